What follows belongs to an exercise in optimizing a design on an open flow for small area, a short achievable clock period and few clock cycles per item; a production flow would make more cautious choices.
At most, simulation tests tie the RTL to the original design; equivalence was not proved.
The runs stand in the order in which they began. Some may have run side by side, so a run need not build on the results above it, and the first need not be the original design.
Some runs may be left out. An edit can pass the tests and still lose a function that they never use.
No functional check of the RTL was part of runs 11 to 13, 18 to 21 and 27 to 30.
No activity file was given, so power comes from the tool's default toggle rates.

<file path="design.v">
package output_eval_pkg;
	localparam int DATA_W = 12;
	localparam int INT_BITS = 3;
	localparam int FRAC_BITS = DATA_W - INT_BITS - 1;  
	localparam int NEURONS = 4;  
	localparam int IDX_W = 2;  
	localparam int CNT_W = 8;  
	typedef logic signed [DATA_W-1:0] fxp_t;
	typedef fxp_t [NEURONS-1:0] fxp_vec_t;  
	typedef logic signed [2*DATA_W-1:0] product_t;  
	localparam fxp_t FXP_MAX = {1'b0, {(DATA_W-1){1'b1}}};
	localparam fxp_t FXP_MIN = {1'b1, {(DATA_W-1){1'b0}}};
	localparam fxp_t FXP_NEG_ONE = {{(INT_BITS+1){1'b1}}, {FRAC_BITS{1'b0}}};
	typedef struct packed {
		fxp_vec_t act;  
		fxp_vec_t deriv;  
		logic [NEURONS-1:0] label;  
	} sample_t;
	typedef struct packed {
		logic valid;  
		logic [IDX_W-1:0] idx;  
		fxp_t max_val;  
	} class_t;
	typedef struct packed {
		fxp_vec_t delta;  
		logic [IDX_W-1:0] idx;
		logic correct;  
		logic [CNT_W-1:0] count;  
	} result_t;
	localparam int SAMPLE_W = 2 * NEURONS * DATA_W + NEURONS;  
	localparam int RESULT_W = NEURONS * DATA_W + IDX_W + 1 + CNT_W;  
endpackage
`timescale 1ns/1ps
module output_eval_top (
	input logic clk,
	input logic reset,
	input logic wb_cyc_i,
	input logic wb_stb_i,
	input logic wb_we_i,
	input logic [99:0] wb_dat_i,
	output logic [58:0] wb_dat_o,
	output logic wb_ack_o
);
	logic wr;  
	logic rd;  
	logic held_q;  
	logic [7:0] count_q;
	logic [47:0] delta_q;
	logic [1:0] idx_q;
	logic correct_q;
	logic [47:0] delta_d;
	logic [1:0] idx_d;
	logic hit;
	assign wr = wb_cyc_i && wb_stb_i && wb_we_i;
	assign rd = wb_cyc_i && wb_stb_i && !wb_we_i && held_q;
	assign wb_ack_o = wr || rd;
	for (genvar g = 0; g < 4; g++) begin : g_neuron
		logic signed [11:0] a;
		logic signed [11:0] d;
		logic signed [12:0] s;  
		logic signed [11:0] c;
		logic signed [23:0] p;  
		logic signed [15:0] q;
		assign a = wb_dat_i[52 + 12*g +: 12];
		assign d = wb_dat_i[4 + 12*g +: 12];
		assign s = a - (wb_dat_i[g] ? 13'sd256 : 13'sd0);
		assign c = (s < -13'sd2048) ? -12'sd2048 : s[11:0];
		assign p = c * d + 24'sd128;
		assign q = p[23:8];
		assign delta_d[12*g +: 12] = (q > 16'sd2047) ? 12'sd2047 :
			(q < -16'sd2048) ? -12'sd2048 : q[11:0];
	end
	logic signed [11:0] a0, a1, a2, a3, m01, m23;
	logic [1:0] i01, i23;
	assign a0 = wb_dat_i[52 +: 12];
	assign a1 = wb_dat_i[64 +: 12];
	assign a2 = wb_dat_i[76 +: 12];
	assign a3 = wb_dat_i[88 +: 12];
	assign i01 = (a1 > a0) ? 2'd1 : 2'd0;
	assign m01 = (a1 > a0) ? a1 : a0;
	assign i23 = (a3 > a2) ? 2'd3 : 2'd2;
	assign m23 = (a3 > a2) ? a3 : a2;
	assign idx_d = (m23 > m01) ? i23 : i01;
	assign hit = wb_dat_i[idx_d];
	always_ff @(posedge clk or posedge reset) begin
		if (reset) begin
			held_q <= 1'b0;
			count_q <= '0;
		end else if (wr) begin
			held_q <= 1'b1;
			count_q <= count_q + {7'd0, hit};
		end
	end
	always_ff @(posedge clk) begin
		if (wr) begin
			delta_q <= delta_d;
			idx_q <= idx_d;
			correct_q <= hit;
		end
	end
	assign wb_dat_o = {delta_q, idx_q, correct_q, count_q};
endmodule
</file>
<file path="run.sh">
#!/bin/bash
# synth_recipe.tcl (not shown) runs the flow's synth.tcl, then flattens the netlist and writes it again
# the make line also repeats each setting of config.mk as NAME=value (left out here)
make -C /OpenROAD-flow-scripts/flow DESIGN_CONFIG=/design/flow/config.mk WORK_HOME=/design/flow/orfs CLKGATE_MAP_FILE= SYNTH_SCRIPT=/design/flow/synth_recipe.tcl finish
</file>
<file path="config.mk">
export PLATFORM = sky130hd
export DESIGN_NAME = output_eval_top
export DESIGN_NICKNAME = output_eval_top
export VERILOG_FILES = /design/flow/design.v
export SDC_FILE = /design/flow/constraint.sdc
export NUM_CORES = 4
export LEC_CHECK = 0
export CAP_MARGIN = 20
export CORE_MARGIN = 2
export CORE_UTILIZATION = 40
export SLEW_MARGIN = 20
</file>
<file path="constraint.sdc">
create_clock -name core_clock -period 7.5 [get_ports {clk}]
set_input_delay 1.5000 -clock core_clock [delete_from_list [all_inputs] [get_ports {clk}]]
set_output_delay 1.5000 -clock core_clock [all_outputs]
set_load 0.01 [all_outputs]
</file>
==> impl_metrics.csv, run 1 <==
group,metric,value,unit
run_status,status,"finished with violations",
run_status,violations,"negative setup slack",
clock_network,holdBufCountCts,0,
synth,syn_area_per_cell,8.98,um2
clock_network,cts_max_level,3,
synth,synth-edff-count,51,
drt,wl_per_cell,15.7,um
floorplan,fp.dieArea,0.0656,mm2
timing,rsz0062_at_grt,"yes",
drt,firstDrtPassIters,7,
synth,synth_cell_type_count,78,
timing,tightest_slew,0.891,ns
floorplan,core_area,0.0630,mm2
timing,holdWs,0.479,ns
synth,ys_warn_count,1,
clock_network,cts.clk_slew.worst_paths,0.06,ns
timing,finalSetupTns,-1.18,ns
clock_network,cts_buffer_depth,2,
synth,synth-main-ff-cell,"edfxtp_1",
grt,grt_first_pass_wirelength,114000,um
drt,route.vias.total,20758,
placement,pre_cts_slack,-1.33,ns
timing,hold_viol_final,0,
timing,fin_worst_skew,0.000334,ns
drt,wl,67400,um
timing,fin_crit,7.58,ns
worst_setup_path,start_kind,"input pin",
grt,grt.overflow.total,0,
cells_and_area,area.growth.synth_to_final,32.4,%
drt,final_antenna_net_count,0,
timing,setup_viol_count_final,22,
worst_setup_path,crit_fanout,6,
timing,max_slew_margin,40.6,%
grt,track_usage,21.4,%
clock_network,clk_latency,0.36,ns
clock_network,cts_tree,"built",
placement,dp_hpwl,57100,um
floorplan,start_util,40.4,%
worst_setup_path,rrSetupSlack,6.27,ns
floorplan,dieWidth,256,um
placement,io_buffers,164,
clock_network,numClockSinks,60,
clock_network,ctsRootBufferMaster,"clkbuf_16",
drt,drt_iter0_markers,903,
grt,grt_max_degree,57,
cells_and_area,fin_util,53.5,%
cells_and_area,drive_gt1_share,24.5,%
timing,drv_slew,0,
floorplan,rows,92,
worst_setup_path,r2r_start,"count_q[0]",
synth,synthesis.instances,2833,
timing,fin_ws,-0.0757,ns
worst_setup_path,startpoint,"wb_dat_i[61]",
min_path,hold_start,"count_q[7]",
synth,async_flop_share,15.0,%
timing,fmax,132,MHz
floorplan,die_h,256,um
drt,vias_per_cell,4.85,
cells_and_area,nFillCells,5731,
placement,routabilityCongestion,0.879,
worst_setup_path,cp.required,7.63,ns
min_path,worstHoldPathType,"reg2reg",
timing,min_period_over_period,101,%
drt,drc,0,
synth,syn_nets,3716,
worst_setup_path,crit_arrival,7.70,ns
cells_and_area,final_net_count,4308,
synth,ys_seq_area_share,6.91,%
grt,antenna_found_initial,7,
floorplan,num_io_pins,165,
grt,grt_pass1_vias,23475,
synth,ys_ff_latch,60,
synth,synth_area,0.0254,mm2
clock_network,cts_made_buffers,9,
worst_setup_path,path_class,"in2reg",
worst_setup_path,worstSetupEndpointType,"flip-flop",
job,maxCapViolations,0,
repair_timing:
action | 4_1_cts | 5_1_grt
setup buffers | 44 | 35
resized for setup | 217 | 145
pin swaps | 112 | 129
setup endpoints to repair | 48 | 47
gates cloned | 5 | 1
synth_stat cells, types with 6 or more instances:
library cell,number,area (um2)
a211oi_1,13,97.6
a21o_1,33,248
a21oi_1,66,330
a31oi_1,7,43.8
and2_1,173,1080
and3_1,16,100
and4_1,6,52.6
buf_2,6,30.0
clkbuf_1,98,368
dfrtp_1,9,225
edfxtp_1,51,1530
fa_1,548,11000
ha_1,230,2880
inv_1,685,2570
mux2_2,9,101
mux2i_1,14,140
nand2_1,378,1420
nand2b_1,11,68.8
nand3_1,31,155
nand3b_1,6,45.0
nand4_1,16,100
nor2_1,100,375
nor2b_1,36,225
nor3_1,18,90.1
o211ai_1,10,75.1
o21a_1,10,75.1
o21ai_0,62,310
o21ai_1,7,35.0
or2_2,11,68.8
xnor2_1,73,639
xor2_1,22,193
state kept, by name, indices dropped and copies added (netlist names):
name       cells
correct_q      1
count_q        8
delta_q       48
held_q         1
idx_q          2
layout make-up:
| type | instances | area, um2 | share of cell area [%] |
|---|---|---|---|
| antenna | 4 | 10.0 | 0.0297 |
| clock buffer | 9 | 225 | 0.669 |
| clock inverter | 7 | 76.3 | 0.227 |
| inverter | 689 | 2610 | 7.76 |
| multi-input combinational | 1977 | 22100 | 65.7 |
| sequential | 60 | 1760 | 5.22 |
| tap | 846 | 1060 | 3.14 |
| timing repair buffer | 688 | 5820 | 17.3 |
critical path, cell delays in order:
cell and delay [ns]:
clkdlybuf4s15_1 0.20, inv_2 0.09, ha_4 0.13, or3b_4 0.41, a21oi_4 0.22, buf_6 0.14
buf_4 0.11, nor2_4 0.05, buf_4 0.13, buf_4 0.14, and2_1 0.17, fa_1 0.57
fa_1 0.44, fa_1 0.52, fa_1 0.42, fa_1 0.49, ha_4 0.32, nand2_1 0.05
o21ai_0 0.17, buf_4 0.15, o211ai_1 0.09, a21oi_2 0.23, o21a_1 0.19, a21oi_1 0.07
o31a_1 0.31, buf_6 0.14, buf_12 0.12, a21o_1 0.15
logic make-up (layout without fill, tap and decap cells):
group,Yosys count,count (layout),share of synthesized area (%)
compound gates,252,254,6.75
xor+xnor,96,96,3.34
fa+ha+maj,778,778,54.5
buf+inv,798,1393,11.9
flops,60,60,6.91
mux,23,23,0.950
other cells,0,4,0
simple gates,826,826,15.7
placed cells by master (no fill, tap or decap), types with 11 or more instances in the layout:
cell | Yosys | final
nand2_1 | 378 | 365
clkdlybuf4s50_1 | 0 | 145
nand3_1 | 31 | 22
nor2b_1 | 36 | 17
xnor2_1 | 73 | 70
nor2_1 | 100 | 77
o21ai_2 | 3 | 18
inv_1 | 685 | 653
a21oi_1 | 66 | 49
nor2b_4 | 0 | 12
and2_1 | 173 | 160
a21o_1 | 33 | 33
fa_1 | 548 | 529
nor2_4 | 0 | 18
o21ai_0 | 62 | 43
edfxtp_1 | 51 | 51
nand4_1 | 16 | 16
and2_4 | 0 | 13
mux2i_1 | 14 | 13
buf_4 | 3 | 484
and3_1 | 16 | 14
ha_1 | 230 | 192
a21oi_2 | 1 | 13
ha_4 | 0 | 36
inv_2 | 0 | 28
xor2_1 | 22 | 22
nand2_2 | 0 | 11
fa_2 | 0 | 19
buf_6 | 1 | 34
per-layer routing:
layer | share of wire (%) | track usage [%] | vias up
met2 | 50 | 37.6 | 370
met4 | 2.5 | 6.14 | 6
met3 | 3.7 | 3.06 | 83
met1 | 43 | 27.5 | 10555
li1 | - | - | 9744
met5 | 0.055 | 0 | -
final timing paths:
check,endpoint,cells past startpoint
min in group asynchronous,held_q,2
hold / removal,count_q[7],1
max in group asynchronous,count_q[4],2
setup reg to reg,count_q[7],5
hold reg to reg,count_q[7],1
setup / recovery,delta_q[3],28
per-stage QoR:
step | cells | area (um2)
after floorplan | 2833 | 25900
after global placement | 4182 | 31500
after detailed placement | 4182 | 31500
after CTS | 4245 | 32900
after global routing | 4280 | 33700
final | 4280 | 33700
Testbench counts, summed over its fixed seeds: cycles 6,400, items 3,200.
Power of run 1 is not shown: default switching activity piles up to over one toggle a cycle in this logic, so the estimate is an artifact.
==> run 2: changes to the inputs <==
--- a/design.v
+++ b/design.v
@@ -31,6 +31,366 @@
 	localparam int RESULT_W = NEURONS * DATA_W + IDX_W + 1 + CNT_W;  
 endpackage
 `timescale 1ns/1ps
+module fxp_mul (
+	input logic [11:0] c_i,  
+	input logic [11:0] d_i,  
+	output logic [15:0] ra_o,  
+	output logic [15:0] rb_o,
+	output logic c8_o  
+);
+	logic neg0, one0, two0;
+	logic [12:0] pp0;
+	logic neg1, one1, two1;
+	logic [12:0] pp1;
+	logic neg2, one2, two2;
+	logic [12:0] pp2;
+	logic neg3, one3, two3;
+	logic [12:0] pp3;
+	logic neg4, one4, two4;
+	logic [12:0] pp4;
+	logic neg5, one5, two5;
+	logic [12:0] pp5;
+	logic s0, k0;
+	logic s1, k1;
+	logic s2, k2;
+	logic s3, k3;
+	logic s4, k4;
+	logic s5, k5;
+	logic s6, k6;
+	logic s7, k7;
+	logic s8, k8;
+	logic s9, k9;
+	logic s10, k10;
+	logic s11, k11;
+	logic s12, k12;
+	logic s13, k13;
+	logic s14, k14;
+	logic s15, k15;
+	logic s16, k16;
+	logic s17, k17;
+	logic s18, k18;
+	logic s19, k19;
+	logic s20, k20;
+	logic s21, k21;
+	logic s22, k22;
+	logic s23, k23;
+	logic s24, k24;
+	logic s25, k25;
+	logic s26, k26;
+	logic s27, k27;
+	logic s28, k28;
+	logic s29, k29;
+	logic s30, k30;
+	logic s31, k31;
+	logic s32, k32;
+	logic s33, k33;
+	logic s34, k34;
+	logic s35, k35;
+	logic s36, k36;
+	logic s37, k37;
+	logic s38, k38;
+	logic s39, k39;
+	logic s40, k40;
+	logic s41, k41;
+	logic s42, k42;
+	logic s43, k43;
+	logic s44, k44;
+	logic s45, k45;
+	logic s46, k46;
+	logic s47, k47;
+	logic s48, k48;
+	logic s49, k49;
+	logic s50, k50;
+	logic s51, k51;
+	logic s52, k52;
+	logic s53, k53;
+	logic s54, k54;
+	logic s55, k55;
+	logic s56, k56;
+	logic s57, k57;
+	logic s58, k58;
+	logic s59, k59;
+	logic [7:0] la, lb;
+	logic [8:0] lsum;
+	assign neg0 = d_i[1];
+	assign one0 = d_i[0] ^ 1'b0;
+	assign two0 = (d_i[1] & ~d_i[0] & ~1'b0) | (~d_i[1] & d_i[0] & 1'b0);
+	assign pp0[0] = ((c_i[0] & one0) | (1'b0 & two0)) ^ neg0;
+	assign pp0[1] = ((c_i[1] & one0) | (c_i[0] & two0)) ^ neg0;
+	assign pp0[2] = ((c_i[2] & one0) | (c_i[1] & two0)) ^ neg0;
+	assign pp0[3] = ((c_i[3] & one0) | (c_i[2] & two0)) ^ neg0;
+	assign pp0[4] = ((c_i[4] & one0) | (c_i[3] & two0)) ^ neg0;
+	assign pp0[5] = ((c_i[5] & one0) | (c_i[4] & two0)) ^ neg0;
+	assign pp0[6] = ((c_i[6] & one0) | (c_i[5] & two0)) ^ neg0;
+	assign pp0[7] = ((c_i[7] & one0) | (c_i[6] & two0)) ^ neg0;
+	assign pp0[8] = ((c_i[8] & one0) | (c_i[7] & two0)) ^ neg0;
+	assign pp0[9] = ((c_i[9] & one0) | (c_i[8] & two0)) ^ neg0;
+	assign pp0[10] = ((c_i[10] & one0) | (c_i[9] & two0)) ^ neg0;
+	assign pp0[11] = ((c_i[11] & one0) | (c_i[10] & two0)) ^ neg0;
+	assign pp0[12] = ((c_i[11] & one0) | (c_i[11] & two0)) ^ neg0;
+	assign neg1 = d_i[3];
+	assign one1 = d_i[2] ^ d_i[1];
+	assign two1 = (d_i[3] & ~d_i[2] & ~d_i[1]) | (~d_i[3] & d_i[2] & d_i[1]);
+	assign pp1[0] = ((c_i[0] & one1) | (1'b0 & two1)) ^ neg1;
+	assign pp1[1] = ((c_i[1] & one1) | (c_i[0] & two1)) ^ neg1;
+	assign pp1[2] = ((c_i[2] & one1) | (c_i[1] & two1)) ^ neg1;
+	assign pp1[3] = ((c_i[3] & one1) | (c_i[2] & two1)) ^ neg1;
+	assign pp1[4] = ((c_i[4] & one1) | (c_i[3] & two1)) ^ neg1;
+	assign pp1[5] = ((c_i[5] & one1) | (c_i[4] & two1)) ^ neg1;
+	assign pp1[6] = ((c_i[6] & one1) | (c_i[5] & two1)) ^ neg1;
+	assign pp1[7] = ((c_i[7] & one1) | (c_i[6] & two1)) ^ neg1;
+	assign pp1[8] = ((c_i[8] & one1) | (c_i[7] & two1)) ^ neg1;
+	assign pp1[9] = ((c_i[9] & one1) | (c_i[8] & two1)) ^ neg1;
+	assign pp1[10] = ((c_i[10] & one1) | (c_i[9] & two1)) ^ neg1;
+	assign pp1[11] = ((c_i[11] & one1) | (c_i[10] & two1)) ^ neg1;
+	assign pp1[12] = ((c_i[11] & one1) | (c_i[11] & two1)) ^ neg1;
+	assign neg2 = d_i[5];
+	assign one2 = d_i[4] ^ d_i[3];
+	assign two2 = (d_i[5] & ~d_i[4] & ~d_i[3]) | (~d_i[5] & d_i[4] & d_i[3]);
+	assign pp2[0] = ((c_i[0] & one2) | (1'b0 & two2)) ^ neg2;
+	assign pp2[1] = ((c_i[1] & one2) | (c_i[0] & two2)) ^ neg2;
+	assign pp2[2] = ((c_i[2] & one2) | (c_i[1] & two2)) ^ neg2;
+	assign pp2[3] = ((c_i[3] & one2) | (c_i[2] & two2)) ^ neg2;
+	assign pp2[4] = ((c_i[4] & one2) | (c_i[3] & two2)) ^ neg2;
+	assign pp2[5] = ((c_i[5] & one2) | (c_i[4] & two2)) ^ neg2;
+	assign pp2[6] = ((c_i[6] & one2) | (c_i[5] & two2)) ^ neg2;
+	assign pp2[7] = ((c_i[7] & one2) | (c_i[6] & two2)) ^ neg2;
+	assign pp2[8] = ((c_i[8] & one2) | (c_i[7] & two2)) ^ neg2;
+	assign pp2[9] = ((c_i[9] & one2) | (c_i[8] & two2)) ^ neg2;
+	assign pp2[10] = ((c_i[10] & one2) | (c_i[9] & two2)) ^ neg2;
+	assign pp2[11] = ((c_i[11] & one2) | (c_i[10] & two2)) ^ neg2;
+	assign pp2[12] = ((c_i[11] & one2) | (c_i[11] & two2)) ^ neg2;
+	assign neg3 = d_i[7];
+	assign one3 = d_i[6] ^ d_i[5];
+	assign two3 = (d_i[7] & ~d_i[6] & ~d_i[5]) | (~d_i[7] & d_i[6] & d_i[5]);
+	assign pp3[0] = ((c_i[0] & one3) | (1'b0 & two3)) ^ neg3;
+	assign pp3[1] = ((c_i[1] & one3) | (c_i[0] & two3)) ^ neg3;
+	assign pp3[2] = ((c_i[2] & one3) | (c_i[1] & two3)) ^ neg3;
+	assign pp3[3] = ((c_i[3] & one3) | (c_i[2] & two3)) ^ neg3;
+	assign pp3[4] = ((c_i[4] & one3) | (c_i[3] & two3)) ^ neg3;
+	assign pp3[5] = ((c_i[5] & one3) | (c_i[4] & two3)) ^ neg3;
+	assign pp3[6] = ((c_i[6] & one3) | (c_i[5] & two3)) ^ neg3;
+	assign pp3[7] = ((c_i[7] & one3) | (c_i[6] & two3)) ^ neg3;
+	assign pp3[8] = ((c_i[8] & one3) | (c_i[7] & two3)) ^ neg3;
+	assign pp3[9] = ((c_i[9] & one3) | (c_i[8] & two3)) ^ neg3;
+	assign pp3[10] = ((c_i[10] & one3) | (c_i[9] & two3)) ^ neg3;
+	assign pp3[11] = ((c_i[11] & one3) | (c_i[10] & two3)) ^ neg3;
+	assign pp3[12] = ((c_i[11] & one3) | (c_i[11] & two3)) ^ neg3;
+	assign neg4 = d_i[9];
+	assign one4 = d_i[8] ^ d_i[7];
+	assign two4 = (d_i[9] & ~d_i[8] & ~d_i[7]) | (~d_i[9] & d_i[8] & d_i[7]);
+	assign pp4[0] = ((c_i[0] & one4) | (1'b0 & two4)) ^ neg4;
+	assign pp4[1] = ((c_i[1] & one4) | (c_i[0] & two4)) ^ neg4;
+	assign pp4[2] = ((c_i[2] & one4) | (c_i[1] & two4)) ^ neg4;
+	assign pp4[3] = ((c_i[3] & one4) | (c_i[2] & two4)) ^ neg4;
+	assign pp4[4] = ((c_i[4] & one4) | (c_i[3] & two4)) ^ neg4;
+	assign pp4[5] = ((c_i[5] & one4) | (c_i[4] & two4)) ^ neg4;
+	assign pp4[6] = ((c_i[6] & one4) | (c_i[5] & two4)) ^ neg4;
+	assign pp4[7] = ((c_i[7] & one4) | (c_i[6] & two4)) ^ neg4;
+	assign pp4[8] = ((c_i[8] & one4) | (c_i[7] & two4)) ^ neg4;
+	assign pp4[9] = ((c_i[9] & one4) | (c_i[8] & two4)) ^ neg4;
+	assign pp4[10] = ((c_i[10] & one4) | (c_i[9] & two4)) ^ neg4;
+	assign pp4[11] = ((c_i[11] & one4) | (c_i[10] & two4)) ^ neg4;
+	assign pp4[12] = ((c_i[11] & one4) | (c_i[11] & two4)) ^ neg4;
+	assign neg5 = d_i[11];
+	assign one5 = d_i[10] ^ d_i[9];
+	assign two5 = (d_i[11] & ~d_i[10] & ~d_i[9]) | (~d_i[11] & d_i[10] & d_i[9]);
+	assign pp5[0] = ((c_i[0] & one5) | (1'b0 & two5)) ^ neg5;
+	assign pp5[1] = ((c_i[1] & one5) | (c_i[0] & two5)) ^ neg5;
+	assign pp5[2] = ((c_i[2] & one5) | (c_i[1] & two5)) ^ neg5;
+	assign pp5[3] = ((c_i[3] & one5) | (c_i[2] & two5)) ^ neg5;
+	assign pp5[4] = ((c_i[4] & one5) | (c_i[3] & two5)) ^ neg5;
+	assign pp5[5] = ((c_i[5] & one5) | (c_i[4] & two5)) ^ neg5;
+	assign pp5[6] = ((c_i[6] & one5) | (c_i[5] & two5)) ^ neg5;
+	assign pp5[7] = ((c_i[7] & one5) | (c_i[6] & two5)) ^ neg5;
+	assign pp5[8] = ((c_i[8] & one5) | (c_i[7] & two5)) ^ neg5;
+	assign pp5[9] = ((c_i[9] & one5) | (c_i[8] & two5)) ^ neg5;
+	assign pp5[10] = ((c_i[10] & one5) | (c_i[9] & two5)) ^ neg5;
+	assign pp5[11] = ((c_i[11] & one5) | (c_i[10] & two5)) ^ neg5;
+	assign pp5[12] = ((c_i[11] & one5) | (c_i[11] & two5)) ^ neg5;
+	assign s0 = pp0[10] ^ pp1[8];
+	assign k0 = pp0[10] & pp1[8];
+	assign s1 = pp0[11] ^ pp1[9];
+	assign k1 = pp0[11] & pp1[9];
+	assign s2 = ~pp0[12] ^ pp1[10] ^ pp2[8];
+	assign k2 = (~pp0[12] & pp1[10]) | (pp2[8] & (~pp0[12] ^ pp1[10]));
+	assign s3 = pp1[11] ^ pp2[9];
+	assign k3 = pp1[11] & pp2[9];
+	assign s4 = pp0[6] ^ pp1[4];
+	assign k4 = pp0[6] & pp1[4];
+	assign s5 = pp0[7] ^ pp1[5] ^ pp2[3];
+	assign k5 = (pp0[7] & pp1[5]) | (pp2[3] & (pp0[7] ^ pp1[5]));
+	assign s6 = pp0[8] ^ pp1[6] ^ pp2[4];
+	assign k6 = (pp0[8] & pp1[6]) | (pp2[4] & (pp0[8] ^ pp1[6]));
+	assign s7 = pp3[2] ^ pp4[0];
+	assign k7 = pp3[2] & pp4[0];
+	assign s8 = pp0[9] ^ pp1[7] ^ pp2[5];
+	assign k8 = (pp0[9] & pp1[7]) | (pp2[5] & (pp0[9] ^ pp1[7]));
+	assign s9 = pp3[3] ^ pp4[1];
+	assign k9 = pp3[3] & pp4[1];
+	assign s10 = pp2[6] ^ pp3[4] ^ pp4[2];
+	assign k10 = (pp2[6] & pp3[4]) | (pp4[2] & (pp2[6] ^ pp3[4]));
+	assign s11 = pp5[0] ^ neg5 ^ s0;
+	assign k11 = (pp5[0] & neg5) | (s0 & (pp5[0] ^ neg5));
+	assign s12 = pp2[7] ^ pp3[5] ^ pp4[3];
+	assign k12 = (pp2[7] & pp3[5]) | (pp4[3] & (pp2[7] ^ pp3[5]));
+	assign s13 = pp5[1] ^ s1 ^ k0;
+	assign k13 = (pp5[1] & s1) | (k0 & (pp5[1] ^ s1));
+	assign s14 = pp3[6] ^ pp4[4] ^ pp5[2];
+	assign k14 = (pp3[6] & pp4[4]) | (pp5[2] & (pp3[6] ^ pp4[4]));
+	assign s15 = 1'b1 ^ s2 ^ k1;
+	assign k15 = (1'b1 & s2) | (k1 & (1'b1 ^ s2));
+	assign s16 = pp3[7] ^ pp4[5] ^ pp5[3];
+	assign k16 = (pp3[7] & pp4[5]) | (pp5[3] & (pp3[7] ^ pp4[5]));
+	assign s17 = 1'b1 ^ s3 ^ k2;
+	assign k17 = (1'b1 & s3) | (k2 & (1'b1 ^ s3));
+	assign s18 = ~pp1[12] ^ pp2[10] ^ pp3[8];
+	assign k18 = (~pp1[12] & pp2[10]) | (pp3[8] & (~pp1[12] ^ pp2[10]));
+	assign s19 = pp4[6] ^ pp5[4] ^ k3;
+	assign k19 = (pp4[6] & pp5[4]) | (k3 & (pp4[6] ^ pp5[4]));
+	assign s20 = pp2[11] ^ pp3[9] ^ pp4[7];
+	assign k20 = (pp2[11] & pp3[9]) | (pp4[7] & (pp2[11] ^ pp3[9]));
+	assign s21 = pp5[5] ^ 1'b1;
+	assign k21 = pp5[5] & 1'b1;
+	assign s22 = ~pp2[12] ^ pp3[10] ^ pp4[8];
+	assign k22 = (~pp2[12] & pp3[10]) | (pp4[8] & (~pp2[12] ^ pp3[10]));
+	assign s23 = pp3[11] ^ pp4[9];
+	assign k23 = pp3[11] & pp4[9];
+	assign s24 = pp0[4] ^ pp1[2];
+	assign k24 = pp0[4] & pp1[2];
+	assign s25 = pp0[5] ^ pp1[3];
+	assign k25 = pp0[5] & pp1[3];
+	assign s26 = pp2[2] ^ pp3[0] ^ neg3;
+	assign k26 = (pp2[2] & pp3[0]) | (neg3 & (pp2[2] ^ pp3[0]));
+	assign s27 = pp3[1] ^ 1'b1 ^ s5;
+	assign k27 = (pp3[1] & 1'b1) | (s5 & (pp3[1] ^ 1'b1));
+	assign s28 = neg4 ^ s6 ^ s7;
+	assign k28 = (neg4 & s6) | (s7 & (neg4 ^ s6));
+	assign s29 = s8 ^ s9 ^ k6;
+	assign k29 = (s8 & s9) | (k6 & (s8 ^ s9));
+	assign s30 = s10 ^ s11 ^ k8;
+	assign k30 = (s10 & s11) | (k8 & (s10 ^ s11));
+	assign s31 = s12 ^ s13 ^ k10;
+	assign k31 = (s12 & s13) | (k10 & (s12 ^ s13));
+	assign s32 = s14 ^ s15 ^ k12;
+	assign k32 = (s14 & s15) | (k12 & (s14 ^ s15));
+	assign s33 = s16 ^ s17 ^ k14;
+	assign k33 = (s16 & s17) | (k14 & (s16 ^ s17));
+	assign s34 = s18 ^ s19 ^ k16;
+	assign k34 = (s18 & s19) | (k16 & (s18 ^ s19));
+	assign s35 = s20 ^ s21 ^ k18;
+	assign k35 = (s20 & s21) | (k18 & (s20 ^ s21));
+	assign s36 = pp5[6] ^ s22 ^ k20;
+	assign k36 = (pp5[6] & s22) | (k20 & (pp5[6] ^ s22));
+	assign s37 = pp5[7] ^ 1'b1 ^ s23;
+	assign k37 = (pp5[7] & 1'b1) | (s23 & (pp5[7] ^ 1'b1));
+	assign s38 = ~pp3[12] ^ pp4[10] ^ pp5[8];
+	assign k38 = (~pp3[12] & pp4[10]) | (pp5[8] & (~pp3[12] ^ pp4[10]));
+	assign s39 = pp4[11] ^ pp5[9];
+	assign k39 = pp4[11] & pp5[9];
+	assign s40 = pp0[2] ^ pp1[0];
+	assign k40 = pp0[2] & pp1[0];
+	assign s41 = pp0[3] ^ pp1[1];
+	assign k41 = pp0[3] & pp1[1];
+	assign s42 = pp2[0] ^ neg2 ^ s24;
+	assign k42 = (pp2[0] & neg2) | (s24 & (pp2[0] ^ neg2));
+	assign s43 = pp2[1] ^ s25 ^ k24;
+	assign k43 = (pp2[1] & s25) | (k24 & (pp2[1] ^ s25));
+	assign s44 = s4 ^ s26 ^ k25;
+	assign k44 = (s4 & s26) | (k25 & (s4 ^ s26));
+	assign s45 = k4 ^ s27 ^ k26;
+	assign k45 = (k4 & s27) | (k26 & (k4 ^ s27));
+	assign s46 = k5 ^ s28 ^ k27;
+	assign k46 = (k5 & s28) | (k27 & (k5 ^ s28));
+	assign s47 = k7 ^ s29 ^ k28;
+	assign k47 = (k7 & s29) | (k28 & (k7 ^ s29));
+	assign s48 = k9 ^ s30 ^ k29;
+	assign k48 = (k9 & s30) | (k29 & (k9 ^ s30));
+	assign s49 = k11 ^ s31 ^ k30;
+	assign k49 = (k11 & s31) | (k30 & (k11 ^ s31));
+	assign s50 = k13 ^ s32 ^ k31;
+	assign k50 = (k13 & s32) | (k31 & (k13 ^ s32));
+	assign s51 = k15 ^ s33 ^ k32;
+	assign k51 = (k15 & s33) | (k32 & (k15 ^ s33));
+	assign s52 = k17 ^ s34 ^ k33;
+	assign k52 = (k17 & s34) | (k33 & (k17 ^ s34));
+	assign s53 = k19 ^ s35 ^ k34;
+	assign k53 = (k19 & s35) | (k34 & (k19 ^ s35));
+	assign s54 = k21 ^ s36 ^ k35;
+	assign k54 = (k21 & s36) | (k35 & (k21 ^ s36));
+	assign s55 = k22 ^ s37 ^ k36;
+	assign k55 = (k22 & s37) | (k36 & (k22 ^ s37));
+	assign s56 = k23 ^ s38 ^ k37;
+	assign k56 = (k23 & s38) | (k37 & (k23 ^ s38));
+	assign s57 = 1'b1 ^ s39 ^ k38;
+	assign k57 = (1'b1 & s39) | (k38 & (1'b1 ^ s39));
+	assign s58 = ~pp4[12] ^ pp5[10] ^ k39;
+	assign k58 = (~pp4[12] & pp5[10]) | (k39 & (~pp4[12] ^ pp5[10]));
+	assign s59 = pp5[11] ^ 1'b1;
+	assign k59 = pp5[11] & 1'b1;
+	assign la[0] = pp0[0];
+	assign lb[0] = neg0;
+	assign la[1] = pp0[1];
+	assign lb[1] = 1'b0;
+	assign la[2] = neg1;
+	assign lb[2] = s40;
+	assign la[3] = s41;
+	assign lb[3] = k40;
+	assign la[4] = s42;
+	assign lb[4] = k41;
+	assign la[5] = s43;
+	assign lb[5] = k42;
+	assign la[6] = s44;
+	assign lb[6] = k43;
+	assign la[7] = s45;
+	assign lb[7] = k44;
+	assign ra_o[0] = s46;
+	assign rb_o[0] = k45;
+	assign ra_o[1] = s47;
+	assign rb_o[1] = k46;
+	assign ra_o[2] = s48;
+	assign rb_o[2] = k47;
+	assign ra_o[3] = s49;
+	assign rb_o[3] = k48;
+	assign ra_o[4] = s50;
+	assign rb_o[4] = k49;
+	assign ra_o[5] = s51;
+	assign rb_o[5] = k50;
+	assign ra_o[6] = s52;
+	assign rb_o[6] = k51;
+	assign ra_o[7] = s53;
+	assign rb_o[7] = k52;
+	assign ra_o[8] = s54;
+	assign rb_o[8] = k53;
+	assign ra_o[9] = s55;
+	assign rb_o[9] = k54;
+	assign ra_o[10] = s56;
+	assign rb_o[10] = k55;
+	assign ra_o[11] = s57;
+	assign rb_o[11] = k56;
+	assign ra_o[12] = s58;
+	assign rb_o[12] = k57;
+	assign ra_o[13] = s59;
+	assign rb_o[13] = k58;
+	assign ra_o[14] = ~pp5[12];
+	assign rb_o[14] = k59;
+	assign ra_o[15] = 1'b1;
+	assign rb_o[15] = 1'b0;
+	assign lsum = la + lb;
+	assign c8_o = lsum[8];  
+endmodule
+module fxp_mul_round (
+	input logic [15:0] ra_i,
+	input logic [15:0] rb_i,
+	input logic c8_i,
+	output logic [11:0] p_o
+);
+	logic [15:0] q;
+	assign q = ra_i + rb_i + {15'd0, c8_i};
+	assign p_o = (q[15:11] == 5'b00000 || q[15:11] == 5'b11111) ? q[11:0] :
+		(q[15] ? 12'h800 : 12'h7ff);
+endmodule
+`timescale 1ns/1ps
 module output_eval_top (
 	input logic clk,
 	input logic reset,
@@ -45,30 +405,44 @@
 	logic rd;  
 	logic held_q;  
 	logic [7:0] count_q;
-	logic [47:0] delta_q;
 	logic [1:0] idx_q;
 	logic correct_q;
-	logic [47:0] delta_d;
+	logic [63:0] ra_q;  
+	logic [63:0] rb_q;
+	logic [3:0] c8_q;  
+	logic [47:0] cost;  
+	logic [63:0] ra_d;
+	logic [63:0] rb_d;
+	logic [3:0] c8_d;
+	logic [47:0] delta;
 	logic [1:0] idx_d;
 	logic hit;
 	assign wr = wb_cyc_i && wb_stb_i && wb_we_i;
 	assign rd = wb_cyc_i && wb_stb_i && !wb_we_i && held_q;
 	assign wb_ack_o = wr || rd;
 	for (genvar g = 0; g < 4; g++) begin : g_neuron
-		logic signed [11:0] a;
-		logic signed [11:0] d;
-		logic signed [12:0] s;  
-		logic signed [11:0] c;
-		logic signed [23:0] p;  
-		logic signed [15:0] q;
+		logic [11:0] a;
+		logic y;
+		logic sat;
+		logic [3:0] hi;
 		assign a = wb_dat_i[52 + 12*g +: 12];
-		assign d = wb_dat_i[4 + 12*g +: 12];
-		assign s = a - (wb_dat_i[g] ? 13'sd256 : 13'sd0);
-		assign c = (s < -13'sd2048) ? -12'sd2048 : s[11:0];
-		assign p = c * d + 24'sd128;
-		assign q = p[23:8];
-		assign delta_d[12*g +: 12] = (q > 16'sd2047) ? 12'sd2047 :
-			(q < -16'sd2048) ? -12'sd2048 : q[11:0];
+		assign y = wb_dat_i[g];
+		assign sat = y && (a[11:8] == 4'b1000);
+		assign hi = a[11:8] - {3'b000, y};
+		assign cost[12*g +: 12] = sat ? 12'h800 : {hi, a[7:0]};
+		fxp_mul u_mul (
+			.c_i(cost[12*g +: 12]),
+			.d_i(wb_dat_i[4 + 12*g +: 12]),
+			.ra_o(ra_d[16*g +: 16]),
+			.rb_o(rb_d[16*g +: 16]),
+			.c8_o(c8_d[g])
+		);
+		fxp_mul_round u_round (
+			.ra_i(ra_q[16*g +: 16]),
+			.rb_i(rb_q[16*g +: 16]),
+			.c8_i(c8_q[g]),
+			.p_o(delta[12*g +: 12])
+		);
 	end
 	logic signed [11:0] a0, a1, a2, a3, m01, m23;
 	logic [1:0] i01, i23;
@@ -93,10 +467,12 @@
 	end
 	always_ff @(posedge clk) begin
 		if (wr) begin
-			delta_q <= delta_d;
+			ra_q <= ra_d;
+			rb_q <= rb_d;
+			c8_q <= c8_d;
 			idx_q <= idx_d;
 			correct_q <= hit;
 		end
 	end
-	assign wb_dat_o = {delta_q, idx_q, correct_q, count_q};
+	assign wb_dat_o = {delta, idx_q, correct_q, count_q};
 endmodule
==> impl_metrics.csv, run 2 <==
group,metric,value,unit
drt,wl_per_cell,16.7,um
grt,grt_first_pass_wirelength,124000,um
grt,track_usage,21.5,%
worst_setup_path,crit_arrival,6.78,ns
floorplan,rows,96,
synth,ys_ff_latch,136,
clock_network,cts_made_buffers,17,
synth,syn_nets,4345,
synth,synth-edff-count,127,
timing,fmax,156,MHz
placement,io_buffers,164,
placement,dp_hpwl,57100,um
clock_network,cts.clk_slew.worst_paths,0.07,ns
timing,hold_viol_final,0,
synth,synth_cell_type_count,66,
synth,synth_most_common_cell,"nand2_1",
synth,ys_warn_count,1,
timing,rsz0062_at_grt,"no",
synth,synthesis.instances,3886,
timing,finalSetupTns,0,ns
power,p_leak,12.1,nW
clock_network,cts_max_level,4,
drt,drc,0,
clock_network,cts_buffer_depth,2,
synth,synth-main-ff-cell,"edfxtp_1",
clock_network,ctsRootBufferMaster,"clkbuf_16",
grt,grt.overflow.total,0,
timing,max_slew_margin,27.0,%
cells_and_area,layout_commonest_cell,"nand2_1",
cells_and_area,seq_area,0.00404,mm2
worst_setup_path,worstRegToRegCells,5,
clock_network,cts_tree,"built",
floorplan,die_h,266,um
cells_and_area,final_net_count,4219,
worst_setup_path,crit_fanout,14,
synth,netlist_top_cells_count,"nand2_1 (629), o21ai_0 (396), a21oi_1 (390), nor2_1 (367), clkbuf_1 (330)",
cells_and_area,multi_input_area,0.0211,mm2
placement,place_area,0.0293,mm2
synth,synth_top_area_share,13.9,%
drt,wl,77700,um
min_path,worstHoldPathType,"reg2reg",
drt,drt_iter0_markers,2057,
power,power.ir.vdd_worst,0.119,mV
synth,synth_area_leader_cell,"edfxtp_1",
power,p_per_area,187,mW/mm2
clock_network,clk_latency,0.47,ns
floorplan,dieWidth,266,um
drt,route.vias.total,26222,
synth,async_flop_share,6.62,%
worst_setup_path,r2r_start,"count_q[0]",
clock_network,cts.repair.resized,0,
timing,min_period_over_period,85.6,%
timing,drv_slew,0,
min_path,min_to,"held_q",
min_path,hold_start,"held_q",
worst_setup_path,path_class,"in2reg",
synth,synth_top_cells_by_area,"edfxtp_1 (14%), fa_1 (12%), ha_1 (8.8%)",
grt,grt_max_degree,79,
floorplan,core_area,0.0683,mm2
synth,ys_seq_area_share,14.7,%
run_status,status,"no timing/DRC/antenna violations",
floorplan,start_util,40.3,%
synth,syn_area_per_cell,7.08,um2
clock_network,holdBufCountCts,0,
job,maxCapViolations,0,
worst_setup_path,worstSetupEndpointType,"flip-flop",
cells_and_area,area.growth.synth_to_final,8.59,%
cells_and_area,design_area,0.0299,mm2
floorplan,fp.dieArea,0.0709,mm2
worst_setup_path,start_kind,"input pin",
worst_setup_path,rrSetupSlack,6.11,ns
timing,fin_worst_skew,0.00121,ns
placement,routabilityCongestion,0.866,
floorplan,num_io_pins,165,
grt,grt_pass1_vias,23202,
clock_network,postCtsSetupBuffers,0,
clock_network,numClockSinks,136,
drt,final_antenna_net_count,0,
cells_and_area,nFillCells,7049,
cells_and_area,most-common-layout-cells,"nand2_1 (629), o21ai_0 (394), a21oi_1 (388), nor2_1 (367), inv_1 (248)",
synth,synth_area,0.0275,mm2
min_path,hold_depth,1,
drt,firstDrtPassIters,5,
drt,vias_per_cell,5.63,
timing,setup_viol_count_final,0,
timing,tightest_slew,1.09,ns
timing,fin_crit,6.42,ns
cells_and_area,drive_gt1_share,4.67,%
worst_setup_path,r2r_end,"count_q[5]",
grt,antenna_found_initial,6,
worst_setup_path,cp.required,7.85,ns
-- run 2: worst max-delay path, stage by stage --
cell,delay (ns)
clkdlybuf4s50_1,0.56
inv_1,0.09
ha_1,0.31
nand4_1,0.11
or2_2,0.30
o221ai_1,0.21
o221a_2,0.58
mux2i_1,0.54
ha_1,0.33
nor2b_1,0.14
o21a_1,0.16
o21ai_0,0.15
nand2b_1,0.07
a211oi_1,0.27
mux2i_1,0.11
a21oi_1,0.28
mux2i_1,0.28
ha_1,0.21
nand3_1,0.08
nor2_1,0.21
nand3_1,0.13
xnor2_1,0.15
-- run 2: cell type report --
| cell class | instances | area share [%] |
|---|---|---|
| clock buffers | 17 | 1.42 |
| multi-input cells | 3110 | 70.5 |
| inverters | 251 | 3.17 |
| flip-flops and latches | 136 | 13.5 |
| well taps | 882 | 3.69 |
| diodes | 1 | 0.00837 |
| clock inverters | 14 | 0.661 |
| repair buffers | 244 | 7.03 |
-- run 2: routing by layer --
metal	up-vias	share of wire, %	wire (um)	track usage, %
li1	13273	-	-	-
met1	12293	47	36600	30.0
met2	570	46	35600	34.8
met3	76	5.5	4240	3.58
met4	10	1.6	1250	4.68
met5	-	0.076	59	0
-- run 2: cell families (layout without fill, tap and decap cells) --
logic type | after synthesis | count (layout) | share of synthesized area, %
and+or+nand+nor | 1183 | 1183 | 17.7
other | 0 | 1 | 0
AOI/OAI and AO/OA | 1241 | 1241 | 26.8
DFF | 136 | 136 | 14.7
xor gates and xnor gates | 139 | 139 | 4.42
muxes | 30 | 30 | 1.14
buffers and inverters | 640 | 526 | 8.82
adders and majority gates | 517 | 517 | 26.4
-- run 2: worst max path at each step --
stage          cells past startpoint          to          from
2_1_floorplan                     23  count_q[6]  wb_dat_i[63]
3_3_place_gp                      25  count_q[5]  wb_dat_i[89]
3_5_place_dp                      26  count_q[5]  wb_dat_i[77]
4_1_cts                           26  count_q[5]  wb_dat_i[77]
5_1_grt                           26  count_q[7]  wb_dat_i[77]
6_report                          22  count_q[5]  wb_dat_i[57]
-- run 2: where the power goes --
part	internal (mW)	switching, mW
Clock	0.556	0.356
Sequential	1.11	0.0543
Combinational	1.51	1.99
Total	3.17	2.40
-- run 2: metrics by stage --
| step | hold WS, ns | total power [mW] | util [%] | cells | setup WS [ns] |
|---|---|---|---|---|---|
| 2_1_floorplan | 0.436 | 3.65 | - | 3886 | 1.49 |
| 3_3_place_gp | 0.459 | 4.68 | 42.8 | 4623 | 0.723 |
| 3_5_place_dp | 0.456 | 4.71 | 42.8 | 4623 | 0.710 |
| 4_1_cts | 0.478 | 5.66 | 43.7 | 4654 | 1.19 |
| 5_1_grt | 0.482 | 6.17 | 43.7 | 4654 | 0.738 |
| 6_report | 0.473 | 5.58 | 43.7 | 4655 | 1.08 |
Testbench counts for the RTL of run 2, summed over its fixed seeds: cycles 6,400, items 3,200.
==> run 3: changes to the inputs <==
--- a/config.mk
+++ b/config.mk
@@ -5,6 +5,7 @@
 export SDC_FILE = /design/flow/constraint.sdc
 export NUM_CORES = 4
 export LEC_CHECK = 0
+export ABC_AREA = 1
 export CAP_MARGIN = 20
 export CORE_MARGIN = 2
 export CORE_UTILIZATION = 40
==> impl_metrics.csv, run 3 <==
group,metric,value,unit
power,p_per_area,251,mW/mm2
floorplan,start_util,40.4,%
timing,setup_viol_count_final,0,
synth,synthesis.instances,2618,
placement,dp_hpwl,44400,um
synth,ys_seq_area_share,19.5,%
worst_setup_path,crit_top_cell,"nand2_1",
cells_and_area,most-common-layout-cells,"nand2_1 (508), inv_1 (412), xor2_1 (315), o22ai_1 (228), ha_1 (194)",
synth,ys_ff_latch,136,
synth,synth-edff-count,127,
placement,dpl.cell_count,3353,
timing,fmax,163,MHz
worst_setup_path,cp_slowest_cell,"o21ai_0",
timing,tightest_slew,0.843,ns
synth,synth_compound_area_share,12.8,%
worst_setup_path,critPathMaxStageDelay,0.59,ns
synth,synth_area,0.0207,mm2
clock_network,clk_latency,0.45,ns
synth,synth-main-ff-cell,"edfxtp_1",
timing,max_slew_margin,43.8,%
grt,grt_max_degree,69,
synth,ys_warn_count,1,
timing,fin_crit,6.13,ns
synth,synth_cell_type_count,49,
synth,synth-simple-area-share,15.4,%
cells_and_area,fin_util,45.6,%
clock_network,cts.repair.resized,0,
synth,synthMuxAreaShare,0.193,%
drt,drc,0,
clock_network,postCtsSetupBuffers,0,
timing,finalSetupTns,0,ns
worst_setup_path,path_class,"in2reg",
placement,routabilityCongestion,0.891,
clock_network,holdBufCountCts,0,
drt,wl,54600,um
floorplan,die_h,232,um
clock_network,ctsRootBufferMaster,"clkbuf_16",
synth,yosys.area_share.adder,27.1,%
grt,antenna_found_initial,6,
timing,drv_slew,0,
floorplan,core_area,0.0513,mm2
synth,synth_top_area_share,18.4,%
grt,grt_pass1_vias,17073,
cells_and_area,drive_gt1_share,3.11,%
cells_and_area,finalNonFillerCells,3391,
drt,route.vias.total,17518,
grt,grt.overflow.total,0,
drt,vias_per_cell,5.17,
placement,place_area,0.0227,mm2
worst_setup_path,cp.required,7.84,ns
cells_and_area,area.growth.synth_to_final,12.9,%
worst_setup_path,start_kind,"input pin",
clock_network,numClockSinks,136,
power,p_leak,11.3,nW
synth,synth_top_cells_by_area,"edfxtp_1 (18%), fa_1 (15%), xor2_1 (13%)",
power,power.ir.vdd_worst,0.178,mV
min_path,worstHoldPathType,"reg2reg",
grt,track_usage,20.4,%
grt,grt_first_pass_wirelength,87900,um
synth,async_flop_share,6.62,%
placement,io_buffers,164,
timing,fin_worst_skew,0.000358,ns
timing,holdWs,0.459,ns
run_status,status,"no timing/DRC/antenna violations",
synth,synthXorXnorAreaFrac,14.1,%
drt,drt_iter0_markers,1256,
synth,syn_nets,3077,
cells_and_area,layout_commonest_cell,"nand2_1",
timing,fin_ws,1.37,ns
synth,synth_comb_area_leader,"adder cells",
cells_and_area,final_net_count,3151,
timing,hold_viol_final,0,
floorplan,num_io_pins,165,
clock_network,cts_max_level,4,
clock_network,cts.clk_slew.worst_paths,0.06,ns
floorplan,fp.dieArea,0.0537,mm2
worst_setup_path,crit_fanout,26,
synth,syn_area_per_cell,7.92,um2
synth,synth_area_leader_cell,"edfxtp_1",
synth,netlist_top_cells_count,"nand2_1 (508), inv_1 (412), xor2_1 (315), o22ai_1 (228), ha_1 (194)",
synth,synth_most_common_cell,"nand2_1",
clock_network,cts_buffer_depth,2,
placement,pre_cts_slack,0.987,ns
drt,firstDrtPassIters,6,
worst_setup_path,worstSetupEndpointType,"flip-flop",
timing,rsz0062_at_grt,"no",
clock_network,cts_made_buffers,17,
drt,wl_per_cell,16.1,um
worst_setup_path,cp_num_buf_inv,4,
floorplan,dieWidth,232,um
job,maxCapViolations,0,
floorplan,rows,83,
worst_setup_path,cpLargestDelayFamily,"simple AND/OR/NAND/NOR gates",
timing,min_period_over_period,81.8,%
worst_setup_path,crit_arrival,6.47,ns
cells_and_area,design_area,0.0234,mm2
power,total_power,5.87,mW
drt,final_antenna_net_count,0,
clock_network,cts_tree,"built",
==> run 3: cell types whose count changed after synthesis, sizes merged, moves of 46 or more <==
cell    change
o211ai     -48
maj3      -163
o221ai     -74
a21oi     -309
a21o       -47
o21a       -46
xnor2      -76
nand2     -117
o21ai     -296
nor2      -212
inv       +177
xor2      +270
clkbuf    -290
o22ai     +118
==> run 3: worst paths after layout <==
| check | from | end | slack (ns) | cells after the start |
|---|---|---|---|---|
| setup / recovery | wb_dat_i[63] | count_q[6] | 1.37 | 31 |
| setup reg to reg | count_q[0] | count_q[6] | 6.05 | 8 |
| min in group asynchronous | reset | held_q | 1.31 | 2 |
| hold / removal | held_q | held_q | 0.46 | 2 |
| hold reg to reg | held_q | held_q | 0.46 | 2 |
| max in group asynchronous | reset | count_q[1] | 5.95 | 2 |
==> run 3: cell type report <==
type                       count  area (um2)
antenna                        6        15.0
clock buffer                  27         622
clock inverter                 5        37.5
fill                        5046       27900
inverter                     431        1620
multi-input combinational   1923       14400
sequential                   136        4040
tap                          680         851
timing repair buffer         183        1780
==> run 3: kinds of logic (layout without fill, tap and decap cells) <==
kind of cell,Yosys count,in the layout
buf+inv,559,646
mux,4,4
compound gates,450,450
simple gates,782,782
fa+ha+maj,354,354
flops,136,136
xor+xnor,333,333
other cells,0,6
==> run 3: routing by layer <==
layer  routed length, um  part of all wire (%)  vias to the layer above  track usage, %
met3                3090                   5.7                       86            2.91
met4                1550                   2.8                        4            8.09
met1               24400                    45                     8210            26.9
li1                    -                     -                     8702               -
met2               25500                    47                      516            33.7
met5                  30                 0.055                        -               0
==> run 3: tightest hold or removal path: cells and delay by family, from the launching register on <==
kind          cells  cell delay [ns]
buf+inv           1             0.05
simple gates      1             0.06
flops             1             0.32
==> run 3: power by group <==
group	total (mW)	switching [mW]	internal, mW	leakage (nW)
Clock	0.900	0.329	0.571	0.318
Combinational	3.74	2.17	1.57	9.68
Sequential	1.23	0.0515	1.18	1.28
==> run 4: changes to the inputs <==
--- a/design.v
+++ b/design.v
@@ -32,12 +32,13 @@
 endpackage
 `timescale 1ns/1ps
 module fxp_mul (
-	input logic [11:0] c_i,  
+	input logic [11:0] a_i,  
+	input logic y_i,  
 	input logic [11:0] d_i,  
-	output logic [15:0] ra_o,  
-	output logic [15:0] rb_o,
-	output logic c8_o  
+	output logic [31:0] t_o  
 );
+	logic sat;  
+	logic [11:0] ap;  
 	logic neg0, one0, two0;
 	logic [12:0] pp0;
 	logic neg1, one1, two1;
@@ -112,102 +113,104 @@
 	logic s59, k59;
 	logic [7:0] la, lb;
 	logic [8:0] lsum;
+	assign sat = y_i & a_i[11] & ~a_i[10] & ~a_i[9] & ~a_i[8];
+	assign ap = sat ? 12'h800 : {a_i[11:8] - {3'b000, y_i}, a_i[7:0]};
 	assign neg0 = d_i[1];
 	assign one0 = d_i[0] ^ 1'b0;
 	assign two0 = (d_i[1] & ~d_i[0] & ~1'b0) | (~d_i[1] & d_i[0] & 1'b0);
-	assign pp0[0] = ((c_i[0] & one0) | (1'b0 & two0)) ^ neg0;
-	assign pp0[1] = ((c_i[1] & one0) | (c_i[0] & two0)) ^ neg0;
-	assign pp0[2] = ((c_i[2] & one0) | (c_i[1] & two0)) ^ neg0;
-	assign pp0[3] = ((c_i[3] & one0) | (c_i[2] & two0)) ^ neg0;
-	assign pp0[4] = ((c_i[4] & one0) | (c_i[3] & two0)) ^ neg0;
-	assign pp0[5] = ((c_i[5] & one0) | (c_i[4] & two0)) ^ neg0;
-	assign pp0[6] = ((c_i[6] & one0) | (c_i[5] & two0)) ^ neg0;
-	assign pp0[7] = ((c_i[7] & one0) | (c_i[6] & two0)) ^ neg0;
-	assign pp0[8] = ((c_i[8] & one0) | (c_i[7] & two0)) ^ neg0;
-	assign pp0[9] = ((c_i[9] & one0) | (c_i[8] & two0)) ^ neg0;
-	assign pp0[10] = ((c_i[10] & one0) | (c_i[9] & two0)) ^ neg0;
-	assign pp0[11] = ((c_i[11] & one0) | (c_i[10] & two0)) ^ neg0;
-	assign pp0[12] = ((c_i[11] & one0) | (c_i[11] & two0)) ^ neg0;
+	assign pp0[0] = ((ap[0] & one0) | (1'b0 & two0)) ^ neg0;
+	assign pp0[1] = ((ap[1] & one0) | (ap[0] & two0)) ^ neg0;
+	assign pp0[2] = ((ap[2] & one0) | (ap[1] & two0)) ^ neg0;
+	assign pp0[3] = ((ap[3] & one0) | (ap[2] & two0)) ^ neg0;
+	assign pp0[4] = ((ap[4] & one0) | (ap[3] & two0)) ^ neg0;
+	assign pp0[5] = ((ap[5] & one0) | (ap[4] & two0)) ^ neg0;
+	assign pp0[6] = ((ap[6] & one0) | (ap[5] & two0)) ^ neg0;
+	assign pp0[7] = ((ap[7] & one0) | (ap[6] & two0)) ^ neg0;
+	assign pp0[8] = ((ap[8] & one0) | (ap[7] & two0)) ^ neg0;
+	assign pp0[9] = ((ap[9] & one0) | (ap[8] & two0)) ^ neg0;
+	assign pp0[10] = ((ap[10] & one0) | (ap[9] & two0)) ^ neg0;
+	assign pp0[11] = ((ap[11] & one0) | (ap[10] & two0)) ^ neg0;
+	assign pp0[12] = ((ap[11] & one0) | (ap[11] & two0)) ^ neg0;
 	assign neg1 = d_i[3];
 	assign one1 = d_i[2] ^ d_i[1];
 	assign two1 = (d_i[3] & ~d_i[2] & ~d_i[1]) | (~d_i[3] & d_i[2] & d_i[1]);
-	assign pp1[0] = ((c_i[0] & one1) | (1'b0 & two1)) ^ neg1;
-	assign pp1[1] = ((c_i[1] & one1) | (c_i[0] & two1)) ^ neg1;
-	assign pp1[2] = ((c_i[2] & one1) | (c_i[1] & two1)) ^ neg1;
-	assign pp1[3] = ((c_i[3] & one1) | (c_i[2] & two1)) ^ neg1;
-	assign pp1[4] = ((c_i[4] & one1) | (c_i[3] & two1)) ^ neg1;
-	assign pp1[5] = ((c_i[5] & one1) | (c_i[4] & two1)) ^ neg1;
-	assign pp1[6] = ((c_i[6] & one1) | (c_i[5] & two1)) ^ neg1;
-	assign pp1[7] = ((c_i[7] & one1) | (c_i[6] & two1)) ^ neg1;
-	assign pp1[8] = ((c_i[8] & one1) | (c_i[7] & two1)) ^ neg1;
-	assign pp1[9] = ((c_i[9] & one1) | (c_i[8] & two1)) ^ neg1;
-	assign pp1[10] = ((c_i[10] & one1) | (c_i[9] & two1)) ^ neg1;
-	assign pp1[11] = ((c_i[11] & one1) | (c_i[10] & two1)) ^ neg1;
-	assign pp1[12] = ((c_i[11] & one1) | (c_i[11] & two1)) ^ neg1;
+	assign pp1[0] = ((ap[0] & one1) | (1'b0 & two1)) ^ neg1;
+	assign pp1[1] = ((ap[1] & one1) | (ap[0] & two1)) ^ neg1;
+	assign pp1[2] = ((ap[2] & one1) | (ap[1] & two1)) ^ neg1;
+	assign pp1[3] = ((ap[3] & one1) | (ap[2] & two1)) ^ neg1;
+	assign pp1[4] = ((ap[4] & one1) | (ap[3] & two1)) ^ neg1;
+	assign pp1[5] = ((ap[5] & one1) | (ap[4] & two1)) ^ neg1;
+	assign pp1[6] = ((ap[6] & one1) | (ap[5] & two1)) ^ neg1;
+	assign pp1[7] = ((ap[7] & one1) | (ap[6] & two1)) ^ neg1;
+	assign pp1[8] = ((ap[8] & one1) | (ap[7] & two1)) ^ neg1;
+	assign pp1[9] = ((ap[9] & one1) | (ap[8] & two1)) ^ neg1;
+	assign pp1[10] = ((ap[10] & one1) | (ap[9] & two1)) ^ neg1;
+	assign pp1[11] = ((ap[11] & one1) | (ap[10] & two1)) ^ neg1;
+	assign pp1[12] = ((ap[11] & one1) | (ap[11] & two1)) ^ neg1;
 	assign neg2 = d_i[5];
 	assign one2 = d_i[4] ^ d_i[3];
 	assign two2 = (d_i[5] & ~d_i[4] & ~d_i[3]) | (~d_i[5] & d_i[4] & d_i[3]);
-	assign pp2[0] = ((c_i[0] & one2) | (1'b0 & two2)) ^ neg2;
-	assign pp2[1] = ((c_i[1] & one2) | (c_i[0] & two2)) ^ neg2;
-	assign pp2[2] = ((c_i[2] & one2) | (c_i[1] & two2)) ^ neg2;
-	assign pp2[3] = ((c_i[3] & one2) | (c_i[2] & two2)) ^ neg2;
-	assign pp2[4] = ((c_i[4] & one2) | (c_i[3] & two2)) ^ neg2;
-	assign pp2[5] = ((c_i[5] & one2) | (c_i[4] & two2)) ^ neg2;
-	assign pp2[6] = ((c_i[6] & one2) | (c_i[5] & two2)) ^ neg2;
-	assign pp2[7] = ((c_i[7] & one2) | (c_i[6] & two2)) ^ neg2;
-	assign pp2[8] = ((c_i[8] & one2) | (c_i[7] & two2)) ^ neg2;
-	assign pp2[9] = ((c_i[9] & one2) | (c_i[8] & two2)) ^ neg2;
-	assign pp2[10] = ((c_i[10] & one2) | (c_i[9] & two2)) ^ neg2;
-	assign pp2[11] = ((c_i[11] & one2) | (c_i[10] & two2)) ^ neg2;
-	assign pp2[12] = ((c_i[11] & one2) | (c_i[11] & two2)) ^ neg2;
+	assign pp2[0] = ((ap[0] & one2) | (1'b0 & two2)) ^ neg2;
+	assign pp2[1] = ((ap[1] & one2) | (ap[0] & two2)) ^ neg2;
+	assign pp2[2] = ((ap[2] & one2) | (ap[1] & two2)) ^ neg2;
+	assign pp2[3] = ((ap[3] & one2) | (ap[2] & two2)) ^ neg2;
+	assign pp2[4] = ((ap[4] & one2) | (ap[3] & two2)) ^ neg2;
+	assign pp2[5] = ((ap[5] & one2) | (ap[4] & two2)) ^ neg2;
+	assign pp2[6] = ((ap[6] & one2) | (ap[5] & two2)) ^ neg2;
+	assign pp2[7] = ((ap[7] & one2) | (ap[6] & two2)) ^ neg2;
+	assign pp2[8] = ((ap[8] & one2) | (ap[7] & two2)) ^ neg2;
+	assign pp2[9] = ((ap[9] & one2) | (ap[8] & two2)) ^ neg2;
+	assign pp2[10] = ((ap[10] & one2) | (ap[9] & two2)) ^ neg2;
+	assign pp2[11] = ((ap[11] & one2) | (ap[10] & two2)) ^ neg2;
+	assign pp2[12] = ((ap[11] & one2) | (ap[11] & two2)) ^ neg2;
 	assign neg3 = d_i[7];
 	assign one3 = d_i[6] ^ d_i[5];
 	assign two3 = (d_i[7] & ~d_i[6] & ~d_i[5]) | (~d_i[7] & d_i[6] & d_i[5]);
-	assign pp3[0] = ((c_i[0] & one3) | (1'b0 & two3)) ^ neg3;
-	assign pp3[1] = ((c_i[1] & one3) | (c_i[0] & two3)) ^ neg3;
-	assign pp3[2] = ((c_i[2] & one3) | (c_i[1] & two3)) ^ neg3;
-	assign pp3[3] = ((c_i[3] & one3) | (c_i[2] & two3)) ^ neg3;
-	assign pp3[4] = ((c_i[4] & one3) | (c_i[3] & two3)) ^ neg3;
-	assign pp3[5] = ((c_i[5] & one3) | (c_i[4] & two3)) ^ neg3;
-	assign pp3[6] = ((c_i[6] & one3) | (c_i[5] & two3)) ^ neg3;
-	assign pp3[7] = ((c_i[7] & one3) | (c_i[6] & two3)) ^ neg3;
-	assign pp3[8] = ((c_i[8] & one3) | (c_i[7] & two3)) ^ neg3;
-	assign pp3[9] = ((c_i[9] & one3) | (c_i[8] & two3)) ^ neg3;
-	assign pp3[10] = ((c_i[10] & one3) | (c_i[9] & two3)) ^ neg3;
-	assign pp3[11] = ((c_i[11] & one3) | (c_i[10] & two3)) ^ neg3;
-	assign pp3[12] = ((c_i[11] & one3) | (c_i[11] & two3)) ^ neg3;
+	assign pp3[0] = ((ap[0] & one3) | (1'b0 & two3)) ^ neg3;
+	assign pp3[1] = ((ap[1] & one3) | (ap[0] & two3)) ^ neg3;
+	assign pp3[2] = ((ap[2] & one3) | (ap[1] & two3)) ^ neg3;
+	assign pp3[3] = ((ap[3] & one3) | (ap[2] & two3)) ^ neg3;
+	assign pp3[4] = ((ap[4] & one3) | (ap[3] & two3)) ^ neg3;
+	assign pp3[5] = ((ap[5] & one3) | (ap[4] & two3)) ^ neg3;
+	assign pp3[6] = ((ap[6] & one3) | (ap[5] & two3)) ^ neg3;
+	assign pp3[7] = ((ap[7] & one3) | (ap[6] & two3)) ^ neg3;
+	assign pp3[8] = ((ap[8] & one3) | (ap[7] & two3)) ^ neg3;
+	assign pp3[9] = ((ap[9] & one3) | (ap[8] & two3)) ^ neg3;
+	assign pp3[10] = ((ap[10] & one3) | (ap[9] & two3)) ^ neg3;
+	assign pp3[11] = ((ap[11] & one3) | (ap[10] & two3)) ^ neg3;
+	assign pp3[12] = ((ap[11] & one3) | (ap[11] & two3)) ^ neg3;
 	assign neg4 = d_i[9];
 	assign one4 = d_i[8] ^ d_i[7];
 	assign two4 = (d_i[9] & ~d_i[8] & ~d_i[7]) | (~d_i[9] & d_i[8] & d_i[7]);
-	assign pp4[0] = ((c_i[0] & one4) | (1'b0 & two4)) ^ neg4;
-	assign pp4[1] = ((c_i[1] & one4) | (c_i[0] & two4)) ^ neg4;
-	assign pp4[2] = ((c_i[2] & one4) | (c_i[1] & two4)) ^ neg4;
-	assign pp4[3] = ((c_i[3] & one4) | (c_i[2] & two4)) ^ neg4;
-	assign pp4[4] = ((c_i[4] & one4) | (c_i[3] & two4)) ^ neg4;
-	assign pp4[5] = ((c_i[5] & one4) | (c_i[4] & two4)) ^ neg4;
-	assign pp4[6] = ((c_i[6] & one4) | (c_i[5] & two4)) ^ neg4;
-	assign pp4[7] = ((c_i[7] & one4) | (c_i[6] & two4)) ^ neg4;
-	assign pp4[8] = ((c_i[8] & one4) | (c_i[7] & two4)) ^ neg4;
-	assign pp4[9] = ((c_i[9] & one4) | (c_i[8] & two4)) ^ neg4;
-	assign pp4[10] = ((c_i[10] & one4) | (c_i[9] & two4)) ^ neg4;
-	assign pp4[11] = ((c_i[11] & one4) | (c_i[10] & two4)) ^ neg4;
-	assign pp4[12] = ((c_i[11] & one4) | (c_i[11] & two4)) ^ neg4;
+	assign pp4[0] = ((ap[0] & one4) | (1'b0 & two4)) ^ neg4;
+	assign pp4[1] = ((ap[1] & one4) | (ap[0] & two4)) ^ neg4;
+	assign pp4[2] = ((ap[2] & one4) | (ap[1] & two4)) ^ neg4;
+	assign pp4[3] = ((ap[3] & one4) | (ap[2] & two4)) ^ neg4;
+	assign pp4[4] = ((ap[4] & one4) | (ap[3] & two4)) ^ neg4;
+	assign pp4[5] = ((ap[5] & one4) | (ap[4] & two4)) ^ neg4;
+	assign pp4[6] = ((ap[6] & one4) | (ap[5] & two4)) ^ neg4;
+	assign pp4[7] = ((ap[7] & one4) | (ap[6] & two4)) ^ neg4;
+	assign pp4[8] = ((ap[8] & one4) | (ap[7] & two4)) ^ neg4;
+	assign pp4[9] = ((ap[9] & one4) | (ap[8] & two4)) ^ neg4;
+	assign pp4[10] = ((ap[10] & one4) | (ap[9] & two4)) ^ neg4;
+	assign pp4[11] = ((ap[11] & one4) | (ap[10] & two4)) ^ neg4;
+	assign pp4[12] = ((ap[11] & one4) | (ap[11] & two4)) ^ neg4;
 	assign neg5 = d_i[11];
 	assign one5 = d_i[10] ^ d_i[9];
 	assign two5 = (d_i[11] & ~d_i[10] & ~d_i[9]) | (~d_i[11] & d_i[10] & d_i[9]);
-	assign pp5[0] = ((c_i[0] & one5) | (1'b0 & two5)) ^ neg5;
-	assign pp5[1] = ((c_i[1] & one5) | (c_i[0] & two5)) ^ neg5;
-	assign pp5[2] = ((c_i[2] & one5) | (c_i[1] & two5)) ^ neg5;
-	assign pp5[3] = ((c_i[3] & one5) | (c_i[2] & two5)) ^ neg5;
-	assign pp5[4] = ((c_i[4] & one5) | (c_i[3] & two5)) ^ neg5;
-	assign pp5[5] = ((c_i[5] & one5) | (c_i[4] & two5)) ^ neg5;
-	assign pp5[6] = ((c_i[6] & one5) | (c_i[5] & two5)) ^ neg5;
-	assign pp5[7] = ((c_i[7] & one5) | (c_i[6] & two5)) ^ neg5;
-	assign pp5[8] = ((c_i[8] & one5) | (c_i[7] & two5)) ^ neg5;
-	assign pp5[9] = ((c_i[9] & one5) | (c_i[8] & two5)) ^ neg5;
-	assign pp5[10] = ((c_i[10] & one5) | (c_i[9] & two5)) ^ neg5;
-	assign pp5[11] = ((c_i[11] & one5) | (c_i[10] & two5)) ^ neg5;
-	assign pp5[12] = ((c_i[11] & one5) | (c_i[11] & two5)) ^ neg5;
+	assign pp5[0] = ((ap[0] & one5) | (1'b0 & two5)) ^ neg5;
+	assign pp5[1] = ((ap[1] & one5) | (ap[0] & two5)) ^ neg5;
+	assign pp5[2] = ((ap[2] & one5) | (ap[1] & two5)) ^ neg5;
+	assign pp5[3] = ((ap[3] & one5) | (ap[2] & two5)) ^ neg5;
+	assign pp5[4] = ((ap[4] & one5) | (ap[3] & two5)) ^ neg5;
+	assign pp5[5] = ((ap[5] & one5) | (ap[4] & two5)) ^ neg5;
+	assign pp5[6] = ((ap[6] & one5) | (ap[5] & two5)) ^ neg5;
+	assign pp5[7] = ((ap[7] & one5) | (ap[6] & two5)) ^ neg5;
+	assign pp5[8] = ((ap[8] & one5) | (ap[7] & two5)) ^ neg5;
+	assign pp5[9] = ((ap[9] & one5) | (ap[8] & two5)) ^ neg5;
+	assign pp5[10] = ((ap[10] & one5) | (ap[9] & two5)) ^ neg5;
+	assign pp5[11] = ((ap[11] & one5) | (ap[10] & two5)) ^ neg5;
+	assign pp5[12] = ((ap[11] & one5) | (ap[11] & two5)) ^ neg5;
 	assign s0 = pp0[10] ^ pp1[8];
 	assign k0 = pp0[10] & pp1[8];
 	assign s1 = pp0[11] ^ pp1[9];
@@ -344,49 +347,78 @@
 	assign lb[6] = k43;
 	assign la[7] = s45;
 	assign lb[7] = k44;
-	assign ra_o[0] = s46;
-	assign rb_o[0] = k45;
-	assign ra_o[1] = s47;
-	assign rb_o[1] = k46;
-	assign ra_o[2] = s48;
-	assign rb_o[2] = k47;
-	assign ra_o[3] = s49;
-	assign rb_o[3] = k48;
-	assign ra_o[4] = s50;
-	assign rb_o[4] = k49;
-	assign ra_o[5] = s51;
-	assign rb_o[5] = k50;
-	assign ra_o[6] = s52;
-	assign rb_o[6] = k51;
-	assign ra_o[7] = s53;
-	assign rb_o[7] = k52;
-	assign ra_o[8] = s54;
-	assign rb_o[8] = k53;
-	assign ra_o[9] = s55;
-	assign rb_o[9] = k54;
-	assign ra_o[10] = s56;
-	assign rb_o[10] = k55;
-	assign ra_o[11] = s57;
-	assign rb_o[11] = k56;
-	assign ra_o[12] = s58;
-	assign rb_o[12] = k57;
-	assign ra_o[13] = s59;
-	assign rb_o[13] = k58;
-	assign ra_o[14] = ~pp5[12];
-	assign rb_o[14] = k59;
-	assign ra_o[15] = 1'b1;
-	assign rb_o[15] = 1'b0;
 	assign lsum = la + lb;
-	assign c8_o = lsum[8];  
+	assign t_o[0] = s46;  
+	assign t_o[1] = k45;  
+	assign t_o[2] = s47;  
+	assign t_o[3] = k46;  
+	assign t_o[4] = s48;  
+	assign t_o[5] = k47;  
+	assign t_o[6] = s49;  
+	assign t_o[7] = k48;  
+	assign t_o[8] = s50;  
+	assign t_o[9] = k49;  
+	assign t_o[10] = s51;  
+	assign t_o[11] = k50;  
+	assign t_o[12] = s52;  
+	assign t_o[13] = k51;  
+	assign t_o[14] = s53;  
+	assign t_o[15] = k52;  
+	assign t_o[16] = s54;  
+	assign t_o[17] = k53;  
+	assign t_o[18] = s55;  
+	assign t_o[19] = k54;  
+	assign t_o[20] = s56;  
+	assign t_o[21] = k55;  
+	assign t_o[22] = s57;  
+	assign t_o[23] = k56;  
+	assign t_o[24] = s58;  
+	assign t_o[25] = k57;  
+	assign t_o[26] = s59;  
+	assign t_o[27] = k58;  
+	assign t_o[28] = ~pp5[12];  
+	assign t_o[29] = k59;  
+	assign t_o[30] = 1'b1;  
+	assign t_o[31] = lsum[8];  
 endmodule
 module fxp_mul_round (
-	input logic [15:0] ra_i,
-	input logic [15:0] rb_i,
-	input logic c8_i,
+	input logic [31:0] t_i,
 	output logic [11:0] p_o
 );
-	logic [15:0] q;
-	assign q = ra_i + rb_i + {15'd0, c8_i};
+	logic [15:0] ra, rb, q;
+	assign ra[0] = t_i[0];
+	assign rb[0] = t_i[1];
+	assign ra[1] = t_i[2];
+	assign rb[1] = t_i[3];
+	assign ra[2] = t_i[4];
+	assign rb[2] = t_i[5];
+	assign ra[3] = t_i[6];
+	assign rb[3] = t_i[7];
+	assign ra[4] = t_i[8];
+	assign rb[4] = t_i[9];
+	assign ra[5] = t_i[10];
+	assign rb[5] = t_i[11];
+	assign ra[6] = t_i[12];
+	assign rb[6] = t_i[13];
+	assign ra[7] = t_i[14];
+	assign rb[7] = t_i[15];
+	assign ra[8] = t_i[16];
+	assign rb[8] = t_i[17];
+	assign ra[9] = t_i[18];
+	assign rb[9] = t_i[19];
+	assign ra[10] = t_i[20];
+	assign rb[10] = t_i[21];
+	assign ra[11] = t_i[22];
+	assign rb[11] = t_i[23];
+	assign ra[12] = t_i[24];
+	assign rb[12] = t_i[25];
+	assign ra[13] = t_i[26];
+	assign rb[13] = t_i[27];
+	assign ra[14] = t_i[28];
+	assign rb[14] = t_i[29];
+	assign ra[15] = t_i[30];
+	assign rb[15] = 1'b0;
+	assign q = ra + rb + {15'd0, t_i[31]};
 	assign p_o = (q[15:11] == 5'b00000 || q[15:11] == 5'b11111) ? q[11:0] :
 		(q[15] ? 12'h800 : 12'h7ff);
 endmodule
@@ -401,75 +433,66 @@
 	output logic [58:0] wb_dat_o,
 	output logic wb_ack_o
 );
+	localparam int TB = 32;  
 	logic wr;  
 	logic rd;  
 	logic held_q;  
 	logic [7:0] count_q;
 	logic [1:0] idx_q;
 	logic correct_q;
-	logic [63:0] ra_q;  
-	logic [63:0] rb_q;
-	logic [3:0] c8_q;  
-	logic [47:0] cost;  
-	logic [63:0] ra_d;
-	logic [63:0] rb_d;
-	logic [3:0] c8_d;
+	logic [4*TB-1:0] t_q;  
+	logic [4*TB-1:0] t_d;
 	logic [47:0] delta;
+	logic signed [11:0] act [4];  
+	logic [3:0] win;  
 	logic [1:0] idx_d;
 	logic hit;
 	assign wr = wb_cyc_i && wb_stb_i && wb_we_i;
 	assign rd = wb_cyc_i && wb_stb_i && !wb_we_i && held_q;
 	assign wb_ack_o = wr || rd;
 	for (genvar g = 0; g < 4; g++) begin : g_neuron
-		logic [11:0] a;
-		logic y;
-		logic sat;
-		logic [3:0] hi;
-		assign a = wb_dat_i[52 + 12*g +: 12];
-		assign y = wb_dat_i[g];
-		assign sat = y && (a[11:8] == 4'b1000);
-		assign hi = a[11:8] - {3'b000, y};
-		assign cost[12*g +: 12] = sat ? 12'h800 : {hi, a[7:0]};
+		assign act[g] = wb_dat_i[52 + 12*g +: 12];
 		fxp_mul u_mul (
-			.c_i(cost[12*g +: 12]),
+			.a_i(act[g]),
+			.y_i(wb_dat_i[g]),
 			.d_i(wb_dat_i[4 + 12*g +: 12]),
-			.ra_o(ra_d[16*g +: 16]),
-			.rb_o(rb_d[16*g +: 16]),
-			.c8_o(c8_d[g])
+			.t_o(t_d[TB*g +: TB])
 		);
 		fxp_mul_round u_round (
-			.ra_i(ra_q[16*g +: 16]),
-			.rb_i(rb_q[16*g +: 16]),
-			.c8_i(c8_q[g]),
+			.t_i(t_q[TB*g +: TB]),
 			.p_o(delta[12*g +: 12])
 		);
 	end
-	logic signed [11:0] a0, a1, a2, a3, m01, m23;
-	logic [1:0] i01, i23;
-	assign a0 = wb_dat_i[52 +: 12];
-	assign a1 = wb_dat_i[64 +: 12];
-	assign a2 = wb_dat_i[76 +: 12];
-	assign a3 = wb_dat_i[88 +: 12];
-	assign i01 = (a1 > a0) ? 2'd1 : 2'd0;
-	assign m01 = (a1 > a0) ? a1 : a0;
-	assign i23 = (a3 > a2) ? 2'd3 : 2'd2;
-	assign m23 = (a3 > a2) ? a3 : a2;
-	assign idx_d = (m23 > m01) ? i23 : i01;
-	assign hit = wb_dat_i[idx_d];
+	logic ge01, ge02, ge03, ge12, ge13, ge23;
+	assign ge01 = act[0] >= act[1];
+	assign ge02 = act[0] >= act[2];
+	assign ge03 = act[0] >= act[3];
+	assign ge12 = act[1] >= act[2];
+	assign ge13 = act[1] >= act[3];
+	assign ge23 = act[2] >= act[3];
+	assign win[0] = ge01 && ge02 && ge03;
+	assign win[1] = !ge01 && ge12 && ge13;
+	assign win[2] = !ge02 && !ge12 && ge23;
+	assign win[3] = !ge03 && !ge13 && !ge23;
+	assign idx_d = {win[2] || win[3], win[1] || win[3]};
+	assign hit = |(win & wb_dat_i[3:0]);
 	always_ff @(posedge clk or posedge reset) begin
 		if (reset) begin
 			held_q <= 1'b0;
-			count_q <= '0;
 		end else if (wr) begin
 			held_q <= 1'b1;
-			count_q <= count_q + {7'd0, hit};
+		end
+	end
+	always_ff @(posedge clk or posedge reset) begin
+		if (reset) begin
+			count_q <= '0;
+		end else if (wr && hit) begin
+			count_q <= count_q + 8'd1;
 		end
 	end
 	always_ff @(posedge clk) begin
 		if (wr) begin
-			ra_q <= ra_d;
-			rb_q <= rb_d;
-			c8_q <= c8_d;
+			t_q <= t_d;
 			idx_q <= idx_d;
 			correct_q <= hit;
 		end
--- a/config.mk
+++ b/config.mk
@@ -9,4 +9,5 @@
 export CAP_MARGIN = 20
 export CORE_MARGIN = 2
 export CORE_UTILIZATION = 40
+export SETUP_SLACK_MARGIN = 2.0
 export SLEW_MARGIN = 20
==> impl_metrics.csv, run 4 <==
group,metric,value,unit
timing,setup_viol_count_final,0,
worst_setup_path,start_kind,"input pin",
worst_setup_path,path_class,"in2reg",
synth,synth_top_area_share,17.9,%
floorplan,rows,84,
clock_network,cts.clk_slew.worst_paths,0.06,ns
synth,ys_ff_latch,136,
drt,wl,56600,um
synth,ys_warn_count,3,
cells_and_area,layout_commonest_cell,"nand2_1",
grt,antenna_found_initial,9,
worst_setup_path,critPathMaxStageDelay,0.54,ns
placement,routabilityCongestion,0.880,
drt,drt_iter0_markers,997,
worst_setup_path,rrSetupSlack,6.29,ns
grt,grt_max_degree,137,
drt,vias_per_cell,5.18,
drt,wl_per_cell,16.6,um
synth,synthesis.instances,2629,
clock_network,cts_tree,"built",
synth,syn_area_per_cell,8.12,um2
drt,route.vias.total,17683,
grt,grt_first_pass_wirelength,91800,um
clock_network,cts_max_level,4,
clock_network,numClockSinks,136,
timing,fin_worst_skew,0.00197,ns
synth,netlist_top_cells_count,"nand2_1 (462), inv_1 (429), xor2_1 (325), o22ai_1 (236), ha_1 (229)",
power,total_power,5.93,mW
synth,synth_most_common_cell,"nand2_1",
timing,hold_viol_final,0,
floorplan,core_area,0.0527,mm2
synth,synth_cell_type_count,52,
cells_and_area,final_net_count,3201,
timing,fmax,188,MHz
placement,dp_hpwl,45700,um
drt,drc,0,
synth,synth_area_leader_cell,"edfxtp_1",
cells_and_area,most-common-layout-cells,"nand2_1 (461), inv_1 (427), xor2_1 (325), o22ai_1 (236), ha_1 (229)",
min_path,worstHoldPathType,"reg2reg",
floorplan,fp.dieArea,0.0552,mm2
synth,async_flop_share,6.62,%
floorplan,dieWidth,235,um
timing,min_period_over_period,71.0,%
timing,holdWs,0.481,ns
power,p_per_area,246,mW/mm2
synth,synth-edff-count,127,
timing,tightest_slew,1.09,ns
cells_and_area,finalNonFillerCells,3411,
run_status,status,"no timing/DRC/antenna violations",
floorplan,die_h,235,um
power,p_leak,11.7,nW
timing,rsz0062_at_grt,"yes",
clock_network,cts_made_buffers,17,
cells_and_area,nFillCells,5124,
clock_network,holdBufCountCts,0,
timing,finalSetupTns,0,ns
worst_setup_path,crit_arrival,5.50,ns
worst_setup_path,worstPathCellList,"clkdlybuf4s50_1 -> inv_1 -> ha_1 -> ha_1 -> xor2_1 -> nand2_1 -> o21ai_0 -> nand2_1 -> o21ai_0 -> fa_1 -> ha_1 -> fa_1 -> inv_1 -> fa_1",
clock_network,cts_buffer_depth,2,
synth,syn_nets,3123,
worst_setup_path,crit_fanout,12,
worst_setup_path,worstSetupEndpointType,"flip-flop",
floorplan,num_io_pins,165,
floorplan,start_util,40.5,%
worst_setup_path,cp.required,7.68,ns
synth,synth_area,0.0213,mm2
clock_network,postCtsSetupBuffers,0,
synth,synth-main-ff-cell,"edfxtp_1",
placement,dpl.cell_count,3376,
placement,io_buffers,164,
grt,grt_pass1_vias,17794,
drt,final_antenna_net_count,0,
clock_network,ctsRootBufferMaster,"clkbuf_16",
timing,drv_slew,0,
cells_and_area,area.growth.synth_to_final,13.0,%
cells_and_area,drive_gt1_share,5.44,%
job,maxCapViolations,0,
synth,ys_seq_area_share,18.9,%
synth,synth_top_cells_by_area,"edfxtp_1 (18%), fa_1 (15%), ha_1 (13%)",
grt,track_usage,20.6,%
clock_network,clk_latency,0.45,ns
worst_setup_path,cp_slowest_cell,"clkdlybuf4s50_1",
timing,max_slew_margin,26.8,%
cells_and_area,largest_reg_flops,124,
drt,firstDrtPassIters,5,
grt,grt.overflow.total,0,
power,power.ir.vdd_worst,0.147,mV
timing,fin_crit,5.32,ns
## run 4: cell types whose count changed after synthesis, sizes merged, moves of 6 or more
cell,previous run,this run
ha,194,229
nor2,155,125
buf,88,62
inv,427,452
nand2,512,495
clkbuf,40,55
o21ai,102,87
nand3,66,53
xor2,315,326
o22ai,228,236
clkinv,4,10
## run 4: metal layers
layer / vias to the layer above / routed length (um) / track usage [%]
met5: - / 91 / 0
met4: 14 / 1620 / 7.59
met3: 86 / 2770 / 3.03
met2: 444 / 27000 / 34.8
met1: 8407 / 25100 / 26.5
li1: 8732 / - / -
## run 4: kinds of logic after synthesis
logic type,share of synthesized area (%)
buf+inv,10.7
compound gates,12.9
simple gates,14.6
mux,0.188
flops,18.9
xor+xnor,14.3
fa+ha+maj,28.4
## run 4: repair_timing
item	4_1_cts	5_1_grt
gates resized for setup	1	14
endpoints found under the hold margin	0	0
setup endpoints to repair	9	18
## run 4: power by group
part	internal [mW]	total (mW)	switching, mW	leakage [nW]
logic	1.58	3.72	2.14	10.1
registers	1.18	1.23	0.0567	1.28
clock network	0.626	0.974	0.348	0.325
## run 4: final timing paths
kind,depth (start not counted),to,start
min in group asynchronous,2,held_q,reset
min,2,held_q,held_q
min reg2reg,2,held_q,held_q
max reg2reg,5,count_q[7],count_q[2]
max,14,t_q[104],wb_dat_i[96]
max in group asynchronous,2,count_q[4],reset
## run 4: metrics by stage
step / worst slack [ns] / utilization (%) / instance area [um2]
final: 2.18 / 45.8 / 24100
after global routing: 1.98 / 45.8 / 24100
after CTS: 2.01 / 45.7 / 24100
after detailed placement: 1.22 / 44.4 / 23400
after global placement: 1.32 / 44.4 / 23400
after floorplan: 2.66 / - / 21300
## run 4: area by class of cell
type | instances | area, um2 | share of cell area [%]
antenna | 3 | 7.51 | 0.0311
clock buffer | 18 | 429 | 1.78
clock inverter | 14 | 245 | 1.02
inverter | 462 | 1730 | 7.19
multi-input combinational | 1914 | 15000 | 62.4
sequential | 136 | 4040 | 16.8
tap | 688 | 861 | 3.57
timing repair buffer | 176 | 1760 | 7.29
## run 4: critical path: cells and delay by family
family                     cells  cell delay (ns)
and+or+nand+nor                2             0.39
buffers and inverters          3             0.76
xor gates and xnor gates       1             0.12
adders and majority gates      6             2.20
AOI/OAI and AO/OA              2             0.52
Testbench counts for the RTL of run 4, summed over its fixed seeds: cycles 6,400, items 3,200.
==> run 5: changes to the inputs <==
--- a/design.v
+++ b/design.v
@@ -51,6 +51,7 @@
 	logic [12:0] pp4;
 	logic neg5, one5, two5;
 	logic [12:0] pp5;
+	logic [11:0] yn;  
 	logic s0, k0;
 	logic s1, k1;
 	logic s2, k2;
@@ -111,10 +112,24 @@
 	logic s57, k57;
 	logic s58, k58;
 	logic s59, k59;
+	logic s60, k60;
+	logic s61, k61;
+	logic s62, k62;
+	logic s63, k63;
+	logic s64, k64;
+	logic s65, k65;
+	logic s66, k66;
+	logic s67, k67;
+	logic s68, k68;
+	logic s69, k69;
+	logic s70, k70;
+	logic s71, k71;
+	logic s72, k72;
+	logic s73, k73;
 	logic [7:0] la, lb;
 	logic [8:0] lsum;
 	assign sat = y_i & a_i[11] & ~a_i[10] & ~a_i[9] & ~a_i[8];
-	assign ap = sat ? 12'h800 : {a_i[11:8] - {3'b000, y_i}, a_i[7:0]};
+	assign ap = {a_i[11:9], a_i[8] | sat, a_i[7:0] & {8{~sat}}};
 	assign neg0 = d_i[1];
 	assign one0 = d_i[0] ^ 1'b0;
 	assign two0 = (d_i[1] & ~d_i[0] & ~1'b0) | (~d_i[1] & d_i[0] & 1'b0);
@@ -211,173 +226,202 @@
 	assign pp5[10] = ((ap[10] & one5) | (ap[9] & two5)) ^ neg5;
 	assign pp5[11] = ((ap[11] & one5) | (ap[10] & two5)) ^ neg5;
 	assign pp5[12] = ((ap[11] & one5) | (ap[11] & two5)) ^ neg5;
-	assign s0 = pp0[10] ^ pp1[8];
-	assign k0 = pp0[10] & pp1[8];
-	assign s1 = pp0[11] ^ pp1[9];
-	assign k1 = pp0[11] & pp1[9];
-	assign s2 = ~pp0[12] ^ pp1[10] ^ pp2[8];
-	assign k2 = (~pp0[12] & pp1[10]) | (pp2[8] & (~pp0[12] ^ pp1[10]));
-	assign s3 = pp1[11] ^ pp2[9];
-	assign k3 = pp1[11] & pp2[9];
-	assign s4 = pp0[6] ^ pp1[4];
-	assign k4 = pp0[6] & pp1[4];
-	assign s5 = pp0[7] ^ pp1[5] ^ pp2[3];
-	assign k5 = (pp0[7] & pp1[5]) | (pp2[3] & (pp0[7] ^ pp1[5]));
-	assign s6 = pp0[8] ^ pp1[6] ^ pp2[4];
-	assign k6 = (pp0[8] & pp1[6]) | (pp2[4] & (pp0[8] ^ pp1[6]));
-	assign s7 = pp3[2] ^ pp4[0];
-	assign k7 = pp3[2] & pp4[0];
-	assign s8 = pp0[9] ^ pp1[7] ^ pp2[5];
-	assign k8 = (pp0[9] & pp1[7]) | (pp2[5] & (pp0[9] ^ pp1[7]));
-	assign s9 = pp3[3] ^ pp4[1];
-	assign k9 = pp3[3] & pp4[1];
-	assign s10 = pp2[6] ^ pp3[4] ^ pp4[2];
-	assign k10 = (pp2[6] & pp3[4]) | (pp4[2] & (pp2[6] ^ pp3[4]));
-	assign s11 = pp5[0] ^ neg5 ^ s0;
-	assign k11 = (pp5[0] & neg5) | (s0 & (pp5[0] ^ neg5));
-	assign s12 = pp2[7] ^ pp3[5] ^ pp4[3];
-	assign k12 = (pp2[7] & pp3[5]) | (pp4[3] & (pp2[7] ^ pp3[5]));
-	assign s13 = pp5[1] ^ s1 ^ k0;
-	assign k13 = (pp5[1] & s1) | (k0 & (pp5[1] ^ s1));
-	assign s14 = pp3[6] ^ pp4[4] ^ pp5[2];
-	assign k14 = (pp3[6] & pp4[4]) | (pp5[2] & (pp3[6] ^ pp4[4]));
-	assign s15 = 1'b1 ^ s2 ^ k1;
-	assign k15 = (1'b1 & s2) | (k1 & (1'b1 ^ s2));
-	assign s16 = pp3[7] ^ pp4[5] ^ pp5[3];
-	assign k16 = (pp3[7] & pp4[5]) | (pp5[3] & (pp3[7] ^ pp4[5]));
-	assign s17 = 1'b1 ^ s3 ^ k2;
-	assign k17 = (1'b1 & s3) | (k2 & (1'b1 ^ s3));
-	assign s18 = ~pp1[12] ^ pp2[10] ^ pp3[8];
-	assign k18 = (~pp1[12] & pp2[10]) | (pp3[8] & (~pp1[12] ^ pp2[10]));
-	assign s19 = pp4[6] ^ pp5[4] ^ k3;
-	assign k19 = (pp4[6] & pp5[4]) | (k3 & (pp4[6] ^ pp5[4]));
-	assign s20 = pp2[11] ^ pp3[9] ^ pp4[7];
-	assign k20 = (pp2[11] & pp3[9]) | (pp4[7] & (pp2[11] ^ pp3[9]));
-	assign s21 = pp5[5] ^ 1'b1;
-	assign k21 = pp5[5] & 1'b1;
-	assign s22 = ~pp2[12] ^ pp3[10] ^ pp4[8];
-	assign k22 = (~pp2[12] & pp3[10]) | (pp4[8] & (~pp2[12] ^ pp3[10]));
-	assign s23 = pp3[11] ^ pp4[9];
-	assign k23 = pp3[11] & pp4[9];
-	assign s24 = pp0[4] ^ pp1[2];
-	assign k24 = pp0[4] & pp1[2];
-	assign s25 = pp0[5] ^ pp1[3];
-	assign k25 = pp0[5] & pp1[3];
-	assign s26 = pp2[2] ^ pp3[0] ^ neg3;
-	assign k26 = (pp2[2] & pp3[0]) | (neg3 & (pp2[2] ^ pp3[0]));
-	assign s27 = pp3[1] ^ 1'b1 ^ s5;
-	assign k27 = (pp3[1] & 1'b1) | (s5 & (pp3[1] ^ 1'b1));
-	assign s28 = neg4 ^ s6 ^ s7;
-	assign k28 = (neg4 & s6) | (s7 & (neg4 ^ s6));
-	assign s29 = s8 ^ s9 ^ k6;
-	assign k29 = (s8 & s9) | (k6 & (s8 ^ s9));
-	assign s30 = s10 ^ s11 ^ k8;
-	assign k30 = (s10 & s11) | (k8 & (s10 ^ s11));
-	assign s31 = s12 ^ s13 ^ k10;
-	assign k31 = (s12 & s13) | (k10 & (s12 ^ s13));
-	assign s32 = s14 ^ s15 ^ k12;
-	assign k32 = (s14 & s15) | (k12 & (s14 ^ s15));
-	assign s33 = s16 ^ s17 ^ k14;
-	assign k33 = (s16 & s17) | (k14 & (s16 ^ s17));
-	assign s34 = s18 ^ s19 ^ k16;
-	assign k34 = (s18 & s19) | (k16 & (s18 ^ s19));
-	assign s35 = s20 ^ s21 ^ k18;
-	assign k35 = (s20 & s21) | (k18 & (s20 ^ s21));
-	assign s36 = pp5[6] ^ s22 ^ k20;
-	assign k36 = (pp5[6] & s22) | (k20 & (pp5[6] ^ s22));
-	assign s37 = pp5[7] ^ 1'b1 ^ s23;
-	assign k37 = (pp5[7] & 1'b1) | (s23 & (pp5[7] ^ 1'b1));
-	assign s38 = ~pp3[12] ^ pp4[10] ^ pp5[8];
-	assign k38 = (~pp3[12] & pp4[10]) | (pp5[8] & (~pp3[12] ^ pp4[10]));
-	assign s39 = pp4[11] ^ pp5[9];
-	assign k39 = pp4[11] & pp5[9];
-	assign s40 = pp0[2] ^ pp1[0];
-	assign k40 = pp0[2] & pp1[0];
-	assign s41 = pp0[3] ^ pp1[1];
-	assign k41 = pp0[3] & pp1[1];
-	assign s42 = pp2[0] ^ neg2 ^ s24;
-	assign k42 = (pp2[0] & neg2) | (s24 & (pp2[0] ^ neg2));
-	assign s43 = pp2[1] ^ s25 ^ k24;
-	assign k43 = (pp2[1] & s25) | (k24 & (pp2[1] ^ s25));
-	assign s44 = s4 ^ s26 ^ k25;
-	assign k44 = (s4 & s26) | (k25 & (s4 ^ s26));
-	assign s45 = k4 ^ s27 ^ k26;
-	assign k45 = (k4 & s27) | (k26 & (k4 ^ s27));
-	assign s46 = k5 ^ s28 ^ k27;
-	assign k46 = (k5 & s28) | (k27 & (k5 ^ s28));
-	assign s47 = k7 ^ s29 ^ k28;
-	assign k47 = (k7 & s29) | (k28 & (k7 ^ s29));
-	assign s48 = k9 ^ s30 ^ k29;
-	assign k48 = (k9 & s30) | (k29 & (k9 ^ s30));
-	assign s49 = k11 ^ s31 ^ k30;
-	assign k49 = (k11 & s31) | (k30 & (k11 ^ s31));
-	assign s50 = k13 ^ s32 ^ k31;
-	assign k50 = (k13 & s32) | (k31 & (k13 ^ s32));
-	assign s51 = k15 ^ s33 ^ k32;
-	assign k51 = (k15 & s33) | (k32 & (k15 ^ s33));
-	assign s52 = k17 ^ s34 ^ k33;
-	assign k52 = (k17 & s34) | (k33 & (k17 ^ s34));
-	assign s53 = k19 ^ s35 ^ k34;
-	assign k53 = (k19 & s35) | (k34 & (k19 ^ s35));
-	assign s54 = k21 ^ s36 ^ k35;
-	assign k54 = (k21 & s36) | (k35 & (k21 ^ s36));
-	assign s55 = k22 ^ s37 ^ k36;
-	assign k55 = (k22 & s37) | (k36 & (k22 ^ s37));
-	assign s56 = k23 ^ s38 ^ k37;
-	assign k56 = (k23 & s38) | (k37 & (k23 ^ s38));
-	assign s57 = 1'b1 ^ s39 ^ k38;
-	assign k57 = (1'b1 & s39) | (k38 & (1'b1 ^ s39));
-	assign s58 = ~pp4[12] ^ pp5[10] ^ k39;
-	assign k58 = (~pp4[12] & pp5[10]) | (k39 & (~pp4[12] ^ pp5[10]));
-	assign s59 = pp5[11] ^ 1'b1;
-	assign k59 = pp5[11] & 1'b1;
+	assign yn = {12{y_i}} & ~d_i;
+	assign s0 = pp0[8] ^ pp1[6] ^ pp2[4];
+	assign k0 = (pp0[8] & pp1[6]) | (pp2[4] & (pp0[8] ^ pp1[6]));
+	assign s1 = pp0[9] ^ pp1[7];
+	assign k1 = pp0[9] & pp1[7];
+	assign s2 = pp0[10] ^ pp1[8] ^ pp2[6];
+	assign k2 = (pp0[10] & pp1[8]) | (pp2[6] & (pp0[10] ^ pp1[8]));
+	assign s3 = pp3[4] ^ pp4[2];
+	assign k3 = pp3[4] & pp4[2];
+	assign s4 = pp0[11] ^ pp1[9] ^ pp2[7];
+	assign k4 = (pp0[11] & pp1[9]) | (pp2[7] & (pp0[11] ^ pp1[9]));
+	assign s5 = pp3[5] ^ pp4[3];
+	assign k5 = pp3[5] & pp4[3];
+	assign s6 = ~pp0[12] ^ pp1[10] ^ pp2[8];
+	assign k6 = (~pp0[12] & pp1[10]) | (pp2[8] & (~pp0[12] ^ pp1[10]));
+	assign s7 = pp3[6] ^ pp4[4] ^ pp5[2];
+	assign k7 = (pp3[6] & pp4[4]) | (pp5[2] & (pp3[6] ^ pp4[4]));
+	assign s8 = pp1[11] ^ pp2[9] ^ pp3[7];
+	assign k8 = (pp1[11] & pp2[9]) | (pp3[7] & (pp1[11] ^ pp2[9]));
+	assign s9 = pp4[5] ^ pp5[3];
+	assign k9 = pp4[5] & pp5[3];
+	assign s10 = ~pp1[12] ^ pp2[10] ^ pp3[8];
+	assign k10 = (~pp1[12] & pp2[10]) | (pp3[8] & (~pp1[12] ^ pp2[10]));
+	assign s11 = pp2[11] ^ pp3[9];
+	assign k11 = pp2[11] & pp3[9];
+	assign s12 = pp0[6] ^ pp1[4];
+	assign k12 = pp0[6] & pp1[4];
+	assign s13 = pp0[7] ^ pp1[5] ^ pp2[3];
+	assign k13 = (pp0[7] & pp1[5]) | (pp2[3] & (pp0[7] ^ pp1[5]));
+	assign s14 = pp3[2] ^ pp4[0] ^ neg4;
+	assign k14 = (pp3[2] & pp4[0]) | (neg4 & (pp3[2] ^ pp4[0]));
+	assign s15 = yn[0] ^ y_i;
+	assign k15 = yn[0] & y_i;
+	assign s16 = pp2[5] ^ pp3[3] ^ pp4[1];
+	assign k16 = (pp2[5] & pp3[3]) | (pp4[1] & (pp2[5] ^ pp3[3]));
+	assign s17 = yn[1] ^ s1 ^ k0;
+	assign k17 = (yn[1] & s1) | (k0 & (yn[1] ^ s1));
+	assign s18 = pp5[0] ^ neg5 ^ yn[2];
+	assign k18 = (pp5[0] & neg5) | (yn[2] & (pp5[0] ^ neg5));
+	assign s19 = s2 ^ s3 ^ k1;
+	assign k19 = (s2 & s3) | (k1 & (s2 ^ s3));
+	assign s20 = pp5[1] ^ yn[3] ^ s4;
+	assign k20 = (pp5[1] & yn[3]) | (s4 & (pp5[1] ^ yn[3]));
+	assign s21 = s5 ^ k2 ^ k3;
+	assign k21 = (s5 & k2) | (k3 & (s5 ^ k2));
+	assign s22 = yn[4] ^ 1'b1 ^ s6;
+	assign k22 = (yn[4] & 1'b1) | (s6 & (yn[4] ^ 1'b1));
+	assign s23 = s7 ^ k4 ^ k5;
+	assign k23 = (s7 & k4) | (k5 & (s7 ^ k4));
+	assign s24 = yn[5] ^ 1'b1 ^ s8;
+	assign k24 = (yn[5] & 1'b1) | (s8 & (yn[5] ^ 1'b1));
+	assign s25 = s9 ^ k6 ^ k7;
+	assign k25 = (s9 & k6) | (k7 & (s9 ^ k6));
+	assign s26 = pp4[6] ^ pp5[4] ^ yn[6];
+	assign k26 = (pp4[6] & pp5[4]) | (yn[6] & (pp4[6] ^ pp5[4]));
+	assign s27 = s10 ^ k8 ^ k9;
+	assign k27 = (s10 & k8) | (k9 & (s10 ^ k8));
+	assign s28 = pp4[7] ^ pp5[5] ^ yn[7];
+	assign k28 = (pp4[7] & pp5[5]) | (yn[7] & (pp4[7] ^ pp5[5]));
+	assign s29 = 1'b1 ^ s11 ^ k10;
+	assign k29 = (1'b1 & s11) | (k10 & (1'b1 ^ s11));
+	assign s30 = ~pp2[12] ^ pp3[10] ^ pp4[8];
+	assign k30 = (~pp2[12] & pp3[10]) | (pp4[8] & (~pp2[12] ^ pp3[10]));
+	assign s31 = pp5[6] ^ yn[8] ^ k11;
+	assign k31 = (pp5[6] & yn[8]) | (k11 & (pp5[6] ^ yn[8]));
+	assign s32 = pp3[11] ^ pp4[9] ^ pp5[7];
+	assign k32 = (pp3[11] & pp4[9]) | (pp5[7] & (pp3[11] ^ pp4[9]));
+	assign s33 = yn[9] ^ 1'b1;
+	assign k33 = yn[9] & 1'b1;
+	assign s34 = ~pp3[12] ^ pp4[10] ^ pp5[8];
+	assign k34 = (~pp3[12] & pp4[10]) | (pp5[8] & (~pp3[12] ^ pp4[10]));
+	assign s35 = pp4[11] ^ pp5[9];
+	assign k35 = pp4[11] & pp5[9];
+	assign s36 = ~pp4[12] ^ pp5[10];
+	assign k36 = ~pp4[12] & pp5[10];
+	assign s37 = pp0[4] ^ pp1[2];
+	assign k37 = pp0[4] & pp1[2];
+	assign s38 = pp0[5] ^ pp1[3];
+	assign k38 = pp0[5] & pp1[3];
+	assign s39 = pp2[2] ^ pp3[0] ^ neg3;
+	assign k39 = (pp2[2] & pp3[0]) | (neg3 & (pp2[2] ^ pp3[0]));
+	assign s40 = pp3[1] ^ 1'b1 ^ s13;
+	assign k40 = (pp3[1] & 1'b1) | (s13 & (pp3[1] ^ 1'b1));
+	assign s41 = s0 ^ s14 ^ s15;
+	assign k41 = (s0 & s14) | (s15 & (s0 ^ s14));
+	assign s42 = s16 ^ s17 ^ k14;
+	assign k42 = (s16 & s17) | (k14 & (s16 ^ s17));
+	assign s43 = s18 ^ s19 ^ k16;
+	assign k43 = (s18 & s19) | (k16 & (s18 ^ s19));
+	assign s44 = s20 ^ s21 ^ k18;
+	assign k44 = (s20 & s21) | (k18 & (s20 ^ s21));
+	assign s45 = s22 ^ s23 ^ k20;
+	assign k45 = (s22 & s23) | (k20 & (s22 ^ s23));
+	assign s46 = s24 ^ s25 ^ k22;
+	assign k46 = (s24 & s25) | (k22 & (s24 ^ s25));
+	assign s47 = s26 ^ s27 ^ k24;
+	assign k47 = (s26 & s27) | (k24 & (s26 ^ s27));
+	assign s48 = s28 ^ s29 ^ k26;
+	assign k48 = (s28 & s29) | (k26 & (s28 ^ s29));
+	assign s49 = s30 ^ s31 ^ k28;
+	assign k49 = (s30 & s31) | (k28 & (s30 ^ s31));
+	assign s50 = s32 ^ s33 ^ k30;
+	assign k50 = (s32 & s33) | (k30 & (s32 ^ s33));
+	assign s51 = yn[10] ^ s34 ^ k32;
+	assign k51 = (yn[10] & s34) | (k32 & (yn[10] ^ s34));
+	assign s52 = yn[11] ^ 1'b1 ^ s35;
+	assign k52 = (yn[11] & 1'b1) | (s35 & (yn[11] ^ 1'b1));
+	assign s53 = ~yn[11] ^ 1'b1 ^ s36;
+	assign k53 = (~yn[11] & 1'b1) | (s36 & (~yn[11] ^ 1'b1));
+	assign s54 = pp0[2] ^ pp1[0];
+	assign k54 = pp0[2] & pp1[0];
+	assign s55 = pp0[3] ^ pp1[1];
+	assign k55 = pp0[3] & pp1[1];
+	assign s56 = pp2[0] ^ neg2 ^ s37;
+	assign k56 = (pp2[0] & neg2) | (s37 & (pp2[0] ^ neg2));
+	assign s57 = pp2[1] ^ s38 ^ k37;
+	assign k57 = (pp2[1] & s38) | (k37 & (pp2[1] ^ s38));
+	assign s58 = s12 ^ s39 ^ k38;
+	assign k58 = (s12 & s39) | (k38 & (s12 ^ s39));
+	assign s59 = k12 ^ s40 ^ k39;
+	assign k59 = (k12 & s40) | (k39 & (k12 ^ s40));
+	assign s60 = k13 ^ s41 ^ k40;
+	assign k60 = (k13 & s41) | (k40 & (k13 ^ s41));
+	assign s61 = k15 ^ s42 ^ k41;
+	assign k61 = (k15 & s42) | (k41 & (k15 ^ s42));
+	assign s62 = k17 ^ s43 ^ k42;
+	assign k62 = (k17 & s43) | (k42 & (k17 ^ s43));
+	assign s63 = k19 ^ s44 ^ k43;
+	assign k63 = (k19 & s44) | (k43 & (k19 ^ s44));
+	assign s64 = k21 ^ s45 ^ k44;
+	assign k64 = (k21 & s45) | (k44 & (k21 ^ s45));
+	assign s65 = k23 ^ s46 ^ k45;
+	assign k65 = (k23 & s46) | (k45 & (k23 ^ s46));
+	assign s66 = k25 ^ s47 ^ k46;
+	assign k66 = (k25 & s47) | (k46 & (k25 ^ s47));
+	assign s67 = k27 ^ s48 ^ k47;
+	assign k67 = (k27 & s48) | (k47 & (k27 ^ s48));
+	assign s68 = k29 ^ s49 ^ k48;
+	assign k68 = (k29 & s49) | (k48 & (k29 ^ s49));
+	assign s69 = k31 ^ s50 ^ k49;
+	assign k69 = (k31 & s50) | (k49 & (k31 ^ s50));
+	assign s70 = k33 ^ s51 ^ k50;
+	assign k70 = (k33 & s51) | (k50 & (k33 ^ s51));
+	assign s71 = k34 ^ s52 ^ k51;
+	assign k71 = (k34 & s52) | (k51 & (k34 ^ s52));
+	assign s72 = k35 ^ s53 ^ k52;
+	assign k72 = (k35 & s53) | (k52 & (k35 ^ s53));
+	assign s73 = pp5[11] ^ k36 ^ k53;
+	assign k73 = (pp5[11] & k36) | (k53 & (pp5[11] ^ k36));
 	assign la[0] = pp0[0];
 	assign lb[0] = neg0;
 	assign la[1] = pp0[1];
 	assign lb[1] = 1'b0;
 	assign la[2] = neg1;
-	assign lb[2] = s40;
-	assign la[3] = s41;
-	assign lb[3] = k40;
-	assign la[4] = s42;
-	assign lb[4] = k41;
-	assign la[5] = s43;
-	assign lb[5] = k42;
-	assign la[6] = s44;
-	assign lb[6] = k43;
-	assign la[7] = s45;
-	assign lb[7] = k44;
+	assign lb[2] = s54;
+	assign la[3] = s55;
+	assign lb[3] = k54;
+	assign la[4] = s56;
+	assign lb[4] = k55;
+	assign la[5] = s57;
+	assign lb[5] = k56;
+	assign la[6] = s58;
+	assign lb[6] = k57;
+	assign la[7] = s59;
+	assign lb[7] = k58;
 	assign lsum = la + lb;
-	assign t_o[0] = s46;  
-	assign t_o[1] = k45;  
-	assign t_o[2] = s47;  
-	assign t_o[3] = k46;  
-	assign t_o[4] = s48;  
-	assign t_o[5] = k47;  
-	assign t_o[6] = s49;  
-	assign t_o[7] = k48;  
-	assign t_o[8] = s50;  
-	assign t_o[9] = k49;  
-	assign t_o[10] = s51;  
-	assign t_o[11] = k50;  
-	assign t_o[12] = s52;  
-	assign t_o[13] = k51;  
-	assign t_o[14] = s53;  
-	assign t_o[15] = k52;  
-	assign t_o[16] = s54;  
-	assign t_o[17] = k53;  
-	assign t_o[18] = s55;  
-	assign t_o[19] = k54;  
-	assign t_o[20] = s56;  
-	assign t_o[21] = k55;  
-	assign t_o[22] = s57;  
-	assign t_o[23] = k56;  
-	assign t_o[24] = s58;  
-	assign t_o[25] = k57;  
-	assign t_o[26] = s59;  
-	assign t_o[27] = k58;  
+	assign t_o[0] = s60;  
+	assign t_o[1] = k59;  
+	assign t_o[2] = s61;  
+	assign t_o[3] = k60;  
+	assign t_o[4] = s62;  
+	assign t_o[5] = k61;  
+	assign t_o[6] = s63;  
+	assign t_o[7] = k62;  
+	assign t_o[8] = s64;  
+	assign t_o[9] = k63;  
+	assign t_o[10] = s65;  
+	assign t_o[11] = k64;  
+	assign t_o[12] = s66;  
+	assign t_o[13] = k65;  
+	assign t_o[14] = s67;  
+	assign t_o[15] = k66;  
+	assign t_o[16] = s68;  
+	assign t_o[17] = k67;  
+	assign t_o[18] = s69;  
+	assign t_o[19] = k68;  
+	assign t_o[20] = s70;  
+	assign t_o[21] = k69;  
+	assign t_o[22] = s71;  
+	assign t_o[23] = k70;  
+	assign t_o[24] = s72;  
+	assign t_o[25] = k71;  
+	assign t_o[26] = s73;  
+	assign t_o[27] = k72;  
 	assign t_o[28] = ~pp5[12];  
-	assign t_o[29] = k59;  
+	assign t_o[29] = k73;  
 	assign t_o[30] = 1'b1;  
 	assign t_o[31] = lsum[8];  
 endmodule
==> impl_metrics.csv, run 5 <==
group,metric,value,unit
clock_network,clk_latency,0.48,ns
worst_setup_path,crit_top_cell,"fa_1",
synth,synth_top_area_share,18.4,%
min_path,hold_depth,2,
synth,synth-main-ff-cell,"edfxtp_1",
clock_network,cts_max_level,4,
worst_setup_path,worstSetupEndpointType,"flip-flop",
floorplan,core_area,0.0562,mm2
drt,vias_per_cell,5.27,
timing,drv_slew,0,
synth,synth_most_common_cell,"inv_1",
timing,max_slew_margin,39.1,%
worst_setup_path,start_kind,"input pin",
cells_and_area,diodes,0,
min_path,worstHoldPathType,"reg2reg",
cells_and_area,most-common-layout-cells,"inv_1 (515), nand2_1 (452), xor2_1 (303), o22ai_1 (256), ha_1 (225)",
clock_network,cts.clk_slew.worst_paths,0.07,ns
timing,min_period_over_period,71.7,%
timing,fin_ws,2.12,ns
synth,synthesis.instances,2787,
timing,setup_viol_count_final,0,
timing,fmax,186,MHz
placement,dp_hpwl,50800,um
synth,synth_top_cells_by_area,"fa_1 (18%), edfxtp_1 (17%), ha_1 (12%)",
grt,antenna_found_initial,2,
timing,hold_viol_final,0,
clock_network,holdBufCountCts,0,
drt,drt_iter0_markers,1427,
drt,drc,0,
grt,grt_max_degree,128,
clock_network,cts_tree,"built",
synth,synth_area,0.0226,mm2
worst_setup_path,crit_arrival,5.60,ns
synth,netlist_top_cells_count,"inv_1 (517), nand2_1 (472), xor2_1 (303), o22ai_1 (256), ha_1 (225)",
drt,wl_per_cell,17.6,um
cells_and_area,largest_reg_flops,124,
floorplan,fp.dieArea,0.0584,mm2
worst_setup_path,worstRegToRegCells,5,
power,p_per_area,251,mW/mm2
power,p_leak,12.5,nW
worst_setup_path,cp_num_buf_inv,4,
worst_setup_path,worstPathCellList,"clkdlybuf4s50_1 -> inv_2 -> nor4_4 -> nand2_2 -> nand2_1 -> o22ai_1 -> xor2_1 -> fa_1 -> inv_1 -> fa_1 -> fa_1 -> inv_1 -> fa_1",
timing,fin_worst_skew,0.00267,ns
timing,fin_crit,5.38,ns
floorplan,num_io_pins,165,
job,maxCapViolations,0,
synth,syn_nets,3325,
worst_setup_path,cpLargestDelayFamily,"adder cells",
clock_network,ctsRootBufferMaster,"clkbuf_16",
drt,firstDrtPassIters,6,
drt,route.vias.total,19089,
worst_setup_path,critPathMaxStageDelay,0.65,ns
grt,grt_first_pass_wirelength,103000,um
grt,grt.overflow.total,0,
placement,routabilityCongestion,0.945,
synth,synth_area_leader_cell,"fa_1",
cells_and_area,layout_commonest_cell,"inv_1",
worst_setup_path,crit_fanout,12,
timing,rsz0062_at_grt,"yes",
timing,finalSetupTns,0,ns
cells_and_area,drive_gt1_share,5.69,%
synth,ys_warn_count,3,
timing,tightest_slew,0.911,ns
floorplan,die_h,242,um
worst_setup_path,cp.required,7.73,ns
floorplan,rows,87,
grt,grt_pass1_vias,19119,
floorplan,dieWidth,242,um
clock_network,numClockSinks,136,
grt,track_usage,22.1,%
clock_network,cts_buffer_depth,2,
synth,syn_area_per_cell,8.11,um2
run_status,status,"no timing/DRC/antenna violations",
synth,async_flop_share,6.62,%
worst_setup_path,cp_slowest_cell,"clkdlybuf4s50_1",
drt,final_antenna_net_count,0,
cells_and_area,final_net_count,3392,
synth,ys_ff_latch,136,
floorplan,start_util,40.3,%
worst_setup_path,path_class,"in2reg",
clock_network,cts_made_buffers,17,
synth,synth_cell_type_count,48,
power,power.ir.vdd_worst,0.166,mV
cells_and_area,nFillCells,5587,
power,total_power,6.40,mW
synth,synth-edff-count,127,
cells_and_area,area.growth.synth_to_final,12.7,%
worst_setup_path,path_depth,13,
placement,io_buffers,164,
drt,wl,63800,um
synth,ys_seq_area_share,17.9,%
placement,pre_cts_slack,1.29,ns
## run 5: worst paths after layout
kind                             start         end  slack [ns]
min reg2reg                     held_q      held_q        0.46
max reg2reg                 count_q[2]  count_q[7]        6.26
max                        wb_dat_i[2]     t_q[72]        2.12
max in group asynchronous        reset  count_q[1]        5.93
min                             held_q      held_q        0.46
min in group asynchronous        reset  count_q[6]        1.29
## run 5: what timing repair did
item                                    CTS  global route
endpoints found under the setup margin   21            47
gates resized for setup                  10            45
setup buffers                             2             0
## run 5: logic make-up after synthesis
family / after synthesis / synth area share (%)
fa+ha+maj: 433 / 30.9
mux: 4 / 0.177
flops: 136 / 17.9
buf+inv: 672 / 11.7
simple gates: 755 / 14.3
compound gates: 465 / 12.6
xor+xnor: 322 / 12.5
## run 5: per-stage QoR
stage / cell area (um2) / utilization [%] / std cells / hold WS (ns)
floorplan: 22600 / - / 2787 / 0.427
global placement: 24700 / 44.0 / 3589 / 0.443
detailed placement: 24700 / 44.0 / 3589 / 0.455
CTS: 25400 / 45.2 / 3623 / 0.471
global route: 25500 / 45.4 / 3623 / 0.488
finish: 25500 / 45.4 / 3623 / 0.461
## run 5: layout make-up
class | count | area, um2 | area share [%]
clock buffer | 19 | 433 | 1.70
tap | 756 | 946 | 3.71
timing repair buffer | 180 | 1810 | 7.09
inverter | 540 | 2040 | 7.99
multi-input combinational | 1979 | 16000 | 62.9
clock inverter | 13 | 196 | 0.771
sequential | 136 | 4040 | 15.9
## run 5: power breakdown
group	internal, mW	leakage [nW]	switching [mW]
sequential	1.22	1.27	0.0614
combinational	1.76	10.9	2.43
clock	0.560	0.304	0.379
## run 5: layer usage
metal	part of all wire (%)	wire length [um]	global-route usage, %	vias to the layer above
li1	-	-	-	9123
met1	45	28500	29.7	9122
met2	46	29400	35.8	687
met3	6.0	3830	3.54	153
met4	3.2	2020	8.33	4
met5	0.038	24	0	-
## run 5: tightest hold or removal path, cell delays in order, from the launching register on
cell and delay, ns:
dfrtp_1 0.32, inv_1 0.04, o21ai_0 0.06
Testbench counts for the RTL of run 5, summed over its fixed seeds: cycles 6,400, items 3,200.
==> run 6: changes to the inputs <==
==> design.v: back to that of run 4 <==
--- a/config.mk
+++ b/config.mk
@@ -9,5 +9,5 @@
 export CAP_MARGIN = 20
 export CORE_MARGIN = 2
 export CORE_UTILIZATION = 40
-export SETUP_SLACK_MARGIN = 2.0
+export SETUP_SLACK_MARGIN = 3.5
 export SLEW_MARGIN = 20
==> impl_metrics.csv, run 6 <==
group,metric,value,unit
run_status,status,"no timing/DRC/antenna violations",
power,total_power,6.90,mW
job,maxCapViolations,0,
synth,syn_nets,3123,
clock_network,ctsRootBufferMaster,"clkbuf_16",
placement,dpl.cell_count,3374,
clock_network,clk_latency,0.48,ns
synth,ys_warn_count,3,
synth,synth_top_cells_by_area,"edfxtp_1 (18%), fa_1 (15%), ha_1 (13%)",
cells_and_area,nFillCells,4429,
worst_setup_path,crit_fanout,3,
clock_network,cts.clk_slew.worst_paths,0.06,ns
timing,fin_worst_skew,0.00312,ns
placement,dp_hpwl,46500,um
drt,vias_per_cell,5.28,
timing,rsz0062_at_grt,"yes",
synth,synth_compound_area_share,12.9,%
worst_setup_path,critPathMaxStageDelay,0.39,ns
grt,track_usage,23.5,%
drt,final_antenna_net_count,0,
cells_and_area,area.growth.synth_to_final,43.5,%
floorplan,start_util,40.5,%
drt,drc,0,
worst_setup_path,cp_slowest_cell,"edfxtp_1",
cells_and_area,most-common-layout-cells,"nand2_1 (365), inv_1 (298), xor2_1 (279), buf_4 (256), ha_1 (183)",
power,power.ir.vdd_worst,0.198,mV
power,p_leak,14.1,nW
grt,grt_max_degree,65,
synth,synth_most_common_cell,"nand2_1",
worst_setup_path,worstPathCellList,"inv_2 -> fa_2 -> inv_2 -> fa_2 -> nand3_2 -> nand2_2 -> a21oi_4 -> o21ai_2 -> nand2_1 -> nand2_1 -> nand2_1 -> nand2_1 -> nor2_1 -> nand2_2 -> nand2_4 -> buf_6 -> nand2_2 -> nand2_1 -> buf_2",
floorplan,dieWidth,235,um
timing,max_slew_margin,39.9,%
floorplan,fp.dieArea,0.0552,mm2
cells_and_area,final_net_count,3536,
clock_network,cts_made_buffers,17,
power,p_per_area,225,mW/mm2
timing,min_period_over_period,59.0,%
synth,async_flop_share,6.62,%
worst_setup_path,worstSetupEndpointType,"primary output",
timing,hold_viol_final,0,
floorplan,core_area,0.0527,mm2
synth,syn_area_per_cell,8.12,um2
synth,synthesis.instances,2629,
timing,fin_crit,4.42,ns
cells_and_area,finalNonFillerCells,3746,
synth,synth-edff-count,127,
timing,fmax,226,MHz
clock_network,cts_buffer_depth,2,
synth,yosys.area_share.adder,28.4,%
grt,grt_pass1_vias,19595,
clock_network,cts_tree,"built",
synth,ys_seq_area_share,18.9,%
cells_and_area,largest_reg_flops,124,
synth,synth_cell_type_count,52,
drt,wl_per_cell,18.1,um
timing,setup_viol_count_final,0,
worst_setup_path,start_kind,"flip-flop",
worst_setup_path,crit_arrival,2.92,ns
timing,holdWs,0.485,ns
drt,route.vias.total,19769,
synth,synth_area,0.0213,mm2
grt,grt.overflow.total,0,
clock_network,numClockSinks,136,
min_path,worstHoldPathType,"reg2reg",
clock_network,holdBufCountCts,0,
placement,io_buffers,164,
grt,antenna_found_initial,12,
synth,synth-simple-area-share,14.6,%
drt,drt_iter0_markers,1121,
synth,synth-main-ff-cell,"edfxtp_1",
worst_setup_path,crit_top_cell,"nand2_1",
synth,ys_ff_latch,136,
timing,drv_slew,0,
timing,finalSetupTns,0,ns
placement,routabilityCongestion,0.902,
synth,synthMuxAreaShare,0.188,%
floorplan,num_io_pins,165,
floorplan,die_h,235,um
floorplan,rows,84,
cells_and_area,fin_util,58.1,%
synth,synth_area_leader_cell,"edfxtp_1",
worst_setup_path,path_class,"reg2out",
clock_network,cts_max_level,4,
drt,firstDrtPassIters,5,
synth,synth_comb_area_leader,"adder cells",
cells_and_area,drive_gt1_share,38.8,%
cells_and_area,layout_commonest_cell,"nand2_1",
grt,grt_first_pass_wirelength,104000,um
synth,synth_top_area_share,17.9,%
worst_setup_path,cp.required,6.00,ns
drt,wl,67800,um
synth,synthXorXnorAreaFrac,14.3,%
synth,netlist_top_cells_count,"nand2_1 (462), inv_1 (429), xor2_1 (325), o22ai_1 (236), ha_1 (229)",
timing,tightest_slew,0.902,ns
run 6: cells by family (layout without fill, tap and decap cells):
logic type | count (synthesis) | count (layout)
flops | 136 | 136
buf+inv | 579 | 999
other cells | 0 | 3
simple gates | 730 | 736
compound gates | 443 | 443
fa+ha+maj | 389 | 389
xor+xnor | 348 | 348
mux | 4 | 4
run 6: routing by layer:
layer,up-vias,GRT usage (%),wire (um)
met5,-,0,26
met4,4,9.36,2580
met3,168,3.69,3910
met2,621,40.4,33700
met1,9565,29.4,27600
li1,9411,-,-
run 6: critical path, delay by kind of cell, from the launching register on:
family	cells	cell delay [ns]
AO/OA/AOI/OAI	2	0.27
flip-flops	1	0.39
adder cells (fa/ha/maj)	2	0.54
AND/OR/NAND/NOR	11	0.85
buffers and inverters	4	0.40
run 6: cell type report:
class                           count  area [um2]  share of cell area [%]
Clock inverter                     14         174                   0.568
Multi-Input combinational cell   1920       18600                    60.8
Tap cell                          688         861                    2.81
Timing Repair Buffer              500        4510                    14.7
Antenna cell                        3        7.51                  0.0245
Sequential cell                   136        4040                    13.2
Clock buffer                       18         429                    1.40
Inverter                          462        1960                    6.39
Timing Repair inverter              5        33.8                   0.110
run 6: per-stage QoR:
| step | worst slack [ns] | instance area [um2] |
|---|---|---|
| finish | 3.08 | 30600 |
| global route | 2.85 | 30600 |
| CTS | 2.93 | 28300 |
| detailed placement | 1.41 | 24300 |
| global placement | 1.53 | 24300 |
| floorplan | 2.94 | 22600 |
run 6: power by group:
group | total, mW | internal, mW | switching (mW)
clock network | 0.885 | 0.522 | 0.363
logic | 4.76 | 2.16 | 2.60
registers | 1.25 | 1.18 | 0.0711
total | 6.90 | 3.86 | 3.04
run 6: timing repair:
item,4_1_cts,5_1_grt
pin swaps,198,190
hold endpoints to repair,0,0
setup buffers,225,101
gates cloned,11,0
endpoints found under the setup margin,153,119
resized for setup,920,369
run 6: worst paths after layout:
| path | slack, ns | cells after the start | end | start |
|---|---|---|---|---|
| worst max register to register | 6.30 | 5 | count_q[7] | count_q[2] |
| worst min-delay path | 0.48 | 2 | held_q | held_q |
| max in group asynchronous | 5.95 | 2 | held_q | reset |
| worst max-delay path | 3.08 | 19 | wb_dat_o[14] | t_q[1] |
| worst min register to register | 0.48 | 2 | held_q | held_q |
| min in group asynchronous | 1.28 | 2 | count_q[0] | reset |
Testbench counts for the RTL of run 6, summed over its fixed seeds: cycles 6,400, items 3,200.
==> run 7: changes to the inputs <==
--- a/config.mk
+++ b/config.mk
@@ -9,5 +9,5 @@
 export CAP_MARGIN = 20
 export CORE_MARGIN = 2
 export CORE_UTILIZATION = 40
-export SETUP_SLACK_MARGIN = 3.5
+export SETUP_SLACK_MARGIN = 3.0
 export SLEW_MARGIN = 20
==> impl_metrics.csv, run 7 <==
group,metric,value,unit
drt,final_antenna_net_count,0,
cells_and_area,area.growth.synth_to_final,22.2,%
power,total_power,6.07,mW
power,internal-power,3.35,mW
grt,grt_max_degree,75,
synth,yosys.area_share.adder,28.4,%
worst_setup_path,worstSetupEndpointType,"flip-flop",
min_path,hold_depth,2,
worst_setup_path,cpLargestDelayFamily,"adder cells",
synth,synth_cell_type_count,52,
min_path,min_to,"held_q",
cells_and_area,final_net_count,3335,
drt,vias_per_cell,5.23,
floorplan,start_util,40.5,%
clock_network,clk_latency,0.48,ns
synth,ys_seq_area_share,18.9,%
timing,tightest_slew,1.02,ns
power,pwr-share-seq,20.3,%
timing,setup_viol_count_final,0,
power,p_leak,12.6,nW
worst_setup_path,worstPathCellList,"dlygate4sd2_1 -> nand4_4 -> buf_12 -> inv_4 -> nor2_1 -> inv_2 -> o22ai_1 -> xor2_1 -> fa_1 -> inv_1 -> ha_1 -> inv_1 -> fa_1 -> ha_1 -> a21oi_1 -> o221ai_1",
synth,synth_compound_area_share,12.9,%
timing,fin_crit,4.49,ns
timing,fin_worst_skew,0.00551,ns
grt,grt_pass1_vias,17974,
synth,synth_area_leader_cell,"edfxtp_1",
floorplan,dieWidth,235,um
run_status,status,"no timing/DRC/antenna violations",
clock_network,cts.clk_slew.worst_paths,0.06,ns
power,p_sw,2.72,mW
worst_setup_path,crit_arrival,4.70,ns
clock_network,cts_buffer_depth,2,
synth,synth_most_common_cell,"nand2_1",
timing,min_period_over_period,59.9,%
grt,grt.overflow.total,0,
synth,synth_top_cells_by_area,"edfxtp_1 (18%), fa_1 (15%), ha_1 (13%)",
timing,fmax,223,MHz
placement,dpl.cell_count,3375,
clock_network,cts_tree,"built",
timing,max_slew_margin,32.1,%
worst_setup_path,r2r_start,"count_q[0]",
synth,synthesis.instances,2629,
synth,synth_area,0.0213,mm2
cells_and_area,finalNonFillerCells,3550,
power,p_sw_share,44.8,%
worst_setup_path,critPathMaxStageDelay,0.50,ns
synth,synth-edff-count,127,
clock_network,ctsRootBufferMaster,"clkbuf_16",
cells_and_area,largest_reg_flops,124,
timing,rsz0062_at_grt,"yes",
grt,track_usage,21.3,%
worst_setup_path,r2r_end,"count_q[6]",
timing,drv_slew,0,
floorplan,rows,84,
floorplan,die_h,235,um
floorplan,core_area,0.0527,mm2
placement,routabilityCongestion,0.901,
synth,syn_area_per_cell,8.12,um2
worst_setup_path,start_kind,"input pin",
power,p_per_area,233,mW/mm2
drt,drt_iter0_markers,1091,
clock_network,cts_max_level,4,
synth,synth_top_area_share,17.9,%
synth,syn_nets,3123,
worst_setup_path,cp_num_buf_inv,6,
placement,pre_cts_slack,1.33,ns
clock_network,holdBufCountCts,0,
job,maxCapViolations,0,
worst_setup_path,crit_fanout,8,
drt,route.vias.total,18582,
synth,ys_ff_latch,136,
worst_setup_path,cp_slowest_cell,"fa_1",
power,power_frac_clock,13.6,%
floorplan,fp.dieArea,0.0552,mm2
timing,fin_ws,3.01,ns
placement,io_buffers,164,
drt,wl_per_cell,16.9,um
synth,synth_comb_area_leader,"adder cells",
min_path,worstHoldPathType,"reg2reg",
worst_setup_path,rrSetupSlack,6.24,ns
placement,dp_hpwl,45800,um
drt,firstDrtPassIters,5,
cells_and_area,layout_commonest_cell,"nand2_1",
power,power.ir.vdd_worst,0.170,mV
power,comb_power_share,66.1,%
worst_setup_path,path_class,"in2reg",
floorplan,num_io_pins,165,
synth,synth-main-ff-cell,"edfxtp_1",
drt,drc,0,
timing,hold_viol_final,0,
clock_network,numClockSinks,136,
clock_network,cts_made_buffers,17,
drt,wl,59800,um
timing,holdWs,0.494,ns
cells_and_area,most-common-layout-cells,"nand2_1 (386), inv_1 (373), xor2_1 (320), ha_1 (215), o22ai_1 (213)",
synth,synthXorXnorAreaFrac,14.3,%
synth,synthMuxAreaShare,0.188,%
synth,ys_warn_count,3,
min_path,hold_start,"held_q",
grt,antenna_found_initial,15,
synth,async_flop_share,6.62,%
synth,netlist_top_cells_count,"nand2_1 (462), inv_1 (429), xor2_1 (325), o22ai_1 (236), ha_1 (229)",
timing,finalSetupTns,0,ns
grt,grt_first_pass_wirelength,94300,um
worst_setup_path,worstRegToRegCells,5,
cells_and_area,drive_gt1_share,21.2,%
synth,synth-simple-area-share,14.6,%
worst_setup_path,cp.required,7.71,ns
[run 7: cell counts after synthesis]
No cell type changed its count.
[run 7: power groups by stage]
| stage | clock network [mW] | registers [mW] | logic, mW |
|---|---|---|---|
| 2_1_floorplan | 0 | 1.23 | 2.71 |
| 3_3_place_gp | 0 | 1.25 | 3.65 |
| 3_5_place_dp | 0 | 1.25 | 3.75 |
| 4_1_cts | 0.857 | 1.23 | 3.83 |
| 5_1_grt | 0.882 | 1.25 | 4.62 |
| 6_report | 0.827 | 1.23 | 4.01 |
[run 7: per-stage QoR]
stage	cell area (um2)	util [%]
after global placement	23600	44.9
after global routing	26100	49.5
after floorplan	21700	-
after detailed placement	23600	44.9
final	26100	49.5
after CTS	25000	47.4
[run 7: cell families (layout without fill, tap and decap cells)]
family	count (synthesis)	in the layout
fa+ha+maj	389	389
simple gates	730	735
other cells	0	8
compound gates	443	443
mux	4	4
buf+inv	579	799
xor+xnor	348	348
flops	136	136
[run 7: worst max-delay path by stage]
stage	start	to	cells after the start
detailed placement	wb_dat_i[19]	t_q[63]	13
CTS	wb_dat_i[21]	t_q[63]	13
global placement	wb_dat_i[19]	t_q[63]	13
global route	t_q[33]	wb_dat_o[33]	20
finish	wb_dat_i[75]	t_q[63]	16
floorplan	wb_dat_i[96]	t_q[104]	11
[run 7: timing repair]
item	in CTS	in global routing
setup buffers	53	77
endpoints found under the hold margin	0	0
gates cloned	5	0
endpoints found under the setup margin	134	111
resized for setup	420	228
pin swaps	47	75
[run 7: area by class of cell]
cell class                 instances  area (um2)
inverter                         462        1800
clock buffer                      17         425
sequential                       136        4040
clock inverter                    15         143
antenna                            8        20.0
timing repair buffer             305        2550
multi-input combinational       1919       16200
tap                              688         861
fill                            5058       26600
[run 7: layer usage]
| layer | vias to the layer above | share of wire (%) | track usage [%] |
|---|---|---|---|
| li1 | 9037 | - | - |
| met1 | 8932 | 44 | 28.0 |
| met2 | 481 | 47 | 34.7 |
| met3 | 120 | 5.4 | 3.82 |
| met4 | 12 | 3.3 | 8.65 |
| met5 | - | 0.11 | 0 |
[run 7: worst min-delay path: cells and delay by family, from the launching register on]
| family | cells | cell delay, ns |
|---|---|---|
| buffers and inverters | 1 | 0.05 |
| AOI/OAI and AO/OA | 1 | 0.07 |
| DFF | 1 | 0.33 |
==> run 8: changes to the inputs <==
--- a/design.v
+++ b/design.v
@@ -51,6 +51,9 @@
 	logic [12:0] pp4;
 	logic neg5, one5, two5;
 	logic [12:0] pp5;
+	logic [12:0] sel5;
+	logic [5:0] z5;  
+	logic negc5;  
 	logic s0, k0;
 	logic s1, k1;
 	logic s2, k2;
@@ -107,10 +110,6 @@
 	logic s53, k53;
 	logic s54, k54;
 	logic s55, k55;
-	logic s56, k56;
-	logic s57, k57;
-	logic s58, k58;
-	logic s59, k59;
 	logic [7:0] la, lb;
 	logic [8:0] lsum;
 	assign sat = y_i & a_i[11] & ~a_i[10] & ~a_i[9] & ~a_i[8];
@@ -198,186 +197,198 @@
 	assign neg5 = d_i[11];
 	assign one5 = d_i[10] ^ d_i[9];
 	assign two5 = (d_i[11] & ~d_i[10] & ~d_i[9]) | (~d_i[11] & d_i[10] & d_i[9]);
-	assign pp5[0] = ((ap[0] & one5) | (1'b0 & two5)) ^ neg5;
-	assign pp5[1] = ((ap[1] & one5) | (ap[0] & two5)) ^ neg5;
-	assign pp5[2] = ((ap[2] & one5) | (ap[1] & two5)) ^ neg5;
-	assign pp5[3] = ((ap[3] & one5) | (ap[2] & two5)) ^ neg5;
-	assign pp5[4] = ((ap[4] & one5) | (ap[3] & two5)) ^ neg5;
-	assign pp5[5] = ((ap[5] & one5) | (ap[4] & two5)) ^ neg5;
-	assign pp5[6] = ((ap[6] & one5) | (ap[5] & two5)) ^ neg5;
-	assign pp5[7] = ((ap[7] & one5) | (ap[6] & two5)) ^ neg5;
-	assign pp5[8] = ((ap[8] & one5) | (ap[7] & two5)) ^ neg5;
-	assign pp5[9] = ((ap[9] & one5) | (ap[8] & two5)) ^ neg5;
-	assign pp5[10] = ((ap[10] & one5) | (ap[9] & two5)) ^ neg5;
-	assign pp5[11] = ((ap[11] & one5) | (ap[10] & two5)) ^ neg5;
-	assign pp5[12] = ((ap[11] & one5) | (ap[11] & two5)) ^ neg5;
-	assign s0 = pp0[10] ^ pp1[8];
-	assign k0 = pp0[10] & pp1[8];
-	assign s1 = pp0[11] ^ pp1[9];
-	assign k1 = pp0[11] & pp1[9];
-	assign s2 = ~pp0[12] ^ pp1[10] ^ pp2[8];
-	assign k2 = (~pp0[12] & pp1[10]) | (pp2[8] & (~pp0[12] ^ pp1[10]));
-	assign s3 = pp1[11] ^ pp2[9];
-	assign k3 = pp1[11] & pp2[9];
-	assign s4 = pp0[6] ^ pp1[4];
-	assign k4 = pp0[6] & pp1[4];
-	assign s5 = pp0[7] ^ pp1[5] ^ pp2[3];
-	assign k5 = (pp0[7] & pp1[5]) | (pp2[3] & (pp0[7] ^ pp1[5]));
-	assign s6 = pp0[8] ^ pp1[6] ^ pp2[4];
-	assign k6 = (pp0[8] & pp1[6]) | (pp2[4] & (pp0[8] ^ pp1[6]));
-	assign s7 = pp3[2] ^ pp4[0];
-	assign k7 = pp3[2] & pp4[0];
-	assign s8 = pp0[9] ^ pp1[7] ^ pp2[5];
-	assign k8 = (pp0[9] & pp1[7]) | (pp2[5] & (pp0[9] ^ pp1[7]));
-	assign s9 = pp3[3] ^ pp4[1];
-	assign k9 = pp3[3] & pp4[1];
-	assign s10 = pp2[6] ^ pp3[4] ^ pp4[2];
-	assign k10 = (pp2[6] & pp3[4]) | (pp4[2] & (pp2[6] ^ pp3[4]));
-	assign s11 = pp5[0] ^ neg5 ^ s0;
-	assign k11 = (pp5[0] & neg5) | (s0 & (pp5[0] ^ neg5));
-	assign s12 = pp2[7] ^ pp3[5] ^ pp4[3];
-	assign k12 = (pp2[7] & pp3[5]) | (pp4[3] & (pp2[7] ^ pp3[5]));
-	assign s13 = pp5[1] ^ s1 ^ k0;
-	assign k13 = (pp5[1] & s1) | (k0 & (pp5[1] ^ s1));
-	assign s14 = pp3[6] ^ pp4[4] ^ pp5[2];
-	assign k14 = (pp3[6] & pp4[4]) | (pp5[2] & (pp3[6] ^ pp4[4]));
-	assign s15 = 1'b1 ^ s2 ^ k1;
-	assign k15 = (1'b1 & s2) | (k1 & (1'b1 ^ s2));
-	assign s16 = pp3[7] ^ pp4[5] ^ pp5[3];
-	assign k16 = (pp3[7] & pp4[5]) | (pp5[3] & (pp3[7] ^ pp4[5]));
-	assign s17 = 1'b1 ^ s3 ^ k2;
-	assign k17 = (1'b1 & s3) | (k2 & (1'b1 ^ s3));
-	assign s18 = ~pp1[12] ^ pp2[10] ^ pp3[8];
-	assign k18 = (~pp1[12] & pp2[10]) | (pp3[8] & (~pp1[12] ^ pp2[10]));
-	assign s19 = pp4[6] ^ pp5[4] ^ k3;
-	assign k19 = (pp4[6] & pp5[4]) | (k3 & (pp4[6] ^ pp5[4]));
-	assign s20 = pp2[11] ^ pp3[9] ^ pp4[7];
-	assign k20 = (pp2[11] & pp3[9]) | (pp4[7] & (pp2[11] ^ pp3[9]));
-	assign s21 = pp5[5] ^ 1'b1;
-	assign k21 = pp5[5] & 1'b1;
-	assign s22 = ~pp2[12] ^ pp3[10] ^ pp4[8];
-	assign k22 = (~pp2[12] & pp3[10]) | (pp4[8] & (~pp2[12] ^ pp3[10]));
-	assign s23 = pp3[11] ^ pp4[9];
-	assign k23 = pp3[11] & pp4[9];
-	assign s24 = pp0[4] ^ pp1[2];
-	assign k24 = pp0[4] & pp1[2];
-	assign s25 = pp0[5] ^ pp1[3];
-	assign k25 = pp0[5] & pp1[3];
-	assign s26 = pp2[2] ^ pp3[0] ^ neg3;
-	assign k26 = (pp2[2] & pp3[0]) | (neg3 & (pp2[2] ^ pp3[0]));
-	assign s27 = pp3[1] ^ 1'b1 ^ s5;
-	assign k27 = (pp3[1] & 1'b1) | (s5 & (pp3[1] ^ 1'b1));
-	assign s28 = neg4 ^ s6 ^ s7;
-	assign k28 = (neg4 & s6) | (s7 & (neg4 ^ s6));
-	assign s29 = s8 ^ s9 ^ k6;
-	assign k29 = (s8 & s9) | (k6 & (s8 ^ s9));
-	assign s30 = s10 ^ s11 ^ k8;
-	assign k30 = (s10 & s11) | (k8 & (s10 ^ s11));
-	assign s31 = s12 ^ s13 ^ k10;
-	assign k31 = (s12 & s13) | (k10 & (s12 ^ s13));
-	assign s32 = s14 ^ s15 ^ k12;
-	assign k32 = (s14 & s15) | (k12 & (s14 ^ s15));
-	assign s33 = s16 ^ s17 ^ k14;
-	assign k33 = (s16 & s17) | (k14 & (s16 ^ s17));
-	assign s34 = s18 ^ s19 ^ k16;
-	assign k34 = (s18 & s19) | (k16 & (s18 ^ s19));
-	assign s35 = s20 ^ s21 ^ k18;
-	assign k35 = (s20 & s21) | (k18 & (s20 ^ s21));
-	assign s36 = pp5[6] ^ s22 ^ k20;
-	assign k36 = (pp5[6] & s22) | (k20 & (pp5[6] ^ s22));
-	assign s37 = pp5[7] ^ 1'b1 ^ s23;
-	assign k37 = (pp5[7] & 1'b1) | (s23 & (pp5[7] ^ 1'b1));
-	assign s38 = ~pp3[12] ^ pp4[10] ^ pp5[8];
-	assign k38 = (~pp3[12] & pp4[10]) | (pp5[8] & (~pp3[12] ^ pp4[10]));
-	assign s39 = pp4[11] ^ pp5[9];
-	assign k39 = pp4[11] & pp5[9];
-	assign s40 = pp0[2] ^ pp1[0];
-	assign k40 = pp0[2] & pp1[0];
-	assign s41 = pp0[3] ^ pp1[1];
-	assign k41 = pp0[3] & pp1[1];
-	assign s42 = pp2[0] ^ neg2 ^ s24;
-	assign k42 = (pp2[0] & neg2) | (s24 & (pp2[0] ^ neg2));
-	assign s43 = pp2[1] ^ s25 ^ k24;
-	assign k43 = (pp2[1] & s25) | (k24 & (pp2[1] ^ s25));
-	assign s44 = s4 ^ s26 ^ k25;
-	assign k44 = (s4 & s26) | (k25 & (s4 ^ s26));
-	assign s45 = k4 ^ s27 ^ k26;
-	assign k45 = (k4 & s27) | (k26 & (k4 ^ s27));
-	assign s46 = k5 ^ s28 ^ k27;
-	assign k46 = (k5 & s28) | (k27 & (k5 ^ s28));
-	assign s47 = k7 ^ s29 ^ k28;
-	assign k47 = (k7 & s29) | (k28 & (k7 ^ s29));
-	assign s48 = k9 ^ s30 ^ k29;
-	assign k48 = (k9 & s30) | (k29 & (k9 ^ s30));
-	assign s49 = k11 ^ s31 ^ k30;
-	assign k49 = (k11 & s31) | (k30 & (k11 ^ s31));
-	assign s50 = k13 ^ s32 ^ k31;
-	assign k50 = (k13 & s32) | (k31 & (k13 ^ s32));
-	assign s51 = k15 ^ s33 ^ k32;
-	assign k51 = (k15 & s33) | (k32 & (k15 ^ s33));
-	assign s52 = k17 ^ s34 ^ k33;
-	assign k52 = (k17 & s34) | (k33 & (k17 ^ s34));
-	assign s53 = k19 ^ s35 ^ k34;
-	assign k53 = (k19 & s35) | (k34 & (k19 ^ s35));
-	assign s54 = k21 ^ s36 ^ k35;
-	assign k54 = (k21 & s36) | (k35 & (k21 ^ s36));
-	assign s55 = k22 ^ s37 ^ k36;
-	assign k55 = (k22 & s37) | (k36 & (k22 ^ s37));
-	assign s56 = k23 ^ s38 ^ k37;
-	assign k56 = (k23 & s38) | (k37 & (k23 ^ s38));
-	assign s57 = 1'b1 ^ s39 ^ k38;
-	assign k57 = (1'b1 & s39) | (k38 & (1'b1 ^ s39));
-	assign s58 = ~pp4[12] ^ pp5[10] ^ k39;
-	assign k58 = (~pp4[12] & pp5[10]) | (k39 & (~pp4[12] ^ pp5[10]));
-	assign s59 = pp5[11] ^ 1'b1;
-	assign k59 = pp5[11] & 1'b1;
+	assign z5[0] = 1'b1;
+	assign sel5[0] = (ap[0] & one5) | (1'b0 & two5);
+	assign z5[1] = z5[0] & ~sel5[0];
+	assign pp5[0] = sel5[0] ^ (neg5 & ~z5[0]);
+	assign sel5[1] = (ap[1] & one5) | (ap[0] & two5);
+	assign z5[2] = z5[1] & ~sel5[1];
+	assign pp5[1] = sel5[1] ^ (neg5 & ~z5[1]);
+	assign sel5[2] = (ap[2] & one5) | (ap[1] & two5);
+	assign z5[3] = z5[2] & ~sel5[2];
+	assign pp5[2] = sel5[2] ^ (neg5 & ~z5[2]);
+	assign sel5[3] = (ap[3] & one5) | (ap[2] & two5);
+	assign z5[4] = z5[3] & ~sel5[3];
+	assign pp5[3] = sel5[3] ^ (neg5 & ~z5[3]);
+	assign sel5[4] = (ap[4] & one5) | (ap[3] & two5);
+	assign z5[5] = z5[4] & ~sel5[4];
+	assign pp5[4] = sel5[4] ^ (neg5 & ~z5[4]);
+	assign sel5[5] = (ap[5] & one5) | (ap[4] & two5);
+	assign pp5[5] = sel5[5] ^ neg5;
+	assign sel5[6] = (ap[6] & one5) | (ap[5] & two5);
+	assign pp5[6] = sel5[6] ^ neg5;
+	assign sel5[7] = (ap[7] & one5) | (ap[6] & two5);
+	assign pp5[7] = sel5[7] ^ neg5;
+	assign sel5[8] = (ap[8] & one5) | (ap[7] & two5);
+	assign pp5[8] = sel5[8] ^ neg5;
+	assign sel5[9] = (ap[9] & one5) | (ap[8] & two5);
+	assign pp5[9] = sel5[9] ^ neg5;
+	assign sel5[10] = (ap[10] & one5) | (ap[9] & two5);
+	assign pp5[10] = sel5[10] ^ neg5;
+	assign sel5[11] = (ap[11] & one5) | (ap[10] & two5);
+	assign pp5[11] = sel5[11] ^ neg5;
+	assign sel5[12] = (ap[11] & one5) | (ap[11] & two5);
+	assign pp5[12] = sel5[12] ^ neg5;
+	assign negc5 = neg5 & z5[5];
+	assign s0 = pp0[6] ^ pp1[4];
+	assign k0 = pp0[6] & pp1[4];
+	assign s1 = pp0[7] ^ pp1[5] ^ pp2[3];
+	assign k1 = (pp0[7] & pp1[5]) | (pp2[3] & (pp0[7] ^ pp1[5]));
+	assign s2 = pp0[8] ^ pp1[6] ^ pp2[4];
+	assign k2 = (pp0[8] & pp1[6]) | (pp2[4] & (pp0[8] ^ pp1[6]));
+	assign s3 = pp3[2] ^ pp4[0];
+	assign k3 = pp3[2] & pp4[0];
+	assign s4 = pp0[9] ^ pp1[7] ^ pp2[5];
+	assign k4 = (pp0[9] & pp1[7]) | (pp2[5] & (pp0[9] ^ pp1[7]));
+	assign s5 = pp3[3] ^ pp4[1];
+	assign k5 = pp3[3] & pp4[1];
+	assign s6 = pp0[10] ^ pp1[8] ^ pp2[6];
+	assign k6 = (pp0[10] & pp1[8]) | (pp2[6] & (pp0[10] ^ pp1[8]));
+	assign s7 = pp3[4] ^ pp4[2] ^ pp5[0];
+	assign k7 = (pp3[4] & pp4[2]) | (pp5[0] & (pp3[4] ^ pp4[2]));
+	assign s8 = pp0[11] ^ pp1[9] ^ pp2[7];
+	assign k8 = (pp0[11] & pp1[9]) | (pp2[7] & (pp0[11] ^ pp1[9]));
+	assign s9 = pp3[5] ^ pp4[3] ^ pp5[1];
+	assign k9 = (pp3[5] & pp4[3]) | (pp5[1] & (pp3[5] ^ pp4[3]));
+	assign s10 = pp1[10] ^ pp2[8] ^ pp3[6];
+	assign k10 = (pp1[10] & pp2[8]) | (pp3[6] & (pp1[10] ^ pp2[8]));
+	assign s11 = pp4[4] ^ pp5[2] ^ pp0[12];
+	assign k11 = (pp4[4] & pp5[2]) | (pp0[12] & (pp4[4] ^ pp5[2]));
+	assign s12 = pp2[9] ^ pp3[7] ^ pp4[5];
+	assign k12 = (pp2[9] & pp3[7]) | (pp4[5] & (pp2[9] ^ pp3[7]));
+	assign s13 = pp5[3] ^ ~pp0[12] ^ ~pp1[11];
+	assign k13 = (pp5[3] & ~pp0[12]) | (~pp1[11] & (pp5[3] ^ ~pp0[12]));
+	assign s14 = ~pp1[12] ^ pp2[10] ^ pp3[8];
+	assign k14 = (~pp1[12] & pp2[10]) | (pp3[8] & (~pp1[12] ^ pp2[10]));
+	assign s15 = pp4[6] ^ pp5[4] ^ pp1[11];
+	assign k15 = (pp4[6] & pp5[4]) | (pp1[11] & (pp4[6] ^ pp5[4]));
+	assign s16 = pp2[11] ^ pp3[9] ^ pp4[7];
+	assign k16 = (pp2[11] & pp3[9]) | (pp4[7] & (pp2[11] ^ pp3[9]));
+	assign s17 = pp5[5] ^ negc5 ^ 1'b1;
+	assign k17 = (pp5[5] & negc5) | (1'b1 & (pp5[5] ^ negc5));
+	assign s18 = ~pp2[12] ^ pp3[10] ^ pp4[8];
+	assign k18 = (~pp2[12] & pp3[10]) | (pp4[8] & (~pp2[12] ^ pp3[10]));
+	assign s19 = pp3[11] ^ pp4[9];
+	assign k19 = pp3[11] & pp4[9];
+	assign s20 = pp0[4] ^ pp1[2];
+	assign k20 = pp0[4] & pp1[2];
+	assign s21 = pp0[5] ^ pp1[3];
+	assign k21 = pp0[5] & pp1[3];
+	assign s22 = pp2[2] ^ pp3[0] ^ neg3;
+	assign k22 = (pp2[2] & pp3[0]) | (neg3 & (pp2[2] ^ pp3[0]));
+	assign s23 = pp3[1] ^ 1'b1 ^ s1;
+	assign k23 = (pp3[1] & 1'b1) | (s1 & (pp3[1] ^ 1'b1));
+	assign s24 = neg4 ^ s2 ^ s3;
+	assign k24 = (neg4 & s2) | (s3 & (neg4 ^ s2));
+	assign s25 = s4 ^ s5 ^ k2;
+	assign k25 = (s4 & s5) | (k2 & (s4 ^ s5));
+	assign s26 = s6 ^ s7 ^ k4;
+	assign k26 = (s6 & s7) | (k4 & (s6 ^ s7));
+	assign s27 = s8 ^ s9 ^ k6;
+	assign k27 = (s8 & s9) | (k6 & (s8 ^ s9));
+	assign s28 = s10 ^ s11 ^ k8;
+	assign k28 = (s10 & s11) | (k8 & (s10 ^ s11));
+	assign s29 = s12 ^ s13 ^ k10;
+	assign k29 = (s12 & s13) | (k10 & (s12 ^ s13));
+	assign s30 = s14 ^ s15 ^ k12;
+	assign k30 = (s14 & s15) | (k12 & (s14 ^ s15));
+	assign s31 = s16 ^ s17 ^ k14;
+	assign k31 = (s16 & s17) | (k14 & (s16 ^ s17));
+	assign s32 = pp5[6] ^ s18 ^ k16;
+	assign k32 = (pp5[6] & s18) | (k16 & (pp5[6] ^ s18));
+	assign s33 = pp5[7] ^ 1'b1 ^ s19;
+	assign k33 = (pp5[7] & 1'b1) | (s19 & (pp5[7] ^ 1'b1));
+	assign s34 = ~pp3[12] ^ pp4[10] ^ pp5[8];
+	assign k34 = (~pp3[12] & pp4[10]) | (pp5[8] & (~pp3[12] ^ pp4[10]));
+	assign s35 = pp4[11] ^ pp5[9];
+	assign k35 = pp4[11] & pp5[9];
+	assign s36 = pp0[2] ^ pp1[0];
+	assign k36 = pp0[2] & pp1[0];
+	assign s37 = pp0[3] ^ pp1[1];
+	assign k37 = pp0[3] & pp1[1];
+	assign s38 = pp2[0] ^ neg2 ^ s20;
+	assign k38 = (pp2[0] & neg2) | (s20 & (pp2[0] ^ neg2));
+	assign s39 = pp2[1] ^ s21 ^ k20;
+	assign k39 = (pp2[1] & s21) | (k20 & (pp2[1] ^ s21));
+	assign s40 = s0 ^ s22 ^ k21;
+	assign k40 = (s0 & s22) | (k21 & (s0 ^ s22));
+	assign s41 = k0 ^ s23 ^ k22;
+	assign k41 = (k0 & s23) | (k22 & (k0 ^ s23));
+	assign s42 = k1 ^ s24 ^ k23;
+	assign k42 = (k1 & s24) | (k23 & (k1 ^ s24));
+	assign s43 = k3 ^ s25 ^ k24;
+	assign k43 = (k3 & s25) | (k24 & (k3 ^ s25));
+	assign s44 = k5 ^ s26 ^ k25;
+	assign k44 = (k5 & s26) | (k25 & (k5 ^ s26));
+	assign s45 = k7 ^ s27 ^ k26;
+	assign k45 = (k7 & s27) | (k26 & (k7 ^ s27));
+	assign s46 = k9 ^ s28 ^ k27;
+	assign k46 = (k9 & s28) | (k27 & (k9 ^ s28));
+	assign s47 = k11 ^ s29 ^ k28;
+	assign k47 = (k11 & s29) | (k28 & (k11 ^ s29));
+	assign s48 = k13 ^ s30 ^ k29;
+	assign k48 = (k13 & s30) | (k29 & (k13 ^ s30));
+	assign s49 = k15 ^ s31 ^ k30;
+	assign k49 = (k15 & s31) | (k30 & (k15 ^ s31));
+	assign s50 = k17 ^ s32 ^ k31;
+	assign k50 = (k17 & s32) | (k31 & (k17 ^ s32));
+	assign s51 = k18 ^ s33 ^ k32;
+	assign k51 = (k18 & s33) | (k32 & (k18 ^ s33));
+	assign s52 = k19 ^ s34 ^ k33;
+	assign k52 = (k19 & s34) | (k33 & (k19 ^ s34));
+	assign s53 = 1'b1 ^ s35 ^ k34;
+	assign k53 = (1'b1 & s35) | (k34 & (1'b1 ^ s35));
+	assign s54 = ~pp4[12] ^ pp5[10] ^ k35;
+	assign k54 = (~pp4[12] & pp5[10]) | (k35 & (~pp4[12] ^ pp5[10]));
+	assign s55 = pp5[11] ^ 1'b1;
+	assign k55 = pp5[11] & 1'b1;
 	assign la[0] = pp0[0];
 	assign lb[0] = neg0;
 	assign la[1] = pp0[1];
 	assign lb[1] = 1'b0;
 	assign la[2] = neg1;
-	assign lb[2] = s40;
-	assign la[3] = s41;
-	assign lb[3] = k40;
-	assign la[4] = s42;
-	assign lb[4] = k41;
-	assign la[5] = s43;
-	assign lb[5] = k42;
-	assign la[6] = s44;
-	assign lb[6] = k43;
-	assign la[7] = s45;
-	assign lb[7] = k44;
+	assign lb[2] = s36;
+	assign la[3] = s37;
+	assign lb[3] = k36;
+	assign la[4] = s38;
+	assign lb[4] = k37;
+	assign la[5] = s39;
+	assign lb[5] = k38;
+	assign la[6] = s40;
+	assign lb[6] = k39;
+	assign la[7] = s41;
+	assign lb[7] = k40;
 	assign lsum = la + lb;
-	assign t_o[0] = s46;  
-	assign t_o[1] = k45;  
-	assign t_o[2] = s47;  
-	assign t_o[3] = k46;  
-	assign t_o[4] = s48;  
-	assign t_o[5] = k47;  
-	assign t_o[6] = s49;  
-	assign t_o[7] = k48;  
-	assign t_o[8] = s50;  
-	assign t_o[9] = k49;  
-	assign t_o[10] = s51;  
-	assign t_o[11] = k50;  
-	assign t_o[12] = s52;  
-	assign t_o[13] = k51;  
-	assign t_o[14] = s53;  
-	assign t_o[15] = k52;  
-	assign t_o[16] = s54;  
-	assign t_o[17] = k53;  
-	assign t_o[18] = s55;  
-	assign t_o[19] = k54;  
-	assign t_o[20] = s56;  
-	assign t_o[21] = k55;  
-	assign t_o[22] = s57;  
-	assign t_o[23] = k56;  
-	assign t_o[24] = s58;  
-	assign t_o[25] = k57;  
-	assign t_o[26] = s59;  
-	assign t_o[27] = k58;  
+	assign t_o[0] = s42;  
+	assign t_o[1] = k41;  
+	assign t_o[2] = s43;  
+	assign t_o[3] = k42;  
+	assign t_o[4] = s44;  
+	assign t_o[5] = k43;  
+	assign t_o[6] = s45;  
+	assign t_o[7] = k44;  
+	assign t_o[8] = s46;  
+	assign t_o[9] = k45;  
+	assign t_o[10] = s47;  
+	assign t_o[11] = k46;  
+	assign t_o[12] = s48;  
+	assign t_o[13] = k47;  
+	assign t_o[14] = s49;  
+	assign t_o[15] = k48;  
+	assign t_o[16] = s50;  
+	assign t_o[17] = k49;  
+	assign t_o[18] = s51;  
+	assign t_o[19] = k50;  
+	assign t_o[20] = s52;  
+	assign t_o[21] = k51;  
+	assign t_o[22] = s53;  
+	assign t_o[23] = k52;  
+	assign t_o[24] = s54;  
+	assign t_o[25] = k53;  
+	assign t_o[26] = s55;  
+	assign t_o[27] = k54;  
 	assign t_o[28] = ~pp5[12];  
-	assign t_o[29] = k59;  
+	assign t_o[29] = k55;  
 	assign t_o[30] = 1'b1;  
 	assign t_o[31] = lsum[8];  
 endmodule
==> impl_metrics.csv, run 8 <==
group,metric,value,unit
grt,track_usage,21.3,%
worst_setup_path,worstSetupEndpointType,"flip-flop",
placement,io_buffers,164,
grt,grt_max_degree,137,
cells_and_area,most-common-layout-cells,"inv_1 (443), nand2_1 (412), xor2_1 (305), o22ai_1 (210), ha_1 (206)",
grt,grt.overflow.total,0,
clock_network,cts_made_buffers,17,
cells_and_area,nFillCells,5145,
worst_setup_path,cp.required,7.70,ns
drt,drc,0,
floorplan,dieWidth,238,um
synth,synth-edff-count,127,
synth,synth_most_common_cell,"inv_1",
synth,async_flop_share,6.62,%
timing,fin_worst_skew,0.00315,ns
timing,holdWs,0.465,ns
worst_setup_path,worstPathCellList,"clkdlybuf4s15_2 -> nand2_1 -> inv_2 -> nor2_4 -> inv_4 -> o22ai_2 -> xor2_1 -> fa_1 -> inv_1 -> ha_1 -> inv_1 -> fa_1 -> ha_1 -> a21oi_1 -> o221ai_1",
synth,syn_area_per_cell,8.03,um2
grt,grt_pass1_vias,18337,
cells_and_area,drive_gt1_share,20.2,%
placement,dpl.cell_count,3457,
synth,syn_nets,3209,
timing,finalSetupTns,0,ns
worst_setup_path,path_depth,15,
power,p_per_area,228,mW/mm2
cells_and_area,multi_input_area,0.0164,mm2
floorplan,die_h,238,um
timing,hold_viol_final,0,
timing,fmax,224,MHz
cells_and_area,design_area,0.0263,mm2
synth,ys_ff_latch,136,
clock_network,cts_buffer_depth,2,
worst_setup_path,critPathMaxStageDelay,0.54,ns
worst_setup_path,r2r_end,"count_q[7]",
synth,ys_warn_count,3,
drt,drt_iter0_markers,1102,
clock_network,holdBufCountCts,0,
synth,synth_cell_type_count,53,
drt,wl,60600,um
timing,rsz0062_at_grt,"yes",
clock_network,cts_tree,"built",
cells_and_area,fin_util,48.8,%
timing,setup_viol_count_final,0,
drt,vias_per_cell,5.12,
cells_and_area,layout_commonest_cell,"inv_1",
placement,place_area,0.0239,mm2
floorplan,fp.dieArea,0.0566,mm2
worst_setup_path,start_kind,"input pin",
timing,min_period_over_period,59.5,%
cells_and_area,largest_reg_flops,124,
clock_network,cts.clk_slew.worst_paths,0.07,ns
job,maxCapViolations,0,
worst_setup_path,path_class,"in2reg",
floorplan,num_io_pins,165,
min_path,worstHoldPathType,"reg2reg",
worst_setup_path,r2r_start,"count_q[2]",
min_path,hold_start,"held_q",
timing,fin_crit,4.46,ns
worst_setup_path,cp_slowest_cell,"fa_1",
worst_setup_path,crit_end,"t_q[95]",
grt,grt_first_pass_wirelength,96200,um
clock_network,cts_max_level,4,
power,p_leak,12.9,nW
synth,synth_top_area_share,17.4,%
synth,ys_seq_area_share,18.5,%
clock_network,clk_latency,0.46,ns
timing,tightest_slew,0.842,ns
worst_setup_path,cpLargestDelayFamily,"adder cells",
drt,route.vias.total,18485,
synth,synthesis.instances,2723,
synth,synth_top_cells_by_area,"edfxtp_1 (17%), fa_1 (15%), xor2_1 (12%)",
synth,synth_area_leader_cell,"edfxtp_1",
placement,dp_hpwl,46700,um
worst_setup_path,cp_num_buf_inv,5,
synth,synth-main-ff-cell,"edfxtp_1",
run_status,status,"no timing/DRC/antenna violations",
floorplan,start_util,40.6,%
cells_and_area,area.growth.synth_to_final,20.4,%
worst_setup_path,worstRegToRegCells,5,
worst_setup_path,crit_fanout,12,
worst_setup_path,crit_arrival,4.66,ns
placement,routabilityCongestion,0.929,
drt,final_antenna_net_count,0,
synth,netlist_top_cells_count,"inv_1 (505), nand2_1 (491), xor2_1 (311), o22ai_1 (231), ha_1 (213)",
timing,max_slew_margin,43.9,%
cells_and_area,final_net_count,3380,
power,power.ir.vdd_worst,0.157,mV
clock_network,numClockSinks,136,
cells_and_area,finalNonFillerCells,3613,
floorplan,rows,85,
worst_setup_path,startpoint,"wb_dat_i[31]",
drt,wl_per_cell,16.8,um
synth,synth_area,0.0219,mm2
cells_and_area,seq_area,0.00404,mm2
grt,antenna_found_initial,13,
timing,drv_slew,0,
clock_network,ctsRootBufferMaster,"clkbuf_16",
worst_setup_path,rrSetupSlack,6.25,ns
drt,firstDrtPassIters,5,
floorplan,core_area,0.0539,mm2
## run 8: changes by cell type after synthesis, sizes merged, moves of 11 or more
cell / before / now
nor2: 125 / 136
ha: 229 / 213
buf: 62 / 83
nand3: 53 / 64
xor2: 326 / 311
nand2: 495 / 507
inv: 452 / 522
## run 8: worst reg2reg max path: stages (launching register included)
cell and delay, ns:
dfrtp_1 0.46, nand3_1 0.15, nor3_1 0.20, xor2_1 0.19, nand3_1 0.09, nand2_1 0.10
## run 8: what timing repair did
item	in CTS	in global routing
resized for setup	421	278
gates cloned	4	1
pin swaps	42	67
endpoints found under the hold margin	0	0
setup buffers	51	58
endpoints found under the setup margin	137	104
## run 8: logic make-up (layout without fill, tap and decap cells)
| group | Yosys count | after routing | synth area share [%] |
|---|---|---|---|
| fa+ha+maj | 381 | 381 | 27.6 |
| compound gates | 433 | 433 | 12.5 |
| simple gates | 771 | 774 | 15.6 |
| flops | 136 | 136 | 18.5 |
| buf+inv | 660 | 841 | 12.1 |
| xor+xnor | 338 | 338 | 13.6 |
| mux | 4 | 4 | 0.183 |
| other cells | 0 | 10 | 0 |
## run 8: power by group
group	total, mW	switching, mW	internal, mW
logic	3.92	2.27	1.65
clock network	0.873	0.350	0.523
registers	1.21	0.0529	1.16
## run 8: metal layers
metal / share of wire [%] / global-route usage [%] / vias to the layer above / wire [um]
met3: 6.3 / 3.67 / 71 / 3810
met2: 47 / 35.3 / 499 / 28300
met1: 45 / 28.7 / 8774 / 27300
met5: 0.058 / 0 / - / 35
li1: - / - / 9135 / -
met4: 1.9 / 6.04 / 6 / 1160
## run 8: worst min path at each step
stage                     endpoint  slack, ns  cells past startpoint
after global routing        held_q       0.52                      2
after CTS                   held_q       0.47                      2
final                       held_q       0.46                      2
after global placement      held_q       0.44                      2
after detailed placement    held_q       0.45                      2
after floorplan             held_q       0.43                      2
## run 8: final cells by class
class                           count  area share [%]
Multi-Input combinational cell   1930            62.3
Sequential cell                   136            15.3
Timing Repair Buffer              279            8.92
Inverter                          530            7.74
Tap cell                          696            3.31
Clock buffer                       17            1.62
Clock inverter                     15           0.670
Antenna cell                       10          0.0950
## run 8: metrics by stage
stage | power (mW) | setup slack [ns]
final | 6.00 | 3.04
after global routing | 6.66 | 2.91
after CTS | 5.89 | 2.97
after detailed placement | 4.93 | 1.38
after global placement | 4.83 | 1.49
after floorplan | 3.90 | 2.91
Testbench counts for the RTL of run 8, summed over its fixed seeds: cycles 6,400, items 3,200.
==> run 9: changes to the inputs <==
==> flow/run.sh (new file) <==
#!/bin/bash
set -euo pipefail
export BUFFER_PORTS_ARGS="-buffer_cell sky130_fd_sc_hd__buf_2"
bash standard.sh > standard.log 2>&1
==> standard.sh (new file) <==
#!/bin/bash
# synth_recipe.tcl (not shown) runs the flow's synth.tcl, then flattens the netlist and writes it again
# the make line also repeats each setting of config.mk as NAME=value (left out here)
make -C /OpenROAD-flow-scripts/flow DESIGN_CONFIG=/design/flow/config.mk WORK_HOME=/design/flow/orfs CLKGATE_MAP_FILE= SYNTH_SCRIPT=/design/flow/synth_recipe.tcl "${@:-finish}"
removed: run.sh
==> impl_metrics.csv, run 9 <==
group,metric,value,unit
cells_and_area,final_net_count,3339,
grt,track_usage,21.0,%
synth,synthesis.instances,2723,
timing,holdWs,0.467,ns
run_status,status,"no timing/DRC/antenna violations",
timing,min_period_over_period,58.9,%
grt,grt_first_pass_wirelength,93400,um
floorplan,fp.dieArea,0.0566,mm2
synth,ys_seq_area_share,18.5,%
worst_setup_path,crit_arrival,4.66,ns
timing,fmax,226,MHz
synth,ys_ff_latch,136,
clock_network,cts_buffer_depth,2,
placement,io_buffers,164,
drt,wirelength_met1,27100,um
timing,finalSetupTns,0,ns
worst_setup_path,cp_num_buf_inv,5,
drt,wl_per_cell,16.7,um
cells_and_area,drive_gt1_share,19.4,%
cells_and_area,layout_commonest_cell,"inv_1",
worst_setup_path,critPathMaxStageDelay,0.54,ns
floorplan,die_h,238,um
synth,netlist_top_cells_count,"inv_1 (505), nand2_1 (491), xor2_1 (311), o22ai_1 (231), ha_1 (213)",
clock_network,cts_tree,"built",
timing,fin_ws,3.08,ns
timing,hold_viol_final,0,
synth,async_flop_share,6.62,%
worst_setup_path,cpLargestDelayFamily,"adder cells",
synth,synth-edff-count,127,
clock_network,cts_max_level,4,
timing,rsz0062_at_grt,"yes",
worst_setup_path,crit_fanout,12,
placement,dpl.cell_count,3456,
synth,synth-main-ff-cell,"edfxtp_1",
clock_network,clk_latency,0.48,ns
worst_setup_path,path_class,"in2reg",
clock_network,ctsRootBufferMaster,"clkbuf_16",
placement,routabilityCongestion,0.906,
worst_setup_path,start_kind,"input pin",
drt,met2RoutedLength,27400,um
min_path,worstHoldPathType,"reg2reg",
timing,tightest_slew,0.887,ns
cells_and_area,area.growth.synth_to_final,14.5,%
power,total_power,5.84,mW
floorplan,core_area,0.0539,mm2
floorplan,start_util,40.6,%
timing,max_slew_margin,40.9,%
synth,synth_area,0.0219,mm2
job,maxCapViolations,0,
placement,pre_cts_slack,2.01,ns
grt,antenna_found_initial,21,
drt,drt_iter0_markers,1030,
drt,drc,0,
synth,synth_cell_type_count,53,
synth,ys_warn_count,3,
timing,fin_crit,4.42,ns
worst_setup_path,worstSetupEndpointType,"flip-flop",
cells_and_area,most-common-layout-cells,"inv_1 (461), nand2_1 (420), xor2_1 (308), o22ai_1 (218), ha_1 (208)",
timing,drv_slew,0,
drt,vias_per_cell,5.15,
synth,synth_top_cells_by_area,"edfxtp_1 (17%), fa_1 (15%), xor2_1 (12%)",
drt,final_antenna_net_count,0,
synth,synth_most_common_cell,"inv_1",
drt,wl,59700,um
power,p_per_area,233,mW/mm2
synth,syn_nets,3209,
grt,grt_pass1_vias,17549,
worst_setup_path,rrSetupSlack,6.28,ns
synth,synth_area_leader_cell,"edfxtp_1",
floorplan,num_io_pins,165,
placement,dp_hpwl,47100,um
power,power.ir.vdd_worst,0.126,mV
drt,routed-wl-met3,3700,um
clock_network,cts.clk_slew.worst_paths,0.07,ns
worst_setup_path,cp_slowest_cell,"fa_1",
synth,syn_area_per_cell,8.03,um2
drt,topRoutingLayerUsed,"met5",
worst_setup_path,cp.required,7.74,ns
grt,grt_max_degree,70,
cells_and_area,finalNonFillerCells,3571,
timing,fin_worst_skew,0.00352,ns
floorplan,dieWidth,238,um
synth,synth_top_area_share,17.4,%
power,p_leak,12.4,nW
worst_setup_path,worstPathCellList,"buf_2 -> clkinvlp_4 -> ha_4 -> ha_4 -> or2_4 -> o22ai_1 -> xor2_1 -> fa_1 -> inv_1 -> fa_1 -> inv_1 -> fa_1 -> inv_1",
floorplan,rows,85,
clock_network,numClockSinks,136,
drt,firstDrtPassIters,5,
timing,setup_viol_count_final,0,
cells_and_area,largest_reg_flops,124,
drt,route.vias.total,18396,
clock_network,cts_made_buffers,17,
grt,grt.overflow.total,0,
run 9: cell types whose count changed in the layout (fill, tap and decap cells not counted), moves of 17 or more:
| cell | before | now |
|---|---|---|
| buf_2 | 38 | 147 |
| buf_4 | 103 | 67 |
| clkbuf_2 | 29 | 0 |
| clkdlybuf4s50_1 | 51 | 0 |
| dlymetal6s2s_1 | 19 | 0 |
| inv_1 | 443 | 461 |
| nor2_1 | 84 | 101 |
run 9: tightest hold or removal path: stages (launching register included):
cell and delay (ns):
dfrtp_1 0.32, inv_1 0.04, o21ai_0 0.06
run 9: final timing paths:
check	from	end	cells past startpoint
min in group asynchronous	reset	count_q[7]	2
min	held_q	held_q	2
max in group asynchronous	reset	count_q[2]	2
max	wb_dat_i[84]	t_q[66]	13
min reg2reg	held_q	held_q	2
max reg2reg	count_q[2]	count_q[7]	5
run 9: cells by family (layout without fill, tap and decap cells):
group / Yosys count / count (layout) / synth area share [%]
buf+inv: 660 / 797 / 12.1
fa+ha+maj: 381 / 381 / 27.6
xor+xnor: 338 / 338 / 13.6
simple gates: 771 / 777 / 15.6
mux: 4 / 4 / 0.183
flops: 136 / 136 / 18.5
compound gates: 433 / 433 / 12.5
other cells: 0 / 9 / 0
run 9: cell type report:
class / count / area, um2
antenna: 9 / 22.5
clock buffer: 18 / 429
clock inverter: 14 / 149
fill: 5300 / 28900
inverter: 530 / 2000
multi-input combinational: 1933 / 16100
sequential: 136 / 4040
tap: 696 / 871
timing repair buffer: 233 / 1450
timing repair inverter: 2 / 10.0
run 9: through the flow:
stage               util [%]  cell area (um2)
CTS                     44.3            23900
global route            46.4            25000
finish                  46.4            25000
floorplan                  -            22100
detailed placement      42.8            23100
global placement        42.8            23100
run 9: power by group:
part	internal [mW]	switching, mW
Combinational	1.54	2.23
Sequential	1.16	0.0538
Clock	0.490	0.363
Total	3.20	2.64
run 9: what timing repair did:
action                                  4_1_cts  5_1_grt
hold buffers                                  0        0
setup buffers                                10       56
gates resized for setup                      68      184
gates cloned                                  2        6
pin swaps                                     9       51
hold endpoints to repair                      0        0
endpoints found under the setup margin      118       78
run 9: per-layer routing:
layer | GRT usage [%] | vias up
met1 | 28.3 | 8752
met4 | 7.11 | 22
li1 | - | 9074
met3 | 4.14 | 91
met2 | 33.7 | 457
met5 | 0 | -
==> run 10: changes to the inputs <==
--- a/config.mk
+++ b/config.mk
@@ -9,5 +9,5 @@
 export CAP_MARGIN = 20
 export CORE_MARGIN = 2
 export CORE_UTILIZATION = 40
-export SETUP_SLACK_MARGIN = 3.0
+export SETUP_SLACK_MARGIN = 3.4
 export SLEW_MARGIN = 20
==> impl_metrics.csv, run 10 <==
group,metric,value,unit
run_status,status,"no timing/DRC/antenna violations",
worst_setup_path,worstRegToRegCells,5,
synth,netlist_top_cells_count,"inv_1 (505), nand2_1 (491), xor2_1 (311), o22ai_1 (231), ha_1 (213)",
synth,synth_top_area_share,17.4,%
worst_setup_path,worstPathCellList,"inv_2 -> fa_2 -> inv_2 -> fa_2 -> nand3_2 -> nand2_4 -> a21oi_4 -> o21ai_4 -> nand2_1 -> nand2_1 -> nand2_1 -> nand2_2 -> nor2_2 -> nand2_2 -> nand2_4 -> nand2_1 -> nand2_1 -> buf_2",
cells_and_area,drive_gt1_share,33.9,%
worst_setup_path,start_kind,"flip-flop",
clock_network,cts_tree,"built",
synth,syn_nets,3209,
floorplan,rows,85,
drt,drc,0,
worst_setup_path,rrSetupSlack,6.28,ns
synth,synth_area_leader_cell,"edfxtp_1",
synth,syn_area_per_cell,8.03,um2
cells_and_area,fin_util,53.9,%
grt,antenna_found_initial,8,
drt,vias_per_cell,5.21,
worst_setup_path,crit_fanout,6,
worst_setup_path,path_class,"reg2out",
synth,synthesis.instances,2723,
power,power.ir.vdd_worst,0.113,mV
drt,wl_per_cell,17.4,um
timing,tightest_slew,0.855,ns
synth,synth-edff-count,127,
worst_setup_path,crit_arrival,2.84,ns
power,p_per_area,220,mW/mm2
drt,firstDrtPassIters,7,
placement,io_buffers,164,
floorplan,start_util,40.6,%
drt,wl,65200,um
timing,setup_viol_count_final,0,
power,p_leak,13.9,nW
synth,synth_area,0.0219,mm2
worst_setup_path,r2r_start,"count_q[2]",
cells_and_area,area.growth.synth_to_final,32.8,%
clock_network,clk_latency,0.46,ns
synth,ys_ff_latch,136,
worst_setup_path,crit_top_cell,"nand2_1",
timing,finalSetupTns,0,ns
drt,route.vias.total,19523,
synth,async_flop_share,6.62,%
floorplan,fp.dieArea,0.0566,mm2
clock_network,cts_buffer_depth,2,
synth,synth_cell_type_count,53,
clock_network,holdBufCountCts,0,
timing,hold_viol_final,0,
synth,synth_most_common_cell,"inv_1",
job,maxCapViolations,0,
clock_network,ctsRootBufferMaster,"clkbuf_16",
timing,fin_worst_skew,0.00296,ns
cells_and_area,largest_reg_flops,124,
synth,synth-main-ff-cell,"edfxtp_1",
grt,track_usage,22.2,%
clock_network,cts_made_buffers,17,
synth,ys_warn_count,3,
placement,dp_hpwl,46900,um
drt,final_antenna_net_count,0,
timing,drv_slew,0,
timing,rsz0062_at_grt,"yes",
floorplan,core_area,0.0539,mm2
worst_setup_path,worstSetupEndpointType,"primary output",
worst_setup_path,critPathMaxStageDelay,0.40,ns
timing,max_slew_margin,43.0,%
synth,synth_top_cells_by_area,"edfxtp_1 (17%), fa_1 (15%), xor2_1 (12%)",
clock_network,cts_max_level,4,
drt,drt_iter0_markers,1136,
synth,ys_seq_area_share,18.5,%
cells_and_area,most-common-layout-cells,"inv_1 (412), nand2_1 (382), xor2_1 (276), buf_4 (201), ha_1 (198)",
cells_and_area,layout_commonest_cell,"inv_1",
floorplan,num_io_pins,165,
min_path,worstHoldPathType,"reg2reg",
cells_and_area,final_net_count,3523,
placement,routabilityCongestion,0.882,
timing,fmax,230,MHz
worst_setup_path,cp_slowest_cell,"fa_2",
clock_network,numClockSinks,136,
timing,min_period_over_period,57.9,%
grt,grt.overflow.total,0,
floorplan,dieWidth,238,um
min_path,hold_start,"held_q",
min_path,hold_depth,2,
clock_network,cts.clk_slew.worst_paths,0.07,ns
min_path,min_to,"held_q",
grt,grt_first_pass_wirelength,99600,um
floorplan,die_h,238,um
worst_setup_path,r2r_end,"count_q[7]",
grt,grt_max_degree,65,
timing,holdWs,0.461,ns
worst_setup_path,cp.required,6.00,ns
timing,fin_crit,4.34,ns
grt,grt_pass1_vias,18971,
## run 10: metal layers
| layer | vias up | wire, um | global-route usage (%) |
|---|---|---|---|
| li1 | 9420 | - | - |
| met1 | 9334 | 27100 | 28.5 |
| met2 | 599 | 31800 | 38.3 |
| met3 | 160 | 3720 | 2.80 |
| met4 | 10 | 2450 | 8.37 |
| met5 | - | 65 | 0 |
## run 10: logic make-up after synthesis
logic type / Yosys count / synth area share (%)
DFF: 136 / 18.5
xor gates and xnor gates: 338 / 13.6
muxes: 4 / 0.183
AOI/OAI and AO/OA: 433 / 12.5
and+or+nand+nor: 771 / 15.6
adders and majority gates: 381 / 27.6
buffers and inverters: 660 / 12.1
## run 10: worst max path at each step
stage,start,cells after the start,slack (ns),end
after floorplan,wb_dat_i[84],13,3.03,t_q[70]
after global placement,wb_dat_i[47],10,2.06,t_q[100]
after detailed placement,wb_dat_i[35],10,2.09,t_q[68]
after CTS,t_q[0],18,3.12,wb_dat_o[16]
after global routing,t_q[1],18,2.93,wb_dat_o[18]
final,t_q[1],18,3.16,wb_dat_o[17]
## run 10: critical path: cells and delay by family, from the launching register on
kind / cells / cell delay [ns]
simple gates: 11 / 0.87
flops: 1 / 0.39
buf+inv: 3 / 0.24
fa+ha+maj: 2 / 0.59
compound gates: 2 / 0.27
## run 10: final cells by class
cell class / instances / area (um2)
antenna: 2 / 5.00
clock buffer: 18 / 429
clock inverter: 14 / 174
fill: 4844 / 24900
inverter: 530 / 2090
multi-input combinational: 1933 / 18000
sequential: 136 / 4040
tap: 696 / 871
timing repair buffer: 418 / 3460
timing repair inverter: 1 / 5.00
## run 10: power by group
group / internal, mW / leakage, nW / switching (mW)
Sequential: 1.16 / 1.28 / 0.0550
Clock: 0.524 / 0.283 / 0.355
Combinational: 1.86 / 12.3 / 2.43
## run 10: repair_timing
item	in CTS	in global routing
pin swaps	140	150
cloned	6	3
setup buffers	146	101
setup endpoints to repair	127	106
gates resized for setup	376	288
## run 10: metrics by stage
stage	power [mW]	worst slack (ns)	area (um2)	cells
5_1_grt	7.07	2.93	29000	3748
4_1_cts	6.12	3.12	26900	3642
3_5_place_dp	4.84	2.09	23600	3458
3_3_place_gp	4.74	2.06	23600	3458
6_report	6.39	3.16	29000	3748
2_1_floorplan	3.97	3.03	23000	2723
==> run 11: changes to the inputs <==
--- a/design.v
+++ b/design.v
@@ -35,7 +35,7 @@
 	input logic [11:0] a_i,  
 	input logic y_i,  
 	input logic [11:0] d_i,  
-	output logic [31:0] t_o  
+	output logic [27:0] t_o  
 );
 	logic sat;  
 	logic [11:0] ap;  
@@ -110,8 +110,8 @@
 	logic s53, k53;
 	logic s54, k54;
 	logic s55, k55;
-	logic [7:0] la, lb;
-	logic [8:0] lsum;
+	logic [11:0] la, lb;
+	logic [12:0] lsum;
 	assign sat = y_i & a_i[11] & ~a_i[10] & ~a_i[9] & ~a_i[8];
 	assign ap = sat ? 12'h800 : {a_i[11:8] - {3'b000, y_i}, a_i[7:0]};
 	assign neg0 = d_i[1];
@@ -358,78 +358,76 @@
 	assign lb[6] = k39;
 	assign la[7] = s41;
 	assign lb[7] = k40;
+	assign la[8] = s42;
+	assign lb[8] = k41;
+	assign la[9] = s43;
+	assign lb[9] = k42;
+	assign la[10] = s44;
+	assign lb[10] = k43;
+	assign la[11] = s45;
+	assign lb[11] = k44;
 	assign lsum = la + lb;
-	assign t_o[0] = s42;  
-	assign t_o[1] = k41;  
-	assign t_o[2] = s43;  
-	assign t_o[3] = k42;  
-	assign t_o[4] = s44;  
-	assign t_o[5] = k43;  
-	assign t_o[6] = s45;  
-	assign t_o[7] = k44;  
-	assign t_o[8] = s46;  
-	assign t_o[9] = k45;  
-	assign t_o[10] = s47;  
-	assign t_o[11] = k46;  
-	assign t_o[12] = s48;  
-	assign t_o[13] = k47;  
-	assign t_o[14] = s49;  
-	assign t_o[15] = k48;  
-	assign t_o[16] = s50;  
-	assign t_o[17] = k49;  
-	assign t_o[18] = s51;  
-	assign t_o[19] = k50;  
-	assign t_o[20] = s52;  
-	assign t_o[21] = k51;  
-	assign t_o[22] = s53;  
-	assign t_o[23] = k52;  
-	assign t_o[24] = s54;  
-	assign t_o[25] = k53;  
-	assign t_o[26] = s55;  
-	assign t_o[27] = k54;  
-	assign t_o[28] = ~pp5[12];  
-	assign t_o[29] = k55;  
-	assign t_o[30] = 1'b1;  
-	assign t_o[31] = lsum[8];  
+	assign t_o[0] = lsum[8];  
+	assign t_o[1] = lsum[9];  
+	assign t_o[2] = lsum[10];  
+	assign t_o[3] = lsum[11];  
+	assign t_o[4] = lsum[12];  
+	assign t_o[5] = s46;  
+	assign t_o[6] = k45;  
+	assign t_o[7] = s47;  
+	assign t_o[8] = k46;  
+	assign t_o[9] = s48;  
+	assign t_o[10] = k47;  
+	assign t_o[11] = s49;  
+	assign t_o[12] = k48;  
+	assign t_o[13] = s50;  
+	assign t_o[14] = k49;  
+	assign t_o[15] = s51;  
+	assign t_o[16] = k50;  
+	assign t_o[17] = s52;  
+	assign t_o[18] = k51;  
+	assign t_o[19] = s53;  
+	assign t_o[20] = k52;  
+	assign t_o[21] = s54;  
+	assign t_o[22] = k53;  
+	assign t_o[23] = s55;  
+	assign t_o[24] = k54;  
+	assign t_o[25] = ~pp5[12];  
+	assign t_o[26] = k55;  
+	assign t_o[27] = 1'b1;  
 endmodule
 module fxp_mul_round (
-	input logic [31:0] t_i,
+	input logic [27:0] t_i,
 	output logic [11:0] p_o
 );
-	logic [15:0] ra, rb, q;
-	assign ra[0] = t_i[0];
-	assign rb[0] = t_i[1];
-	assign ra[1] = t_i[2];
-	assign rb[1] = t_i[3];
-	assign ra[2] = t_i[4];
-	assign rb[2] = t_i[5];
-	assign ra[3] = t_i[6];
-	assign rb[3] = t_i[7];
-	assign ra[4] = t_i[8];
-	assign rb[4] = t_i[9];
-	assign ra[5] = t_i[10];
-	assign rb[5] = t_i[11];
-	assign ra[6] = t_i[12];
-	assign rb[6] = t_i[13];
-	assign ra[7] = t_i[14];
-	assign rb[7] = t_i[15];
-	assign ra[8] = t_i[16];
-	assign rb[8] = t_i[17];
-	assign ra[9] = t_i[18];
-	assign rb[9] = t_i[19];
-	assign ra[10] = t_i[20];
-	assign rb[10] = t_i[21];
-	assign ra[11] = t_i[22];
-	assign rb[11] = t_i[23];
-	assign ra[12] = t_i[24];
-	assign rb[12] = t_i[25];
-	assign ra[13] = t_i[26];
-	assign rb[13] = t_i[27];
-	assign ra[14] = t_i[28];
-	assign rb[14] = t_i[29];
-	assign ra[15] = t_i[30];
-	assign rb[15] = 1'b0;
-	assign q = ra + rb + {15'd0, t_i[31]};
+	logic [11:0] ra, rb, qh;
+	logic [15:0] q;
+	assign ra[0] = t_i[5];
+	assign rb[0] = t_i[6];
+	assign ra[1] = t_i[7];
+	assign rb[1] = t_i[8];
+	assign ra[2] = t_i[9];
+	assign rb[2] = t_i[10];
+	assign ra[3] = t_i[11];
+	assign rb[3] = t_i[12];
+	assign ra[4] = t_i[13];
+	assign rb[4] = t_i[14];
+	assign ra[5] = t_i[15];
+	assign rb[5] = t_i[16];
+	assign ra[6] = t_i[17];
+	assign rb[6] = t_i[18];
+	assign ra[7] = t_i[19];
+	assign rb[7] = t_i[20];
+	assign ra[8] = t_i[21];
+	assign rb[8] = t_i[22];
+	assign ra[9] = t_i[23];
+	assign rb[9] = t_i[24];
+	assign ra[10] = t_i[25];
+	assign rb[10] = t_i[26];
+	assign ra[11] = t_i[27];
+	assign rb[11] = 1'b0;
+	assign qh = ra + rb + {11'd0, t_i[4]};
+	assign q = {qh, t_i[3:0]};
 	assign p_o = (q[15:11] == 5'b00000 || q[15:11] == 5'b11111) ? q[11:0] :
 		(q[15] ? 12'h800 : 12'h7ff);
 endmodule
@@ -444,7 +442,7 @@
 	output logic [58:0] wb_dat_o,
 	output logic wb_ack_o
 );
-	localparam int TB = 32;  
+	localparam int TB = 28;  
 	logic wr;  
 	logic rd;  
 	logic held_q;  
==> impl_metrics.csv, run 11 <==
group,metric,value,unit
synth,synthXorXnorAreaFrac,14.4,%
power,p_sw,3.76,mW
floorplan,fp.dieArea,0.0546,mm2
clock_network,cts_max_level,4,
placement,dp_hpwl,47300,um
drt,final_antenna_net_count,0,
synth,synth_most_common_cell,"inv_1",
timing,min_period_over_period,67.5,%
cells_and_area,final_net_count,3432,
job,maxCapViolations,0,
worst_setup_path,worstSetupEndpointType,"flip-flop",
floorplan,core_area,0.0523,mm2
synth,synth_cell_type_count,53,
synth,ys_warn_count,3,
timing,fmax,197,MHz
worst_setup_path,crit_arrival,5.31,ns
worst_setup_path,start_kind,"input pin",
clock_network,cts.clk_slew.worst_paths,0.07,ns
drt,vias_per_cell,5.20,
floorplan,start_util,40.3,%
worst_setup_path,r2r_start,"count_q[2]",
timing,holdWs,0.475,ns
power,total_power,8.20,mW
floorplan,die_h,234,um
clock_network,clk_latency,0.48,ns
power,internal-power,4.44,mW
cells_and_area,drive_gt1_share,34.4,%
synth,synth_compound_area_share,13.0,%
placement,place_area,0.0234,mm2
drt,wl_per_cell,17.7,um
grt,grt.overflow.total,0,
synth,synth_area_leader_cell,"fa_1",
cells_and_area,area.growth.synth_to_final,34.5,%
timing,drv_slew,0,
grt,antenna_found_initial,4,
power,p_per_area,289,mW/mm2
grt,grt_max_degree,57,
drt,firstDrtPassIters,6,
synth,synth_top_area_share,15.9,%
synth,syn_area_per_cell,8.00,um2
cells_and_area,design_area,0.0284,mm2
synth,ys_ff_latch,120,
synth,synth-edff-count,111,
drt,drc,0,
grt,grt_first_pass_wirelength,98400,um
timing,setup_viol_count_final,0,
worst_setup_path,path_class,"in2reg",
worst_setup_path,worstRegToRegCells,5,
synth,syn_nets,3124,
synth,synth_top_cells_by_area,"fa_1 (16%), edfxtp_1 (16%), xor2_1 (13%)",
power,p_sw_share,45.9,%
timing,finalSetupTns,0,ns
synth,synth-main-ff-cell,"edfxtp_1",
placement,io_buffers,164,
synth,synth-simple-area-share,15.2,%
timing,rsz0062_at_grt,"yes",
synth,yosys.area_share.adder,28.6,%
power,pwr-share-seq,14.7,%
floorplan,dieWidth,234,um
clock_network,holdBufCountCts,0,
timing,hold_viol_final,0,
placement,routabilityCongestion,0.924,
drt,route.vias.total,18989,
synth,synth_area,0.0211,mm2
synth,async_flop_share,7.50,%
clock_network,cts_tree,"built",
timing,tightest_slew,0.750,ns
clock_network,cts_buffer_depth,2,
clock_network,ctsRootBufferMaster,"clkbuf_16",
power,comb_power_share,74.9,%
synth,synthesis.instances,2638,
timing,fin_crit,5.06,ns
power,p_leak,13.5,nW
worst_setup_path,startpoint,"wb_dat_i[62]",
timing,max_slew_margin,50.0,%
synth,synth_comb_area_leader,"adder cells",
drt,drt_iter0_markers,1195,
floorplan,num_io_pins,165,
worst_setup_path,cp.required,7.74,ns
timing,fin_worst_skew,0.000934,ns
cells_and_area,layout_commonest_cell,"inv_1",
synth,synthMuxAreaShare,0.190,%
power,power.ir.vdd_worst,0.193,mV
clock_network,cts_made_buffers,17,
worst_setup_path,crit_end,"g_neuron[0].u_round.t_i[3]",
floorplan,rows,84,
synth,netlist_top_cells_count,"inv_1 (466), nand2_1 (461), xor2_1 (317), o22ai_1 (231), ha_1 (213)",
worst_setup_path,r2r_end,"count_q[5]",
clock_network,numClockSinks,120,
drt,wl,64600,um
power,power_frac_clock,10.4,%
cells_and_area,most-common-layout-cells,"inv_1 (373), nand2_1 (341), xor2_1 (290), buf_4 (197), ha_1 (181)",
min_path,worstHoldPathType,"reg2reg",
run_status,status,"no timing/DRC/antenna violations",
worst_setup_path,rrSetupSlack,6.31,ns
cells_and_area,largest_reg_flops,108,
worst_setup_path,crit_fanout,12,
grt,track_usage,23.1,%
synth,ys_seq_area_share,16.9,%
grt,grt_pass1_vias,18756,
## run 11: changes by cell type after synthesis, moves of 9 or more
cell | before | now
o21bai_1 | 9 | 0
inv_1 | 505 | 466
nand2_1 | 491 | 461
clkbuf_1 | 47 | 33
nand2_2 | 14 | 28
a21oi_1 | 55 | 70
edfxtp_1 | 127 | 111
## run 11: what timing repair did
action,in CTS,in global routing
endpoints found under the hold margin,0,0
gates cloned,10,1
resized for setup,380,209
pin swaps,187,141
setup endpoints to repair,107,110
setup buffers,150,77
## run 11: routing by layer
| layer | up-vias | GRT usage [%] | share of wire, % |
|---|---|---|---|
| li1 | 9174 | - | - |
| met5 | - | 0 | 0.020 |
| met1 | 9124 | 29.1 | 42 |
| met4 | 2 | 10.2 | 3.7 |
| met3 | 123 | 3.17 | 5.2 |
| met2 | 566 | 39.4 | 49 |
## run 11: cell type report
cell class | count | area, um2
diodes | 3 | 7.51
well taps | 688 | 861
repair buffers | 404 | 3420
multi-input cells | 1912 | 18000
flip-flops and latches | 120 | 3560
clock inverters | 15 | 175
clock buffers | 17 | 425
inverters | 491 | 1940
fillers | 4678 | 23900
## run 11: kinds of logic after synthesis
kind of cell / Yosys count
buf+inv: 613
fa+ha+maj: 381
mux: 4
xor+xnor: 346
flops: 120
simple gates: 737
compound gates: 437
## run 11: worst min path at each step
stage / slack (ns) / endpoint / cells after the start / from
floorplan: 0.43 / held_q / 2 / held_q
global placement: 0.44 / held_q / 2 / held_q
detailed placement: 0.47 / held_q / 2 / held_q
CTS: 0.49 / held_q / 2 / held_q
global route: 0.54 / held_q / 2 / held_q
finish: 0.48 / held_q / 2 / held_q
## run 11: per-stage QoR
step	std cells	worst slack (ns)	utilization [%]
after floorplan	2638	2.13	-
after global placement	3377	1.57	44.6
after detailed placement	3377	1.55	44.6
after CTS	3569	2.50	51.3
after global routing	3649	2.32	54.2
final	3650	2.44	54.2
## run 11: power groups by stage
| stage | Sequential [mW] | Clock, mW | Combinational (mW) |
|---|---|---|---|
| floorplan | 1.20 | 0 | 3.88 |
| global placement | 1.21 | 0 | 4.87 |
| detailed placement | 1.21 | 0 | 5.01 |
| CTS | 1.20 | 0.876 | 5.72 |
| global route | 1.22 | 0.897 | 6.88 |
| finish | 1.20 | 0.852 | 6.14 |
## run 11: worst max-delay path: stages
cell and delay (ns):
buf_8 0.10, nor2_4 0.11, nand4_1 0.21, buf_6 0.22, buf_4 0.14, nand2_1 0.10
buf_8 0.17, o22ai_2 0.09, xor2_1 0.22, fa_1 0.47, fa_1 0.50, inv_1 0.05
fa_1 0.53, ha_4 0.23, nand2_2 0.07, nor2_1 0.05, a2111oi_2 0.28, nand2_1 0.11
xor2_1 0.15
==> run 12: changes to the inputs <==
--- a/design.v
+++ b/design.v
@@ -35,22 +35,29 @@
 	input logic [11:0] a_i,  
 	input logic y_i,  
 	input logic [11:0] d_i,  
-	output logic [27:0] t_o  
+	output logic [31:0] t_o  
 );
 	logic sat;  
+	logic [11:8] dec;  
 	logic [11:0] ap;  
 	logic neg0, one0, two0;
 	logic [12:0] pp0;
+	logic onel0, twol0;  
 	logic neg1, one1, two1;
 	logic [12:0] pp1;
+	logic onel1, twol1;  
 	logic neg2, one2, two2;
 	logic [12:0] pp2;
+	logic onel2, twol2;  
 	logic neg3, one3, two3;
 	logic [12:0] pp3;
+	logic onel3, twol3;  
 	logic neg4, one4, two4;
 	logic [12:0] pp4;
+	logic onel4, twol4;  
 	logic neg5, one5, two5;
 	logic [12:0] pp5;
+	logic onel5, twol5;  
 	logic [12:0] sel5;
 	logic [5:0] z5;  
 	logic negc5;  
@@ -110,22 +117,28 @@
 	logic s53, k53;
 	logic s54, k54;
 	logic s55, k55;
-	logic [11:0] la, lb;
-	logic [12:0] lsum;
+	logic [7:0] la, lb;
+	logic [8:0] lsum;
 	assign sat = y_i & a_i[11] & ~a_i[10] & ~a_i[9] & ~a_i[8];
-	assign ap = sat ? 12'h800 : {a_i[11:8] - {3'b000, y_i}, a_i[7:0]};
+	assign dec[8] = a_i[8] ^ y_i;
+	assign dec[9] = a_i[9] ^ (y_i & ~a_i[8]);
+	assign dec[10] = a_i[10] ^ (y_i & ~a_i[8] & ~a_i[9]);
+	assign dec[11] = a_i[11] ^ (y_i & ~a_i[8] & ~a_i[9] & ~a_i[10]);
+	assign ap = {dec[11] | sat, dec[10:8] & {3{~sat}}, a_i[7:0]};
 	assign neg0 = d_i[1];
 	assign one0 = d_i[0] ^ 1'b0;
 	assign two0 = (d_i[1] & ~d_i[0] & ~1'b0) | (~d_i[1] & d_i[0] & 1'b0);
-	assign pp0[0] = ((ap[0] & one0) | (1'b0 & two0)) ^ neg0;
-	assign pp0[1] = ((ap[1] & one0) | (ap[0] & two0)) ^ neg0;
-	assign pp0[2] = ((ap[2] & one0) | (ap[1] & two0)) ^ neg0;
-	assign pp0[3] = ((ap[3] & one0) | (ap[2] & two0)) ^ neg0;
-	assign pp0[4] = ((ap[4] & one0) | (ap[3] & two0)) ^ neg0;
-	assign pp0[5] = ((ap[5] & one0) | (ap[4] & two0)) ^ neg0;
-	assign pp0[6] = ((ap[6] & one0) | (ap[5] & two0)) ^ neg0;
-	assign pp0[7] = ((ap[7] & one0) | (ap[6] & two0)) ^ neg0;
-	assign pp0[8] = ((ap[8] & one0) | (ap[7] & two0)) ^ neg0;
+	assign onel0 = one0 & ~sat;
+	assign twol0 = two0 & ~sat;
+	assign pp0[0] = ((ap[0] & onel0) | (1'b0 & twol0)) ^ neg0;
+	assign pp0[1] = ((ap[1] & onel0) | (ap[0] & twol0)) ^ neg0;
+	assign pp0[2] = ((ap[2] & onel0) | (ap[1] & twol0)) ^ neg0;
+	assign pp0[3] = ((ap[3] & onel0) | (ap[2] & twol0)) ^ neg0;
+	assign pp0[4] = ((ap[4] & onel0) | (ap[3] & twol0)) ^ neg0;
+	assign pp0[5] = ((ap[5] & onel0) | (ap[4] & twol0)) ^ neg0;
+	assign pp0[6] = ((ap[6] & onel0) | (ap[5] & twol0)) ^ neg0;
+	assign pp0[7] = ((ap[7] & onel0) | (ap[6] & twol0)) ^ neg0;
+	assign pp0[8] = ((ap[8] & one0) | (ap[7] & twol0)) ^ neg0;
 	assign pp0[9] = ((ap[9] & one0) | (ap[8] & two0)) ^ neg0;
 	assign pp0[10] = ((ap[10] & one0) | (ap[9] & two0)) ^ neg0;
 	assign pp0[11] = ((ap[11] & one0) | (ap[10] & two0)) ^ neg0;
@@ -133,15 +146,17 @@
 	assign neg1 = d_i[3];
 	assign one1 = d_i[2] ^ d_i[1];
 	assign two1 = (d_i[3] & ~d_i[2] & ~d_i[1]) | (~d_i[3] & d_i[2] & d_i[1]);
-	assign pp1[0] = ((ap[0] & one1) | (1'b0 & two1)) ^ neg1;
-	assign pp1[1] = ((ap[1] & one1) | (ap[0] & two1)) ^ neg1;
-	assign pp1[2] = ((ap[2] & one1) | (ap[1] & two1)) ^ neg1;
-	assign pp1[3] = ((ap[3] & one1) | (ap[2] & two1)) ^ neg1;
-	assign pp1[4] = ((ap[4] & one1) | (ap[3] & two1)) ^ neg1;
-	assign pp1[5] = ((ap[5] & one1) | (ap[4] & two1)) ^ neg1;
-	assign pp1[6] = ((ap[6] & one1) | (ap[5] & two1)) ^ neg1;
-	assign pp1[7] = ((ap[7] & one1) | (ap[6] & two1)) ^ neg1;
-	assign pp1[8] = ((ap[8] & one1) | (ap[7] & two1)) ^ neg1;
+	assign onel1 = one1 & ~sat;
+	assign twol1 = two1 & ~sat;
+	assign pp1[0] = ((ap[0] & onel1) | (1'b0 & twol1)) ^ neg1;
+	assign pp1[1] = ((ap[1] & onel1) | (ap[0] & twol1)) ^ neg1;
+	assign pp1[2] = ((ap[2] & onel1) | (ap[1] & twol1)) ^ neg1;
+	assign pp1[3] = ((ap[3] & onel1) | (ap[2] & twol1)) ^ neg1;
+	assign pp1[4] = ((ap[4] & onel1) | (ap[3] & twol1)) ^ neg1;
+	assign pp1[5] = ((ap[5] & onel1) | (ap[4] & twol1)) ^ neg1;
+	assign pp1[6] = ((ap[6] & onel1) | (ap[5] & twol1)) ^ neg1;
+	assign pp1[7] = ((ap[7] & onel1) | (ap[6] & twol1)) ^ neg1;
+	assign pp1[8] = ((ap[8] & one1) | (ap[7] & twol1)) ^ neg1;
 	assign pp1[9] = ((ap[9] & one1) | (ap[8] & two1)) ^ neg1;
 	assign pp1[10] = ((ap[10] & one1) | (ap[9] & two1)) ^ neg1;
 	assign pp1[11] = ((ap[11] & one1) | (ap[10] & two1)) ^ neg1;
@@ -149,15 +164,17 @@
 	assign neg2 = d_i[5];
 	assign one2 = d_i[4] ^ d_i[3];
 	assign two2 = (d_i[5] & ~d_i[4] & ~d_i[3]) | (~d_i[5] & d_i[4] & d_i[3]);
-	assign pp2[0] = ((ap[0] & one2) | (1'b0 & two2)) ^ neg2;
-	assign pp2[1] = ((ap[1] & one2) | (ap[0] & two2)) ^ neg2;
-	assign pp2[2] = ((ap[2] & one2) | (ap[1] & two2)) ^ neg2;
-	assign pp2[3] = ((ap[3] & one2) | (ap[2] & two2)) ^ neg2;
-	assign pp2[4] = ((ap[4] & one2) | (ap[3] & two2)) ^ neg2;
-	assign pp2[5] = ((ap[5] & one2) | (ap[4] & two2)) ^ neg2;
-	assign pp2[6] = ((ap[6] & one2) | (ap[5] & two2)) ^ neg2;
-	assign pp2[7] = ((ap[7] & one2) | (ap[6] & two2)) ^ neg2;
-	assign pp2[8] = ((ap[8] & one2) | (ap[7] & two2)) ^ neg2;
+	assign onel2 = one2 & ~sat;
+	assign twol2 = two2 & ~sat;
+	assign pp2[0] = ((ap[0] & onel2) | (1'b0 & twol2)) ^ neg2;
+	assign pp2[1] = ((ap[1] & onel2) | (ap[0] & twol2)) ^ neg2;
+	assign pp2[2] = ((ap[2] & onel2) | (ap[1] & twol2)) ^ neg2;
+	assign pp2[3] = ((ap[3] & onel2) | (ap[2] & twol2)) ^ neg2;
+	assign pp2[4] = ((ap[4] & onel2) | (ap[3] & twol2)) ^ neg2;
+	assign pp2[5] = ((ap[5] & onel2) | (ap[4] & twol2)) ^ neg2;
+	assign pp2[6] = ((ap[6] & onel2) | (ap[5] & twol2)) ^ neg2;
+	assign pp2[7] = ((ap[7] & onel2) | (ap[6] & twol2)) ^ neg2;
+	assign pp2[8] = ((ap[8] & one2) | (ap[7] & twol2)) ^ neg2;
 	assign pp2[9] = ((ap[9] & one2) | (ap[8] & two2)) ^ neg2;
 	assign pp2[10] = ((ap[10] & one2) | (ap[9] & two2)) ^ neg2;
 	assign pp2[11] = ((ap[11] & one2) | (ap[10] & two2)) ^ neg2;
@@ -165,15 +182,17 @@
 	assign neg3 = d_i[7];
 	assign one3 = d_i[6] ^ d_i[5];
 	assign two3 = (d_i[7] & ~d_i[6] & ~d_i[5]) | (~d_i[7] & d_i[6] & d_i[5]);
-	assign pp3[0] = ((ap[0] & one3) | (1'b0 & two3)) ^ neg3;
-	assign pp3[1] = ((ap[1] & one3) | (ap[0] & two3)) ^ neg3;
-	assign pp3[2] = ((ap[2] & one3) | (ap[1] & two3)) ^ neg3;
-	assign pp3[3] = ((ap[3] & one3) | (ap[2] & two3)) ^ neg3;
-	assign pp3[4] = ((ap[4] & one3) | (ap[3] & two3)) ^ neg3;
-	assign pp3[5] = ((ap[5] & one3) | (ap[4] & two3)) ^ neg3;
-	assign pp3[6] = ((ap[6] & one3) | (ap[5] & two3)) ^ neg3;
-	assign pp3[7] = ((ap[7] & one3) | (ap[6] & two3)) ^ neg3;
-	assign pp3[8] = ((ap[8] & one3) | (ap[7] & two3)) ^ neg3;
+	assign onel3 = one3 & ~sat;
+	assign twol3 = two3 & ~sat;
+	assign pp3[0] = ((ap[0] & onel3) | (1'b0 & twol3)) ^ neg3;
+	assign pp3[1] = ((ap[1] & onel3) | (ap[0] & twol3)) ^ neg3;
+	assign pp3[2] = ((ap[2] & onel3) | (ap[1] & twol3)) ^ neg3;
+	assign pp3[3] = ((ap[3] & onel3) | (ap[2] & twol3)) ^ neg3;
+	assign pp3[4] = ((ap[4] & onel3) | (ap[3] & twol3)) ^ neg3;
+	assign pp3[5] = ((ap[5] & onel3) | (ap[4] & twol3)) ^ neg3;
+	assign pp3[6] = ((ap[6] & onel3) | (ap[5] & twol3)) ^ neg3;
+	assign pp3[7] = ((ap[7] & onel3) | (ap[6] & twol3)) ^ neg3;
+	assign pp3[8] = ((ap[8] & one3) | (ap[7] & twol3)) ^ neg3;
 	assign pp3[9] = ((ap[9] & one3) | (ap[8] & two3)) ^ neg3;
 	assign pp3[10] = ((ap[10] & one3) | (ap[9] & two3)) ^ neg3;
 	assign pp3[11] = ((ap[11] & one3) | (ap[10] & two3)) ^ neg3;
@@ -181,15 +200,17 @@
 	assign neg4 = d_i[9];
 	assign one4 = d_i[8] ^ d_i[7];
 	assign two4 = (d_i[9] & ~d_i[8] & ~d_i[7]) | (~d_i[9] & d_i[8] & d_i[7]);
-	assign pp4[0] = ((ap[0] & one4) | (1'b0 & two4)) ^ neg4;
-	assign pp4[1] = ((ap[1] & one4) | (ap[0] & two4)) ^ neg4;
-	assign pp4[2] = ((ap[2] & one4) | (ap[1] & two4)) ^ neg4;
-	assign pp4[3] = ((ap[3] & one4) | (ap[2] & two4)) ^ neg4;
-	assign pp4[4] = ((ap[4] & one4) | (ap[3] & two4)) ^ neg4;
-	assign pp4[5] = ((ap[5] & one4) | (ap[4] & two4)) ^ neg4;
-	assign pp4[6] = ((ap[6] & one4) | (ap[5] & two4)) ^ neg4;
-	assign pp4[7] = ((ap[7] & one4) | (ap[6] & two4)) ^ neg4;
-	assign pp4[8] = ((ap[8] & one4) | (ap[7] & two4)) ^ neg4;
+	assign onel4 = one4 & ~sat;
+	assign twol4 = two4 & ~sat;
+	assign pp4[0] = ((ap[0] & onel4) | (1'b0 & twol4)) ^ neg4;
+	assign pp4[1] = ((ap[1] & onel4) | (ap[0] & twol4)) ^ neg4;
+	assign pp4[2] = ((ap[2] & onel4) | (ap[1] & twol4)) ^ neg4;
+	assign pp4[3] = ((ap[3] & onel4) | (ap[2] & twol4)) ^ neg4;
+	assign pp4[4] = ((ap[4] & onel4) | (ap[3] & twol4)) ^ neg4;
+	assign pp4[5] = ((ap[5] & onel4) | (ap[4] & twol4)) ^ neg4;
+	assign pp4[6] = ((ap[6] & onel4) | (ap[5] & twol4)) ^ neg4;
+	assign pp4[7] = ((ap[7] & onel4) | (ap[6] & twol4)) ^ neg4;
+	assign pp4[8] = ((ap[8] & one4) | (ap[7] & twol4)) ^ neg4;
 	assign pp4[9] = ((ap[9] & one4) | (ap[8] & two4)) ^ neg4;
 	assign pp4[10] = ((ap[10] & one4) | (ap[9] & two4)) ^ neg4;
 	assign pp4[11] = ((ap[11] & one4) | (ap[10] & two4)) ^ neg4;
@@ -197,29 +218,31 @@
 	assign neg5 = d_i[11];
 	assign one5 = d_i[10] ^ d_i[9];
 	assign two5 = (d_i[11] & ~d_i[10] & ~d_i[9]) | (~d_i[11] & d_i[10] & d_i[9]);
+	assign onel5 = one5 & ~sat;
+	assign twol5 = two5 & ~sat;
 	assign z5[0] = 1'b1;
-	assign sel5[0] = (ap[0] & one5) | (1'b0 & two5);
+	assign sel5[0] = (ap[0] & onel5) | (1'b0 & twol5);
 	assign z5[1] = z5[0] & ~sel5[0];
 	assign pp5[0] = sel5[0] ^ (neg5 & ~z5[0]);
-	assign sel5[1] = (ap[1] & one5) | (ap[0] & two5);
+	assign sel5[1] = (ap[1] & onel5) | (ap[0] & twol5);
 	assign z5[2] = z5[1] & ~sel5[1];
 	assign pp5[1] = sel5[1] ^ (neg5 & ~z5[1]);
-	assign sel5[2] = (ap[2] & one5) | (ap[1] & two5);
+	assign sel5[2] = (ap[2] & onel5) | (ap[1] & twol5);
 	assign z5[3] = z5[2] & ~sel5[2];
 	assign pp5[2] = sel5[2] ^ (neg5 & ~z5[2]);
-	assign sel5[3] = (ap[3] & one5) | (ap[2] & two5);
+	assign sel5[3] = (ap[3] & onel5) | (ap[2] & twol5);
 	assign z5[4] = z5[3] & ~sel5[3];
 	assign pp5[3] = sel5[3] ^ (neg5 & ~z5[3]);
-	assign sel5[4] = (ap[4] & one5) | (ap[3] & two5);
+	assign sel5[4] = (ap[4] & onel5) | (ap[3] & twol5);
 	assign z5[5] = z5[4] & ~sel5[4];
 	assign pp5[4] = sel5[4] ^ (neg5 & ~z5[4]);
-	assign sel5[5] = (ap[5] & one5) | (ap[4] & two5);
+	assign sel5[5] = (ap[5] & onel5) | (ap[4] & twol5);
 	assign pp5[5] = sel5[5] ^ neg5;
-	assign sel5[6] = (ap[6] & one5) | (ap[5] & two5);
+	assign sel5[6] = (ap[6] & onel5) | (ap[5] & twol5);
 	assign pp5[6] = sel5[6] ^ neg5;
-	assign sel5[7] = (ap[7] & one5) | (ap[6] & two5);
+	assign sel5[7] = (ap[7] & onel5) | (ap[6] & twol5);
 	assign pp5[7] = sel5[7] ^ neg5;
-	assign sel5[8] = (ap[8] & one5) | (ap[7] & two5);
+	assign sel5[8] = (ap[8] & one5) | (ap[7] & twol5);
 	assign pp5[8] = sel5[8] ^ neg5;
 	assign sel5[9] = (ap[9] & one5) | (ap[8] & two5);
 	assign pp5[9] = sel5[9] ^ neg5;
@@ -358,76 +381,80 @@
 	assign lb[6] = k39;
 	assign la[7] = s41;
 	assign lb[7] = k40;
-	assign la[8] = s42;
-	assign lb[8] = k41;
-	assign la[9] = s43;
-	assign lb[9] = k42;
-	assign la[10] = s44;
-	assign lb[10] = k43;
-	assign la[11] = s45;
-	assign lb[11] = k44;
 	assign lsum = la + lb;
-	assign t_o[0] = lsum[8];  
-	assign t_o[1] = lsum[9];  
-	assign t_o[2] = lsum[10];  
-	assign t_o[3] = lsum[11];  
-	assign t_o[4] = lsum[12];  
-	assign t_o[5] = s46;  
-	assign t_o[6] = k45;  
-	assign t_o[7] = s47;  
-	assign t_o[8] = k46;  
-	assign t_o[9] = s48;  
-	assign t_o[10] = k47;  
-	assign t_o[11] = s49;  
-	assign t_o[12] = k48;  
-	assign t_o[13] = s50;  
-	assign t_o[14] = k49;  
-	assign t_o[15] = s51;  
-	assign t_o[16] = k50;  
-	assign t_o[17] = s52;  
-	assign t_o[18] = k51;  
-	assign t_o[19] = s53;  
-	assign t_o[20] = k52;  
-	assign t_o[21] = s54;  
-	assign t_o[22] = k53;  
-	assign t_o[23] = s55;  
-	assign t_o[24] = k54;  
-	assign t_o[25] = ~pp5[12];  
-	assign t_o[26] = k55;  
-	assign t_o[27] = 1'b1;  
+	assign t_o[0] = s42;  
+	assign t_o[1] = k41;  
+	assign t_o[2] = s43;  
+	assign t_o[3] = k42;  
+	assign t_o[4] = s44;  
+	assign t_o[5] = k43;  
+	assign t_o[6] = s45;  
+	assign t_o[7] = k44;  
+	assign t_o[8] = s46;  
+	assign t_o[9] = k45;  
+	assign t_o[10] = s47;  
+	assign t_o[11] = k46;  
+	assign t_o[12] = s48;  
+	assign t_o[13] = k47;  
+	assign t_o[14] = s49;  
+	assign t_o[15] = k48;  
+	assign t_o[16] = s50;  
+	assign t_o[17] = k49;  
+	assign t_o[18] = s51;  
+	assign t_o[19] = k50;  
+	assign t_o[20] = s52;  
+	assign t_o[21] = k51;  
+	assign t_o[22] = s53;  
+	assign t_o[23] = k52;  
+	assign t_o[24] = s54;  
+	assign t_o[25] = k53;  
+	assign t_o[26] = s55;  
+	assign t_o[27] = k54;  
+	assign t_o[28] = ~pp5[12];  
+	assign t_o[29] = k55;  
+	assign t_o[30] = 1'b1;  
+	assign t_o[31] = lsum[8];  
 endmodule
 module fxp_mul_round (
-	input logic [27:0] t_i,
+	input logic [31:0] t_i,
 	output logic [11:0] p_o
 );
-	logic [11:0] ra, rb, qh;
-	logic [15:0] q;
-	assign ra[0] = t_i[5];
-	assign rb[0] = t_i[6];
-	assign ra[1] = t_i[7];
-	assign rb[1] = t_i[8];
-	assign ra[2] = t_i[9];
-	assign rb[2] = t_i[10];
-	assign ra[3] = t_i[11];
-	assign rb[3] = t_i[12];
-	assign ra[4] = t_i[13];
-	assign rb[4] = t_i[14];
-	assign ra[5] = t_i[15];
-	assign rb[5] = t_i[16];
-	assign ra[6] = t_i[17];
-	assign rb[6] = t_i[18];
-	assign ra[7] = t_i[19];
-	assign rb[7] = t_i[20];
-	assign ra[8] = t_i[21];
-	assign rb[8] = t_i[22];
-	assign ra[9] = t_i[23];
-	assign rb[9] = t_i[24];
-	assign ra[10] = t_i[25];
-	assign rb[10] = t_i[26];
-	assign ra[11] = t_i[27];
-	assign rb[11] = 1'b0;
-	assign qh = ra + rb + {11'd0, t_i[4]};
-	assign q = {qh, t_i[3:0]};
+	logic [15:0] ra, rb, q;
+	assign ra[0] = t_i[0];
+	assign rb[0] = t_i[1];
+	assign ra[1] = t_i[2];
+	assign rb[1] = t_i[3];
+	assign ra[2] = t_i[4];
+	assign rb[2] = t_i[5];
+	assign ra[3] = t_i[6];
+	assign rb[3] = t_i[7];
+	assign ra[4] = t_i[8];
+	assign rb[4] = t_i[9];
+	assign ra[5] = t_i[10];
+	assign rb[5] = t_i[11];
+	assign ra[6] = t_i[12];
+	assign rb[6] = t_i[13];
+	assign ra[7] = t_i[14];
+	assign rb[7] = t_i[15];
+	assign ra[8] = t_i[16];
+	assign rb[8] = t_i[17];
+	assign ra[9] = t_i[18];
+	assign rb[9] = t_i[19];
+	assign ra[10] = t_i[20];
+	assign rb[10] = t_i[21];
+	assign ra[11] = t_i[22];
+	assign rb[11] = t_i[23];
+	assign ra[12] = t_i[24];
+	assign rb[12] = t_i[25];
+	assign ra[13] = t_i[26];
+	assign rb[13] = t_i[27];
+	assign ra[14] = t_i[28];
+	assign rb[14] = t_i[29];
+	assign ra[15] = t_i[30];
+	assign rb[15] = 1'b0;
+	logic [16:0] qc;  
+	assign qc = {ra, t_i[31]} + {rb, t_i[31]};
+	assign q = qc[16:1];
 	assign p_o = (q[15:11] == 5'b00000 || q[15:11] == 5'b11111) ? q[11:0] :
 		(q[15] ? 12'h800 : 12'h7ff);
 endmodule
@@ -442,7 +469,7 @@
 	output logic [58:0] wb_dat_o,
 	output logic wb_ack_o
 );
-	localparam int TB = 28;  
+	localparam int TB = 32;  
 	logic wr;  
 	logic rd;  
 	logic held_q;  
--- a/config.mk
+++ b/config.mk
@@ -9,5 +9,5 @@
 export CAP_MARGIN = 20
 export CORE_MARGIN = 2
 export CORE_UTILIZATION = 40
-export SETUP_SLACK_MARGIN = 3.4
+export SETUP_SLACK_MARGIN = 3.3
 export SLEW_MARGIN = 20
==> impl_metrics.csv, run 12 <==
group,metric,value,unit
synth,synth_area,0.0216,mm2
clock_network,cts_made_buffers,17,
power,p_leak,13.3,nW
cells_and_area,final_net_count,3518,
synth,synth_top_cells_by_area,"edfxtp_1 (18%), fa_1 (15%), ha_1 (13%)",
synth,ys_ff_latch,136,
clock_network,ctsRootBufferMaster,"clkbuf_16",
synth,ys_warn_count,3,
timing,drv_slew,0,
synth,synth_top_area_share,17.6,%
drt,drc,0,
synth,syn_area_per_cell,7.86,um2
synth,syn_nets,3242,
timing,fmax,232,MHz
drt,final_antenna_net_count,0,
cells_and_area,area.growth.synth_to_final,31.8,%
worst_setup_path,cp.required,7.72,ns
cells_and_area,largest_reg_flops,124,
timing,max_slew_margin,39.1,%
timing,fin_worst_skew,0.00387,ns
grt,track_usage,22.7,%
run_status,status,"no timing/DRC/antenna violations",
drt,wl,65600,um
power,power.ir.vdd_worst,0.188,mV
worst_setup_path,critPathMaxStageDelay,0.56,ns
timing,setup_viol_count_final,0,
floorplan,num_io_pins,165,
synth,synth-edff-count,127,
clock_network,cts_buffer_depth,2,
job,maxCapViolations,0,
synth,ys_seq_area_share,18.7,%
clock_network,numClockSinks,136,
cells_and_area,multi_input_area,0.0182,mm2
clock_network,cts.clk_slew.worst_paths,0.06,ns
cells_and_area,most-common-layout-cells,"inv_1 (430), nand2_1 (387), xor2_1 (273), ha_1 (166), o22ai_1 (161)",
placement,dp_hpwl,49300,um
clock_network,clk_latency,0.47,ns
floorplan,fp.dieArea,0.0559,mm2
worst_setup_path,cp_slowest_cell,"fa_1",
grt,grt_pass1_vias,19292,
drt,wl_per_cell,17.5,um
synth,synthesis.instances,2752,
synth,synth-main-ff-cell,"edfxtp_1",
worst_setup_path,worstSetupEndpointType,"flip-flop",
timing,rsz0062_at_grt,"yes",
grt,antenna_found_initial,8,
timing,fin_crit,4.30,ns
worst_setup_path,crit_arrival,4.52,ns
grt,grt_max_degree,67,
floorplan,dieWidth,237,um
floorplan,start_util,40.3,%
floorplan,core_area,0.0536,mm2
cells_and_area,nFillCells,4972,
floorplan,rows,85,
cells_and_area,drive_gt1_share,30.9,%
drt,firstDrtPassIters,6,
worst_setup_path,start_kind,"input pin",
synth,synth_cell_type_count,53,
timing,tightest_slew,0.914,ns
worst_setup_path,crit_top_cell,"nor2_4",
synth,netlist_top_cells_count,"inv_1 (512), nand2_1 (507), xor2_1 (288), ha_1 (221), o22ai_1 (208)",
drt,vias_per_cell,5.27,
power,p_per_area,227,mW/mm2
clock_network,holdBufCountCts,0,
worst_setup_path,worstPathCellList,"buf_12 -> inv_16 -> nand3_4 -> nor2_4 -> clkinv_4 -> nand2_8 -> o22ai_4 -> or2_4 -> nor2_4 -> nor2_4 -> xor2_2 -> fa_1 -> inv_2 -> fa_1 -> inv_1 -> fa_2",
worst_setup_path,rrSetupSlack,6.28,ns
timing,finalSetupTns,0,ns
floorplan,die_h,237,um
clock_network,cts_max_level,4,
placement,io_buffers,164,
power,total_power,6.46,mW
worst_setup_path,crit_fanout,6,
clock_network,cts_tree,"built",
timing,hold_viol_final,0,
worst_setup_path,cp_num_buf_inv,5,
min_path,worstHoldPathType,"reg2reg",
drt,route.vias.total,19726,
synth,async_flop_share,6.62,%
drt,drt_iter0_markers,1314,
timing,min_period_over_period,57.4,%
worst_setup_path,path_class,"in2reg",
cells_and_area,layout_commonest_cell,"inv_1",
synth,synth_most_common_cell,"inv_1",
worst_setup_path,cpLargestDelayFamily,"adder cells",
cells_and_area,seq_area,0.00404,mm2
synth,synth_area_leader_cell,"edfxtp_1",
placement,routabilityCongestion,0.917,
grt,grt_first_pass_wirelength,101000,um
grt,grt.overflow.total,0,
run 12: cell types whose count changed after synthesis, sizes merged, moves of 8 or more:
cell,before,now
o21bai,1,15
edfxtp,111,127
ha,213,221
buf,89,39
xor2,319,289
nand3,66,57
o22ai,236,211
xnor2,27,36
a21oi,85,102
o21ai,83,107
nor2,121,162
inv,481,530
nand2,492,518
run 12: layout make-up:
| cell class | count | share of cell area, % |
|---|---|---|
| Antenna cell | 4 | 0.0351 |
| Clock buffer | 20 | 1.57 |
| Clock inverter | 12 | 0.536 |
| Inverter | 546 | 8.09 |
| Multi-Input combinational cell | 2003 | 64.0 |
| Sequential cell | 136 | 14.2 |
| Tap cell | 696 | 3.06 |
| Timing Repair Buffer | 324 | 8.54 |
run 12: cell families after synthesis:
| logic type | count (synthesis) | synth area share (%) |
|---|---|---|
| AOI/OAI and AO/OA | 494 | 14.0 |
| xor gates and xnor gates | 325 | 13.2 |
| adders and majority gates | 385 | 28.0 |
| buffers and inverters | 619 | 11.1 |
| DFF | 136 | 18.7 |
| and+or+nand+nor | 793 | 15.1 |
run 12: worst min-delay path, delay by kind of cell, from the launching register on:
family	cells	cell delay, ns
buf+inv	1	0.04
compound gates	1	0.07
flops	1	0.32
run 12: per-layer routing:
layer | GRT usage, % | wire [um]
met5 | 0 | 52
met4 | 8.15 | 1840
met3 | 3.50 | 3370
met2 | 38.2 | 32100
met1 | 29.8 | 28300
run 12: through the flow:
step	instance area, um2	hold slack, ns	setup slack, ns	util (%)	std cells
final	28500	0.468	3.20	53.2	3741
after global placement	23900	0.446	2.41	44.6	3541
after floorplan	22700	0.428	3.05	-	2752
after global routing	28500	0.511	3.13	53.1	3738
after detailed placement	23900	0.468	2.30	44.6	3541
after CTS	26200	0.484	3.24	48.9	3661
run 12: final timing paths:
kind                               from          to  cells past startpoint
setup / recovery           wb_dat_i[98]    t_q[106]                     16
hold / removal                   held_q      held_q                      2
setup reg to reg             count_q[1]  count_q[6]                      5
hold reg to reg                  held_q      held_q                      2
max in group asynchronous         reset  count_q[6]                      2
min in group asynchronous         reset      held_q                      2
run 12: what timing repair did:
| item | 4_1_cts | 5_1_grt |
|---|---|---|
| pin swaps | 70 | 187 |
| gates cloned | 4 | 2 |
| gates resized for setup | 228 | 411 |
| setup buffers | 84 | 74 |
| setup endpoints to repair | 107 | 104 |
run 12: power by group:
group,total (mW),internal [mW],switching (mW)
combinational,4.34,1.88,2.46
sequential,1.25,1.16,0.0857
clock,0.874,0.529,0.345
total,6.46,3.57,2.89
==> run 13: changes to the inputs <==
--- a/config.mk
+++ b/config.mk
@@ -9,5 +9,5 @@
 export CAP_MARGIN = 20
 export CORE_MARGIN = 2
 export CORE_UTILIZATION = 40
-export SETUP_SLACK_MARGIN = 3.3
+export SETUP_SLACK_MARGIN = 3.0
 export SLEW_MARGIN = 20
==> impl_metrics.csv, run 13 <==
group,metric,value,unit
drt,wl_per_cell,16.4,um
timing,hold_viol_final,0,
floorplan,num_io_pins,165,
worst_setup_path,worstSetupEndpointType,"flip-flop",
clock_network,holdBufCountCts,0,
run_status,status,"no timing/DRC/antenna violations",
synth,synth_top_area_share,17.6,%
drt,final_antenna_net_count,0,
cells_and_area,final_net_count,3413,
synth,synth_comb_area_leader,"adder cells",
cells_and_area,drive_gt1_share,16.1,%
synth,ys_seq_area_share,18.7,%
floorplan,rows,85,
timing,finalSetupTns,0,ns
clock_network,cts.clk_slew.worst_paths,0.07,ns
drt,firstDrtPassIters,5,
timing,drv_slew,0,
power,p_leak,12.4,nW
clock_network,cts_max_level,4,
drt,drc,0,
synth,synth-edff-count,127,
worst_setup_path,path_class,"in2reg",
synth,syn_nets,3242,
grt,grt_pass1_vias,18042,
drt,wl,59500,um
worst_setup_path,crit_fanout,8,
synth,ys_warn_count,3,
synth,syn_area_per_cell,7.86,um2
clock_network,cts_buffer_depth,2,
clock_network,cts_tree,"built",
grt,grt_max_degree,74,
synth,synth_area_leader_cell,"edfxtp_1",
cells_and_area,largest_reg_flops,124,
cells_and_area,area.growth.synth_to_final,15.4,%
min_path,worstHoldPathType,"reg2reg",
synth,synthXorXnorAreaFrac,13.2,%
timing,max_slew_margin,35.0,%
drt,route.vias.total,18881,
synth,synth_top_cells_by_area,"edfxtp_1 (18%), fa_1 (15%), ha_1 (13%)",
drt,vias_per_cell,5.19,
timing,fin_crit,4.41,ns
floorplan,fp.dieArea,0.0559,mm2
worst_setup_path,start_kind,"input pin",
drt,drt_iter0_markers,1000,
synth,synth-main-ff-cell,"edfxtp_1",
synth,async_flop_share,6.62,%
synth,yosys.area_share.adder,28.0,%
grt,antenna_found_initial,9,
synth,synth-simple-area-share,15.1,%
floorplan,start_util,40.3,%
timing,holdWs,0.481,ns
cells_and_area,nFillCells,5406,
synth,ys_ff_latch,136,
clock_network,numClockSinks,136,
floorplan,die_h,237,um
cells_and_area,finalNonFillerCells,3639,
job,maxCapViolations,0,
grt,track_usage,20.9,%
worst_setup_path,crit_arrival,4.62,ns
placement,io_buffers,164,
power,total_power,5.61,mW
power,power.ir.vdd_worst,0.145,mV
timing,fmax,227,MHz
floorplan,dieWidth,237,um
grt,grt.overflow.total,0,
synth,synth_cell_type_count,53,
synth,synth_compound_area_share,14.0,%
placement,dp_hpwl,47800,um
synth,synthMuxAreaShare,0,%
synth,netlist_top_cells_count,"inv_1 (512), nand2_1 (507), xor2_1 (288), ha_1 (221), o22ai_1 (208)",
cells_and_area,fin_util,46.6,%
synth,synth_area,0.0216,mm2
timing,tightest_slew,0.975,ns
placement,routabilityCongestion,0.927,
timing,fin_worst_skew,0.00282,ns
power,p_per_area,225,mW/mm2
grt,grt_first_pass_wirelength,93800,um
clock_network,clk_latency,0.46,ns
placement,dpl.cell_count,3541,
floorplan,core_area,0.0536,mm2
synth,synth_most_common_cell,"inv_1",
timing,min_period_over_period,58.8,%
worst_setup_path,cp.required,7.71,ns
cells_and_area,layout_commonest_cell,"inv_1",
synth,synthesis.instances,2752,
cells_and_area,most-common-layout-cells,"inv_1 (488), nand2_1 (477), xor2_1 (282), ha_1 (208), o22ai_1 (201)",
clock_network,cts_made_buffers,17,
clock_network,ctsRootBufferMaster,"clkbuf_16",
timing,rsz0062_at_grt,"yes",
timing,setup_viol_count_final,0,
[run 13: changes by cell type in the layout (fill, tap and decap cells not counted), sizes merged]
cell      before  now
diode          4    7
nand3         59   57
inv          515  532
clkinvlp      20    9
bufinv         4    0
clkinv        19   20
buf          318  211
nand2        522  518
clkbuf        26   31
[run 13: critical path, cell delays in order]
cell,delay [ns]
buf_2,0.17
nand3_2,0.11
nor2_4,0.20
clkinv_4,0.16
nand2_8,0.13
o22ai_2,0.09
or2_4,0.31
nor2_4,0.15
a21oi_2,0.08
xor2_1,0.16
fa_1,0.54
inv_1,0.04
fa_1,0.47
inv_1,0.05
fa_1,0.44
[run 13: final timing paths]
path	cells after the start	endpoint	slack [ns]	start
max	15	t_q[108]	3.09	wb_dat_i[3]
min	2	held_q	0.48	held_q
max reg2reg	5	count_q[7]	6.23	count_q[2]
min reg2reg	2	held_q	0.48	held_q
max in group asynchronous	2	count_q[4]	6.23	reset
min in group asynchronous	2	held_q	1.00	reset
[run 13: per-layer routing]
layer / part of all wire, % / GRT usage, %
met5: 0.076 / 0
met3: 4.6 / 3.03
met2: 48 / 35.1
met1: 45 / 27.9
met4: 2.2 / 6.23
[run 13: timing repair]
item	4_1_cts	5_1_grt
setup buffers	10	49
gates resized for setup	18	180
pin swaps	3	44
setup endpoints to repair	28	93
[run 13: report_power, final]
part / switching [mW] / leakage, nW / internal, mW / total (mW)
registers: 0.0509 / 1.28 / 1.16 / 1.21
clock network: 0.360 / 0.257 / 0.426 / 0.787
logic: 2.16 / 10.9 / 1.45 / 3.61
total: 2.57 / 12.4 / 3.04 / 5.61
[run 13: cell type report]
type                       count  area (um2)  area share, %
clock inverter                15         119          0.476
tap                          696         871           3.49
multi-input combinational   1997       16000           64.2
antenna                        7        17.5         0.0702
inverter                     546        2110           8.47
clock buffer                  17         425           1.70
timing repair buffer         225        1360           5.44
sequential                   136        4040           16.2
[run 13: stage by stage]
stage | setup WS [ns] | area (um2)
after floorplan | 2.99 | 22000
after global placement | 2.32 | 23300
after detailed placement | 2.21 | 23300
after CTS | 2.96 | 24000
after global routing | 2.95 | 25000
final | 3.09 | 25000
[run 13: cells by family (layout without fill, tap and decap cells)]
kind of cell               count (synthesis)  after routing
and+or+nand+nor                          793            793
buffers and inverters                    619            803
AOI/OAI and AO/OA                        494            494
adders and majority gates                385            385
xor gates and xnor gates                 325            325
DFF                                      136            136
other                                      0              7
==> run 14: changes to the inputs <==
--- a/design.v
+++ b/design.v
@@ -116,7 +116,6 @@
 	logic s52, k52;
 	logic s53, k53;
 	logic s54, k54;
-	logic s55, k55;
 	logic [7:0] la, lb;
 	logic [8:0] lsum;
 	assign sat = y_i & a_i[11] & ~a_i[10] & ~a_i[9] & ~a_i[8];
@@ -222,19 +221,19 @@
 	assign twol5 = two5 & ~sat;
 	assign z5[0] = 1'b1;
 	assign sel5[0] = (ap[0] & onel5) | (1'b0 & twol5);
-	assign z5[1] = z5[0] & ~sel5[0];
+	assign z5[1] = (~onel5 | (~ap[0])) & (~twol5 | (1'b1));
 	assign pp5[0] = sel5[0] ^ (neg5 & ~z5[0]);
 	assign sel5[1] = (ap[1] & onel5) | (ap[0] & twol5);
-	assign z5[2] = z5[1] & ~sel5[1];
+	assign z5[2] = (~onel5 | (~ap[0] & ~ap[1])) & (~twol5 | (~ap[0]));
 	assign pp5[1] = sel5[1] ^ (neg5 & ~z5[1]);
 	assign sel5[2] = (ap[2] & onel5) | (ap[1] & twol5);
-	assign z5[3] = z5[2] & ~sel5[2];
+	assign z5[3] = (~onel5 | (~ap[0] & ~ap[1] & ~ap[2])) & (~twol5 | (~ap[0] & ~ap[1]));
 	assign pp5[2] = sel5[2] ^ (neg5 & ~z5[2]);
 	assign sel5[3] = (ap[3] & onel5) | (ap[2] & twol5);
-	assign z5[4] = z5[3] & ~sel5[3];
+	assign z5[4] = (~onel5 | (~ap[0] & ~ap[1] & ~ap[2] & ~ap[3])) & (~twol5 | (~ap[0] & ~ap[1] & ~ap[2]));
 	assign pp5[3] = sel5[3] ^ (neg5 & ~z5[3]);
 	assign sel5[4] = (ap[4] & onel5) | (ap[3] & twol5);
-	assign z5[5] = z5[4] & ~sel5[4];
+	assign z5[5] = (~onel5 | (~ap[0] & ~ap[1] & ~ap[2] & ~ap[3] & ~ap[4])) & (~twol5 | (~ap[0] & ~ap[1] & ~ap[2] & ~ap[3]));
 	assign pp5[4] = sel5[4] ^ (neg5 & ~z5[4]);
 	assign sel5[5] = (ap[5] & onel5) | (ap[4] & twol5);
 	assign pp5[5] = sel5[5] ^ neg5;
@@ -323,95 +322,93 @@
 	assign k33 = (pp5[7] & 1'b1) | (s19 & (pp5[7] ^ 1'b1));
 	assign s34 = ~pp3[12] ^ pp4[10] ^ pp5[8];
 	assign k34 = (~pp3[12] & pp4[10]) | (pp5[8] & (~pp3[12] ^ pp4[10]));
-	assign s35 = pp4[11] ^ pp5[9];
-	assign k35 = pp4[11] & pp5[9];
-	assign s36 = pp0[2] ^ pp1[0];
-	assign k36 = pp0[2] & pp1[0];
-	assign s37 = pp0[3] ^ pp1[1];
-	assign k37 = pp0[3] & pp1[1];
-	assign s38 = pp2[0] ^ neg2 ^ s20;
-	assign k38 = (pp2[0] & neg2) | (s20 & (pp2[0] ^ neg2));
-	assign s39 = pp2[1] ^ s21 ^ k20;
-	assign k39 = (pp2[1] & s21) | (k20 & (pp2[1] ^ s21));
-	assign s40 = s0 ^ s22 ^ k21;
-	assign k40 = (s0 & s22) | (k21 & (s0 ^ s22));
-	assign s41 = k0 ^ s23 ^ k22;
-	assign k41 = (k0 & s23) | (k22 & (k0 ^ s23));
-	assign s42 = k1 ^ s24 ^ k23;
-	assign k42 = (k1 & s24) | (k23 & (k1 ^ s24));
-	assign s43 = k3 ^ s25 ^ k24;
-	assign k43 = (k3 & s25) | (k24 & (k3 ^ s25));
-	assign s44 = k5 ^ s26 ^ k25;
-	assign k44 = (k5 & s26) | (k25 & (k5 ^ s26));
-	assign s45 = k7 ^ s27 ^ k26;
-	assign k45 = (k7 & s27) | (k26 & (k7 ^ s27));
-	assign s46 = k9 ^ s28 ^ k27;
-	assign k46 = (k9 & s28) | (k27 & (k9 ^ s28));
-	assign s47 = k11 ^ s29 ^ k28;
-	assign k47 = (k11 & s29) | (k28 & (k11 ^ s29));
-	assign s48 = k13 ^ s30 ^ k29;
-	assign k48 = (k13 & s30) | (k29 & (k13 ^ s30));
-	assign s49 = k15 ^ s31 ^ k30;
-	assign k49 = (k15 & s31) | (k30 & (k15 ^ s31));
-	assign s50 = k17 ^ s32 ^ k31;
-	assign k50 = (k17 & s32) | (k31 & (k17 ^ s32));
-	assign s51 = k18 ^ s33 ^ k32;
-	assign k51 = (k18 & s33) | (k32 & (k18 ^ s33));
-	assign s52 = k19 ^ s34 ^ k33;
-	assign k52 = (k19 & s34) | (k33 & (k19 ^ s34));
-	assign s53 = 1'b1 ^ s35 ^ k34;
-	assign k53 = (1'b1 & s35) | (k34 & (1'b1 ^ s35));
-	assign s54 = ~pp4[12] ^ pp5[10] ^ k35;
-	assign k54 = (~pp4[12] & pp5[10]) | (k35 & (~pp4[12] ^ pp5[10]));
-	assign s55 = pp5[11] ^ 1'b1;
-	assign k55 = pp5[11] & 1'b1;
+	assign s35 = pp0[2] ^ pp1[0];
+	assign k35 = pp0[2] & pp1[0];
+	assign s36 = pp0[3] ^ pp1[1];
+	assign k36 = pp0[3] & pp1[1];
+	assign s37 = pp2[0] ^ neg2 ^ s20;
+	assign k37 = (pp2[0] & neg2) | (s20 & (pp2[0] ^ neg2));
+	assign s38 = pp2[1] ^ s21 ^ k20;
+	assign k38 = (pp2[1] & s21) | (k20 & (pp2[1] ^ s21));
+	assign s39 = s0 ^ s22 ^ k21;
+	assign k39 = (s0 & s22) | (k21 & (s0 ^ s22));
+	assign s40 = k0 ^ s23 ^ k22;
+	assign k40 = (k0 & s23) | (k22 & (k0 ^ s23));
+	assign s41 = k1 ^ s24 ^ k23;
+	assign k41 = (k1 & s24) | (k23 & (k1 ^ s24));
+	assign s42 = k3 ^ s25 ^ k24;
+	assign k42 = (k3 & s25) | (k24 & (k3 ^ s25));
+	assign s43 = k5 ^ s26 ^ k25;
+	assign k43 = (k5 & s26) | (k25 & (k5 ^ s26));
+	assign s44 = k7 ^ s27 ^ k26;
+	assign k44 = (k7 & s27) | (k26 & (k7 ^ s27));
+	assign s45 = k9 ^ s28 ^ k27;
+	assign k45 = (k9 & s28) | (k27 & (k9 ^ s28));
+	assign s46 = k11 ^ s29 ^ k28;
+	assign k46 = (k11 & s29) | (k28 & (k11 ^ s29));
+	assign s47 = k13 ^ s30 ^ k29;
+	assign k47 = (k13 & s30) | (k29 & (k13 ^ s30));
+	assign s48 = k15 ^ s31 ^ k30;
+	assign k48 = (k15 & s31) | (k30 & (k15 ^ s31));
+	assign s49 = k17 ^ s32 ^ k31;
+	assign k49 = (k17 & s32) | (k31 & (k17 ^ s32));
+	assign s50 = k18 ^ s33 ^ k32;
+	assign k50 = (k18 & s33) | (k32 & (k18 ^ s33));
+	assign s51 = k19 ^ s34 ^ k33;
+	assign k51 = (k19 & s34) | (k33 & (k19 ^ s34));
+	assign s52 = pp4[11] ^ pp5[9] ^ k34;
+	assign k52 = (pp4[11] & pp5[9]) | (k34 & (pp4[11] ^ pp5[9]));
+	assign s53 = ~pp4[12] ^ pp5[10] ^ 1'b1;
+	assign k53 = (~pp4[12] & pp5[10]) | (1'b1 & (~pp4[12] ^ pp5[10]));
+	assign s54 = pp5[11] ^ 1'b1;
+	assign k54 = pp5[11] & 1'b1;
 	assign la[0] = pp0[0];
 	assign lb[0] = neg0;
 	assign la[1] = pp0[1];
 	assign lb[1] = 1'b0;
 	assign la[2] = neg1;
-	assign lb[2] = s36;
-	assign la[3] = s37;
-	assign lb[3] = k36;
-	assign la[4] = s38;
-	assign lb[4] = k37;
-	assign la[5] = s39;
-	assign lb[5] = k38;
-	assign la[6] = s40;
-	assign lb[6] = k39;
-	assign la[7] = s41;
-	assign lb[7] = k40;
+	assign lb[2] = s35;
+	assign la[3] = s36;
+	assign lb[3] = k35;
+	assign la[4] = s37;
+	assign lb[4] = k36;
+	assign la[5] = s38;
+	assign lb[5] = k37;
+	assign la[6] = s39;
+	assign lb[6] = k38;
+	assign la[7] = s40;
+	assign lb[7] = k39;
 	assign lsum = la + lb;
-	assign t_o[0] = s42;  
-	assign t_o[1] = k41;  
-	assign t_o[2] = s43;  
-	assign t_o[3] = k42;  
-	assign t_o[4] = s44;  
-	assign t_o[5] = k43;  
-	assign t_o[6] = s45;  
-	assign t_o[7] = k44;  
-	assign t_o[8] = s46;  
-	assign t_o[9] = k45;  
-	assign t_o[10] = s47;  
-	assign t_o[11] = k46;  
-	assign t_o[12] = s48;  
-	assign t_o[13] = k47;  
-	assign t_o[14] = s49;  
-	assign t_o[15] = k48;  
-	assign t_o[16] = s50;  
-	assign t_o[17] = k49;  
-	assign t_o[18] = s51;  
-	assign t_o[19] = k50;  
-	assign t_o[20] = s52;  
-	assign t_o[21] = k51;  
-	assign t_o[22] = s53;  
-	assign t_o[23] = k52;  
-	assign t_o[24] = s54;  
-	assign t_o[25] = k53;  
-	assign t_o[26] = s55;  
-	assign t_o[27] = k54;  
+	assign t_o[0] = s41;  
+	assign t_o[1] = k40;  
+	assign t_o[2] = s42;  
+	assign t_o[3] = k41;  
+	assign t_o[4] = s43;  
+	assign t_o[5] = k42;  
+	assign t_o[6] = s44;  
+	assign t_o[7] = k43;  
+	assign t_o[8] = s45;  
+	assign t_o[9] = k44;  
+	assign t_o[10] = s46;  
+	assign t_o[11] = k45;  
+	assign t_o[12] = s47;  
+	assign t_o[13] = k46;  
+	assign t_o[14] = s48;  
+	assign t_o[15] = k47;  
+	assign t_o[16] = s49;  
+	assign t_o[17] = k48;  
+	assign t_o[18] = s50;  
+	assign t_o[19] = k49;  
+	assign t_o[20] = s51;  
+	assign t_o[21] = k50;  
+	assign t_o[22] = s52;  
+	assign t_o[23] = k51;  
+	assign t_o[24] = s53;  
+	assign t_o[25] = k52;  
+	assign t_o[26] = s54;  
+	assign t_o[27] = k53;  
 	assign t_o[28] = ~pp5[12];  
-	assign t_o[29] = k55;  
+	assign t_o[29] = k54;  
 	assign t_o[30] = 1'b1;  
 	assign t_o[31] = lsum[8];  
 endmodule
@@ -455,7 +452,7 @@
 	logic [16:0] qc;  
 	assign qc = {ra, t_i[31]} + {rb, t_i[31]};
 	assign q = qc[16:1];
-	assign p_o = (q[15:11] == 5'b00000 || q[15:11] == 5'b11111) ? q[11:0] :
+	assign p_o = (q[15:12] == 4'b0000) ? {~q[11], q[10:0]} :
 		(q[15] ? 12'h800 : 12'h7ff);
 endmodule
 `timescale 1ns/1ps
--- a/config.mk
+++ b/config.mk
@@ -9,5 +9,5 @@
 export CAP_MARGIN = 20
 export CORE_MARGIN = 2
 export CORE_UTILIZATION = 40
-export SETUP_SLACK_MARGIN = 3.0
+export SETUP_SLACK_MARGIN = 3.2
 export SLEW_MARGIN = 20
==> impl_metrics.csv, run 14 <==
group,metric,value,unit
synth,syn_nets,3132,
timing,min_period_over_period,57.8,%
placement,io_buffers,164,
clock_network,cts.clk_slew.worst_paths,0.07,ns
synth,synth_compound_area_share,15.4,%
drt,final_antenna_net_count,0,
synth,synth_top_cells_by_area,"edfxtp_1 (18%), fa_1 (15%), ha_1 (13%)",
cells_and_area,final_net_count,3349,
worst_setup_path,crit_arrival,4.54,ns
power,p_leak,12.3,nW
clock_network,cts_buffer_depth,2,
worst_setup_path,start_kind,"input pin",
placement,routabilityCongestion,0.946,
floorplan,fp.dieArea,0.0553,mm2
grt,grt.overflow.total,0,
timing,setup_viol_count_final,0,
worst_setup_path,cp.required,7.70,ns
clock_network,ctsRootBufferMaster,"clkbuf_16",
clock_network,clk_latency,0.46,ns
synth,synth-main-ff-cell,"edfxtp_1",
cells_and_area,largest_reg_flops,124,
synth,synth_comb_area_leader,"adder cells",
worst_setup_path,cp_num_buf_inv,6,
placement,dp_hpwl,50200,um
grt,grt_first_pass_wirelength,99200,um
worst_setup_path,crit_fanout,10,
worst_setup_path,path_class,"in2reg",
grt,antenna_found_initial,5,
timing,fmax,231,MHz
synth,synth_cell_type_count,57,
power,power.ir.vdd_worst,0.157,mV
timing,max_slew_margin,33.1,%
placement,pre_cts_slack,2.31,ns
synth,yosys.area_share.adder,28.1,%
grt,track_usage,22.4,%
drt,wl,63400,um
cells_and_area,area.growth.synth_to_final,25.6,%
synth,synthMuxAreaShare,0,%
timing,rsz0062_at_grt,"yes",
timing,finalSetupTns,0,ns
worst_setup_path,worstPathCellList,"buf_4 -> inv_6 -> nor2_4 -> nand4_4 -> inv_6 -> nor2_2 -> inv_4 -> o22ai_2 -> xor2_1 -> fa_1 -> inv_1 -> ha_1 -> inv_1 -> fa_1 -> ha_1 -> nand2_1 -> nor2_1 -> o21ai_1 -> o211ai_1",
drt,route.vias.total,19073,
timing,tightest_slew,1.00,ns
power,p_per_area,227,mW/mm2
drt,vias_per_cell,5.35,
synth,synth_area_leader_cell,"edfxtp_1",
min_path,worstHoldPathType,"reg2reg",
synth,async_flop_share,6.62,%
drt,drc,0,
floorplan,dieWidth,235,um
worst_setup_path,worstSetupEndpointType,"flip-flop",
synth,synth_area,0.0214,mm2
synth,ys_warn_count,3,
synth,ys_seq_area_share,18.9,%
cells_and_area,drive_gt1_share,25.8,%
synth,synth-edff-count,127,
synth,synth_most_common_cell,"nand2_1",
worst_setup_path,critPathMaxStageDelay,0.49,ns
synth,ys_ff_latch,136,
synth,netlist_top_cells_count,"nand2_1 (415), inv_1 (389), xor2_1 (291), ha_1 (217), o22ai_1 (214)",
clock_network,numClockSinks,136,
floorplan,num_io_pins,165,
grt,grt_pass1_vias,18766,
clock_network,cts_tree,"built",
synth,synthesis.instances,2646,
synth,syn_area_per_cell,8.07,um2
synth,synthXorXnorAreaFrac,13.6,%
drt,drt_iter0_markers,1252,
power,total_power,6.09,mW
synth,synth-simple-area-share,14.5,%
drt,wl_per_cell,17.8,um
grt,grt_max_degree,75,
timing,fin_worst_skew,0.000754,ns
timing,hold_viol_final,0,
cells_and_area,most-common-layout-cells,"nand2_1 (357), inv_1 (351), xor2_1 (281), ha_1 (189), o22ai_1 (184)",
drt,firstDrtPassIters,5,
worst_setup_path,cpLargestDelayFamily,"adder cells",
floorplan,rows,84,
timing,fin_crit,4.34,ns
cells_and_area,layout_commonest_cell,"nand2_1",
worst_setup_path,cp_slowest_cell,"fa_1",
floorplan,core_area,0.0527,mm2
synth,synth_top_area_share,17.9,%
floorplan,start_util,40.6,%
timing,fin_ws,3.16,ns
floorplan,die_h,235,um
job,maxCapViolations,0,
run_status,status,"no timing/DRC/antenna violations",
timing,drv_slew,0,
clock_network,cts_made_buffers,17,
clock_network,cts_max_level,4,
run 14: cell types whose count changed in the layout (fill, tap and decap cells not counted), sizes merged, moves of 7 or more:
cell,before,now
clkinv,20,27
nor2,162,178
nand4,31,20
a21o,16,8
o21ai,107,144
nand3,57,91
o211ai,5,12
nand2,518,429
buf,211,264
inv,532,414
run 14: stage by stage:
step | hold WS (ns) | cell area (um2) | util (%) | std cells
2_1_floorplan | 0.423 | 22400 | - | 2646
3_3_place_gp | 0.440 | 23600 | 44.9 | 3421
3_5_place_dp | 0.443 | 23600 | 44.9 | 3421
4_1_cts | 0.461 | 25100 | 47.6 | 3501
5_1_grt | 0.512 | 26800 | 51.0 | 3566
6_report | 0.458 | 26800 | 51.0 | 3566
run 14: area by class of cell:
class,count,area (um2)
clock buffers,18,450
inverters,440,1860
fillers,4894,25800
repair buffers,272,2070
multi-input cells,1996,17400
clock inverters,14,120
flip-flops and latches,136,4040
well taps,688,861
diodes,2,5.00
run 14: worst min-delay path: cells and delay by family, from the launching register on:
family	cells	cell delay (ns)
flip-flops	1	0.32
buffers and inverters	1	0.05
AND/OR/NAND/NOR	1	0.06
run 14: what timing repair did:
action                     in CTS  in global routing
pin swaps                      36                135
resized for setup             112                275
hold buffers                    0                  0
cloned                          5                  3
setup buffers                  43                 60
setup endpoints to repair     104                105
run 14: kinds of logic (layout without fill, tap and decap cells):
logic type | Yosys count | in the layout
flip-flops | 136 | 136
other | 0 | 2
buffers and inverters | 519 | 744
AO/OA/AOI/OAI | 538 | 538
adder cells (fa/ha/maj) | 381 | 381
AND/OR/NAND/NOR | 741 | 746
XOR/XNOR | 331 | 331
run 14: report_power, final:
part / internal [mW] / switching (mW)
sequential: 1.15 / 0.0625
combinational: 1.70 / 2.36
clock: 0.454 / 0.369
run 14: path summary, 6_finish.rpt:
path,depth (start not counted),end,from,slack (ns)
setup / recovery,19,t_q[31],wb_dat_i[63],3.16
hold / removal,2,held_q,held_q,0.46
setup reg to reg,6,count_q[6],count_q[0],6.20
hold reg to reg,2,held_q,held_q,0.46
max in group asynchronous,2,count_q[3],reset,6.25
min in group asynchronous,2,held_q,reset,0.99
run 14: layer usage:
layer,global-route usage (%),vias to the layer above,share of wire [%]
li1,-,9251,-
met1,29.5,9104,44
met2,36.7,614,47
met3,3.97,100,5.9
met4,8.19,4,3.0
met5,0,-,0.044
Testbench counts for the RTL of run 14, summed over its fixed seeds: cycles 6,400, items 3,200.
==> run 15: changes to the inputs <==
--- a/config.mk
+++ b/config.mk
@@ -8,6 +8,6 @@
 export ABC_AREA = 1
 export CAP_MARGIN = 20
 export CORE_MARGIN = 2
-export CORE_UTILIZATION = 40
-export SETUP_SLACK_MARGIN = 3.2
+export CORE_UTILIZATION = 60
+export SETUP_SLACK_MARGIN = 3.0
 export SLEW_MARGIN = 20
==> impl_metrics.csv, run 15 <==
group,metric,value,unit
run_status,status,"no timing/DRC/antenna violations",
synth,async_flop_share,6.62,%
worst_setup_path,cp.required,7.69,ns
timing,hold_viol_final,0,
synth,synth-edff-count,127,
timing,rsz0062_at_grt,"yes",
placement,io_buffers,164,
synth,netlist_top_cells_count,"nand2_1 (415), inv_1 (389), xor2_1 (291), ha_1 (217), o22ai_1 (214)",
grt,grt.overflow.total,0,
synth,ys_ff_latch,136,
cells_and_area,seq_area,0.00404,mm2
synth,synth_top_area_share,17.9,%
synth,synth_area,0.0214,mm2
cells_and_area,largest_reg_flops,124,
floorplan,fp.dieArea,0.0371,mm2
min_path,worstHoldPathType,"reg2reg",
floorplan,dieWidth,193,um
floorplan,rows,69,
placement,routabilityCongestion,0.960,
cells_and_area,multi_input_area,0.0161,mm2
floorplan,num_io_pins,165,
timing,finalSetupTns,0,ns
clock_network,numClockSinks,136,
timing,fin_ws,3.05,ns
placement,dp_hpwl,46400,um
timing,max_slew_margin,38.6,%
clock_network,ctsRootBufferMaster,"clkbuf_16",
synth,ys_seq_area_share,18.9,%
cells_and_area,design_area,0.0245,mm2
cells_and_area,layout_commonest_cell,"nand2_1",
synth,synth_most_common_cell,"nand2_1",
timing,min_period_over_period,59.3,%
clock_network,cts_buffer_depth,2,
cells_and_area,area.growth.synth_to_final,14.5,%
floorplan,die_h,193,um
power,power.ir.vdd_worst,0.169,mV
job,maxCapViolations,0,
power,p_per_area,230,mW/mm2
drt,firstDrtPassIters,5,
timing,setup_viol_count_final,0,
cells_and_area,final_net_count,3296,
synth,synth-main-ff-cell,"edfxtp_1",
power,p_leak,11.7,nW
worst_setup_path,path_class,"in2reg",
clock_network,cts_max_level,4,
synth,syn_nets,3132,
drt,wl,59800,um
placement,pre_cts_slack,2.34,ns
drt,vias_per_cell,5.84,
power,total_power,5.63,mW
grt,grt_pass1_vias,18240,
synth,synth_cell_type_count,57,
worst_setup_path,crit_fanout,8,
drt,drt_iter0_markers,1431,
grt,grt_max_degree,71,
clock_network,cts_tree,"built",
grt,track_usage,32.1,%
clock_network,cts_made_buffers,17,
floorplan,core_area,0.0353,mm2
placement,place_area,0.0227,mm2
clock_network,cts.clk_slew.worst_paths,0.06,ns
timing,fin_worst_skew,0.00470,ns
synth,ys_warn_count,3,
floorplan,start_util,60.5,%
worst_setup_path,start_kind,"input pin",
synth,synth_area_leader_cell,"edfxtp_1",
synth,synth_top_cells_by_area,"edfxtp_1 (18%), fa_1 (15%), ha_1 (13%)",
cells_and_area,drive_gt1_share,17.1,%
drt,final_antenna_net_count,0,
cells_and_area,nFillCells,2985,
grt,antenna_found_initial,10,
worst_setup_path,crit_arrival,4.64,ns
timing,fmax,225,MHz
timing,tightest_slew,0.921,ns
timing,fin_crit,4.45,ns
timing,drv_slew,0,
grt,grt_first_pass_wirelength,93200,um
synth,synthesis.instances,2646,
cells_and_area,most-common-layout-cells,"nand2_1 (390), inv_1 (379), xor2_1 (285), o22ai_1 (202), ha_1 (202)",
worst_setup_path,worstSetupEndpointType,"flip-flop",
clock_network,clk_latency,0.46,ns
synth,syn_area_per_cell,8.07,um2
drt,route.vias.total,19219,
drt,drc,0,
drt,wl_per_cell,18.2,um
[run 15: cell count changes in the layout (fill, tap and decap cells not counted), moves of 16 or more]
| cell | previous run | this run |
|---|---|---|
| ha_4 | 25 | 7 |
| nor2_1 | 116 | 137 |
| buf_4 | 95 | 57 |
| nand2_1 | 357 | 390 |
| nand3_2 | 35 | 6 |
| buf_6 | 30 | 5 |
| o22ai_1 | 184 | 202 |
| inv_1 | 351 | 379 |
| buf_2 | 125 | 145 |
| nor2_4 | 34 | 17 |
| nand2_2 | 36 | 20 |
| nand3_1 | 44 | 80 |
[run 15: metal layers]
layer	vias up	global-route usage, %	share of wire (%)
met4	4	12.7	3.2
li1	9153	-	-
met3	135	4.16	6.5
met1	9161	43.3	43
met2	766	52.7	48
met5	-	0	0.038
[run 15: logic make-up after synthesis]
| logic type | Yosys count | share of synthesized area (%) |
|---|---|---|
| adders and majority gates | 381 | 28.1 |
| DFF | 136 | 18.9 |
| AOI/OAI and AO/OA | 538 | 15.4 |
| xor gates and xnor gates | 331 | 13.6 |
| and+or+nand+nor | 741 | 14.5 |
| buffers and inverters | 519 | 9.51 |
[run 15: where the power goes]
group / total, mW / switching, mW / internal [mW]
clock network: 0.896 / 0.347 / 0.549
logic: 3.53 / 2.12 / 1.41
registers: 1.21 / 0.0529 / 1.15
[run 15: critical path, stage by stage]
cell and delay (ns):
buf_6 0.11, inv_1 0.07, nor2_4 0.10, nand4_4 0.25
clkinv_4 0.18, nor2_4 0.05, inv_4 0.07, o22ai_1 0.09
xor2_1 0.20, fa_1 0.51, inv_1 0.04, ha_1 0.26
inv_1 0.05, fa_1 0.50, ha_1 0.32, nand2_1 0.09
nor2_1 0.04, o21ai_1 0.08, o211ai_1 0.10
[run 15: area by class of cell]
type                            count  area share, %
Multi-Input combinational cell   1993           65.9
Sequential cell                   136           16.5
Inverter                          440           7.00
Timing Repair Buffer              222           5.66
Tap cell                          461           2.36
Clock buffer                       17           1.74
Clock inverter                     15          0.752
Antenna cell                        8         0.0818
[run 15: final timing paths]
kind | startpoint | slack [ns] | end | cells past startpoint
min in group asynchronous | reset | 0.99 | count_q[6] | 2
max in group asynchronous | reset | 6.25 | count_q[5] | 2
min | held_q | 0.45 | held_q | 2
max reg2reg | count_q[0] | 6.23 | count_q[6] | 6
min reg2reg | held_q | 0.45 | held_q | 2
max | wb_dat_i[63] | 3.05 | t_q[31] | 19
[run 15: stage by stage]
stage	util [%]	std cells	hold WS (ns)
3_5_place_dp	64.2	3194	0.442
2_1_floorplan	-	2646	0.423
5_1_grt	69.3	3292	0.478
4_1_cts	66.7	3236	0.457
6_report	69.3	3292	0.455
3_3_place_gp	64.2	3194	0.444
[run 15: what timing repair did]
action                                  CTS  global route
cloned                                    0             2
setup buffers                            10            46
gates resized for setup                  43           152
pin swaps                                 6            29
hold buffers                              0             0
endpoints found under the setup margin   66           105
hold endpoints to repair                  0             0
==> run 16: changes to the inputs <==
--- a/config.mk
+++ b/config.mk
@@ -9,5 +9,6 @@
 export CAP_MARGIN = 20
 export CORE_MARGIN = 2
 export CORE_UTILIZATION = 60
+export CTS_BUF_LIST = sky130_fd_sc_hd__clkbuf_4 sky130_fd_sc_hd__clkbuf_8
 export SETUP_SLACK_MARGIN = 3.0
 export SLEW_MARGIN = 20
==> impl_metrics.csv, run 16 <==
group,metric,value,unit
run_status,status,"no timing/DRC/antenna violations",
placement,place_area,0.0227,mm2
timing,min_period_over_period,59.5,%
worst_setup_path,r2r_start,"count_q[0]",
floorplan,start_util,60.5,%
cells_and_area,fin_util,68.4,%
power,total_power,5.45,mW
drt,wl,59600,um
floorplan,rows,69,
cells_and_area,area.growth.synth_to_final,13.1,%
clock_network,holdBufCountCts,0,
clock_network,cts_max_level,4,
worst_setup_path,path_class,"reg2out",
placement,dp_hpwl,46400,um
power,p_per_area,225,mW/mm2
cells_and_area,most-common-layout-cells,"nand2_1 (387), inv_1 (383), xor2_1 (285), o22ai_1 (207), ha_1 (197)",
synth,synth_top_cells_by_area,"edfxtp_1 (18%), fa_1 (15%), ha_1 (13%)",
timing,setup_viol_count_final,0,
worst_setup_path,worstRegToRegCells,6,
floorplan,fp.dieArea,0.0371,mm2
placement,dpl.cell_count,3194,
synth,synth-main-ff-cell,"edfxtp_1",
power,power_frac_clock,12.3,%
clock_network,numClockSinks,136,
drt,drt_iter0_markers,1409,
power,internal-power,2.94,mW
synth,ys_warn_count,3,
worst_setup_path,crit_top_cell,"o21ai_4",
placement,io_buffers,164,
clock_network,cts_made_buffers,17,
worst_setup_path,cp.required,6.00,ns
synth,synth-edff-count,127,
synth,syn_area_per_cell,8.07,um2
cells_and_area,layout_commonest_cell,"nand2_1",
cells_and_area,drive_gt1_share,16.4,%
drt,route.vias.total,19199,
worst_setup_path,worstPathCellList,"inv_1 -> fa_2 -> o21ai_2 -> nand2_1 -> nand2_2 -> inv_2 -> o21ai_4 -> a31oi_4 -> nor2_4 -> nand2_8 -> o21ai_4 -> buf_6",
worst_setup_path,cpLargestDelayFamily,"compound AO/OA/AOI/OAI gates",
floorplan,dieWidth,193,um
timing,finalSetupTns,0,ns
floorplan,core_area,0.0353,mm2
placement,pre_cts_slack,2.34,ns
worst_setup_path,cp_num_buf_inv,3,
clock_network,cts.clk_slew.worst_paths,0.08,ns
power,comb_power_share,65.5,%
job,maxCapViolations,0,
synth,synth_area,0.0214,mm2
clock_network,clk_latency,0.52,ns
worst_setup_path,cp_slowest_cell,"edfxtp_1",
power,p_sw_share,46.0,%
worst_setup_path,worstSetupEndpointType,"primary output",
clock_network,cts_tree,"built",
worst_setup_path,crit_fanout,7,
worst_setup_path,crit_arrival,2.96,ns
grt,antenna_found_initial,8,
timing,fin_ws,3.04,ns
timing,drv_slew,0,
timing,tightest_slew,0.917,ns
synth,synth_area_leader_cell,"edfxtp_1",
timing,hold_viol_final,0,
synth,synthesis.instances,2646,
synth,syn_nets,3132,
drt,drc,0,
synth,synth_top_area_share,17.9,%
timing,fmax,224,MHz
synth,synth_most_common_cell,"nand2_1",
floorplan,die_h,193,um
min_path,hold_start,"held_q",
drt,wl_per_cell,18.2,um
floorplan,num_io_pins,165,
min_path,min_to,"held_q",
cells_and_area,largest_reg_flops,124,
timing,fin_worst_skew,0.00580,ns
drt,firstDrtPassIters,5,
cells_and_area,nFillCells,3041,
grt,grt_pass1_vias,18111,
worst_setup_path,start_kind,"flip-flop",
synth,netlist_top_cells_count,"nand2_1 (415), inv_1 (389), xor2_1 (291), ha_1 (217), o22ai_1 (214)",
timing,fin_crit,4.46,ns
cells_and_area,design_area,0.0241,mm2
synth,ys_ff_latch,136,
clock_network,ctsRootBufferMaster,"clkbuf_8",
placement,routabilityCongestion,0.960,
drt,vias_per_cell,5.85,
cells_and_area,multi_input_area,0.0162,mm2
synth,ys_seq_area_share,18.9,%
worst_setup_path,critPathMaxStageDelay,0.38,ns
power,p_sw,2.51,mW
timing,rsz0062_at_grt,"yes",
cells_and_area,seq_area,0.00404,mm2
drt,final_antenna_net_count,0,
power,power.ir.vdd_worst,0.176,mV
grt,grt_max_degree,71,
timing,max_slew_margin,38.9,%
grt,grt.overflow.total,0,
cells_and_area,final_net_count,3284,
synth,async_flop_share,6.62,%
power,p_leak,11.5,nW
cells_and_area,finalNonFillerCells,3280,
worst_setup_path,rrSetupSlack,6.20,ns
worst_setup_path,r2r_end,"count_q[6]",
min_path,hold_depth,2,
grt,track_usage,32.0,%
min_path,worstHoldPathType,"reg2reg",
timing,holdWs,0.459,ns
power,pwr-share-seq,22.2,%
synth,synth_cell_type_count,57,
clock_network,cts_buffer_depth,2,
grt,grt_first_pass_wirelength,92800,um
## run 16: cell counts after synthesis
Identical to the previous run, type by type.
## run 16: worst max-delay path by stage
stage	from	endpoint	slack [ns]	cells past startpoint
2_1_floorplan	wb_dat_i[72]	t_q[46]	2.96	15
3_3_place_gp	wb_dat_i[3]	t_q[127]	2.39	18
3_5_place_dp	wb_dat_i[63]	t_q[31]	2.34	19
4_1_cts	wb_dat_i[75]	t_q[63]	3.00	17
5_1_grt	t_q[100]	wb_dat_o[47]	2.91	12
6_report	t_q[127]	wb_dat_o[47]	3.04	12
## run 16: area by class of cell
type	instances	area share (%)
multi-input cells	1996	66.9
flip-flops and latches	136	16.7
inverters	440	7.08
repair buffers	207	5.11
well taps	461	2.39
clock buffers	17	0.969
clock inverters	15	0.762
diodes	8	0.0829
## run 16: power by group through the flow
stage	clock (mW)	sequential [mW]	combinational, mW
6_report	0.669	1.21	3.56
5_1_grt	0.716	1.22	4.10
4_1_cts	0.688	1.20	3.40
3_5_place_dp	0	1.22	3.33
3_3_place_gp	0	1.21	3.18
2_1_floorplan	0	1.21	2.49
## run 16: metal layers
metal | share of wire [%] | vias up | routed length (um) | global-route usage, %
li1 | - | 9128 | - | -
met1 | 43 | 9143 | 25500 | 43.7
met2 | 48 | 805 | 28300 | 52.3
met3 | 6.7 | 121 | 3970 | 3.93
met4 | 2.9 | 2 | 1750 | 11.7
met5 | 0.020 | - | 12 | 0
## run 16: worst register-to-register path: cells and delay by family, from the launching register on
kind                       cells  cell delay, ns
xor gates and xnor gates       1            0.17
and+or+nand+nor                4            0.46
DFF                            1            0.41
adders and majority gates      1            0.21
## run 16: cell families (layout without fill, tap and decap cells)
kind of cell,after synthesis,after routing,share of synthesized area [%]
AND/OR/NAND/NOR,741,746,14.5
buffers and inverters,519,679,9.51
AO/OA/AOI/OAI,538,538,15.4
other,0,8,0
XOR/XNOR,331,331,13.6
adder cells (fa/ha/maj),381,381,28.1
flip-flops,136,136,18.9
## run 16: what timing repair did
action / CTS / global route
resized for setup: 35 / 131
setup buffers: 4 / 36
pin swaps: 9 / 42
gates cloned: 2 / 4
endpoints found under the setup margin: 51 / 103
==> run 17: changes to the inputs <==
--- a/config.mk
+++ b/config.mk
@@ -8,7 +8,6 @@
 export ABC_AREA = 1
 export CAP_MARGIN = 20
 export CORE_MARGIN = 2
-export CORE_UTILIZATION = 60
-export CTS_BUF_LIST = sky130_fd_sc_hd__clkbuf_4 sky130_fd_sc_hd__clkbuf_8
+export CORE_UTILIZATION = 40
 export SETUP_SLACK_MARGIN = 3.0
 export SLEW_MARGIN = 20
==> impl_metrics.csv, run 17 <==
group,metric,value,unit
run_status,status,"no timing/DRC/antenna violations",
drt,wl,62400,um
timing,fin_worst_skew,0.00243,ns
worst_setup_path,crit_arrival,4.61,ns
clock_network,cts_made_buffers,17,
synth,synth_cell_type_count,57,
power,p_per_area,225,mW/mm2
cells_and_area,most-common-layout-cells,"nand2_1 (385), inv_1 (379), xor2_1 (286), o22ai_1 (201), ha_1 (201)",
power,p_sw_share,45.2,%
synth,ys_warn_count,3,
floorplan,dieWidth,235,um
timing,drv_slew,0,
timing,hold_viol_final,0,
clock_network,holdBufCountCts,0,
synth,ys_ff_latch,136,
placement,io_buffers,164,
synth,synth_top_cells_by_area,"edfxtp_1 (18%), fa_1 (15%), ha_1 (13%)",
clock_network,cts_max_level,4,
worst_setup_path,cp.required,7.70,ns
clock_network,numClockSinks,136,
placement,dp_hpwl,49700,um
floorplan,rows,84,
drt,vias_per_cell,5.36,
timing,finalSetupTns,0,ns
worst_setup_path,start_kind,"input pin",
synth,synthesis.instances,2646,
synth,async_flop_share,6.62,%
floorplan,num_io_pins,165,
cells_and_area,largest_reg_flops,124,
grt,antenna_found_initial,11,
synth,synth-edff-count,127,
clock_network,ctsRootBufferMaster,"clkbuf_16",
grt,track_usage,22.1,%
power,p_leak,11.6,nW
power,p_sw,2.50,mW
clock_network,clk_latency,0.46,ns
timing,holdWs,0.461,ns
power,power.ir.vdd_worst,0.180,mV
floorplan,fp.dieArea,0.0553,mm2
drt,drc,0,
synth,synth_most_common_cell,"nand2_1",
synth,synth_area,0.0214,mm2
grt,grt_pass1_vias,18062,
power,comb_power_share,63.2,%
drt,route.vias.total,18846,
synth,netlist_top_cells_count,"nand2_1 (415), inv_1 (389), xor2_1 (291), ha_1 (217), o22ai_1 (214)",
drt,final_antenna_net_count,0,
power,total_power,5.53,mW
cells_and_area,area.growth.synth_to_final,15.2,%
floorplan,die_h,235,um
power,power_frac_clock,14.9,%
timing,fin_crit,4.40,ns
synth,synth_area_leader_cell,"edfxtp_1",
drt,wl_per_cell,17.7,um
timing,max_slew_margin,32.5,%
clock_network,cts.clk_slew.worst_paths,0.06,ns
placement,routabilityCongestion,0.987,
power,internal-power,3.03,mW
timing,setup_viol_count_final,0,
placement,pre_cts_slack,2.29,ns
synth,syn_area_per_cell,8.07,um2
floorplan,start_util,40.6,%
min_path,worstHoldPathType,"reg2reg",
synth,ys_seq_area_share,18.9,%
timing,rsz0062_at_grt,"yes",
timing,fin_ws,3.10,ns
cells_and_area,layout_commonest_cell,"nand2_1",
clock_network,cts_tree,"built",
synth,syn_nets,3132,
synth,synth_top_area_share,17.9,%
worst_setup_path,path_class,"in2reg",
grt,grt_max_degree,75,
worst_setup_path,worstSetupEndpointType,"flip-flop",
floorplan,core_area,0.0527,mm2
timing,fmax,227,MHz
timing,min_period_over_period,58.7,%
drt,firstDrtPassIters,6,
power,pwr-share-seq,21.9,%
cells_and_area,drive_gt1_share,17.1,%
grt,grt.overflow.total,0,
drt,drt_iter0_markers,1262,
clock_network,cts_buffer_depth,2,
grt,grt_first_pass_wirelength,97500,um
timing,tightest_slew,1.01,ns
worst_setup_path,crit_fanout,10,
synth,synth-main-ff-cell,"edfxtp_1",
job,maxCapViolations,0,
cells_and_area,final_net_count,3295,
## run 17: cell counts after synthesis
Identical to the previous run, type by type.
## run 17: through the flow
step                utilization (%)  area (um2)  std cells
global placement               43.6       23000       3421
global route                   46.7       24600       3514
detailed placement             43.6       23000       3421
finish                         46.7       24600       3519
CTS                            45.0       23700       3461
floorplan                         -       21700       2646
## run 17: kinds of logic after synthesis
group / Yosys count / share of synthesized area (%)
DFF: 136 / 18.9
xor gates and xnor gates: 331 / 13.6
AOI/OAI and AO/OA: 538 / 15.4
and+or+nand+nor: 741 / 14.5
adders and majority gates: 381 / 28.1
buffers and inverters: 519 / 9.51
## run 17: layout make-up
class / instances / area, um2
diodes: 10 / 25.0
clock buffers: 18 / 429
clock inverters: 13 / 131
fillers: 5147 / 28100
inverters: 440 / 1720
multi-input cells: 1994 / 16100
flip-flops and latches: 136 / 4040
well taps: 688 / 861
repair buffers: 220 / 1300
## run 17: worst paths after layout
| path | start | endpoint | slack, ns | depth (start not counted) |
|---|---|---|---|---|
| worst max-delay path | wb_dat_i[60] | t_q[12] | 3.10 | 14 |
| worst min-delay path | held_q | held_q | 0.46 | 2 |
| worst max register to register | count_q[0] | count_q[6] | 6.19 | 6 |
| worst min register to register | held_q | held_q | 0.46 | 2 |
| max in group asynchronous | reset | count_q[4] | 6.26 | 2 |
| min in group asynchronous | reset | count_q[7] | 0.99 | 2 |
## run 17: timing repair
action / 4_1_cts / 5_1_grt
pin swaps: 5 / 30
endpoints found under the setup margin: 70 / 108
gates cloned: 0 / 3
setup buffers: 9 / 45
resized for setup: 36 / 152
## run 17: critical path, cell delays in order
cell,delay [ns]
clkbuf_4,0.17
inv_1,0.10
ha_1,0.20
ha_2,0.18
ha_4,0.16
xnor2_2,0.17
nand2_4,0.13
a22o_1,0.28
xor2_2,0.18
fa_1,0.50
inv_1,0.05
fa_1,0.49
inv_1,0.05
fa_1,0.45
## run 17: routing by layer
metal,vias up,track usage (%),routed length (um)
li1,9169,-,-
met1,8970,29.7,27900
met2,618,36.6,29600
met3,89,3.14,3360
met4,0,7.19,1550
met5,-,0,0
## run 17: power by group through the flow
| stage | clock, mW | combinational (mW) | sequential (mW) |
|---|---|---|---|
| CTS | 0.844 | 3.40 | 1.21 |
| detailed placement | 0 | 3.34 | 1.22 |
| floorplan | 0 | 2.49 | 1.21 |
| finish | 0.824 | 3.50 | 1.21 |
| global route | 0.870 | 4.03 | 1.22 |
| global placement | 0 | 3.26 | 1.22 |
==> run 18: changes to the inputs <==
--- a/design.v
+++ b/design.v
@@ -117,7 +117,34 @@
 	logic s53, k53;
 	logic s54, k54;
 	logic [7:0] la, lb;
-	logic [8:0] lsum;
+	logic [8:0] lg, lp;  
+	logic lG0_1;
+	logic lP0_1;
+	logic lG0_3;
+	logic lP0_3;
+	logic lG0_5;
+	logic lP0_5;
+	logic lG0_7;
+	logic lP0_7;
+	logic lG1_2;
+	logic lP1_2;
+	logic lG1_3;
+	logic lP1_3;
+	logic lG1_6;
+	logic lP1_6;
+	logic lG1_7;
+	logic lP1_7;
+	logic lG2_4;
+	logic lP2_4;
+	logic lG2_5;
+	logic lP2_5;
+	logic lG2_6;
+	logic lP2_6;
+	logic lG2_7;
+	logic lP2_7;
+	logic lG3_8;
+	logic lP3_8;
+	logic [8:0] lsum;  
 	assign sat = y_i & a_i[11] & ~a_i[10] & ~a_i[9] & ~a_i[8];
 	assign dec[8] = a_i[8] ^ y_i;
 	assign dec[9] = a_i[9] ^ (y_i & ~a_i[8]);
@@ -378,7 +405,51 @@
 	assign lb[6] = k38;
 	assign la[7] = s40;
 	assign lb[7] = k39;
-	assign lsum = la + lb;
+	assign lg[0] = 1'b0;
+	assign lp[0] = 1'b0;
+	assign lg[1] = la[0] & lb[0];
+	assign lp[1] = la[0] ^ lb[0];
+	assign lg[2] = la[1] & lb[1];
+	assign lp[2] = la[1] ^ lb[1];
+	assign lg[3] = la[2] & lb[2];
+	assign lp[3] = la[2] ^ lb[2];
+	assign lg[4] = la[3] & lb[3];
+	assign lp[4] = la[3] ^ lb[3];
+	assign lg[5] = la[4] & lb[4];
+	assign lp[5] = la[4] ^ lb[4];
+	assign lg[6] = la[5] & lb[5];
+	assign lp[6] = la[5] ^ lb[5];
+	assign lg[7] = la[6] & lb[6];
+	assign lp[7] = la[6] ^ lb[6];
+	assign lg[8] = la[7] & lb[7];
+	assign lp[8] = la[7] ^ lb[7];
+	assign lG0_1 = lg[1] | (lp[1] & lg[0]);
+	assign lP0_1 = lp[1] & lp[0];
+	assign lG0_3 = lg[3] | (lp[3] & lg[2]);
+	assign lP0_3 = lp[3] & lp[2];
+	assign lG0_5 = lg[5] | (lp[5] & lg[4]);
+	assign lP0_5 = lp[5] & lp[4];
+	assign lG0_7 = lg[7] | (lp[7] & lg[6]);
+	assign lP0_7 = lp[7] & lp[6];
+	assign lG1_2 = lg[2] | (lp[2] & lG0_1);
+	assign lP1_2 = lp[2] & lP0_1;
+	assign lG1_3 = lG0_3 | (lP0_3 & lG0_1);
+	assign lP1_3 = lP0_3 & lP0_1;
+	assign lG1_6 = lg[6] | (lp[6] & lG0_5);
+	assign lP1_6 = lp[6] & lP0_5;
+	assign lG1_7 = lG0_7 | (lP0_7 & lG0_5);
+	assign lP1_7 = lP0_7 & lP0_5;
+	assign lG2_4 = lg[4] | (lp[4] & lG1_3);
+	assign lP2_4 = lp[4] & lP1_3;
+	assign lG2_5 = lG0_5 | (lP0_5 & lG1_3);
+	assign lP2_5 = lP0_5 & lP1_3;
+	assign lG2_6 = lG1_6 | (lP1_6 & lG1_3);
+	assign lP2_6 = lP1_6 & lP1_3;
+	assign lG2_7 = lG1_7 | (lP1_7 & lG1_3);
+	assign lP2_7 = lP1_7 & lP1_3;
+	assign lG3_8 = lg[8] | (lp[8] & lG2_7);
+	assign lP3_8 = lp[8] & lP2_7;
+	assign lsum[8] = lG3_8;
 	assign t_o[0] = s41;  
 	assign t_o[1] = k40;  
 	assign t_o[2] = s42;  
@@ -449,9 +520,189 @@
 	assign rb[14] = t_i[29];
 	assign ra[15] = t_i[30];
 	assign rb[15] = 1'b0;
-	logic [16:0] qc;  
-	assign qc = {ra, t_i[31]} + {rb, t_i[31]};
-	assign q = qc[16:1];
+	logic [16:0] qg, qp;  
+	logic qG0_1;
+	logic qP0_1;
+	logic qG0_3;
+	logic qP0_3;
+	logic qG0_5;
+	logic qP0_5;
+	logic qG0_7;
+	logic qP0_7;
+	logic qG0_9;
+	logic qP0_9;
+	logic qG0_11;
+	logic qP0_11;
+	logic qG0_13;
+	logic qP0_13;
+	logic qG0_15;
+	logic qP0_15;
+	logic qG1_2;
+	logic qP1_2;
+	logic qG1_3;
+	logic qP1_3;
+	logic qG1_6;
+	logic qP1_6;
+	logic qG1_7;
+	logic qP1_7;
+	logic qG1_10;
+	logic qP1_10;
+	logic qG1_11;
+	logic qP1_11;
+	logic qG1_14;
+	logic qP1_14;
+	logic qG1_15;
+	logic qP1_15;
+	logic qG2_4;
+	logic qP2_4;
+	logic qG2_5;
+	logic qP2_5;
+	logic qG2_6;
+	logic qP2_6;
+	logic qG2_7;
+	logic qP2_7;
+	logic qG2_12;
+	logic qP2_12;
+	logic qG2_13;
+	logic qP2_13;
+	logic qG2_14;
+	logic qP2_14;
+	logic qG2_15;
+	logic qP2_15;
+	logic qG3_8;
+	logic qP3_8;
+	logic qG3_9;
+	logic qP3_9;
+	logic qG3_10;
+	logic qP3_10;
+	logic qG3_11;
+	logic qP3_11;
+	logic qG3_12;
+	logic qP3_12;
+	logic qG3_13;
+	logic qP3_13;
+	logic qG3_14;
+	logic qP3_14;
+	logic qG3_15;
+	logic qP3_15;
+	logic qG4_16;
+	logic qP4_16;
+	assign qg[0] = t_i[31];
+	assign qp[0] = 1'b0;
+	assign qg[1] = ra[0] & rb[0];
+	assign qp[1] = ra[0] ^ rb[0];
+	assign qg[2] = ra[1] & rb[1];
+	assign qp[2] = ra[1] ^ rb[1];
+	assign qg[3] = ra[2] & rb[2];
+	assign qp[3] = ra[2] ^ rb[2];
+	assign qg[4] = ra[3] & rb[3];
+	assign qp[4] = ra[3] ^ rb[3];
+	assign qg[5] = ra[4] & rb[4];
+	assign qp[5] = ra[4] ^ rb[4];
+	assign qg[6] = ra[5] & rb[5];
+	assign qp[6] = ra[5] ^ rb[5];
+	assign qg[7] = ra[6] & rb[6];
+	assign qp[7] = ra[6] ^ rb[6];
+	assign qg[8] = ra[7] & rb[7];
+	assign qp[8] = ra[7] ^ rb[7];
+	assign qg[9] = ra[8] & rb[8];
+	assign qp[9] = ra[8] ^ rb[8];
+	assign qg[10] = ra[9] & rb[9];
+	assign qp[10] = ra[9] ^ rb[9];
+	assign qg[11] = ra[10] & rb[10];
+	assign qp[11] = ra[10] ^ rb[10];
+	assign qg[12] = ra[11] & rb[11];
+	assign qp[12] = ra[11] ^ rb[11];
+	assign qg[13] = ra[12] & rb[12];
+	assign qp[13] = ra[12] ^ rb[12];
+	assign qg[14] = ra[13] & rb[13];
+	assign qp[14] = ra[13] ^ rb[13];
+	assign qg[15] = ra[14] & rb[14];
+	assign qp[15] = ra[14] ^ rb[14];
+	assign qg[16] = ra[15] & rb[15];
+	assign qp[16] = ra[15] ^ rb[15];
+	assign qG0_1 = qg[1] | (qp[1] & qg[0]);
+	assign qP0_1 = qp[1] & qp[0];
+	assign qG0_3 = qg[3] | (qp[3] & qg[2]);
+	assign qP0_3 = qp[3] & qp[2];
+	assign qG0_5 = qg[5] | (qp[5] & qg[4]);
+	assign qP0_5 = qp[5] & qp[4];
+	assign qG0_7 = qg[7] | (qp[7] & qg[6]);
+	assign qP0_7 = qp[7] & qp[6];
+	assign qG0_9 = qg[9] | (qp[9] & qg[8]);
+	assign qP0_9 = qp[9] & qp[8];
+	assign qG0_11 = qg[11] | (qp[11] & qg[10]);
+	assign qP0_11 = qp[11] & qp[10];
+	assign qG0_13 = qg[13] | (qp[13] & qg[12]);
+	assign qP0_13 = qp[13] & qp[12];
+	assign qG0_15 = qg[15] | (qp[15] & qg[14]);
+	assign qP0_15 = qp[15] & qp[14];
+	assign qG1_2 = qg[2] | (qp[2] & qG0_1);
+	assign qP1_2 = qp[2] & qP0_1;
+	assign qG1_3 = qG0_3 | (qP0_3 & qG0_1);
+	assign qP1_3 = qP0_3 & qP0_1;
+	assign qG1_6 = qg[6] | (qp[6] & qG0_5);
+	assign qP1_6 = qp[6] & qP0_5;
+	assign qG1_7 = qG0_7 | (qP0_7 & qG0_5);
+	assign qP1_7 = qP0_7 & qP0_5;
+	assign qG1_10 = qg[10] | (qp[10] & qG0_9);
+	assign qP1_10 = qp[10] & qP0_9;
+	assign qG1_11 = qG0_11 | (qP0_11 & qG0_9);
+	assign qP1_11 = qP0_11 & qP0_9;
+	assign qG1_14 = qg[14] | (qp[14] & qG0_13);
+	assign qP1_14 = qp[14] & qP0_13;
+	assign qG1_15 = qG0_15 | (qP0_15 & qG0_13);
+	assign qP1_15 = qP0_15 & qP0_13;
+	assign qG2_4 = qg[4] | (qp[4] & qG1_3);
+	assign qP2_4 = qp[4] & qP1_3;
+	assign qG2_5 = qG0_5 | (qP0_5 & qG1_3);
+	assign qP2_5 = qP0_5 & qP1_3;
+	assign qG2_6 = qG1_6 | (qP1_6 & qG1_3);
+	assign qP2_6 = qP1_6 & qP1_3;
+	assign qG2_7 = qG1_7 | (qP1_7 & qG1_3);
+	assign qP2_7 = qP1_7 & qP1_3;
+	assign qG2_12 = qg[12] | (qp[12] & qG1_11);
+	assign qP2_12 = qp[12] & qP1_11;
+	assign qG2_13 = qG0_13 | (qP0_13 & qG1_11);
+	assign qP2_13 = qP0_13 & qP1_11;
+	assign qG2_14 = qG1_14 | (qP1_14 & qG1_11);
+	assign qP2_14 = qP1_14 & qP1_11;
+	assign qG2_15 = qG1_15 | (qP1_15 & qG1_11);
+	assign qP2_15 = qP1_15 & qP1_11;
+	assign qG3_8 = qg[8] | (qp[8] & qG2_7);
+	assign qP3_8 = qp[8] & qP2_7;
+	assign qG3_9 = qG0_9 | (qP0_9 & qG2_7);
+	assign qP3_9 = qP0_9 & qP2_7;
+	assign qG3_10 = qG1_10 | (qP1_10 & qG2_7);
+	assign qP3_10 = qP1_10 & qP2_7;
+	assign qG3_11 = qG1_11 | (qP1_11 & qG2_7);
+	assign qP3_11 = qP1_11 & qP2_7;
+	assign qG3_12 = qG2_12 | (qP2_12 & qG2_7);
+	assign qP3_12 = qP2_12 & qP2_7;
+	assign qG3_13 = qG2_13 | (qP2_13 & qG2_7);
+	assign qP3_13 = qP2_13 & qP2_7;
+	assign qG3_14 = qG2_14 | (qP2_14 & qG2_7);
+	assign qP3_14 = qP2_14 & qP2_7;
+	assign qG3_15 = qG2_15 | (qP2_15 & qG2_7);
+	assign qP3_15 = qP2_15 & qP2_7;
+	assign qG4_16 = qg[16] | (qp[16] & qG3_15);
+	assign qP4_16 = qp[16] & qP3_15;
+	assign q[0] = qp[1] ^ qg[0];
+	assign q[1] = qp[2] ^ qG0_1;
+	assign q[2] = qp[3] ^ qG1_2;
+	assign q[3] = qp[4] ^ qG1_3;
+	assign q[4] = qp[5] ^ qG2_4;
+	assign q[5] = qp[6] ^ qG2_5;
+	assign q[6] = qp[7] ^ qG2_6;
+	assign q[7] = qp[8] ^ qG2_7;
+	assign q[8] = qp[9] ^ qG3_8;
+	assign q[9] = qp[10] ^ qG3_9;
+	assign q[10] = qp[11] ^ qG3_10;
+	assign q[11] = qp[12] ^ qG3_11;
+	assign q[12] = qp[13] ^ qG3_12;
+	assign q[13] = qp[14] ^ qG3_13;
+	assign q[14] = qp[15] ^ qG3_14;
+	assign q[15] = qp[16] ^ qG3_15;
 	assign p_o = (q[15:12] == 4'b0000) ? {~q[11], q[10:0]} :
 		(q[15] ? 12'h800 : 12'h7ff);
 endmodule
--- a/config.mk
+++ b/config.mk
@@ -9,5 +9,6 @@
 export CAP_MARGIN = 20
 export CORE_MARGIN = 2
 export CORE_UTILIZATION = 40
+export CTS_BUF_LIST = sky130_fd_sc_hd__clkbuf_4 sky130_fd_sc_hd__clkbuf_8
 export SETUP_SLACK_MARGIN = 3.0
 export SLEW_MARGIN = 20
==> impl_metrics.csv, run 18 <==
group,metric,value,unit
drt,firstDrtPassIters,6,
cells_and_area,most-common-layout-cells,"inv_1 (442), nand2_1 (361), xor2_1 (285), o22ai_1 (201), ha_1 (200)",
timing,holdWs,0.497,ns
placement,dp_hpwl,47500,um
power,pwr-share-seq,22.9,%
drt,wl,60300,um
worst_setup_path,worstSetupEndpointType,"flip-flop",
synth,synth_area_leader_cell,"edfxtp_1",
floorplan,num_io_pins,165,
placement,io_buffers,164,
synth,synth-edff-count,127,
timing,finalSetupTns,0,ns
floorplan,dieWidth,235,um
clock_network,cts_tree,"built",
drt,route.vias.total,18163,
floorplan,core_area,0.0526,mm2
clock_network,clk_latency,0.55,ns
clock_network,numClockSinks,136,
timing,fmax,225,MHz
drt,final_antenna_net_count,0,
floorplan,fp.dieArea,0.0551,mm2
floorplan,start_util,40.5,%
synth,ys_warn_count,3,
clock_network,holdBufCountCts,0,
synth,synth-main-ff-cell,"edfxtp_1",
power,p_sw,2.44,mW
floorplan,die_h,235,um
worst_setup_path,crit_arrival,4.74,ns
worst_setup_path,path_class,"in2reg",
timing,fin_ws,3.06,ns
drt,drc,0,
clock_network,cts_buffer_depth,2,
grt,grt_pass1_vias,18060,
min_path,worstHoldPathType,"reg2reg",
placement,pre_cts_slack,2.26,ns
synth,async_flop_share,6.62,%
grt,antenna_found_initial,8,
synth,ys_seq_area_share,19.0,%
cells_and_area,area.growth.synth_to_final,13.4,%
timing,fin_worst_skew,0.00690,ns
min_path,hold_start,"held_q",
synth,syn_nets,3092,
clock_network,cts_made_buffers,17,
timing,drv_slew,0,
power,p_leak,11.8,nW
cells_and_area,final_net_count,3243,
clock_network,cts_max_level,4,
cells_and_area,largest_reg_flops,124,
timing,fin_crit,4.44,ns
timing,min_period_over_period,59.2,%
drt,wl_per_cell,17.5,um
grt,grt.overflow.total,0,
synth,synth_top_area_share,17.9,%
synth,synth_area,0.0213,mm2
power,internal-power,2.88,mW
placement,routabilityCongestion,0.941,
job,maxCapViolations,0,
run_status,status,"no timing/DRC/antenna violations",
power,p_sw_share,45.9,%
worst_setup_path,cp.required,7.80,ns
floorplan,rows,84,
timing,hold_viol_final,0,
drt,drt_iter0_markers,1126,
grt,grt_first_pass_wirelength,95200,um
synth,synthesis.instances,2598,
grt,track_usage,21.7,%
worst_setup_path,crit_fanout,11,
synth,synth_cell_type_count,50,
grt,grt_max_degree,81,
drt,vias_per_cell,5.26,
timing,rsz0062_at_grt,"yes",
cells_and_area,drive_gt1_share,17.2,%
synth,syn_area_per_cell,8.19,um2
worst_setup_path,r2r_start,"count_q[2]",
synth,synth_most_common_cell,"inv_1",
synth,ys_ff_latch,136,
synth,synth_top_cells_by_area,"edfxtp_1 (18%), fa_1 (17%), ha_1 (13%)",
power,comb_power_share,64.9,%
synth,netlist_top_cells_count,"inv_1 (457), nand2_1 (388), xor2_1 (287), ha_1 (213), o22ai_1 (204)",
power,power_frac_clock,12.2,%
timing,setup_viol_count_final,0,
power,p_per_area,220,mW/mm2
clock_network,ctsRootBufferMaster,"clkbuf_8",
clock_network,cts.clk_slew.worst_paths,0.09,ns
worst_setup_path,start_kind,"input pin",
worst_setup_path,startpoint,"wb_dat_i[84]",
timing,tightest_slew,0.779,ns
power,power.ir.vdd_worst,0.103,mV
cells_and_area,layout_commonest_cell,"inv_1",
timing,max_slew_margin,48.0,%
## run 18: cell types whose count changed after synthesis, sizes merged, moves of 7 or more
cell	before	now
xnor2	40	23
o21a	11	4
fa	164	176
o21ai	144	106
inv	411	486
o22ai	215	205
a21oi	104	76
nand3	91	121
a21o	8	16
nor3	9	2
o21bai	10	0
clkinv	29	18
nor2	178	148
## run 18: power by group through the flow
stage | clock network (mW) | registers (mW) | logic, mW
floorplan | 0 | 1.22 | 2.43
detailed placement | 0 | 1.23 | 3.24
CTS | 0.682 | 1.22 | 3.37
global route | 0.701 | 1.23 | 4.02
finish | 0.648 | 1.22 | 3.45
global placement | 0 | 1.23 | 3.15
## run 18: timing repair
action	in CTS	in global routing
setup buffers	19	20
endpoints found under the setup margin	59	96
pin swaps	11	29
resized for setup	26	113
cloned	4	3
## run 18: cell type report
type                       instances  area, um2
antenna                            5       12.5
clock buffer                      19        255
clock inverter                    13        146
fill                            5160      28400
inverter                         504       1930
multi-input combinational       1881      15600
sequential                       136       4040
tap                              688        861
timing repair buffer             209       1280
## run 18: layer usage
metal | share of wire, % | track usage, % | wire, um | vias to the layer above
met1 | 44 | 27.7 | 26400 | 8770
met5 | 0.038 | 0 | 23 | -
li1 | - | - | - | 8823
met4 | 3.1 | 8.90 | 1840 | 4
met2 | 49 | 36.8 | 29400 | 470
met3 | 4.4 | 3.22 | 2650 | 96
## run 18: cell families (layout without fill, tap and decap cells)
kind of cell,after synthesis,count (layout),synth area share [%]
AND/OR/NAND/NOR,728,731,15.4
XOR/XNOR,310,310,12.8
other,0,5,0
buffers and inverters,584,745,10.9
multiplexers,4,4,0.188
adder cells (fa/ha/maj),389,389,29.1
flip-flops,136,136,19.0
AO/OA/AOI/OAI,447,447,12.7
## run 18: final timing paths
check,cells after the start,to,slack (ns)
max in group asynchronous,2,count_q[1],6.32
worst max register to register,5,count_q[7],6.33
min in group asynchronous,2,count_q[7],0.90
worst min register to register,2,held_q,0.50
worst max-delay path,16,t_q[76],3.06
worst min-delay path,2,held_q,0.50
## run 18: critical path, cell delays in order
cell,delay [ns]
buf_2,0.17
inv_4,0.09
ha_4,0.17
ha_4,0.15
ha_4,0.15
xnor2_2,0.12
nand2_2,0.18
inv_2,0.16
o21ai_2,0.18
xor2_1,0.30
inv_1,0.09
fa_1,0.48
inv_1,0.05
fa_1,0.47
inv_1,0.05
fa_1,0.41
## run 18: metrics by stage
stage                     util [%]  cells  area, um2  power (mW)
after global routing          45.9   3454      24100        5.95
after floorplan                  -   2598      21600        3.65
final                         45.9   3455      24100        5.31
after CTS                     44.8   3427      23500        5.27
after global placement        43.4   3372      22800        4.38
after detailed placement      43.4   3372      22800        4.47
==> run 19: changes to the inputs <==
--- a/design.v
+++ b/design.v
@@ -144,7 +144,7 @@
 	logic lP2_7;
 	logic lG3_8;
 	logic lP3_8;
-	logic [8:0] lsum;  
+	logic lcarry;  
 	assign sat = y_i & a_i[11] & ~a_i[10] & ~a_i[9] & ~a_i[8];
 	assign dec[8] = a_i[8] ^ y_i;
 	assign dec[9] = a_i[9] ^ (y_i & ~a_i[8]);
@@ -449,7 +449,7 @@
 	assign lP2_7 = lP1_7 & lP1_3;
 	assign lG3_8 = lg[8] | (lp[8] & lG2_7);
 	assign lP3_8 = lp[8] & lP2_7;
-	assign lsum[8] = lG3_8;
+	assign lcarry = lG3_8;
 	assign t_o[0] = s41;  
 	assign t_o[1] = k40;  
 	assign t_o[2] = s42;  
@@ -481,13 +481,14 @@
 	assign t_o[28] = ~pp5[12];  
 	assign t_o[29] = k54;  
 	assign t_o[30] = 1'b1;  
-	assign t_o[31] = lsum[8];  
+	assign t_o[31] = lcarry;  
 endmodule
 module fxp_mul_round (
 	input logic [31:0] t_i,
 	output logic [11:0] p_o
 );
-	logic [15:0] ra, rb, q;
+	logic [15:0] ra, rb;  
+	logic [15:0] q;
 	assign ra[0] = t_i[0];
 	assign rb[0] = t_i[1];
 	assign ra[1] = t_i[2];
@@ -703,7 +704,13 @@
 	assign q[13] = qp[14] ^ qG3_13;
 	assign q[14] = qp[15] ^ qG3_14;
 	assign q[15] = qp[16] ^ qG3_15;
-	assign p_o = (q[15:12] == 4'b0000) ? {~q[11], q[10:0]} :
+	logic hi_ok;  
+	logic in_range;  
+	assign hi_ok = ((ra[13] ^ rb[13]) == (ra[12] | rb[12])) &
+		((ra[14] ^ rb[14]) == (ra[13] | rb[13])) &
+		((ra[15] ^ rb[15]) == (ra[14] | rb[14]));
+	assign in_range = hi_ok & (qG3_12 == (ra[12] ^ rb[12]));
+	assign p_o = in_range ? {~q[11], q[10:0]} :
 		(q[15] ? 12'h800 : 12'h7ff);
 endmodule
 `timescale 1ns/1ps
==> impl_metrics.csv, run 19 <==
group,metric,value,unit
synth,synthXorXnorAreaFrac,12.9,%
min_path,min_to,"held_q",
drt,drt_iter0_markers,1070,
worst_setup_path,start_kind,"input pin",
synth,syn_nets,3050,
grt,grt.overflow.total,0,
synth,synth_most_common_cell,"inv_1",
drt,vias_per_cell,5.24,
synth,netlist_top_cells_count,"inv_1 (484), nand2_1 (347), xor2_1 (269), ha_1 (225), o22ai_1 (206)",
grt,track_usage,21.9,%
job,maxCapViolations,0,
power,power.ir.vdd_worst,0.117,mV
floorplan,rows,83,
power,p_sw,2.28,mW
cells_and_area,nFillCells,5137,
synth,synth_area,0.0208,mm2
floorplan,start_util,40.6,%
drt,wl,58300,um
cells_and_area,final_net_count,3198,
synth,synthMuxAreaShare,0.192,%
grt,grt_first_pass_wirelength,92100,um
synth,synth-main-ff-cell,"edfxtp_1",
cells_and_area,layout_commonest_cell,"inv_1",
clock_network,ctsRootBufferMaster,"clkbuf_8",
timing,fmax,227,MHz
clock_network,numClockSinks,136,
clock_network,clk_latency,0.56,ns
synth,synth_top_area_share,18.3,%
cells_and_area,design_area,0.0236,mm2
synth,async_flop_share,6.62,%
placement,routabilityCongestion,0.935,
drt,routed-wl-met3,2420,um
placement,place_area,0.0225,mm2
timing,tightest_slew,0.875,ns
worst_setup_path,crit_arrival,4.73,ns
clock_network,cts_buffer_depth,2,
floorplan,dieWidth,232,um
synth,synth_top_cells_by_area,"edfxtp_1 (18%), fa_1 (17%), ha_1 (14%)",
worst_setup_path,crit_fanout,14,
placement,dpl.cell_count,3315,
grt,grt_pass1_vias,17475,
worst_setup_path,r2r_end,"count_q[7]",
timing,min_period_over_period,58.9,%
placement,dp_hpwl,46300,um
floorplan,die_h,232,um
timing,drv_slew,0,
cells_and_area,drive_gt1_share,15.0,%
synth,synth_cell_type_count,49,
floorplan,num_io_pins,165,
synth,synth-edff-count,127,
power,p_sw_share,44.1,%
floorplan,core_area,0.0514,mm2
clock_network,cts_made_buffers,17,
cells_and_area,area.growth.synth_to_final,13.3,%
synth,yosys.area_share.adder,30.4,%
min_path,hold_depth,2,
timing,holdWs,0.476,ns
drt,topRoutingLayerUsed,"met5",
power,internal-power,2.88,mW
timing,setup_viol_count_final,0,
min_path,worstHoldPathType,"reg2reg",
power,power_frac_clock,14.0,%
drt,wl_per_cell,17.2,um
clock_network,cts.clk_slew.worst_paths,0.09,ns
drt,final_antenna_net_count,0,
grt,antenna_found_initial,2,
worst_setup_path,cp.required,7.81,ns
drt,met2RoutedLength,28800,um
timing,finalSetupTns,0,ns
drt,firstDrtPassIters,6,
drt,drc,0,
synth,synth-simple-area-share,12.1,%
worst_setup_path,r2r_start,"count_q[4]",
clock_network,cts_tree,"built",
synth,synthesis.instances,2544,
cells_and_area,most-common-layout-cells,"inv_1 (467), nand2_1 (321), xor2_1 (267), ha_1 (213), o22ai_1 (202)",
timing,hold_viol_final,0,
power,p_leak,11.6,nW
drt,wirelength_met1,25300,um
synth,synth_comb_area_leader,"adder cells",
synth,synth_compound_area_share,14.0,%
min_path,hold_start,"held_q",
worst_setup_path,path_class,"in2reg",
synth,ys_ff_latch,136,
timing,fin_crit,4.41,ns
timing,max_slew_margin,41.7,%
power,p_per_area,219,mW/mm2
timing,rsz0062_at_grt,"yes",
synth,synth_area_leader_cell,"edfxtp_1",
worst_setup_path,rrSetupSlack,6.28,ns
run_status,status,"no timing/DRC/antenna violations",
clock_network,cts_max_level,4,
synth,ys_warn_count,3,
cells_and_area,largest_reg_flops,124,
synth,syn_area_per_cell,8.19,um2
placement,io_buffers,164,
power,pwr-share-seq,23.6,%
drt,route.vias.total,17730,
synth,ys_seq_area_share,19.4,%
worst_setup_path,worstRegToRegCells,5,
cells_and_area,finalNonFillerCells,3386,
grt,grt_max_degree,64,
worst_setup_path,worstSetupEndpointType,"flip-flop",
timing,fin_worst_skew,0.0125,ns
power,comb_power_share,62.4,%
floorplan,fp.dieArea,0.0540,mm2
-- run 19: area by class of cell --
class | count | area [um2] | area share, %
multi-input combinational | 1821 | 15200 | 64.2
sequential | 136 | 4040 | 17.1
inverter | 518 | 1990 | 8.43
timing repair buffer | 198 | 1110 | 4.71
tap | 680 | 851 | 3.60
clock buffer | 18 | 241 | 1.02
clock inverter | 14 | 223 | 0.943
antenna | 1 | 2.50 | 0.0106
-- run 19: power by group through the flow --
| stage | logic [mW] | clock network (mW) | registers (mW) |
|---|---|---|---|
| 2_1_floorplan | 2.28 | 0 | 1.22 |
| 3_3_place_gp | 3.01 | 0 | 1.23 |
| 3_5_place_dp | 3.10 | 0 | 1.23 |
| 4_1_cts | 3.17 | 0.754 | 1.22 |
| 5_1_grt | 3.77 | 0.775 | 1.23 |
| 6_report | 3.22 | 0.725 | 1.22 |
-- run 19: what timing repair did --
item                                    in CTS  in global routing
endpoints found under the setup margin      61                105
pin swaps                                   10                 15
resized for setup                           36                118
setup buffers                                9                 23
cloned                                       3                  3
endpoints found under the hold margin        0                  0
hold buffers                                 0                  0
-- run 19: cell families (layout without fill, tap and decap cells) --
group           Yosys count  count (layout)
buf+inv                 593             748
xor+xnor                308             308
fa+ha+maj               401             401
mux                       4               4
simple gates            602             607
flops                   136             136
other cells               0               1
compound gates          500             501
-- run 19: how the worst max path moves through the flow --
stage | endpoint | cells past startpoint | start
after global placement | t_q[10] | 15 | wb_dat_i[60]
after CTS | wb_dat_o[55] | 17 | t_q[127]
after detailed placement | t_q[31] | 15 | wb_dat_i[62]
after floorplan | t_q[6] | 17 | wb_dat_i[60]
after global routing | t_q[63] | 13 | wb_dat_i[19]
final | t_q[63] | 13 | wb_dat_i[19]
-- run 19: worst max-delay path: stages --
cell and delay, ns:
buf_2 0.30, nand2_1 0.14, o21ai_0 0.34, nand2_1 0.29
o22ai_1 0.27, xor2_1 0.20, fa_1 0.43, inv_1 0.06
ha_1 0.21, inv_1 0.07, fa_1 0.42, ha_1 0.29
a21o_1 0.17
-- run 19: stage by stage --
step / util, % / setup slack (ns) / power [mW]
2_1_floorplan: - / 2.93 / 3.50
3_3_place_gp: 43.7 / 2.30 / 4.24
3_5_place_dp: 43.7 / 2.22 / 4.34
4_1_cts: 45.0 / 2.97 / 5.15
5_1_grt: 45.9 / 2.95 / 5.78
6_report: 45.9 / 3.09 / 5.16
-- run 19: layer usage --
layer  global-route usage, %  up-vias
li1                        -     8614
met1                    27.8     8566
met2                    37.5      460
met3                    2.96       88
met4                    8.71        2
met5                       0        -
==> run 20: changes to the inputs <==
--- a/design.v
+++ b/design.v
@@ -35,7 +35,7 @@
 	input logic [11:0] a_i,  
 	input logic y_i,  
 	input logic [11:0] d_i,  
-	output logic [31:0] t_o  
+	output logic [35:0] t_o  
 );
 	logic sat;  
 	logic [11:8] dec;  
@@ -116,34 +116,26 @@
 	logic s52, k52;
 	logic s53, k53;
 	logic s54, k54;
-	logic [7:0] la, lb;
-	logic [8:0] lg, lp;  
+	logic [5:0] la, lb;
+	logic [6:0] lg, lp;  
 	logic lG0_1;
 	logic lP0_1;
 	logic lG0_3;
 	logic lP0_3;
 	logic lG0_5;
 	logic lP0_5;
-	logic lG0_7;
-	logic lP0_7;
 	logic lG1_2;
 	logic lP1_2;
 	logic lG1_3;
 	logic lP1_3;
 	logic lG1_6;
 	logic lP1_6;
-	logic lG1_7;
-	logic lP1_7;
 	logic lG2_4;
 	logic lP2_4;
 	logic lG2_5;
 	logic lP2_5;
 	logic lG2_6;
 	logic lP2_6;
-	logic lG2_7;
-	logic lP2_7;
-	logic lG3_8;
-	logic lP3_8;
 	logic lcarry;  
 	assign sat = y_i & a_i[11] & ~a_i[10] & ~a_i[9] & ~a_i[8];
 	assign dec[8] = a_i[8] ^ y_i;
@@ -401,10 +393,6 @@
 	assign lb[4] = k36;
 	assign la[5] = s38;
 	assign lb[5] = k37;
-	assign la[6] = s39;
-	assign lb[6] = k38;
-	assign la[7] = s40;
-	assign lb[7] = k39;
 	assign lg[0] = 1'b0;
 	assign lp[0] = 1'b0;
 	assign lg[1] = la[0] & lb[0];
@@ -419,75 +407,67 @@
 	assign lp[5] = la[4] ^ lb[4];
 	assign lg[6] = la[5] & lb[5];
 	assign lp[6] = la[5] ^ lb[5];
-	assign lg[7] = la[6] & lb[6];
-	assign lp[7] = la[6] ^ lb[6];
-	assign lg[8] = la[7] & lb[7];
-	assign lp[8] = la[7] ^ lb[7];
 	assign lG0_1 = lg[1] | (lp[1] & lg[0]);
 	assign lP0_1 = lp[1] & lp[0];
 	assign lG0_3 = lg[3] | (lp[3] & lg[2]);
 	assign lP0_3 = lp[3] & lp[2];
 	assign lG0_5 = lg[5] | (lp[5] & lg[4]);
 	assign lP0_5 = lp[5] & lp[4];
-	assign lG0_7 = lg[7] | (lp[7] & lg[6]);
-	assign lP0_7 = lp[7] & lp[6];
 	assign lG1_2 = lg[2] | (lp[2] & lG0_1);
 	assign lP1_2 = lp[2] & lP0_1;
 	assign lG1_3 = lG0_3 | (lP0_3 & lG0_1);
 	assign lP1_3 = lP0_3 & lP0_1;
 	assign lG1_6 = lg[6] | (lp[6] & lG0_5);
 	assign lP1_6 = lp[6] & lP0_5;
-	assign lG1_7 = lG0_7 | (lP0_7 & lG0_5);
-	assign lP1_7 = lP0_7 & lP0_5;
 	assign lG2_4 = lg[4] | (lp[4] & lG1_3);
 	assign lP2_4 = lp[4] & lP1_3;
 	assign lG2_5 = lG0_5 | (lP0_5 & lG1_3);
 	assign lP2_5 = lP0_5 & lP1_3;
 	assign lG2_6 = lG1_6 | (lP1_6 & lG1_3);
 	assign lP2_6 = lP1_6 & lP1_3;
-	assign lG2_7 = lG1_7 | (lP1_7 & lG1_3);
-	assign lP2_7 = lP1_7 & lP1_3;
-	assign lG3_8 = lg[8] | (lp[8] & lG2_7);
-	assign lP3_8 = lp[8] & lP2_7;
-	assign lcarry = lG3_8;
-	assign t_o[0] = s41;  
-	assign t_o[1] = k40;  
-	assign t_o[2] = s42;  
-	assign t_o[3] = k41;  
-	assign t_o[4] = s43;  
-	assign t_o[5] = k42;  
-	assign t_o[6] = s44;  
-	assign t_o[7] = k43;  
-	assign t_o[8] = s45;  
-	assign t_o[9] = k44;  
-	assign t_o[10] = s46;  
-	assign t_o[11] = k45;  
-	assign t_o[12] = s47;  
-	assign t_o[13] = k46;  
-	assign t_o[14] = s48;  
-	assign t_o[15] = k47;  
-	assign t_o[16] = s49;  
-	assign t_o[17] = k48;  
-	assign t_o[18] = s50;  
-	assign t_o[19] = k49;  
-	assign t_o[20] = s51;  
-	assign t_o[21] = k50;  
-	assign t_o[22] = s52;  
-	assign t_o[23] = k51;  
-	assign t_o[24] = s53;  
-	assign t_o[25] = k52;  
-	assign t_o[26] = s54;  
-	assign t_o[27] = k53;  
-	assign t_o[28] = ~pp5[12];  
-	assign t_o[29] = k54;  
-	assign t_o[30] = 1'b1;  
-	assign t_o[31] = lcarry;  
+	assign lcarry = lG2_6;
+	assign t_o[0] = s39;  
+	assign t_o[1] = k38;  
+	assign t_o[2] = s40;  
+	assign t_o[3] = k39;  
+	assign t_o[4] = s41;  
+	assign t_o[5] = k40;  
+	assign t_o[6] = s42;  
+	assign t_o[7] = k41;  
+	assign t_o[8] = s43;  
+	assign t_o[9] = k42;  
+	assign t_o[10] = s44;  
+	assign t_o[11] = k43;  
+	assign t_o[12] = s45;  
+	assign t_o[13] = k44;  
+	assign t_o[14] = s46;  
+	assign t_o[15] = k45;  
+	assign t_o[16] = s47;  
+	assign t_o[17] = k46;  
+	assign t_o[18] = s48;  
+	assign t_o[19] = k47;  
+	assign t_o[20] = s49;  
+	assign t_o[21] = k48;  
+	assign t_o[22] = s50;  
+	assign t_o[23] = k49;  
+	assign t_o[24] = s51;  
+	assign t_o[25] = k50;  
+	assign t_o[26] = s52;  
+	assign t_o[27] = k51;  
+	assign t_o[28] = s53;  
+	assign t_o[29] = k52;  
+	assign t_o[30] = s54;  
+	assign t_o[31] = k53;  
+	assign t_o[32] = ~pp5[12];  
+	assign t_o[33] = k54;  
+	assign t_o[34] = 1'b1;  
+	assign t_o[35] = lcarry;  
 endmodule
 module fxp_mul_round (
-	input logic [31:0] t_i,
+	input logic [35:0] t_i,
 	output logic [11:0] p_o
 );
-	logic [15:0] ra, rb;  
+	logic [17:0] ra, rb;  
 	logic [15:0] q;
 	assign ra[0] = t_i[0];
 	assign rb[0] = t_i[1];
@@ -520,8 +500,12 @@
 	assign ra[14] = t_i[28];
 	assign rb[14] = t_i[29];
 	assign ra[15] = t_i[30];
-	assign rb[15] = 1'b0;
-	logic [16:0] qg, qp;  
+	assign rb[15] = t_i[31];
+	assign ra[16] = t_i[32];
+	assign rb[16] = t_i[33];
+	assign ra[17] = t_i[34];
+	assign rb[17] = 1'b0;
+	logic [18:0] qg, qp;  
 	logic qG0_1;
 	logic qP0_1;
 	logic qG0_3;
@@ -538,6 +522,8 @@
 	logic qP0_13;
 	logic qG0_15;
 	logic qP0_15;
+	logic qG0_17;
+	logic qP0_17;
 	logic qG1_2;
 	logic qP1_2;
 	logic qG1_3;
@@ -554,6 +540,8 @@
 	logic qP1_14;
 	logic qG1_15;
 	logic qP1_15;
+	logic qG1_18;
+	logic qP1_18;
 	logic qG2_4;
 	logic qP2_4;
 	logic qG2_5;
@@ -588,7 +576,11 @@
 	logic qP3_15;
 	logic qG4_16;
 	logic qP4_16;
-	assign qg[0] = t_i[31];
+	logic qG4_17;
+	logic qP4_17;
+	logic qG4_18;
+	logic qP4_18;
+	assign qg[0] = t_i[35];
 	assign qp[0] = 1'b0;
 	assign qg[1] = ra[0] & rb[0];
 	assign qp[1] = ra[0] ^ rb[0];
@@ -622,6 +614,10 @@
 	assign qp[15] = ra[14] ^ rb[14];
 	assign qg[16] = ra[15] & rb[15];
 	assign qp[16] = ra[15] ^ rb[15];
+	assign qg[17] = ra[16] & rb[16];
+	assign qp[17] = ra[16] ^ rb[16];
+	assign qg[18] = ra[17] & rb[17];
+	assign qp[18] = ra[17] ^ rb[17];
 	assign qG0_1 = qg[1] | (qp[1] & qg[0]);
 	assign qP0_1 = qp[1] & qp[0];
 	assign qG0_3 = qg[3] | (qp[3] & qg[2]);
@@ -638,6 +634,8 @@
 	assign qP0_13 = qp[13] & qp[12];
 	assign qG0_15 = qg[15] | (qp[15] & qg[14]);
 	assign qP0_15 = qp[15] & qp[14];
+	assign qG0_17 = qg[17] | (qp[17] & qg[16]);
+	assign qP0_17 = qp[17] & qp[16];
 	assign qG1_2 = qg[2] | (qp[2] & qG0_1);
 	assign qP1_2 = qp[2] & qP0_1;
 	assign qG1_3 = qG0_3 | (qP0_3 & qG0_1);
@@ -654,6 +652,8 @@
 	assign qP1_14 = qp[14] & qP0_13;
 	assign qG1_15 = qG0_15 | (qP0_15 & qG0_13);
 	assign qP1_15 = qP0_15 & qP0_13;
+	assign qG1_18 = qg[18] | (qp[18] & qG0_17);
+	assign qP1_18 = qp[18] & qP0_17;
 	assign qG2_4 = qg[4] | (qp[4] & qG1_3);
 	assign qP2_4 = qp[4] & qP1_3;
 	assign qG2_5 = qG0_5 | (qP0_5 & qG1_3);
@@ -688,28 +688,32 @@
 	assign qP3_15 = qP2_15 & qP2_7;
 	assign qG4_16 = qg[16] | (qp[16] & qG3_15);
 	assign qP4_16 = qp[16] & qP3_15;
-	assign q[0] = qp[1] ^ qg[0];
-	assign q[1] = qp[2] ^ qG0_1;
-	assign q[2] = qp[3] ^ qG1_2;
-	assign q[3] = qp[4] ^ qG1_3;
-	assign q[4] = qp[5] ^ qG2_4;
-	assign q[5] = qp[6] ^ qG2_5;
-	assign q[6] = qp[7] ^ qG2_6;
-	assign q[7] = qp[8] ^ qG2_7;
-	assign q[8] = qp[9] ^ qG3_8;
-	assign q[9] = qp[10] ^ qG3_9;
-	assign q[10] = qp[11] ^ qG3_10;
-	assign q[11] = qp[12] ^ qG3_11;
-	assign q[12] = qp[13] ^ qG3_12;
-	assign q[13] = qp[14] ^ qG3_13;
-	assign q[14] = qp[15] ^ qG3_14;
-	assign q[15] = qp[16] ^ qG3_15;
+	assign qG4_17 = qG0_17 | (qP0_17 & qG3_15);
+	assign qP4_17 = qP0_17 & qP3_15;
+	assign qG4_18 = qG1_18 | (qP1_18 & qG3_15);
+	assign qP4_18 = qP1_18 & qP3_15;
+	assign q[0] = qp[3] ^ qG1_2;
+	assign q[1] = qp[4] ^ qG1_3;
+	assign q[2] = qp[5] ^ qG2_4;
+	assign q[3] = qp[6] ^ qG2_5;
+	assign q[4] = qp[7] ^ qG2_6;
+	assign q[5] = qp[8] ^ qG2_7;
+	assign q[6] = qp[9] ^ qG3_8;
+	assign q[7] = qp[10] ^ qG3_9;
+	assign q[8] = qp[11] ^ qG3_10;
+	assign q[9] = qp[12] ^ qG3_11;
+	assign q[10] = qp[13] ^ qG3_12;
+	assign q[11] = qp[14] ^ qG3_13;
+	assign q[12] = qp[15] ^ qG3_14;
+	assign q[13] = qp[16] ^ qG3_15;
+	assign q[14] = qp[17] ^ qG4_16;
+	assign q[15] = qp[18] ^ qG4_17;
 	logic hi_ok;  
 	logic in_range;  
-	assign hi_ok = ((ra[13] ^ rb[13]) == (ra[12] | rb[12])) &
-		((ra[14] ^ rb[14]) == (ra[13] | rb[13])) &
-		((ra[15] ^ rb[15]) == (ra[14] | rb[14]));
-	assign in_range = hi_ok & (qG3_12 == (ra[12] ^ rb[12]));
+	assign hi_ok = ((ra[15] ^ rb[15]) == (ra[14] | rb[14])) &
+		((ra[16] ^ rb[16]) == (ra[15] | rb[15])) &
+		((ra[17] ^ rb[17]) == (ra[16] | rb[16]));
+	assign in_range = hi_ok & (qG3_14 == (ra[14] ^ rb[14]));
 	assign p_o = in_range ? {~q[11], q[10:0]} :
 		(q[15] ? 12'h800 : 12'h7ff);
 endmodule
@@ -724,7 +728,7 @@
 	output logic [58:0] wb_dat_o,
 	output logic wb_ack_o
 );
-	localparam int TB = 32;  
+	localparam int TB = 36;  
 	logic wr;  
 	logic rd;  
 	logic held_q;  
==> impl_metrics.csv, run 20 <==
group,metric,value,unit
run_status,status,"no timing/DRC/antenna violations",
floorplan,core_area,0.0550,mm2
timing,tightest_slew,0.879,ns
clock_network,clk_latency,0.57,ns
power,total_power,5.34,mW
worst_setup_path,crit_arrival,4.76,ns
synth,synthMuxAreaShare,0.181,%
worst_setup_path,crit_end,"t_q[80]",
synth,syn_area_per_cell,8.33,um2
drt,vias_per_cell,5.23,
timing,finalSetupTns,0,ns
worst_setup_path,start_kind,"input pin",
floorplan,rows,86,
floorplan,die_h,239,um
timing,min_period_over_period,59.5,%
clock_network,cts_buffer_depth,2,
grt,grt_pass1_vias,18512,
synth,syn_nets,3166,
placement,io_buffers,164,
clock_network,numClockSinks,152,
worst_setup_path,r2r_start,"count_q[0]",
drt,wl,63100,um
timing,holdWs,0.475,ns
worst_setup_path,worstSetupEndpointType,"flip-flop",
cells_and_area,most-common-layout-cells,"inv_1 (455), nand2_1 (423), xor2_1 (278), ha_1 (221), o22ai_1 (201)",
grt,grt_first_pass_wirelength,98700,um
synth,ys_ff_latch,152,
clock_network,holdBufCountCts,0,
clock_network,cts.clk_slew.worst_paths,0.10,ns
timing,max_slew_margin,41.4,%
synth,synth_comb_area_leader,"adder cells",
synth,ys_warn_count,3,
worst_setup_path,worstRegToRegCells,5,
drt,final_antenna_net_count,0,
cells_and_area,largest_reg_flops,140,
synth,synthesis.instances,2664,
worst_setup_path,worstPathCellList,"buf_2 -> nand2_1 -> o21ai_0 -> nand2_1 -> o22ai_1 -> xor2_1 -> fa_1 -> fa_1 -> inv_1 -> fa_1",
synth,async_flop_share,5.92,%
synth,synth_cell_type_count,64,
worst_setup_path,critPathMaxStageDelay,0.52,ns
floorplan,start_util,40.3,%
synth,synth_area_leader_cell,"edfxtp_1",
timing,drv_slew,0,
floorplan,num_io_pins,165,
synth,synthXorXnorAreaFrac,12.0,%
grt,track_usage,22.3,%
timing,setup_viol_count_final,0,
grt,grt.overflow.total,0,
worst_setup_path,cp.required,7.80,ns
worst_setup_path,r2r_end,"count_q[6]",
synth,yosys.area_share.adder,28.1,%
synth,synth-main-ff-cell,"edfxtp_1",
placement,dp_hpwl,49800,um
grt,grt_max_degree,153,
synth,synth_top_cells_by_area,"edfxtp_1 (19%), fa_1 (15%), ha_1 (13%)",
cells_and_area,area.growth.synth_to_final,11.3,%
grt,antenna_found_initial,13,
worst_setup_path,path_depth,10,
cells_and_area,design_area,0.0247,mm2
floorplan,fp.dieArea,0.0573,mm2
job,maxCapViolations,0,
synth,netlist_top_cells_count,"inv_1 (460), nand2_1 (443), xor2_1 (281), ha_1 (229), o22ai_1 (203)",
drt,route.vias.total,18705,
synth,synth_area,0.0222,mm2
drt,wl_per_cell,17.6,um
cells_and_area,layout_commonest_cell,"inv_1",
placement,place_area,0.0237,mm2
clock_network,cts_made_buffers,17,
synth,synth-simple-area-share,15.2,%
floorplan,dieWidth,239,um
clock_network,ctsRootBufferMaster,"clkbuf_8",
worst_setup_path,rrSetupSlack,6.27,ns
worst_setup_path,crit_fanout,10,
drt,firstDrtPassIters,5,
cells_and_area,final_net_count,3314,
synth,synth_top_area_share,19.4,%
timing,fin_worst_skew,0.00858,ns
timing,fmax,224,MHz
placement,routabilityCongestion,0.941,
drt,drc,0,
clock_network,cts_tree,"built",
synth,ys_seq_area_share,20.4,%
min_path,worstHoldPathType,"reg2reg",
worst_setup_path,cpLargestDelayFamily,"adder cells",
synth,synth_compound_area_share,13.5,%
worst_setup_path,cp_num_buf_inv,2,
power,power.ir.vdd_worst,0.139,mV
timing,rsz0062_at_grt,"yes",
worst_setup_path,crit_top_cell,"fa_1",
power,p_per_area,216,mW/mm2
synth,synth-edff-count,143,
clock_network,cts_max_level,4,
timing,fin_crit,4.46,ns
cells_and_area,drive_gt1_share,15.8,%
timing,hold_viol_final,0,
drt,drt_iter0_markers,1324,
worst_setup_path,path_class,"in2reg",
power,p_leak,12.1,nW
worst_setup_path,startpoint,"wb_dat_i[35]",
worst_setup_path,cp_slowest_cell,"fa_1",
synth,synth_most_common_cell,"inv_1",
[run 20: changes by cell type in the layout (fill, tap and decap cells not counted), moves of 15 or more]
| cell | previous run | this run |
|---|---|---|
| nand2_2 | 31 | 49 |
| edfxtp_1 | 127 | 143 |
| nand2_1 | 321 | 423 |
| a211oi_1 | 8 | 24 |
| a21oi_1 | 82 | 66 |
| o21ai_0 | 109 | 74 |
| nand3_1 | 34 | 49 |
[run 20: metal layers]
metal  global-route usage [%]  vias up  share of wire, %
met5                        0        -              0.16
met4                     8.58       14               2.7
met1                     28.8     8952                43
li1                         -     9012                 -
met2                     37.0      609                47
met3                     4.09      118               6.4
[run 20: where the power goes]
group / switching [mW] / internal (mW) / leakage, nW / total, mW
Combinational: 1.96 / 1.29 / 10.4 / 3.25
Sequential: 0.0621 / 1.27 / 1.42 / 1.33
Clock: 0.357 / 0.401 / 0.231 / 0.759
[run 20: area by class of cell]
class                   count  area (um2)
diodes                      6        15.0
clock buffers              19         249
clock inverters            12         200
fillers                  5530       30300
inverters                 520        2030
multi-input cells        1932       15700
flip-flops and latches    152        4520
well taps                 748         936
repair buffers            189        1030
[run 20: stage by stage]
step                std cells  utilization [%]  worst slack [ns]
floorplan                2664                -              2.98
global placement         3514             43.1              2.32
detailed placement       3514             43.1              2.27
CTS                      3548             44.0              2.99
global route             3576             44.9              2.92
finish                   3578             44.9              3.04
[run 20: worst min path at each step]
stage,end,startpoint,depth (start not counted)
after global placement,held_q,held_q,2
after global routing,held_q,held_q,2
after detailed placement,held_q,held_q,2
after floorplan,held_q,held_q,2
final,held_q,held_q,2
after CTS,held_q,held_q,2
[run 20: cells by family (layout without fill, tap and decap cells)]
kind of cell               Yosys count  in the layout
xor gates and xnor gates           305            305
DFF                                152            152
buffers and inverters              583            740
AOI/OAI and AO/OA                  473            473
other                                0              6
adders and majority gates          397            397
and+or+nand+nor                    750            753
muxes                                4              4
[run 20: tightest hold or removal path: stages, from the launching register on]
cell and delay (ns):
dfrtp_1 0.34, inv_1 0.04, o21ai_0 0.06
[run 20: what timing repair did]
action / 4_1_cts / 5_1_grt
gates resized for setup: 3 / 98
setup buffers: 3 / 21
gates cloned: 0 / 3
pin swaps: 0 / 17
endpoints found under the setup margin: 16 / 98
==> run 21: changes to the inputs <==
==> design.v: back to that of run 19 <==
--- a/config.mk
+++ b/config.mk
@@ -10,5 +10,5 @@
 export CORE_MARGIN = 2
 export CORE_UTILIZATION = 40
 export CTS_BUF_LIST = sky130_fd_sc_hd__clkbuf_4 sky130_fd_sc_hd__clkbuf_8
-export SETUP_SLACK_MARGIN = 3.0
+export SETUP_SLACK_MARGIN = 3.15
 export SLEW_MARGIN = 20
==> impl_metrics.csv, run 21 <==
group,metric,value,unit
drt,wl_per_cell,17.0,um
synth,synth_top_area_share,18.3,%
timing,min_period_over_period,57.7,%
synth,ys_warn_count,3,
cells_and_area,largest_reg_flops,124,
placement,pre_cts_slack,2.21,ns
cells_and_area,most-common-layout-cells,"inv_1 (456), nand2_1 (295), xor2_1 (264), ha_1 (211), o22ai_1 (182)",
power,p_leak,11.8,nW
timing,max_slew_margin,41.9,%
timing,finalSetupTns,0,ns
drt,firstDrtPassIters,6,
synth,synth_comb_area_leader,"adder cells",
grt,grt.overflow.total,0,
grt,grt_pass1_vias,17814,
floorplan,start_util,40.6,%
timing,fmax,231,MHz
synth,synth-edff-count,127,
drt,final_antenna_net_count,0,
clock_network,numClockSinks,136,
grt,gr-max-usage-layer,"met2",
timing,fin_ws,3.17,ns
power,p_per_area,214,mW/mm2
synth,synth_area,0.0208,mm2
cells_and_area,final_net_count,3225,
worst_setup_path,cp_slowest_cell,"fa_1",
floorplan,num_io_pins,165,
synth,syn_area_per_cell,8.19,um2
synth,synth_cell_type_count,49,
min_path,worstHoldPathType,"reg2reg",
power,total_power,5.25,mW
floorplan,rows,83,
drt,vias_per_cell,5.24,
worst_setup_path,cpLargestDelayFamily,"adder cells",
grt,grt_max_degree,65,
cells_and_area,layout_commonest_cell,"inv_1",
synth,netlist_top_cells_count,"inv_1 (484), nand2_1 (347), xor2_1 (269), ha_1 (225), o22ai_1 (206)",
timing,drv_slew,0,
placement,io_buffers,164,
grt,grt_util_met2,37.4,%
synth,synth-main-ff-cell,"edfxtp_1",
power,power.ir.vdd_worst,0.125,mV
synth,ys_seq_area_share,19.4,%
timing,tightest_slew,0.871,ns
grt,track_usage,21.5,%
floorplan,core_area,0.0514,mm2
synth,synth-simple-area-share,12.1,%
worst_setup_path,worstPathCellList,"clkbuf_4 -> nand2_1 -> nor2_4 -> nand3_4 -> buf_4 -> nand2_2 -> o22ai_1 -> xor2_1 -> fa_1 -> inv_1 -> ha_1 -> inv_1 -> fa_1 -> ha_1 -> a21o_1",
clock_network,ctsRootBufferMaster,"clkbuf_8",
timing,fin_crit,4.33,ns
clock_network,cts.clk_slew.worst_paths,0.08,ns
placement,routabilityCongestion,0.901,
timing,rsz0062_at_grt,"yes",
worst_setup_path,crit_fanout,9,
cells_and_area,area.growth.synth_to_final,17.6,%
worst_setup_path,path_class,"in2reg",
synth,synthXorXnorAreaFrac,12.9,%
synth,synthesis.instances,2544,
drt,drt_iter0_markers,1251,
clock_network,cts_buffer_depth,2,
synth,async_flop_share,6.62,%
synth,synth_compound_area_share,14.0,%
worst_setup_path,worstSetupEndpointType,"flip-flop",
clock_network,clk_latency,0.51,ns
floorplan,dieWidth,232,um
synth,yosys.area_share.adder,30.4,%
grt,use_met3,2.84,%
worst_setup_path,cp.required,7.76,ns
worst_setup_path,crit_arrival,4.59,ns
floorplan,die_h,232,um
placement,place_area,0.0228,mm2
synth,synth_most_common_cell,"inv_1",
grt,grt_use_met1,27.3,%
worst_setup_path,start_kind,"input pin",
floorplan,fp.dieArea,0.0540,mm2
placement,dp_hpwl,45700,um
grt,grt_first_pass_wirelength,91700,um
timing,hold_viol_final,0,
clock_network,cts_max_level,4,
cells_and_area,drive_gt1_share,19.9,%
grt,antenna_found_initial,5,
worst_setup_path,critPathMaxStageDelay,0.54,ns
timing,fin_worst_skew,0.00726,ns
timing,holdWs,0.472,ns
job,maxCapViolations,0,
synth,synthMuxAreaShare,0.192,%
synth,synth_top_cells_by_area,"edfxtp_1 (18%), fa_1 (17%), ha_1 (14%)",
timing,setup_viol_count_final,0,
drt,wl,58000,um
clock_network,cts_made_buffers,17,
synth,ys_ff_latch,136,
synth,synth_area_leader_cell,"edfxtp_1",
run_status,status,"no timing/DRC/antenna violations",
cells_and_area,design_area,0.0245,mm2
clock_network,cts_tree,"built",
clock_network,holdBufCountCts,0,
drt,drc,0,
synth,syn_nets,3050,
drt,route.vias.total,17887,
worst_setup_path,cp_num_buf_inv,4,
-- run 21: path summary, 6_finish.rpt --
kind                                   start          to  slack [ns]  depth (start not counted)
max in group asynchronous              reset  count_q[1]        6.28                          2
worst min register to register        held_q      held_q        0.47                          2
worst max register to register    count_q[1]  count_q[6]        6.29                          5
worst max-delay path            wb_dat_i[63]     t_q[31]        3.17                         15
min in group asynchronous              reset  count_q[7]        0.94                          2
worst min-delay path                  held_q      held_q        0.47                          2
-- run 21: timing repair --
action                                  in CTS  in global routing
setup buffers                               21                 38
pin swaps                                   15                 31
endpoints found under the setup margin     105                 99
cloned                                       4                  2
resized for setup                           78                155
-- run 21: routing by layer --
metal / wire (um) / vias to the layer above
li1: - / 8690
met1: 25000 / 8616
met2: 28600 / 477
met3: 2650 / 100
met4: 1700 / 4
met5: 23 / -
-- run 21: logic make-up (layout without fill, tap and decap cells) --
kind of cell | after synthesis | count (layout)
multiplexers | 4 | 4
AO/OA/AOI/OAI | 500 | 501
AND/OR/NAND/NOR | 602 | 607
XOR/XNOR | 308 | 308
other | 0 | 3
flip-flops | 136 | 136
adder cells (fa/ha/maj) | 401 | 401
buffers and inverters | 593 | 775
-- run 21: final cells by class --
| type | instances | area (um2) |
|---|---|---|
| fillers | 5047 | 26900 |
| multi-input cells | 1821 | 15700 |
| flip-flops and latches | 136 | 4040 |
| inverters | 518 | 2090 |
| repair buffers | 225 | 1370 |
| well taps | 680 | 851 |
| clock buffers | 18 | 241 |
| clock inverters | 14 | 198 |
| diodes | 3 | 7.51 |
-- run 21: power by group --
part           switching [mW]  internal [mW]
sequential             0.0638           1.15
combinational            1.95           1.39
clock                   0.328          0.368
-- run 21: through the flow --
stage | instances | util [%]
2_1_floorplan | 2544 | -
4_1_cts | 3372 | 46.1
3_5_place_dp | 3315 | 44.4
3_3_place_gp | 3315 | 44.4
5_1_grt | 3414 | 47.7
6_report | 3415 | 47.7
-- run 21: worst min-delay path: cells and delay by family (launching register included) --
kind	cells	cell delay [ns]
AO/OA/AOI/OAI	1	0.07
flip-flops	1	0.32
buffers and inverters	1	0.04
==> run 22: changes to the inputs <==
--- a/design.v
+++ b/design.v
@@ -450,38 +450,38 @@
 	assign lG3_8 = lg[8] | (lp[8] & lG2_7);
 	assign lP3_8 = lp[8] & lP2_7;
 	assign lcarry = lG3_8;
-	assign t_o[0] = s41;  
-	assign t_o[1] = k40;  
-	assign t_o[2] = s42;  
+	assign t_o[0] = ~s41;  
+	assign t_o[1] = ~k40;  
+	assign t_o[2] = ~s42;  
 	assign t_o[3] = k41;  
-	assign t_o[4] = s43;  
-	assign t_o[5] = k42;  
-	assign t_o[6] = s44;  
-	assign t_o[7] = k43;  
-	assign t_o[8] = s45;  
-	assign t_o[9] = k44;  
+	assign t_o[4] = ~s43;  
+	assign t_o[5] = ~k42;  
+	assign t_o[6] = ~s44;  
+	assign t_o[7] = ~k43;  
+	assign t_o[8] = ~s45;  
+	assign t_o[9] = ~k44;  
 	assign t_o[10] = s46;  
-	assign t_o[11] = k45;  
+	assign t_o[11] = ~k45;  
 	assign t_o[12] = s47;  
 	assign t_o[13] = k46;  
 	assign t_o[14] = s48;  
 	assign t_o[15] = k47;  
-	assign t_o[16] = s49;  
+	assign t_o[16] = ~s49;  
 	assign t_o[17] = k48;  
-	assign t_o[18] = s50;  
-	assign t_o[19] = k49;  
+	assign t_o[18] = ~s50;  
+	assign t_o[19] = ~k49;  
 	assign t_o[20] = s51;  
-	assign t_o[21] = k50;  
+	assign t_o[21] = ~k50;  
 	assign t_o[22] = s52;  
 	assign t_o[23] = k51;  
-	assign t_o[24] = s53;  
+	assign t_o[24] = ~s53;  
 	assign t_o[25] = k52;  
 	assign t_o[26] = s54;  
-	assign t_o[27] = k53;  
+	assign t_o[27] = ~k53;  
 	assign t_o[28] = ~pp5[12];  
-	assign t_o[29] = k54;  
+	assign t_o[29] = ~k54;  
 	assign t_o[30] = 1'b1;  
-	assign t_o[31] = lcarry;  
+	assign t_o[31] = ~lcarry;  
 endmodule
 module fxp_mul_round (
 	input logic [31:0] t_i,
@@ -489,36 +489,36 @@
 );
 	logic [15:0] ra, rb;  
 	logic [15:0] q;
-	assign ra[0] = t_i[0];
-	assign rb[0] = t_i[1];
-	assign ra[1] = t_i[2];
+	assign ra[0] = ~t_i[0];
+	assign rb[0] = ~t_i[1];
+	assign ra[1] = ~t_i[2];
 	assign rb[1] = t_i[3];
-	assign ra[2] = t_i[4];
-	assign rb[2] = t_i[5];
-	assign ra[3] = t_i[6];
-	assign rb[3] = t_i[7];
-	assign ra[4] = t_i[8];
-	assign rb[4] = t_i[9];
+	assign ra[2] = ~t_i[4];
+	assign rb[2] = ~t_i[5];
+	assign ra[3] = ~t_i[6];
+	assign rb[3] = ~t_i[7];
+	assign ra[4] = ~t_i[8];
+	assign rb[4] = ~t_i[9];
 	assign ra[5] = t_i[10];
-	assign rb[5] = t_i[11];
+	assign rb[5] = ~t_i[11];
 	assign ra[6] = t_i[12];
 	assign rb[6] = t_i[13];
 	assign ra[7] = t_i[14];
 	assign rb[7] = t_i[15];
-	assign ra[8] = t_i[16];
+	assign ra[8] = ~t_i[16];
 	assign rb[8] = t_i[17];
-	assign ra[9] = t_i[18];
-	assign rb[9] = t_i[19];
+	assign ra[9] = ~t_i[18];
+	assign rb[9] = ~t_i[19];
 	assign ra[10] = t_i[20];
-	assign rb[10] = t_i[21];
+	assign rb[10] = ~t_i[21];
 	assign ra[11] = t_i[22];
 	assign rb[11] = t_i[23];
-	assign ra[12] = t_i[24];
+	assign ra[12] = ~t_i[24];
 	assign rb[12] = t_i[25];
 	assign ra[13] = t_i[26];
-	assign rb[13] = t_i[27];
+	assign rb[13] = ~t_i[27];
 	assign ra[14] = t_i[28];
-	assign rb[14] = t_i[29];
+	assign rb[14] = ~t_i[29];
 	assign ra[15] = t_i[30];
 	assign rb[15] = 1'b0;
 	logic [16:0] qg, qp;  
@@ -588,7 +588,7 @@
 	logic qP3_15;
 	logic qG4_16;
 	logic qP4_16;
-	assign qg[0] = t_i[31];
+	assign qg[0] = ~t_i[31];
 	assign qp[0] = 1'b0;
 	assign qg[1] = ra[0] & rb[0];
 	assign qp[1] = ra[0] ^ rb[0];
--- a/config.mk
+++ b/config.mk
@@ -10,5 +10,5 @@
 export CORE_MARGIN = 2
 export CORE_UTILIZATION = 40
 export CTS_BUF_LIST = sky130_fd_sc_hd__clkbuf_4 sky130_fd_sc_hd__clkbuf_8
-export SETUP_SLACK_MARGIN = 3.15
+export SETUP_SLACK_MARGIN = 3.0
 export SLEW_MARGIN = 20
==> impl_metrics.csv, run 22 <==
group,metric,value,unit
run_status,status,"no timing/DRC/antenna violations",
cells_and_area,largest_reg_flops,120,
timing,setup_viol_count_final,0,
worst_setup_path,worstRegToRegCells,5,
placement,dp_hpwl,47200,um
synth,synth_cell_type_count,43,
timing,rsz0062_at_grt,"yes",
clock_network,cts_buffer_depth,2,
worst_setup_path,start_kind,"input pin",
synth,synth-simple-area-share,12.6,%
timing,fin_worst_skew,0.00406,ns
clock_network,clk_latency,0.54,ns
power,comb_power_share,62.3,%
drt,wl,58400,um
power,p_sw_share,44.1,%
power,power_frac_clock,13.8,%
drt,final_antenna_net_count,0,
timing,fmax,225,MHz
timing,tightest_slew,0.874,ns
synth,netlist_top_cells_count,"inv_1 (411), nand2_1 (359), xor2_1 (276), ha_1 (225), o22ai_1 (208)",
synth,synthMuxAreaShare,0.196,%
grt,track_usage,22.2,%
clock_network,cts.clk_slew.worst_paths,0.08,ns
worst_setup_path,worstSetupEndpointType,"flip-flop",
power,pwr-share-seq,23.9,%
synth,synth_comb_area_leader,"adder cells",
grt,grt_max_degree,73,
synth,async_flop_share,6.82,%
floorplan,start_util,40.6,%
synth,synthXorXnorAreaFrac,13.2,%
drt,drc,0,
synth,yosys.area_share.adder,31.0,%
power,total_power,4.93,mW
grt,antenna_found_initial,6,
synth,synth_top_area_share,18.1,%
floorplan,rows,82,
clock_network,ctsRootBufferMaster,"clkbuf_8",
clock_network,holdBufCountCts,0,
drt,firstDrtPassIters,5,
power,p_leak,11.1,nW
cells_and_area,layout_commonest_cell,"inv_1",
cells_and_area,nFillCells,5108,
clock_network,cts_max_level,4,
cells_and_area,final_net_count,3130,
timing,fin_crit,4.45,ns
grt,grt_use_met1,28.7,%
grt,gr-max-usage-layer,"met2",
drt,route.vias.total,17523,
synth,synth_area_leader_cell,"edfxtp_1",
grt,grt_pass1_vias,17345,
job,maxCapViolations,0,
grt,grt_util_met2,37.6,%
placement,io_buffers,164,
cells_and_area,seq_area,0.00392,mm2
worst_setup_path,crit_fanout,6,
clock_network,numClockSinks,132,
synth,synth-edff-count,123,
clock_network,cts_tree,"built",
min_path,worstHoldPathType,"reg2reg",
drt,wl_per_cell,17.6,um
synth,syn_nets,2975,
timing,finalSetupTns,0,ns
placement,routabilityCongestion,0.953,
synth,syn_area_per_cell,8.27,um2
power,p_sw,2.18,mW
cells_and_area,area.growth.synth_to_final,12.8,%
synth,ys_warn_count,3,
floorplan,fp.dieArea,0.0529,mm2
synth,ys_ff_latch,132,
synth,synth_compound_area_share,13.9,%
synth,synth_most_common_cell,"inv_1",
cells_and_area,drive_gt1_share,14.0,%
timing,hold_viol_final,0,
power,power.ir.vdd_worst,0.113,mV
cells_and_area,multi_input_area,0.0150,mm2
clock_network,cts_made_buffers,17,
synth,ys_seq_area_share,19.2,%
power,p_per_area,214,mW/mm2
timing,min_period_over_period,59.3,%
floorplan,die_h,230,um
timing,drv_slew,0,
timing,max_slew_margin,41.7,%
grt,use_met3,3.55,%
grt,grt_first_pass_wirelength,92400,um
floorplan,num_io_pins,165,
power,internal-power,2.76,mW
synth,synth-main-ff-cell,"edfxtp_1",
min_path,hold_depth,2,
drt,drt_iter0_markers,1085,
floorplan,core_area,0.0503,mm2
synth,synth_top_cells_by_area,"edfxtp_1 (18%), fa_1 (17%), ha_1 (14%)",
worst_setup_path,path_class,"in2reg",
synth,synthesis.instances,2469,
worst_setup_path,rrSetupSlack,6.30,ns
worst_setup_path,cp.required,7.78,ns
grt,grt.overflow.total,0,
synth,synth_area,0.0204,mm2
drt,vias_per_cell,5.29,
floorplan,dieWidth,230,um
worst_setup_path,crit_arrival,4.73,ns
cells_and_area,most-common-layout-cells,"inv_1 (401), nand2_1 (348), xor2_1 (275), ha_1 (212), o22ai_1 (204)",
-- run 22: cell families (layout without fill, tap and decap cells) --
family,Yosys count,count (layout)
mux,4,4
flops,132,132
xor+xnor,307,307
compound gates,489,489
buf+inv,518,681
fa+ha+maj,401,401
other cells,0,3
simple gates,618,623
-- run 22: timing repair --
item	in CTS	in global routing
endpoints found under the setup margin	54	86
setup buffers	11	16
pin swaps	5	16
gates cloned	0	5
resized for setup	27	84
-- run 22: area by class of cell --
type / instances / area share, %
Tap cell: 672 / 3.65
Multi-Input combinational cell: 1824 / 65.3
Inverter: 456 / 7.58
Sequential cell: 132 / 17.0
Clock buffer: 21 / 1.25
Clock inverter: 11 / 0.635
Antenna cell: 3 / 0.0326
Timing Repair Buffer: 193 / 4.58
-- run 22: power by group through the flow --
stage	Sequential, mW	Combinational, mW	Clock [mW]
2_1_floorplan	1.19	2.17	0
3_3_place_gp	1.19	2.91	0
3_5_place_dp	1.20	3.01	0
4_1_cts	1.18	3.05	0.711
5_1_grt	1.19	3.58	0.736
6_report	1.18	3.07	0.683
-- run 22: final timing paths --
path,endpoint,startpoint
setup / recovery,t_q[70],wb_dat_i[84]
hold / removal,held_q,held_q
setup reg to reg,count_q[7],count_q[2]
hold reg to reg,held_q,held_q
max in group asynchronous,count_q[0],reset
min in group asynchronous,count_q[4],reset
-- run 22: critical path: stages --
cell,delay [ns]
buf_2,0.14
inv_2,0.09
ha_4,0.17
ha_4,0.16
ha_4,0.15
xnor2_1,0.14
nand2_2,0.13
clkinvlp_4,0.14
buf_4,0.17
nor2_4,0.13
a211oi_1,0.05
a21oi_1,0.25
fa_1,0.52
fa_1,0.58
fa_1,0.41
-- run 22: layer usage --
metal,vias to the layer above,share of wire [%]
li1,8485,-
met1,8502,44
met2,443,48
met3,89,4.6
met4,4,3.1
met5,-,0.050
-- run 22: through the flow --
stage               worst slack (ns)  hold WS [ns]  cell area [um2]  util, %  instances
finish                          3.05         0.464            23000     45.8       3312
global route                    2.96         0.491            23000     45.8       3310
CTS                             2.94         0.471            22600     45.0       3288
detailed placement              2.25         0.450            22100     43.9       3245
global placement                2.32         0.443            22100     43.9       3245
floorplan                       2.96         0.427            20700        -       2469
Testbench counts for the RTL of run 22, summed over its fixed seeds: cycles 6,400, items 3,200.
==> run 23: changes to the inputs <==
==> flow/run.sh (replaced) <==
#!/bin/bash
set -euo pipefail
export BUFFER_PORTS_ARGS="-buffer_cell sky130_fd_sc_hd__buf_1"
bash standard.sh > standard.log 2>&1
--- a/config.mk
+++ b/config.mk
@@ -10,5 +10,5 @@
 export CORE_MARGIN = 2
 export CORE_UTILIZATION = 40
 export CTS_BUF_LIST = sky130_fd_sc_hd__clkbuf_4 sky130_fd_sc_hd__clkbuf_8
-export SETUP_SLACK_MARGIN = 3.0
+export SETUP_SLACK_MARGIN = 3.2
 export SLEW_MARGIN = 20
==> impl_metrics.csv, run 23 <==
group,metric,value,unit
run_status,status,"no timing/DRC/antenna violations",
timing,fin_worst_skew,0.00769,ns
placement,dp_hpwl,45700,um
cells_and_area,area.growth.synth_to_final,19.4,%
grt,grt.overflow.total,0,
synth,synth_area_leader_cell,"edfxtp_1",
synth,synthesis.instances,2469,
min_path,worstHoldPathType,"reg2reg",
synth,syn_area_per_cell,8.27,um2
synth,synth-main-ff-cell,"edfxtp_1",
floorplan,dieWidth,230,um
clock_network,cts_buffer_depth,2,
timing,rsz0062_at_grt,"yes",
synth,synth_compound_area_share,13.9,%
timing,min_period_over_period,57.1,%
power,power.ir.vdd_worst,0.0934,mV
power,power_frac_clock,12.6,%
timing,max_slew_margin,37.2,%
clock_network,cts_made_buffers,17,
drt,drc,0,
placement,pre_cts_slack,1.98,ns
synth,synthMuxAreaShare,0.196,%
power,p_sw_share,44.4,%
grt,track_usage,22.2,%
clock_network,numClockSinks,132,
cells_and_area,nFillCells,4905,
cells_and_area,fin_util,48.5,%
power,p_leak,11.4,nW
synth,yosys.area_share.adder,31.0,%
floorplan,core_area,0.0503,mm2
placement,io_buffers,164,
clock_network,holdBufCountCts,0,
power,p_per_area,211,mW/mm2
synth,synth_top_cells_by_area,"edfxtp_1 (18%), fa_1 (17%), ha_1 (14%)",
drt,route.vias.total,17870,
worst_setup_path,start_kind,"input pin",
synth,synth-edff-count,123,
cells_and_area,largest_reg_flops,120,
worst_setup_path,crit_arrival,4.58,ns
timing,finalSetupTns,0,ns
grt,grt_max_degree,72,
synth,synth_comb_area_leader,"adder cells",
timing,drv_slew,0,
worst_setup_path,cp.required,7.80,ns
synth,syn_nets,2975,
power,pwr-share-seq,22.9,%
power,p_sw,2.29,mW
synth,async_flop_share,6.82,%
clock_network,clk_latency,0.54,ns
floorplan,num_io_pins,165,
clock_network,cts_tree,"built",
power,internal-power,2.86,mW
cells_and_area,final_net_count,3198,
worst_setup_path,r2r_start,"count_q[2]",
clock_network,ctsRootBufferMaster,"clkbuf_8",
synth,synth_area,0.0204,mm2
synth,netlist_top_cells_count,"inv_1 (411), nand2_1 (359), xor2_1 (276), ha_1 (225), o22ai_1 (208)",
grt,gr-max-usage-layer,"met2",
cells_and_area,most-common-layout-cells,"inv_1 (383), nand2_1 (307), xor2_1 (273), ha_1 (207), o22ai_1 (193)",
worst_setup_path,worstSetupEndpointType,"flip-flop",
grt,antenna_found_initial,1,
synth,synth_top_area_share,18.1,%
worst_setup_path,path_class,"in2reg",
grt,grt_first_pass_wirelength,92100,um
drt,drt_iter0_markers,1055,
power,total_power,5.15,mW
cells_and_area,diodes,0,
floorplan,fp.dieArea,0.0529,mm2
timing,fin_crit,4.28,ns
synth,synth_cell_type_count,43,
drt,firstDrtPassIters,7,
floorplan,die_h,230,um
drt,vias_per_cell,5.29,
drt,final_antenna_net_count,0,
timing,hold_viol_final,0,
clock_network,cts_max_level,4,
synth,ys_seq_area_share,19.2,%
min_path,hold_start,"held_q",
grt,grt_pass1_vias,17469,
synth,ys_warn_count,3,
drt,wl_per_cell,17.5,um
job,maxCapViolations,0,
floorplan,start_util,40.6,%
cells_and_area,layout_commonest_cell,"inv_1",
grt,grt_use_met1,29.0,%
placement,routabilityCongestion,0.906,
floorplan,rows,82,
timing,fin_ws,3.22,ns
clock_network,cts.clk_slew.worst_paths,0.09,ns
cells_and_area,drive_gt1_share,19.1,%
drt,wl,59200,um
worst_setup_path,startpoint,"wb_dat_i[2]",
synth,synth_most_common_cell,"inv_1",
worst_setup_path,crit_fanout,7,
grt,use_met3,3.65,%
timing,tightest_slew,0.942,ns
synth,synth-simple-area-share,12.6,%
timing,fmax,234,MHz
synth,ys_ff_latch,132,
power,comb_power_share,64.5,%
synth,synthXorXnorAreaFrac,13.2,%
grt,grt_util_met2,37.5,%
worst_setup_path,rrSetupSlack,6.23,ns
timing,setup_viol_count_final,0,
## run 23: worst paths after layout
path / to / depth (start not counted)
max reg2reg: count_q[7] / 5
max in group asynchronous: count_q[1] / 2
min: held_q / 2
min in group asynchronous: count_q[3] / 2
max: t_q[76] / 15
min reg2reg: held_q / 2
## run 23: area by class of cell
class	count	area, um2	area share (%)
flip-flops and latches	132	3920	16.1
repair buffers	260	1540	6.33
clock buffers	17	234	0.959
well taps	672	841	3.45
clock inverters	15	180	0.739
inverters	456	1820	7.45
multi-input cells	1824	15900	65.0
repair inverters	1	3.75	0.0154
## run 23: metal layers
metal | share of wire (%) | wire, um | up-vias
met5 | 0.017 | 10 | -
met4 | 2.2 | 1280 | 2
met3 | 5.0 | 2980 | 78
met2 | 49 | 29000 | 472
met1 | 44 | 25900 | 8696
li1 | - | - | 8622
## run 23: logic make-up after synthesis
logic type,count (synthesis)
simple gates,618
buf+inv,518
fa+ha+maj,401
mux,4
flops,132
compound gates,489
xor+xnor,307
## run 23: timing repair
action,in CTS,in global routing
setup buffers,34,56
endpoints found under the setup margin,124,110
resized for setup,145,235
pin swaps,17,60
gates cloned,4,2
## run 23: power by group through the flow
| stage | logic (mW) | clock network, mW | registers, mW |
|---|---|---|---|
| finish | 3.33 | 0.648 | 1.18 |
| global placement | 2.87 | 0 | 1.19 |
| global route | 3.81 | 0.703 | 1.19 |
| detailed placement | 2.97 | 0 | 1.20 |
| floorplan | 2.20 | 0 | 1.19 |
| CTS | 3.15 | 0.681 | 1.18 |
## run 23: per-stage QoR
stage	std cells	hold WS [ns]	area [um2]
6_report	3377	0.478	24400
5_1_grt	3377	0.525	24400
4_1_cts	3319	0.475	23300
3_5_place_dp	3249	0.457	22200
3_3_place_gp	3249	0.443	22200
2_1_floorplan	2469	0.427	21000
## run 23: worst max-delay path: stages
cell and delay, ns:
buf_4 0.16, ha_4 0.17, ha_4 0.15, ha_4 0.17, xnor2_4 0.13, nand2_4 0.10, clkinvlp_4 0.12, buf_12 0.16
a211oi_4 0.21, a21oi_2 0.06, fa_1 0.61, inv_2 0.05, fa_1 0.53, inv_1 0.06, fa_2 0.39
==> run 24: changes to the inputs <==
--- a/config.mk
+++ b/config.mk
@@ -10,5 +10,5 @@
 export CORE_MARGIN = 2
 export CORE_UTILIZATION = 40
 export CTS_BUF_LIST = sky130_fd_sc_hd__clkbuf_4 sky130_fd_sc_hd__clkbuf_8
-export SETUP_SLACK_MARGIN = 3.2
+export SETUP_SLACK_MARGIN = 3.4
 export SLEW_MARGIN = 20
==> impl_metrics.csv, run 24 <==
group,metric,value,unit
run_status,status,"no timing/DRC/antenna violations",
placement,pre_cts_slack,2.03,ns
grt,grt.overflow.total,0,
grt,antenna_found_initial,4,
timing,drv_slew,0,
clock_network,ctsRootBufferMaster,"clkbuf_8",
timing,holdWs,0.468,ns
synth,synth_top_area_share,18.1,%
drt,wl_per_cell,17.5,um
clock_network,holdBufCountCts,0,
power,p_sw_share,44.8,%
job,maxCapViolations,0,
clock_network,cts_tree,"built",
placement,place_area,0.0224,mm2
grt,grt_max_degree,67,
power,pwr-share-seq,22.4,%
power,total_power,5.27,mW
placement,dp_hpwl,45700,um
floorplan,num_io_pins,165,
timing,finalSetupTns,0,ns
synth,synth_cell_type_count,43,
power,p_per_area,204,mW/mm2
clock_network,numClockSinks,132,
worst_setup_path,cp.required,6.00,ns
cells_and_area,nFillCells,4663,
min_path,worstHoldPathType,"reg2reg",
cells_and_area,final_net_count,3242,
drt,firstDrtPassIters,5,
power,power_frac_clock,11.1,%
floorplan,fp.dieArea,0.0529,mm2
synth,ys_seq_area_share,19.2,%
power,power.ir.vdd_worst,0.107,mV
floorplan,start_util,40.6,%
cells_and_area,most-common-layout-cells,"inv_1 (362), nand2_1 (286), xor2_1 (266), ha_1 (204), o22ai_1 (175)",
synth,synth_top_cells_by_area,"edfxtp_1 (18%), fa_1 (17%), ha_1 (14%)",
placement,io_buffers,164,
timing,min_period_over_period,55.8,%
cells_and_area,drive_gt1_share,25.8,%
timing,hold_viol_final,0,
clock_network,cts_made_buffers,17,
synth,synth_area,0.0204,mm2
power,internal-power,2.91,mW
clock_network,cts_max_level,4,
timing,setup_viol_count_final,0,
timing,fin_ws,3.32,ns
worst_setup_path,crit_fanout,6,
synth,synth_most_common_cell,"inv_1",
synth,synth_area_leader_cell,"edfxtp_1",
clock_network,clk_latency,0.55,ns
cells_and_area,largest_reg_flops,120,
worst_setup_path,crit_arrival,2.68,ns
grt,grt_pass1_vias,18242,
drt,drt_iter0_markers,1066,
power,comb_power_share,66.5,%
clock_network,cts_buffer_depth,2,
synth,syn_area_per_cell,8.27,um2
clock_network,cts.clk_slew.worst_paths,0.08,ns
timing,tightest_slew,0.875,ns
worst_setup_path,path_class,"reg2out",
timing,fmax,239,MHz
power,p_sw,2.36,mW
cells_and_area,area.growth.synth_to_final,26.5,%
floorplan,core_area,0.0503,mm2
synth,synth-main-ff-cell,"edfxtp_1",
synth,synth-edff-count,123,
timing,fin_crit,4.18,ns
worst_setup_path,start_kind,"flip-flop",
drt,wl,60000,um
grt,track_usage,22.5,%
placement,dpl.cell_count,3249,
grt,grt_first_pass_wirelength,93800,um
cells_and_area,layout_commonest_cell,"inv_1",
worst_setup_path,worstSetupEndpointType,"primary output",
drt,final_antenna_net_count,0,
drt,drc,0,
synth,ys_ff_latch,132,
floorplan,die_h,230,um
timing,fin_worst_skew,0.0101,ns
synth,syn_nets,2975,
synth,async_flop_share,6.82,%
placement,routabilityCongestion,0.910,
synth,netlist_top_cells_count,"inv_1 (411), nand2_1 (359), xor2_1 (276), ha_1 (225), o22ai_1 (208)",
drt,route.vias.total,18065,
timing,max_slew_margin,41.7,%
power,p_leak,11.8,nW
synth,synthesis.instances,2469,
floorplan,dieWidth,230,um
timing,rsz0062_at_grt,"yes",
floorplan,rows,82,
cells_and_area,fin_util,51.4,%
drt,vias_per_cell,5.28,
cells_and_area,design_area,0.0258,mm2
synth,ys_warn_count,3,
cells_and_area,finalNonFillerCells,3424,
run 24: power by group through the flow:
stage	Combinational (mW)	Sequential (mW)	Clock, mW
3_3_place_gp	2.90	1.19	0
3_5_place_dp	3.01	1.20	0
6_report	3.50	1.18	0.586
5_1_grt	4.02	1.19	0.636
2_1_floorplan	2.22	1.19	0
4_1_cts	3.33	1.18	0.609
run 24: path summary, 6_finish.rpt:
check                            from      endpoint  slack (ns)  cells past startpoint
max                           t_q[49]  wb_dat_o[29]        3.32                     10
min                            held_q        held_q        0.47                      2
max reg2reg                count_q[2]    count_q[7]        6.26                      5
min reg2reg                    held_q        held_q        0.47                      2
max in group asynchronous       reset    count_q[5]        6.36                      2
min in group asynchronous       reset    count_q[7]        0.86                      2
run 24: cell families (layout without fill, tap and decap cells):
kind of cell | count (synthesis) | count (layout) | share of synthesized area (%)
compound gates | 489 | 489 | 13.9
xor+xnor | 307 | 307 | 13.2
fa+ha+maj | 401 | 401 | 31.0
buf+inv | 518 | 794 | 9.91
flops | 132 | 132 | 19.2
mux | 4 | 4 | 0.196
other cells | 0 | 3 | 0
simple gates | 618 | 622 | 12.6
run 24: area by class of cell:
type	instances	area, um2	share of cell area [%]
multi-input combinational	1823	16600	64.5
inverter	456	1910	7.38
clock inverter	15	134	0.518
clock buffer	17	234	0.906
tap	672	841	3.26
timing repair buffer	306	2140	8.28
antenna	3	7.51	0.0291
sequential	132	3920	15.2
run 24: metal layers:
layer / global-route usage (%) / vias to the layer above / part of all wire, %
met5: 0 / - / 0.027
met4: 8.55 / 4 / 2.8
met3: 4.59 / 92 / 5.3
met2: 38.0 / 470 / 49
met1: 28.2 / 8797 / 43
li1: - / 8702 / -
run 24: worst max-delay path: stages, from the launching register on:
cell,delay [ns]
edfxtp_1,0.37
ha_1,0.34
a21oi_1,0.21
o21ai_1,0.17
a21oi_2,0.25
nand3_4,0.10
nand3_4,0.12
inv_4,0.06
or2_4,0.29
o21ai_1,0.08
buf_2,0.14
run 24: what timing repair did:
| item | in CTS | in global routing |
|---|---|---|
| setup buffers | 73 | 62 |
| resized for setup | 313 | 277 |
| setup endpoints to repair | 134 | 107 |
| gates cloned | 5 | 0 |
| pin swaps | 67 | 115 |
| endpoints found under the hold margin | 0 | 0 |
==> run 25: changes to the inputs <==
--- a/config.mk
+++ b/config.mk
@@ -10,5 +10,5 @@
 export CORE_MARGIN = 2
 export CORE_UTILIZATION = 40
 export CTS_BUF_LIST = sky130_fd_sc_hd__clkbuf_4 sky130_fd_sc_hd__clkbuf_8
-export SETUP_SLACK_MARGIN = 3.4
+export SETUP_SLACK_MARGIN = 3.1
 export SLEW_MARGIN = 20
==> impl_metrics.csv, run 25 <==
group,metric,value,unit
synth,synth_cell_type_count,43,
synth,netlist_top_cells_count,"inv_1 (411), nand2_1 (359), xor2_1 (276), ha_1 (225), o22ai_1 (208)",
timing,setup_viol_count_final,0,
min_path,hold_start,"held_q",
timing,hold_viol_final,0,
worst_setup_path,crit_fanout,7,
timing,rsz0062_at_grt,"yes",
cells_and_area,nFillCells,4991,
grt,grt.overflow.total,0,
drt,route.vias.total,17686,
timing,max_slew_margin,37.7,%
synth,synth_area,0.0204,mm2
synth,async_flop_share,6.82,%
power,p_leak,10.9,nW
cells_and_area,fin_util,46.5,%
clock_network,cts_tree,"built",
floorplan,dieWidth,230,um
clock_network,holdBufCountCts,0,
worst_setup_path,crit_arrival,4.62,ns
drt,wl,57400,um
worst_setup_path,cp_num_buf_inv,5,
worst_setup_path,worstRegToRegCells,5,
clock_network,cts_made_buffers,17,
min_path,min_to,"held_q",
drt,drt_iter0_markers,1233,
cells_and_area,layout_commonest_cell,"inv_1",
min_path,hold_depth,2,
synth,synthesis.instances,2469,
timing,min_period_over_period,57.7,%
cells_and_area,area.growth.synth_to_final,14.4,%
timing,finalSetupTns,0,ns
worst_setup_path,rrSetupSlack,6.26,ns
timing,fin_ws,3.17,ns
drt,vias_per_cell,5.32,
worst_setup_path,r2r_end,"count_q[7]",
synth,synth_area_leader_cell,"edfxtp_1",
cells_and_area,seq_area,0.00392,mm2
clock_network,cts_max_level,4,
placement,io_buffers,164,
clock_network,cts.clk_slew.worst_paths,0.09,ns
cells_and_area,most-common-layout-cells,"inv_1 (397), nand2_1 (332), xor2_1 (273), ha_1 (209), o22ai_1 (202)",
synth,synth_top_area_share,18.1,%
power,power.ir.vdd_worst,0.0959,mV
worst_setup_path,cp.required,7.80,ns
grt,grt_first_pass_wirelength,89400,um
synth,synth-edff-count,123,
grt,grt_pass1_vias,17158,
floorplan,core_area,0.0503,mm2
timing,fin_crit,4.33,ns
cells_and_area,multi_input_area,0.0154,mm2
power,total_power,4.92,mW
synth,ys_seq_area_share,19.2,%
power,p_per_area,210,mW/mm2
worst_setup_path,critPathMaxStageDelay,0.51,ns
worst_setup_path,start_kind,"input pin",
timing,fin_worst_skew,0.00525,ns
clock_network,clk_latency,0.55,ns
synth,synth_top_cells_by_area,"edfxtp_1 (18%), fa_1 (17%), ha_1 (14%)",
worst_setup_path,cpLargestDelayFamily,"adder cells",
synth,synth-main-ff-cell,"edfxtp_1",
synth,ys_ff_latch,132,
floorplan,rows,82,
worst_setup_path,r2r_start,"count_q[2]",
clock_network,cts_buffer_depth,2,
clock_network,numClockSinks,132,
synth,syn_area_per_cell,8.27,um2
drt,wl_per_cell,17.3,um
drt,final_antenna_net_count,0,
grt,track_usage,21.6,%
timing,tightest_slew,0.935,ns
synth,synth_most_common_cell,"inv_1",
synth,syn_nets,2975,
min_path,worstHoldPathType,"reg2reg",
placement,dp_hpwl,45500,um
timing,fmax,231,MHz
floorplan,die_h,230,um
job,maxCapViolations,0,
cells_and_area,largest_reg_flops,120,
cells_and_area,final_net_count,3142,
worst_setup_path,path_class,"in2reg",
floorplan,start_util,40.6,%
cells_and_area,drive_gt1_share,13.2,%
drt,firstDrtPassIters,6,
timing,drv_slew,0,
clock_network,ctsRootBufferMaster,"clkbuf_8",
grt,antenna_found_initial,9,
grt,grt_max_degree,73,
floorplan,fp.dieArea,0.0529,mm2
worst_setup_path,worstSetupEndpointType,"flip-flop",
run_status,status,"no timing/DRC/antenna violations",
placement,routabilityCongestion,0.923,
floorplan,num_io_pins,165,
drt,drc,0,
placement,pre_cts_slack,2.07,ns
worst_setup_path,cp_slowest_cell,"fa_2",
synth,ys_warn_count,3,
worst_setup_path,worstPathCellList,"buf_1 -> clkinvlp_4 -> ha_4 -> ha_4 -> ha_4 -> nor2_4 -> a22o_1 -> xor2_2 -> inv_1 -> fa_1 -> inv_1 -> fa_2 -> inv_1 -> fa_2",
-- run 25: changes by cell type in the layout (fill, tap and decap cells not counted), sizes merged --
cell / change
clkbuf: +2
inv: +11
bufbuf: -1
bufinv: -4
clkinvlp: -9
clkinv: +2
diode: +1
buf: -101
-- run 25: tightest hold or removal path, cell delays in order (launching register included) --
cell and delay (ns):
dfrtp_1 0.34, inv_1 0.04, o21ai_0 0.06
-- run 25: worst max path at each step --
| stage | cells past startpoint | slack [ns] | to | start |
|---|---|---|---|---|
| after floorplan | 14 | 2.95 | t_q[108] | wb_dat_i[96] |
| final | 14 | 3.17 | t_q[108] | wb_dat_i[96] |
| after CTS | 14 | 3.10 | wb_dat_o[48] | t_q[96] |
| after global placement | 14 | 2.13 | t_q[44] | wb_dat_i[75] |
| after global routing | 13 | 3.04 | t_q[110] | wb_dat_i[96] |
| after detailed placement | 14 | 2.07 | t_q[44] | wb_dat_i[75] |
-- run 25: cell families (layout without fill, tap and decap cells) --
logic type               Yosys count  after routing  synth area share [%]
XOR/XNOR                         307            307                  13.2
buffers and inverters            518            694                  9.91
adder cells (fa/ha/maj)          401            401                  31.0
AND/OR/NAND/NOR                  618            622                  12.6
other                              0              4                     0
flip-flops                       132            132                  19.2
AO/OA/AOI/OAI                    489            489                  13.9
multiplexers                       4              4                 0.196
-- run 25: final cells by class --
cell class	count	share of cell area (%)
Inverter	456	7.63
Clock buffer	17	1.00
Tap cell	672	3.60
Timing Repair Buffer	206	4.51
Sequential cell	132	16.8
Clock inverter	15	0.680
Antenna cell	4	0.0428
Multi-Input combinational cell	1823	65.8
-- run 25: repair_timing --
| action | 4_1_cts | 5_1_grt |
|---|---|---|
| cloned | 2 | 2 |
| setup buffers | 15 | 22 |
| resized for setup | 95 | 124 |
| pin swaps | 8 | 33 |
| endpoints found under the setup margin | 109 | 119 |
-- run 25: layer usage --
layer | track usage [%] | part of all wire (%) | routed length (um) | up-vias
met2 | 36.6 | 49 | 28100 | 517
li1 | - | - | - | 8512
met5 | 0 | 0.099 | 57 | -
met3 | 3.72 | 5.3 | 3040 | 96
met1 | 27.4 | 43 | 24700 | 8551
met4 | 8.04 | 2.6 | 1480 | 10
-- run 25: per-stage QoR --
stage               instance area, um2  hold WS (ns)  std cells
floorplan                        20900         0.427       2469
global placement                 22000         0.440       3248
detailed placement               22000         0.459       3248
CTS                              22800         0.481       3297
global route                     23400         0.530       3322
finish                           23400         0.473       3325
-- run 25: where the power goes --
part	switching, mW	leakage, nW	internal, mW	total, mW
clock	0.361	0.201	0.250	0.611
sequential	0.0510	1.25	1.13	1.18
combinational	1.83	9.49	1.30	3.13
==> run 26: changes to the inputs <==
--- a/config.mk
+++ b/config.mk
@@ -10,5 +10,5 @@
 export CORE_MARGIN = 2
 export CORE_UTILIZATION = 40
 export CTS_BUF_LIST = sky130_fd_sc_hd__clkbuf_4 sky130_fd_sc_hd__clkbuf_8
-export SETUP_SLACK_MARGIN = 3.1
+export SETUP_SLACK_MARGIN = 3.0
 export SLEW_MARGIN = 20
==> impl_metrics.csv, run 26 <==
group,metric,value,unit
run_status,status,"no timing/DRC/antenna violations",
power,p_leak,10.8,nW
synth,synthesis.instances,2469,
cells_and_area,largest_reg_flops,120,
timing,max_slew_margin,35.5,%
placement,io_buffers,164,
grt,grt_pass1_vias,17635,
drt,drc,0,
timing,rsz0062_at_grt,"yes",
cells_and_area,most-common-layout-cells,"inv_1 (399), nand2_1 (343), xor2_1 (273), ha_1 (211), o22ai_1 (206)",
placement,pre_cts_slack,1.94,ns
synth,synth_most_common_cell,"inv_1",
cells_and_area,drive_gt1_share,11.0,%
floorplan,die_h,230,um
synth,ys_warn_count,3,
synth,syn_nets,2975,
clock_network,cts_buffer_depth,2,
cells_and_area,final_net_count,3131,
clock_network,numClockSinks,132,
worst_setup_path,path_class,"in2reg",
floorplan,fp.dieArea,0.0529,mm2
synth,syn_area_per_cell,8.27,um2
synth,ys_ff_latch,132,
synth,synth_cell_type_count,43,
grt,grt.overflow.total,0,
synth,ys_seq_area_share,19.2,%
floorplan,start_util,40.6,%
power,p_per_area,215,mW/mm2
synth,synth_area,0.0204,mm2
synth,synth_top_area_share,18.1,%
timing,fin_ws,3.06,ns
job,maxCapViolations,0,
drt,route.vias.total,17783,
worst_setup_path,cp.required,7.78,ns
cells_and_area,layout_commonest_cell,"inv_1",
drt,vias_per_cell,5.37,
worst_setup_path,crit_fanout,5,
clock_network,holdBufCountCts,0,
clock_network,ctsRootBufferMaster,"clkbuf_8",
clock_network,cts_made_buffers,17,
timing,fmax,225,MHz
cells_and_area,design_area,0.0230,mm2
clock_network,cts_max_level,4,
worst_setup_path,crit_arrival,4.72,ns
synth,synth-edff-count,123,
min_path,worstHoldPathType,"reg2reg",
clock_network,cts.clk_slew.worst_paths,0.08,ns
placement,place_area,0.0219,mm2
cells_and_area,area.growth.synth_to_final,12.6,%
synth,synth_area_leader_cell,"edfxtp_1",
drt,drt_iter0_markers,1265,
timing,finalSetupTns,0,ns
placement,routabilityCongestion,0.949,
power,total_power,4.95,mW
placement,dp_hpwl,46400,um
timing,fin_worst_skew,0.00919,ns
timing,tightest_slew,0.967,ns
clock_network,cts_tree,"built",
synth,netlist_top_cells_count,"inv_1 (411), nand2_1 (359), xor2_1 (276), ha_1 (225), o22ai_1 (208)",
worst_setup_path,start_kind,"input pin",
synth,synth-main-ff-cell,"edfxtp_1",
timing,hold_viol_final,0,
worst_setup_path,worstSetupEndpointType,"flip-flop",
grt,track_usage,22.6,%
synth,synth_top_cells_by_area,"edfxtp_1 (18%), fa_1 (17%), ha_1 (14%)",
drt,final_antenna_net_count,0,
floorplan,dieWidth,230,um
power,power.ir.vdd_worst,0.0991,mV
grt,antenna_found_initial,4,
floorplan,num_io_pins,165,
floorplan,rows,82,
timing,drv_slew,0,
synth,async_flop_share,6.82,%
timing,min_period_over_period,59.2,%
grt,grt_max_degree,72,
timing,setup_viol_count_final,0,
drt,firstDrtPassIters,5,
drt,wl_per_cell,17.8,um
timing,fin_crit,4.44,ns
grt,grt_first_pass_wirelength,94200,um
cells_and_area,fin_util,45.7,%
floorplan,core_area,0.0503,mm2
clock_network,clk_latency,0.54,ns
drt,wl,59000,um
==> run 26: cell counts after synthesis <==
No cell type changed its count.
==> run 26: timing repair <==
item,in CTS,in global routing
setup buffers,11,15
resized for setup,63,151
pin swaps,7,15
endpoints found under the hold margin,0,0
cloned,0,5
setup endpoints to repair,110,119
==> run 26: power breakdown <==
group / internal [mW] / switching (mW)
Sequential: 1.13 / 0.0550
Clock: 0.356 / 0.326
Combinational: 1.27 / 1.82
Total: 2.75 / 2.20
==> run 26: worst max-delay path, cell delays in order <==
cell	delay [ns]
clkbuf_4	0.16
inv_4	0.06
ha_4	0.16
ha_4	0.15
ha_4	0.15
xnor2_1	0.15
nand2_2	0.13
clkinvlp_4	0.16
buf_4	0.18
a211oi_2	0.15
a21oi_1	0.09
fa_1	0.59
inv_1	0.07
fa_1	0.53
inv_1	0.05
fa_1	0.44
==> run 26: final cells by class <==
cell class | count | area (um2)
tap | 672 | 841
fill | 5035 | 27300
clock buffer | 17 | 234
timing repair inverter | 1 | 7.51
inverter | 456 | 1760
timing repair buffer | 194 | 940
antenna | 3 | 7.51
multi-input combinational | 1823 | 15100
sequential | 132 | 3920
clock inverter | 15 | 189
==> run 26: per-stage QoR <==
step / hold WS (ns) / cells
2_1_floorplan: 0.427 / 2469
3_3_place_gp: 0.443 / 3247
3_5_place_dp: 0.456 / 3247
4_1_cts: 0.476 / 3290
5_1_grt: 0.524 / 3313
6_report: 0.471 / 3313
==> run 26: worst paths after layout <==
| kind | start | end | slack (ns) | depth (start not counted) |
|---|---|---|---|---|
| max in group asynchronous | reset | count_q[5] | 6.36 | 2 |
| max | wb_dat_i[84] | t_q[76] | 3.06 | 16 |
| min in group asynchronous | reset | count_q[7] | 0.88 | 2 |
| min | held_q | held_q | 0.47 | 2 |
| min reg2reg | held_q | held_q | 0.47 | 2 |
| max reg2reg | count_q[2] | count_q[7] | 6.25 | 5 |
==> run 26: per-layer routing <==
metal	GRT usage (%)	routed length, um
met4	8.83	2060
met2	37.1	27600
met3	3.60	3200
met1	29.7	26100
met5	0	13
==> run 26: cell families (layout without fill, tap and decap cells) <==
group	after synthesis	in the layout	share of synthesized area [%]
AO/OA/AOI/OAI	489	489	13.9
XOR/XNOR	307	307	13.2
adder cells (fa/ha/maj)	401	401	31.0
buffers and inverters	518	683	9.91
flip-flops	132	132	19.2
multiplexers	4	4	0.196
other	0	3	0
AND/OR/NAND/NOR	618	622	12.6
==> run 27: changes to the inputs <==
--- a/design.v
+++ b/design.v
@@ -38,26 +38,19 @@
 	output logic [31:0] t_o  
 );
 	logic sat;  
-	logic [11:8] dec;  
-	logic [11:0] ap;  
+	logic [5:0] dhi;  
 	logic neg0, one0, two0;
 	logic [12:0] pp0;
-	logic onel0, twol0;  
 	logic neg1, one1, two1;
 	logic [12:0] pp1;
-	logic onel1, twol1;  
 	logic neg2, one2, two2;
 	logic [12:0] pp2;
-	logic onel2, twol2;  
 	logic neg3, one3, two3;
 	logic [12:0] pp3;
-	logic onel3, twol3;  
 	logic neg4, one4, two4;
 	logic [12:0] pp4;
-	logic onel4, twol4;  
 	logic neg5, one5, two5;
 	logic [12:0] pp5;
-	logic onel5, twol5;  
 	logic [12:0] sel5;
 	logic [5:0] z5;  
 	logic negc5;  
@@ -146,137 +139,189 @@
 	logic lP3_8;
 	logic lcarry;  
 	assign sat = y_i & a_i[11] & ~a_i[10] & ~a_i[9] & ~a_i[8];
-	assign dec[8] = a_i[8] ^ y_i;
-	assign dec[9] = a_i[9] ^ (y_i & ~a_i[8]);
-	assign dec[10] = a_i[10] ^ (y_i & ~a_i[8] & ~a_i[9]);
-	assign dec[11] = a_i[11] ^ (y_i & ~a_i[8] & ~a_i[9] & ~a_i[10]);
-	assign ap = {dec[11] | sat, dec[10:8] & {3{~sat}}, a_i[7:0]};
-	assign neg0 = d_i[1];
-	assign one0 = d_i[0] ^ 1'b0;
-	assign two0 = (d_i[1] & ~d_i[0] & ~1'b0) | (~d_i[1] & d_i[0] & 1'b0);
-	assign onel0 = one0 & ~sat;
-	assign twol0 = two0 & ~sat;
-	assign pp0[0] = ((ap[0] & onel0) | (1'b0 & twol0)) ^ neg0;
-	assign pp0[1] = ((ap[1] & onel0) | (ap[0] & twol0)) ^ neg0;
-	assign pp0[2] = ((ap[2] & onel0) | (ap[1] & twol0)) ^ neg0;
-	assign pp0[3] = ((ap[3] & onel0) | (ap[2] & twol0)) ^ neg0;
-	assign pp0[4] = ((ap[4] & onel0) | (ap[3] & twol0)) ^ neg0;
-	assign pp0[5] = ((ap[5] & onel0) | (ap[4] & twol0)) ^ neg0;
-	assign pp0[6] = ((ap[6] & onel0) | (ap[5] & twol0)) ^ neg0;
-	assign pp0[7] = ((ap[7] & onel0) | (ap[6] & twol0)) ^ neg0;
-	assign pp0[8] = ((ap[8] & one0) | (ap[7] & twol0)) ^ neg0;
-	assign pp0[9] = ((ap[9] & one0) | (ap[8] & two0)) ^ neg0;
-	assign pp0[10] = ((ap[10] & one0) | (ap[9] & two0)) ^ neg0;
-	assign pp0[11] = ((ap[11] & one0) | (ap[10] & two0)) ^ neg0;
-	assign pp0[12] = ((ap[11] & one0) | (ap[11] & two0)) ^ neg0;
-	assign neg1 = d_i[3];
-	assign one1 = d_i[2] ^ d_i[1];
-	assign two1 = (d_i[3] & ~d_i[2] & ~d_i[1]) | (~d_i[3] & d_i[2] & d_i[1]);
-	assign onel1 = one1 & ~sat;
-	assign twol1 = two1 & ~sat;
-	assign pp1[0] = ((ap[0] & onel1) | (1'b0 & twol1)) ^ neg1;
-	assign pp1[1] = ((ap[1] & onel1) | (ap[0] & twol1)) ^ neg1;
-	assign pp1[2] = ((ap[2] & onel1) | (ap[1] & twol1)) ^ neg1;
-	assign pp1[3] = ((ap[3] & onel1) | (ap[2] & twol1)) ^ neg1;
-	assign pp1[4] = ((ap[4] & onel1) | (ap[3] & twol1)) ^ neg1;
-	assign pp1[5] = ((ap[5] & onel1) | (ap[4] & twol1)) ^ neg1;
-	assign pp1[6] = ((ap[6] & onel1) | (ap[5] & twol1)) ^ neg1;
-	assign pp1[7] = ((ap[7] & onel1) | (ap[6] & twol1)) ^ neg1;
-	assign pp1[8] = ((ap[8] & one1) | (ap[7] & twol1)) ^ neg1;
-	assign pp1[9] = ((ap[9] & one1) | (ap[8] & two1)) ^ neg1;
-	assign pp1[10] = ((ap[10] & one1) | (ap[9] & two1)) ^ neg1;
-	assign pp1[11] = ((ap[11] & one1) | (ap[10] & two1)) ^ neg1;
-	assign pp1[12] = ((ap[11] & one1) | (ap[11] & two1)) ^ neg1;
-	assign neg2 = d_i[5];
-	assign one2 = d_i[4] ^ d_i[3];
-	assign two2 = (d_i[5] & ~d_i[4] & ~d_i[3]) | (~d_i[5] & d_i[4] & d_i[3]);
-	assign onel2 = one2 & ~sat;
-	assign twol2 = two2 & ~sat;
-	assign pp2[0] = ((ap[0] & onel2) | (1'b0 & twol2)) ^ neg2;
-	assign pp2[1] = ((ap[1] & onel2) | (ap[0] & twol2)) ^ neg2;
-	assign pp2[2] = ((ap[2] & onel2) | (ap[1] & twol2)) ^ neg2;
-	assign pp2[3] = ((ap[3] & onel2) | (ap[2] & twol2)) ^ neg2;
-	assign pp2[4] = ((ap[4] & onel2) | (ap[3] & twol2)) ^ neg2;
-	assign pp2[5] = ((ap[5] & onel2) | (ap[4] & twol2)) ^ neg2;
-	assign pp2[6] = ((ap[6] & onel2) | (ap[5] & twol2)) ^ neg2;
-	assign pp2[7] = ((ap[7] & onel2) | (ap[6] & twol2)) ^ neg2;
-	assign pp2[8] = ((ap[8] & one2) | (ap[7] & twol2)) ^ neg2;
-	assign pp2[9] = ((ap[9] & one2) | (ap[8] & two2)) ^ neg2;
-	assign pp2[10] = ((ap[10] & one2) | (ap[9] & two2)) ^ neg2;
-	assign pp2[11] = ((ap[11] & one2) | (ap[10] & two2)) ^ neg2;
-	assign pp2[12] = ((ap[11] & one2) | (ap[11] & two2)) ^ neg2;
-	assign neg3 = d_i[7];
-	assign one3 = d_i[6] ^ d_i[5];
-	assign two3 = (d_i[7] & ~d_i[6] & ~d_i[5]) | (~d_i[7] & d_i[6] & d_i[5]);
-	assign onel3 = one3 & ~sat;
-	assign twol3 = two3 & ~sat;
-	assign pp3[0] = ((ap[0] & onel3) | (1'b0 & twol3)) ^ neg3;
-	assign pp3[1] = ((ap[1] & onel3) | (ap[0] & twol3)) ^ neg3;
-	assign pp3[2] = ((ap[2] & onel3) | (ap[1] & twol3)) ^ neg3;
-	assign pp3[3] = ((ap[3] & onel3) | (ap[2] & twol3)) ^ neg3;
-	assign pp3[4] = ((ap[4] & onel3) | (ap[3] & twol3)) ^ neg3;
-	assign pp3[5] = ((ap[5] & onel3) | (ap[4] & twol3)) ^ neg3;
-	assign pp3[6] = ((ap[6] & onel3) | (ap[5] & twol3)) ^ neg3;
-	assign pp3[7] = ((ap[7] & onel3) | (ap[6] & twol3)) ^ neg3;
-	assign pp3[8] = ((ap[8] & one3) | (ap[7] & twol3)) ^ neg3;
-	assign pp3[9] = ((ap[9] & one3) | (ap[8] & two3)) ^ neg3;
-	assign pp3[10] = ((ap[10] & one3) | (ap[9] & two3)) ^ neg3;
-	assign pp3[11] = ((ap[11] & one3) | (ap[10] & two3)) ^ neg3;
-	assign pp3[12] = ((ap[11] & one3) | (ap[11] & two3)) ^ neg3;
-	assign neg4 = d_i[9];
-	assign one4 = d_i[8] ^ d_i[7];
-	assign two4 = (d_i[9] & ~d_i[8] & ~d_i[7]) | (~d_i[9] & d_i[8] & d_i[7]);
-	assign onel4 = one4 & ~sat;
-	assign twol4 = two4 & ~sat;
-	assign pp4[0] = ((ap[0] & onel4) | (1'b0 & twol4)) ^ neg4;
-	assign pp4[1] = ((ap[1] & onel4) | (ap[0] & twol4)) ^ neg4;
-	assign pp4[2] = ((ap[2] & onel4) | (ap[1] & twol4)) ^ neg4;
-	assign pp4[3] = ((ap[3] & onel4) | (ap[2] & twol4)) ^ neg4;
-	assign pp4[4] = ((ap[4] & onel4) | (ap[3] & twol4)) ^ neg4;
-	assign pp4[5] = ((ap[5] & onel4) | (ap[4] & twol4)) ^ neg4;
-	assign pp4[6] = ((ap[6] & onel4) | (ap[5] & twol4)) ^ neg4;
-	assign pp4[7] = ((ap[7] & onel4) | (ap[6] & twol4)) ^ neg4;
-	assign pp4[8] = ((ap[8] & one4) | (ap[7] & twol4)) ^ neg4;
-	assign pp4[9] = ((ap[9] & one4) | (ap[8] & two4)) ^ neg4;
-	assign pp4[10] = ((ap[10] & one4) | (ap[9] & two4)) ^ neg4;
-	assign pp4[11] = ((ap[11] & one4) | (ap[10] & two4)) ^ neg4;
-	assign pp4[12] = ((ap[11] & one4) | (ap[11] & two4)) ^ neg4;
-	assign neg5 = d_i[11];
-	assign one5 = d_i[10] ^ d_i[9];
-	assign two5 = (d_i[11] & ~d_i[10] & ~d_i[9]) | (~d_i[11] & d_i[10] & d_i[9]);
-	assign onel5 = one5 & ~sat;
-	assign twol5 = two5 & ~sat;
+	always_comb begin
+		case ({a_i[11:7], y_i})
+			6'd0: dhi = 6'b000000;
+			6'd1: dhi = 6'b110100;
+			6'd2: dhi = 6'b010000;
+			6'd3: dhi = 6'b100100;
+			6'd4: dhi = 6'b010000;
+			6'd5: dhi = 6'b000000;
+			6'd6: dhi = 6'b001000;
+			6'd7: dhi = 6'b010000;
+			6'd8: dhi = 6'b101010;
+			6'd9: dhi = 6'b010000;
+			6'd10: dhi = 6'b110010;
+			6'd11: dhi = 6'b001000;
+			6'd12: dhi = 6'b110010;
+			6'd13: dhi = 6'b101010;
+			6'd14: dhi = 6'b100010;
+			6'd15: dhi = 6'b110010;
+			6'd16: dhi = 6'b000010;
+			6'd17: dhi = 6'b110010;
+			6'd18: dhi = 6'b010010;
+			6'd19: dhi = 6'b100010;
+			6'd20: dhi = 6'b010010;
+			6'd21: dhi = 6'b000010;
+			6'd22: dhi = 6'b001010;
+			6'd23: dhi = 6'b010010;
+			6'd24: dhi = 6'b101001;
+			6'd25: dhi = 6'b010010;
+			6'd26: dhi = 6'b110001;
+			6'd27: dhi = 6'b001010;
+			6'd28: dhi = 6'b110001;
+			6'd29: dhi = 6'b101001;
+			6'd30: dhi = 6'b100001;
+			6'd31: dhi = 6'b110001;
+			6'd32: dhi = 6'b000101;
+			6'd33: dhi = 6'b000101;
+			6'd34: dhi = 6'b010101;
+			6'd35: dhi = 6'b000101;
+			6'd36: dhi = 6'b010101;
+			6'd37: dhi = 6'b000101;
+			6'd38: dhi = 6'b001101;
+			6'd39: dhi = 6'b010101;
+			6'd40: dhi = 6'b101110;
+			6'd41: dhi = 6'b010101;
+			6'd42: dhi = 6'b110110;
+			6'd43: dhi = 6'b001101;
+			6'd44: dhi = 6'b110110;
+			6'd45: dhi = 6'b101110;
+			6'd46: dhi = 6'b100110;
+			6'd47: dhi = 6'b110110;
+			6'd48: dhi = 6'b000110;
+			6'd49: dhi = 6'b110110;
+			6'd50: dhi = 6'b010110;
+			6'd51: dhi = 6'b100110;
+			6'd52: dhi = 6'b010110;
+			6'd53: dhi = 6'b000110;
+			6'd54: dhi = 6'b001110;
+			6'd55: dhi = 6'b010110;
+			6'd56: dhi = 6'b101100;
+			6'd57: dhi = 6'b010110;
+			6'd58: dhi = 6'b110100;
+			6'd59: dhi = 6'b001110;
+			6'd60: dhi = 6'b110100;
+			6'd61: dhi = 6'b101100;
+			6'd62: dhi = 6'b100100;
+			6'd63: dhi = 6'b110100;
+			default: dhi = 6'b000000;
+		endcase
+	end
+	assign neg0 = a_i[1];
+	assign one0 = (a_i[0] ^ 1'b0) & ~sat;
+	assign two0 = ((a_i[1] & ~a_i[0] & ~1'b0) | (~a_i[1] & a_i[0] & 1'b0)) & ~sat;
+	assign pp0[0] = ((d_i[0] & one0) | (1'b0 & two0)) ^ neg0;
+	assign pp0[1] = ((d_i[1] & one0) | (d_i[0] & two0)) ^ neg0;
+	assign pp0[2] = ((d_i[2] & one0) | (d_i[1] & two0)) ^ neg0;
+	assign pp0[3] = ((d_i[3] & one0) | (d_i[2] & two0)) ^ neg0;
+	assign pp0[4] = ((d_i[4] & one0) | (d_i[3] & two0)) ^ neg0;
+	assign pp0[5] = ((d_i[5] & one0) | (d_i[4] & two0)) ^ neg0;
+	assign pp0[6] = ((d_i[6] & one0) | (d_i[5] & two0)) ^ neg0;
+	assign pp0[7] = ((d_i[7] & one0) | (d_i[6] & two0)) ^ neg0;
+	assign pp0[8] = ((d_i[8] & one0) | (d_i[7] & two0)) ^ neg0;
+	assign pp0[9] = ((d_i[9] & one0) | (d_i[8] & two0)) ^ neg0;
+	assign pp0[10] = ((d_i[10] & one0) | (d_i[9] & two0)) ^ neg0;
+	assign pp0[11] = ((d_i[11] & one0) | (d_i[10] & two0)) ^ neg0;
+	assign pp0[12] = ((d_i[11] & one0) | (d_i[11] & two0)) ^ neg0;
+	assign neg1 = a_i[3];
+	assign one1 = (a_i[2] ^ a_i[1]) & ~sat;
+	assign two1 = ((a_i[3] & ~a_i[2] & ~a_i[1]) | (~a_i[3] & a_i[2] & a_i[1])) & ~sat;
+	assign pp1[0] = ((d_i[0] & one1) | (1'b0 & two1)) ^ neg1;
+	assign pp1[1] = ((d_i[1] & one1) | (d_i[0] & two1)) ^ neg1;
+	assign pp1[2] = ((d_i[2] & one1) | (d_i[1] & two1)) ^ neg1;
+	assign pp1[3] = ((d_i[3] & one1) | (d_i[2] & two1)) ^ neg1;
+	assign pp1[4] = ((d_i[4] & one1) | (d_i[3] & two1)) ^ neg1;
+	assign pp1[5] = ((d_i[5] & one1) | (d_i[4] & two1)) ^ neg1;
+	assign pp1[6] = ((d_i[6] & one1) | (d_i[5] & two1)) ^ neg1;
+	assign pp1[7] = ((d_i[7] & one1) | (d_i[6] & two1)) ^ neg1;
+	assign pp1[8] = ((d_i[8] & one1) | (d_i[7] & two1)) ^ neg1;
+	assign pp1[9] = ((d_i[9] & one1) | (d_i[8] & two1)) ^ neg1;
+	assign pp1[10] = ((d_i[10] & one1) | (d_i[9] & two1)) ^ neg1;
+	assign pp1[11] = ((d_i[11] & one1) | (d_i[10] & two1)) ^ neg1;
+	assign pp1[12] = ((d_i[11] & one1) | (d_i[11] & two1)) ^ neg1;
+	assign neg2 = a_i[5];
+	assign one2 = (a_i[4] ^ a_i[3]) & ~sat;
+	assign two2 = ((a_i[5] & ~a_i[4] & ~a_i[3]) | (~a_i[5] & a_i[4] & a_i[3])) & ~sat;
+	assign pp2[0] = ((d_i[0] & one2) | (1'b0 & two2)) ^ neg2;
+	assign pp2[1] = ((d_i[1] & one2) | (d_i[0] & two2)) ^ neg2;
+	assign pp2[2] = ((d_i[2] & one2) | (d_i[1] & two2)) ^ neg2;
+	assign pp2[3] = ((d_i[3] & one2) | (d_i[2] & two2)) ^ neg2;
+	assign pp2[4] = ((d_i[4] & one2) | (d_i[3] & two2)) ^ neg2;
+	assign pp2[5] = ((d_i[5] & one2) | (d_i[4] & two2)) ^ neg2;
+	assign pp2[6] = ((d_i[6] & one2) | (d_i[5] & two2)) ^ neg2;
+	assign pp2[7] = ((d_i[7] & one2) | (d_i[6] & two2)) ^ neg2;
+	assign pp2[8] = ((d_i[8] & one2) | (d_i[7] & two2)) ^ neg2;
+	assign pp2[9] = ((d_i[9] & one2) | (d_i[8] & two2)) ^ neg2;
+	assign pp2[10] = ((d_i[10] & one2) | (d_i[9] & two2)) ^ neg2;
+	assign pp2[11] = ((d_i[11] & one2) | (d_i[10] & two2)) ^ neg2;
+	assign pp2[12] = ((d_i[11] & one2) | (d_i[11] & two2)) ^ neg2;
+	assign neg3 = a_i[7];
+	assign one3 = (a_i[6] ^ a_i[5]) & ~sat;
+	assign two3 = ((a_i[7] & ~a_i[6] & ~a_i[5]) | (~a_i[7] & a_i[6] & a_i[5])) & ~sat;
+	assign pp3[0] = ((d_i[0] & one3) | (1'b0 & two3)) ^ neg3;
+	assign pp3[1] = ((d_i[1] & one3) | (d_i[0] & two3)) ^ neg3;
+	assign pp3[2] = ((d_i[2] & one3) | (d_i[1] & two3)) ^ neg3;
+	assign pp3[3] = ((d_i[3] & one3) | (d_i[2] & two3)) ^ neg3;
+	assign pp3[4] = ((d_i[4] & one3) | (d_i[3] & two3)) ^ neg3;
+	assign pp3[5] = ((d_i[5] & one3) | (d_i[4] & two3)) ^ neg3;
+	assign pp3[6] = ((d_i[6] & one3) | (d_i[5] & two3)) ^ neg3;
+	assign pp3[7] = ((d_i[7] & one3) | (d_i[6] & two3)) ^ neg3;
+	assign pp3[8] = ((d_i[8] & one3) | (d_i[7] & two3)) ^ neg3;
+	assign pp3[9] = ((d_i[9] & one3) | (d_i[8] & two3)) ^ neg3;
+	assign pp3[10] = ((d_i[10] & one3) | (d_i[9] & two3)) ^ neg3;
+	assign pp3[11] = ((d_i[11] & one3) | (d_i[10] & two3)) ^ neg3;
+	assign pp3[12] = ((d_i[11] & one3) | (d_i[11] & two3)) ^ neg3;
+	assign neg4 = dhi[5];
+	assign one4 = dhi[4];
+	assign two4 = dhi[3];
+	assign pp4[0] = ((d_i[0] & one4) | (1'b0 & two4)) ^ neg4;
+	assign pp4[1] = ((d_i[1] & one4) | (d_i[0] & two4)) ^ neg4;
+	assign pp4[2] = ((d_i[2] & one4) | (d_i[1] & two4)) ^ neg4;
+	assign pp4[3] = ((d_i[3] & one4) | (d_i[2] & two4)) ^ neg4;
+	assign pp4[4] = ((d_i[4] & one4) | (d_i[3] & two4)) ^ neg4;
+	assign pp4[5] = ((d_i[5] & one4) | (d_i[4] & two4)) ^ neg4;
+	assign pp4[6] = ((d_i[6] & one4) | (d_i[5] & two4)) ^ neg4;
+	assign pp4[7] = ((d_i[7] & one4) | (d_i[6] & two4)) ^ neg4;
+	assign pp4[8] = ((d_i[8] & one4) | (d_i[7] & two4)) ^ neg4;
+	assign pp4[9] = ((d_i[9] & one4) | (d_i[8] & two4)) ^ neg4;
+	assign pp4[10] = ((d_i[10] & one4) | (d_i[9] & two4)) ^ neg4;
+	assign pp4[11] = ((d_i[11] & one4) | (d_i[10] & two4)) ^ neg4;
+	assign pp4[12] = ((d_i[11] & one4) | (d_i[11] & two4)) ^ neg4;
+	assign neg5 = dhi[2];
+	assign one5 = dhi[1];
+	assign two5 = dhi[0];
 	assign z5[0] = 1'b1;
-	assign sel5[0] = (ap[0] & onel5) | (1'b0 & twol5);
-	assign z5[1] = (~onel5 | (~ap[0])) & (~twol5 | (1'b1));
+	assign sel5[0] = (d_i[0] & one5) | (1'b0 & two5);
+	assign z5[1] = (~one5 | (~d_i[0])) & (~two5 | (1'b1));
 	assign pp5[0] = sel5[0] ^ (neg5 & ~z5[0]);
-	assign sel5[1] = (ap[1] & onel5) | (ap[0] & twol5);
-	assign z5[2] = (~onel5 | (~ap[0] & ~ap[1])) & (~twol5 | (~ap[0]));
+	assign sel5[1] = (d_i[1] & one5) | (d_i[0] & two5);
+	assign z5[2] = (~one5 | (~d_i[0] & ~d_i[1])) & (~two5 | (~d_i[0]));
 	assign pp5[1] = sel5[1] ^ (neg5 & ~z5[1]);
-	assign sel5[2] = (ap[2] & onel5) | (ap[1] & twol5);
-	assign z5[3] = (~onel5 | (~ap[0] & ~ap[1] & ~ap[2])) & (~twol5 | (~ap[0] & ~ap[1]));
+	assign sel5[2] = (d_i[2] & one5) | (d_i[1] & two5);
+	assign z5[3] = (~one5 | (~d_i[0] & ~d_i[1] & ~d_i[2])) & (~two5 | (~d_i[0] & ~d_i[1]));
 	assign pp5[2] = sel5[2] ^ (neg5 & ~z5[2]);
-	assign sel5[3] = (ap[3] & onel5) | (ap[2] & twol5);
-	assign z5[4] = (~onel5 | (~ap[0] & ~ap[1] & ~ap[2] & ~ap[3])) & (~twol5 | (~ap[0] & ~ap[1] & ~ap[2]));
+	assign sel5[3] = (d_i[3] & one5) | (d_i[2] & two5);
+	assign z5[4] = (~one5 | (~d_i[0] & ~d_i[1] & ~d_i[2] & ~d_i[3])) & (~two5 | (~d_i[0] & ~d_i[1] & ~d_i[2]));
 	assign pp5[3] = sel5[3] ^ (neg5 & ~z5[3]);
-	assign sel5[4] = (ap[4] & onel5) | (ap[3] & twol5);
-	assign z5[5] = (~onel5 | (~ap[0] & ~ap[1] & ~ap[2] & ~ap[3] & ~ap[4])) & (~twol5 | (~ap[0] & ~ap[1] & ~ap[2] & ~ap[3]));
+	assign sel5[4] = (d_i[4] & one5) | (d_i[3] & two5);
+	assign z5[5] = (~one5 | (~d_i[0] & ~d_i[1] & ~d_i[2] & ~d_i[3] & ~d_i[4])) & (~two5 | (~d_i[0] & ~d_i[1] & ~d_i[2] & ~d_i[3]));
 	assign pp5[4] = sel5[4] ^ (neg5 & ~z5[4]);
-	assign sel5[5] = (ap[5] & onel5) | (ap[4] & twol5);
+	assign sel5[5] = (d_i[5] & one5) | (d_i[4] & two5);
 	assign pp5[5] = sel5[5] ^ neg5;
-	assign sel5[6] = (ap[6] & onel5) | (ap[5] & twol5);
+	assign sel5[6] = (d_i[6] & one5) | (d_i[5] & two5);
 	assign pp5[6] = sel5[6] ^ neg5;
-	assign sel5[7] = (ap[7] & onel5) | (ap[6] & twol5);
+	assign sel5[7] = (d_i[7] & one5) | (d_i[6] & two5);
 	assign pp5[7] = sel5[7] ^ neg5;
-	assign sel5[8] = (ap[8] & one5) | (ap[7] & twol5);
+	assign sel5[8] = (d_i[8] & one5) | (d_i[7] & two5);
 	assign pp5[8] = sel5[8] ^ neg5;
-	assign sel5[9] = (ap[9] & one5) | (ap[8] & two5);
+	assign sel5[9] = (d_i[9] & one5) | (d_i[8] & two5);
 	assign pp5[9] = sel5[9] ^ neg5;
-	assign sel5[10] = (ap[10] & one5) | (ap[9] & two5);
+	assign sel5[10] = (d_i[10] & one5) | (d_i[9] & two5);
 	assign pp5[10] = sel5[10] ^ neg5;
-	assign sel5[11] = (ap[11] & one5) | (ap[10] & two5);
+	assign sel5[11] = (d_i[11] & one5) | (d_i[10] & two5);
 	assign pp5[11] = sel5[11] ^ neg5;
-	assign sel5[12] = (ap[11] & one5) | (ap[11] & two5);
+	assign sel5[12] = (d_i[11] & one5) | (d_i[11] & two5);
 	assign pp5[12] = sel5[12] ^ neg5;
 	assign negc5 = neg5 & z5[5];
 	assign s0 = pp0[6] ^ pp1[4];
@@ -450,38 +495,38 @@
 	assign lG3_8 = lg[8] | (lp[8] & lG2_7);
 	assign lP3_8 = lp[8] & lP2_7;
 	assign lcarry = lG3_8;
-	assign t_o[0] = ~s41;  
-	assign t_o[1] = ~k40;  
-	assign t_o[2] = ~s42;  
+	assign t_o[0] = s41;  
+	assign t_o[1] = k40;  
+	assign t_o[2] = s42;  
 	assign t_o[3] = k41;  
-	assign t_o[4] = ~s43;  
-	assign t_o[5] = ~k42;  
-	assign t_o[6] = ~s44;  
-	assign t_o[7] = ~k43;  
-	assign t_o[8] = ~s45;  
-	assign t_o[9] = ~k44;  
+	assign t_o[4] = s43;  
+	assign t_o[5] = k42;  
+	assign t_o[6] = s44;  
+	assign t_o[7] = k43;  
+	assign t_o[8] = s45;  
+	assign t_o[9] = k44;  
 	assign t_o[10] = s46;  
-	assign t_o[11] = ~k45;  
+	assign t_o[11] = k45;  
 	assign t_o[12] = s47;  
 	assign t_o[13] = k46;  
 	assign t_o[14] = s48;  
 	assign t_o[15] = k47;  
-	assign t_o[16] = ~s49;  
+	assign t_o[16] = s49;  
 	assign t_o[17] = k48;  
-	assign t_o[18] = ~s50;  
-	assign t_o[19] = ~k49;  
+	assign t_o[18] = s50;  
+	assign t_o[19] = k49;  
 	assign t_o[20] = s51;  
-	assign t_o[21] = ~k50;  
+	assign t_o[21] = k50;  
 	assign t_o[22] = s52;  
 	assign t_o[23] = k51;  
-	assign t_o[24] = ~s53;  
+	assign t_o[24] = s53;  
 	assign t_o[25] = k52;  
 	assign t_o[26] = s54;  
-	assign t_o[27] = ~k53;  
+	assign t_o[27] = k53;  
 	assign t_o[28] = ~pp5[12];  
-	assign t_o[29] = ~k54;  
+	assign t_o[29] = k54;  
 	assign t_o[30] = 1'b1;  
-	assign t_o[31] = ~lcarry;  
+	assign t_o[31] = lcarry;  
 endmodule
 module fxp_mul_round (
 	input logic [31:0] t_i,
@@ -489,36 +534,36 @@
 );
 	logic [15:0] ra, rb;  
 	logic [15:0] q;
-	assign ra[0] = ~t_i[0];
-	assign rb[0] = ~t_i[1];
-	assign ra[1] = ~t_i[2];
+	assign ra[0] = t_i[0];
+	assign rb[0] = t_i[1];
+	assign ra[1] = t_i[2];
 	assign rb[1] = t_i[3];
-	assign ra[2] = ~t_i[4];
-	assign rb[2] = ~t_i[5];
-	assign ra[3] = ~t_i[6];
-	assign rb[3] = ~t_i[7];
-	assign ra[4] = ~t_i[8];
-	assign rb[4] = ~t_i[9];
+	assign ra[2] = t_i[4];
+	assign rb[2] = t_i[5];
+	assign ra[3] = t_i[6];
+	assign rb[3] = t_i[7];
+	assign ra[4] = t_i[8];
+	assign rb[4] = t_i[9];
 	assign ra[5] = t_i[10];
-	assign rb[5] = ~t_i[11];
+	assign rb[5] = t_i[11];
 	assign ra[6] = t_i[12];
 	assign rb[6] = t_i[13];
 	assign ra[7] = t_i[14];
 	assign rb[7] = t_i[15];
-	assign ra[8] = ~t_i[16];
+	assign ra[8] = t_i[16];
 	assign rb[8] = t_i[17];
-	assign ra[9] = ~t_i[18];
-	assign rb[9] = ~t_i[19];
+	assign ra[9] = t_i[18];
+	assign rb[9] = t_i[19];
 	assign ra[10] = t_i[20];
-	assign rb[10] = ~t_i[21];
+	assign rb[10] = t_i[21];
 	assign ra[11] = t_i[22];
 	assign rb[11] = t_i[23];
-	assign ra[12] = ~t_i[24];
+	assign ra[12] = t_i[24];
 	assign rb[12] = t_i[25];
 	assign ra[13] = t_i[26];
-	assign rb[13] = ~t_i[27];
+	assign rb[13] = t_i[27];
 	assign ra[14] = t_i[28];
-	assign rb[14] = ~t_i[29];
+	assign rb[14] = t_i[29];
 	assign ra[15] = t_i[30];
 	assign rb[15] = 1'b0;
 	logic [16:0] qg, qp;  
@@ -588,7 +633,7 @@
 	logic qP3_15;
 	logic qG4_16;
 	logic qP4_16;
-	assign qg[0] = ~t_i[31];
+	assign qg[0] = t_i[31];
 	assign qp[0] = 1'b0;
 	assign qg[1] = ra[0] & rb[0];
 	assign qp[1] = ra[0] ^ rb[0];
--- a/config.mk
+++ b/config.mk
@@ -10,5 +10,5 @@
 export CORE_MARGIN = 2
 export CORE_UTILIZATION = 40
 export CTS_BUF_LIST = sky130_fd_sc_hd__clkbuf_4 sky130_fd_sc_hd__clkbuf_8
-export SETUP_SLACK_MARGIN = 3.0
+export SETUP_SLACK_MARGIN = 3.1
 export SLEW_MARGIN = 20
==> impl_metrics.csv, run 27 <==
group,metric,value,unit
run_status,status,"no timing/DRC/antenna violations",
power,total_power,5.32,mW
cells_and_area,largest_reg_flops,124,
synth,synth-main-ff-cell,"edfxtp_1",
grt,grt_util_met2,37.2,%
synth,synth_cell_type_count,45,
worst_setup_path,startpoint,"wb_dat_i[57]",
grt,gr-max-usage-layer,"met2",
cells_and_area,drive_gt1_share,17.5,%
synth,async_flop_share,6.62,%
synth,ys_warn_count,4,
cells_and_area,most-common-layout-cells,"inv_1 (383), xor2_1 (282), nand2_1 (261), o22ai_1 (232), ha_1 (221)",
floorplan,rows,83,
floorplan,start_util,40.4,%
grt,use_met3,3.47,%
clock_network,ctsRootBufferMaster,"clkbuf_8",
power,p_leak,11.5,nW
synth,ys_ff_latch,136,
timing,fin_crit,4.35,ns
floorplan,dieWidth,232,um
worst_setup_path,start_kind,"input pin",
drt,final_antenna_net_count,0,
synth,synth_most_common_cell,"inv_1",
timing,fin_worst_skew,0.000391,ns
clock_network,cts_buffer_depth,2,
cells_and_area,final_net_count,3172,
cells_and_area,finalNonFillerCells,3353,
worst_setup_path,path_class,"in2reg",
timing,min_period_over_period,58.0,%
worst_setup_path,r2r_start,"count_q[2]",
synth,synthesis.instances,2459,
min_path,min_to,"held_q",
timing,finalSetupTns,0,ns
drt,firstDrtPassIters,5,
floorplan,core_area,0.0513,mm2
drt,drt_iter0_markers,1028,
timing,hold_viol_final,0,
floorplan,die_h,232,um
clock_network,numClockSinks,136,
drt,drc,0,
synth,netlist_top_cells_count,"inv_1 (426), nand2_1 (295), xor2_1 (283), o22ai_1 (256), ha_1 (233)",
drt,wl,58400,um
cells_and_area,fin_util,47.7,%
clock_network,clk_latency,0.55,ns
cells_and_area,area.growth.synth_to_final,17.9,%
power,p_per_area,217,mW/mm2
clock_network,cts_tree,"built",
drt,route.vias.total,17850,
worst_setup_path,crit_fanout,12,
grt,grt_first_pass_wirelength,92000,um
worst_setup_path,cp.required,7.81,ns
drt,wl_per_cell,17.4,um
timing,max_slew_margin,31.2,%
placement,io_buffers,164,
power,power.ir.vdd_worst,0.131,mV
timing,tightest_slew,1.03,ns
worst_setup_path,r2r_end,"count_q[7]",
placement,routabilityCongestion,0.885,
worst_setup_path,worstSetupEndpointType,"flip-flop",
grt,grt_use_met1,27.3,%
worst_setup_path,rrSetupSlack,6.25,ns
placement,dpl.cell_count,3199,
timing,rsz0062_at_grt,"yes",
synth,synth-edff-count,127,
grt,grt.overflow.total,0,
grt,track_usage,21.8,%
clock_network,cts.clk_slew.worst_paths,0.08,ns
min_path,hold_depth,2,
synth,syn_area_per_cell,8.44,um2
worst_setup_path,worstRegToRegCells,5,
synth,synth_area_leader_cell,"edfxtp_1",
cells_and_area,layout_commonest_cell,"inv_1",
grt,grt_max_degree,75,
synth,synth_area,0.0207,mm2
synth,ys_seq_area_share,19.5,%
job,maxCapViolations,0,
worst_setup_path,crit_arrival,4.66,ns
timing,drv_slew,0,
grt,antenna_found_initial,3,
clock_network,cts_made_buffers,17,
grt,grt_pass1_vias,17451,
synth,syn_nets,2973,
synth,synth_top_cells_by_area,"edfxtp_1 (18%), fa_1 (17%), ha_1 (14%)",
drt,vias_per_cell,5.32,
floorplan,num_io_pins,165,
timing,setup_viol_count_final,0,
placement,dp_hpwl,43800,um
clock_network,cts_max_level,4,
synth,synth_top_area_share,18.4,%
timing,fmax,230,MHz
floorplan,fp.dieArea,0.0537,mm2
min_path,hold_start,"held_q",
min_path,worstHoldPathType,"reg2reg",
[run 27: cell count changes in the layout (fill, tap and decap cells not counted), moves of 10 or more]
cell | before | now
clkbuf_2 | 30 | 9
buf_2 | 28 | 47
buf_4 | 28 | 113
nor2_1 | 135 | 95
nand2_1 | 343 | 261
o22ai_2 | 1 | 23
o22ai_1 | 206 | 232
ha_1 | 211 | 221
inv_1 | 399 | 383
o21ai_0 | 107 | 41
xnor2_1 | 27 | 37
nand2_2 | 18 | 32
[run 27: cells by family after synthesis]
kind of cell	count (synthesis)	share of synthesized area, %
compound gates	502	14.4
xor+xnor	320	13.5
fa+ha+maj	409	31.0
buf+inv	564	10.5
flops	136	19.5
mux	4	0.193
simple gates	524	10.9
[run 27: repair_timing]
action | 4_1_cts | 5_1_grt
pin swaps | 27 | 34
hold buffers | 0 | 0
gates cloned | 4 | 3
resized for setup | 131 | 165
setup buffers | 63 | 50
setup endpoints to repair | 143 | 107
[run 27: stage by stage]
stage	setup slack (ns)	area, um2	hold slack, ns
after floorplan	3.04	21500	0.428
final	3.15	24500	0.471
after detailed placement	1.61	22300	0.458
after global placement	1.70	22300	0.450
after global routing	3.03	24500	0.503
after CTS	3.08	23600	0.474
[run 27: cell type report]
cell class                      count  area, um2
Antenna cell                        2       5.00
Clock buffer                       19        249
Clock inverter                     13        131
Fill cell                        4928      26800
Inverter                          448       1790
Multi-Input combinational cell   1764      15600
Sequential cell                   136       4040
Tap cell                          680        851
Timing Repair Buffer              289       1800
Timing Repair inverter              2       12.5
[run 27: critical path: stages]
cell and delay [ns]:
buf_1 0.07, buf_4 0.25, inv_1 0.30, nand2_1 0.15
o211ai_1 0.12, buf_4 0.17, buf_4 0.15, o22ai_1 0.18
xor2_1 0.20, fa_1 0.46, fa_1 0.53, fa_1 0.53
inv_1 0.04
[run 27: how the worst max path moves through the flow]
stage,endpoint,depth (start not counted)
floorplan,t_q[127],15
finish,t_q[2],13
global placement,t_q[76],14
CTS,wb_dat_o[16],17
global route,wb_dat_o[16],17
detailed placement,t_q[68],14
[run 27: routing by layer]
| layer | routed length (um) | vias to the layer above |
|---|---|---|
| li1 | - | 8569 |
| met1 | 24900 | 8643 |
| met2 | 28500 | 518 |
| met3 | 2820 | 118 |
| met4 | 2190 | 2 |
| met5 | 13 | - |
[run 27: power by group]
part	leakage [nW]	internal (mW)	switching (mW)	total (mW)
clock network	0.176	0.297	0.319	0.617
logic	10.0	1.46	1.99	3.45
registers	1.28	1.18	0.0688	1.25
==> run 28: changes to the inputs <==
--- a/design.v
+++ b/design.v
@@ -495,12 +495,12 @@
 	assign lG3_8 = lg[8] | (lp[8] & lG2_7);
 	assign lP3_8 = lp[8] & lP2_7;
 	assign lcarry = lG3_8;
-	assign t_o[0] = s41;  
-	assign t_o[1] = k40;  
-	assign t_o[2] = s42;  
+	assign t_o[0] = ~s41;  
+	assign t_o[1] = ~k40;  
+	assign t_o[2] = ~s42;  
 	assign t_o[3] = k41;  
 	assign t_o[4] = s43;  
-	assign t_o[5] = k42;  
+	assign t_o[5] = ~k42;  
 	assign t_o[6] = s44;  
 	assign t_o[7] = k43;  
 	assign t_o[8] = s45;  
@@ -515,18 +515,18 @@
 	assign t_o[17] = k48;  
 	assign t_o[18] = s50;  
 	assign t_o[19] = k49;  
-	assign t_o[20] = s51;  
+	assign t_o[20] = ~s51;  
 	assign t_o[21] = k50;  
 	assign t_o[22] = s52;  
-	assign t_o[23] = k51;  
-	assign t_o[24] = s53;  
+	assign t_o[23] = ~k51;  
+	assign t_o[24] = ~s53;  
 	assign t_o[25] = k52;  
 	assign t_o[26] = s54;  
-	assign t_o[27] = k53;  
+	assign t_o[27] = ~k53;  
 	assign t_o[28] = ~pp5[12];  
-	assign t_o[29] = k54;  
+	assign t_o[29] = ~k54;  
 	assign t_o[30] = 1'b1;  
-	assign t_o[31] = lcarry;  
+	assign t_o[31] = ~lcarry;  
 endmodule
 module fxp_mul_round (
 	input logic [31:0] t_i,
@@ -534,12 +534,12 @@
 );
 	logic [15:0] ra, rb;  
 	logic [15:0] q;
-	assign ra[0] = t_i[0];
-	assign rb[0] = t_i[1];
-	assign ra[1] = t_i[2];
+	assign ra[0] = ~t_i[0];
+	assign rb[0] = ~t_i[1];
+	assign ra[1] = ~t_i[2];
 	assign rb[1] = t_i[3];
 	assign ra[2] = t_i[4];
-	assign rb[2] = t_i[5];
+	assign rb[2] = ~t_i[5];
 	assign ra[3] = t_i[6];
 	assign rb[3] = t_i[7];
 	assign ra[4] = t_i[8];
@@ -554,16 +554,16 @@
 	assign rb[8] = t_i[17];
 	assign ra[9] = t_i[18];
 	assign rb[9] = t_i[19];
-	assign ra[10] = t_i[20];
+	assign ra[10] = ~t_i[20];
 	assign rb[10] = t_i[21];
 	assign ra[11] = t_i[22];
-	assign rb[11] = t_i[23];
-	assign ra[12] = t_i[24];
+	assign rb[11] = ~t_i[23];
+	assign ra[12] = ~t_i[24];
 	assign rb[12] = t_i[25];
 	assign ra[13] = t_i[26];
-	assign rb[13] = t_i[27];
+	assign rb[13] = ~t_i[27];
 	assign ra[14] = t_i[28];
-	assign rb[14] = t_i[29];
+	assign rb[14] = ~t_i[29];
 	assign ra[15] = t_i[30];
 	assign rb[15] = 1'b0;
 	logic [16:0] qg, qp;  
@@ -633,7 +633,7 @@
 	logic qP3_15;
 	logic qG4_16;
 	logic qP4_16;
-	assign qg[0] = t_i[31];
+	assign qg[0] = ~t_i[31];
 	assign qp[0] = 1'b0;
 	assign qg[1] = ra[0] & rb[0];
 	assign qp[1] = ra[0] ^ rb[0];
==> impl_metrics.csv, run 28 <==
group,metric,value,unit
cells_and_area,layout_commonest_cell,"inv_1",
cells_and_area,fin_util,47.1,%
clock_network,ctsRootBufferMaster,"clkbuf_8",
floorplan,fp.dieArea,0.0532,mm2
timing,hold_viol_final,0,
grt,grt_max_degree,63,
synth,ys_ff_latch,132,
worst_setup_path,cp_num_buf_inv,5,
power,total_power,5.20,mW
job,maxCapViolations,0,
floorplan,die_h,231,um
placement,dp_hpwl,43700,um
timing,fin_worst_skew,0.000501,ns
power,p_sw,2.37,mW
cells_and_area,final_net_count,3153,
grt,track_usage,22.0,%
synth,synth_top_area_share,18.0,%
timing,setup_viol_count_final,0,
clock_network,numClockSinks,132,
synth,async_flop_share,6.82,%
run_status,status,"no timing/DRC/antenna violations",
clock_network,cts_buffer_depth,2,
cells_and_area,seq_area,0.00392,mm2
timing,finalSetupTns,0,ns
power,p_per_area,216,mW/mm2
synth,ys_seq_area_share,19.1,%
clock_network,holdBufCountCts,0,
synth,synth_cell_type_count,46,
cells_and_area,most-common-layout-cells,"inv_1 (393), nand2_1 (273), xor2_1 (253), o22ai_1 (234), ha_1 (218)",
worst_setup_path,critPathMaxStageDelay,0.50,ns
timing,tightest_slew,0.836,ns
synth,syn_area_per_cell,8.37,um2
synth,netlist_top_cells_count,"inv_1 (431), nand2_1 (304), o22ai_1 (260), xor2_1 (253), ha_1 (233)",
synth,synth_area,0.0205,mm2
floorplan,rows,83,
synth,synth_area_leader_cell,"edfxtp_1",
worst_setup_path,path_class,"in2reg",
power,comb_power_share,65.3,%
power,pwr-share-seq,23.4,%
drt,wl_per_cell,17.4,um
power,power.ir.vdd_worst,0.129,mV
timing,fin_crit,4.32,ns
drt,wl,58000,um
clock_network,cts.clk_slew.worst_paths,0.09,ns
timing,fmax,232,MHz
grt,grt.overflow.total,0,
synth,ys_warn_count,4,
drt,drt_iter0_markers,1213,
synth,synth-main-ff-cell,"edfxtp_1",
drt,firstDrtPassIters,6,
min_path,worstHoldPathType,"reg2reg",
placement,dpl.cell_count,3195,
worst_setup_path,cp_slowest_cell,"fa_1",
worst_setup_path,worstSetupEndpointType,"flip-flop",
timing,min_period_over_period,57.5,%
clock_network,clk_latency,0.56,ns
placement,place_area,0.0221,mm2
floorplan,num_io_pins,165,
worst_setup_path,crit_arrival,4.63,ns
worst_setup_path,start_kind,"input pin",
power,internal-power,2.84,mW
placement,routabilityCongestion,0.878,
worst_setup_path,worstPathCellList,"buf_2 -> inv_2 -> nor2_2 -> inv_2 -> ha_4 -> o21ai_4 -> nor2_1 -> o32ai_2 -> nor2_1 -> xor2_1 -> fa_1 -> inv_1 -> fa_1 -> inv_1 -> fa_1",
power,p_leak,11.2,nW
grt,grt_first_pass_wirelength,92100,um
timing,drv_slew,0,
power,p_sw_share,45.5,%
drt,final_antenna_net_count,0,
synth,syn_nets,2968,
worst_setup_path,crit_top_cell,"fa_1",
worst_setup_path,crit_fanout,11,
cells_and_area,drive_gt1_share,16.3,%
synth,synth-edff-count,123,
timing,max_slew_margin,44.3,%
cells_and_area,multi_input_area,0.0155,mm2
floorplan,core_area,0.0511,mm2
floorplan,dieWidth,231,um
grt,antenna_found_initial,4,
placement,pre_cts_slack,1.68,ns
drt,drc,0,
synth,synth_top_cells_by_area,"edfxtp_1 (18%), fa_1 (17%), ha_1 (14%)",
worst_setup_path,cp.required,7.81,ns
worst_setup_path,cpLargestDelayFamily,"adder cells",
cells_and_area,finalNonFillerCells,3333,
clock_network,cts_max_level,4,
cells_and_area,design_area,0.0241,mm2
cells_and_area,area.growth.synth_to_final,17.1,%
cells_and_area,nFillCells,4919,
grt,grt_pass1_vias,17702,
clock_network,cts_tree,"built",
timing,holdWs,0.470,ns
synth,synthesis.instances,2454,
synth,synth_most_common_cell,"inv_1",
drt,route.vias.total,17680,
placement,io_buffers,164,
floorplan,start_util,40.2,%
timing,fin_ws,3.18,ns
drt,vias_per_cell,5.30,
power,power_frac_clock,11.3,%
clock_network,cts_made_buffers,17,
timing,rsz0062_at_grt,"no",
cells_and_area,largest_reg_flops,120,
run 28: cell count changes in the layout (fill, tap and decap cells not counted), sizes merged, moves of 5 or more:
cell    previous run  this run
nor3b              6         0
clkinv            15        20
clkbuf            35        46
xnor2             37        75
or2               10         2
a21o               9         4
xor2             283       253
buf              273       250
nand3             58        53
a31oi             10         5
run 28: power groups by stage:
stage,registers (mW),clock network [mW],logic [mW]
3_5_place_dp,1.23,0,3.13
2_1_floorplan,1.22,0,2.35
4_1_cts,1.22,0.611,3.28
5_1_grt,1.24,0.638,3.95
6_report,1.22,0.586,3.40
3_3_place_gp,1.23,0,3.02
run 28: path summary, 6_finish.rpt:
path	cells past startpoint	endpoint	slack [ns]	startpoint
setup / recovery	15	t_q[12]	3.18	wb_dat_i[0]
hold / removal	2	held_q	0.47	held_q
setup reg to reg	5	count_q[7]	6.22	count_q[2]
hold reg to reg	2	held_q	0.47	held_q
max in group asynchronous	2	count_q[1]	6.38	reset
min in group asynchronous	2	held_q	0.86	reset
run 28: worst register-to-register path: cells and delay by family (launching register included):
family / cells / cell delay, ns
xor gates and xnor gates: 1 / 0.18
DFF: 1 / 0.47
and+or+nand+nor: 4 / 0.57
run 28: area by class of cell:
class	count	share of cell area, %
repair buffers	278	6.93
clock buffers	18	1.00
multi-input cells	1752	64.2
flip-flops and latches	132	16.3
diodes	3	0.0312
inverters	457	7.50
repair inverters	1	0.0156
well taps	680	3.53
clock inverters	12	0.463
run 28: layer usage:
metal | vias to the layer above | share of wire [%] | track usage (%) | wire, um
met1 | 8541 | 43 | 28.0 | 24800
met3 | 108 | 5.2 | 3.84 | 2990
met4 | 2 | 3.1 | 8.97 | 1810
met2 | 541 | 49 | 36.9 | 28400
li1 | 8488 | - | - | -
met5 | - | 0.028 | 0 | 16
run 28: cells by family (layout without fill, tap and decap cells):
logic type,Yosys count,after routing,synth area share (%)
compound gates,498,499,14.3
xor+xnor,328,328,14.0
fa+ha+maj,409,409,31.3
buf+inv,573,766,10.8
flops,132,132,19.1
mux,4,4,0.195
other cells,0,3,0
simple gates,510,512,10.3
run 28: what timing repair did:
action / 4_1_cts / 5_1_grt
setup buffers: 48 / 52
cloned: 4 / 1
endpoints found under the hold margin: 0 / 0
pin swaps: 18 / 38
setup endpoints to repair: 142 / 123
gates resized for setup: 115 / 160
==> run 29: changes to the inputs <==
--- a/design.v
+++ b/design.v
@@ -35,22 +35,29 @@
 	input logic [11:0] a_i,  
 	input logic y_i,  
 	input logic [11:0] d_i,  
-	output logic [31:0] t_o  
+	output logic [29:0] t_o  
 );
 	logic sat;  
-	logic [5:0] dhi;  
+	logic [11:8] dec;  
+	logic [11:0] ap;  
 	logic neg0, one0, two0;
 	logic [12:0] pp0;
+	logic onel0, twol0;  
 	logic neg1, one1, two1;
 	logic [12:0] pp1;
+	logic onel1, twol1;  
 	logic neg2, one2, two2;
 	logic [12:0] pp2;
+	logic onel2, twol2;  
 	logic neg3, one3, two3;
 	logic [12:0] pp3;
+	logic onel3, twol3;  
 	logic neg4, one4, two4;
 	logic [12:0] pp4;
+	logic onel4, twol4;  
 	logic neg5, one5, two5;
 	logic [12:0] pp5;
+	logic onel5, twol5;  
 	logic [12:0] sel5;
 	logic [5:0] z5;  
 	logic negc5;  
@@ -138,190 +145,140 @@
 	logic lG3_8;
 	logic lP3_8;
 	logic lcarry;  
+	logic [3:0] ua, ub;  
+	logic [3:0] ug, up;  
 	assign sat = y_i & a_i[11] & ~a_i[10] & ~a_i[9] & ~a_i[8];
-	always_comb begin
-		case ({a_i[11:7], y_i})
-			6'd0: dhi = 6'b000000;
-			6'd1: dhi = 6'b110100;
-			6'd2: dhi = 6'b010000;
-			6'd3: dhi = 6'b100100;
-			6'd4: dhi = 6'b010000;
-			6'd5: dhi = 6'b000000;
-			6'd6: dhi = 6'b001000;
-			6'd7: dhi = 6'b010000;
-			6'd8: dhi = 6'b101010;
-			6'd9: dhi = 6'b010000;
-			6'd10: dhi = 6'b110010;
-			6'd11: dhi = 6'b001000;
-			6'd12: dhi = 6'b110010;
-			6'd13: dhi = 6'b101010;
-			6'd14: dhi = 6'b100010;
-			6'd15: dhi = 6'b110010;
-			6'd16: dhi = 6'b000010;
-			6'd17: dhi = 6'b110010;
-			6'd18: dhi = 6'b010010;
-			6'd19: dhi = 6'b100010;
-			6'd20: dhi = 6'b010010;
-			6'd21: dhi = 6'b000010;
-			6'd22: dhi = 6'b001010;
-			6'd23: dhi = 6'b010010;
-			6'd24: dhi = 6'b101001;
-			6'd25: dhi = 6'b010010;
-			6'd26: dhi = 6'b110001;
-			6'd27: dhi = 6'b001010;
-			6'd28: dhi = 6'b110001;
-			6'd29: dhi = 6'b101001;
-			6'd30: dhi = 6'b100001;
-			6'd31: dhi = 6'b110001;
-			6'd32: dhi = 6'b000101;
-			6'd33: dhi = 6'b000101;
-			6'd34: dhi = 6'b010101;
-			6'd35: dhi = 6'b000101;
-			6'd36: dhi = 6'b010101;
-			6'd37: dhi = 6'b000101;
-			6'd38: dhi = 6'b001101;
-			6'd39: dhi = 6'b010101;
-			6'd40: dhi = 6'b101110;
-			6'd41: dhi = 6'b010101;
-			6'd42: dhi = 6'b110110;
-			6'd43: dhi = 6'b001101;
-			6'd44: dhi = 6'b110110;
-			6'd45: dhi = 6'b101110;
-			6'd46: dhi = 6'b100110;
-			6'd47: dhi = 6'b110110;
-			6'd48: dhi = 6'b000110;
-			6'd49: dhi = 6'b110110;
-			6'd50: dhi = 6'b010110;
-			6'd51: dhi = 6'b100110;
-			6'd52: dhi = 6'b010110;
-			6'd53: dhi = 6'b000110;
-			6'd54: dhi = 6'b001110;
-			6'd55: dhi = 6'b010110;
-			6'd56: dhi = 6'b101100;
-			6'd57: dhi = 6'b010110;
-			6'd58: dhi = 6'b110100;
-			6'd59: dhi = 6'b001110;
-			6'd60: dhi = 6'b110100;
-			6'd61: dhi = 6'b101100;
-			6'd62: dhi = 6'b100100;
-			6'd63: dhi = 6'b110100;
-			default: dhi = 6'b000000;
-		endcase
-	end
-	assign neg0 = a_i[1];
-	assign one0 = (a_i[0] ^ 1'b0) & ~sat;
-	assign two0 = ((a_i[1] & ~a_i[0] & ~1'b0) | (~a_i[1] & a_i[0] & 1'b0)) & ~sat;
-	assign pp0[0] = ((d_i[0] & one0) | (1'b0 & two0)) ^ neg0;
-	assign pp0[1] = ((d_i[1] & one0) | (d_i[0] & two0)) ^ neg0;
-	assign pp0[2] = ((d_i[2] & one0) | (d_i[1] & two0)) ^ neg0;
-	assign pp0[3] = ((d_i[3] & one0) | (d_i[2] & two0)) ^ neg0;
-	assign pp0[4] = ((d_i[4] & one0) | (d_i[3] & two0)) ^ neg0;
-	assign pp0[5] = ((d_i[5] & one0) | (d_i[4] & two0)) ^ neg0;
-	assign pp0[6] = ((d_i[6] & one0) | (d_i[5] & two0)) ^ neg0;
-	assign pp0[7] = ((d_i[7] & one0) | (d_i[6] & two0)) ^ neg0;
-	assign pp0[8] = ((d_i[8] & one0) | (d_i[7] & two0)) ^ neg0;
-	assign pp0[9] = ((d_i[9] & one0) | (d_i[8] & two0)) ^ neg0;
-	assign pp0[10] = ((d_i[10] & one0) | (d_i[9] & two0)) ^ neg0;
-	assign pp0[11] = ((d_i[11] & one0) | (d_i[10] & two0)) ^ neg0;
-	assign pp0[12] = ((d_i[11] & one0) | (d_i[11] & two0)) ^ neg0;
-	assign neg1 = a_i[3];
-	assign one1 = (a_i[2] ^ a_i[1]) & ~sat;
-	assign two1 = ((a_i[3] & ~a_i[2] & ~a_i[1]) | (~a_i[3] & a_i[2] & a_i[1])) & ~sat;
-	assign pp1[0] = ((d_i[0] & one1) | (1'b0 & two1)) ^ neg1;
-	assign pp1[1] = ((d_i[1] & one1) | (d_i[0] & two1)) ^ neg1;
-	assign pp1[2] = ((d_i[2] & one1) | (d_i[1] & two1)) ^ neg1;
-	assign pp1[3] = ((d_i[3] & one1) | (d_i[2] & two1)) ^ neg1;
-	assign pp1[4] = ((d_i[4] & one1) | (d_i[3] & two1)) ^ neg1;
-	assign pp1[5] = ((d_i[5] & one1) | (d_i[4] & two1)) ^ neg1;
-	assign pp1[6] = ((d_i[6] & one1) | (d_i[5] & two1)) ^ neg1;
-	assign pp1[7] = ((d_i[7] & one1) | (d_i[6] & two1)) ^ neg1;
-	assign pp1[8] = ((d_i[8] & one1) | (d_i[7] & two1)) ^ neg1;
-	assign pp1[9] = ((d_i[9] & one1) | (d_i[8] & two1)) ^ neg1;
-	assign pp1[10] = ((d_i[10] & one1) | (d_i[9] & two1)) ^ neg1;
-	assign pp1[11] = ((d_i[11] & one1) | (d_i[10] & two1)) ^ neg1;
-	assign pp1[12] = ((d_i[11] & one1) | (d_i[11] & two1)) ^ neg1;
-	assign neg2 = a_i[5];
-	assign one2 = (a_i[4] ^ a_i[3]) & ~sat;
-	assign two2 = ((a_i[5] & ~a_i[4] & ~a_i[3]) | (~a_i[5] & a_i[4] & a_i[3])) & ~sat;
-	assign pp2[0] = ((d_i[0] & one2) | (1'b0 & two2)) ^ neg2;
-	assign pp2[1] = ((d_i[1] & one2) | (d_i[0] & two2)) ^ neg2;
-	assign pp2[2] = ((d_i[2] & one2) | (d_i[1] & two2)) ^ neg2;
-	assign pp2[3] = ((d_i[3] & one2) | (d_i[2] & two2)) ^ neg2;
-	assign pp2[4] = ((d_i[4] & one2) | (d_i[3] & two2)) ^ neg2;
-	assign pp2[5] = ((d_i[5] & one2) | (d_i[4] & two2)) ^ neg2;
-	assign pp2[6] = ((d_i[6] & one2) | (d_i[5] & two2)) ^ neg2;
-	assign pp2[7] = ((d_i[7] & one2) | (d_i[6] & two2)) ^ neg2;
-	assign pp2[8] = ((d_i[8] & one2) | (d_i[7] & two2)) ^ neg2;
-	assign pp2[9] = ((d_i[9] & one2) | (d_i[8] & two2)) ^ neg2;
-	assign pp2[10] = ((d_i[10] & one2) | (d_i[9] & two2)) ^ neg2;
-	assign pp2[11] = ((d_i[11] & one2) | (d_i[10] & two2)) ^ neg2;
-	assign pp2[12] = ((d_i[11] & one2) | (d_i[11] & two2)) ^ neg2;
-	assign neg3 = a_i[7];
-	assign one3 = (a_i[6] ^ a_i[5]) & ~sat;
-	assign two3 = ((a_i[7] & ~a_i[6] & ~a_i[5]) | (~a_i[7] & a_i[6] & a_i[5])) & ~sat;
-	assign pp3[0] = ((d_i[0] & one3) | (1'b0 & two3)) ^ neg3;
-	assign pp3[1] = ((d_i[1] & one3) | (d_i[0] & two3)) ^ neg3;
-	assign pp3[2] = ((d_i[2] & one3) | (d_i[1] & two3)) ^ neg3;
-	assign pp3[3] = ((d_i[3] & one3) | (d_i[2] & two3)) ^ neg3;
-	assign pp3[4] = ((d_i[4] & one3) | (d_i[3] & two3)) ^ neg3;
-	assign pp3[5] = ((d_i[5] & one3) | (d_i[4] & two3)) ^ neg3;
-	assign pp3[6] = ((d_i[6] & one3) | (d_i[5] & two3)) ^ neg3;
-	assign pp3[7] = ((d_i[7] & one3) | (d_i[6] & two3)) ^ neg3;
-	assign pp3[8] = ((d_i[8] & one3) | (d_i[7] & two3)) ^ neg3;
-	assign pp3[9] = ((d_i[9] & one3) | (d_i[8] & two3)) ^ neg3;
-	assign pp3[10] = ((d_i[10] & one3) | (d_i[9] & two3)) ^ neg3;
-	assign pp3[11] = ((d_i[11] & one3) | (d_i[10] & two3)) ^ neg3;
-	assign pp3[12] = ((d_i[11] & one3) | (d_i[11] & two3)) ^ neg3;
-	assign neg4 = dhi[5];
-	assign one4 = dhi[4];
-	assign two4 = dhi[3];
-	assign pp4[0] = ((d_i[0] & one4) | (1'b0 & two4)) ^ neg4;
-	assign pp4[1] = ((d_i[1] & one4) | (d_i[0] & two4)) ^ neg4;
-	assign pp4[2] = ((d_i[2] & one4) | (d_i[1] & two4)) ^ neg4;
-	assign pp4[3] = ((d_i[3] & one4) | (d_i[2] & two4)) ^ neg4;
-	assign pp4[4] = ((d_i[4] & one4) | (d_i[3] & two4)) ^ neg4;
-	assign pp4[5] = ((d_i[5] & one4) | (d_i[4] & two4)) ^ neg4;
-	assign pp4[6] = ((d_i[6] & one4) | (d_i[5] & two4)) ^ neg4;
-	assign pp4[7] = ((d_i[7] & one4) | (d_i[6] & two4)) ^ neg4;
-	assign pp4[8] = ((d_i[8] & one4) | (d_i[7] & two4)) ^ neg4;
-	assign pp4[9] = ((d_i[9] & one4) | (d_i[8] & two4)) ^ neg4;
-	assign pp4[10] = ((d_i[10] & one4) | (d_i[9] & two4)) ^ neg4;
-	assign pp4[11] = ((d_i[11] & one4) | (d_i[10] & two4)) ^ neg4;
-	assign pp4[12] = ((d_i[11] & one4) | (d_i[11] & two4)) ^ neg4;
-	assign neg5 = dhi[2];
-	assign one5 = dhi[1];
-	assign two5 = dhi[0];
+	assign dec[8] = a_i[8] ^ y_i;
+	assign dec[9] = a_i[9] ^ (y_i & ~a_i[8]);
+	assign dec[10] = a_i[10] ^ (y_i & ~a_i[8] & ~a_i[9]);
+	assign dec[11] = a_i[11] ^ (y_i & ~a_i[8] & ~a_i[9] & ~a_i[10]);
+	assign ap = {dec[11] | sat, dec[10:8] & {3{~sat}}, a_i[7:0]};
+	assign neg0 = d_i[1];
+	assign one0 = d_i[0] ^ 1'b0;
+	assign two0 = (d_i[1] & ~d_i[0] & ~1'b0) | (~d_i[1] & d_i[0] & 1'b0);
+	assign onel0 = one0 & ~sat;
+	assign twol0 = two0 & ~sat;
+	assign pp0[0] = ((ap[0] & onel0) | (1'b0 & twol0)) ^ neg0;
+	assign pp0[1] = ((ap[1] & onel0) | (ap[0] & twol0)) ^ neg0;
+	assign pp0[2] = ((ap[2] & onel0) | (ap[1] & twol0)) ^ neg0;
+	assign pp0[3] = ((ap[3] & onel0) | (ap[2] & twol0)) ^ neg0;
+	assign pp0[4] = ((ap[4] & onel0) | (ap[3] & twol0)) ^ neg0;
+	assign pp0[5] = ((ap[5] & onel0) | (ap[4] & twol0)) ^ neg0;
+	assign pp0[6] = ((ap[6] & onel0) | (ap[5] & twol0)) ^ neg0;
+	assign pp0[7] = ((ap[7] & onel0) | (ap[6] & twol0)) ^ neg0;
+	assign pp0[8] = ((ap[8] & one0) | (ap[7] & twol0)) ^ neg0;
+	assign pp0[9] = ((ap[9] & one0) | (ap[8] & two0)) ^ neg0;
+	assign pp0[10] = ((ap[10] & one0) | (ap[9] & two0)) ^ neg0;
+	assign pp0[11] = ((ap[11] & one0) | (ap[10] & two0)) ^ neg0;
+	assign pp0[12] = ((ap[11] & one0) | (ap[11] & two0)) ^ neg0;
+	assign neg1 = d_i[3];
+	assign one1 = d_i[2] ^ d_i[1];
+	assign two1 = (d_i[3] & ~d_i[2] & ~d_i[1]) | (~d_i[3] & d_i[2] & d_i[1]);
+	assign onel1 = one1 & ~sat;
+	assign twol1 = two1 & ~sat;
+	assign pp1[0] = ((ap[0] & onel1) | (1'b0 & twol1)) ^ neg1;
+	assign pp1[1] = ((ap[1] & onel1) | (ap[0] & twol1)) ^ neg1;
+	assign pp1[2] = ((ap[2] & onel1) | (ap[1] & twol1)) ^ neg1;
+	assign pp1[3] = ((ap[3] & onel1) | (ap[2] & twol1)) ^ neg1;
+	assign pp1[4] = ((ap[4] & onel1) | (ap[3] & twol1)) ^ neg1;
+	assign pp1[5] = ((ap[5] & onel1) | (ap[4] & twol1)) ^ neg1;
+	assign pp1[6] = ((ap[6] & onel1) | (ap[5] & twol1)) ^ neg1;
+	assign pp1[7] = ((ap[7] & onel1) | (ap[6] & twol1)) ^ neg1;
+	assign pp1[8] = ((ap[8] & one1) | (ap[7] & twol1)) ^ neg1;
+	assign pp1[9] = ((ap[9] & one1) | (ap[8] & two1)) ^ neg1;
+	assign pp1[10] = ((ap[10] & one1) | (ap[9] & two1)) ^ neg1;
+	assign pp1[11] = ((ap[11] & one1) | (ap[10] & two1)) ^ neg1;
+	assign pp1[12] = ((ap[11] & one1) | (ap[11] & two1)) ^ neg1;
+	assign neg2 = d_i[5];
+	assign one2 = d_i[4] ^ d_i[3];
+	assign two2 = (d_i[5] & ~d_i[4] & ~d_i[3]) | (~d_i[5] & d_i[4] & d_i[3]);
+	assign onel2 = one2 & ~sat;
+	assign twol2 = two2 & ~sat;
+	assign pp2[0] = ((ap[0] & onel2) | (1'b0 & twol2)) ^ neg2;
+	assign pp2[1] = ((ap[1] & onel2) | (ap[0] & twol2)) ^ neg2;
+	assign pp2[2] = ((ap[2] & onel2) | (ap[1] & twol2)) ^ neg2;
+	assign pp2[3] = ((ap[3] & onel2) | (ap[2] & twol2)) ^ neg2;
+	assign pp2[4] = ((ap[4] & onel2) | (ap[3] & twol2)) ^ neg2;
+	assign pp2[5] = ((ap[5] & onel2) | (ap[4] & twol2)) ^ neg2;
+	assign pp2[6] = ((ap[6] & onel2) | (ap[5] & twol2)) ^ neg2;
+	assign pp2[7] = ((ap[7] & onel2) | (ap[6] & twol2)) ^ neg2;
+	assign pp2[8] = ((ap[8] & one2) | (ap[7] & twol2)) ^ neg2;
+	assign pp2[9] = ((ap[9] & one2) | (ap[8] & two2)) ^ neg2;
+	assign pp2[10] = ((ap[10] & one2) | (ap[9] & two2)) ^ neg2;
+	assign pp2[11] = ((ap[11] & one2) | (ap[10] & two2)) ^ neg2;
+	assign pp2[12] = ((ap[11] & one2) | (ap[11] & two2)) ^ neg2;
+	assign neg3 = d_i[7];
+	assign one3 = d_i[6] ^ d_i[5];
+	assign two3 = (d_i[7] & ~d_i[6] & ~d_i[5]) | (~d_i[7] & d_i[6] & d_i[5]);
+	assign onel3 = one3 & ~sat;
+	assign twol3 = two3 & ~sat;
+	assign pp3[0] = ((ap[0] & onel3) | (1'b0 & twol3)) ^ neg3;
+	assign pp3[1] = ((ap[1] & onel3) | (ap[0] & twol3)) ^ neg3;
+	assign pp3[2] = ((ap[2] & onel3) | (ap[1] & twol3)) ^ neg3;
+	assign pp3[3] = ((ap[3] & onel3) | (ap[2] & twol3)) ^ neg3;
+	assign pp3[4] = ((ap[4] & onel3) | (ap[3] & twol3)) ^ neg3;
+	assign pp3[5] = ((ap[5] & onel3) | (ap[4] & twol3)) ^ neg3;
+	assign pp3[6] = ((ap[6] & onel3) | (ap[5] & twol3)) ^ neg3;
+	assign pp3[7] = ((ap[7] & onel3) | (ap[6] & twol3)) ^ neg3;
+	assign pp3[8] = ((ap[8] & one3) | (ap[7] & twol3)) ^ neg3;
+	assign pp3[9] = ((ap[9] & one3) | (ap[8] & two3)) ^ neg3;
+	assign pp3[10] = ((ap[10] & one3) | (ap[9] & two3)) ^ neg3;
+	assign pp3[11] = ((ap[11] & one3) | (ap[10] & two3)) ^ neg3;
+	assign pp3[12] = ((ap[11] & one3) | (ap[11] & two3)) ^ neg3;
+	assign neg4 = d_i[9];
+	assign one4 = d_i[8] ^ d_i[7];
+	assign two4 = (d_i[9] & ~d_i[8] & ~d_i[7]) | (~d_i[9] & d_i[8] & d_i[7]);
+	assign onel4 = one4 & ~sat;
+	assign twol4 = two4 & ~sat;
+	assign pp4[0] = ((ap[0] & onel4) | (1'b0 & twol4)) ^ neg4;
+	assign pp4[1] = ((ap[1] & onel4) | (ap[0] & twol4)) ^ neg4;
+	assign pp4[2] = ((ap[2] & onel4) | (ap[1] & twol4)) ^ neg4;
+	assign pp4[3] = ((ap[3] & onel4) | (ap[2] & twol4)) ^ neg4;
+	assign pp4[4] = ((ap[4] & onel4) | (ap[3] & twol4)) ^ neg4;
+	assign pp4[5] = ((ap[5] & onel4) | (ap[4] & twol4)) ^ neg4;
+	assign pp4[6] = ((ap[6] & onel4) | (ap[5] & twol4)) ^ neg4;
+	assign pp4[7] = ((ap[7] & onel4) | (ap[6] & twol4)) ^ neg4;
+	assign pp4[8] = ((ap[8] & one4) | (ap[7] & twol4)) ^ neg4;
+	assign pp4[9] = ((ap[9] & one4) | (ap[8] & two4)) ^ neg4;
+	assign pp4[10] = ((ap[10] & one4) | (ap[9] & two4)) ^ neg4;
+	assign pp4[11] = ((ap[11] & one4) | (ap[10] & two4)) ^ neg4;
+	assign pp4[12] = ((ap[11] & one4) | (ap[11] & two4)) ^ neg4;
+	assign neg5 = d_i[11];
+	assign one5 = d_i[10] ^ d_i[9];
+	assign two5 = (d_i[11] & ~d_i[10] & ~d_i[9]) | (~d_i[11] & d_i[10] & d_i[9]);
+	assign onel5 = one5 & ~sat;
+	assign twol5 = two5 & ~sat;
 	assign z5[0] = 1'b1;
-	assign sel5[0] = (d_i[0] & one5) | (1'b0 & two5);
-	assign z5[1] = (~one5 | (~d_i[0])) & (~two5 | (1'b1));
+	assign sel5[0] = (ap[0] & onel5) | (1'b0 & twol5);
+	assign z5[1] = (~onel5 | (~ap[0])) & (~twol5 | (1'b1));
 	assign pp5[0] = sel5[0] ^ (neg5 & ~z5[0]);
-	assign sel5[1] = (d_i[1] & one5) | (d_i[0] & two5);
-	assign z5[2] = (~one5 | (~d_i[0] & ~d_i[1])) & (~two5 | (~d_i[0]));
+	assign sel5[1] = (ap[1] & onel5) | (ap[0] & twol5);
+	assign z5[2] = (~onel5 | (~ap[0] & ~ap[1])) & (~twol5 | (~ap[0]));
 	assign pp5[1] = sel5[1] ^ (neg5 & ~z5[1]);
-	assign sel5[2] = (d_i[2] & one5) | (d_i[1] & two5);
-	assign z5[3] = (~one5 | (~d_i[0] & ~d_i[1] & ~d_i[2])) & (~two5 | (~d_i[0] & ~d_i[1]));
+	assign sel5[2] = (ap[2] & onel5) | (ap[1] & twol5);
+	assign z5[3] = (~onel5 | (~ap[0] & ~ap[1] & ~ap[2])) & (~twol5 | (~ap[0] & ~ap[1]));
 	assign pp5[2] = sel5[2] ^ (neg5 & ~z5[2]);
-	assign sel5[3] = (d_i[3] & one5) | (d_i[2] & two5);
-	assign z5[4] = (~one5 | (~d_i[0] & ~d_i[1] & ~d_i[2] & ~d_i[3])) & (~two5 | (~d_i[0] & ~d_i[1] & ~d_i[2]));
+	assign sel5[3] = (ap[3] & onel5) | (ap[2] & twol5);
+	assign z5[4] = (~onel5 | (~ap[0] & ~ap[1] & ~ap[2] & ~ap[3])) & (~twol5 | (~ap[0] & ~ap[1] & ~ap[2]));
 	assign pp5[3] = sel5[3] ^ (neg5 & ~z5[3]);
-	assign sel5[4] = (d_i[4] & one5) | (d_i[3] & two5);
-	assign z5[5] = (~one5 | (~d_i[0] & ~d_i[1] & ~d_i[2] & ~d_i[3] & ~d_i[4])) & (~two5 | (~d_i[0] & ~d_i[1] & ~d_i[2] & ~d_i[3]));
+	assign sel5[4] = (ap[4] & onel5) | (ap[3] & twol5);
+	assign z5[5] = (~onel5 | (~ap[0] & ~ap[1] & ~ap[2] & ~ap[3] & ~ap[4])) & (~twol5 | (~ap[0] & ~ap[1] & ~ap[2] & ~ap[3]));
 	assign pp5[4] = sel5[4] ^ (neg5 & ~z5[4]);
-	assign sel5[5] = (d_i[5] & one5) | (d_i[4] & two5);
+	assign sel5[5] = (ap[5] & onel5) | (ap[4] & twol5);
 	assign pp5[5] = sel5[5] ^ neg5;
-	assign sel5[6] = (d_i[6] & one5) | (d_i[5] & two5);
+	assign sel5[6] = (ap[6] & onel5) | (ap[5] & twol5);
 	assign pp5[6] = sel5[6] ^ neg5;
-	assign sel5[7] = (d_i[7] & one5) | (d_i[6] & two5);
+	assign sel5[7] = (ap[7] & onel5) | (ap[6] & twol5);
 	assign pp5[7] = sel5[7] ^ neg5;
-	assign sel5[8] = (d_i[8] & one5) | (d_i[7] & two5);
+	assign sel5[8] = (ap[8] & one5) | (ap[7] & twol5);
 	assign pp5[8] = sel5[8] ^ neg5;
-	assign sel5[9] = (d_i[9] & one5) | (d_i[8] & two5);
+	assign sel5[9] = (ap[9] & one5) | (ap[8] & two5);
 	assign pp5[9] = sel5[9] ^ neg5;
-	assign sel5[10] = (d_i[10] & one5) | (d_i[9] & two5);
+	assign sel5[10] = (ap[10] & one5) | (ap[9] & two5);
 	assign pp5[10] = sel5[10] ^ neg5;
-	assign sel5[11] = (d_i[11] & one5) | (d_i[10] & two5);
+	assign sel5[11] = (ap[11] & one5) | (ap[10] & two5);
 	assign pp5[11] = sel5[11] ^ neg5;
-	assign sel5[12] = (d_i[11] & one5) | (d_i[11] & two5);
+	assign sel5[12] = (ap[11] & one5) | (ap[11] & two5);
 	assign pp5[12] = sel5[12] ^ neg5;
 	assign negc5 = neg5 & z5[5];
 	assign s0 = pp0[6] ^ pp1[4];
@@ -499,74 +456,74 @@
 	assign t_o[1] = ~k40;  
 	assign t_o[2] = ~s42;  
 	assign t_o[3] = k41;  
-	assign t_o[4] = s43;  
+	assign t_o[4] = ~s43;  
 	assign t_o[5] = ~k42;  
-	assign t_o[6] = s44;  
-	assign t_o[7] = k43;  
-	assign t_o[8] = s45;  
-	assign t_o[9] = k44;  
+	assign t_o[6] = ~s44;  
+	assign t_o[7] = ~k43;  
+	assign t_o[8] = ~s45;  
+	assign t_o[9] = ~k44;  
 	assign t_o[10] = s46;  
-	assign t_o[11] = k45;  
+	assign t_o[11] = ~k45;  
 	assign t_o[12] = s47;  
 	assign t_o[13] = k46;  
 	assign t_o[14] = s48;  
 	assign t_o[15] = k47;  
-	assign t_o[16] = s49;  
+	assign t_o[16] = ~s49;  
 	assign t_o[17] = k48;  
-	assign t_o[18] = s50;  
-	assign t_o[19] = k49;  
-	assign t_o[20] = ~s51;  
-	assign t_o[21] = k50;  
+	assign t_o[18] = ~s50;  
+	assign t_o[19] = ~k49;  
+	assign t_o[20] = s51;  
+	assign t_o[21] = ~k50;  
 	assign t_o[22] = s52;  
-	assign t_o[23] = ~k51;  
-	assign t_o[24] = ~s53;  
-	assign t_o[25] = k52;  
-	assign t_o[26] = s54;  
-	assign t_o[27] = ~k53;  
-	assign t_o[28] = ~pp5[12];  
-	assign t_o[29] = ~k54;  
-	assign t_o[30] = 1'b1;  
-	assign t_o[31] = ~lcarry;  
+	assign t_o[23] = k51;  
+	assign ua[0] = s53;
+	assign ub[0] = k52;
+	assign ua[1] = s54;
+	assign ub[1] = k53;
+	assign ua[2] = ~pp5[12];
+	assign ub[2] = k54;
+	assign ua[3] = 1'b1;
+	assign ub[3] = 1'b0;
+	assign ug = ua & ub;
+	assign up = ua ^ ub;
+	assign t_o[24] = up[0];  
+	assign t_o[25] = (up[1] == (ua[0] | ub[0])) & (up[2] == (ua[1] | ub[1])) & (up[3] == (ua[2] | ub[2]));  
+	assign t_o[26] = ug[2] | (up[2] & ug[1]) | (up[2] & up[1] & ug[0]);  
+	assign t_o[27] = up[2] & up[1] & up[0];  
+	assign t_o[28] = up[3];  
+	assign t_o[29] = ~lcarry;  
 endmodule
 module fxp_mul_round (
-	input logic [31:0] t_i,
+	input logic [29:0] t_i,
 	output logic [11:0] p_o
 );
-	logic [15:0] ra, rb;  
-	logic [15:0] q;
+	logic [11:0] ra, rb;  
+	logic [11:0] q;  
 	assign ra[0] = ~t_i[0];
 	assign rb[0] = ~t_i[1];
 	assign ra[1] = ~t_i[2];
 	assign rb[1] = t_i[3];
-	assign ra[2] = t_i[4];
+	assign ra[2] = ~t_i[4];
 	assign rb[2] = ~t_i[5];
-	assign ra[3] = t_i[6];
-	assign rb[3] = t_i[7];
-	assign ra[4] = t_i[8];
-	assign rb[4] = t_i[9];
+	assign ra[3] = ~t_i[6];
+	assign rb[3] = ~t_i[7];
+	assign ra[4] = ~t_i[8];
+	assign rb[4] = ~t_i[9];
 	assign ra[5] = t_i[10];
-	assign rb[5] = t_i[11];
+	assign rb[5] = ~t_i[11];
 	assign ra[6] = t_i[12];
 	assign rb[6] = t_i[13];
 	assign ra[7] = t_i[14];
 	assign rb[7] = t_i[15];
-	assign ra[8] = t_i[16];
+	assign ra[8] = ~t_i[16];
 	assign rb[8] = t_i[17];
-	assign ra[9] = t_i[18];
-	assign rb[9] = t_i[19];
-	assign ra[10] = ~t_i[20];
-	assign rb[10] = t_i[21];
+	assign ra[9] = ~t_i[18];
+	assign rb[9] = ~t_i[19];
+	assign ra[10] = t_i[20];
+	assign rb[10] = ~t_i[21];
 	assign ra[11] = t_i[22];
-	assign rb[11] = ~t_i[23];
-	assign ra[12] = ~t_i[24];
-	assign rb[12] = t_i[25];
-	assign ra[13] = t_i[26];
-	assign rb[13] = ~t_i[27];
-	assign ra[14] = t_i[28];
-	assign rb[14] = ~t_i[29];
-	assign ra[15] = t_i[30];
-	assign rb[15] = 1'b0;
-	logic [16:0] qg, qp;  
+	assign rb[11] = t_i[23];
+	logic [12:0] qg, qp;  
 	logic qG0_1;
 	logic qP0_1;
 	logic qG0_3;
@@ -579,10 +536,6 @@
 	logic qP0_9;
 	logic qG0_11;
 	logic qP0_11;
-	logic qG0_13;
-	logic qP0_13;
-	logic qG0_15;
-	logic qP0_15;
 	logic qG1_2;
 	logic qP1_2;
 	logic qG1_3;
@@ -595,10 +548,6 @@
 	logic qP1_10;
 	logic qG1_11;
 	logic qP1_11;
-	logic qG1_14;
-	logic qP1_14;
-	logic qG1_15;
-	logic qP1_15;
 	logic qG2_4;
 	logic qP2_4;
 	logic qG2_5;
@@ -609,12 +558,6 @@
 	logic qP2_7;
 	logic qG2_12;
 	logic qP2_12;
-	logic qG2_13;
-	logic qP2_13;
-	logic qG2_14;
-	logic qP2_14;
-	logic qG2_15;
-	logic qP2_15;
 	logic qG3_8;
 	logic qP3_8;
 	logic qG3_9;
@@ -625,15 +568,7 @@
 	logic qP3_11;
 	logic qG3_12;
 	logic qP3_12;
-	logic qG3_13;
-	logic qP3_13;
-	logic qG3_14;
-	logic qP3_14;
-	logic qG3_15;
-	logic qP3_15;
-	logic qG4_16;
-	logic qP4_16;
-	assign qg[0] = ~t_i[31];
+	assign qg[0] = ~t_i[29];
 	assign qp[0] = 1'b0;
 	assign qg[1] = ra[0] & rb[0];
 	assign qp[1] = ra[0] ^ rb[0];
@@ -659,14 +594,6 @@
 	assign qp[11] = ra[10] ^ rb[10];
 	assign qg[12] = ra[11] & rb[11];
 	assign qp[12] = ra[11] ^ rb[11];
-	assign qg[13] = ra[12] & rb[12];
-	assign qp[13] = ra[12] ^ rb[12];
-	assign qg[14] = ra[13] & rb[13];
-	assign qp[14] = ra[13] ^ rb[13];
-	assign qg[15] = ra[14] & rb[14];
-	assign qp[15] = ra[14] ^ rb[14];
-	assign qg[16] = ra[15] & rb[15];
-	assign qp[16] = ra[15] ^ rb[15];
 	assign qG0_1 = qg[1] | (qp[1] & qg[0]);
 	assign qP0_1 = qp[1] & qp[0];
 	assign qG0_3 = qg[3] | (qp[3] & qg[2]);
@@ -679,10 +606,6 @@
 	assign qP0_9 = qp[9] & qp[8];
 	assign qG0_11 = qg[11] | (qp[11] & qg[10]);
 	assign qP0_11 = qp[11] & qp[10];
-	assign qG0_13 = qg[13] | (qp[13] & qg[12]);
-	assign qP0_13 = qp[13] & qp[12];
-	assign qG0_15 = qg[15] | (qp[15] & qg[14]);
-	assign qP0_15 = qp[15] & qp[14];
 	assign qG1_2 = qg[2] | (qp[2] & qG0_1);
 	assign qP1_2 = qp[2] & qP0_1;
 	assign qG1_3 = qG0_3 | (qP0_3 & qG0_1);
@@ -695,10 +618,6 @@
 	assign qP1_10 = qp[10] & qP0_9;
 	assign qG1_11 = qG0_11 | (qP0_11 & qG0_9);
 	assign qP1_11 = qP0_11 & qP0_9;
-	assign qG1_14 = qg[14] | (qp[14] & qG0_13);
-	assign qP1_14 = qp[14] & qP0_13;
-	assign qG1_15 = qG0_15 | (qP0_15 & qG0_13);
-	assign qP1_15 = qP0_15 & qP0_13;
 	assign qG2_4 = qg[4] | (qp[4] & qG1_3);
 	assign qP2_4 = qp[4] & qP1_3;
 	assign qG2_5 = qG0_5 | (qP0_5 & qG1_3);
@@ -709,12 +628,6 @@
 	assign qP2_7 = qP1_7 & qP1_3;
 	assign qG2_12 = qg[12] | (qp[12] & qG1_11);
 	assign qP2_12 = qp[12] & qP1_11;
-	assign qG2_13 = qG0_13 | (qP0_13 & qG1_11);
-	assign qP2_13 = qP0_13 & qP1_11;
-	assign qG2_14 = qG1_14 | (qP1_14 & qG1_11);
-	assign qP2_14 = qP1_14 & qP1_11;
-	assign qG2_15 = qG1_15 | (qP1_15 & qG1_11);
-	assign qP2_15 = qP1_15 & qP1_11;
 	assign qG3_8 = qg[8] | (qp[8] & qG2_7);
 	assign qP3_8 = qp[8] & qP2_7;
 	assign qG3_9 = qG0_9 | (qP0_9 & qG2_7);
@@ -725,14 +638,6 @@
 	assign qP3_11 = qP1_11 & qP2_7;
 	assign qG3_12 = qG2_12 | (qP2_12 & qG2_7);
 	assign qP3_12 = qP2_12 & qP2_7;
-	assign qG3_13 = qG2_13 | (qP2_13 & qG2_7);
-	assign qP3_13 = qP2_13 & qP2_7;
-	assign qG3_14 = qG2_14 | (qP2_14 & qG2_7);
-	assign qP3_14 = qP2_14 & qP2_7;
-	assign qG3_15 = qG2_15 | (qP2_15 & qG2_7);
-	assign qP3_15 = qP2_15 & qP2_7;
-	assign qG4_16 = qg[16] | (qp[16] & qG3_15);
-	assign qP4_16 = qp[16] & qP3_15;
 	assign q[0] = qp[1] ^ qg[0];
 	assign q[1] = qp[2] ^ qG0_1;
 	assign q[2] = qp[3] ^ qG1_2;
@@ -745,18 +650,12 @@
 	assign q[9] = qp[10] ^ qG3_9;
 	assign q[10] = qp[11] ^ qG3_10;
 	assign q[11] = qp[12] ^ qG3_11;
-	assign q[12] = qp[13] ^ qG3_12;
-	assign q[13] = qp[14] ^ qG3_13;
-	assign q[14] = qp[15] ^ qG3_14;
-	assign q[15] = qp[16] ^ qG3_15;
-	logic hi_ok;  
 	logic in_range;  
-	assign hi_ok = ((ra[13] ^ rb[13]) == (ra[12] | rb[12])) &
-		((ra[14] ^ rb[14]) == (ra[13] | rb[13])) &
-		((ra[15] ^ rb[15]) == (ra[14] | rb[14]));
-	assign in_range = hi_ok & (qG3_12 == (ra[12] ^ rb[12]));
+	logic neg;  
+	assign in_range = t_i[25] & (qG3_12 == t_i[24]);
+	assign neg = t_i[28] ^ (t_i[26] | (t_i[27] & qG3_12));
 	assign p_o = in_range ? {~q[11], q[10:0]} :
-		(q[15] ? 12'h800 : 12'h7ff);
+		(neg ? 12'h800 : 12'h7ff);
 endmodule
 `timescale 1ns/1ps
 module output_eval_top (
@@ -769,7 +668,7 @@
 	output logic [58:0] wb_dat_o,
 	output logic wb_ack_o
 );
-	localparam int TB = 32;  
+	localparam int TB = 30;  
 	logic wr;  
 	logic rd;  
 	logic held_q;  
==> impl_metrics.csv, run 29 <==
group,metric,value,unit
run_status,status,"no timing/DRC/antenna violations",
timing,rsz0062_at_grt,"yes",
synth,synth_top_area_share,17.2,%
synth,synth-main-ff-cell,"edfxtp_1",
synth,synth_compound_area_share,13.6,%
floorplan,num_io_pins,165,
drt,final_antenna_net_count,0,
worst_setup_path,start_kind,"input pin",
floorplan,die_h,232,um
drt,drt_iter0_markers,1195,
clock_network,cts_tree,"built",
cells_and_area,seq_area,0.00380,mm2
timing,setup_viol_count_final,0,
timing,hold_viol_final,0,
clock_network,cts_buffer_depth,2,
drt,firstDrtPassIters,7,
grt,antenna_found_initial,3,
cells_and_area,drive_gt1_share,15.1,%
floorplan,dieWidth,232,um
job,maxCapViolations,0,
placement,io_buffers,164,
drt,wl_per_cell,17.5,um
min_path,min_to,"held_q",
placement,place_area,0.0224,mm2
cells_and_area,most-common-layout-cells,"inv_1 (392), nand2_1 (294), xor2_1 (282), ha_1 (213), o22ai_1 (207)",
synth,synth-simple-area-share,13.6,%
synth,ys_ff_latch,128,
power,total_power,5.41,mW
power,p_per_area,228,mW/mm2
synth,async_flop_share,7.03,%
timing,drv_slew,0,
power,p_leak,11.0,nW
timing,holdWs,0.477,ns
clock_network,clk_latency,0.55,ns
worst_setup_path,worstRegToRegCells,5,
timing,fin_ws,3.17,ns
synth,synth_cell_type_count,52,
synth,synthesis.instances,2458,
worst_setup_path,r2r_start,"count_q[2]",
worst_setup_path,path_class,"in2reg",
synth,synth_top_cells_by_area,"edfxtp_1 (17%), fa_1 (17%), ha_1 (14%)",
placement,dp_hpwl,46500,um
floorplan,fp.dieArea,0.0538,mm2
drt,vias_per_cell,5.29,
cells_and_area,nFillCells,5056,
grt,grt_pass1_vias,17523,
worst_setup_path,cp.required,7.78,ns
min_path,hold_start,"held_q",
timing,tightest_slew,0.892,ns
worst_setup_path,r2r_end,"count_q[7]",
cells_and_area,layout_commonest_cell,"inv_1",
timing,fin_worst_skew,0.00861,ns
grt,grt.overflow.total,0,
synth,ys_seq_area_share,18.3,%
placement,routabilityCongestion,0.936,
worst_setup_path,crit_fanout,6,
min_path,hold_depth,2,
synth,syn_area_per_cell,8.46,um2
worst_setup_path,worstSetupEndpointType,"flip-flop",
timing,finalSetupTns,0,ns
drt,drc,0,
cells_and_area,multi_input_area,0.0157,mm2
synth,synthMuxAreaShare,0.192,%
timing,fin_crit,4.33,ns
timing,fmax,231,MHz
power,power.ir.vdd_worst,0.129,mV
synth,ys_warn_count,3,
clock_network,ctsRootBufferMaster,"clkbuf_8",
cells_and_area,final_net_count,3143,
synth,syn_nets,2964,
clock_network,numClockSinks,128,
grt,track_usage,22.1,%
synth,synth_comb_area_leader,"adder cells",
grt,grt_first_pass_wirelength,92700,um
min_path,worstHoldPathType,"reg2reg",
floorplan,start_util,40.5,%
synth,synth_most_common_cell,"inv_1",
synth,synth_area_leader_cell,"edfxtp_1",
cells_and_area,design_area,0.0238,mm2
synth,netlist_top_cells_count,"inv_1 (411), nand2_1 (312), xor2_1 (285), ha_1 (225), o22ai_1 (215)",
drt,route.vias.total,17614,
floorplan,core_area,0.0514,mm2
cells_and_area,area.growth.synth_to_final,14.2,%
timing,min_period_over_period,57.8,%
clock_network,cts.clk_slew.worst_paths,0.09,ns
placement,pre_cts_slack,2.17,ns
clock_network,cts_max_level,4,
worst_setup_path,rrSetupSlack,6.26,ns
synth,yosys.area_share.adder,30.5,%
synth,synth_area,0.0208,mm2
clock_network,cts_made_buffers,17,
floorplan,rows,83,
grt,grt_max_degree,71,
drt,wl,58400,um
synth,synth-edff-count,119,
cells_and_area,largest_reg_flops,116,
worst_setup_path,crit_arrival,4.61,ns
timing,max_slew_margin,40.6,%
synth,synthXorXnorAreaFrac,14.0,%
run 29: cell count changes after synthesis, moves of 23 or more:
cell | previous run | this run
o22ai_1 | 260 | 215
xnor2_1 | 75 | 35
buf_2 | 51 | 22
nand2_2 | 4 | 27
o21ai_2 | 1 | 26
clkbuf_1 | 62 | 32
nor2_1 | 108 | 148
a21oi_1 | 105 | 74
xor2_1 | 253 | 285
run 29: power by group:
part	switching, mW	internal, mW	leakage, nW
Combinational	2.10	1.49	9.61
Sequential	0.0582	1.11	1.21
Clock	0.314	0.335	0.199
Total	2.48	2.93	11.0
run 29: how the worst max path moves through the flow:
stage	from	end	slack (ns)
after floorplan	wb_dat_i[98]	t_q[100]	3.07
after global placement	wb_dat_i[75]	t_q[40]	2.22
after detailed placement	wb_dat_i[75]	t_q[30]	2.17
after CTS	t_q[0]	wb_dat_o[12]	3.09
after global routing	t_q[119]	wb_dat_o[49]	3.02
final	wb_dat_i[84]	t_q[74]	3.17
run 29: cells by family after synthesis:
kind of cell    after synthesis
simple gates                624
buf+inv                     519
flops                       128
compound gates              458
mux                           4
xor+xnor                    324
fa+ha+maj                   401
run 29: area by class of cell:
cell class / count / area share (%)
Clock inverter: 13 / 0.674
Timing Repair Buffer: 221 / 5.10
Sequential cell: 128 / 16.0
Clock buffer: 19 / 1.05
Tap cell: 680 / 3.58
Antenna cell: 2 / 0.0211
Timing Repair inverter: 1 / 0.0316
Inverter: 451 / 7.40
Multi-Input combinational cell: 1817 / 66.2
run 29: stage by stage:
stage,util (%),cells
after floorplan,-,2458
after global placement,43.5,3241
after detailed placement,43.5,3241
after CTS,45.0,3298
after global routing,46.2,3331
final,46.2,3332
run 29: routing by layer:
| layer | vias to the layer above | global-route usage, % | wire length (um) |
|---|---|---|---|
| li1 | 8493 | - | - |
| met1 | 8495 | 28.4 | 25600 |
| met2 | 531 | 36.7 | 28100 |
| met3 | 93 | 3.71 | 3040 |
| met4 | 2 | 9.48 | 1720 |
| met5 | - | 0 | 13 |
run 29: critical path: stages:
cell and delay [ns]:
buf_2 0.19, inv_8 0.06, ha_4 0.16, ha_4 0.15, ha_4 0.25, nor2_4 0.18, inv_1 0.14, o22ai_1 0.20
xor2_1 0.27, fa_1 0.46, fa_1 0.52, inv_1 0.05, fa_1 0.46
run 29: repair_timing:
item,in CTS,in global routing
gates cloned,4,3
endpoints found under the setup margin,106,118
hold buffers,0,0
setup buffers,21,29
hold endpoints to repair,0,0
pin swaps,8,30
gates resized for setup,44,134
==> run 30: changes to the inputs <==
--- a/config.mk
+++ b/config.mk
@@ -10,5 +10,5 @@
 export CORE_MARGIN = 2
 export CORE_UTILIZATION = 40
 export CTS_BUF_LIST = sky130_fd_sc_hd__clkbuf_4 sky130_fd_sc_hd__clkbuf_8
-export SETUP_SLACK_MARGIN = 3.1
+export SETUP_SLACK_MARGIN = 3.0
 export SLEW_MARGIN = 20
==> impl_metrics.csv, run 30 <==
group,metric,value,unit
synth,synthMuxAreaShare,0.192,%
synth,async_flop_share,7.03,%
worst_setup_path,start_kind,"input pin",
power,power_frac_clock,11.6,%
cells_and_area,largest_reg_flops,116,
clock_network,cts_buffer_depth,2,
clock_network,cts_made_buffers,17,
worst_setup_path,cp_slowest_cell,"fa_1",
worst_setup_path,worstRegToRegCells,5,
timing,fmax,225,MHz
timing,hold_viol_final,0,
grt,grt_pass1_vias,17193,
timing,drv_slew,0,
power,internal-power,2.81,mW
timing,setup_viol_count_final,0,
power,comb_power_share,66.5,%
grt,track_usage,22.4,%
worst_setup_path,crit_arrival,4.73,ns
grt,antenna_found_initial,4,
power,power.ir.vdd_worst,0.109,mV
drt,wl_per_cell,17.9,um
floorplan,core_area,0.0514,mm2
placement,routabilityCongestion,0.953,
power,pwr-share-seq,21.9,%
worst_setup_path,rrSetupSlack,6.29,ns
worst_setup_path,crit_fanout,10,
timing,min_period_over_period,59.3,%
floorplan,die_h,232,um
synth,synth_top_cells_by_area,"edfxtp_1 (17%), fa_1 (17%), ha_1 (14%)",
clock_network,numClockSinks,128,
worst_setup_path,r2r_start,"count_q[2]",
cells_and_area,nFillCells,5125,
placement,io_buffers,164,
synth,synth_cell_type_count,52,
cells_and_area,drive_gt1_share,11.5,%
synth,synthesis.instances,2458,
power,p_sw,2.52,mW
drt,wl,59200,um
synth,synth-simple-area-share,13.6,%
synth,synth_area_leader_cell,"edfxtp_1",
synth,syn_nets,2964,
floorplan,rows,83,
timing,fin_worst_skew,0.000679,ns
drt,route.vias.total,17383,
clock_network,cts_tree,"built",
synth,synth_compound_area_share,13.6,%
synth,synth_most_common_cell,"inv_1",
floorplan,dieWidth,232,um
clock_network,clk_latency,0.55,ns
grt,grt_max_degree,64,
cells_and_area,area.growth.synth_to_final,10.8,%
grt,grt_first_pass_wirelength,93200,um
cells_and_area,seq_area,0.00380,mm2
synth,synth_comb_area_leader,"adder cells",
drt,final_antenna_net_count,0,
worst_setup_path,critPathMaxStageDelay,0.49,ns
cells_and_area,most-common-layout-cells,"inv_1 (401), nand2_1 (306), xor2_1 (281), o22ai_1 (215), ha_1 (213)",
worst_setup_path,worstSetupEndpointType,"flip-flop",
grt,grt.overflow.total,0,
power,total_power,5.32,mW
floorplan,start_util,40.5,%
min_path,min_to,"held_q",
worst_setup_path,r2r_end,"count_q[7]",
cells_and_area,multi_input_area,0.0154,mm2
clock_network,cts_max_level,4,
timing,finalSetupTns,0,ns
timing,tightest_slew,0.875,ns
worst_setup_path,worstPathCellList,"buf_2 -> inv_1 -> ha_2 -> ha_2 -> ha_4 -> xnor2_2 -> nand2_2 -> inv_4 -> o21ai_2 -> xor2_2 -> inv_1 -> fa_1 -> inv_1 -> fa_1 -> inv_1 -> fa_1",
synth,yosys.area_share.adder,30.5,%
timing,max_slew_margin,41.7,%
synth,synth-edff-count,119,
drt,drt_iter0_markers,1058,
synth,synth-main-ff-cell,"edfxtp_1",
run_status,status,"no timing/DRC/antenna violations",
synth,syn_area_per_cell,8.46,um2
power,p_leak,10.7,nW
timing,rsz0062_at_grt,"yes",
floorplan,num_io_pins,165,
worst_setup_path,cp.required,7.79,ns
placement,dp_hpwl,47700,um
synth,ys_seq_area_share,18.3,%
clock_network,holdBufCountCts,0,
drt,firstDrtPassIters,6,
power,p_sw_share,47.3,%
floorplan,fp.dieArea,0.0538,mm2
clock_network,ctsRootBufferMaster,"clkbuf_8",
worst_setup_path,crit_top_cell,"inv_1",
min_path,hold_depth,2,
min_path,worstHoldPathType,"reg2reg",
synth,synth_top_area_share,17.2,%
cells_and_area,final_net_count,3114,
drt,vias_per_cell,5.26,
drt,drc,0,
power,p_per_area,231,mW/mm2
min_path,hold_start,"held_q",
cells_and_area,layout_commonest_cell,"inv_1",
synth,ys_warn_count,3,
clock_network,cts.clk_slew.worst_paths,0.09,ns
timing,fin_crit,4.45,ns
job,maxCapViolations,0,
synth,synthXorXnorAreaFrac,14.0,%
synth,netlist_top_cells_count,"inv_1 (411), nand2_1 (312), xor2_1 (285), ha_1 (225), o22ai_1 (215)",
worst_setup_path,path_class,"in2reg",
synth,synth_area,0.0208,mm2
synth,ys_ff_latch,128,
-- run 30: cell counts after synthesis --
No cell type changed its count.
-- run 30: cell families (layout without fill, tap and decap cells) --
group                      after synthesis  after routing
xor gates and xnor gates               324            324
muxes                                    4              4
adders and majority gates              401            401
buffers and inverters                  519            678
other                                    0              2
and+or+nand+nor                        624            628
DFF                                    128            128
AOI/OAI and AO/OA                      458            458
-- run 30: power by group through the flow --
stage	combinational [mW]	clock [mW]	sequential [mW]
6_report	3.54	0.617	1.16
5_1_grt	4.08	0.666	1.18
4_1_cts	3.55	0.652	1.17
3_5_place_dp	3.48	0	1.18
3_3_place_gp	3.37	0	1.18
2_1_floorplan	2.55	0	1.17
-- run 30: metrics by stage --
step	cells	util (%)	cell area [um2]	setup WS, ns	hold slack, ns
6_report	3303	44.8	23000	3.05	0.467
4_1_cts	3282	44.2	22700	2.97	0.466
5_1_grt	3303	44.8	23000	2.93	0.541
3_3_place_gp	3239	43.1	22200	2.11	0.439
2_1_floorplan	2458	-	21000	3.00	0.427
3_5_place_dp	3239	43.1	22200	2.02	0.445
-- run 30: layout make-up --
class,instances,area share (%)
timing repair buffer,195,3.98
clock inverter,15,0.657
multi-input combinational,1815,66.7
clock buffer,17,1.02
tap,680,3.69
inverter,451,7.47
antenna,2,0.0217
sequential,128,16.5
-- run 30: worst max-delay path, delay by kind of cell --
family	cells	cell delay (ns)
AOI/OAI and AO/OA	1	0.18
and+or+nand+nor	1	0.19
buffers and inverters	6	0.55
adders and majority gates	6	1.91
xor gates and xnor gates	2	0.40
-- run 30: worst max path at each step --
stage	start	to	slack [ns]
5_1_grt	wb_dat_i[63]	t_q[12]	2.93
4_1_cts	wb_dat_i[3]	t_q[102]	2.97
3_3_place_gp	wb_dat_i[49]	t_q[102]	2.11
2_1_floorplan	wb_dat_i[72]	t_q[42]	3.00
3_5_place_dp	wb_dat_i[49]	t_q[102]	2.02
6_report	wb_dat_i[60]	t_q[12]	3.05
-- run 30: layer usage --
| metal | share of wire (%) | up-vias | global-route usage, % |
|---|---|---|---|
| met4 | 2.4 | 4 | 6.83 |
| li1 | - | 8416 | - |
| met1 | 44 | 8382 | 29.4 |
| met3 | 5.1 | 73 | 3.56 |
| met5 | 0.029 | - | 0 |
| met2 | 48 | 508 | 37.8 |
-- run 30: repair_timing --
| action | 4_1_cts | 5_1_grt |
|---|---|---|
| pin swaps | 6 | 9 |
| gates resized for setup | 36 | 70 |
| cloned | 2 | 2 |
| endpoints found under the setup margin | 66 | 103 |
| setup buffers | 9 | 17 |

[what the ideal ports hide]
Ports are ideal in the flow. The routed layouts listed here were re-timed in OpenROAD. Step 1: set_driving_cell puts a clkbuf_16 on clk and a buf_2 on each other input, an assumption about the parent block. Step 2 adds t to the input delays and takes it off the output delays; t is the mean of the earliest and latest rising clock arrival at the registers after step 1. Input paths then give back, and output paths get back, about the clock's delay inside the block. Slacks: ideal ports / drivers / drivers and shift; pairs: ideal ports / drivers.
run	t (ns)	setup slack, ns	hold slack, ns	worst setup path at the end	worst register clock-pin slew, ns
run 1	0.429	-0.076 / -0.070 / -0.499	0.479 / 0.479 / 0.479	input to register	0.07 / 0.07
run 2	0.518	1.078 / 1.101 / 0.583	0.473 / 0.473 / 0.473	input to register	0.07 / 0.07
run 3	0.502	1.368 / 1.397 / 0.895	0.459 / 0.459 / 0.459	input to register	0.07 / 0.07
run 4	0.502	2.176 / 2.200 / 1.697	0.481 / 0.481 / 0.481	input to register	0.06 / 0.06
run 5	0.538	2.125 / 2.156 / 1.618	0.461 / 0.461 / 0.461	input to register	0.07 / 0.07
run 6	0.540	3.076 / 3.016 / 2.602	0.485 / 0.485 / 0.485	input to register	0.07 / 0.07
run 7	0.533	3.011 / 2.962 / 2.437	0.494 / 0.494 / 0.494	input to register	0.08 / 0.08
run 8	0.508	3.038 / 3.064 / 2.556	0.465 / 0.465 / 0.465	input to register	0.07 / 0.07
run 9	0.532	3.081 / 3.056 / 2.551	0.467 / 0.467 / 0.467	input to register	0.07 / 0.07
run 10	0.502	3.161 / 3.109 / 2.649	0.461 / 0.461 / 0.461	input to register	0.07 / 0.07
run 11	0.534	2.437 / 2.429 / 1.895	0.475 / 0.475 / 0.475	input to register	0.07 / 0.07
run 12	0.532	3.196 / 3.187 / 2.654	0.468 / 0.468 / 0.468	input to register	0.07 / 0.07
run 13	0.514	3.090 / 3.060 / 2.546	0.481 / 0.481 / 0.481	input to register	0.07 / 0.07
run 14	0.514	3.164 / 3.159 / 2.679	0.458 / 0.458 / 0.458	input to register	0.07 / 0.07
run 15	0.514	3.052 / 3.003 / 2.489	0.455 / 0.455 / 0.455	input to register	0.07 / 0.07
run 16	0.560	3.039 / 2.989 / 2.462	0.459 / 0.459 / 0.459	input to register	0.09 / 0.09
run 17	0.514	3.096 / 3.038 / 2.524	0.461 / 0.461 / 0.461	input to register	0.07 / 0.07
run 18	0.601	3.062 / 3.075 / 2.474	0.497 / 0.497 / 0.497	input to register	0.10 / 0.10
run 19	0.603	3.086 / 3.095 / 2.491	0.476 / 0.476 / 0.476	input to register	0.09 / 0.09
run 20	0.613	3.040 / 3.035 / 2.422	0.475 / 0.475 / 0.475	input to register	0.10 / 0.10
run 21	0.557	3.171 / 3.197 / 2.646	0.472 / 0.472 / 0.472	input to register	0.09 / 0.09
run 22	0.597	3.052 / 3.078 / 2.481	0.464 / 0.464 / 0.464	input to register	0.10 / 0.10
run 23	0.595	3.219 / 3.203 / 2.609	0.478 / 0.478 / 0.478	input to register	0.10 / 0.10
run 24	0.604	3.316 / 3.259 / 2.684	0.468 / 0.468 / 0.468	input to register	0.10 / 0.10
run 25	0.607	3.172 / 3.133 / 2.526	0.473 / 0.473 / 0.473	input to register	0.11 / 0.11
run 26	0.596	3.064 / 3.033 / 2.437	0.471 / 0.471 / 0.471	input to register	0.11 / 0.11
run 27	0.602	3.151 / 3.174 / 2.579	0.471 / 0.471 / 0.471	input to register	0.09 / 0.09
run 28	0.607	3.184 / 3.170 / 2.571	0.469 / 0.469 / 0.469	input to register	0.09 / 0.09
run 29	0.594	3.168 / 3.135 / 2.550	0.477 / 0.477 / 0.477	input to register	0.09 / 0.09
run 30	0.599	3.051 / 3.062 / 2.462	0.467 / 0.467 / 0.467	input to register	0.10 / 0.10
The setup slack of run 25, which loses most, moves by -0.039 ns with the drivers and by -0.646 ns with both steps.
